Source: an optimization exercise on an open RTL-to-GDS flow (aim: small area, a short achievable clock period and few clock cycles per item). Production flows keep margins and buffers that such runs may drop.
At most, simulation tests tie the RTL to the original design; equivalence was not proved.
The runs stand in the order in which they began. Some may have run side by side, so a run need not build on the results above it, and the first need not be the original design.
Not every run is shown, and edits may drop behaviour that the tests do not exercise.
Function not checked in runs 2 to 5, 7, 9 to 17, 23, 24, 26 to 28 and 32 to 37: the RTL went through the layout flow alone.

==> design/flow/design.v <==
package jac_pkg;
    localparam int ADC_BITS_DEF = 10;
    localparam int DIGITS  = 7;
    localparam int CNT_W   = $clog2(DIGITS);
    localparam int PCT_W   = 7;
    localparam int SPD_W   = 8;
    localparam int FACT_W  = 15;     
    localparam int PROD_W  = 22;     
    localparam int RCP_IN_W = 14;    
    localparam int RCP_K_W = 13;
    localparam int RCP_W   = RCP_IN_W + RCP_K_W;
    localparam int RCP_SH  = 19;
    localparam logic [PCT_W-1:0]    PCT_FULL   = 7'd100;
    localparam logic [PROD_W-1:0]   SAT_LIM    = 22'd12800;   
    localparam logic [RCP_K_W-1:0]  RCP_K      = 13'd5243;    
    localparam logic [PCT_W-1:0]    SPEED_MAX  = 7'd127;
    localparam logic [6:0]          TICK_MAX   = 7'd127;
    localparam logic [6:0]          INTERVAL_RESET = 7'd100;
    localparam logic [SPD_W-1:0]    INTERVAL_BASE  = 8'd100;
    localparam logic signed [SPD_W-1:0] DIR_THRESH = 8'sd5;
    localparam logic [7:0] MAX_SPEED_RESET = 8'd2;
    localparam logic [7:0] SPEED_DIV_RESET = 8'd20;
    localparam int NUM_AXES = 4;
    localparam int OUT_W    = 40;
    typedef enum logic [2:0] {
        REG_X_ORIGIN,
        REG_Y_ORIGIN,
        REG_X2_ORIGIN,
        REG_Y2_ORIGIN,
        REG_AXIS_MIN,
        REG_AXIS_MAX,
        REG_MAX_SPEED,
        REG_SPEED_DIV
    } cfg_reg_t;
    typedef enum logic [3:0] {
        ST_IDLE,
        ST_LOAD,
        ST_PCT,
        ST_MUL,
        ST_QDIV,
        ST_FIN1,
        ST_FIN2,
        ST_DIR,
        ST_WRITE
    } state_t;
    typedef struct packed {
        logic load;
        logic pct_step;
        logic mul;
        logic q_step;
        logic fin1;
        logic fin2;
    } lane_ctrl_t;
endpackage
import jac_pkg::*;
module jac_axis_lane #(
    parameter int ADC_BITS = jac_pkg::ADC_BITS_DEF
) (
    input  logic                           clk,
    input  jac_pkg::lane_ctrl_t            ctrl,
    input  logic [ADC_BITS-1:0]            sample,
    input  logic [ADC_BITS-1:0]            origin,
    input  logic [ADC_BITS-1:0]            axis_min,
    input  logic [ADC_BITS-1:0]            axis_max,
    input  logic [7:0]                     max_speed,
    input  logic [7:0]                     divisor,
    output logic [jac_pkg::SPD_W-1:0]      speed
);
    localparam int REM_W = ADC_BITS + 7;
    localparam int DSH_W = ADC_BITS + 6;
    logic                 neg_reg, neg_next;
    logic                 zero_reg, zero_next;
    logic                 clamp_reg, clamp_next;
    logic [REM_W-1:0]     rem_reg, rem_next;
    logic [DSH_W-1:0]     dsh_reg, dsh_next;
    logic [PCT_W-1:0]     quo_reg, quo_next;
    logic [FACT_W-1:0]    fact_reg, fact_next;
    logic [PCT_W-1:0]     rem2_reg, rem2_next;
    logic [13:0]          dsh2_reg, dsh2_next;
    logic [PROD_W-1:0]    acc_reg, acc_next;
    logic                 sat_reg, sat_next;
    logic [RCP_W-1:0]     rcp_reg, rcp_next;
    logic [SPD_W-1:0]     speed_reg, speed_next;
    logic                 neg;
    logic [ADC_BITS-1:0]  delta;
    logic [ADC_BITS:0]    span;
    logic                 span_ok;
    logic                 ge1, ge2;
    logic [PCT_W-1:0]     pct;
    logic [PCT_W-1:0]     mag;
    always_comb
    begin
        neg     = sample < origin;
        delta   = neg ? (origin - sample) : (sample - origin);
        span    = neg ? ({1'b0, origin} - {1'b0, axis_min})
                      : ({1'b0, axis_max} - {1'b0, origin});
        span_ok = !span[ADC_BITS] && (span[ADC_BITS-1:0] != '0);
        ge1     = rem_reg >= REM_W'(dsh_reg);
        ge2     = {7'd0, rem2_reg} >= dsh2_reg;
        pct     = zero_reg ? '0 : (clamp_reg ? PCT_FULL : quo_reg);
        mag     = sat_reg ? SPEED_MAX : rcp_reg[RCP_SH +: PCT_W];
    end
    always_comb
    begin
        neg_next   = neg_reg;
        zero_next  = zero_reg;
        clamp_next = clamp_reg;
        rem_next   = rem_reg;
        dsh_next   = dsh_reg;
        quo_next   = quo_reg;
        fact_next  = fact_reg;
        rem2_next  = rem2_reg;
        dsh2_next  = dsh2_reg;
        acc_next   = acc_reg;
        sat_next   = sat_reg;
        rcp_next   = rcp_reg;
        speed_next = speed_reg;
        if (ctrl.load)
        begin
            neg_next   = neg;
            zero_next  = (sample == origin) || !span_ok;
            clamp_next = delta >= span[ADC_BITS-1:0];
            rem_next   = REM_W'({delta, 6'd0}) + REM_W'({delta, 5'd0})
                       + REM_W'({delta, 2'd0});
            dsh_next   = {span[ADC_BITS-1:0], 6'd0};
            quo_next   = '0;
        end
        else if (ctrl.pct_step)
        begin
            if (ge1)
                rem_next = rem_reg - REM_W'(dsh_reg);
            dsh_next = dsh_reg >> 1;
            quo_next = {quo_reg[PCT_W-2:0], ge1};
        end
        else if (ctrl.mul)
        begin
            fact_next = FACT_W'(pct) * FACT_W'(max_speed);
            rem2_next = pct;
            dsh2_next = {divisor, 6'd0};
            acc_next  = '0;
        end
        else if (ctrl.q_step)
        begin
            if (ge2)
                rem2_next = rem2_reg - dsh2_reg[PCT_W-1:0];
            dsh2_next = dsh2_reg >> 1;
            acc_next  = {acc_reg[PROD_W-2:0], 1'b0}
                      + (ge2 ? PROD_W'(fact_reg) : '0);
        end
        else if (ctrl.fin1)
        begin
            sat_next = acc_reg >= SAT_LIM;
            rcp_next = RCP_W'(acc_reg[RCP_IN_W-1:0]) * RCP_W'(RCP_K);
        end
        else if (ctrl.fin2)
        begin
            speed_next = neg_reg ? SPD_W'(-{1'b0, mag}) : {1'b0, mag};
        end
    end
    always_ff @(posedge clk)
    begin
        neg_reg   <= neg_next;
        zero_reg  <= zero_next;
        clamp_reg <= clamp_next;
        rem_reg   <= rem_next;
        dsh_reg   <= dsh_next;
        quo_reg   <= quo_next;
        fact_reg  <= fact_next;
        rem2_reg  <= rem2_next;
        dsh2_reg  <= dsh2_next;
        acc_reg   <= acc_next;
        sat_reg   <= sat_next;
        rcp_reg   <= rcp_next;
        speed_reg <= speed_next;
    end
    assign speed = speed_reg;
endmodule
import jac_pkg::*;
module joystick_axes_to_cursor_motion_unit #(
    parameter int ADC_BITS = jac_pkg::ADC_BITS_DEF
) (
    input  logic                          clk,
    input  logic                          rst_n,
    input  logic                          s_axis_tvalid,
    output logic                          s_axis_tready,
    input  logic [((4*ADC_BITS+8)/8)*8-1:0] s_axis_tdata,
    output logic                          m_axis_tvalid,
    input  logic                          m_axis_tready,
    output logic [jac_pkg::OUT_W-1:0]     m_axis_tdata,
    input  logic                          cfg_we,
    input  logic [2:0]                    cfg_addr,
    input  logic [(ADC_BITS > 8 ? ADC_BITS : 8)-1:0] cfg_data
);
    localparam logic [ADC_BITS-1:0] ORIGIN_RESET = ADC_BITS'(1) << (ADC_BITS - 1);
    localparam logic [ADC_BITS-1:0] AXIS_TOP     = '1;
    jac_pkg::state_t               state_reg, state_next;
    logic [CNT_W-1:0]     cnt_reg, cnt_next;
    logic [6:0]           ticks_reg, ticks_next;
    logic [6:0]           interval_reg, interval_next;
    logic [ADC_BITS-1:0]  origin_reg [NUM_AXES];
    logic [ADC_BITS-1:0]  amin_reg, amax_reg;
    logic [7:0]           max_speed_reg, speed_div_reg;
    logic [ADC_BITS-1:0]  smp_reg [NUM_AXES];
    logic                 pressed_reg;
    logic                 updated_reg;
    logic signed [SPD_W-1:0] v_reg, v_next, w_reg, w_next;
    logic                 out_valid_reg, out_valid_next;
    logic [OUT_W-1:0]     out_data_reg;
    jac_pkg::lane_ctrl_t           ctrl;
    logic                 in_fire, out_load;
    logic [SPD_W-1:0]     lane_speed [NUM_AXES];
    logic [7:0]           div_eff;
    logic [6:0]           ticks_inc;
    logic                 report;
    logic [15:0]          vprod, wprod;
    logic signed [SPD_W-1:0] m_sel;
    logic [SPD_W-1:0]     m_mag;
    logic [SPD_W-1:0]     spd [NUM_AXES];
    assign div_eff   = (speed_div_reg == 8'd0) ? 8'd1 : speed_div_reg;
    assign ticks_inc = (ticks_reg == TICK_MAX) ? TICK_MAX : ticks_reg + 7'd1;
    assign report    = ticks_inc > interval_reg;
    assign in_fire   = s_axis_tvalid && s_axis_tready;
    generate
        for (genvar i = 0; i < NUM_AXES; i++)
        begin : g_lane
            jac_axis_lane #(
                .ADC_BITS (ADC_BITS)
            ) u_lane (
                .clk       (clk),
                .ctrl      (ctrl),
                .sample    (smp_reg[i]),
                .origin    (origin_reg[i]),
                .axis_min  (amin_reg),
                .axis_max  (amax_reg),
                .max_speed (max_speed_reg),
                .divisor   (div_eff),
                .speed     (lane_speed[i])
            );
            assign spd[i] = updated_reg ? lane_speed[i] : '0;
        end
    endgenerate
    always_comb
    begin
        state_next = state_reg;
        unique case (state_reg)
            ST_IDLE:  if (s_axis_tvalid) state_next = report ? ST_LOAD : ST_WRITE;
            ST_LOAD:  state_next = ST_PCT;
            ST_PCT:   if (cnt_reg == '0) state_next = ST_MUL;
            ST_MUL:   state_next = ST_QDIV;
            ST_QDIV:  if (cnt_reg == '0) state_next = ST_FIN1;
            ST_FIN1:  state_next = ST_FIN2;
            ST_FIN2:  state_next = ST_DIR;
            ST_DIR:   state_next = ST_WRITE;
            ST_WRITE: if (!out_valid_reg || m_axis_tready) state_next = ST_IDLE;
            default:  state_next = ST_IDLE;
        endcase
    end
    always_comb
    begin
        ctrl          = '0;
        s_axis_tready = 1'b0;
        out_load      = 1'b0;
        cnt_next      = cnt_reg;
        unique case (state_reg)
            ST_IDLE:  s_axis_tready = 1'b1;
            ST_LOAD:
            begin
                ctrl.load = 1'b1;
                cnt_next  = CNT_W'(DIGITS - 1);
            end
            ST_PCT:
            begin
                ctrl.pct_step = 1'b1;
                cnt_next      = cnt_reg - CNT_W'(1);
            end
            ST_MUL:
            begin
                ctrl.mul = 1'b1;
                cnt_next = CNT_W'(DIGITS - 1);
            end
            ST_QDIV:
            begin
                ctrl.q_step = 1'b1;
                cnt_next    = cnt_reg - CNT_W'(1);
            end
            ST_FIN1:  ctrl.fin1 = 1'b1;
            ST_FIN2:  ctrl.fin2 = 1'b1;
            ST_DIR:   ;
            ST_WRITE: out_load = !out_valid_reg || m_axis_tready;
            default:  ;
        endcase
    end
    always_comb
    begin
        vprod   = 16'(lane_speed[0]) * 16'(div_eff);
        wprod   = 16'(lane_speed[1]) * 16'(div_eff);
        v_next  = v_reg;
        w_next  = w_reg;
        if (in_fire)
        begin
            v_next = '0;
            w_next = '0;
        end
        else if (state_reg == ST_DIR)
        begin
            v_next = vprod[7:0];
            w_next = wprod[7:0];
        end
        m_sel = (v_reg != '0) ? v_reg : w_reg;
        m_mag = m_sel[SPD_W-1] ? SPD_W'(-m_sel) : m_sel;
        interval_next = interval_reg;
        if (out_load && (v_reg != '0 || w_reg != '0))
            interval_next = (m_mag >= INTERVAL_BASE) ? 7'd1
                                                     : 7'(INTERVAL_BASE - m_mag);
        ticks_next = ticks_reg;
        if (in_fire)
            ticks_next = report ? 7'd0 : ticks_inc;
        out_valid_next = out_valid_reg;
        if (out_load)
            out_valid_next = 1'b1;
        else if (m_axis_tready)
            out_valid_next = 1'b0;
    end
    always_ff @(posedge clk or negedge rst_n)
    begin
        if (!rst_n)
        begin
            state_reg     <= ST_IDLE;
            cnt_reg       <= '0;
            ticks_reg     <= '0;
            interval_reg  <= INTERVAL_RESET;
            out_valid_reg <= 1'b0;
            for (int i = 0; i < NUM_AXES; i++)
                origin_reg[i] <= ORIGIN_RESET;
            amin_reg      <= '0;
            amax_reg      <= AXIS_TOP;
            max_speed_reg <= MAX_SPEED_RESET;
            speed_div_reg <= SPEED_DIV_RESET;
        end
        else
        begin
            state_reg     <= state_next;
            cnt_reg       <= cnt_next;
            ticks_reg     <= ticks_next;
            interval_reg  <= interval_next;
            out_valid_reg <= out_valid_next;
            if (cfg_we)
            begin
                unique case (cfg_addr)
                    REG_X_ORIGIN:  origin_reg[0] <= cfg_data[ADC_BITS-1:0];
                    REG_Y_ORIGIN:  origin_reg[1] <= cfg_data[ADC_BITS-1:0];
                    REG_X2_ORIGIN: origin_reg[2] <= cfg_data[ADC_BITS-1:0];
                    REG_Y2_ORIGIN: origin_reg[3] <= cfg_data[ADC_BITS-1:0];
                    REG_AXIS_MIN:  amin_reg      <= cfg_data[ADC_BITS-1:0];
                    REG_AXIS_MAX:  amax_reg      <= cfg_data[ADC_BITS-1:0];
                    REG_MAX_SPEED: max_speed_reg <= cfg_data[7:0];
                    REG_SPEED_DIV: speed_div_reg <= cfg_data[7:0];
                    default:       ;
                endcase
            end
        end
    end
    always_ff @(posedge clk)
    begin
        v_reg <= v_next;
        w_reg <= w_next;
        if (in_fire)
        begin
            for (int i = 0; i < NUM_AXES; i++)
                smp_reg[i] <= s_axis_tdata[i*ADC_BITS +: ADC_BITS];
            pressed_reg <= !s_axis_tdata[NUM_AXES*ADC_BITS];
            updated_reg <= report;
        end
        if (out_load)
            out_data_reg <= {2'b00, updated_reg, pressed_reg,
                             w_reg < -DIR_THRESH, w_reg > DIR_THRESH,
                             v_reg < -DIR_THRESH, v_reg > DIR_THRESH,
                             spd[3], spd[2], spd[1], spd[0]};
    end
    assign m_axis_tvalid = out_valid_reg;
    assign m_axis_tdata  = out_data_reg;
endmodule
==> design/flow/run.sh <==
#!/bin/bash
# synth_recipe.tcl (not shown) runs the flow's synth.tcl, then flattens the netlist and writes it again
# the make line also repeats each setting of config.mk as NAME=value (left out here)
make -C /OpenROAD-flow-scripts/flow DESIGN_CONFIG=/design/flow/config.mk WORK_HOME=/design/flow/orfs CLKGATE_MAP_FILE= SYNTH_SCRIPT=/design/flow/synth_recipe.tcl finish
==> design/flow/config.mk <==
export PLATFORM = sky130hd
export DESIGN_NAME = joystick_axes_to_cursor_motion_unit
export DESIGN_NICKNAME = joystick_axes_to_cursor_motion_unit
export VERILOG_FILES = /design/flow/design.v
export SDC_FILE = /design/flow/constraint.sdc
export NUM_CORES = 4
export LEC_CHECK = 0
export CAP_MARGIN = 20
export CORE_MARGIN = 2
export CORE_UTILIZATION = 40
export SLEW_MARGIN = 20
==> design/flow/constraint.sdc <==
create_clock -name core_clock -period 8.0 [get_ports {clk}]
set_input_delay 1.6000 -clock core_clock [delete_from_list [all_inputs] [get_ports {clk}]]
set_output_delay 1.6000 -clock core_clock [all_outputs]
set_load 0.01 [all_outputs]
==> notes.md, run 1 <==
- Initial antenna violation count: 3
- WS Path Type: reg -> reg
- Largest area contributor in the netlist: edfxtp_1
- Synthesized area per cell: roughly 9.6 µm²
- Final slew viol count: 0
- Final WL: approximately 150000 µm
- WP data arrival: 6.54 ns
- Hold_buf cts: 0
- Layout area overhead: 9.05%
- Most common cell in the netlist: ha_1
- Yosys warns: 9
- Main synth FF type: edfxtp_1
- Core area: approximately 160000 µm²
- Slowest stage cell, crit path: fa_1
- Fin crit share: 0.769
- Vias: between 40000 and 50000
- Maxcap violations: 0
- Avg WL per Cell: 16.9 µm
- Hold WC Path Type: reg -> reg
- Post-synth EDFFs: between 400 and 500
- Clock slew at reported path FFs: around 0.060 ns
- RR Endpoint: g_lane[3].u_lane.rem_reg[15]$_DFFE_PP_
- Yosys reg bits: 620
- Clk_skew: roughly 0.035 ns
- Cts repair resizes: 0
- CP startpoint kind: flip-flop
- TritonCTS clock tree: done
- Final hold violation count: 0
- Root buffer cell: clkbuf_16
- Final setup violation count: 0
- Worst path cell trace: inv_1 -> fa_1 -> a211oi_1 -> o21a_1 -> o31ai_4 -> buf_4 -> inv_2 -> mux2i_1 -> a211o_1 -> a21boi_0 -> o21ai_1 -> xnor2_1 -> ha_1 -> ha_1 -> a21oi_1 -> o21ai_0 -> a2111o_1 -> a31o_2 -> a21oi_1 -> xor2_1 -> a21oi_1
- Fmax: about 160 MHz
- Remaining Overflow, GRT: 0
- Site row count: 146
- Yosys top cell area share: 0.213
- Status: complete, no violations
- Final GP Congestion: a little under 0.9
- # diodes: 0
- Largest net degree at the start of global routing: around 110
- GRT Overall Usage: 0.185
- Asr flop ratio synth: 0.158
- Crit end category: flip-flop
- Routed Antenna Nets: 0
- Setup TNS: 0 ns
- First-pass GRT wire length: around 240000 µm
- Vias per cell: approximately 5.3
- DIE WIDTH: 404 µm
- CTS buffer count: just under 80
- FF-to-FF setup slack: 1.85 ns
- Initial DRC Count: 2711
- Crit-path max FO: 21
- DRC errors left: 0
- Most frequent cells after synthesis: 996 x ha_1, 930 x inv_1, 520 x nand2_1
- Largest cells by area after synthesis: edfxtp_1 21%, ha_1 20%, fa_1 14%
- H-tree depth: 3
- CP most frequent cell: a21oi_1
- Layout Nets: a little over 8000
- Slew HR: 0.294
- Max reg flops: 88
- Hold Crit Start: pressed_reg$_DFFE_PP_
- Crit path time final: between 6 and 7 ns
- Die area: ~160000 µm²
- # IOs: between 100 and 150
- Setup repair after global routing missed its margin: no
- Worst Hold Path Cells: 0
- Worst reg2reg path startpoint: origin_reg[3][1]$_DFFE_PN0P_
- Synthesized instance count: 6666
- Starting Density: 0.403
- Synth cell types: between 100 and 150
- Vias in the first global route: 46500
- Sink Count: between 600 and 700
- HPWL Detailed: between 100000 and 150000 µm
- Register area share after synthesis: 0.273
- R2R depth: 21
- Synthesized cell area: 63900 µm²
- Drt first pass iters: 6
- I/O Buffers: 98
- Hold Path End: m_axis_tdata[36]$_DFFE_PP_
- Share of layout cells above drive strength 1: 0.0468
- Actual slew at the worst max-slew pin: around 1.1 ns
- Slowest stage delay, CP: between 0.5 and 0.6 ns
- Worst Path Required: between 8 and 9 ns
- Die span in y: a little over 400 µm
- Later-pin clock latency in the skew report: 0.68 ns
- Post-CTS Setup Bufs: 0
- Clock Tree Buf Depth: 3
[routing by layer]
metal	wire [µm]	part of all wire	up-vias	GRT usage
met5	9	0.000060	-	0
met4	3220	0.022	2	0.0410
met3	5940	0.040	185	0.0226
met2	69700	0.47	799	0.311
met1	70500	0.47	22600	0.253
li1	-	-	22900	-
[per-stage QoR]
stage	worst slack (ns)	instance area, µm²	utilization	cells	hold WS, ns
floorplan	2.72	63900	-	6667	0.400
global placement	2.01	67000	0.423	8687	0.406
detailed placement	1.91	67100	0.423	8688	0.415
CTS	1.87	69700	0.439	8830	0.430
global route	1.44	69700	0.439	8830	0.438
finish	1.85	69700	0.439	8830	0.426
[worst max-delay path, delay by kind of cell (launching register included)]
kind                       cells  cell delay, ns
AOI/OAI and AO/OA             12            2.67
xor gates and xnor gates       2            0.63
adders and majority gates      3            1.15
buffers and inverters          3            0.78
DFF                            1            0.49
muxes                          1            0.13
[logic make-up (layout without fill, tap and decap cells)]
kind of cell / count (synthesis) / count (layout) / synth area share
simple gates: 1844 / 1844 / 0.142
other cells: 1 / 2 / 0.0000587
buf+inv: 1118 / 1209 / 0.0669
compound gates: 1156 / 1156 / 0.116
xor+xnor: 404 / 404 / 0.0554
fa+ha+maj: 1430 / 1430 / 0.331
mux: 93 / 93 / 0.0155
flops: 620 / 620 / 0.273
[worst max-delay path by stage]
stage                                               start                                endpoint  slack (ns)  cells after the start
4_1_cts                      origin_reg[3][1]$_DFFE_PN0P_  g_lane[3].u_lane.rem_reg[15]$_DFFE_PP_        1.87                     21
6_report                     origin_reg[3][1]$_DFFE_PN0P_  g_lane[3].u_lane.rem_reg[15]$_DFFE_PP_        1.85                     21
5_1_grt                      origin_reg[3][1]$_DFFE_PN0P_  g_lane[3].u_lane.rem_reg[15]$_DFFE_PP_        1.44                     21
3_3_place_gp                 origin_reg[3][1]$_DFFE_PN0P_  g_lane[3].u_lane.rem_reg[15]$_DFFE_PP_        2.01                     21
2_1_floorplan  g_lane[0].u_lane.acc_reg[10]$_SDFFCE_PP0P_  g_lane[0].u_lane.rcp_reg[25]$_DFFE_PP_        2.72                     15
3_5_place_dp                 origin_reg[3][1]$_DFFE_PN0P_  g_lane[3].u_lane.rem_reg[15]$_DFFE_PP_        1.91                     21
[placed cells by master (no fill, tap or decap), types with 33 or more instances in the layout]
cell / instances
a211oi_1: 39
a21o_1: 98
a21oi_1: 364
a31oi_1: 33
and2_1: 229
and3_1: 148
buf_4: 36
clkbuf_16: 79
clkdlybuf4s50_1: 97
dfrtp_1: 78
dfxtp_1: 68
edfxtp_1: 454
fa_1: 432
ha_1: 996
inv_1: 928
mux2_2: 42
mux2i_1: 49
nand2_1: 519
nand2b_1: 41
nand3_1: 118
nand4_1: 33
nor2_1: 392
nor2b_1: 77
nor3_1: 125
o211ai_1: 39
o21a_1: 55
o21ai_0: 233
o22ai_1: 38
or3_1: 40
xnor2_1: 275
xor2_1: 129
[area by class of cell]
class	instances	area (µm²)
Multi-Input combinational cell	4929	42200
Clock inverter	45	546
Clock buffer	97	2070
Inverter	934	3510
Fill cell	15300	88900
Tap cell	2072	2590
Timing Repair Buffer	133	1240
Sequential cell	620	17500
Testbench counts, summed over its fixed seeds: cycles 79,631, items 25,600.
Power of run 1 is not shown: default switching activity piles up to over one toggle a cycle in this logic, so the estimate is an artifact.
==> run 2: changes to the inputs <==
==> design/flow/design.v (replaced) <==
package jac_pkg;
    localparam int ADC_BITS_DEF = 10;
    localparam int SPD_W        = 8;
    localparam int NUM_AXES     = 4;
    localparam int OUT_W        = 40;
    localparam logic [6:0] TICK_MAX       = 7'd127;
    localparam logic [6:0] INTERVAL_RESET = 7'd100;
    localparam logic [7:0] MAX_SPEED_RESET = 8'd2;
    localparam logic [7:0] SPEED_DIV_RESET = 8'd20;
    localparam int LANE_LAT = 9;
endpackage
module jac_axis_lane (
    input  logic       clk,
    input  logic [9:0] sample,
    input  logic [9:0] origin,
    input  logic [9:0] axis_min,
    input  logic [9:0] axis_max,
    input  logic [7:0] ms1,          
    input  logic [9:0] ms3,          
    input  logic [7:0] dv1,          
    input  logic [9:0] dv3,          
    output logic [7:0] speed,
    output logic       neg,
    output logic [7:0] uprod         
);
    localparam logic [6:0] PCT_FULL = 7'd100;
    function automatic logic fix(input logic a, input logic zero, input logic clamp,
                                 input int j);
        fix = zero ? 1'b0 : (clamp ? PCT_FULL[j] : a);
    endfunction
    function automatic logic [8:0] qstep4(input logic [6:0] rem, input logic [1:0] bb,
                                          input logic [7:0] d1, input logic [9:0] d3);
        logic [9:0]  t;
        logic [10:0] s1, s2, s3;
        logic [1:0]  k;
        logic [9:0]  r;
        t  = {1'b0, rem, bb};
        s1 = {1'b0, t} - {3'b0, d1};
        s2 = {1'b0, t} - {2'b0, d1, 1'b0};
        s3 = {1'b0, t} - {1'b0, d3};
        if (!s3[10])      begin k = 2'd3; r = s3[9:0]; end
        else if (!s2[10]) begin k = 2'd2; r = s2[9:0]; end
        else if (!s1[10]) begin k = 2'd1; r = s1[9:0]; end
        else              begin k = 2'd0; r = t;       end
        qstep4 = {k, r[6:0]};
    endfunction
    logic [10:0] a_diff, a_ndiff, a_sn, a_sp;
    logic        a_neg;
    always_comb
    begin
        a_diff  = {1'b0, sample} - {1'b0, origin};
        a_ndiff = {1'b0, origin} - {1'b0, sample};
        a_sn    = {1'b0, origin} - {1'b0, axis_min};
        a_sp    = {1'b0, axis_max} - {1'b0, origin};
        a_neg   = a_diff[10];
    end
    logic [9:0]  ra_dlt;
    logic [10:0] ra_spn;
    logic        ra_neg;
    always_ff @(posedge clk)
    begin
        ra_dlt <= a_neg ? a_ndiff[9:0] : a_diff[9:0];
        ra_spn <= a_neg ? a_sn : a_sp;
        ra_neg <= a_neg;
    end
    logic        b_zero, b_clamp, b_a6;
    logic [10:0] b_cmp;
    logic [17:0] b_n, b_t;
    logic [11:0] b_sp3;
    always_comb
    begin
        b_zero  = ra_spn[10] || (ra_spn[9:0] == 10'd0);
        b_cmp   = {1'b0, ra_dlt} - {1'b0, ra_spn[9:0]};
        b_clamp = !b_cmp[10];
        b_n     = {2'b0, ra_dlt, 6'd0} + {3'b0, ra_dlt, 5'd0} + {6'b0, ra_dlt, 2'd0};
        b_t     = {2'b0, ra_dlt, 6'd0} + {3'b0, ra_dlt, 5'd0} + {6'b0, ra_dlt, 2'd0}
                - {2'b0, ra_spn[9:0], 6'd0};
        b_a6    = !b_t[17];
        b_sp3   = {2'b0, ra_spn[9:0]} + {1'b0, ra_spn[9:0], 1'b0};
    end
    logic [15:0] rb_r;
    logic [9:0]  rb_sp;
    logic [11:0] rb_sp3;
    logic        rb_neg, rb_zero, rb_clamp, rb_a6;
    always_ff @(posedge clk)
    begin
        rb_r     <= b_a6 ? b_t[15:0] : b_n[15:0];
        rb_sp    <= ra_spn[9:0];
        rb_sp3   <= b_sp3;
        rb_neg   <= ra_neg;
        rb_zero  <= b_zero;
        rb_clamp <= b_clamp;
        rb_a6    <= fix(b_a6, b_zero, b_clamp, 6);
    end
    function automatic logic [13:0] pstep4(input logic [11:0] hi, input logic [9:0] sp,
                                           input logic [11:0] sp3);
        logic [12:0] s1, s2, s3;
        logic [1:0]  k;
        logic [11:0] r;
        s1 = {1'b0, hi} - {3'b0, sp};
        s2 = {1'b0, hi} - {2'b0, sp, 1'b0};
        s3 = {1'b0, hi} - {1'b0, sp3};
        if (!s3[12])      begin k = 2'd3; r = s3[11:0]; end
        else if (!s2[12]) begin k = 2'd2; r = s2[11:0]; end
        else if (!s1[12]) begin k = 2'd1; r = s1[11:0]; end
        else              begin k = 2'd0; r = hi;       end
        pstep4 = {k, r};
    endfunction
    logic [13:0] d1_p;
    logic [1:0]  d1_a;
    logic [8:0]  d1_q;
    always_comb
    begin
        d1_p = pstep4(rb_r[15:4], rb_sp, rb_sp3);
        d1_a = {fix(d1_p[13], rb_zero, rb_clamp, 5), fix(d1_p[12], rb_zero, rb_clamp, 4)};
        d1_q = qstep4(7'd0, {1'b0, rb_a6}, dv1, dv3);
    end
    logic [13:0] r1_r;
    logic [9:0]  r1_sp;
    logic [11:0] r1_sp3;
    logic        r1_neg, r1_zero, r1_clamp, r1_a6;
    logic [1:0]  r1_a;
    logic [6:0]  r1_qr;
    logic        r1_q;
    always_ff @(posedge clk)
    begin
        r1_r     <= {d1_p[9:0], rb_r[3:0]};
        r1_sp    <= rb_sp;
        r1_sp3   <= rb_sp3;
        r1_neg   <= rb_neg;
        r1_zero  <= rb_zero;
        r1_clamp <= rb_clamp;
        r1_a6    <= rb_a6;
        r1_a     <= d1_a;
        r1_qr    <= d1_q[6:0];
        r1_q     <= d1_q[7];
    end
    logic [13:0] d2_p;
    logic [1:0]  d2_a;
    logic [8:0]  d2_q;
    logic [10:0] d2_z;
    always_comb
    begin
        d2_p = pstep4(r1_r[13:2], r1_sp, r1_sp3);
        d2_a = {fix(d2_p[13], r1_zero, r1_clamp, 3), fix(d2_p[12], r1_zero, r1_clamp, 2)};
        d2_q = qstep4(r1_qr, r1_a, dv1, dv3);
        d2_z = (r1_a6 ? {1'b0, ms1, 2'b0} : 11'd0)
             + (r1_a == 2'd3 ? {1'b0, ms3} : r1_a == 2'd2 ? {2'b0, ms1, 1'b0}
                : r1_a == 2'd1 ? {3'b0, ms1} : 11'd0);
    end
    logic [11:0] r2_r;
    logic [9:0]  r2_sp;
    logic [11:0] r2_sp3;
    logic        r2_neg, r2_zero, r2_clamp;
    logic [1:0]  r2_a;
    logic [6:0]  r2_qr;
    logic [2:0]  r2_q;
    logic [10:0] r2_z;
    always_ff @(posedge clk)
    begin
        r2_r     <= {d2_p[9:0], r1_r[1:0]};
        r2_sp    <= r1_sp;
        r2_sp3   <= r1_sp3;
        r2_neg   <= r1_neg;
        r2_zero  <= r1_zero;
        r2_clamp <= r1_clamp;
        r2_a     <= d2_a;
        r2_qr    <= d2_q[6:0];
        r2_q     <= {r1_q, d2_q[8:7]};
        r2_z     <= d2_z;
    end
    logic [13:0] d3_p;
    logic [1:0]  d3_a;
    logic [8:0]  d3_q;
    logic [12:0] d3_z;
    always_comb
    begin
        d3_p = pstep4(r2_r, r2_sp, r2_sp3);
        d3_a = {fix(d3_p[13], r2_zero, r2_clamp, 1), fix(d3_p[12], r2_zero, r2_clamp, 0)};
        d3_q = qstep4(r2_qr, r2_a, dv1, dv3);
        d3_z = {r2_z, 2'b0}
             + (r2_a == 2'd3 ? {3'b0, ms3} : r2_a == 2'd2 ? {4'b0, ms1, 1'b0}
                : r2_a == 2'd1 ? {5'b0, ms1} : 13'd0);
    end
    logic        r3_neg;
    logic [1:0]  r3_a;
    logic [6:0]  r3_qr;
    logic [4:0]  r3_q;
    logic [12:0] r3_z;
    always_ff @(posedge clk)
    begin
        r3_neg <= r2_neg;
        r3_a   <= d3_a;
        r3_qr  <= d3_q[6:0];
        r3_q   <= {r2_q, d3_q[8:7]};
        r3_z   <= d3_z;
    end
    logic [8:0]  d4_q;
    logic [14:0] d4_z;
    always_comb
    begin
        d4_q = qstep4(r3_qr, r3_a, dv1, dv3);
        d4_z = {r3_z, 2'b0}
             + (r3_a == 2'd3 ? {5'b0, ms3} : r3_a == 2'd2 ? {6'b0, ms1, 1'b0}
                : r3_a == 2'd1 ? {7'b0, ms1} : 15'd0);
    end
    logic        r4_neg;
    logic [6:0]  r4_q;
    logic [14:0] r4_z;
    always_ff @(posedge clk)
    begin
        r4_neg <= r3_neg;
        r4_q   <= {r3_q, d4_q[8:7]};
        r4_z   <= d4_z;
    end
    logic [18:0] f1_xa;
    logic [17:0] f1_xb;
    always_comb
    begin
        f1_xa = 19'(r4_z) * 19'(r4_q[3:0]);
        f1_xb = 18'(r4_z) * 18'(r4_q[6:4]);
    end
    logic        r5_neg, r5_sat;
    logic [13:0] r5_xa;
    logic [9:0]  r5_xb;
    always_ff @(posedge clk)
    begin
        r5_neg <= r4_neg;
        r5_sat <= (f1_xa[18:14] != 5'd0) || (f1_xb[17:10] != 8'd0);
        r5_xa  <= f1_xa[13:0];
        r5_xb  <= f1_xb[9:0];
    end
    logic [14:0] f2_x;
    always_comb
        f2_x = {1'b0, r5_xb, 4'd0} + {1'b0, r5_xa};
    logic        r6_neg, r6_sat;
    logic [13:0] r6_x;
    always_ff @(posedge clk)
    begin
        r6_neg <= r5_neg;
        r6_sat <= r5_sat || (f2_x >= 15'd12800);
        r6_x   <= f2_x[13:0];
    end
    logic [22:0] g_p;
    always_comb
        g_p = {11'd0, r6_x[13:2]} * 23'd1311;
    logic [6:0] r7_s;
    logic       r7_neg;
    always_ff @(posedge clk)
    begin
        r7_s   <= r6_sat ? 7'd127 : g_p[21:15];
        r7_neg <= r6_neg;
    end
    always_comb
    begin
        speed = r7_neg ? 8'(-{1'b0, r7_s}) : {1'b0, r7_s};
        neg   = r7_neg;
        uprod = 8'({1'b0, r7_s} * dv1);
    end
endmodule
import jac_pkg::*;
module joystick_axes_to_cursor_motion_unit #(
    parameter int ADC_BITS = jac_pkg::ADC_BITS_DEF
) (
    input  logic                          clk,
    input  logic                          rst_n,
    input  logic                          s_axis_tvalid,
    output logic                          s_axis_tready,
    input  logic [((4*ADC_BITS+8)/8)*8-1:0] s_axis_tdata,
    output logic                          m_axis_tvalid,
    input  logic                          m_axis_tready,
    output logic [jac_pkg::OUT_W-1:0]     m_axis_tdata,
    input  logic                          cfg_we,
    input  logic [2:0]                    cfg_addr,
    input  logic [(ADC_BITS > 8 ? ADC_BITS : 8)-1:0] cfg_data
);
    localparam int QD = 4;               
    localparam int RC_LAST = LANE_LAT + NUM_AXES;
    logic [9:0] origin_reg [NUM_AXES];
    logic [9:0] amin_reg, amax_reg;
    logic [7:0] max_speed_reg, speed_div_reg;
    logic [6:0] ticks_reg, interval_reg;
    logic       rdy_reg;
    logic       pend_reg;            
    logic [3:0] rcnt_reg;            
    logic       ivl_wait_reg;        
    logic       allow1_reg;          
    logic       res_busy_reg;        
    logic       res_done_reg;        
    logic [QD-1:0] q_upd, q_prs;
    logic [2:0]    q_cnt;
    logic          out_valid_reg, out_upd_reg, out_prs_reg;
    logic [9:0]  smp_reg [NUM_AXES];
    logic [7:0]  spd_reg [NUM_AXES];
    logic [7:0]  ux_reg, uy_reg;     
    logic        nx_reg, ny_reg;     
    logic [3:0]  flag_reg;           
    logic [1:0]  feed_idx;
    logic [7:0]  lane_speed, lane_uprod;
    logic        lane_neg;
    logic [7:0]  dv1_reg;            
    logic [9:0]  dv3_reg, ms3_reg;   
    assign feed_idx = 2'(rcnt_reg - 4'd1);
    always_ff @(posedge clk)
    begin
        dv1_reg <= (speed_div_reg == 8'd0) ? 8'd1 : speed_div_reg;
        dv3_reg <= (speed_div_reg == 8'd0) ? 10'd3
                 : {2'b0, speed_div_reg} + {1'b0, speed_div_reg, 1'b0};
        ms3_reg <= {2'b0, max_speed_reg} + {1'b0, max_speed_reg, 1'b0};
    end
    jac_axis_lane u_lane (
        .clk       (clk),
        .sample    (smp_reg[feed_idx]),
        .origin    (origin_reg[feed_idx]),
        .axis_min  (amin_reg),
        .axis_max  (amax_reg),
        .ms1       (max_speed_reg),
        .ms3       (ms3_reg),
        .dv1       (dv1_reg),
        .dv3       (dv3_reg),
        .speed     (lane_speed),
        .neg       (lane_neg),
        .uprod     (lane_uprod)
    );
    logic       in_fire, report;
    logic [6:0] ticks_inc;
    logic       out_take, out_load, rpt_take, feed_go, res_last;
    logic       head_ok;
    logic [2:0] q_cnt_next;
    logic [QD-1:0] q_upd_next, q_prs_next;
    logic       ivl_wait_next, allow1_next;
    logic [7:0] m_sel, m_mag, vx, vy;
    logic [6:0] ivl_new;
    always_comb
    begin
        in_fire   = s_axis_tvalid && rdy_reg;
        ticks_inc = (ticks_reg == TICK_MAX) ? TICK_MAX : ticks_reg + 7'd1;
        report    = ticks_inc > interval_reg;
        out_take  = out_valid_reg && m_axis_tready;
        rpt_take  = out_take && out_upd_reg;
        res_last  = rcnt_reg == 4'(RC_LAST);
        head_ok   = (q_cnt != 3'd0) && (!q_upd[0] || res_done_reg || res_last);
        out_load  = head_ok && (!out_valid_reg || m_axis_tready);
        feed_go   = pend_reg && (!res_busy_reg || rpt_take);
        q_upd_next = q_upd;
        q_prs_next = q_prs;
        q_cnt_next = q_cnt;
        if (out_load)
        begin
            q_upd_next = q_upd >> 1;
            q_prs_next = q_prs >> 1;
            q_cnt_next = q_cnt - 3'd1;
        end
        if (in_fire)
        begin
            q_upd_next[q_cnt_next[1:0]] = report;
            q_prs_next[q_cnt_next[1:0]] = !s_axis_tdata[NUM_AXES*ADC_BITS];
            q_cnt_next = q_cnt_next + 3'd1;
        end
        ivl_wait_next = ivl_wait_reg;
        allow1_next   = allow1_reg;
        if (rcnt_reg == 4'(LANE_LAT + 3))
            ivl_wait_next = 1'b0;
        if (in_fire)
        begin
            if (report)
            begin
                ivl_wait_next = 1'b1;
                allow1_next   = 1'b1;
            end
            else
                allow1_next   = 1'b0;
        end
        m_sel   = (ux_reg != 8'd0) ? ux_reg : uy_reg;
        m_mag   = m_sel[7] ? 8'(-m_sel) : m_sel;
        ivl_new = (m_mag >= 8'd100) ? 7'd1 : 7'(8'd100 - m_mag);
        vx      = nx_reg ? 8'(-ux_reg) : ux_reg;
        vy      = ny_reg ? 8'(-uy_reg) : uy_reg;
    end
    always_ff @(posedge clk or negedge rst_n)
    begin
        if (!rst_n)
        begin
            ticks_reg     <= '0;
            interval_reg  <= INTERVAL_RESET;
            rdy_reg       <= 1'b1;
            pend_reg      <= 1'b0;
            rcnt_reg      <= '0;
            ivl_wait_reg  <= 1'b0;
            allow1_reg    <= 1'b0;
            res_busy_reg  <= 1'b0;
            res_done_reg  <= 1'b0;
            q_upd         <= '0;
            q_prs         <= '0;
            q_cnt         <= '0;
            out_valid_reg <= 1'b0;
            out_upd_reg   <= 1'b0;
            out_prs_reg   <= 1'b0;
            for (int i = 0; i < NUM_AXES; i++)
                origin_reg[i] <= 10'd512;
            amin_reg      <= '0;
            amax_reg      <= 10'd1023;
            max_speed_reg <= MAX_SPEED_RESET;
            speed_div_reg <= SPEED_DIV_RESET;
        end
        else
        begin
            if (in_fire)
                ticks_reg <= report ? 7'd0 : ticks_inc;
            if (rcnt_reg == 4'(LANE_LAT + 3) && (ux_reg != 8'd0 || uy_reg != 8'd0))
                interval_reg <= ivl_new;
            rdy_reg      <= (q_cnt_next < 3'(QD)) && (!ivl_wait_next || allow1_next);
            ivl_wait_reg <= ivl_wait_next;
            allow1_reg   <= allow1_next;
            if (in_fire && report)
                pend_reg <= 1'b1;
            else if (feed_go)
                pend_reg <= 1'b0;
            if (feed_go)
                rcnt_reg <= 4'd1;
            else if (rcnt_reg == 4'(RC_LAST))
                rcnt_reg <= 4'd0;
            else if (rcnt_reg != 4'd0)
                rcnt_reg <= rcnt_reg + 4'd1;
            if (feed_go)
                res_busy_reg <= 1'b1;
            else if (rpt_take)
                res_busy_reg <= 1'b0;
            if (out_load && q_upd[0])
                res_done_reg <= 1'b0;
            else if (res_last)
                res_done_reg <= 1'b1;
            q_upd <= q_upd_next;
            q_prs <= q_prs_next;
            q_cnt <= q_cnt_next;
            if (out_load)
            begin
                out_valid_reg <= 1'b1;
                out_upd_reg   <= q_upd[0];
                out_prs_reg   <= q_prs[0];
            end
            else if (m_axis_tready)
                out_valid_reg <= 1'b0;
            if (cfg_we)
            begin
                case (cfg_addr)
                    3'd0: origin_reg[0] <= cfg_data[9:0];
                    3'd1: origin_reg[1] <= cfg_data[9:0];
                    3'd2: origin_reg[2] <= cfg_data[9:0];
                    3'd3: origin_reg[3] <= cfg_data[9:0];
                    3'd4: amin_reg      <= cfg_data[9:0];
                    3'd5: amax_reg      <= cfg_data[9:0];
                    3'd6: max_speed_reg <= cfg_data[7:0];
                    3'd7: speed_div_reg <= cfg_data[7:0];
                    default: ;
                endcase
            end
        end
    end
    always_ff @(posedge clk)
    begin
        if (in_fire && report)
            for (int i = 0; i < NUM_AXES; i++)
                smp_reg[i] <= s_axis_tdata[i*ADC_BITS +: ADC_BITS];
        for (int i = 0; i < NUM_AXES; i++)
            if (rcnt_reg == 4'(LANE_LAT + 1 + i))
                spd_reg[i] <= lane_speed;
        if (rcnt_reg == 4'(LANE_LAT + 1))
        begin
            ux_reg <= lane_uprod;
            nx_reg <= lane_neg;
        end
        if (rcnt_reg == 4'(LANE_LAT + 2))
        begin
            uy_reg <= lane_uprod;
            ny_reg <= lane_neg;
        end
        if (rcnt_reg == 4'(LANE_LAT + 3))
            flag_reg <= {$signed(vy) < -8'sd5, $signed(vy) > 8'sd5,
                         $signed(vx) < -8'sd5, $signed(vx) > 8'sd5};
    end
    assign s_axis_tready = rdy_reg;
    assign m_axis_tvalid = out_valid_reg;
    assign m_axis_tdata  = out_upd_reg
        ? {2'b00, 1'b1, out_prs_reg, flag_reg,
           spd_reg[3], spd_reg[2], spd_reg[1], spd_reg[0]}
        : {2'b00, 1'b0, out_prs_reg, 36'd0};
endmodule
==> run 2 against run 1 <==
Global-route usage decreased by 2.3 points. Synthesized cell count decreased by 49%. First-iteration DRC count decreased by 67%. Worst setup slack gained 0.88 ns. Critical path depth shrank 1. Sequential cell count down 123. Worst hold slack got worse by 0.13 ns. Clock skew is 0.025 ns higher. Sequential share of layout area rose by 5.1 points. Synthesized area decreased by 47%. Die area shrank 46%. Core utilization rose by 1.4 points. Largest cell class unchanged. Highest routed layer is now met4.
==> notes.md, run 2 <==
- Post-synth EDFFs: 94 (was 454)
- Synthesized area per cell: 10.0 µm² (was 9.59 µm²)
- Final hold violation count: 0 (unchanged)
- Clock slew at reported path FFs: 0.06 ns (about the same)
- Fin crit share: 0.659 (was 0.769)
- Post-synthesis mux area share: 0.0704 (was 0.0155)
- WS Path Type: reg -> reg (unchanged)
- Clock Tree Buf Depth: 3 (unchanged)
- Die area: 87300 µm² (was 163000 µm²)
- Register area share after synthesis: 0.338 (was 0.273)
- Fillers: 7949 (was 15300)
- HPWL Detailed: 54400 µm (was 116000 µm)
- Synthesized instance count: 3393 (was 6666)
- Worst Setup Slack, final: 2.73 ns (was 1.85 ns)
- Fmax: 190 MHz (was 163 MHz)
- Vias: 23100 (was 46500)
- Synth cell types: 91 (was 103)
- FF-to-FF setup slack: 2.73 ns (was 1.85 ns)
- Largest net degree at the start of global routing: 72 (was 106)
- Most frequent cells in the layout: 467 x ha_1, 398 x inv_1, 289 x dfxtp_1 (was 996 x ha_1, 928 x inv_1, 519 x nand2_1)
- Asr flop ratio synth: 0.229 (was 0.158)
- Drt first pass iters: 5 (was 6)
- GRT Overall Usage: 0.161 (was 0.185)
- Initial antenna violation count: 1 (was 3)
- Post-place setup slack: 2.74 ns (was 1.91 ns)
- # IOs: 108 (unchanged)
- Worst reg2reg path startpoint: u_lane.ra_dlt[1]$_DFF_P_ (was origin_reg[3][1]$_DFFE_PN0P_)
- Share of layout cells above drive strength 1: 0.0833 (was 0.0468)
- Layout area overhead: 11.9% (was 9.05%)
- Worst Path Required: 8.50 ns (was 8.39 ns)
- Post-CTS Setup Bufs: 0 (unchanged)
- CTS buffer count: 55 (was 77)
- Xor/xnor share of the synthesized area: 0.0590 (was 0.0554)
- Yosys top cell area share: 0.172 (was 0.213)
- DIE WIDTH: 296 µm (was 404 µm)
- Clk_skew: 0.0603 ns (was 0.0352 ns)
- First-pass GRT wire length: 116000 µm (was 245000 µm)
- Die span in y: 296 µm (was 404 µm)
- Main synth FF type: dfxtp_1 (was edfxtp_1)
- Crit path time final: 5.27 ns (was 6.15 ns)
- Maxcap violations: 0 (unchanged)
- Hold Crit Start: u_lane.rb_r[2]$_DFF_P_ (was pressed_reg$_DFFE_PP_)
- Actual slew at the worst max-slew pin: 1.13 ns (was 1.06 ns)
- Vias in the first global route: 23500 (was 46500)
- H-tree depth: 2 (was 3)
- WP data arrival: 5.78 ns (was 6.54 ns)
- Final WL: 68700 µm (was 149000 µm)
- Area taken by multi-input logic gates: 20700 µm² (was 42200 µm²)
- Starting Density: 0.405 (was 0.403)
- Routed Antenna Nets: 0 (unchanged)
- Simple-gate portion of the synthesized area: 0.115 (was 0.142)
- Yosys warns: 8 (was 9)
- Largest area contributor in the netlist: ha_1 (was edfxtp_1)
- Cts repair resizes: 0 (unchanged)
- Site row count: 106 (was 146)
- Final slew viol count: 0 (unchanged)
- Adder-cell share of the synthesized area: 0.242 (was 0.331)
- Setup repair after global routing missed its margin: no (unchanged)
- Worst Hold Path Cells: 0 (unchanged)
- Final GP Congestion: 0.822 (was 0.892)
- Crit-path max FO: 11 (was 21)
- CP startpoint kind: flip-flop (unchanged)
- Root buffer cell: clkbuf_16 (unchanged)
- I/O Buffers: 98 (unchanged)
- Status: complete, no violations (unchanged)
- Vias per cell: 4.93 (was 5.27)
- Commonest non-fill, non-tap cell in the layout: ha_1 (unchanged)
- Yosys reg bits: 497 (was 620)
- TritonCTS clock tree: done (unchanged)
- Most frequent cells after synthesis: 467 x ha_1, 398 x inv_1, 289 x dfxtp_1 (was 996 x ha_1, 930 x inv_1, 520 x nand2_1)
- Crit end category: flip-flop (unchanged)
- Slew HR: 0.247 (was 0.294)
- Layout Nets: 4149 (was 8189)
- Main combinational cell family by area after synthesis: adder cells (unchanged)
- Register Area: 11500 µm² (was 17500 µm²)
- DRC errors left: 0 (unchanged)
- RR Endpoint: u_lane.rb_r[7]$_DFF_P_ (was g_lane[3].u_lane.rem_reg[15]$_DFFE_PP_)
- # diodes: 0 (unchanged)
- Later-pin clock latency in the skew report: 0.64 ns (was 0.68 ns)
- Final core utilization: 0.453 (was 0.439)
- Hold_buf cts: 0 (unchanged)
- Most common cell in the netlist: ha_1 (unchanged)
- Hold Path End: u_lane.r1_r[2]$_DFF_P_ (was m_axis_tdata[36]$_DFFE_PP_)
- R2R depth: 20 (was 21)
- Final setup violation count: 0 (unchanged)
- Setup TNS: 0 ns (unchanged)
- Synthesized cell area: 34000 µm² (was 63900 µm²)
- Core area: 84000 µm² (was 159000 µm²)
- Compound-gate portion of the synthesized area: 0.123 (was 0.116)
- Remaining Overflow, GRT: 0 (unchanged)
- Largest cells by area after synthesis: ha_1 17%, dfxtp_1 17%, edfxtp_1 8.3% (was edfxtp_1 21%, ha_1 20%, fa_1 14%)
- Avg WL per Cell: 14.7 µm (was 16.9 µm)
- Initial DRC Count: 896 (was 2711)
- Hold WC Path Type: reg -> reg (unchanged)
- Sink Count: 497 (was 620)
-- run 2: worst max path at each step --
stage | startpoint | endpoint | slack (ns) | cells after the start
2_1_floorplan | u_lane.r6_x[11]$_DFF_P_ | u_lane.r7_s[6]$_SDFF_PP1_ | 3.23 | 19
3_3_place_gp | u_lane.r6_x[11]$_DFF_P_ | u_lane.r7_s[6]$_SDFF_PP1_ | 2.80 | 19
3_5_place_dp | u_lane.ra_dlt[1]$_DFF_P_ | u_lane.rb_r[10]$_DFF_P_ | 2.74 | 20
4_1_cts | u_lane.ra_dlt[1]$_DFF_P_ | u_lane.rb_r[7]$_DFF_P_ | 2.73 | 20
5_1_grt | u_lane.ra_dlt[1]$_DFF_P_ | u_lane.rb_r[7]$_DFF_P_ | 2.33 | 21
6_report | u_lane.ra_dlt[1]$_DFF_P_ | u_lane.rb_r[7]$_DFF_P_ | 2.73 | 20
-- run 2: layout make-up --
type | instances | area share
Clock buffer | 67 | 0.0379
Clock inverter | 36 | 0.0102
Inverter | 401 | 0.0395
Multi-Input combinational cell | 2429 | 0.545
Sequential cell | 497 | 0.302
Tap cell | 1134 | 0.0373
Timing Repair Buffer | 113 | 0.0287
-- run 2: cell families after synthesis --
kind of cell    count (synthesis)
other cells                     1
compound gates                652
mux                           198
flops                         497
buf+inv                       468
xor+xnor                      228
simple gates                  763
fa+ha+maj                     586
-- run 2: metal layers --
layer	share of wire	routed length [µm]	vias up	track usage
met5	0	0	-	0
met4	0.020	1360	0	0.0375
met3	0.029	1990	83	0.0218
met2	0.46	31700	233	0.274
met1	0.49	33600	10900	0.218
li1	-	-	11900	-
-- run 2: stage by stage --
step	std cells	instance area, µm²	hold slack (ns)
after floorplan	3394	34000	0.310
after global placement	4574	36200	0.310
after detailed placement	4574	36200	0.312
after CTS	4677	38100	0.298
after global routing	4677	38100	0.311
final	4677	38100	0.298
-- run 2: critical path: stages (launching register included) --
cell	delay, ns
dfxtp_1	0.44
ha_1	0.23
inv_1	0.06
fa_1	0.39
nor2b_1	0.19
o21a_1	0.13
nor2_1	0.04
xnor2_1	0.20
ha_1	0.28
a21o_1	0.20
o21a_1	0.18
o21ai_0	0.36
nor3_1	0.16
xor2_1	0.18
ha_1	0.37
nand3_1	0.10
o2111ai_1	0.30
nor2b_1	0.09
nand4_1	0.09
nand4_1	0.62
mux2_4	0.54
Power of run 2 is left out for the same reason.
==> run 3: changes to the inputs <==
--- a/design/flow/config.mk
+++ b/design/flow/config.mk
@@ -9,3 +9,4 @@
 export CORE_MARGIN = 2
 export CORE_UTILIZATION = 40
+export SETUP_SLACK_MARGIN = 4.0
 export SLEW_MARGIN = 20
==> run 3 against run 2 <==
Design area rose by 2.6%. Still clean on timing, DRC and antenna. Non-clock buffer count rose by 56. Core utilization rose by 1.2 points. Highest routed layer unchanged. Clock-buffer cell count rose by 12. Critical endpoint is now u_lane.r7_s[4]$_SDFF_PP1_. Register-to-register slack improved by 0.86 ns. Critical path depth fell by 1. Worst hold slack improved by 0.012 ns. Synthesized area did not move. Synthesized cell count did not move.
==> notes.md, run 3 <==
- Actual slew at the worst max-slew pin: 0.818 ns (was 1.13 ns)
- Worst reg2reg path startpoint: u_lane.r6_x[8]$_DFF_P_ (was u_lane.ra_dlt[1]$_DFF_P_)
- Layout area overhead: 14.8% (was 11.9%)
- Slowest stage cell, crit path: fa_1 (was nand4_1)
- Yosys reg bits: 497 (unchanged)
- R2R depth: 19 (was 20)
- Final GP Congestion: 0.812 (was 0.822)
- Commonest non-fill, non-tap cell in the layout: ha_1 (unchanged)
- Synthesized area per cell: 10.0 µm² (unchanged)
- TritonCTS clock tree: done (unchanged)
- Later-pin clock latency in the skew report: 0.64 ns (about the same)
- Yosys top cell area share: 0.172 (unchanged)
- CP Buf/Inv Count: 4 (was 1)
- WP data arrival: 4.98 ns (was 5.78 ns)
- Die area: 87300 µm² (unchanged)
- Worst path cell trace: inv_4 -> fa_1 -> inv_1 -> ha_2 -> inv_2 -> fa_1 -> fa_1 -> fa_1 -> inv_1 -> ha_1 -> o21a_1 -> o21a_1 -> o21ai_2 -> a211oi_4 -> a41oi_2 -> nor2_2 -> o21a_1 -> o21a_1 -> o21ai_1 (was ha_1 -> inv_1 -> fa_1 -> nor2b_1 -> o21a_1 -> nor2_1 -> xnor2_1 -> ha_1 -> a21o_1 -> o21a_1 -> o21ai_0 -> nor3_1 -> xor2_1 -> ha_1 -> nand3_1 -> o2111ai_1 -> nor2b_1 -> nand4_1 -> nand4_1 -> mux2_4)
- GRT Overall Usage: 0.166 (was 0.161)
- Setup repair after global routing missed its margin: yes (was no)
- Avg WL per Cell: 15.0 µm (was 14.7 µm)
- Fmax: 227 MHz (was 190 MHz)
- Hold_buf cts: 0 (unchanged)
- Remaining Overflow, GRT: 0 (unchanged)
- Post-route insts no fill: 4732 (was 4677)
- FF-to-FF setup slack: 3.59 ns (was 2.73 ns)
- Drt first pass iters: 5 (unchanged)
- Worst Path Required: 8.56 ns (was 8.50 ns)
- Hold WC Path Type: reg -> reg (unchanged)
- Post-synth EDFFs: 94 (unchanged)
- Fin crit share: 0.551 (was 0.659)
- Final hold violation count: 0 (unchanged)
- Synth cell types: 91 (unchanged)
- Die span in y: 296 µm (unchanged)
- CP delay by family, top: adder cells (was simple AND/OR/NAND/NOR gates)
- Crit-path max FO: 3 (was 11)
- Routed Antenna Nets: 0 (unchanged)
- Crit path time final: 4.41 ns (was 5.27 ns)
- Root buffer cell: clkbuf_16 (unchanged)
- Maxcap violations: 0 (unchanged)
- Final WL: 71000 µm (was 68700 µm)
- Setup TNS: 0 ns (unchanged)
- Synthesized cell area: 34000 µm² (unchanged)
- Register area share after synthesis: 0.338 (unchanged)
- Largest net degree at the start of global routing: 64 (was 72)
- # diodes: 0 (unchanged)
- I/O Buffers: 98 (unchanged)
- Most frequent cells in the layout: 453 x ha_1, 386 x inv_1, 269 x dfxtp_1 (was 467 x ha_1, 398 x inv_1, 289 x dfxtp_1)
- Share of layout cells above drive strength 1: 0.123 (was 0.0833)
- DIE WIDTH: 296 µm (unchanged)
- Most frequent cells after synthesis: 467 x ha_1, 398 x inv_1, 289 x dfxtp_1 (unchanged)
- Largest area contributor in the netlist: ha_1 (unchanged)
- Clk_skew: 0.0495 ns (was 0.0603 ns)
- Dpl cells: 4574 (unchanged)
- Layout Nets: 4204 (was 4149)
- Main synth FF type: dfxtp_1 (unchanged)
- Vias: 23400 (was 23100)
- Clock slew at reported path FFs: 0.06 ns (about the same)
- Vias in the first global route: 23600 (was 23500)
- First-pass GRT wire length: 119000 µm (was 116000 µm)
- Final core utilization: 0.465 (was 0.453)
- Yosys warns: 8 (unchanged)
- Sink Count: 497 (unchanged)
- Core area: 84000 µm² (unchanged)
- Synthesized instance count: 3393 (unchanged)
- Slowest stage delay, CP: 0.52 ns (was 0.62 ns)
- Site row count: 106 (unchanged)
- Status: complete, no violations (unchanged)
- Initial DRC Count: 897 (was 896)
- RR Endpoint: u_lane.r7_s[4]$_SDFF_PP1_ (was u_lane.rb_r[7]$_DFF_P_)
- Asr flop ratio synth: 0.229 (unchanged)
- Hold Crit Start: u_lane.rb_r[3]$_DFF_P_ (was u_lane.rb_r[2]$_DFF_P_)
- Initial antenna violation count: 0 (was 1)
- H-tree depth: 2 (unchanged)
- CP startpoint kind: flip-flop (unchanged)
- Hold Path End: u_lane.r1_r[3]$_DFF_P_ (was u_lane.r1_r[2]$_DFF_P_)
- Largest cells by area after synthesis: ha_1 17%, dfxtp_1 17%, edfxtp_1 8.3% (unchanged)
- Worst Hold Path Cells: 0 (unchanged)
- Slew HR: 0.455 (was 0.247)
- Clock Tree Buf Depth: 3 (unchanged)
- Fillers: 7860 (was 7949)
- DRC errors left: 0 (unchanged)
- WS Path Type: reg -> reg (unchanged)
- CTS buffer count: 54 (was 55)
- HPWL Detailed: 54900 µm (was 54400 µm)
- Vias per cell: 4.94 (was 4.93)
- Starting Density: 0.405 (unchanged)
- Final slew viol count: 0 (unchanged)
- Crit end category: flip-flop (unchanged)
- Most common cell in the netlist: ha_1 (unchanged)
- Final setup violation count: 0 (unchanged)
- # IOs: 108 (unchanged)
-- run 3: worst max path at each step --
stage / start / end / slack [ns] / cells past startpoint
after floorplan: u_lane.r6_x[12]$_DFF_P_ / u_lane.r7_s[4]$_SDFF_PP1_ / 3.77 / 19
after global routing: u_lane.r6_x[11]$_DFF_P_ / u_lane.r7_s[4]$_SDFF_PP1_ / 3.36 / 19
after CTS: u_lane.r6_x[8]$_DFF_P_ / u_lane.r7_s[6]$_SDFF_PP1_ / 3.54 / 19
after detailed placement: u_lane.ra_dlt[1]$_DFF_P_ / u_lane.rb_r[11]$_DFF_P_ / 3.06 / 20
final: u_lane.r6_x[8]$_DFF_P_ / u_lane.r7_s[4]$_SDFF_PP1_ / 3.59 / 19
after global placement: u_lane.ra_dlt[1]$_DFF_P_ / u_lane.rb_r[12]$_DFF_P_ / 3.13 / 20
-- run 3: timing repair --
item / 4_1_cts / 5_1_grt
cloned: 2 / 0
setup buffers: 30 / 24
gates resized for setup: 49 / 45
endpoints found under the setup margin: 69 / 28
pin swaps: 26 / 27
-- run 3: metal layers --
metal / routed length (µm) / up-vias / global-route usage
met5: 0 / - / 0
met4: 1350 / 0 / 0.0375
met3: 2250 / 90 / 0.0226
met2: 33100 / 280 / 0.280
met1: 34300 / 11100 / 0.226
li1: - / 12000 / -
-- run 3: worst register-to-register path, cell delays in order (launching register included) --
cell and delay, ns:
dfxtp_4 0.38, inv_4 0.05, fa_1 0.45, inv_1 0.07, ha_2 0.17, inv_2 0.04, fa_1 0.52, fa_1 0.44
fa_1 0.50, inv_1 0.04, ha_1 0.26, o21a_1 0.16, o21a_1 0.17, o21ai_2 0.18, a211oi_4 0.08, a41oi_2 0.28
nor2_2 0.07, o21a_1 0.20, o21a_1 0.19, o21ai_1 0.10
-- run 3: kinds of logic (layout without fill, tap and decap cells) --
logic type | count (synthesis) | count (layout) | share of synthesized area
AND/OR/NAND/NOR | 763 | 763 | 0.115
adder cells (fa/ha/maj) | 586 | 586 | 0.242
flip-flops | 497 | 497 | 0.338
XOR/XNOR | 228 | 228 | 0.0590
buffers and inverters | 468 | 672 | 0.0532
other | 1 | 2 | 0.000110
AO/OA/AOI/OAI | 652 | 652 | 0.123
multiplexers | 198 | 198 | 0.0704
-- run 3: area by class of cell --
class	count	area, µm²	share of cell area
clock buffers	79	1560	0.0400
flip-flops and latches	497	11500	0.296
inverters	401	1520	0.0388
repair buffers	169	1600	0.0410
multi-input cells	2429	21200	0.542
clock inverters	23	254	0.00650
well taps	1134	1420	0.0363
-- run 3: through the flow --
step	hold slack, ns	instance area (µm²)	worst slack [ns]
6_report	0.310	39000	3.59
5_1_grt	0.330	39000	3.36
4_1_cts	0.308	38600	3.54
3_5_place_dp	0.312	36400	3.06
3_3_place_gp	0.310	36400	3.13
2_1_floorplan	0.310	34200	3.77
Power of run 3 is left out for the same reason.
==> run 4: changes to the inputs <==
==> design/flow/design.v (replaced) <==
package jac_pkg;
    localparam int ADC_BITS_DEF = 10;
    localparam int SPD_W        = 8;
    localparam int NUM_AXES     = 4;
    localparam int OUT_W        = 40;
    localparam logic [6:0] TICK_MAX       = 7'd127;
    localparam logic [6:0] INTERVAL_RESET = 7'd100;
    localparam logic [7:0] MAX_SPEED_RESET = 8'd2;
    localparam logic [7:0] SPEED_DIV_RESET = 8'd20;
    localparam int LANE_LAT = 10;
endpackage
module jac_axis_lane (
    input  logic       clk,
    input  logic [9:0] sample,
    input  logic [9:0] origin,
    input  logic [9:0] axis_min,
    input  logic [9:0] axis_max,
    input  logic [7:0] ms1,          
    input  logic [9:0] ms3,          
    input  logic [7:0] dv1,          
    input  logic [9:0] dv3,          
    output logic [7:0] speed,
    output logic       neg,
    output logic [7:0] uprod         
);
    localparam logic [6:0] PCT_FULL = 7'd100;
    function automatic logic fix(input logic a, input logic zero, input logic clamp,
                                 input int j);
        fix = zero ? 1'b0 : (clamp ? PCT_FULL[j] : a);
    endfunction
    function automatic logic [8:0] qstep4(input logic [6:0] rem, input logic [1:0] bb,
                                          input logic [7:0] d1, input logic [9:0] d3);
        logic [10:0] s1, s2, s3;
        logic [1:0]  k;
        logic [8:0]  t, r;
        t  = {rem, bb};
        s1 = {2'b0, t} - {3'b0, d1};
        s2 = {2'b0, t} - {2'b0, d1, 1'b0};
        s3 = {2'b0, t} - {1'b0, d3};
        if (!s3[10])      begin k = 2'd3; r = s3[8:0]; end
        else if (!s2[10]) begin k = 2'd2; r = s2[8:0]; end
        else if (!s1[10]) begin k = 2'd1; r = s1[8:0]; end
        else              begin k = 2'd0; r = t;       end
        qstep4 = {k, r[6:0]};
    endfunction
    function automatic logic [13:0] pstep4(input logic [11:0] hi, input logic [9:0] sp,
                                           input logic [11:0] sp3);
        logic [12:0] s1, s2, s3;
        logic [1:0]  k;
        logic [11:0] r;
        s1 = {1'b0, hi} - {3'b0, sp};
        s2 = {1'b0, hi} - {2'b0, sp, 1'b0};
        s3 = {1'b0, hi} - {1'b0, sp3};
        if (!s3[12])      begin k = 2'd3; r = s3[11:0]; end
        else if (!s2[12]) begin k = 2'd2; r = s2[11:0]; end
        else if (!s1[12]) begin k = 2'd1; r = s1[11:0]; end
        else              begin k = 2'd0; r = hi;       end
        pstep4 = {k, r};
    endfunction
    function automatic logic [9:0] msel(input logic [1:0] k, input logic [7:0] m1,
                                        input logic [9:0] m3);
        case (k)
            2'd0: msel = 10'd0;
            2'd1: msel = {2'b0, m1};
            2'd2: msel = {1'b0, m1, 1'b0};
            default: msel = m3;
        endcase
    endfunction
    logic [10:0] a_diff, a_ndiff, a_sn, a_sp;
    logic        a_neg;
    always_comb
    begin
        a_diff  = {1'b0, sample} - {1'b0, origin};
        a_ndiff = {1'b0, origin} - {1'b0, sample};
        a_sn    = {1'b0, origin} - {1'b0, axis_min};
        a_sp    = {1'b0, axis_max} - {1'b0, origin};
        a_neg   = a_diff[10];
    end
    logic [9:0]  ra_dlt;
    logic [10:0] ra_spn;
    logic        ra_neg;
    always_ff @(posedge clk)
    begin
        ra_dlt <= a_neg ? a_ndiff[9:0] : a_diff[9:0];
        ra_spn <= a_neg ? a_sn : a_sp;
        ra_neg <= a_neg;
    end
    logic [10:0] b_cmp;
    always_comb
        b_cmp = {1'b0, ra_dlt} - {1'b0, ra_spn[9:0]};
    logic [16:0] rb_n;
    logic [9:0]  rb_sp;
    logic [11:0] rb_sp3;
    logic        rb_neg, rb_zero, rb_clamp;
    always_ff @(posedge clk)
    begin
        rb_n     <= {1'b0, ra_dlt, 6'd0} + {2'b0, ra_dlt, 5'd0} + {5'b0, ra_dlt, 2'd0};
        rb_sp    <= ra_spn[9:0];
        rb_sp3   <= {2'b0, ra_spn[9:0]} + {1'b0, ra_spn[9:0], 1'b0};
        rb_neg   <= ra_neg;
        rb_zero  <= ra_spn[10] || (ra_spn[9:0] == 10'd0);
        rb_clamp <= !b_cmp[10];
    end
    logic [13:0] d1_p;
    always_comb
        d1_p = pstep4(rb_n[16:5], rb_sp, rb_sp3);
    logic [14:0] r1_r;
    logic [9:0]  r1_sp;
    logic [11:0] r1_sp3;
    logic        r1_neg, r1_zero, r1_clamp;
    logic [1:0]  r1_a;
    always_ff @(posedge clk)
    begin
        r1_r     <= {d1_p[9:0], rb_n[4:0]};
        r1_sp    <= rb_sp;
        r1_sp3   <= rb_sp3;
        r1_neg   <= rb_neg;
        r1_zero  <= rb_zero;
        r1_clamp <= rb_clamp;
        r1_a     <= {fix(d1_p[13], rb_zero, rb_clamp, 6), fix(d1_p[12], rb_zero, rb_clamp, 5)};
    end
    logic [13:0] d2_p;
    logic [8:0]  d2_q;
    always_comb
    begin
        d2_p = pstep4(r1_r[14:3], r1_sp, r1_sp3);
        d2_q = qstep4(7'd0, r1_a, dv1, dv3);
    end
    logic [12:0] r2_r;
    logic [9:0]  r2_sp;
    logic [11:0] r2_sp3;
    logic        r2_neg, r2_zero, r2_clamp;
    logic [1:0]  r2_a;
    logic [6:0]  r2_qr;
    logic [1:0]  r2_q;
    logic [9:0]  r2_z;
    always_ff @(posedge clk)
    begin
        r2_r     <= {d2_p[9:0], r1_r[2:0]};
        r2_sp    <= r1_sp;
        r2_sp3   <= r1_sp3;
        r2_neg   <= r1_neg;
        r2_zero  <= r1_zero;
        r2_clamp <= r1_clamp;
        r2_a     <= {fix(d2_p[13], r1_zero, r1_clamp, 4), fix(d2_p[12], r1_zero, r1_clamp, 3)};
        r2_qr    <= d2_q[6:0];
        r2_q     <= d2_q[8:7];
        r2_z     <= msel(r1_a, ms1, ms3);
    end
    logic [13:0] d3_p;
    logic [8:0]  d3_q;
    always_comb
    begin
        d3_p = pstep4(r2_r[12:1], r2_sp, r2_sp3);
        d3_q = qstep4(r2_qr, r2_a, dv1, dv3);
    end
    logic [10:0] r3_r;
    logic [9:0]  r3_sp;
    logic        r3_neg, r3_zero, r3_clamp;
    logic [1:0]  r3_a;
    logic [6:0]  r3_qr;
    logic [3:0]  r3_q;
    logic [11:0] r3_z;
    always_ff @(posedge clk)
    begin
        r3_r     <= {d3_p[9:0], r2_r[0]};
        r3_sp    <= r2_sp;
        r3_neg   <= r2_neg;
        r3_zero  <= r2_zero;
        r3_clamp <= r2_clamp;
        r3_a     <= {fix(d3_p[13], r2_zero, r2_clamp, 2), fix(d3_p[12], r2_zero, r2_clamp, 1)};
        r3_qr    <= d3_q[6:0];
        r3_q     <= {r2_q, d3_q[8:7]};
        r3_z     <= {r2_z, 2'b0} + {2'b0, msel(r2_a, ms1, ms3)};
    end
    logic [11:0] d4_c;
    logic [8:0]  d4_q;
    always_comb
    begin
        d4_c = {1'b0, r3_r} - {2'b0, r3_sp};
        d4_q = qstep4(r3_qr, r3_a, dv1, dv3);
    end
    logic        r4_neg, r4_a0;
    logic [6:0]  r4_qr;
    logic [5:0]  r4_q;
    logic [13:0] r4_z;
    always_ff @(posedge clk)
    begin
        r4_neg <= r3_neg;
        r4_a0  <= fix(!d4_c[11], r3_zero, r3_clamp, 0);
        r4_qr  <= d4_q[6:0];
        r4_q   <= {r3_q, d4_q[8:7]};
        r4_z   <= {r3_z, 2'b0} + {4'b0, msel(r3_a, ms1, ms3)};
    end
    logic [8:0] d5_t;
    always_comb
        d5_t = {1'b0, r4_qr, r4_a0} - {1'b0, dv1};
    logic        r5_neg;
    logic [6:0]  r5_q;
    logic [14:0] r5_z;
    always_ff @(posedge clk)
    begin
        r5_neg <= r4_neg;
        r5_q   <= {r4_q, !d5_t[8]};
        r5_z   <= {r4_z, 1'b0} + (r4_a0 ? {7'b0, ms1} : 15'd0);
    end
    logic [14:0] f1_pp [7];
    logic [14:0] f1_s1, f1_c1, f1_s2, f1_c2, f1_s3, f1_c3, f1_s4, f1_c4, f1_s5, f1_c5;
    logic        f1_hi;
    always_comb
    begin
        f1_hi = 1'b0;
        for (int i = 0; i < 7; i++)
        begin
            f1_pp[i] = r5_q[i] ? 15'({r5_z, 7'd0} >> (7 - i)) : 15'd0;
            f1_pp[i][14] = 1'b0;
            f1_hi = f1_hi || (r5_q[i] && ((r5_z >> (14 - i)) != 15'd0));
        end
        f1_s1 = f1_pp[0] ^ f1_pp[1] ^ f1_pp[2];
        f1_c1 = ((f1_pp[0] & f1_pp[1]) | (f1_pp[0] & f1_pp[2]) | (f1_pp[1] & f1_pp[2])) << 1;
        f1_s2 = f1_pp[3] ^ f1_pp[4] ^ f1_pp[5];
        f1_c2 = ((f1_pp[3] & f1_pp[4]) | (f1_pp[3] & f1_pp[5]) | (f1_pp[4] & f1_pp[5])) << 1;
        f1_s3 = f1_s1 ^ f1_c1 ^ f1_pp[6];
        f1_c3 = ((f1_s1 & f1_c1) | (f1_s1 & f1_pp[6]) | (f1_c1 & f1_pp[6])) << 1;
        f1_s4 = f1_s2 ^ f1_c2 ^ f1_s3;
        f1_c4 = ((f1_s2 & f1_c2) | (f1_s2 & f1_s3) | (f1_c2 & f1_s3)) << 1;
        f1_s5 = f1_s4 ^ f1_c4 ^ f1_c3;
        f1_c5 = ((f1_s4 & f1_c4) | (f1_s4 & f1_c3) | (f1_c4 & f1_c3)) << 1;
        f1_hi = f1_hi || f1_s1[14] || f1_c1[14] || f1_s2[14] || f1_c2[14] || f1_s3[14]
              || f1_c3[14] || f1_s4[14] || f1_c4[14] || f1_s5[14] || f1_c5[14];
    end
    logic        r6_neg, r6_sat;
    logic [13:0] r6_s, r6_c;
    always_ff @(posedge clk)
    begin
        r6_neg <= r5_neg;
        r6_sat <= f1_hi;
        r6_s   <= f1_s5[13:0];
        r6_c   <= f1_c5[13:0];
    end
    logic [14:0] f2_x;
    always_comb
        f2_x = {1'b0, r6_s} + {1'b0, r6_c};
    logic        r7_neg, r7_sat;
    logic [13:0] r7_x;
    always_ff @(posedge clk)
    begin
        r7_neg <= r6_neg;
        r7_sat <= r6_sat || (f2_x >= 15'd12800);
        r7_x   <= f2_x[13:0];
    end
    logic [11:0] g_y;
    logic [22:0] g_t1, g_t2, g_t3, g_t4, g_s1, g_c1, g_s2, g_c2, g_p;
    always_comb
    begin
        g_y  = r7_x[13:2];
        g_t1 = {1'b0, g_y, 10'd0};
        g_t2 = {3'b0, g_y, 8'd0};
        g_t3 = {6'b0, g_y, 5'd0};
        g_t4 = ~{11'd0, g_y};
        g_s1 = g_t1 ^ g_t2 ^ g_t3;
        g_c1 = ((g_t1 & g_t2) | (g_t1 & g_t3) | (g_t2 & g_t3)) << 1;
        g_s2 = g_s1 ^ g_c1 ^ g_t4;
        g_c2 = ((g_s1 & g_c1) | (g_s1 & g_t4) | (g_c1 & g_t4)) << 1;
        g_p  = g_s2 + (g_c2 | 23'd1);
    end
    logic [6:0] r8_s;
    logic       r8_neg;
    always_ff @(posedge clk)
    begin
        r8_s   <= r7_sat ? 7'd127 : g_p[21:15];
        r8_neg <= r7_neg;
    end
    logic [7:0] h_pp [7];
    logic [7:0] h_s1, h_c1, h_s2, h_c2, h_s3, h_c3, h_s4, h_c4, h_s5, h_c5;
    always_comb
    begin
        speed = r8_neg ? 8'(-{1'b0, r8_s}) : {1'b0, r8_s};
        neg   = r8_neg;
        for (int i = 0; i < 7; i++)
            h_pp[i] = r8_s[i] ? 8'(dv1 << i) : 8'd0;
        h_s1 = h_pp[0] ^ h_pp[1] ^ h_pp[2];
        h_c1 = ((h_pp[0] & h_pp[1]) | (h_pp[0] & h_pp[2]) | (h_pp[1] & h_pp[2])) << 1;
        h_s2 = h_pp[3] ^ h_pp[4] ^ h_pp[5];
        h_c2 = ((h_pp[3] & h_pp[4]) | (h_pp[3] & h_pp[5]) | (h_pp[4] & h_pp[5])) << 1;
        h_s3 = h_s1 ^ h_c1 ^ h_pp[6];
        h_c3 = ((h_s1 & h_c1) | (h_s1 & h_pp[6]) | (h_c1 & h_pp[6])) << 1;
        h_s4 = h_s2 ^ h_c2 ^ h_s3;
        h_c4 = ((h_s2 & h_c2) | (h_s2 & h_s3) | (h_c2 & h_s3)) << 1;
        h_s5 = h_s4 ^ h_c4 ^ h_c3;
        h_c5 = ((h_s4 & h_c4) | (h_s4 & h_c3) | (h_c4 & h_c3)) << 1;
        uprod = h_s5 + h_c5;
    end
endmodule
import jac_pkg::*;
module joystick_axes_to_cursor_motion_unit #(
    parameter int ADC_BITS = jac_pkg::ADC_BITS_DEF
) (
    input  logic                          clk,
    input  logic                          rst_n,
    input  logic                          s_axis_tvalid,
    output logic                          s_axis_tready,
    input  logic [((4*ADC_BITS+8)/8)*8-1:0] s_axis_tdata,
    output logic                          m_axis_tvalid,
    input  logic                          m_axis_tready,
    output logic [jac_pkg::OUT_W-1:0]     m_axis_tdata,
    input  logic                          cfg_we,
    input  logic [2:0]                    cfg_addr,
    input  logic [(ADC_BITS > 8 ? ADC_BITS : 8)-1:0] cfg_data
);
    localparam int QD = 4;               
    localparam int FD = LANE_LAT + 4;    
    logic [9:0] origin_reg [NUM_AXES];
    logic [9:0] amin_reg, amax_reg;
    logic [7:0] max_speed_reg, speed_div_reg;
    logic [6:0] ticks_reg, interval_reg;
    logic       rdy_reg;
    logic       pend_reg;            
    logic [FD-1:0] fed_reg;          
    logic       ivl_wait_reg;        
    logic       allow1_reg;          
    logic [1:0] rb_cnt_reg;          
    logic       res_done_reg;        
    logic [QD-1:0] q_upd, q_prs;
    logic [2:0]    q_cnt;
    logic          out_valid_reg, out_upd_reg, out_prs_reg;
    logic [35:0]   out_res_reg;
    logic [9:0]  smp_reg [NUM_AXES];
    logic [7:0]  spd_reg [3];
    logic [7:0]  ux_reg, uy_reg;     
    logic        nx_reg, ny_reg;     
    logic [3:0]  flag_reg;           
    logic [1:0]  feed_idx;
    logic [7:0]  lane_speed, lane_uprod;
    logic        lane_neg;
    logic [7:0]  dv1_reg;            
    logic [9:0]  dv3_reg, ms3_reg;   
    assign feed_idx = {fed_reg[2] | fed_reg[3], fed_reg[1] | fed_reg[3]};
    always_ff @(posedge clk)
    begin
        dv1_reg <= (speed_div_reg == 8'd0) ? 8'd1 : speed_div_reg;
        dv3_reg <= (speed_div_reg == 8'd0) ? 10'd3
                 : {2'b0, speed_div_reg} + {1'b0, speed_div_reg, 1'b0};
        ms3_reg <= {2'b0, max_speed_reg} + {1'b0, max_speed_reg, 1'b0};
    end
    jac_axis_lane u_lane (
        .clk       (clk),
        .sample    (smp_reg[feed_idx]),
        .origin    (origin_reg[feed_idx]),
        .axis_min  (amin_reg),
        .axis_max  (amax_reg),
        .ms1       (max_speed_reg),
        .ms3       (ms3_reg),
        .dv1       (dv1_reg),
        .dv3       (dv3_reg),
        .speed     (lane_speed),
        .neg       (lane_neg),
        .uprod     (lane_uprod)
    );
    logic       in_fire, report;
    logic [6:0] ticks_inc;
    logic       out_take, out_load, feed_go, res_last;
    logic       cap_x, cap_y, cap_x2;
    logic       head_ok;
    logic [2:0] q_cnt_next;
    logic [QD-1:0] q_upd_next, q_prs_next;
    logic       ivl_x, ivl_y;
    logic       ivl_wait_next, allow1_next;
    logic [7:0] m_sel, m_mag, vx, vy;
    logic [6:0] ivl_new;
    logic [1:0] push_idx;
    always_comb
    begin
        in_fire   = s_axis_tvalid && rdy_reg;
        ticks_inc = (ticks_reg == TICK_MAX) ? TICK_MAX : ticks_reg + 7'd1;
        report    = ticks_inc > interval_reg;
        out_take  = out_valid_reg && m_axis_tready;
        cap_x     = fed_reg[LANE_LAT];
        cap_y     = fed_reg[LANE_LAT + 1];
        cap_x2    = fed_reg[LANE_LAT + 2];
        res_last  = fed_reg[LANE_LAT + 3];
        head_ok   = (q_cnt != 3'd0) && (!q_upd[0] || res_done_reg || res_last);
        out_load  = head_ok && (!out_valid_reg || m_axis_tready);
        feed_go   = (pend_reg || (in_fire && report))
                 && (rb_cnt_reg == 2'd0
                     || (rb_cnt_reg == 2'd1 && q_upd[0] && (!out_valid_reg || m_axis_tready)));
        push_idx = out_load ? 2'(q_cnt - 3'd1) : 2'(q_cnt);
        for (int i = 0; i < QD; i++)
        begin
            if (in_fire && push_idx == 2'(i))
            begin
                q_upd_next[i] = report;
                q_prs_next[i] = !s_axis_tdata[NUM_AXES*ADC_BITS];
            end
            else if (out_load)
            begin
                q_upd_next[i] = (i < QD - 1) ? q_upd[(i + 1) % QD] : 1'b0;
                q_prs_next[i] = (i < QD - 1) ? q_prs[(i + 1) % QD] : 1'b0;
            end
            else
            begin
                q_upd_next[i] = q_upd[i];
                q_prs_next[i] = q_prs[i];
            end
        end
        q_cnt_next = q_cnt + 3'(in_fire) - 3'(out_load);
        ivl_x = cap_y && (ux_reg != 8'd0);
        ivl_y = cap_x2 && (ux_reg == 8'd0) && (uy_reg != 8'd0);
        ivl_wait_next = ivl_wait_reg;
        allow1_next   = allow1_reg;
        if (ivl_x || cap_x2)
            ivl_wait_next = 1'b0;
        if (in_fire)
        begin
            if (report)
            begin
                ivl_wait_next = 1'b1;
                allow1_next   = 1'b1;
            end
            else
                allow1_next   = 1'b0;
        end
        m_sel   = (ux_reg != 8'd0) ? ux_reg : uy_reg;
        m_mag   = m_sel[7] ? 8'(-m_sel) : m_sel;
        ivl_new = (m_mag >= 8'd100) ? 7'd1 : 7'(8'd100 - m_mag);
        vx      = nx_reg ? 8'(-ux_reg) : ux_reg;
        vy      = ny_reg ? 8'(-uy_reg) : uy_reg;
    end
    always_ff @(posedge clk or negedge rst_n)
    begin
        if (!rst_n)
        begin
            ticks_reg     <= '0;
            interval_reg  <= INTERVAL_RESET;
            rdy_reg       <= 1'b1;
            pend_reg      <= 1'b0;
            fed_reg       <= '0;
            ivl_wait_reg  <= 1'b0;
            allow1_reg    <= 1'b0;
            rb_cnt_reg    <= '0;
            res_done_reg  <= 1'b0;
            q_upd         <= '0;
            q_prs         <= '0;
            q_cnt         <= '0;
            out_valid_reg <= 1'b0;
            out_upd_reg   <= 1'b0;
            out_prs_reg   <= 1'b0;
            for (int i = 0; i < NUM_AXES; i++)
                origin_reg[i] <= 10'd512;
            amin_reg      <= '0;
            amax_reg      <= 10'd1023;
            max_speed_reg <= MAX_SPEED_RESET;
            speed_div_reg <= SPEED_DIV_RESET;
        end
        else
        begin
            if (in_fire)
                ticks_reg <= report ? 7'd0 : ticks_inc;
            if (ivl_x || ivl_y)
                interval_reg <= ivl_new;
            rdy_reg      <= (q_cnt_next < 3'(QD)) && (!ivl_wait_next || allow1_next);
            ivl_wait_reg <= ivl_wait_next;
            allow1_reg   <= allow1_next;
            pend_reg <= (pend_reg || (in_fire && report)) && !feed_go;
            fed_reg  <= {fed_reg[FD-2:0], feed_go};
            rb_cnt_reg <= rb_cnt_reg + 2'(feed_go) - 2'(out_load && q_upd[0]);
            if (out_load && q_upd[0])
                res_done_reg <= 1'b0;
            else if (res_last)
                res_done_reg <= 1'b1;
            q_upd <= q_upd_next;
            q_prs <= q_prs_next;
            q_cnt <= q_cnt_next;
            if (out_load)
            begin
                out_valid_reg <= 1'b1;
                out_upd_reg   <= q_upd[0];
                out_prs_reg   <= q_prs[0];
            end
            else if (m_axis_tready)
                out_valid_reg <= 1'b0;
            if (cfg_we)
            begin
                case (cfg_addr)
                    3'd0: origin_reg[0] <= cfg_data[9:0];
                    3'd1: origin_reg[1] <= cfg_data[9:0];
                    3'd2: origin_reg[2] <= cfg_data[9:0];
                    3'd3: origin_reg[3] <= cfg_data[9:0];
                    3'd4: amin_reg      <= cfg_data[9:0];
                    3'd5: amax_reg      <= cfg_data[9:0];
                    3'd6: max_speed_reg <= cfg_data[7:0];
                    3'd7: speed_div_reg <= cfg_data[7:0];
                    default: ;
                endcase
            end
        end
    end
    always_ff @(posedge clk)
    begin
        if (in_fire && report)
            for (int i = 0; i < NUM_AXES; i++)
                smp_reg[i] <= s_axis_tdata[i*ADC_BITS +: ADC_BITS];
        if (cap_x)
        begin
            spd_reg[0] <= lane_speed;
            ux_reg     <= lane_uprod;
            nx_reg     <= lane_neg;
        end
        if (cap_y)
        begin
            spd_reg[1] <= lane_speed;
            uy_reg     <= lane_uprod;
            ny_reg     <= lane_neg;
        end
        if (cap_x2)
        begin
            spd_reg[2] <= lane_speed;
            flag_reg   <= {$signed(vy) < -8'sd5, $signed(vy) > 8'sd5,
                           $signed(vx) < -8'sd5, $signed(vx) > 8'sd5};
        end
        if (out_load)
            out_res_reg <= q_upd[0] ? {flag_reg, lane_speed_or_hold(), spd_reg[2],
                                       spd_reg[1], spd_reg[0]}
                                    : 36'd0;
    end
    logic [7:0] spd3_reg;
    always_ff @(posedge clk)
        if (res_last)
            spd3_reg <= lane_speed;
    function automatic logic [7:0] lane_speed_or_hold();
        lane_speed_or_hold = res_last ? lane_speed : spd3_reg;
    endfunction
    assign s_axis_tready = rdy_reg;
    assign m_axis_tvalid = out_valid_reg;
    assign m_axis_tdata  = {2'b00, out_upd_reg, out_prs_reg, out_res_reg};
endmodule
==> run 4 against run 3 <==
Core utilization shrank 0.93 points. Worst hold slack gained 0.014 ns. Cell count is essentially flat. Clock-buffer cell count grew 4. First-iteration DRC count grew 33%. Via count grew 2.8%. Register-to-register slack gained 0.55 ns. Global-route usage shrank 0.14 points. Design area shrank 0.29%. Wire length grew 3.0%. Highest routed layer is now met5.
==> notes.md, run 4 <==
- Hold WC Path Type: reg -> reg (unchanged)
- # IOs: 108 (unchanged)
- Most common cell in the netlist: ha_1 (unchanged)
- Main synth FF type: dfxtp_1 (unchanged)
- Most frequent cells after synthesis: 366 x ha_1, 341 x inv_1, 337 x dfxtp_1 (was 467 x ha_1, 398 x inv_1, 289 x dfxtp_1)
- Die area: 88700 µm² (was 87300 µm²)
- Status: complete, no violations (unchanged)
- Sink Count: 584 (was 497)
- Initial antenna violation count: 3 (was 0)
- Largest area contributor in the netlist: dfxtp_1 (was ha_1)
- CP delay by family, top: compound AO/OA/AOI/OAI gates (was adder cells)
- GRT Overall Usage: 0.165 (was 0.166)
- Hold Crit Start: u_lane.r4_q[3]$_DFF_P_ (was u_lane.rb_r[3]$_DFF_P_)
- RR Endpoint: u_lane.ra_dlt[8]$_DFF_P_ (was u_lane.r7_s[4]$_SDFF_PP1_)
- Clock slew at reported path FFs: 0.06 ns (about the same)
- R2R depth: 13 (was 19)
- Vias: 24100 (was 23400)
- Final GP Congestion: 0.868 (was 0.812)
- CTS buffer count: 61 (was 54)
- Actual slew at the worst max-slew pin: 0.981 ns (was 0.818 ns)
- Avg WL per Cell: 15.5 µm (was 15.0 µm)
- Register area share after synthesis: 0.393 (was 0.338)
- Setup repair after global routing missed its margin: yes (unchanged)
- Root buffer cell: clkbuf_16 (unchanged)
- FF-to-FF setup slack: 4.14 ns (was 3.59 ns)
- Final slew viol count: 0 (unchanged)
- Layout Nets: 4074 (was 4204)
- Crit end category: flip-flop (unchanged)
- Hold Path End: u_lane.r5_q[4]$_DFF_P_ (was u_lane.r1_r[3]$_DFF_P_)
- Routed Antenna Nets: 0 (unchanged)
- Slowest stage delay, CP: 0.55 ns (was 0.52 ns)
- # diodes: 0 (unchanged)
- Yosys warns: 10 (was 8)
- Die span in y: 298 µm (was 296 µm)
- WP data arrival: 4.43 ns (was 4.98 ns)
- Site row count: 107 (was 106)
- Commonest non-fill, non-tap cell in the layout: ha_1 (unchanged)
- I/O Buffers: 98 (unchanged)
- Layout area overhead: 12.7% (was 14.8%)
- Setup TNS: 0 ns (unchanged)
- Post-synth EDFFs: 122 (was 94)
- WS Path Type: reg -> reg (unchanged)
- HPWL Detailed: 56100 µm (was 54900 µm)
- Yosys top cell area share: 0.195 (was 0.172)
- Slew HR: 0.343 (was 0.455)
- Synthesized area per cell: 10.1 µm² (was 10.0 µm²)
- Remaining Overflow, GRT: 0 (unchanged)
- Vias in the first global route: 23700 (was 23600)
- Share of layout cells above drive strength 1: 0.0809 (was 0.123)
- Core area: 85400 µm² (was 84000 µm²)
- Clk_skew: 0.0610 ns (was 0.0495 ns)
- H-tree depth: 2 (unchanged)
- CP startpoint kind: flip-flop (unchanged)
- Maxcap violations: 0 (unchanged)
- Fin crit share: 0.483 (was 0.551)
- Starting Density: 0.405 (about the same)
- Most frequent cells in the layout: 365 x ha_1, 337 x inv_1, 333 x dfxtp_1 (was 453 x ha_1, 386 x inv_1, 269 x dfxtp_1)
- Worst Hold Path Cells: 0 (unchanged)
- CP most frequent cell: buf_4
- Yosys reg bits: 584 (was 497)
- Vias per cell: 5.09 (was 4.94)
- DRC errors left: 0 (unchanged)
- TritonCTS clock tree: done (unchanged)
- Initial DRC Count: 1197 (was 897)
- Crit-path max FO: 29 (was 3)
- Fmax: 259 MHz (was 227 MHz)
- Final setup violation count: 0 (unchanged)
- Final WL: 73100 µm (was 71000 µm)
- Worst path cell trace: buf_4 -> a211oi_1 -> a21oi_1 -> o22ai_1 -> ha_1 -> a21o_1 -> a21oi_2 -> o221ai_1 -> and2_4 -> clkinvlp_4 -> buf_4 -> a2111oi_1 -> xnor2_1 (was inv_4 -> fa_1 -> inv_1 -> ha_2 -> inv_2 -> fa_1 -> fa_1 -> fa_1 -> inv_1 -> ha_1 -> o21a_1 -> o21a_1 -> o21ai_2 -> a211oi_4 -> a41oi_2 -> nor2_2 -> o21a_1 -> o21a_1 -> o21ai_1)
- Largest net degree at the start of global routing: 79 (was 64)
- Crit path time final: 3.86 ns (was 4.41 ns)
- CP Buf/Inv Count: 3 (was 4)
- Final hold violation count: 0 (unchanged)
- Synthesized instance count: 3432 (was 3393)
- Worst Path Required: 8.56 ns (about the same)
- DIE WIDTH: 298 µm (was 296 µm)
- Largest cells by area after synthesis: dfxtp_1 20%, ha_1 13%, edfxtp_1 11% (was ha_1 17%, dfxtp_1 17%, edfxtp_1 8.3%)
- Synth cell types: 100 (was 91)
- Clock Tree Buf Depth: 3 (unchanged)
- Asr flop ratio synth: 0.214 (was 0.229)
- Synthesized cell area: 34600 µm² (was 34000 µm²)
- Drt first pass iters: 6 (was 5)
- Slowest stage cell, crit path: dfrtp_2 (was fa_1)
- Later-pin clock latency in the skew report: 0.64 ns (about the same)
- First-pass GRT wire length: 121000 µm (was 119000 µm)
- Worst reg2reg path startpoint: fed_reg[1]$_DFF_PN0_ (was u_lane.r6_x[8]$_DFF_P_)
-- run 4: repair_timing --
action	4_1_cts	5_1_grt
endpoints found under the setup margin	23	37
gates cloned	1	0
setup buffers	3	2
pin swaps	0	1
hold buffers	0	0
gates resized for setup	13	13
-- run 4: layout make-up --
cell class              instances  area (µm²)
clock buffers                  83        1760
well taps                    1144        1430
multi-input cells            2426       19400
clock inverters                32         282
flip-flops and latches        584       13600
repair buffers                117        1140
fillers                      8219       46500
repair inverters                1        5.00
inverters                     343        1290
-- run 4: how the worst max path moves through the flow --
stage	start	endpoint	slack [ns]	cells past startpoint
after CTS	fed_reg[2]$_DFF_PN0_	u_lane.ra_dlt[8]$_DFF_P_	3.98	15
after detailed placement	fed_reg[1]$_DFF_PN0_	u_lane.ra_dlt[8]$_DFF_P_	2.74	12
after global placement	fed_reg[1]$_DFF_PN0_	u_lane.ra_dlt[8]$_DFF_P_	2.76	12
final	fed_reg[1]$_DFF_PN0_	u_lane.ra_dlt[8]$_DFF_P_	4.14	13
after floorplan	m_axis_tready	rdy_reg$_DFF_PN1_	4.12	14
after global routing	fed_reg[2]$_DFF_PN0_	u_lane.ra_dlt[8]$_DFF_P_	3.92	15
-- run 4: logic make-up after synthesis --
family / after synthesis / synth area share
simple gates: 865 / 0.127
fa+ha+maj: 474 / 0.195
xor+xnor: 184 / 0.0469
flops: 584 / 0.393
other cells: 1 / 0.000109
mux: 155 / 0.0479
compound gates: 746 / 0.143
buf+inv: 423 / 0.0470
-- run 4: through the flow --
stage          hold WS (ns)  std cells  worst slack (ns)  utilization  instance area (µm²)
6_report              0.324       4730              4.14        0.456                38900
3_3_place_gp          0.310       4609              2.76        0.430                36800
5_1_grt               0.330       4730              3.92        0.456                38900
2_1_floorplan         0.310       3433              4.12            -                34600
3_5_place_dp          0.312       4609              2.74        0.430                36800
4_1_cts               0.326       4728              3.98        0.455                38900
-- run 4: metal layers --
metal,share of wire,GRT usage
met1,0.48,0.227
met2,0.46,0.273
met3,0.036,0.0223
met4,0.021,0.0410
met5,0.00056,0
Power of run 4 is not shown: the default activity estimate is doubtful for this run.
==> run 5: changes to the inputs <==
--- a/design/flow/config.mk
+++ b/design/flow/config.mk
@@ -9,4 +9,4 @@
 export CORE_MARGIN = 2
 export CORE_UTILIZATION = 40
-export SETUP_SLACK_MARGIN = 4.0
+export SETUP_SLACK_MARGIN = 4.6
 export SLEW_MARGIN = 20
==> run 5 against run 4 <==
Clock-buffer cell count down 4. Register-to-register slack better by 0.33 ns. Synthesized area unchanged. Worst hold slack worse by 0.0038 ns. Clock skew down 0.0084 ns. Cell count up 0.85%. Core utilization up 1.2 points. Synthesized cell count unchanged. Die area unchanged. Sequential cell count unchanged. Critical path depth down 2. Non-clock buffer count up 38.
==> notes.md, run 5 <==
- Slowest stage delay, CP: 0.52 ns (was 0.55 ns)
- Setup repair after global routing missed its margin: yes (unchanged)
- Final setup violation count: 0 (unchanged)
- CP startpoint kind: flip-flop (unchanged)
- Main combinational cell family by area after synthesis: adder cells (unchanged)
- Later-pin clock latency in the skew report: 0.66 ns (was 0.64 ns)
- R2R depth: 11 (was 13)
- Slew HR: 0.356 (was 0.343)
- Share of layout cells above drive strength 1: 0.121 (was 0.0809)
- GRT Overall Usage: 0.169 (was 0.165)
- Synthesized area per cell: 10.1 µm² (unchanged)
- Crit-path max FO: 4 (was 29)
- Hold Crit Start: u_lane.r4_q[2]$_DFF_P_ (was u_lane.r4_q[3]$_DFF_P_)
- Worst path cell trace: clkinvlp_4 -> nor2_2 -> fa_1 -> ha_1 -> fa_1 -> fa_1 -> ha_1 -> a21o_1 -> a21oi_2 -> xnor2_2 -> xnor2_2 (was buf_4 -> a211oi_1 -> a21oi_1 -> o22ai_1 -> ha_1 -> a21o_1 -> a21oi_2 -> o221ai_1 -> and2_4 -> clkinvlp_4 -> buf_4 -> a2111oi_1 -> xnor2_1)
- Most frequent cells in the layout: 351 x ha_1, 325 x inv_1, 321 x dfxtp_1 (was 365 x ha_1, 337 x inv_1, 333 x dfxtp_1)
- Synthesized cell area: 34600 µm² (unchanged)
- Final GP Congestion: 0.870 (was 0.868)
- WS Path Type: reg -> reg (unchanged)
- FF-to-FF setup slack: 4.46 ns (was 4.14 ns)
- Die area: 88700 µm² (unchanged)
- Post-synthesis mux area share: 0.0479 (unchanged)
- Setup TNS: 0 ns (unchanged)
- Drt first pass iters: 5 (was 6)
- Most common cell in the netlist: ha_1 (unchanged)
- Synthesized instance count: 3432 (unchanged)
- Commonest non-fill, non-tap cell in the layout: ha_1 (unchanged)
- Starting Density: 0.405 (unchanged)
- Yosys top cell area share: 0.195 (unchanged)
- RR Endpoint: ux_reg[7]$_DFFE_PP_ (was u_lane.ra_dlt[8]$_DFF_P_)
- H-tree depth: 2 (unchanged)
- Fin crit share: 0.442 (was 0.483)
- I/O Buffers: 98 (unchanged)
- Register area share after synthesis: 0.393 (unchanged)
- Largest area contributor in the netlist: dfxtp_1 (unchanged)
- Root buffer cell: clkbuf_16 (unchanged)
- Yosys reg bits: 584 (unchanged)
- Site row count: 107 (unchanged)
- Final hold violation count: 0 (unchanged)
- Die span in y: 298 µm (unchanged)
- Layout area overhead: 15.6% (was 12.7%)
- Synth cell types: 100 (unchanged)
- Crit end category: flip-flop (unchanged)
- Hold Path End: u_lane.r5_q[3]$_DFF_P_ (was u_lane.r5_q[4]$_DFF_P_)
- Xor/xnor share of the synthesized area: 0.0469 (unchanged)
- Clk_skew: 0.0526 ns (was 0.0610 ns)
- Clock slew at reported path FFs: 0.06 ns (about the same)
- Vias: 24400 (was 24100)
- Vias per cell: 5.11 (was 5.09)
- Actual slew at the worst max-slew pin: 0.961 ns (was 0.981 ns)
- Avg WL per Cell: 15.8 µm (was 15.5 µm)
- # IOs: 108 (unchanged)
- Final WL: 75300 µm (was 73100 µm)
- Routed Antenna Nets: 0 (unchanged)
- CP most frequent cell: fa_1 (was buf_4)
- Final slew viol count: 0 (unchanged)
- Worst Hold Path Cells: 0 (unchanged)
- CTS buffer count: 61 (unchanged)
- TritonCTS clock tree: done (unchanged)
- Simple-gate portion of the synthesized area: 0.127 (unchanged)
- Worst reg2reg path startpoint: dv1_reg[4]$_SDFF_PN0_ (was fed_reg[1]$_DFF_PN0_)
- Initial antenna violation count: 3 (unchanged)
- Sink Count: 584 (unchanged)
- CP Buf/Inv Count: 1 (was 3)
- Hold WC Path Type: reg -> reg (unchanged)
- Clock Tree Buf Depth: 3 (unchanged)
- DRC errors left: 0 (unchanged)
- Met1 usage: 0.227 (about the same)
- CP delay by family, top: adder cells (was compound AO/OA/AOI/OAI gates)
- Largest net degree at the start of global routing: 78 (was 79)
- Vias in the first global route: 24100 (was 23700)
- Main synth FF type: dfxtp_1 (unchanged)
- Layer with the highest usage: met2 (unchanged)
- Post-synth EDFFs: 122 (unchanged)
- Layout Nets: 4115 (was 4074)
- Yosys warns: 10 (unchanged)
- Crit path time final: 3.54 ns (was 3.86 ns)
- DIE WIDTH: 298 µm (unchanged)
- Maxcap violations: 0 (unchanged)
- Largest cells by area after synthesis: dfxtp_1 20%, ha_1 13%, edfxtp_1 11% (unchanged)
- Asr flop ratio synth: 0.214 (unchanged)
- Compound-gate portion of the synthesized area: 0.143 (unchanged)
- Slowest stage cell, crit path: fa_1 (was dfrtp_2)
- Fmax: 283 MHz (was 259 MHz)
- Hold_buf cts: 0 (unchanged)
- Status: complete, no violations (unchanged)
- # diodes: 0 (unchanged)
- Remaining Overflow, GRT: 0 (unchanged)
- Met3 Usage GRT: 0.0261 (was 0.0223)
- Most frequent cells after synthesis: 366 x ha_1, 341 x inv_1, 337 x dfxtp_1 (unchanged)
- First-pass GRT wire length: 124000 µm (was 121000 µm)
- Met2 usage: 0.281 (was 0.273)
- Initial DRC Count: 1404 (was 1197)
- WP data arrival: 3.92 ns (was 4.43 ns)
- HPWL Detailed: 56400 µm (was 56100 µm)
- Core area: 85400 µm² (unchanged)
- Adder-cell share of the synthesized area: 0.195 (unchanged)
- Worst Path Required: 8.38 ns (was 8.56 ns)
-- run 5: cell count changes in the layout (fill, tap and decap cells not counted), sizes merged --
cell           delta
clkinvlp          +1
and2              +1
dlygate4sd2       +1
clkbuf            -4
buf              +38
clkdlybuf4s50     -1
bufinv            +2
inv               +2
-- run 5: metal layers --
metal | part of all wire | vias to the layer above | wire, µm
met4 | 0.025 | 6 | 1870
li1 | - | 12300 | -
met2 | 0.46 | 411 | 34700
met1 | 0.47 | 11600 | 35600
met3 | 0.040 | 121 | 3040
met5 | 0.00045 | - | 34
-- run 5: worst max path at each step --
stage,from,endpoint,slack [ns],cells past startpoint
floorplan,ticks_reg[1]$_DFFE_PN0P_,rb_cnt_reg[1]$_DFF_PN0_,4.38,15
global placement,fed_reg[2]$_DFF_PN0_,u_lane.ra_dlt[8]$_DFF_P_,2.61,15
detailed placement,fed_reg[2]$_DFF_PN0_,u_lane.ra_dlt[8]$_DFF_P_,2.57,12
CTS,dv1_reg[4]$_SDFF_PN0_,uy_reg[7]$_DFFE_PP_,4.48,11
global route,fed_reg[2]$_DFF_PN0_,u_lane.ra_spn[9]$_DFF_P_,4.31,14
finish,dv1_reg[4]$_SDFF_PN0_,ux_reg[7]$_DFFE_PP_,4.46,11
-- run 5: layout make-up --
cell class                      count  area, µm²
Clock buffer                       79       1750
Sequential cell                   584      13600
Tap cell                         1144       1430
Fill cell                        8046      45500
Inverter                          343       1340
Timing Repair Buffer              155       1480
Timing Repair inverter              3       23.8
Multi-Input combinational cell   2427      19900
Clock inverter                     35        398
-- run 5: repair_timing --
item | in CTS | in global routing
setup buffers | 25 | 18
cloned | 3 | 1
endpoints found under the setup margin | 57 | 60
resized for setup | 75 | 73
pin swaps | 16 | 25
-- run 5: cells by family after synthesis --
| family | Yosys count |
|---|---|
| buffers and inverters | 423 |
| and+or+nand+nor | 865 |
| xor gates and xnor gates | 184 |
| adders and majority gates | 474 |
| DFF | 584 |
| other | 1 |
| AOI/OAI and AO/OA | 746 |
| muxes | 155 |
-- run 5: per-stage QoR --
step	hold slack, ns	cell area (µm²)	util	std cells	setup slack [ns]
6_report	0.320	39900	0.468	4770	4.46
5_1_grt	0.327	39900	0.468	4770	4.31
4_1_cts	0.325	39600	0.463	4751	4.48
3_5_place_dp	0.312	36900	0.432	4609	2.57
3_3_place_gp	0.310	36900	0.432	4609	2.61
2_1_floorplan	0.310	34700	-	3433	4.38
Power of run 5 is not shown: the default activity estimate is doubtful for this run.
==> run 6: changes to the inputs <==
--- a/design/flow/design.v
+++ b/design/flow/design.v
@@ -328,4 +328,5 @@
     logic [9:0]  smp_reg [NUM_AXES];
     logic [7:0]  spd_reg [3];
+    logic [7:0]  spd3_reg;
     logic [7:0]  ux_reg, uy_reg;     
     logic        nx_reg, ny_reg;     
@@ -367,5 +368,6 @@
     logic       ivl_x, ivl_y;
     logic       ivl_wait_next, allow1_next;
-    logic [7:0] m_sel, m_mag, vx, vy;
+    logic [7:0] m_sel, m_mag;
+    logic signed [7:0] vx, vy;
     logic [6:0] ivl_new;
     logic [1:0] push_idx;
@@ -516,19 +518,14 @@
         begin
             spd_reg[2] <= lane_speed;
-            flag_reg   <= {$signed(vy) < -8'sd5, $signed(vy) > 8'sd5,
-                           $signed(vx) < -8'sd5, $signed(vx) > 8'sd5};
+            flag_reg   <= {vy < -8'sd5, vy > 8'sd5, vx < -8'sd5, vx > 8'sd5};
         end
         if (out_load)
-            out_res_reg <= q_upd[0] ? {flag_reg, lane_speed_or_hold(), spd_reg[2],
+            out_res_reg <= q_upd[0] ? {flag_reg, res_last ? lane_speed : spd3_reg, spd_reg[2],
                                        spd_reg[1], spd_reg[0]}
                                     : 36'd0;
     end
-    logic [7:0] spd3_reg;
     always_ff @(posedge clk)
         if (res_last)
             spd3_reg <= lane_speed;
-    function automatic logic [7:0] lane_speed_or_hold();
-        lane_speed_or_hold = res_last ? lane_speed : spd3_reg;
-    endfunction
     assign s_axis_tready = rdy_reg;
     assign m_axis_tvalid = out_valid_reg;
==> run 6 against run 5 <==
Still clean. Sequential share of layout area is 0.14 points higher. Global-route usage is 0.11 points lower. Cell count fell by 1.3%. Fmax up 1.0%.
==> notes.md, run 6 <==
- Synthesized instance count: 3370 (was 3432)
- Setup repair after global routing missed its margin: yes (unchanged)
- Sink Count: 584 (unchanged)
- Crit path time final: 3.50 ns (was 3.54 ns)
- Largest area contributor in the netlist: dfxtp_1 (unchanged)
- Clock slew at reported path FFs: 0.06 ns (about the same)
- WP data arrival: 3.83 ns (was 3.92 ns)
- Hold_buf cts: 0 (unchanged)
- Avg WL per Cell: 15.4 µm (was 15.8 µm)
- Clock Tree Buf Depth: 3 (unchanged)
- Final setup violation count: 0 (unchanged)
- I/O Buffers: 98 (unchanged)
- Final GP Congestion: 0.807 (was 0.870)
- Slew HR: 0.270 (was 0.356)
- Main synth FF type: dfxtp_1 (unchanged)
- Crit end category: flip-flop (unchanged)
- Final slew viol count: 0 (unchanged)
- Most frequent cells after synthesis: 366 x ha_1, 337 x dfxtp_1, 325 x inv_1 (was 366 x ha_1, 341 x inv_1, 337 x dfxtp_1)
- Simple-gate portion of the synthesized area: 0.123 (was 0.127)
- Asr flop ratio synth: 0.214 (unchanged)
- WS Path Type: reg -> reg (unchanged)
- Yosys top cell area share: 0.198 (was 0.195)
- Final WL: 72400 µm (was 75300 µm)
- # IOs: 108 (unchanged)
- Compound-gate portion of the synthesized area: 0.137 (was 0.143)
- Root buffer cell: clkbuf_16 (unchanged)
- Worst Path Required: 8.33 ns (was 8.38 ns)
- TritonCTS clock tree: done (unchanged)
- Starting Density: 0.405 (about the same)
- Vias: 23400 (was 24400)
- Post-synthesis mux area share: 0.0445 (was 0.0479)
- Synthesized cell area: 34000 µm² (was 34600 µm²)
- DIE WIDTH: 296 µm (was 298 µm)
- Synthesized area per cell: 10.1 µm² (about the same)
- HPWL Detailed: 53000 µm (was 56400 µm)
- Slowest stage delay, CP: 0.59 ns (was 0.52 ns)
- Fmax: 286 MHz (was 283 MHz)
- Main combinational cell family by area after synthesis: adder cells (unchanged)
- Remaining Overflow, GRT: 0 (unchanged)
- CP most frequent cell: fa_1 (unchanged)
- Vias per cell: 4.97 (was 5.11)
- Share of layout cells above drive strength 1: 0.128 (was 0.121)
- Largest cells by area after synthesis: dfxtp_1 20%, ha_1 13%, edfxtp_1 11% (unchanged)
- Yosys reg bits: 584 (unchanged)
- Drt first pass iters: 5 (unchanged)
- Register Area: 13600 µm² (about the same)
- Maxcap violations: 0 (unchanged)
- Hold WC Path Type: reg -> reg (unchanged)
- CTS buffer count: 66 (was 61)
- Adder-cell share of the synthesized area: 0.198 (was 0.195)
- Area taken by multi-input logic gates: 19600 µm² (was 19900 µm²)
- Yosys warns: 10 (unchanged)
- Largest net degree at the start of global routing: 69 (was 78)
- Register area share after synthesis: 0.399 (was 0.393)
- Initial DRC Count: 1192 (was 1404)
- Crit-path max FO: 4 (unchanged)
- Site row count: 106 (was 107)
- Actual slew at the worst max-slew pin: 1.09 ns (was 0.961 ns)
- Setup TNS: 0 ns (unchanged)
- Synth cell types: 92 (was 100)
- Slowest stage cell, crit path: fa_1 (unchanged)
- Most frequent cells in the layout: 348 x ha_1, 324 x dfxtp_1, 314 x inv_1 (was 351 x ha_1, 325 x inv_1, 321 x dfxtp_1)
- Clk_skew: 0.0274 ns (was 0.0526 ns)
- Post-synth EDFFs: 122 (unchanged)
- H-tree depth: 3 (was 2)
- CP startpoint kind: flip-flop (unchanged)
- Fillers: 7751 (was 8046)
- Vias in the first global route: 23400 (was 24100)
- Die span in y: 296 µm (was 298 µm)
- Xor/xnor share of the synthesized area: 0.0520 (was 0.0469)
- Layout area overhead: 16.9% (was 15.6%)
- Most common cell in the netlist: ha_1 (unchanged)
- Worst path cell trace: clkinvlp_4 -> nor2_4 -> fa_1 -> ha_4 -> fa_1 -> fa_1 -> ha_1 -> a21o_1 -> a21oi_4 -> xnor2_2 -> xnor2_2 (was clkinvlp_4 -> nor2_2 -> fa_1 -> ha_1 -> fa_1 -> fa_1 -> ha_1 -> a21o_1 -> a21oi_2 -> xnor2_2 -> xnor2_2)
- GRT Overall Usage: 0.168 (was 0.169)
- Initial antenna violation count: 7 (was 3)
- Status: complete, no violations (unchanged)
- Commonest non-fill, non-tap cell in the layout: ha_1 (unchanged)
- First-pass GRT wire length: 119000 µm (was 124000 µm)
- Layout Nets: 4063 (was 4115)
- Final hold violation count: 0 (unchanged)
- Fin crit share: 0.438 (was 0.442)
- DRC errors left: 0 (unchanged)
- Later-pin clock latency in the skew report: 0.61 ns (was 0.66 ns)
- Core area: 84000 µm² (was 85400 µm²)
- Die area: 87400 µm² (was 88700 µm²)
- Routed Antenna Nets: 0 (unchanged)
## run 6: logic make-up after synthesis
family,after synthesis
simple gates,841
compound gates,719
flops,584
fa+ha+maj,474
buf+inv,410
xor+xnor,200
mux,141
other cells,1
## run 6: timing repair
action,in CTS,in global routing
cloned,3,3
setup buffers,33,13
pin swaps,28,32
resized for setup,92,101
endpoints found under the setup margin,48,56
## run 6: path summary, 6_finish.rpt
check | startpoint | end | slack (ns) | cells past startpoint
min reg2reg | u_lane.r6_s[2]$_DFF_P_ | u_lane.r7_x[2]$_DFF_P_ | 0.32 | 0
max | u_lane.r8_s[0]$_SDFF_PP1_ | ux_reg[7]$_DFFE_PP_ | 4.50 | 11
max reg2reg | u_lane.r8_s[0]$_SDFF_PP1_ | ux_reg[7]$_DFFE_PP_ | 4.50 | 11
max in group asynchronous | rst_n | max_speed_reg[2]$_DFFE_PN0P_ | 5.81 | 2
min | u_lane.r6_s[2]$_DFF_P_ | u_lane.r7_x[2]$_DFF_P_ | 0.32 | 0
min in group asynchronous | rst_n | fed_reg[11]$_DFF_PN0_ | 0.99 | 1
## run 6: final cells by class
type                       count  share of cell area
antenna                        1           0.0000629
clock buffer                  93              0.0492
clock inverter                24             0.00721
inverter                     331              0.0322
multi-input combinational   2377               0.493
sequential                   584               0.342
tap                         1134              0.0357
timing repair buffer         162              0.0408
timing repair inverter         1           0.0000944
## run 6: per-stage QoR
step | hold WS (ns) | cell area [µm²] | instances | setup WS [ns] | util
floorplan | 0.310 | 34100 | 3371 | 4.52 | -
global placement | 0.311 | 36200 | 4537 | 3.63 | 0.431
detailed placement | 0.312 | 36200 | 4537 | 3.60 | 0.431
CTS | 0.325 | 39100 | 4690 | 4.51 | 0.466
global route | 0.326 | 39800 | 4707 | 4.40 | 0.474
finish | 0.325 | 39800 | 4707 | 4.50 | 0.474
## run 6: per-layer routing
| metal | up-vias | GRT usage | part of all wire |
|---|---|---|---|
| met4 | 12 | 0.0448 | 0.018 |
| met5 | - | 0 | 0.0011 |
| li1 | 11900 | - | - |
| met1 | 11000 | 0.229 | 0.48 |
| met3 | 92 | 0.0263 | 0.039 |
| met2 | 314 | 0.276 | 0.46 |
## run 6: critical path: cells and delay by family, from the launching register on
family	cells	cell delay, ns
adders and majority gates	5	2.08
DFF	1	0.37
AOI/OAI and AO/OA	2	0.36
xor gates and xnor gates	2	0.28
buffers and inverters	1	0.10
and+or+nand+nor	1	0.05
Testbench counts for the RTL of run 6, summed over its fixed seeds: cycles 42,462, items 25,600.
Power of run 6 is not shown: the default activity estimate is doubtful for this run.
==> run 7: changes to the inputs <==
--- a/design/flow/design.v
+++ b/design/flow/design.v
@@ -272,23 +272,24 @@
         r8_neg <= r7_neg;
     end
-    logic [7:0] h_pp [7];
-    logic [7:0] h_s1, h_c1, h_s2, h_c2, h_s3, h_c3, h_s4, h_c4, h_s5, h_c5;
+    logic [7:0] h_pp [4];
+    logic [7:0] h_s1, h_c1, h_s2, h_c2;
     always_comb
     begin
         speed = r8_neg ? 8'(-{1'b0, r8_s}) : {1'b0, r8_s};
         neg   = r8_neg;
-        for (int i = 0; i < 7; i++)
-            h_pp[i] = r8_s[i] ? 8'(dv1 << i) : 8'd0;
+        for (int i = 0; i < 4; i++)
+        begin
+            case ((i < 3) ? r8_s[2*i +: 2] : {1'b0, r8_s[6]})
+                2'd0: h_pp[i] = 8'd0;
+                2'd1: h_pp[i] = 8'(dv1 << (2 * i));
+                2'd2: h_pp[i] = 8'(dv1 << (2 * i + 1));
+                default: h_pp[i] = 8'(dv3 << (2 * i));
+            endcase
+        end
         h_s1 = h_pp[0] ^ h_pp[1] ^ h_pp[2];
         h_c1 = ((h_pp[0] & h_pp[1]) | (h_pp[0] & h_pp[2]) | (h_pp[1] & h_pp[2])) << 1;
-        h_s2 = h_pp[3] ^ h_pp[4] ^ h_pp[5];
-        h_c2 = ((h_pp[3] & h_pp[4]) | (h_pp[3] & h_pp[5]) | (h_pp[4] & h_pp[5])) << 1;
-        h_s3 = h_s1 ^ h_c1 ^ h_pp[6];
-        h_c3 = ((h_s1 & h_c1) | (h_s1 & h_pp[6]) | (h_c1 & h_pp[6])) << 1;
-        h_s4 = h_s2 ^ h_c2 ^ h_s3;
-        h_c4 = ((h_s2 & h_c2) | (h_s2 & h_s3) | (h_c2 & h_s3)) << 1;
-        h_s5 = h_s4 ^ h_c4 ^ h_c3;
-        h_c5 = ((h_s4 & h_c4) | (h_s4 & h_c3) | (h_c4 & h_c3)) << 1;
-        uprod = h_s5 + h_c5;
+        h_s2 = h_s1 ^ h_c1 ^ h_pp[3];
+        h_c2 = ((h_s1 & h_c1) | (h_s1 & h_pp[3]) | (h_c1 & h_pp[3])) << 1;
+        uprod = h_s2 + h_c2;
     end
 endmodule
@@ -322,6 +323,5 @@
     logic [1:0] rb_cnt_reg;          
     logic       res_done_reg;        
-    logic [QD-1:0] q_upd, q_prs;
-    logic [2:0]    q_cnt;
+    logic [QD-1:0] q_v, q_upd, q_prs;  
     logic          out_valid_reg, out_upd_reg, out_prs_reg;
     logic [35:0]   out_res_reg;
@@ -329,13 +329,12 @@
     logic [7:0]  spd_reg [3];
     logic [7:0]  spd3_reg;
-    logic [7:0]  ux_reg, uy_reg;     
-    logic        nx_reg, ny_reg;     
+    logic [7:0]  u1_reg, u2_reg;     
+    logic        n1_reg, n2_reg;     
+    logic [9:0]  rsel_reg, osel_reg;  
     logic [3:0]  flag_reg;           
-    logic [1:0]  feed_idx;
     logic [7:0]  lane_speed, lane_uprod;
     logic        lane_neg;
     logic [7:0]  dv1_reg;            
     logic [9:0]  dv3_reg, ms3_reg;   
-    assign feed_idx = {fed_reg[2] | fed_reg[3], fed_reg[1] | fed_reg[3]};
     always_ff @(posedge clk)
     begin
@@ -347,6 +346,6 @@
     jac_axis_lane u_lane (
         .clk       (clk),
-        .sample    (smp_reg[feed_idx]),
-        .origin    (origin_reg[feed_idx]),
+        .sample    (rsel_reg),
+        .origin    (osel_reg),
         .axis_min  (amin_reg),
         .axis_max  (amax_reg),
@@ -364,6 +363,5 @@
     logic       cap_x, cap_y, cap_x2;
     logic       head_ok;
-    logic [2:0] q_cnt_next;
-    logic [QD-1:0] q_upd_next, q_prs_next;
+    logic [QD-1:0] q_v_next, q_upd_next, q_prs_next, q_kept;
     logic       ivl_x, ivl_y;
     logic       ivl_wait_next, allow1_next;
@@ -371,5 +369,4 @@
     logic signed [7:0] vx, vy;
     logic [6:0] ivl_new;
-    logic [1:0] push_idx;
     always_comb
     begin
@@ -382,31 +379,26 @@
         cap_x2    = fed_reg[LANE_LAT + 2];
         res_last  = fed_reg[LANE_LAT + 3];
-        head_ok   = (q_cnt != 3'd0) && (!q_upd[0] || res_done_reg || res_last);
+        head_ok   = q_v[0] && (!q_upd[0] || res_done_reg || res_last);
         out_load  = head_ok && (!out_valid_reg || m_axis_tready);
         feed_go   = (pend_reg || (in_fire && report))
                  && (rb_cnt_reg == 2'd0
                      || (rb_cnt_reg == 2'd1 && q_upd[0] && (!out_valid_reg || m_axis_tready)));
-        push_idx = out_load ? 2'(q_cnt - 3'd1) : 2'(q_cnt);
         for (int i = 0; i < QD; i++)
         begin
-            if (in_fire && push_idx == 2'(i))
-            begin
-                q_upd_next[i] = report;
-                q_prs_next[i] = !s_axis_tdata[NUM_AXES*ADC_BITS];
-            end
-            else if (out_load)
+            q_kept[i] = out_load ? ((i < QD - 1) ? q_v[(i + 1) % QD] : 1'b0) : q_v[i];
+            if (q_kept[i])
             begin
-                q_upd_next[i] = (i < QD - 1) ? q_upd[(i + 1) % QD] : 1'b0;
-                q_prs_next[i] = (i < QD - 1) ? q_prs[(i + 1) % QD] : 1'b0;
+                q_upd_next[i] = out_load ? q_upd[(i + 1) % QD] : q_upd[i];
+                q_prs_next[i] = out_load ? q_prs[(i + 1) % QD] : q_prs[i];
             end
             else
             begin
-                q_upd_next[i] = q_upd[i];
-                q_prs_next[i] = q_prs[i];
+                q_upd_next[i] = report;
+                q_prs_next[i] = !s_axis_tdata[NUM_AXES*ADC_BITS];
             end
+            q_v_next[i] = q_kept[i] || (in_fire && (i == 0 || q_kept[(i + QD - 1) % QD]));
         end
-        q_cnt_next = q_cnt + 3'(in_fire) - 3'(out_load);
-        ivl_x = cap_y && (ux_reg != 8'd0);
-        ivl_y = cap_x2 && (ux_reg == 8'd0) && (uy_reg != 8'd0);
+        ivl_x = cap_y && (u1_reg != 8'd0);
+        ivl_y = cap_x2 && (u2_reg == 8'd0) && (u1_reg != 8'd0);
         ivl_wait_next = ivl_wait_reg;
         allow1_next   = allow1_reg;
@@ -423,9 +415,9 @@
                 allow1_next   = 1'b0;
         end
-        m_sel   = (ux_reg != 8'd0) ? ux_reg : uy_reg;
+        m_sel   = u1_reg;
         m_mag   = m_sel[7] ? 8'(-m_sel) : m_sel;
         ivl_new = (m_mag >= 8'd100) ? 7'd1 : 7'(8'd100 - m_mag);
-        vx      = nx_reg ? 8'(-ux_reg) : ux_reg;
-        vy      = ny_reg ? 8'(-uy_reg) : uy_reg;
+        vx      = n2_reg ? 8'(-u2_reg) : u2_reg;
+        vy      = n1_reg ? 8'(-u1_reg) : u1_reg;
     end
     always_ff @(posedge clk or negedge rst_n)
@@ -442,7 +434,7 @@
             rb_cnt_reg    <= '0;
             res_done_reg  <= 1'b0;
+            q_v           <= '0;
             q_upd         <= '0;
             q_prs         <= '0;
-            q_cnt         <= '0;
             out_valid_reg <= 1'b0;
             out_upd_reg   <= 1'b0;
@@ -461,5 +453,5 @@
             if (ivl_x || ivl_y)
                 interval_reg <= ivl_new;
-            rdy_reg      <= (q_cnt_next < 3'(QD)) && (!ivl_wait_next || allow1_next);
+            rdy_reg      <= !q_v_next[QD-1] && (!ivl_wait_next || allow1_next);
             ivl_wait_reg <= ivl_wait_next;
             allow1_reg   <= allow1_next;
@@ -471,7 +463,7 @@
             else if (res_last)
                 res_done_reg <= 1'b1;
+            q_v   <= q_v_next;
             q_upd <= q_upd_next;
             q_prs <= q_prs_next;
-            q_cnt <= q_cnt_next;
             if (out_load)
             begin
@@ -504,15 +496,7 @@
                 smp_reg[i] <= s_axis_tdata[i*ADC_BITS +: ADC_BITS];
         if (cap_x)
-        begin
             spd_reg[0] <= lane_speed;
-            ux_reg     <= lane_uprod;
-            nx_reg     <= lane_neg;
-        end
         if (cap_y)
-        begin
             spd_reg[1] <= lane_speed;
-            uy_reg     <= lane_uprod;
-            ny_reg     <= lane_neg;
-        end
         if (cap_x2)
         begin
@@ -528,4 +512,31 @@
         if (res_last)
             spd3_reg <= lane_speed;
+    always_ff @(posedge clk)
+    begin
+        u1_reg <= lane_uprod;
+        u2_reg <= u1_reg;
+        n1_reg <= lane_neg;
+        n2_reg <= n1_reg;
+        if (feed_go)
+        begin
+            rsel_reg <= pend_reg ? smp_reg[0] : s_axis_tdata[ADC_BITS-1:0];
+            osel_reg <= origin_reg[0];
+        end
+        else if (fed_reg[0])
+        begin
+            rsel_reg <= smp_reg[1];
+            osel_reg <= origin_reg[1];
+        end
+        else if (fed_reg[1])
+        begin
+            rsel_reg <= smp_reg[2];
+            osel_reg <= origin_reg[2];
+        end
+        else
+        begin
+            rsel_reg <= smp_reg[3];
+            osel_reg <= origin_reg[3];
+        end
+    end
     assign s_axis_tready = rdy_reg;
     assign m_axis_tvalid = out_valid_reg;
--- a/design/flow/config.mk
+++ b/design/flow/config.mk
@@ -8,5 +8,5 @@
 export CAP_MARGIN = 20
 export CORE_MARGIN = 2
-export CORE_UTILIZATION = 40
-export SETUP_SLACK_MARGIN = 4.6
+export CORE_UTILIZATION = 65
+export SETUP_SLACK_MARGIN = 4.8
 export SLEW_MARGIN = 20
==> run 7 against run 6 <==
Still clean on timing, DRC and antenna. Design area fell by 2.4%. First-iteration DRC count rose by 19%. Clock-buffer cell count is 5 lower. Global-route usage increased by 11 points. Fmax is 8.3% higher. Die area is 37% lower. Register-to-register slack gained 0.27 ns. Core utilization increased by 27 points. Worst hold slack worse by 0.011 ns. Critical path depth rose by 3.
==> notes.md, run 7 <==
- Largest net degree at the start of global routing: 86 (was 69)
- Synth cell types: 97 (was 92)
- Hold_buf cts: 0 (unchanged)
- Commonest non-fill, non-tap cell in the layout: dfxtp_1 (was ha_1)
- DRC errors left: 0 (unchanged)
- Setup repair after global routing missed its margin: yes (unchanged)
- Hold Crit Start: u_lane.r5_neg$_DFF_P_ (was u_lane.r6_s[2]$_DFF_P_)
- Drt first pass iters: 6 (was 5)
- Post-place setup slack: 3.44 ns (was 3.60 ns)
- Starting Density: 0.656 (was 0.405)
- First-pass GRT wire length: 123000 µm (was 119000 µm)
- Clock Tree Buf Depth: 3 (unchanged)
- Most frequent cells in the layout: 357 x dfxtp_1, 350 x ha_1, 308 x inv_1 (was 348 x ha_1, 324 x dfxtp_1, 314 x inv_1)
- Synthesized cell area: 34400 µm² (was 34000 µm²)
- Later-pin clock latency in the skew report: 0.61 ns (about the same)
- Vias: 24700 (was 23400)
- Crit end category: flip-flop (unchanged)
- Clk_skew: 0.0260 ns (was 0.0274 ns)
- Main synth FF type: dfxtp_1 (unchanged)
- HPWL Detailed: 57100 µm (was 53000 µm)
- Fmax: 309 MHz (was 286 MHz)
- Slowest stage cell, crit path: dfrtp_1 (was fa_1)
- Status: complete, no violations (unchanged)
- WS Path Type: reg -> reg (unchanged)
- Slowest stage delay, CP: 0.42 ns (was 0.59 ns)
- # diodes: 0 (was 1)
- Worst Setup Slack, final: 4.77 ns (was 4.50 ns)
- # IOs: 108 (unchanged)
- Actual slew at the worst max-slew pin: 0.963 ns (was 1.09 ns)
- Vias in the first global route: 24700 (was 23400)
- H-tree depth: 3 (unchanged)
- Clock slew at reported path FFs: 0.06 ns (about the same)
- Worst Setup SP: ticks_reg[1]$_DFFE_PN0P_ (was u_lane.r8_s[0]$_SDFF_PP1_)
- I/O Buffers: 98 (unchanged)
- Final hold violation count: 0 (unchanged)
- Vias per cell: 5.82 (was 4.97)
- CP Buf/Inv Count: 1 (unchanged)
- Layout area overhead: 12.8% (was 16.9%)
- GRT Overall Usage: 0.282 (was 0.168)
- WP data arrival: 3.76 ns (was 3.83 ns)
- Synthesized area per cell: 10.2 µm² (was 10.1 µm²)
- Fillers: 3710 (was 7751)
- Final slew viol count: 0 (unchanged)
- Yosys top cell area share: 0.218 (was 0.198)
- Sink Count: 605 (was 584)
- Hold WC Path Type: reg -> reg (unchanged)
- Slew HR: 0.355 (was 0.270)
- Crit path time final: 3.23 ns (was 3.50 ns)
- Fin crit share: 0.404 (was 0.438)
- Layout Nets: 4041 (was 4063)
- Initial antenna violation count: 1 (was 7)
- Largest cells by area after synthesis: dfxtp_1 22%, ha_1 13%, edfxtp_1 9.1% (was dfxtp_1 20%, ha_1 13%, edfxtp_1 11%)
- Initial DRC Count: 1422 (was 1192)
- Setup TNS: 0 ns (unchanged)
- Final GP Congestion: 0.922 (was 0.807)
- Worst reg2reg path startpoint: ticks_reg[1]$_DFFE_PN0P_ (was u_lane.r8_s[0]$_SDFF_PP1_)
- Post-synth EDFFs: 104 (was 122)
- Die span in y: 234 µm (was 296 µm)
- Core area: 52400 µm² (was 84000 µm²)
- CP startpoint kind: flip-flop (unchanged)
- Maxcap violations: 0 (unchanged)
- Die area: 54800 µm² (was 87400 µm²)
- Largest area contributor in the netlist: dfxtp_1 (unchanged)
- Worst Path Required: 8.53 ns (was 8.33 ns)
- Avg WL per Cell: 18.1 µm (was 15.4 µm)
- Register area share after synthesis: 0.401 (was 0.399)
- Hold WS: 0.314 ns (was 0.325 ns)
- Remaining Overflow, GRT: 0 (unchanged)
- CTS buffer count: 67 (was 66)
- Share of layout cells above drive strength 1: 0.101 (was 0.128)
- Final WL: 77000 µm (was 72400 µm)
- Site row count: 84 (was 106)
- Worst path cell trace: ha_4 -> and3_4 -> and3_4 -> or2_2 -> ha_1 -> and4_1 -> o21a_1 -> o311a_4 -> o21ai_4 -> ha_4 -> inv_1 -> ha_2 -> xnor2_2 -> xnor2_1 (was clkinvlp_4 -> nor2_4 -> fa_1 -> ha_4 -> fa_1 -> fa_1 -> ha_1 -> a21o_1 -> a21oi_4 -> xnor2_2 -> xnor2_2)
- Most frequent cells after synthesis: 375 x dfxtp_1, 361 x ha_1, 316 x inv_1 (was 366 x ha_1, 337 x dfxtp_1, 325 x inv_1)
- Yosys warns: 7 (was 10)
- CP delay by family, top: adder cells (unchanged)
- Root buffer cell: clkbuf_16 (unchanged)
- Final setup violation count: 0 (unchanged)
- Routed Antenna Nets: 0 (unchanged)
- Yosys reg bits: 605 (was 584)
- Most common cell in the netlist: dfxtp_1 (was ha_1)
- Synthesized instance count: 3388 (was 3370)
- DIE WIDTH: 234 µm (was 296 µm)
- Asr flop ratio synth: 0.208 (was 0.214)
- Crit-path max FO: 3 (was 4)
- TritonCTS clock tree: done (unchanged)
[run 7: cell types whose count changed after synthesis, moves of 12 or more]
cell,before,now
a21oi_1,191,170
nor2b_1,79,67
o21a_1,30,55
o22ai_1,16,41
mux2i_1,58,99
dfxtp_1,337,375
nand2_1,229,215
edfxtp_1,122,104
a211oi_1,40,24
or3_1,10,23
a22oi_1,2,14
nor2_1,207,181
[run 7: metrics by stage]
step                      cell area [µm²]  std cells   util
after global placement              36000       4108  0.686
final                               38800       4255  0.740
after floorplan                     34400       3389      -
after global routing                38800       4255  0.740
after detailed placement            36000       4108  0.686
after CTS                           38300       4238  0.731
[run 7: repair_timing]
action	4_1_cts	5_1_grt
setup buffers	7	14
gates resized for setup	41	63
endpoints found under the setup margin	94	55
pin swaps	5	14
cloned	3	3
[run 7: cell families (layout without fill, tap and decap cells)]
logic type               Yosys count  after routing  share of synthesized area
other                              1              2                   0.000109
multiplexers                     185            185                     0.0571
buffers and inverters            401            577                     0.0454
flip-flops                       605            605                      0.401
AO/OA/AOI/OAI                    739            741                      0.141
AND/OR/NAND/NOR                  812            812                      0.119
XOR/XNOR                         186            186                     0.0479
adder cells (fa/ha/maj)          459            459                      0.188
[run 7: path summary, 6_finish.rpt]
| kind | end | slack (ns) | cells after the start |
|---|---|---|---|
| max | rb_cnt_reg[1]$_DFF_PN0_ | 4.77 | 14 |
| min | u_lane.r6_neg$_DFF_P_ | 0.31 | 0 |
| max reg2reg | rb_cnt_reg[1]$_DFF_PN0_ | 4.77 | 14 |
| min reg2reg | u_lane.r6_neg$_DFF_P_ | 0.31 | 0 |
| max in group asynchronous | max_speed_reg[4]$_DFFE_PN0P_ | 5.86 | 2 |
| min in group asynchronous | interval_reg[1]$_DFFE_PN0P_ | 0.98 | 1 |
[run 7: per-layer routing]
| layer | routed length [µm] | GRT usage |
|---|---|---|
| met4 | 2030 | 0.0959 |
| met3 | 3790 | 0.0445 |
| met1 | 33700 | 0.363 |
| met2 | 37400 | 0.483 |
| met5 | 13 | 0 |
[run 7: layout make-up]
class | instances | area (µm²) | share of cell area
timing repair inverter | 1 | 5.00 | 0.000129
timing repair buffer | 135 | 1380 | 0.0354
tap | 688 | 861 | 0.0222
inverter | 321 | 1220 | 0.0314
clock inverter | 32 | 292 | 0.00751
clock buffer | 88 | 1840 | 0.0473
sequential | 605 | 13800 | 0.357
multi-input combinational | 2385 | 19400 | 0.499
[run 7: worst register-to-register path, stage by stage (launching register included)]
cell and delay [ns]:
dfrtp_1 0.42, ha_4 0.18, and3_4 0.18, and3_4 0.19, or2_2 0.28, ha_1 0.29
and4_1 0.19, o21a_1 0.15, o311a_4 0.41, o21ai_4 0.17, ha_4 0.22, inv_1 0.05
ha_2 0.18, xnor2_2 0.11, xnor2_1 0.14
Power of run 7 is not shown: the default activity estimate is doubtful for this run.
==> run 8: changes to the inputs <==
--- a/design/flow/design.v
+++ b/design/flow/design.v
@@ -321,4 +321,7 @@
     logic       ivl_wait_reg;        
     logic       allow1_reg;          
+    logic       spec_reg;            
+    logic       spec_fed_reg;        
+    logic       early_reg;           
     logic [1:0] rb_cnt_reg;          
     logic       res_done_reg;        
@@ -364,6 +367,10 @@
     logic       head_ok;
     logic [QD-1:0] q_v_next, q_upd_next, q_prs_next, q_kept;
-    logic       ivl_x, ivl_y;
-    logic       ivl_wait_next, allow1_next;
+    logic       ivl_x, ivl_y, resolve, spec_keep, spec_drop;
+    logic       ivl_wait_next, allow1_next, spec_next, spec_fed_next;
+    logic       early_next, pend_next;
+    logic [6:0] ticks_next, ivl_after;
+    logic [FD-1:0] fed_next;
+    logic       smp_free_next;
     logic [7:0] m_sel, m_mag;
     logic signed [7:0] vx, vy;
@@ -373,5 +380,5 @@
         in_fire   = s_axis_tvalid && rdy_reg;
         ticks_inc = (ticks_reg == TICK_MAX) ? TICK_MAX : ticks_reg + 7'd1;
-        report    = ticks_inc > interval_reg;
+        report    = ivl_wait_reg ? !allow1_reg : (ticks_inc > interval_reg);
         out_take  = out_valid_reg && m_axis_tready;
         cap_x     = fed_reg[LANE_LAT];
@@ -381,5 +388,17 @@
         head_ok   = q_v[0] && (!q_upd[0] || res_done_reg || res_last);
         out_load  = head_ok && (!out_valid_reg || m_axis_tready);
-        feed_go   = (pend_reg || (in_fire && report))
+        ivl_x   = cap_y && (u1_reg != 8'd0);
+        ivl_y   = cap_x2 && (u2_reg == 8'd0) && (u1_reg != 8'd0);
+        resolve = ivl_x || (cap_x2 && !early_reg);
+        m_sel     = u1_reg;
+        m_mag     = m_sel[7] ? 8'(-m_sel) : m_sel;
+        ivl_new   = (m_mag >= 8'd100) ? 7'd1 : 7'(8'd100 - m_mag);
+        ivl_after = (ivl_x || ivl_y) ? ivl_new : interval_reg;
+        vx        = n2_reg ? 8'(-u2_reg) : u2_reg;
+        vy        = n1_reg ? 8'(-u1_reg) : u1_reg;
+        spec_keep = resolve && spec_reg && (ivl_after == 7'd1);
+        spec_drop = resolve && spec_reg && (ivl_after != 7'd1);
+        feed_go   = (pend_reg || (in_fire && report)) && !spec_drop
+                 && !fed_reg[0] && !fed_reg[1] && !fed_reg[2]
                  && (rb_cnt_reg == 2'd0
                      || (rb_cnt_reg == 2'd1 && q_upd[0] && (!out_valid_reg || m_axis_tready)));
@@ -399,25 +418,53 @@
             q_v_next[i] = q_kept[i] || (in_fire && (i == 0 || q_kept[(i + QD - 1) % QD]));
         end
-        ivl_x = cap_y && (u1_reg != 8'd0);
-        ivl_y = cap_x2 && (u2_reg == 8'd0) && (u1_reg != 8'd0);
+        if (spec_drop)
+            for (int i = 0; i < QD; i++)
+                if (i == QD - 1 || !q_kept[(i + 1) % QD])
+                    q_upd_next[i] = 1'b0;
+        fed_next = {fed_reg[FD-2:0], feed_go};
+        if (spec_drop)
+            fed_next[LANE_LAT+1:0] = '0;
+        pend_next = (pend_reg || (in_fire && report)) && !feed_go && !spec_drop;
+        ticks_next = ticks_reg;
+        if (in_fire)
+            ticks_next = report ? 7'd0 : ticks_inc;
+        if (spec_drop)
+            ticks_next = 7'd2;
         ivl_wait_next = ivl_wait_reg;
         allow1_next   = allow1_reg;
-        if (ivl_x || cap_x2)
-            ivl_wait_next = 1'b0;
-        if (in_fire)
+        spec_next     = spec_reg;
+        spec_fed_next = spec_fed_reg || (spec_reg && feed_go);
+        if (resolve)
         begin
-            if (report)
+            if (spec_keep)
             begin
-                ivl_wait_next = 1'b1;
-                allow1_next   = 1'b1;
+                spec_next   = 1'b0;
+                allow1_next = 1'b1;
             end
             else
+            begin
+                ivl_wait_next = 1'b0;
+                spec_next     = 1'b0;
+            end
+        end
+        if (in_fire)
+        begin
+            if (!ivl_wait_reg)
+            begin
+                ivl_wait_next = report;
+                allow1_next   = report;
+            end
+            else if (allow1_reg)
                 allow1_next   = 1'b0;
+            else
+            begin
+                spec_next     = 1'b1;
+                spec_fed_next = feed_go;
+            end
         end
-        m_sel   = u1_reg;
-        m_mag   = m_sel[7] ? 8'(-m_sel) : m_sel;
-        ivl_new = (m_mag >= 8'd100) ? 7'd1 : 7'(8'd100 - m_mag);
-        vx      = n2_reg ? 8'(-u2_reg) : u2_reg;
-        vy      = n1_reg ? 8'(-u1_reg) : u1_reg;
+        if (!spec_next)
+            spec_fed_next = 1'b0;
+        early_next = ivl_x ? 1'b1 : (cap_x2 ? 1'b0 : early_reg);
+        smp_free_next = !pend_next && !fed_next[0] && !fed_next[1];
     end
     always_ff @(posedge clk or negedge rst_n)
@@ -432,4 +479,7 @@
             ivl_wait_reg  <= 1'b0;
             allow1_reg    <= 1'b0;
+            spec_reg      <= 1'b0;
+            spec_fed_reg  <= 1'b0;
+            early_reg     <= 1'b0;
             rb_cnt_reg    <= '0;
             res_done_reg  <= 1'b0;
@@ -449,14 +499,20 @@
         else
         begin
-            if (in_fire)
-                ticks_reg <= report ? 7'd0 : ticks_inc;
+            ticks_reg <= ticks_next;
             if (ivl_x || ivl_y)
                 interval_reg <= ivl_new;
-            rdy_reg      <= !q_v_next[QD-1] && (!ivl_wait_next || allow1_next);
+            rdy_reg      <= !q_v_next[QD-1]
+                         && (!ivl_wait_next || allow1_next
+                             || (!spec_next && ticks_next == 7'd1 && smp_free_next
+                                 && !fed_next[LANE_LAT+1] && !fed_next[LANE_LAT+2]));
             ivl_wait_reg <= ivl_wait_next;
             allow1_reg   <= allow1_next;
-            pend_reg <= (pend_reg || (in_fire && report)) && !feed_go;
-            fed_reg  <= {fed_reg[FD-2:0], feed_go};
-            rb_cnt_reg <= rb_cnt_reg + 2'(feed_go) - 2'(out_load && q_upd[0]);
+            spec_reg     <= spec_next;
+            spec_fed_reg <= spec_fed_next;
+            early_reg    <= early_next;
+            pend_reg <= pend_next;
+            fed_reg  <= fed_next;
+            rb_cnt_reg <= rb_cnt_reg + 2'(feed_go) - 2'(out_load && q_upd[0])
+                        - 2'(spec_drop && spec_fed_reg);
             if (out_load && q_upd[0])
                 res_done_reg <= 1'b0;
==> run 8 against run 7 <==
Synthesized cell count up 1.7%. Clock skew fell by 0.0041 ns. Critical path type is now in -> reg. Critical endpoint is now rdy_reg$_DFF_PN1_. Non-clock buffer count is 37 higher. Highest routed layer is now met4. Worst setup slack improved by 0.064 ns. Largest cell class unchanged.
==> notes.md, run 8 <==
- Status: complete, no violations (unchanged)
- Avg WL per Cell: 17.4 µm (was 18.1 µm)
- Final setup violation count: 0 (unchanged)
- Synthesized instance count: 3444 (was 3388)
- CTS buffer count: 61 (was 67)
- Final GP Congestion: 0.880 (was 0.922)
- Vias per cell: 5.76 (was 5.82)
- Most frequent cells after synthesis: 375 x dfxtp_1, 360 x ha_1, 343 x inv_1 (was 375 x dfxtp_1, 361 x ha_1, 316 x inv_1)
- First-pass GRT wire length: 124000 µm (was 123000 µm)
- Clock Tree Buf Depth: 3 (unchanged)
- Layout Nets: 4121 (was 4041)
- Asr flop ratio synth: 0.212 (was 0.208)
- Slowest stage cell, crit path: nand2_2 (was dfrtp_1)
- Sink Count: 608 (was 605)
- Crit path time final: 3.17 ns (was 3.23 ns)
- Slew HR: 0.327 (was 0.355)
- R2R depth: 11 (was 14)
- Largest area contributor in the netlist: dfxtp_1 (unchanged)
- FF-to-FF setup slack: 4.84 ns (was 4.77 ns)
- Main synth FF type: dfxtp_1 (unchanged)
- Worst Hold Path Cells: 0 (unchanged)
- CP delay by family, top: compound AO/OA/AOI/OAI gates (was adder cells)
- Clk_skew: 0.0220 ns (was 0.0260 ns)
- Hold Crit Start: u_lane.r4_q[1]$_SDFF_PN1_ (was u_lane.r5_neg$_DFF_P_)
- Hold WC Path Type: reg -> reg (unchanged)
- # diodes: 0 (unchanged)
- Hold Path End: u_lane.r5_q[2]$_DFF_P_ (was u_lane.r6_neg$_DFF_P_)
- Root buffer cell: clkbuf_16 (unchanged)
- Hold_buf cts: 0 (unchanged)
- Worst reg2reg path startpoint: u_lane.r7_x[3]$_DFF_P_ (was ticks_reg[1]$_DFFE_PN0P_)
- Routed Antenna Nets: 0 (unchanged)
- Final hold violation count: 0 (unchanged)
- Largest net degree at the start of global routing: 81 (was 86)
- Later-pin clock latency in the skew report: 0.65 ns (was 0.61 ns)
- DIE WIDTH: 235 µm (was 234 µm)
- Share of layout cells above drive strength 1: 0.118 (was 0.101)
- TritonCTS clock tree: done (unchanged)
- # IOs: 108 (unchanged)
- Yosys reg bits: 608 (was 605)
- HPWL Detailed: 54600 µm (was 57100 µm)
- CP Buf/Inv Count: 1 (unchanged)
- Actual slew at the worst max-slew pin: 1.01 ns (was 0.963 ns)
- Register area share after synthesis: 0.401 (about the same)
- Core area: 52700 µm² (was 52400 µm²)
- Fmax: 315 MHz (was 309 MHz)
- WP data arrival: 3.72 ns (was 3.76 ns)
- Synthesized cell area: 34700 µm² (was 34400 µm²)
- H-tree depth: 2 (was 3)
- Worst Path Required: 8.55 ns (was 8.53 ns)
- Most common cell in the netlist: dfxtp_1 (unchanged)
- WS Path Type: in -> reg (was reg -> reg)
- Most frequent cells in the layout: 352 x dfxtp_1, 350 x ha_1, 335 x inv_1 (was 357 x dfxtp_1, 350 x ha_1, 308 x inv_1)
- Yosys warns: 7 (unchanged)
- Site row count: 84 (unchanged)
- Fin crit share: 0.396 (was 0.404)
- DRC errors left: 0 (unchanged)
- Vias in the first global route: 25400 (was 24700)
- GRT Overall Usage: 0.270 (was 0.282)
- Synthesized area per cell: 10.1 µm² (was 10.2 µm²)
- Slowest stage delay, CP: 0.46 ns (was 0.42 ns)
- I/O Buffers: 98 (unchanged)
- Clock slew at reported path FFs: 0.06 ns (about the same)
- Crit end category: flip-flop (unchanged)
- RR Endpoint: u_lane.r8_s[5]$_SDFF_PP1_ (was rb_cnt_reg[1]$_DFF_PN0_)
- Remaining Overflow, GRT: 0 (unchanged)
- CP startpoint kind: primary input (was flip-flop)
- Initial antenna violation count: 1 (unchanged)
- Worst path cell trace: clkdlybuf4s50_1 -> nand2_2 -> a21oi_1 -> a31oi_1 -> and3_1 -> nand4_1 -> o41ai_2 (was ha_4 -> and3_4 -> and3_4 -> or2_2 -> ha_1 -> and4_1 -> o21a_1 -> o311a_4 -> o21ai_4 -> ha_4 -> inv_1 -> ha_2 -> xnor2_2 -> xnor2_1)
- Die area: 55200 µm² (was 54800 µm²)
- Crit-path max FO: 17 (was 3)
- Setup repair after global routing missed its margin: yes (unchanged)
- Final slew viol count: 0 (unchanged)
- Commonest non-fill, non-tap cell in the layout: dfxtp_1 (unchanged)
- Post-synth EDFFs: 104 (unchanged)
- Synth cell types: 86 (was 97)
- Initial DRC Count: 1489 (was 1422)
- Yosys top cell area share: 0.217 (was 0.218)
- Largest cells by area after synthesis: dfxtp_1 22%, ha_1 13%, edfxtp_1 9.0% (was dfxtp_1 22%, ha_1 13%, edfxtp_1 9.1%)
- Maxcap violations: 0 (unchanged)
- Drt first pass iters: 5 (was 6)
- Starting Density: 0.658 (was 0.656)
- Setup TNS: 0 ns (unchanged)
- Die span in y: 235 µm (was 234 µm)
- Vias: 25000 (was 24700)
- Final WL: 75600 µm (was 77000 µm)
- Layout area overhead: 14.0% (was 12.8%)
run 8: changes by cell type after synthesis, moves of 13 or more:
cell,before,now
a21oi_1,170,183
a21boi_0,9,29
or3_1,23,10
o211ai_1,14,31
o31ai_1,9,22
inv_1,316,343
o21a_1,55,39
o22ai_1,41,9
nor2b_1,67,82
run 8: timing repair:
action	4_1_cts	5_1_grt
pin swaps	16	30
endpoints found under the hold margin	0	0
cloned	6	2
setup buffers	17	39
resized for setup	66	105
endpoints found under the setup margin	107	97
run 8: final cells by class:
class	instances	area, µm²
clock buffer	76	1700
fill	3672	13200
timing repair inverter	2	17.5
inverter	346	1330
clock inverter	39	387
tap	688	861
sequential	608	14000
timing repair buffer	172	1630
multi-input combinational	2405	19600
run 8: worst max-delay path by stage:
stage / startpoint / end / slack [ns] / cells past startpoint
floorplan: u1_reg[1]$_DFF_P_ / rb_cnt_reg[1]$_DFF_PN0_ / 4.74 / 15
global placement: m_axis_tready / rb_cnt_reg[1]$_DFF_PN0_ / 3.50 / 9
finish: s_axis_tvalid / rdy_reg$_DFF_PN1_ / 4.83 / 7
detailed placement: m_axis_tready / rb_cnt_reg[1]$_DFF_PN0_ / 3.42 / 9
CTS: m_axis_tready / rb_cnt_reg[1]$_DFF_PN0_ / 4.73 / 9
global route: u_lane.r7_x[6]$_DFF_P_ / u_lane.r8_s[5]$_SDFF_PP1_ / 4.70 / 10
run 8: layer usage:
| metal | vias to the layer above | global-route usage | share of wire |
|---|---|---|---|
| li1 | 12200 | - | - |
| met1 | 12100 | 0.354 | 0.44 |
| met2 | 553 | 0.469 | 0.50 |
| met3 | 132 | 0.0313 | 0.042 |
| met4 | 0 | 0.0863 | 0.024 |
| met5 | - | 0 | 0 |
run 8: kinds of logic after synthesis:
| kind of cell | count (synthesis) | synth area share |
|---|---|---|
| and+or+nand+nor | 816 | 0.118 |
| buffers and inverters | 436 | 0.0486 |
| AOI/OAI and AO/OA | 741 | 0.138 |
| muxes | 196 | 0.0601 |
| DFF | 608 | 0.401 |
| other | 1 | 0.000108 |
| adders and majority gates | 459 | 0.187 |
| xor gates and xnor gates | 187 | 0.0473 |
run 8: through the flow:
stage	worst slack [ns]	cells	util	area [µm²]	hold slack (ns)
2_1_floorplan	4.74	3445	-	34800	0.310
3_3_place_gp	3.50	4157	0.689	36300	0.310
3_5_place_dp	3.42	4157	0.689	36300	0.313
4_1_cts	4.73	4295	0.737	38800	0.327
5_1_grt	4.70	4336	0.750	39500	0.330
6_report	4.83	4336	0.750	39500	0.324
Testbench counts for the RTL of run 8, summed over its fixed seeds: cycles 36,906, items 25,600.
Power of run 8 is not shown: the default activity estimate is doubtful for this run.
==> run 9: changes to the inputs <==
--- a/design/flow/design.v
+++ b/design/flow/design.v
@@ -574,10 +574,5 @@
         n1_reg <= lane_neg;
         n2_reg <= n1_reg;
-        if (feed_go)
-        begin
-            rsel_reg <= pend_reg ? smp_reg[0] : s_axis_tdata[ADC_BITS-1:0];
-            osel_reg <= origin_reg[0];
-        end
-        else if (fed_reg[0])
+        if (fed_reg[0])
         begin
             rsel_reg <= smp_reg[1];
@@ -589,9 +584,14 @@
             osel_reg <= origin_reg[2];
         end
-        else
+        else if (fed_reg[2])
         begin
             rsel_reg <= smp_reg[3];
             osel_reg <= origin_reg[3];
         end
+        else
+        begin
+            rsel_reg <= pend_reg ? smp_reg[0] : s_axis_tdata[ADC_BITS-1:0];
+            osel_reg <= origin_reg[0];
+        end
     end
     assign s_axis_tready = rdy_reg;
==> design/flow/flow/run.sh (new file) <==
#!/bin/bash
# Standard ORFS layout (standard.sh, standard synthesis unchanged),
# except that the port buffers inserted before global placement are buf_2
# cells instead of the cell buffer_ports picks by default.
set -euo pipefail
export BUFFER_PORTS_ARGS="-buffer_cell sky130_fd_sc_hd__buf_2"
bash standard.sh finish > standard_finish.log 2>&1
==> design/flow/standard.sh (new file) <==
#!/bin/bash
# synth_recipe.tcl (not shown) runs the flow's synth.tcl, then flattens the netlist and writes it again
# the make line also repeats each setting of config.mk as NAME=value (left out here)
make -C /OpenROAD-flow-scripts/flow DESIGN_CONFIG=/design/flow/config.mk WORK_HOME=/design/flow/orfs CLKGATE_MAP_FILE= SYNTH_SCRIPT=/design/flow/synth_recipe.tcl "${@:-finish}"
--- a/design/flow/config.mk
+++ b/design/flow/config.mk
@@ -9,4 +9,4 @@
 export CORE_MARGIN = 2
 export CORE_UTILIZATION = 65
-export SETUP_SLACK_MARGIN = 4.8
+export SETUP_SLACK_MARGIN = 5.0
 export SLEW_MARGIN = 20
removed: design/flow/run.sh
==> run 9 against run 8 <==
Register-to-register slack worse by 0.05 ns. Global-route usage about the same. Wire length decreased by 0.43%. Sequential share of layout area barely moved. Core utilization is 0.095 points higher. Fmax decreased by 1.1%. Via count up 0.73%. Worst hold slack worse by 0.0055 ns. Cell count rose by 1.2%. Clock skew up 0.0071 ns. Critical path depth rose by 3.
==> notes.md, run 9 <==
- Post-route insts no fill: 4387 (was 4336)
- Setup TNS: 0 ns (unchanged)
- Adder-cell share of the synthesized area: 0.187 (about the same)
- Fin crit share: 0.401 (was 0.396)
- Clock slew at reported path FFs: 0.06 ns (about the same)
- CP startpoint kind: flip-flop (was primary input)
- Final slew viol count: 0 (unchanged)
- Hold WC Path Type: reg -> reg (unchanged)
- Largest net degree at the start of global routing: 76 (was 81)
- Hold_buf cts: 0 (unchanged)
- Main synth FF type: dfxtp_1 (unchanged)
- Sink Count: 608 (unchanged)
- Simple-gate portion of the synthesized area: 0.122 (was 0.118)
- R2R depth: 10 (was 11)
- Crit path time final: 3.21 ns (was 3.17 ns)
- Post-synth EDFFs: 104 (unchanged)
- Layout Nets: 4169 (was 4121)
- Vias in the first global route: 25500 (was 25400)
- GRT Overall Usage: 0.270 (about the same)
- Layout area overhead: 14.2% (was 14.0%)
- Avg WL per Cell: 17.2 µm (was 17.4 µm)
- Worst Setup Slack, final: 4.79 ns (was 4.83 ns)
- TritonCTS clock tree: done (unchanged)
- Vias per cell: 5.74 (was 5.76)
- Drt first pass iters: 6 (was 5)
- Starting Density: 0.658 (about the same)
- Post-synthesis mux area share: 0.0538 (was 0.0601)
- DIE WIDTH: 235 µm (about the same)
- H-tree depth: 3 (was 2)
- Clock Tree Buf Depth: 3 (unchanged)
- Post-place setup slack: 4.02 ns (was 3.42 ns)
- Fillers: 3632 (was 3672)
- Crit end category: flip-flop (unchanged)
- Main combinational cell family by area after synthesis: adder cells (unchanged)
- Most frequent cells after synthesis: 375 x dfxtp_1, 360 x ha_1, 341 x inv_1 (was 375 x dfxtp_1, 360 x ha_1, 343 x inv_1)
- Most frequent cells in the layout: 346 x ha_1, 343 x dfxtp_1, 330 x inv_1 (was 352 x dfxtp_1, 350 x ha_1, 335 x inv_1)
- Site row count: 84 (unchanged)
- Remaining Overflow, GRT: 0 (unchanged)
- Yosys reg bits: 608 (unchanged)
- Initial antenna violation count: 1 (unchanged)
- Core area: 52700 µm² (unchanged)
- First-pass GRT wire length: 124000 µm (about the same)
- CTS buffer count: 66 (was 61)
- Dpl cells: 4195 (was 4157)
- WP data arrival: 3.68 ns (was 3.72 ns)
- Register area share after synthesis: 0.401 (about the same)
- Final hold violation count: 0 (unchanged)
- Initial DRC Count: 1383 (was 1489)
- DRC errors left: 0 (unchanged)
- Die area: 55100 µm² (was 55200 µm²)
- Share of layout cells above drive strength 1: 0.157 (was 0.118)
- Die span in y: 235 µm (about the same)
- Routed Antenna Nets: 0 (unchanged)
- Largest area contributor in the netlist: dfxtp_1 (unchanged)
- Compound-gate portion of the synthesized area: 0.141 (was 0.138)
- Vias: 25200 (was 25000)
- Hold WS: 0.319 ns (was 0.324 ns)
- Crit-path max FO: 4 (was 17)
- Synthesized instance count: 3481 (was 3444)
- Slew HR: 0.302 (was 0.327)
- Final WL: 75300 µm (was 75600 µm)
- Root buffer cell: clkbuf_16 (unchanged)
- Fmax: 312 MHz (was 315 MHz)
- Synthesized cell area: 34600 µm² (was 34700 µm²)
- Xor/xnor share of the synthesized area: 0.0470 (was 0.0473)
- Largest cells by area after synthesis: dfxtp_1 22%, ha_1 13%, edfxtp_1 9.0% (unchanged)
- WS Path Type: reg -> reg (was in -> reg)
- Asr flop ratio synth: 0.212 (unchanged)
- I/O Buffers: 98 (unchanged)
- Synth cell types: 84 (was 86)
- HPWL Detailed: 54800 µm (was 54600 µm)
- Final setup violation count: 0 (unchanged)
- Worst Path Required: 8.48 ns (was 8.55 ns)
- Worst Hold Path Cells: 0 (unchanged)
- Actual slew at the worst max-slew pin: 1.04 ns (was 1.01 ns)
- Setup repair after global routing missed its margin: yes (unchanged)
- Clk_skew: 0.0291 ns (was 0.0220 ns)
- Commonest non-fill, non-tap cell in the layout: ha_1 (was dfxtp_1)
- Yosys top cell area share: 0.217 (about the same)
- Maxcap violations: 0 (unchanged)
- Later-pin clock latency in the skew report: 0.61 ns (was 0.65 ns)
- # IOs: 108 (unchanged)
- Status: complete, no violations (unchanged)
- Synthesized area per cell: 9.95 µm² (was 10.1 µm²)
- Final GP Congestion: 0.863 (was 0.880)
- Most common cell in the netlist: dfxtp_1 (unchanged)
- Yosys warns: 7 (unchanged)
-- run 9: cell count changes in the layout (fill, tap and decap cells not counted), sizes merged, moves of 13 or more --
cell and delta:
o21ai +29, mux2i -15, nand2b +13, buf +107
clkdlybuf4s50 -93, a21oi +22
-- run 9: cell type report --
cell class | count | area, µm² | share of cell area
antenna | 1 | 2.50 | 0.0000633
clock buffer | 87 | 1890 | 0.0477
clock inverter | 35 | 462 | 0.0117
inverter | 346 | 1350 | 0.0341
multi-input combinational | 2440 | 19800 | 0.501
sequential | 608 | 14000 | 0.353
tap | 688 | 861 | 0.0218
timing repair buffer | 182 | 1200 | 0.0304
-- run 9: path summary, 6_finish.rpt --
kind                                                end                       from  slack (ns)
min reg2reg                      u_lane.r5_q[2]$_DFF_P_  u_lane.r4_q[1]$_SDFF_PN1_        0.32
max reg2reg                   u_lane.r8_s[4]$_SDFF_PP1_     u_lane.r7_x[2]$_DFF_P_        4.79
max                           u_lane.r8_s[4]$_SDFF_PP1_     u_lane.r7_x[2]$_DFF_P_        4.79
max in group asynchronous            q_upd[0]$_DFF_PN0_                      rst_n        5.76
min                              u_lane.r5_q[2]$_DFF_P_  u_lane.r4_q[1]$_SDFF_PN1_        0.32
min in group asynchronous  origin_reg[0][8]$_DFFE_PN0P_                      rst_n        1.00
-- run 9: critical path: stages (launching register included) --
cell	delay, ns
dfxtp_2	0.35
fa_2	0.58
fa_1	0.47
ha_4	0.31
nand3_4	0.08
nor4_4	0.36
a2111oi_4	0.14
buf_4	0.17
nor2_4	0.12
a311oi_2	0.12
o31ai_2	0.41
-- run 9: logic make-up (layout without fill, tap and decap cells) --
logic type               count (synthesis)  count (layout)
flip-flops                             608             608
AO/OA/AOI/OAI                          772             773
AND/OR/NAND/NOR                        845             845
other                                    1               3
XOR/XNOR                               186             186
adder cells (fa/ha/maj)                459             459
buffers and inverters                  435             650
multiplexers                           175             175
-- run 9: layer usage --
metal	up-vias	wire length, µm	part of all wire	track usage
li1	12400	-	-	-
met1	12100	33200	0.44	0.350
met2	544	36800	0.49	0.462
met3	144	3000	0.040	0.0399
met4	0	2290	0.030	0.0926
met5	-	0	0	0
-- run 9: per-stage QoR --
| step | utilization | instance area (µm²) |
|---|---|---|
| final | 0.751 | 39600 |
| after global routing | 0.751 | 39600 |
| after CTS | 0.742 | 39100 |
| after detailed placement | 0.682 | 35900 |
| after global placement | 0.682 | 35900 |
| after floorplan | - | 34800 |
-- run 9: repair_timing --
| item | 4_1_cts | 5_1_grt |
|---|---|---|
| setup buffers | 41 | 25 |
| resized for setup | 112 | 83 |
| pin swaps | 32 | 26 |
| cloned | 2 | 1 |
| endpoints found under the setup margin | 108 | 89 |
Power of run 9 is not shown: the default activity estimate is doubtful for this run.
==> run 10: changes to the inputs <==
--- a/design/flow/design.v
+++ b/design/flow/design.v
@@ -22,5 +22,6 @@
     output logic [7:0] speed,
     output logic       neg,
-    output logic [7:0] uprod         
+    output logic [7:0] uprod,        
+    output logic       sat_g         
 );
     localparam logic [6:0] PCT_FULL = 7'd100;
@@ -272,4 +273,5 @@
         r8_neg <= r7_neg;
     end
+    assign sat_g = r7_sat;
     logic [7:0] h_pp [4];
     logic [7:0] h_s1, h_c1, h_s2, h_c2;
@@ -310,5 +312,5 @@
     input  logic [(ADC_BITS > 8 ? ADC_BITS : 8)-1:0] cfg_data
 );
-    localparam int QD = 4;               
+    localparam int QD = 6;               
     localparam int FD = LANE_LAT + 4;    
     logic [9:0] origin_reg [NUM_AXES];
@@ -340,4 +342,8 @@
     logic [7:0]  dv1_reg;            
     logic [9:0]  dv3_reg, ms3_reg;   
+    logic [6:0]  ivl127_reg;         
+    logic        nz127_reg;          
+    logic        lane_sat;
+    logic [7:0]  u127, m127;
     always_ff @(posedge clk)
     begin
@@ -346,4 +352,11 @@
                  : {2'b0, speed_div_reg} + {1'b0, speed_div_reg, 1'b0};
         ms3_reg <= {2'b0, max_speed_reg} + {1'b0, max_speed_reg, 1'b0};
+        ivl127_reg <= (m127 >= 8'd100) ? 7'd1 : 7'(8'd100 - m127);
+        nz127_reg  <= u127 != 8'd0;
+    end
+    always_comb
+    begin
+        u127 = {dv1_reg[0], 7'd0} - dv1_reg;
+        m127 = u127[7] ? 8'(-u127) : u127;
     end
     jac_axis_lane u_lane (
@@ -359,5 +372,6 @@
         .speed     (lane_speed),
         .neg       (lane_neg),
-        .uprod     (lane_uprod)
+        .uprod     (lane_uprod),
+        .sat_g     (lane_sat)
     );
     logic       in_fire, report;
@@ -367,5 +381,5 @@
     logic       head_ok;
     logic [QD-1:0] q_v_next, q_upd_next, q_prs_next, q_kept;
-    logic       ivl_x, ivl_y, resolve, spec_keep, spec_drop;
+    logic       ivl_s, ivl_x, ivl_y, resolve, spec_keep, spec_drop, res_win;
     logic       ivl_wait_next, allow1_next, spec_next, spec_fed_next;
     logic       early_next, pend_next;
@@ -380,5 +394,5 @@
         in_fire   = s_axis_tvalid && rdy_reg;
         ticks_inc = (ticks_reg == TICK_MAX) ? TICK_MAX : ticks_reg + 7'd1;
-        report    = ivl_wait_reg ? !allow1_reg : (ticks_inc > interval_reg);
+        report    = ivl_wait_reg ? !allow1_reg : (ticks_reg >= interval_reg);
         out_take  = out_valid_reg && m_axis_tready;
         cap_x     = fed_reg[LANE_LAT];
@@ -388,16 +402,18 @@
         head_ok   = q_v[0] && (!q_upd[0] || res_done_reg || res_last);
         out_load  = head_ok && (!out_valid_reg || m_axis_tready);
-        ivl_x   = cap_y && (u1_reg != 8'd0);
-        ivl_y   = cap_x2 && (u2_reg == 8'd0) && (u1_reg != 8'd0);
-        resolve = ivl_x || (cap_x2 && !early_reg);
+        ivl_s   = fed_reg[LANE_LAT - 1] && lane_sat && nz127_reg;
+        ivl_x   = cap_y && (u1_reg != 8'd0) && !early_reg;
+        ivl_y   = cap_x2 && (u2_reg == 8'd0) && (u1_reg != 8'd0) && !early_reg;
+        resolve = ivl_s || ivl_x || (cap_x2 && !early_reg);
         m_sel     = u1_reg;
         m_mag     = m_sel[7] ? 8'(-m_sel) : m_sel;
         ivl_new   = (m_mag >= 8'd100) ? 7'd1 : 7'(8'd100 - m_mag);
-        ivl_after = (ivl_x || ivl_y) ? ivl_new : interval_reg;
+        ivl_after = ivl_s ? ivl127_reg : (ivl_x || ivl_y) ? ivl_new : interval_reg;
         vx        = n2_reg ? 8'(-u2_reg) : u2_reg;
         vy        = n1_reg ? 8'(-u1_reg) : u1_reg;
         spec_keep = resolve && spec_reg && (ivl_after == 7'd1);
         spec_drop = resolve && spec_reg && (ivl_after != 7'd1);
-        feed_go   = (pend_reg || (in_fire && report)) && !spec_drop
+        res_win   = fed_reg[LANE_LAT - 1] || cap_y || cap_x2;
+        feed_go   = (pend_reg || (in_fire && report)) && !(spec_reg && res_win)
                  && !fed_reg[0] && !fed_reg[1] && !fed_reg[2]
                  && (rb_cnt_reg == 2'd0
@@ -424,5 +440,9 @@
         fed_next = {fed_reg[FD-2:0], feed_go};
         if (spec_drop)
-            fed_next[LANE_LAT+1:0] = '0;
+        begin
+            fed_next[LANE_LAT-4:0] = '0;
+            if (!ivl_s)
+                fed_next[LANE_LAT+1:LANE_LAT-3] = '0;
+        end
         pend_next = (pend_reg || (in_fire && report)) && !feed_go && !spec_drop;
         ticks_next = ticks_reg;
@@ -465,5 +485,5 @@
         if (!spec_next)
             spec_fed_next = 1'b0;
-        early_next = ivl_x ? 1'b1 : (cap_x2 ? 1'b0 : early_reg);
+        early_next = cap_x2 ? 1'b0 : (ivl_s || ivl_x) ? 1'b1 : early_reg;
         smp_free_next = !pend_next && !fed_next[0] && !fed_next[1];
     end
@@ -500,10 +520,11 @@
         begin
             ticks_reg <= ticks_next;
-            if (ivl_x || ivl_y)
-                interval_reg <= ivl_new;
+            if (ivl_s || ivl_x || ivl_y)
+                interval_reg <= ivl_after;
             rdy_reg      <= !q_v_next[QD-1]
                          && (!ivl_wait_next || allow1_next
                              || (!spec_next && ticks_next == 7'd1 && smp_free_next
-                                 && !fed_next[LANE_LAT+1] && !fed_next[LANE_LAT+2]));
+                                 && !fed_next[LANE_LAT-1] && !fed_next[LANE_LAT+1]
+                                 && !fed_next[LANE_LAT+2]));
             ivl_wait_reg <= ivl_wait_next;
             allow1_reg   <= allow1_next;
==> run 10 against run 9 <==
Worst hold slack gained 0.0026 ns. Synthesized cell count up 1.3%. Cell count increased by 1.1%. Critical path type unchanged.
==> notes.md, run 10 <==
- Status: complete, no violations (unchanged)
- Largest cells by area after synthesis: dfxtp_1 22%, ha_1 13%, edfxtp_1 8.9% (was dfxtp_1 22%, ha_1 13%, edfxtp_1 9.0%)
- # IOs: 108 (unchanged)
- Post-route insts no fill: 4435 (was 4387)
- Avg WL per Cell: 17.0 µm (was 17.2 µm)
- Fillers: 3840 (was 3632)
- Register area share after synthesis: 0.404 (was 0.401)
- Most frequent cells in the layout: 347 x ha_1, 344 x inv_1, 344 x dfxtp_1 (was 346 x ha_1, 343 x dfxtp_1, 330 x inv_1)
- Site row count: 85 (was 84)
- CP most frequent cell: ha_4
- Later-pin clock latency in the skew report: 0.60 ns (was 0.61 ns)
- Final WL: 75600 µm (was 75300 µm)
- Actual slew at the worst max-slew pin: 0.976 ns (was 1.04 ns)
- Hold WS: 0.321 ns (was 0.319 ns)
- Dpl cells: 4232 (was 4195)
- Worst path cell trace: inv_4 -> ha_4 -> or3b_4 -> a221oi_4 -> nor4_2 -> o21a_1 -> o211ai_2 -> a31o_1 -> nand2_2 -> and3_4 -> and2_4 -> fa_1 -> inv_2 -> ha_4 -> xnor2_2 -> xnor2_1 (was fa_2 -> fa_1 -> ha_4 -> nand3_4 -> nor4_4 -> a2111oi_4 -> buf_4 -> nor2_4 -> a311oi_2 -> o31ai_2)
- Layer with the highest usage: met2 (unchanged)
- I/O Buffers: 98 (unchanged)
- CP Buf/Inv Count: 2 (was 1)
- Synthesized area per cell: 9.97 µm² (was 9.95 µm²)
- GRT Overall Usage: 0.267 (was 0.270)
- Yosys warns: 7 (unchanged)
- Largest net degree at the start of global routing: 77 (was 76)
- Layout Nets: 4211 (was 4169)
- Setup repair after global routing missed its margin: yes (unchanged)
- Hold WC Path Type: reg -> reg (unchanged)
- WS Path Type: reg -> reg (unchanged)
- Initial antenna violation count: 0 (was 1)
- Largest area contributor in the netlist: dfxtp_1 (unchanged)
- CP delay by family, top: compound AO/OA/AOI/OAI gates (was adder cells)
- DIE WIDTH: 237 µm (was 235 µm)
- Met3 Usage GRT: 0.0296 (was 0.0399)
- Main synth FF type: dfxtp_1 (unchanged)
- Crit-path max FO: 5 (was 4)
- Die area: 55900 µm² (was 55100 µm²)
- H-tree depth: 3 (unchanged)
- Routed Antenna Nets: 0 (unchanged)
- Initial DRC Count: 1485 (was 1383)
- Final hold violation count: 0 (unchanged)
- CTS buffer count: 66 (unchanged)
- R2R depth: 16 (was 10)
- Worst Hold Path Cells: 0 (unchanged)
- Slew HR: 0.349 (was 0.302)
- Remaining Overflow, GRT: 0 (unchanged)
- Fin crit share: 0.432 (was 0.401)
- Die span in y: 237 µm (was 235 µm)
- Most common cell in the netlist: dfxtp_1 (unchanged)
- Final setup violation count: 0 (unchanged)
- Vias per cell: 5.67 (was 5.74)
- Starting Density: 0.656 (was 0.658)
- CP startpoint kind: flip-flop (unchanged)
- WP data arrival: 3.91 ns (was 3.68 ns)
- Clk_skew: 0.0174 ns (was 0.0291 ns)
- Core area: 53600 µm² (was 52700 µm²)
- Sink Count: 622 (was 608)
- Slowest stage cell, crit path: fa_1 (was fa_2)
- Yosys top cell area share: 0.218 (was 0.217)
- Most frequent cells after synthesis: 383 x dfxtp_1, 361 x ha_1, 356 x inv_1 (was 375 x dfxtp_1, 360 x ha_1, 341 x inv_1)
- Commonest non-fill, non-tap cell in the layout: ha_1 (unchanged)
- Clock slew at reported path FFs: 0.06 ns (about the same)
- Worst Path Required: 8.46 ns (was 8.48 ns)
- Synthesized instance count: 3525 (was 3481)
- HPWL Detailed: 55400 µm (was 54800 µm)
- Share of layout cells above drive strength 1: 0.158 (was 0.157)
- Asr flop ratio synth: 0.217 (was 0.212)
- Layout area overhead: 13.5% (was 14.2%)
- Maxcap violations: 0 (unchanged)
- Vias: 25100 (was 25200)
- Fmax: 290 MHz (was 312 MHz)
- Clock Tree Buf Depth: 3 (unchanged)
- Final GP Congestion: 0.897 (was 0.863)
- Register Area: 14300 µm² (was 14000 µm²)
- Area taken by multi-input logic gates: 19800 µm² (about the same)
- Drt first pass iters: 5 (was 6)
- Met1 usage: 0.352 (was 0.350)
- Slowest stage delay, CP: 0.49 ns (was 0.58 ns)
- Yosys reg bits: 622 (was 608)
- First-pass GRT wire length: 122000 µm (was 124000 µm)
- Met2 usage: 0.459 (was 0.462)
- Synthesized cell area: 35100 µm² (was 34600 µm²)
- Vias in the first global route: 25100 (was 25500)
- DRC errors left: 0 (unchanged)
- Post-synth EDFFs: 104 (unchanged)
- Setup TNS: 0 ns (unchanged)
- Crit path time final: 3.45 ns (was 3.21 ns)
- Synth cell types: 83 (was 84)
- Stages on the worst setup path: 16 (was 10)
- Root buffer cell: clkbuf_16 (unchanged)
- TritonCTS clock tree: done (unchanged)
- Final slew viol count: 0 (unchanged)
- Crit end category: flip-flop (unchanged)
## run 10: kinds of logic after synthesis
group,Yosys count,synth area share
adders and majority gates,460,0.185
muxes,189,0.0571
and+or+nand+nor,842,0.120
AOI/OAI and AO/OA,745,0.133
buffers and inverters,464,0.0505
other,1,0.000107
DFF,622,0.404
xor gates and xnor gates,202,0.0503
## run 10: area by class of cell
| type | count | area share |
|---|---|---|
| clock buffers | 95 | 0.0474 |
| repair inverters | 2 | 0.000439 |
| well taps | 696 | 0.0218 |
| inverters | 361 | 0.0352 |
| diodes | 3 | 0.000188 |
| clock inverters | 24 | 0.00765 |
| flip-flops and latches | 622 | 0.358 |
| repair buffers | 189 | 0.0317 |
| multi-input cells | 2443 | 0.498 |
## run 10: stage by stage
stage / worst slack (ns) / area (µm²) / utilization
floorplan: 4.50 / 35300 / -
global placement: 3.64 / 36300 / 0.677
detailed placement: 3.60 / 36300 / 0.677
CTS: 4.60 / 39100 / 0.730
global route: 4.44 / 39900 / 0.744
finish: 4.55 / 39900 / 0.744
## run 10: path summary, 6_finish.rpt
path                                                endpoint                    from  slack (ns)
worst max register to register       rb_cnt_reg[1]$_DFF_PN0_       u1_reg[1]$_DFF_P_        4.55
max in group asynchronous       origin_reg[1][2]$_DFFE_PN0P_                   rst_n        5.62
worst min register to register        u_lane.r7_x[3]$_DFF_P_  u_lane.r6_s[3]$_DFF_P_        0.32
min in group asynchronous          out_valid_reg$_DFFE_PN0P_                   rst_n        0.99
worst min-delay path                  u_lane.r7_x[3]$_DFF_P_  u_lane.r6_s[3]$_DFF_P_        0.32
worst max-delay path                 rb_cnt_reg[1]$_DFF_PN0_       u1_reg[1]$_DFF_P_        4.55
## run 10: timing repair
action / 4_1_cts / 5_1_grt
hold buffers: 0 / 0
gates cloned: 2 / 4
pin swaps: 24 / 43
gates resized for setup: 105 / 129
setup buffers: 34 / 41
setup endpoints to repair: 91 / 129
## run 10: worst reg2reg max path, delay by kind of cell, from the launching register on
| kind | cells | cell delay, ns |
|---|---|---|
| compound gates | 4 | 0.89 |
| xor+xnor | 2 | 0.26 |
| fa+ha+maj | 3 | 0.80 |
| buf+inv | 2 | 0.12 |
| flops | 1 | 0.37 |
| simple gates | 5 | 0.88 |
## run 10: per-layer routing
| metal | part of all wire | vias to the layer above | wire (µm) |
|---|---|---|---|
| met1 | 0.45 | 12100 | 34200 |
| met2 | 0.49 | 486 | 36800 |
| li1 | - | 12400 | - |
| met4 | 0.024 | 0 | 1820 |
| met3 | 0.037 | 125 | 2790 |
| met5 | 0 | - | 0 |
Power of run 10 is not shown: the default activity estimate is doubtful for this run.
==> run 11: changes to the inputs <==
==> design/flow/run.sh (new file) <==
#!/bin/bash
# synth_recipe.tcl (not shown) runs the flow's synth.tcl, then flattens the netlist and writes it again
# the make line also repeats each setting of config.mk as NAME=value (left out here)
make -C /OpenROAD-flow-scripts/flow DESIGN_CONFIG=/design/flow/config.mk WORK_HOME=/design/flow/orfs CLKGATE_MAP_FILE= SYNTH_SCRIPT=/design/flow/synth_recipe.tcl finish
removed: design/flow/flow/run.sh
removed: design/flow/standard.sh
==> run 11 against run 10 <==
Clock-buffer cell count down 3. Global-route usage rose by 0.61 points. Synthesized cell count stayed put. Synthesized area did not move. Core utilization rose by 0.62 points. Design area up 0.83%. Sequential share of layout area decreased by 0.29 points. Die area did not move. Highest routed layer unchanged.
==> notes.md, run 11 <==
- Remaining Overflow, GRT: 0 (unchanged)
- Post-route insts no fill: 4429 (was 4435)
- Share of layout cells above drive strength 1: 0.132 (was 0.158)
- # diodes: 0 (was 3)
- Core area: 53600 µm² (unchanged)
- Worst Path Required: 8.50 ns (was 8.46 ns)
- WP data arrival: 3.95 ns (was 3.91 ns)
- Finished Cell Area: 40200 µm² (was 39900 µm²)
- Final hold violation count: 0 (unchanged)
- First-pass GRT wire length: 125000 µm (was 122000 µm)
- TritonCTS clock tree: done (unchanged)
- Die area: 55900 µm² (unchanged)
- Slowest stage delay, CP: 0.49 ns (about the same)
- CTS buffer count: 61 (was 66)
- Largest area contributor in the netlist: dfxtp_1 (unchanged)
- Crit end category: flip-flop (unchanged)
- Fin crit share: 0.431 (was 0.432)
- Synthesized area per cell: 9.97 µm² (unchanged)
- Most common cell in the netlist: dfxtp_1 (unchanged)
- Layout Nets: 4207 (was 4211)
- Fmax: 290 MHz (about the same)
- Avg WL per Cell: 17.4 µm (was 17.0 µm)
- Routed Antenna Nets: 0 (unchanged)
- Site row count: 85 (unchanged)
- Final GP Congestion: 0.868 (was 0.897)
- DIE WIDTH: 237 µm (unchanged)
- Root buffer cell: clkbuf_16 (unchanged)
- Hold_buf cts: 0 (unchanged)
- Clock slew at reported path FFs: 0.06 ns (about the same)
- Final core utilization: 0.750 (was 0.744)
- Initial DRC Count: 1354 (was 1485)
- Dpl cells: 4231 (was 4232)
- Later-pin clock latency in the skew report: 0.63 ns (was 0.60 ns)
- Asr flop ratio synth: 0.217 (unchanged)
- I/O Buffers: 98 (unchanged)
- Hold WC Path Type: reg -> reg (unchanged)
- DRC errors left: 0 (unchanged)
- Slowest stage cell, crit path: fa_1 (unchanged)
- FF-to-FF setup slack: 4.55 ns (about the same)
- Area post-placement: 36800 µm² (was 36300 µm²)
- WS Path Type: reg -> reg (unchanged)
- Crit path time final: 3.45 ns (about the same)
- Maxcap violations: 0 (unchanged)
- Vias: 25200 (was 25100)
- Vias in the first global route: 25500 (was 25100)
- H-tree depth: 2 (was 3)
- Starting Density: 0.656 (unchanged)
- Synthesized instance count: 3525 (unchanged)
- CP most frequent cell: ha_4 (unchanged)
- Largest cells by area after synthesis: dfxtp_1 22%, ha_1 13%, edfxtp_1 8.9% (unchanged)
- Worst path cell trace: inv_4 -> ha_4 -> or3b_4 -> a221oi_4 -> nor4_2 -> o21a_1 -> o211ai_2 -> a31o_1 -> nand2_2 -> and3_4 -> and2_4 -> fa_1 -> inv_2 -> ha_4 -> xnor2_2 -> xnor2_1 (unchanged)
- Main synth FF type: dfxtp_1 (unchanged)
- Status: complete, no violations (unchanged)
- Initial antenna violation count: 3 (was 0)
- Most frequent cells after synthesis: 383 x dfxtp_1, 361 x ha_1, 356 x inv_1 (unchanged)
- Vias per cell: 5.69 (was 5.67)
- # IOs: 108 (unchanged)
- CP startpoint kind: flip-flop (unchanged)
- Final setup violation count: 0 (unchanged)
- Layout area overhead: 14.4% (was 13.5%)
- Register area share after synthesis: 0.404 (unchanged)
- Most frequent cells in the layout: 349 x ha_1, 343 x inv_1, 340 x dfxtp_1 (was 347 x ha_1, 344 x inv_1, 344 x dfxtp_1)
- Drt first pass iters: 5 (unchanged)
- Yosys top cell area share: 0.218 (unchanged)
- Yosys reg bits: 622 (unchanged)
- Yosys warns: 7 (unchanged)
- Clk_skew: 0.0224 ns (was 0.0174 ns)
- Final slew viol count: 0 (unchanged)
- Sink Count: 622 (unchanged)
- Final WL: 77100 µm (was 75600 µm)
- HPWL Detailed: 56300 µm (was 55400 µm)
- Slew HR: 0.372 (was 0.349)
- GRT Overall Usage: 0.273 (was 0.267)
- Setup TNS: 0 ns (unchanged)
- Synthesized cell area: 35100 µm² (unchanged)
- Clock Tree Buf Depth: 3 (unchanged)
- Commonest non-fill, non-tap cell in the layout: ha_1 (unchanged)
- Largest net degree at the start of global routing: 77 (unchanged)
- Setup repair after global routing missed its margin: yes (unchanged)
- Crit-path max FO: 6 (was 5)
- Post-synth EDFFs: 104 (unchanged)
- Actual slew at the worst max-slew pin: 0.941 ns (was 0.976 ns)
- Die span in y: 237 µm (unchanged)
- Synth cell types: 83 (unchanged)
-- run 11: cell counts after synthesis --
No cell type changed its count.
-- run 11: final timing paths --
check	startpoint	to	cells past startpoint
setup reg to reg	u1_reg[1]$_DFF_P_	rb_cnt_reg[1]$_DFF_PN0_	16
min in group asynchronous	rst_n	out_prs_reg$_DFFE_PN0P_	1
hold / removal	u_lane.r3_q[1]$_SDFF_PN1_	u_lane.r4_q[3]$_DFF_P_	0
setup / recovery	u1_reg[1]$_DFF_P_	rb_cnt_reg[1]$_DFF_PN0_	16
hold reg to reg	u_lane.r3_q[1]$_SDFF_PN1_	u_lane.r4_q[3]$_DFF_P_	0
max in group asynchronous	rst_n	origin_reg[1][2]$_DFFE_PN0P_	2
-- run 11: logic make-up (layout without fill, tap and decap cells) --
family	after synthesis	after routing	synth area share
compound gates	745	746	0.133
xor+xnor	202	202	0.0503
fa+ha+maj	460	460	0.185
buf+inv	464	669	0.0505
flops	622	622	0.404
mux	189	189	0.0571
other cells	1	2	0.000107
simple gates	842	843	0.120
-- run 11: cell type report --
type	count	area, µm²
Tap cell	696	871
Timing Repair inverter	2	17.5
Clock inverter	23	314
Timing Repair Buffer	191	1690
Multi-Input combinational cell	2442	19800
Clock buffer	92	1860
Fill cell	3792	13400
Inverter	361	1400
Sequential cell	622	14300
-- run 11: routing by layer --
layer / vias to the layer above / global-route usage / wire (µm)
met5: - / 0 / 0
met4: 0 / 0.0727 / 1540
met3: 120 / 0.0318 / 3480
met2: 518 / 0.477 / 38000
met1: 12200 / 0.360 / 34000
li1: 12400 / - / -
-- run 11: through the flow --
| stage | hold WS (ns) | setup slack, ns |
|---|---|---|
| final | 0.320 | 4.55 |
| after floorplan | 0.310 | 4.50 |
| after global placement | 0.311 | 3.39 |
| after detailed placement | 0.312 | 3.30 |
| after global routing | 0.329 | 4.46 |
| after CTS | 0.321 | 4.58 |
-- run 11: critical path: cells and delay by family, from the launching register on --
kind | cells | cell delay [ns]
AOI/OAI and AO/OA | 4 | 0.91
and+or+nand+nor | 5 | 0.88
adders and majority gates | 3 | 0.79
DFF | 1 | 0.37
xor gates and xnor gates | 2 | 0.25
buffers and inverters | 2 | 0.12
-- run 11: repair_timing --
| item | CTS | global route |
|---|---|---|
| gates cloned | 2 | 2 |
| pin swaps | 18 | 50 |
| setup endpoints to repair | 214 | 125 |
| setup buffers | 35 | 44 |
| resized for setup | 157 | 113 |
Power of run 11 is not shown: the default activity estimate is doubtful for this run.
==> run 12: changes to the inputs <==
--- a/design/flow/design.v
+++ b/design/flow/design.v
@@ -326,4 +326,7 @@
     logic       spec_fed_reg;        
     logic       early_reg;           
+    logic       dfix_reg;            
+    logic       dfix_s_reg;          
+    logic       dfix_fed_reg;        
     logic [1:0] rb_cnt_reg;          
     logic       res_done_reg;        
@@ -402,5 +405,5 @@
         head_ok   = q_v[0] && (!q_upd[0] || res_done_reg || res_last);
         out_load  = head_ok && (!out_valid_reg || m_axis_tready);
-        ivl_s   = fed_reg[LANE_LAT - 1] && lane_sat && nz127_reg;
+        ivl_s   = fed_reg[LANE_LAT - 1] && lane_sat && nz127_reg && !dfix_reg;
         ivl_x   = cap_y && (u1_reg != 8'd0) && !early_reg;
         ivl_y   = cap_x2 && (u2_reg == 8'd0) && (u1_reg != 8'd0) && !early_reg;
@@ -434,14 +437,19 @@
             q_v_next[i] = q_kept[i] || (in_fire && (i == 0 || q_kept[(i + QD - 1) % QD]));
         end
-        if (spec_drop)
-            for (int i = 0; i < QD; i++)
-                if (i == QD - 1 || !q_kept[(i + 1) % QD])
-                    q_upd_next[i] = 1'b0;
+        if (dfix_reg)
+            for (int i = 1; i < QD; i++)
+                if (q_v[i] && (i == QD - 1 || !q_v[(i + 1) % QD]))
+                begin
+                    if (out_load)
+                        q_upd_next[i - 1] = 1'b0;
+                    else
+                        q_upd_next[i] = 1'b0;
+                end
         fed_next = {fed_reg[FD-2:0], feed_go};
-        if (spec_drop)
+        if (dfix_reg)
         begin
-            fed_next[LANE_LAT-4:0] = '0;
-            if (!ivl_s)
-                fed_next[LANE_LAT+1:LANE_LAT-3] = '0;
+            fed_next[LANE_LAT-3:2] = '0;
+            if (!dfix_s_reg)
+                fed_next[LANE_LAT+2:LANE_LAT-2] = '0;
         end
         pend_next = (pend_reg || (in_fire && report)) && !feed_go && !spec_drop;
@@ -502,4 +510,7 @@
             spec_fed_reg  <= 1'b0;
             early_reg     <= 1'b0;
+            dfix_reg      <= 1'b0;
+            dfix_s_reg    <= 1'b0;
+            dfix_fed_reg  <= 1'b0;
             rb_cnt_reg    <= '0;
             res_done_reg  <= 1'b0;
@@ -523,5 +534,5 @@
                 interval_reg <= ivl_after;
             rdy_reg      <= !q_v_next[QD-1]
-                         && (!ivl_wait_next || allow1_next
+                         && (resolve || !ivl_wait_next || allow1_next
                              || (!spec_next && ticks_next == 7'd1 && smp_free_next
                                  && !fed_next[LANE_LAT-1] && !fed_next[LANE_LAT+1]
@@ -535,5 +546,8 @@
             fed_reg  <= fed_next;
             rb_cnt_reg <= rb_cnt_reg + 2'(feed_go) - 2'(out_load && q_upd[0])
-                        - 2'(spec_drop && spec_fed_reg);
+                        - 2'(dfix_reg && dfix_fed_reg);
+            dfix_reg     <= spec_drop;
+            dfix_s_reg   <= ivl_s;
+            dfix_fed_reg <= spec_fed_reg;
             if (out_load && q_upd[0])
                 res_done_reg <= 1'b0;
==> design/flow/flow/run.sh (new file) <==
#!/bin/bash
# Standard ORFS layout (standard.sh, standard synthesis unchanged),
# except that the port buffers inserted before global placement are buf_2
# cells instead of the cell buffer_ports picks by default.
set -euo pipefail
export BUFFER_PORTS_ARGS="-buffer_cell sky130_fd_sc_hd__buf_2"
bash standard.sh finish > standard_finish.log 2>&1
==> design/flow/standard.sh (new file) <==
#!/bin/bash
# synth_recipe.tcl (not shown) runs the flow's synth.tcl, then flattens the netlist and writes it again
# the make line also repeats each setting of config.mk as NAME=value (left out here)
make -C /OpenROAD-flow-scripts/flow DESIGN_CONFIG=/design/flow/config.mk WORK_HOME=/design/flow/orfs CLKGATE_MAP_FILE= SYNTH_SCRIPT=/design/flow/synth_recipe.tcl "${@:-finish}"
removed: design/flow/run.sh
==> run 12 against run 11 <==
Synthesized area increased by 2.0%. Synthesized cell count is 2.5% higher. Still clean. Wire length up 2.6%. Global-route usage grew 0.28 points. First-iteration DRC count grew 21%. Register-to-register slack barely moved. Sequential share of layout area down 0.090 points. Core utilization down 0.96 points.
==> notes.md, run 12 <==
- Synthesized area per cell: 9.92 µm² (was 9.97 µm²)
- Hold WC Path Type: reg -> reg (unchanged)
- Core area: 54800 µm² (was 53600 µm²)
- First-pass GRT wire length: 129000 µm (was 125000 µm)
- WP data arrival: 3.94 ns (was 3.95 ns)
- Die area: 57000 µm² (was 55900 µm²)
- Synthesized cell area: 35800 µm² (was 35100 µm²)
- Yosys reg bits: 625 (was 622)
- HPWL Detailed: 57400 µm (was 56300 µm)
- # IOs: 108 (unchanged)
- Root buffer cell: clkbuf_16 (unchanged)
- Fmax: 290 MHz (about the same)
- Final GP Congestion: 0.924 (was 0.868)
- Routed Antenna Nets: 0 (unchanged)
- Crit path time final: 3.44 ns (was 3.45 ns)
- Setup repair after global routing missed its margin: yes (unchanged)
- Synth cell types: 96 (was 83)
- Later-pin clock latency in the skew report: 0.62 ns (was 0.63 ns)
- Largest net degree at the start of global routing: 80 (was 77)
- Final hold violation count: 0 (unchanged)
- Final slew viol count: 0 (unchanged)
- Largest area contributor in the netlist: dfxtp_1 (unchanged)
- Clk_skew: 0.0200 ns (was 0.0224 ns)
- Vias in the first global route: 26400 (was 25500)
- # diodes: 0 (unchanged)
- Most frequent cells in the layout: 350 x ha_1, 348 x dfxtp_1, 336 x inv_1 (was 349 x ha_1, 343 x inv_1, 340 x dfxtp_1)
- Layout Nets: 4282 (was 4207)
- Setup TNS: 0 ns (unchanged)
- Worst Path Required: 8.50 ns (about the same)
- Yosys warns: 7 (unchanged)
- Fin crit share: 0.430 (was 0.431)
- Post-place setup slack: 3.72 ns (was 3.30 ns)
- Main synth FF type: dfxtp_1 (unchanged)
- Synthesized instance count: 3612 (was 3525)
- TritonCTS clock tree: done (unchanged)
- Register area share after synthesis: 0.398 (was 0.404)
- Yosys top cell area share: 0.214 (was 0.218)
- Crit-path max FO: 4 (was 6)
- Final WL: 79100 µm (was 77100 µm)
- Slew HR: 0.397 (was 0.372)
- Commonest non-fill, non-tap cell in the layout: ha_1 (unchanged)
- Starting Density: 0.654 (was 0.656)
- Layout area overhead: 13.2% (was 14.4%)
- Asr flop ratio synth: 0.221 (was 0.217)
- Most common cell in the netlist: dfxtp_1 (unchanged)
- GRT Overall Usage: 0.275 (was 0.273)
- CTS buffer count: 68 (was 61)
- Drt first pass iters: 6 (was 5)
- Remaining Overflow, GRT: 0 (unchanged)
- I/O Buffers: 98 (unchanged)
- Maxcap violations: 0 (unchanged)
- Clock Tree Buf Depth: 3 (unchanged)
- Crit end category: flip-flop (unchanged)
- WS Path Type: reg -> reg (unchanged)
- Avg WL per Cell: 17.5 µm (was 17.4 µm)
- CP startpoint kind: flip-flop (unchanged)
- Status: complete, no violations (unchanged)
- Share of layout cells above drive strength 1: 0.149 (was 0.132)
- Area taken by multi-input logic gates: 20400 µm² (was 19800 µm²)
- DIE WIDTH: 239 µm (was 237 µm)
- Final setup violation count: 0 (unchanged)
- Actual slew at the worst max-slew pin: 0.900 ns (was 0.941 ns)
- Site row count: 86 (was 85)
- Worst Setup Slack, final: 4.56 ns (was 4.55 ns)
- Fillers: 3897 (was 3792)
- Clock slew at reported path FFs: 0.06 ns (about the same)
- Initial antenna violation count: 0 (was 3)
- Vias per cell: 5.81 (was 5.69)
- DRC errors left: 0 (unchanged)
- Die span in y: 239 µm (was 237 µm)
- Vias: 26200 (was 25200)
- Register Area: 14400 µm² (was 14300 µm²)
- Sink Count: 625 (was 622)
- Largest cells by area after synthesis: dfxtp_1 21%, ha_1 13%, edfxtp_1 8.7% (was dfxtp_1 22%, ha_1 13%, edfxtp_1 8.9%)
- Most frequent cells after synthesis: 383 x dfxtp_1, 361 x ha_1, 347 x inv_1 (was 383 x dfxtp_1, 361 x ha_1, 356 x inv_1)
- H-tree depth: 3 (was 2)
- Post-synth EDFFs: 104 (unchanged)
- Initial DRC Count: 1632 (was 1354)
- Hold_buf cts: 0 (unchanged)
run 12: metrics by stage:
stage	cell area [µm²]	util	hold slack (ns)	std cells
2_1_floorplan	35900	-	0.310	3613
3_3_place_gp	37000	0.675	0.310	4325
3_5_place_dp	37000	0.675	0.312	4325
4_1_cts	39900	0.729	0.326	4481
5_1_grt	40600	0.741	0.329	4515
6_report	40600	0.741	0.324	4515
run 12: worst paths after layout:
kind | from | endpoint | cells past startpoint | slack, ns
setup / recovery | u_lane.r7_x[5]$_DFF_P_ | u_lane.r8_s[6]$_SDFF_PP1_ | 11 | 4.56
hold / removal | u_lane.r4_q[1]$_SDFF_PN1_ | u_lane.r5_q[2]$_DFF_P_ | 0 | 0.32
setup reg to reg | u_lane.r7_x[5]$_DFF_P_ | u_lane.r8_s[6]$_SDFF_PP1_ | 11 | 4.56
hold reg to reg | u_lane.r4_q[1]$_SDFF_PN1_ | u_lane.r5_q[2]$_DFF_P_ | 0 | 0.32
max in group asynchronous | rst_n | ticks_reg[0]$_DFF_PN0_ | 2 | 5.91
min in group asynchronous | rst_n | q_prs[3]$_DFFE_PN0P_ | 1 | 0.95
run 12: cell families (layout without fill, tap and decap cells):
family                   Yosys count  in the layout  synth area share
multiplexers                     176            176            0.0520
XOR/XNOR                         198            198            0.0484
AND/OR/NAND/NOR                  890            891             0.126
other                              1              2          0.000105
adder cells (fa/ha/maj)          460            460             0.181
flip-flops                       625            625             0.398
AO/OA/AOI/OAI                    803            803             0.146
buffers and inverters            459            656            0.0490
run 12: area by class of cell:
class | count | share of cell area
clock buffer | 90 | 0.0489
inverter | 352 | 0.0334
tap | 704 | 0.0217
timing repair buffer | 179 | 0.0281
multi-input combinational | 2530 | 0.503
clock inverter | 35 | 0.0112
sequential | 625 | 0.354
run 12: repair_timing:
| item | in CTS | in global routing |
|---|---|---|
| pin swaps | 24 | 45 |
| endpoints found under the setup margin | 73 | 79 |
| setup buffers | 31 | 32 |
| gates cloned | 0 | 1 |
| resized for setup | 87 | 104 |
run 12: routing by layer:
metal,vias to the layer above,share of wire,track usage
met5,-,0,0
met4,0,0.024,0.0771
met3,145,0.042,0.0387
met2,590,0.49,0.473
met1,12600,0.44,0.365
li1,12900,-,-
run 12: critical path: stages (launching register included):
cell      delay (ns)
dfxtp_4         0.36
fa_1            0.55
fa_1            0.42
ha_1            0.31
a21o_1          0.19
a211oi_2        0.17
nor2_1          0.09
o41a_1          0.41
o41ai_2         0.26
o21bai_1        0.13
a2111o_1        0.37
o21a_1          0.10
Power of run 12 is not shown: the default activity estimate is doubtful for this run.
==> run 13: changes to the inputs <==
--- a/design/flow/design.v
+++ b/design/flow/design.v
@@ -252,17 +252,17 @@
     end
     logic [11:0] g_y;
-    logic [22:0] g_t1, g_t2, g_t3, g_t4, g_s1, g_c1, g_s2, g_c2, g_p;
+    logic [16:0] g_t1, g_t2, g_t3, g_t4, g_s1, g_c1, g_s2, g_c2, g_p;
     always_comb
     begin
         g_y  = r7_x[13:2];
-        g_t1 = {1'b0, g_y, 10'd0};
-        g_t2 = {3'b0, g_y, 8'd0};
-        g_t3 = {6'b0, g_y, 5'd0};
-        g_t4 = ~{11'd0, g_y};
+        g_t1 = {g_y, 5'd0};
+        g_t2 = {2'b0, g_y, 3'd0};
+        g_t3 = {5'b0, g_y};
+        g_t4 = ~{10'd0, g_y[11:5]};
         g_s1 = g_t1 ^ g_t2 ^ g_t3;
         g_c1 = ((g_t1 & g_t2) | (g_t1 & g_t3) | (g_t2 & g_t3)) << 1;
         g_s2 = g_s1 ^ g_c1 ^ g_t4;
         g_c2 = ((g_s1 & g_c1) | (g_s1 & g_t4) | (g_c1 & g_t4)) << 1;
-        g_p  = g_s2 + (g_c2 | 23'd1);
+        g_p  = g_s2 + (g_c2 | {16'd0, g_y[4:0] == 5'd0});
     end
     logic [6:0] r8_s;
@@ -270,5 +270,5 @@
     always_ff @(posedge clk)
     begin
-        r8_s   <= r7_sat ? 7'd127 : g_p[21:15];
+        r8_s   <= g_p[16:10] | {7{r7_sat}};
         r8_neg <= r7_neg;
     end
==> run 13 against run 12 <==
Worst hold slack improved by 0.0015 ns. Sequential cell count did not move. Clock-buffer cell count rose by 4. Critical path depth did not move. Global-route usage rose by 1.5 points. Wire length rose by 4.1%. Synthesized cell count fell by 0.22%. Synthesized area fell by 0.91%. Register-to-register slack improved by 0.37 ns. Clock skew rose by 0.0029 ns. Core utilization rose by 0.86 points.
==> notes.md, run 13 <==
- Status: complete, no violations (unchanged)
- Core area: 53900 µm² (was 54800 µm²)
- Layout area overhead: 13.7% (was 13.2%)
- Main synth FF type: dfxtp_1 (unchanged)
- CP startpoint kind: flip-flop (unchanged)
- Vias: 26100 (was 26200)
- Hold WC Path Type: reg -> reg (unchanged)
- # IOs: 108 (unchanged)
- Clock slew at reported path FFs: 0.06 ns (about the same)
- Largest cells by area after synthesis: dfxtp_1 22%, ha_1 13%, edfxtp_1 8.8% (was dfxtp_1 21%, ha_1 13%, edfxtp_1 8.7%)
- Fin crit share: 0.385 (was 0.430)
- Largest net degree at the start of global routing: 71 (was 80)
- Crit path time final: 3.08 ns (was 3.44 ns)
- Hold WS: 0.325 ns (was 0.324 ns)
- Layout Nets: 4279 (was 4282)
- Fmax: 325 MHz (was 290 MHz)
- WP data arrival: 3.54 ns (was 3.94 ns)
- Synthesized cell area: 35500 µm² (was 35800 µm²)
- Finished Cell Area: 40400 µm² (was 40600 µm²)
- Slew HR: 0.222 (was 0.397)
- WS Path Type: reg -> reg (unchanged)
- Synth cell types: 90 (was 96)
- # diodes: 0 (unchanged)
- Die area: 56500 µm² (was 57000 µm²)
- Maxcap violations: 0 (unchanged)
- First-pass GRT wire length: 132000 µm (was 129000 µm)
- Starting Density: 0.659 (was 0.654)
- Setup TNS: 0 ns (unchanged)
- Yosys warns: 7 (unchanged)
- Vias per cell: 5.79 (was 5.81)
- Site row count: 85 (was 86)
- HPWL Detailed: 59700 µm (was 57400 µm)
- Final setup violation count: 0 (unchanged)
- Die span in y: 238 µm (was 239 µm)
- Share of layout cells above drive strength 1: 0.154 (was 0.149)
- Yosys top cell area share: 0.216 (was 0.214)
- Final slew viol count: 0 (unchanged)
- Sink Count: 625 (unchanged)
- CTS buffer count: 67 (was 68)
- Most frequent cells in the layout: 346 x dfxtp_1, 345 x ha_1, 343 x inv_1 (was 350 x ha_1, 348 x dfxtp_1, 336 x inv_1)
- H-tree depth: 3 (unchanged)
- Vias in the first global route: 26500 (was 26400)
- DRC errors left: 0 (unchanged)
- Yosys reg bits: 625 (unchanged)
- Avg WL per Cell: 18.3 µm (was 17.5 µm)
- Largest area contributor in the netlist: dfxtp_1 (unchanged)
- Later-pin clock latency in the skew report: 0.61 ns (was 0.62 ns)
- Most frequent cells after synthesis: 383 x dfxtp_1, 361 x ha_1, 355 x inv_1 (was 383 x dfxtp_1, 361 x ha_1, 347 x inv_1)
- Register Area: 14400 µm² (about the same)
- Post-route insts no fill: 4504 (was 4515)
- DIE WIDTH: 238 µm (was 239 µm)
- Routed Antenna Nets: 0 (unchanged)
- Clock Tree Buf Depth: 3 (unchanged)
- Register area share after synthesis: 0.402 (was 0.398)
- Crit-path max FO: 4 (unchanged)
- GRT Overall Usage: 0.290 (was 0.275)
- Commonest non-fill, non-tap cell in the layout: dfxtp_1 (was ha_1)
- Worst Path Required: 8.46 ns (was 8.50 ns)
- Root buffer cell: clkbuf_16 (unchanged)
- Hold_buf cts: 0 (unchanged)
- Actual slew at the worst max-slew pin: 1.16 ns (was 0.900 ns)
- Fillers: 3801 (was 3897)
- Final hold violation count: 0 (unchanged)
- Final WL: 82300 µm (was 79100 µm)
- Post-synth EDFFs: 104 (unchanged)
- Crit end category: flip-flop (unchanged)
- Remaining Overflow, GRT: 0 (unchanged)
- Clk_skew: 0.0229 ns (was 0.0200 ns)
- Setup repair after global routing missed its margin: yes (unchanged)
- I/O Buffers: 98 (unchanged)
- Area taken by multi-input logic gates: 20100 µm² (was 20400 µm²)
- Synthesized area per cell: 9.86 µm² (was 9.92 µm²)
- Final GP Congestion: 0.889 (was 0.924)
- Drt first pass iters: 5 (was 6)
- Dpl cells: 4306 (was 4325)
- Most common cell in the netlist: dfxtp_1 (unchanged)
- TritonCTS clock tree: done (unchanged)
- Asr flop ratio synth: 0.221 (unchanged)
- Synthesized instance count: 3604 (was 3612)
- Initial antenna violation count: 7 (was 0)
- Area post-placement: 36700 µm² (was 37000 µm²)
- Initial DRC Count: 1442 (was 1632)
==> run 13: worst paths after layout <==
kind / start / endpoint / slack, ns / depth (start not counted)
hold reg to reg: u_lane.r6_neg$_DFF_P_ / u_lane.r7_neg$_DFF_P_ / 0.33 / 0
setup reg to reg: u_lane.r7_x[2]$_DFF_P_ / u_lane.r8_s[6]$_DFF_P_ / 4.92 / 11
max in group asynchronous: rst_n / max_speed_reg[2]$_DFFE_PN0P_ / 5.69 / 2
hold / removal: u_lane.r6_neg$_DFF_P_ / u_lane.r7_neg$_DFF_P_ / 0.33 / 0
setup / recovery: u_lane.r7_x[2]$_DFF_P_ / u_lane.r8_s[6]$_DFF_P_ / 4.92 / 11
min in group asynchronous: rst_n / origin_reg[0][7]$_DFFE_PN0P_ / 0.96 / 1
==> run 13: layout make-up <==
| type | instances | area share |
|---|---|---|
| clock buffers | 94 | 0.0487 |
| clock inverters | 30 | 0.00929 |
| inverters | 359 | 0.0348 |
| multi-input cells | 2512 | 0.498 |
| flip-flops and latches | 625 | 0.356 |
| well taps | 696 | 0.0216 |
| repair buffers | 187 | 0.0313 |
| repair inverters | 1 | 0.000403 |
==> run 13: cells by family (layout without fill, tap and decap cells) <==
family | Yosys count | in the layout | synth area share
adders and majority gates | 460 | 460 | 0.183
xor gates and xnor gates | 207 | 207 | 0.0510
buffers and inverters | 469 | 671 | 0.0505
other | 1 | 2 | 0.000106
muxes | 156 | 156 | 0.0468
AOI/OAI and AO/OA | 794 | 794 | 0.142
and+or+nand+nor | 892 | 893 | 0.125
DFF | 625 | 625 | 0.402
==> run 13: layer usage <==
layer,part of all wire,global-route usage
met3,0.049,0.0438
met5,0.000085,0
met1,0.43,0.372
met4,0.024,0.0842
met2,0.49,0.510
==> run 13: through the flow <==
step	utilization	worst slack, ns
6_report	0.749	4.92
4_1_cts	0.737	4.88
3_5_place_dp	0.680	4.09
2_1_floorplan	-	4.80
5_1_grt	0.749	4.78
3_3_place_gp	0.680	4.11
==> run 13: what timing repair did <==
| action | in CTS | in global routing |
|---|---|---|
| endpoints found under the setup margin | 70 | 79 |
| gates cloned | 4 | 0 |
| setup buffers | 36 | 34 |
| pin swaps | 18 | 33 |
| resized for setup | 107 | 112 |
==> run 13: worst max-delay path: stages, from the launching register on <==
cell      delay, ns
dfxtp_2        0.35
fa_1           0.57
fa_1           0.46
ha_4           0.24
a21o_1         0.17
a21oi_2        0.19
o22ai_4        0.10
o221ai_2       0.21
o21ai_2        0.08
or4_1          0.39
o21ai_1        0.09
a21oi_1        0.09
Power of run 13 is not shown: the default activity estimate is doubtful for this run.
==> run 14: changes to the inputs <==
==> design/flow/run.sh (new file) <==
#!/bin/bash
# synth_recipe.tcl (not shown) runs the flow's synth.tcl, then flattens the netlist and writes it again
# the make line also repeats each setting of config.mk as NAME=value (left out here)
make -C /OpenROAD-flow-scripts/flow DESIGN_CONFIG=/design/flow/config.mk WORK_HOME=/design/flow/orfs CLKGATE_MAP_FILE= SYNTH_SCRIPT=/design/flow/synth_recipe.tcl finish
removed: design/flow/flow/run.sh
removed: design/flow/standard.sh
==> run 14 against run 13 <==
Register-to-register slack worse by 0.03 ns. Highest routed layer is now met4. Wire length is 2.1% higher. Worst hold slack worse by 0.0026 ns. Clock-buffer cell count is 9 higher. Fmax is 0.98% lower. Clock skew is 0.0039 ns lower. Sequential cell count stayed put. Critical endpoint unchanged. Cell count is 0.42% higher. Critical path depth stayed put.
==> notes.md, run 14 <==
- Post-route insts no fill: 4523 (was 4504)
- Asr flop ratio synth: 0.221 (unchanged)
- Commonest non-fill, non-tap cell in the layout: ha_1 (was dfxtp_1)
- Most frequent cells in the layout: 347 x ha_1, 344 x dfxtp_1, 342 x inv_1 (was 346 x dfxtp_1, 345 x ha_1, 343 x inv_1)
- Status: complete, no violations (unchanged)
- I/O Buffers: 98 (unchanged)
- Root buffer cell: clkbuf_16 (unchanged)
- Vias per cell: 5.85 (was 5.79)
- FF-to-FF setup slack: 4.89 ns (was 4.92 ns)
- Setup TNS: 0 ns (unchanged)
- Die span in y: 238 µm (unchanged)
- Hold WC Path Type: reg -> reg (unchanged)
- Crit-path max FO: 2 (was 4)
- Slew HR: 0.234 (was 0.222)
- Yosys top cell area share: 0.216 (unchanged)
- Post-place setup slack: 3.71 ns (was 4.09 ns)
- R2R depth: 11 (unchanged)
- Worst Path Required: 8.49 ns (was 8.46 ns)
- Crit path time final: 3.11 ns (was 3.08 ns)
- Final WL: 84000 µm (was 82300 µm)
- DRC errors left: 0 (unchanged)
- Vias: 26500 (was 26100)
- Later-pin clock latency in the skew report: 0.62 ns (was 0.61 ns)
- CTS buffer count: 68 (was 67)
- Worst Setup Slack, final: 4.89 ns (was 4.92 ns)
- WP data arrival: 3.60 ns (was 3.54 ns)
- Synth cell types: 90 (unchanged)
- Site row count: 85 (unchanged)
- Crit path capture: u_lane.r8_s[6]$_DFF_P_ (unchanged)
- Final GP Congestion: 0.872 (was 0.889)
- Maxcap violations: 0 (unchanged)
- Initial antenna violation count: 5 (was 7)
- Clock Tree Buf Depth: 3 (unchanged)
- Drt first pass iters: 5 (unchanged)
- RR Endpoint: u_lane.r8_s[6]$_DFF_P_ (unchanged)
- Register area share after synthesis: 0.402 (unchanged)
- Share of layout cells above drive strength 1: 0.135 (was 0.154)
- Most frequent cells after synthesis: 383 x dfxtp_1, 361 x ha_1, 355 x inv_1 (unchanged)
- Synthesized instance count: 3604 (unchanged)
- DIE WIDTH: 238 µm (unchanged)
- Hold_buf cts: 0 (unchanged)
- Starting Density: 0.659 (unchanged)
- TritonCTS clock tree: done (unchanged)
- Remaining Overflow, GRT: 0 (unchanged)
- Largest cells by area after synthesis: dfxtp_1 22%, ha_1 13%, edfxtp_1 8.8% (unchanged)
- Main synth FF type: dfxtp_1 (unchanged)
- Hold WS: 0.323 ns (was 0.325 ns)
- Setup repair after global routing missed its margin: yes (unchanged)
- Initial DRC Count: 1391 (was 1442)
- HPWL Detailed: 60000 µm (was 59700 µm)
- Avg WL per Cell: 18.6 µm (was 18.3 µm)
- Final hold violation count: 0 (unchanged)
- Synthesized cell area: 35500 µm² (unchanged)
- # diodes: 0 (unchanged)
- Sink Count: 625 (unchanged)
- Clock slew at reported path FFs: 0.06 ns (about the same)
- Worst Hold Path Cells: 0 (unchanged)
- Vias in the first global route: 26600 (was 26500)
- First-pass GRT wire length: 133000 µm (was 132000 µm)
- Fmax: 322 MHz (was 325 MHz)
- H-tree depth: 3 (unchanged)
- GRT Overall Usage: 0.293 (was 0.290)
- Layout area overhead: 15.3% (was 13.7%)
- Final slew viol count: 0 (unchanged)
- Most common cell in the netlist: dfxtp_1 (unchanged)
- Actual slew at the worst max-slew pin: 1.14 ns (was 1.16 ns)
- Final setup violation count: 0 (unchanged)
- WS Path Type: reg -> reg (unchanged)
- Die area: 56500 µm² (unchanged)
- Yosys warns: 7 (unchanged)
- Core area: 53900 µm² (unchanged)
- Fin crit share: 0.388 (was 0.385)
- # IOs: 108 (unchanged)
- Largest net degree at the start of global routing: 79 (was 71)
- Worst reg2reg path startpoint: u_lane.r7_x[2]$_DFF_P_ (unchanged)
- CP startpoint kind: flip-flop (unchanged)
- Clk_skew: 0.0190 ns (was 0.0229 ns)
- Yosys reg bits: 625 (unchanged)
- Synthesized area per cell: 9.86 µm² (unchanged)
- Post-synth EDFFs: 104 (unchanged)
- Crit end category: flip-flop (unchanged)
- Worst Setup SP: u_lane.r7_x[2]$_DFF_P_ (unchanged)
- Largest area contributor in the netlist: dfxtp_1 (unchanged)
- Dpl cells: 4305 (was 4306)
- Routed Antenna Nets: 0 (unchanged)
- Layout Nets: 4298 (was 4279)
==> run 14: cell counts after synthesis <==
No cell type changed its count.
==> run 14: metrics by stage <==
stage,area [µm²],util
after floorplan,35600,-
after CTS,40000,0.742
after global routing,41000,0.760
after global placement,37100,0.689
final,41000,0.760
after detailed placement,37100,0.689
==> run 14: cell families (layout without fill, tap and decap cells) <==
kind of cell	Yosys count	in the layout	share of synthesized area
adder cells (fa/ha/maj)	460	460	0.183
flip-flops	625	625	0.402
other	1	2	0.000106
XOR/XNOR	207	207	0.0510
buffers and inverters	469	690	0.0505
AO/OA/AOI/OAI	794	794	0.142
multiplexers	156	156	0.0468
AND/OR/NAND/NOR	892	893	0.125
==> run 14: worst min path at each step <==
stage | to | start | slack (ns)
floorplan | u_lane.r1_neg$_DFF_P_ | u_lane.rb_neg$_DFF_P_ | 0.31
global placement | u_lane.r5_q[2]$_DFF_P_ | u_lane.r4_q[1]$_SDFF_PN1_ | 0.31
detailed placement | u_lane.r1_r[2]$_DFF_P_ | u_lane.rb_n[2]$_DFF_P_ | 0.31
CTS | u_lane.rb_neg$_DFF_P_ | u_lane.ra_neg$_DFF_P_ | 0.33
global route | u_lane.r2_neg$_DFF_P_ | u_lane.r1_neg$_DFF_P_ | 0.33
finish | u_lane.r4_q[4]$_DFF_P_ | u_lane.r3_q[2]$_DFF_P_ | 0.32
==> run 14: cell type report <==
type	instances	area [µm²]
tap	696	871
timing repair inverter	2	32.5
clock inverter	22	283
fill	3729	13000
multi-input combinational	2512	20200
clock buffer	103	1980
sequential	625	14400
inverter	359	1410
timing repair buffer	204	1860
==> run 14: worst max-delay path, cell delays in order (launching register included) <==
cell	delay, ns
dfxtp_4	0.34
fa_1	0.51
fa_1	0.57
ha_4	0.22
a21o_1	0.18
a21oi_2	0.20
o22ai_4	0.10
o221ai_2	0.20
o21ai_2	0.09
or4_1	0.43
o21ai_2	0.09
a21oi_2	0.07
==> run 14: what timing repair did <==
item                       CTS  global route
setup buffers               35            52
pin swaps                   26            44
cloned                       3             2
resized for setup          164           136
setup endpoints to repair  123            90
==> run 14: per-layer routing <==
layer | vias up | wire, µm | global-route usage
met4 | 0 | 2800 | 0.108
met2 | 739 | 41200 | 0.505
met3 | 206 | 3920 | 0.0401
met5 | - | 0 | 0
li1 | 12700 | - | -
met1 | 12800 | 36100 | 0.377
Power of run 14 is not shown: the default activity estimate is doubtful for this run.
==> run 15: changes to the inputs <==
==> design/flow/flow/run.sh (new file) <==
#!/bin/bash
# Standard ORFS layout (standard.sh, standard synthesis unchanged),
# except that the port buffers inserted before global placement are buf_2
# cells instead of the cell buffer_ports picks by default.
set -euo pipefail
export BUFFER_PORTS_ARGS="-buffer_cell sky130_fd_sc_hd__buf_2"
bash standard.sh finish > standard_finish.log 2>&1
==> design/flow/standard.sh (new file) <==
#!/bin/bash
# synth_recipe.tcl (not shown) runs the flow's synth.tcl, then flattens the netlist and writes it again
# the make line also repeats each setting of config.mk as NAME=value (left out here)
make -C /OpenROAD-flow-scripts/flow DESIGN_CONFIG=/design/flow/config.mk WORK_HOME=/design/flow/orfs CLKGATE_MAP_FILE= SYNTH_SCRIPT=/design/flow/synth_recipe.tcl "${@:-finish}"
--- a/design/flow/config.mk
+++ b/design/flow/config.mk
@@ -9,4 +9,4 @@
 export CORE_MARGIN = 2
 export CORE_UTILIZATION = 65
-export SETUP_SLACK_MARGIN = 5.0
+export SETUP_SLACK_MARGIN = 4.7
 export SLEW_MARGIN = 20
removed: design/flow/run.sh
==> run 15 against run 14 <==
Via count down 2.2%. Fmax down 1.9%. Highest routed layer unchanged. Core utilization down 2.7 points. Wire length down 4.5%. Still clean on timing, DRC and antenna. Register-to-register slack worse by 0.06 ns. Design area down 3.6%. First-iteration DRC count up 14%.
==> notes.md, run 15 <==
- Crit-path max FO: 13 (was 2)
- Die area: 56500 µm² (unchanged)
- Final setup violation count: 0 (unchanged)
- Largest area contributor in the netlist: dfxtp_1 (unchanged)
- Status: complete, no violations (unchanged)
- Synthesized instance count: 3604 (unchanged)
- Hold Crit Start: u_lane.r4_q[1]$_SDFF_PN1_ (was u_lane.r3_q[2]$_DFF_P_)
- Register area share after synthesis: 0.402 (unchanged)
- CTS buffer count: 67 (was 68)
- Worst Setup SP: u_lane.r5_q[2]$_DFF_P_ (was u_lane.r7_x[2]$_DFF_P_)
- Fin crit share: 0.396 (was 0.388)
- TritonCTS clock tree: done (unchanged)
- Slew HR: 0.276 (was 0.234)
- Later-pin clock latency in the skew report: 0.60 ns (was 0.62 ns)
- Final slew viol count: 0 (unchanged)
- Die span in y: 238 µm (unchanged)
- Largest net degree at the start of global routing: 78 (was 79)
- Vias in the first global route: 26100 (was 26600)
- Layout area overhead: 11.2% (was 15.3%)
- Clock slew at reported path FFs: 0.06 ns (about the same)
- Largest cells by area after synthesis: dfxtp_1 22%, ha_1 13%, edfxtp_1 8.8% (unchanged)
- GRT Overall Usage: 0.282 (was 0.293)
- Share of layout cells above drive strength 1: 0.125 (was 0.135)
- Hold_buf cts: 0 (unchanged)
- Setup TNS: 0 ns (unchanged)
- Vias: 25900 (was 26500)
- Worst Hold Path Cells: 0 (unchanged)
- Sink Count: 625 (unchanged)
- Clock Tree Buf Depth: 3 (unchanged)
- Crit end category: flip-flop (unchanged)
- Maxcap violations: 0 (unchanged)
- CP startpoint kind: flip-flop (unchanged)
- DIE WIDTH: 238 µm (unchanged)
- Avg WL per Cell: 18.0 µm (was 18.6 µm)
- Fmax: 316 MHz (was 322 MHz)
- Post-synth EDFFs: 104 (unchanged)
- Setup repair after global routing missed its margin: yes (unchanged)
- R2R depth: 8 (was 11)
- Yosys top cell area share: 0.216 (unchanged)
- Actual slew at the worst max-slew pin: 1.08 ns (was 1.14 ns)
- # IOs: 108 (unchanged)
- Final GP Congestion: 0.886 (was 0.872)
- Crit path time final: 3.17 ns (was 3.11 ns)
- Main synth FF type: dfxtp_1 (unchanged)
- Routed Antenna Nets: 0 (unchanged)
- First-pass GRT wire length: 129000 µm (was 133000 µm)
- Most frequent cells after synthesis: 383 x dfxtp_1, 361 x ha_1, 355 x inv_1 (unchanged)
- I/O Buffers: 98 (unchanged)
- Synthesized area per cell: 9.86 µm² (unchanged)
- Core area: 53900 µm² (unchanged)
- Yosys warns: 7 (unchanged)
- H-tree depth: 3 (unchanged)
- Root buffer cell: clkbuf_16 (unchanged)
- # diodes: 0 (unchanged)
- Starting Density: 0.659 (unchanged)
- Most common cell in the netlist: dfxtp_1 (unchanged)
- Synth cell types: 90 (unchanged)
- Asr flop ratio synth: 0.221 (unchanged)
- Area post-placement: 36600 µm² (was 37100 µm²)
- Clk_skew: 0.0203 ns (was 0.0190 ns)
- Final WL: 80200 µm (was 84000 µm)
- HPWL Detailed: 60200 µm (was 60000 µm)
- Final hold violation count: 0 (unchanged)
- Worst Path Required: 8.43 ns (was 8.49 ns)
- Site row count: 85 (unchanged)
- Finished Cell Area: 39500 µm² (was 41000 µm²)
- Initial DRC Count: 1589 (was 1391)
- Drt first pass iters: 6 (was 5)
- Remaining Overflow, GRT: 0 (unchanged)
- Commonest non-fill, non-tap cell in the layout: dfxtp_1 (was ha_1)
- Yosys reg bits: 625 (unchanged)
- Initial antenna violation count: 4 (was 5)
- WP data arrival: 3.60 ns (about the same)
- Hold WC Path Type: reg -> reg (unchanged)
- Vias per cell: 5.80 (was 5.85)
- WS Path Type: reg -> reg (unchanged)
- Layout Nets: 4239 (was 4298)
- Worst reg2reg path startpoint: u_lane.r5_q[2]$_DFF_P_ (was u_lane.r7_x[2]$_DFF_P_)
- Synthesized cell area: 35500 µm² (unchanged)
- Most frequent cells in the layout: 359 x dfxtp_1, 355 x ha_1, 349 x inv_1 (was 347 x ha_1, 344 x dfxtp_1, 342 x inv_1)
- DRC errors left: 0 (unchanged)
## run 15: final timing paths
path | to | slack (ns)
max in group asynchronous | fed_reg[12]$_DFF_PN0_ | 5.68
max | u_lane.r6_sat$_DFF_P_ | 4.83
min in group asynchronous | origin_reg[0][6]$_DFFE_PN0P_ | 1.04
min | u_lane.r5_q[2]$_DFF_P_ | 0.32
min reg2reg | u_lane.r5_q[2]$_DFF_P_ | 0.32
max reg2reg | u_lane.r6_sat$_DFF_P_ | 4.83
## run 15: per-layer routing
metal	wire length, µm	track usage
met3	4070	0.0459
met5	0	0
met2	38500	0.481
met4	2620	0.102
met1	35000	0.363
## run 15: final cells by class
cell class | instances | area (µm²)
repair buffers | 148 | 903
clock inverters | 35 | 427
inverters | 359 | 1400
well taps | 696 | 871
flip-flops and latches | 625 | 14300
clock buffers | 88 | 1880
multi-input cells | 2512 | 19700
fillers | 3993 | 14400
## run 15: worst max-delay path, stage by stage (launching register included)
cell and delay, ns:
dfxtp_1 0.55, nand2_1 0.12, fa_1 0.48, fa_1 0.51, fa_1 0.49, inv_1 0.05
fa_1 0.41, and4b_1 0.27, o2111ai_1 0.12
## run 15: timing repair
action | CTS | global route
gates resized for setup | 32 | 69
cloned | 0 | 1
setup endpoints to repair | 57 | 57
setup buffers | 10 | 24
pin swaps | 4 | 10
## run 15: through the flow
| step | utilization | hold WS [ns] | setup WS [ns] | std cells |
|---|---|---|---|---|
| after floorplan | - | 0.310 | 4.65 | 3605 |
| after global placement | 0.679 | 0.310 | 3.51 | 4305 |
| after CTS | 0.725 | 0.326 | 4.55 | 4438 |
| final | 0.732 | 0.325 | 4.83 | 4463 |
| after global routing | 0.732 | 0.329 | 4.65 | 4463 |
| after detailed placement | 0.679 | 0.312 | 3.44 | 4305 |
## run 15: cells by family after synthesis
family / Yosys count / share of synthesized area
AO/OA/AOI/OAI: 794 / 0.142
XOR/XNOR: 207 / 0.0510
adder cells (fa/ha/maj): 460 / 0.183
buffers and inverters: 469 / 0.0505
flip-flops: 625 / 0.402
multiplexers: 156 / 0.0468
other: 1 / 0.000106
AND/OR/NAND/NOR: 892 / 0.125
Power of run 15 is not shown: the default activity estimate is doubtful for this run.
==> run 16: changes to the inputs <==
--- a/design/flow/config.mk
+++ b/design/flow/config.mk
@@ -8,5 +8,5 @@
 export CAP_MARGIN = 20
 export CORE_MARGIN = 2
-export CORE_UTILIZATION = 65
-export SETUP_SLACK_MARGIN = 4.7
+export CORE_UTILIZATION = 75
+export SETUP_SLACK_MARGIN = 5.0
 export SLEW_MARGIN = 20
==> run 16 against run 15 <==
Still clean. Cell count fell by 0.81%. Non-clock buffer count rose by 49. Via count rose by 6.3%. Register-to-register slack got worse by 0.05 ns. Sequential cell count did not move. Synthesized area did not move. Die area fell by 13%. Worst setup slack got worse by 0.046 ns. Worst hold slack barely moved. Critical path depth rose by 2. First-iteration DRC count rose by 32%. Largest cell class unchanged.
==> notes.md, run 16 <==
- Status: complete, no violations (unchanged)
- Setup repair after global routing missed its margin: yes (unchanged)
- Yosys top cell area share: 0.216 (unchanged)
- Vias in the first global route: 27800 (was 26100)
- First-pass GRT wire length: 138000 µm (was 129000 µm)
- Initial DRC Count: 2100 (was 1589)
- Drt first pass iters: 26 (was 6)
- Synthesized cell area: 35500 µm² (unchanged)
- Setup TNS: 0 ns (unchanged)
- Hold WC Path Type: reg -> reg (unchanged)
- Final slew viol count: 0 (unchanged)
- CP startpoint kind: flip-flop (unchanged)
- DIE WIDTH: 222 µm (was 238 µm)
- DRC errors left: 0 (unchanged)
- Core area: 46700 µm² (was 53900 µm²)
- Share of layout cells above drive strength 1: 0.156 (was 0.125)
- Layout area overhead: 13.7% (was 11.2%)
- Avg WL per Cell: 20.1 µm (was 18.0 µm)
- Slew HR: 0.347 (was 0.276)
- TritonCTS clock tree: done (unchanged)
- Fin crit share: 0.401 (was 0.396)
- Routed Antenna Nets: 0 (unchanged)
- Largest area contributor in the netlist: dfxtp_1 (unchanged)
- Final setup violation count: 0 (unchanged)
- Crit path time final: 3.21 ns (was 3.17 ns)
- Die span in y: 222 µm (was 238 µm)
- Starting Density: 0.761 (was 0.659)
- Commonest non-fill, non-tap cell in the layout: dfxtp_1 (unchanged)
- Clk_skew: 0.0233 ns (was 0.0203 ns)
- H-tree depth: 3 (unchanged)
- Maxcap violations: 0 (unchanged)
- Yosys reg bits: 625 (unchanged)
- FF-to-FF setup slack: 4.79 ns (was 4.83 ns)
- Vias per cell: 6.21 (was 5.80)
- Sink Count: 625 (unchanged)
- Remaining Overflow, GRT: 0 (unchanged)
- Synth cell types: 90 (unchanged)
- Layout Nets: 4290 (was 4239)
- CTS buffer count: 67 (unchanged)
- Die area: 49100 µm² (was 56500 µm²)
- Site row count: 79 (was 85)
- Crit-path max FO: 2 (was 13)
- I/O Buffers: 98 (unchanged)
- Main synth FF type: dfxtp_1 (unchanged)
- Worst Path Required: 8.48 ns (was 8.43 ns)
- # IOs: 108 (unchanged)
- Clock Tree Buf Depth: 3 (unchanged)
- Hold_buf cts: 0 (unchanged)
- Hold Path End: u_lane.r5_q[2]$_DFF_P_ (unchanged)
- Asr flop ratio synth: 0.221 (unchanged)
- Worst reg2reg path startpoint: u_lane.r6_c[5]$_DFF_P_ (was u_lane.r5_q[2]$_DFF_P_)
- WP data arrival: 3.70 ns (was 3.60 ns)
- Register area share after synthesis: 0.402 (unchanged)
- Actual slew at the worst max-slew pin: 0.980 ns (was 1.08 ns)
- Final hold violation count: 0 (unchanged)
- Root buffer cell: clkbuf_16 (unchanged)
- Synthesized instance count: 3604 (unchanged)
- Crit end category: flip-flop (unchanged)
- Later-pin clock latency in the skew report: 0.62 ns (was 0.60 ns)
- Initial antenna violation count: 3 (was 4)
- Fmax: 311 MHz (was 316 MHz)
- RR Endpoint: u_lane.r7_sat$_DFF_P_ (was u_lane.r6_sat$_DFF_P_)
- R2R depth: 10 (was 8)
- Largest net degree at the start of global routing: 80 (was 78)
- Most frequent cells in the layout: 348 x dfxtp_1, 344 x inv_1, 343 x ha_1 (was 359 x dfxtp_1, 355 x ha_1, 349 x inv_1)
- Final WL: 88800 µm (was 80200 µm)
- Final GP Congestion: 0.906 (was 0.886)
- Largest cells by area after synthesis: dfxtp_1 22%, ha_1 13%, edfxtp_1 8.8% (unchanged)
- HPWL Detailed: 59800 µm (was 60200 µm)
- GRT Overall Usage: 0.346 (was 0.282)
- WS Path Type: reg -> reg (unchanged)
- Vias: 27500 (was 25900)
- Clock slew at reported path FFs: 0.06 ns (about the same)
- Synthesized area per cell: 9.86 µm² (unchanged)
- Post-synth EDFFs: 104 (unchanged)
- Yosys warns: 7 (unchanged)
- Hold Crit Start: u_lane.r4_q[1]$_SDFF_PN1_ (unchanged)
- Worst Hold Path Cells: 0 (unchanged)
- Most common cell in the netlist: dfxtp_1 (unchanged)
- Most frequent cells after synthesis: 383 x dfxtp_1, 361 x ha_1, 355 x inv_1 (unchanged)
run 16: cell counts after synthesis:
No cell type changed its count.
run 16: routing by layer:
| metal | wire length (µm) | GRT usage | up-vias |
|---|---|---|---|
| met1 | 34600 | 0.417 | 13300 |
| met3 | 5610 | 0.0570 | 309 |
| met5 | 32 | 0 | - |
| met2 | 44700 | 0.613 | 1167 |
| met4 | 3860 | 0.151 | 4 |
| li1 | - | - | 12700 |
run 16: cell families after synthesis:
group / after synthesis / synth area share
AND/OR/NAND/NOR: 892 / 0.125
flip-flops: 625 / 0.402
AO/OA/AOI/OAI: 794 / 0.142
other: 1 / 0.000106
multiplexers: 156 / 0.0468
buffers and inverters: 469 / 0.0505
XOR/XNOR: 207 / 0.0510
adder cells (fa/ha/maj): 460 / 0.183
run 16: layout make-up:
cell class,instances,area [µm²]
antenna,1,2.50
clock buffer,92,1960
clock inverter,32,454
fill,2332,6270
inverter,359,1410
multi-input combinational,2513,20100
sequential,625,14400
tap,607,759
timing repair buffer,197,1350
timing repair inverter,1,11.3
run 16: worst max-delay path by stage:
stage	start	end
4_1_cts	u_lane.r7_x[2]$_DFF_P_	u_lane.r8_s[6]$_DFF_P_
3_5_place_dp	m_axis_tready	rdy_reg$_DFF_PN1_
3_3_place_gp	m_axis_tready	rdy_reg$_DFF_PN1_
6_report	u_lane.r6_c[5]$_DFF_P_	u_lane.r7_sat$_DFF_P_
2_1_floorplan	m_axis_tready	rb_cnt_reg[1]$_DFF_PN0_
5_1_grt	u_lane.r7_x[2]$_DFF_P_	u_lane.r8_s[6]$_DFF_P_
run 16: worst max-delay path, cell delays in order, from the launching register on:
cell and delay [ns]:
dfxtp_1 0.33, ha_1 0.30, a21o_1 0.20, a21oi_1 0.32
nand2b_1 0.21, a21boi_0 0.16, o41ai_1 0.62, o21bai_1 0.16
a21oi_1 0.25, xnor2_1 0.17, a2111o_1 0.38
run 16: per-stage QoR:
step	cell area, µm²	instances	setup slack [ns]	hold slack (ns)	utilization
finish	40400	4427	4.79	0.325	0.866
global route	40400	4426	4.73	0.329	0.865
CTS	39600	4374	4.86	0.326	0.849
detailed placement	36600	4219	4.02	0.312	0.784
global placement	36600	4219	4.07	0.310	0.784
floorplan	35600	3605	4.80	0.310	-
run 16: repair_timing:
action	4_1_cts	5_1_grt
setup buffers	29	49
endpoints found under the setup margin	73	83
pin swaps	21	35
resized for setup	104	114
gates cloned	2	3
Power of run 16 is not shown: the default activity estimate is doubtful for this run.
==> run 17: changes to the inputs <==
--- a/design/flow/config.mk
+++ b/design/flow/config.mk
@@ -6,7 +6,8 @@
 export NUM_CORES = 4
 export LEC_CHECK = 0
+export ABC_CLOCK_PERIOD_IN_PS = 3000
 export CAP_MARGIN = 20
 export CORE_MARGIN = 2
-export CORE_UTILIZATION = 75
+export CORE_UTILIZATION = 65
 export SETUP_SLACK_MARGIN = 5.0
 export SLEW_MARGIN = 20
==> run 17 against run 16 <==
Still clean on timing, DRC and antenna. Cell count is 1.7% higher. Die area is 15% higher. Critical path depth is 1 higher. Critical endpoint is now u_lane.r8_s[6]$_DFF_P_. Highest routed layer unchanged.
==> notes.md, run 17 <==
- I/O Buffers: 98 (unchanged)
- Largest area contributor in the netlist: dfxtp_1 (unchanged)
- Maxcap violations: 0 (unchanged)
- Commonest non-fill, non-tap cell in the layout: dfxtp_1 (unchanged)
- HPWL Detailed: 59700 µm (was 59800 µm)
- DIE WIDTH: 238 µm (was 222 µm)
- Hold WC Path Type: reg -> reg (unchanged)
- Clock Tree Buf Depth: 3 (unchanged)
- H-tree depth: 3 (unchanged)
- Die span in y: 238 µm (was 222 µm)
- Layout Nets: 4279 (was 4290)
- Setup TNS: 0 ns (unchanged)
- Status: complete, no violations (unchanged)
- Largest net degree at the start of global routing: 71 (was 80)
- Routed Antenna Nets: 0 (unchanged)
- Crit path time final: 3.08 ns (was 3.21 ns)
- Worst Setup Slack, final: 4.92 ns (was 4.79 ns)
- Synthesized area per cell: 9.86 µm² (unchanged)
- Crit-path max FO: 4 (was 2)
- Final hold violation count: 0 (unchanged)
- CTS buffer count: 67 (unchanged)
- Worst Path Required: 8.46 ns (was 8.48 ns)
- Share of layout cells above drive strength 1: 0.154 (was 0.156)
- Main synth FF type: dfxtp_1 (unchanged)
- Setup repair after global routing missed its margin: yes (unchanged)
- Synthesized instance count: 3604 (unchanged)
- Vias per cell: 5.79 (was 6.21)
- Largest cells by area after synthesis: dfxtp_1 22%, ha_1 13%, edfxtp_1 8.8% (unchanged)
- Post-synth EDFFs: 104 (unchanged)
- Post-place setup slack: 4.09 ns (was 4.02 ns)
- Site row count: 85 (was 79)
- Final slew viol count: 0 (unchanged)
- Crit end category: flip-flop (unchanged)
- Synth cell types: 90 (unchanged)
- Root buffer cell: clkbuf_16 (unchanged)
- GRT Overall Usage: 0.290 (was 0.346)
- Yosys reg bits: 625 (unchanged)
- Clock slew at reported path FFs: 0.06 ns (about the same)
- Actual slew at the worst max-slew pin: 1.16 ns (was 0.980 ns)
- Sink Count: 625 (unchanged)
- Clk_skew: 0.0229 ns (was 0.0233 ns)
- Die area: 56500 µm² (was 49100 µm²)
- Core area: 53900 µm² (was 46700 µm²)
- # diodes: 0 (was 1)
- Fmax: 325 MHz (was 311 MHz)
- Yosys warns: 7 (unchanged)
- Register area share after synthesis: 0.402 (unchanged)
- Vias in the first global route: 26500 (was 27800)
- Layout area overhead: 13.7% (about the same)
- First-pass GRT wire length: 132000 µm (was 138000 µm)
- Fin crit share: 0.385 (was 0.401)
- Final WL: 82300 µm (was 88800 µm)
- Initial antenna violation count: 7 (was 3)
- WS Path Type: reg -> reg (unchanged)
- Slew HR: 0.222 (was 0.347)
- TritonCTS clock tree: done (unchanged)
- Final GP Congestion: 0.889 (was 0.906)
- Final setup violation count: 0 (unchanged)
- Drt first pass iters: 5 (was 26)
- Avg WL per Cell: 18.3 µm (was 20.1 µm)
- Hold_buf cts: 0 (unchanged)
- Vias: 26100 (was 27500)
- Synthesized cell area: 35500 µm² (unchanged)
- Starting Density: 0.659 (was 0.761)
- # IOs: 108 (unchanged)
- Most common cell in the netlist: dfxtp_1 (unchanged)
- WP data arrival: 3.54 ns (was 3.70 ns)
- Later-pin clock latency in the skew report: 0.61 ns (was 0.62 ns)
- Remaining Overflow, GRT: 0 (unchanged)
- Yosys top cell area share: 0.216 (unchanged)
- Most frequent cells after synthesis: 383 x dfxtp_1, 361 x ha_1, 355 x inv_1 (unchanged)
- DRC errors left: 0 (unchanged)
- CP startpoint kind: flip-flop (unchanged)
- Asr flop ratio synth: 0.221 (unchanged)
- Most frequent cells in the layout: 346 x dfxtp_1, 345 x ha_1, 343 x inv_1 (was 348 x dfxtp_1, 344 x inv_1, 343 x ha_1)
- Initial DRC Count: 1442 (was 2100)
[run 17: kinds of logic after synthesis]
family,count (synthesis),synth area share
adder cells (fa/ha/maj),460,0.183
AO/OA/AOI/OAI,794,0.142
flip-flops,625,0.402
buffers and inverters,469,0.0505
other,1,0.000106
multiplexers,156,0.0468
XOR/XNOR,207,0.0510
AND/OR/NAND/NOR,892,0.125
[run 17: timing repair]
| action | CTS | global route |
|---|---|---|
| pin swaps | 18 | 33 |
| setup buffers | 36 | 34 |
| hold endpoints to repair | 0 | 0 |
| endpoints found under the setup margin | 70 | 79 |
| gates resized for setup | 107 | 112 |
| cloned | 4 | 0 |
[run 17: area by class of cell]
type / count / area (µm²)
repair inverters: 1 / 16.3
multi-input cells: 2512 / 20100
flip-flops and latches: 625 / 14400
fillers: 3801 / 13500
repair buffers: 187 / 1260
clock inverters: 30 / 375
well taps: 696 / 871
clock buffers: 94 / 1970
inverters: 359 / 1410
[run 17: per-stage QoR]
stage	utilization	cell area, µm²	cells	hold slack, ns
after floorplan	-	35600	3605	0.310
after global placement	0.680	36700	4306	0.310
after detailed placement	0.680	36700	4306	0.312
after CTS	0.737	39700	4470	0.325
after global routing	0.749	40400	4504	0.329
final	0.749	40400	4504	0.325
[run 17: metal layers]
layer  vias up  global-route usage  routed length [µm]
met1     12600               0.372               35700
li1      12700                   -                   -
met5         -                   0                   7
met3       133              0.0438                4030
met2       643               0.510               40500
met4         2              0.0842                1980
[run 17: path summary, 6_finish.rpt]
path / start / end / slack (ns) / cells after the start
max in group asynchronous: rst_n / max_speed_reg[2]$_DFFE_PN0P_ / 5.69 / 2
hold reg to reg: u_lane.r6_neg$_DFF_P_ / u_lane.r7_neg$_DFF_P_ / 0.33 / 0
hold / removal: u_lane.r6_neg$_DFF_P_ / u_lane.r7_neg$_DFF_P_ / 0.33 / 0
min in group asynchronous: rst_n / origin_reg[0][7]$_DFFE_PN0P_ / 0.96 / 1
setup / recovery: u_lane.r7_x[2]$_DFF_P_ / u_lane.r8_s[6]$_DFF_P_ / 4.92 / 11
setup reg to reg: u_lane.r7_x[2]$_DFF_P_ / u_lane.r8_s[6]$_DFF_P_ / 4.92 / 11
[run 17: worst max-delay path: stages, from the launching register on]
cell and delay, ns:
dfxtp_2 0.35, fa_1 0.57, fa_1 0.46, ha_4 0.24, a21o_1 0.17, a21oi_2 0.19, o22ai_4 0.10, o221ai_2 0.21
o21ai_2 0.08, or4_1 0.39, o21ai_1 0.09, a21oi_1 0.09
Power of run 17 is not shown: the default activity estimate is doubtful for this run.
==> run 18: changes to the inputs <==
--- a/design/flow/design.v
+++ b/design/flow/design.v
@@ -337,6 +337,7 @@
     logic [7:0]  spd_reg [3];
     logic [7:0]  spd3_reg;
-    logic [7:0]  u1_reg, u2_reg;     
-    logic        n1_reg, n2_reg;     
+    logic [7:0]  u1_reg;             
+    logic        n1_reg;             
+    logic        xz_reg;             
     logic [9:0]  rsel_reg, osel_reg;  
     logic [3:0]  flag_reg;           
@@ -391,5 +392,5 @@
     logic       smp_free_next;
     logic [7:0] m_sel, m_mag;
-    logic signed [7:0] vx, vy;
+    logic signed [7:0] vx;
     logic [6:0] ivl_new;
     always_comb
@@ -407,5 +408,5 @@
         ivl_s   = fed_reg[LANE_LAT - 1] && lane_sat && nz127_reg && !dfix_reg;
         ivl_x   = cap_y && (u1_reg != 8'd0) && !early_reg;
-        ivl_y   = cap_x2 && (u2_reg == 8'd0) && (u1_reg != 8'd0) && !early_reg;
+        ivl_y   = cap_x2 && xz_reg && (u1_reg != 8'd0) && !early_reg;
         resolve = ivl_s || ivl_x || (cap_x2 && !early_reg);
         m_sel     = u1_reg;
@@ -413,6 +414,5 @@
         ivl_new   = (m_mag >= 8'd100) ? 7'd1 : 7'(8'd100 - m_mag);
         ivl_after = ivl_s ? ivl127_reg : (ivl_x || ivl_y) ? ivl_new : interval_reg;
-        vx        = n2_reg ? 8'(-u2_reg) : u2_reg;
-        vy        = n1_reg ? 8'(-u1_reg) : u1_reg;
+        vx        = n1_reg ? 8'(-u1_reg) : u1_reg;
         spec_keep = resolve && spec_reg && (ivl_after == 7'd1);
         spec_drop = resolve && spec_reg && (ivl_after != 7'd1);
@@ -589,9 +589,13 @@
             spd_reg[0] <= lane_speed;
         if (cap_y)
-            spd_reg[1] <= lane_speed;
+        begin
+            spd_reg[1]    <= lane_speed;
+            flag_reg[1:0] <= {vx < -8'sd5, vx > 8'sd5};
+            xz_reg        <= u1_reg == 8'd0;
+        end
         if (cap_x2)
         begin
             spd_reg[2] <= lane_speed;
-            flag_reg   <= {vy < -8'sd5, vy > 8'sd5, vx < -8'sd5, vx > 8'sd5};
+            flag_reg[3:2] <= {vx < -8'sd5, vx > 8'sd5};
         end
         if (out_load)
@@ -606,7 +610,5 @@
     begin
         u1_reg <= lane_uprod;
-        u2_reg <= u1_reg;
         n1_reg <= lane_neg;
-        n2_reg <= n1_reg;
         if (fed_reg[0])
         begin
--- a/design/flow/config.mk
+++ b/design/flow/config.mk
@@ -6,5 +6,4 @@
 export NUM_CORES = 4
 export LEC_CHECK = 0
-export ABC_CLOCK_PERIOD_IN_PS = 3000
 export CAP_MARGIN = 20
 export CORE_MARGIN = 2
==> run 18 against run 17 <==
Still clean on timing, DRC and antenna. Core utilization fell by 0.83 points. Global-route usage is 1.8 points lower. Via count is 1.5% lower. Register-to-register slack worse by 0.14 ns. Cell count fell by 0.27%. Non-clock buffer count increased by 12. Fmax is 4.3% lower. Synthesized area down 0.53%. Critical endpoint unchanged. Largest cell class unchanged.
==> notes.md, run 18 <==
- CP startpoint kind: flip-flop (unchanged)
- Slowest stage cell, crit path: fa_1 (unchanged)
- CP delay by family, top: adder cells (unchanged)
- CP Buf/Inv Count: 1 (was 0)
- Register Area: 14200 µm² (was 14400 µm²)
- Die span in y: 237 µm (was 238 µm)
- Root buffer cell: clkbuf_16 (unchanged)
- Final slew viol count: 0 (unchanged)
- CTS buffer count: 67 (unchanged)
- Crit end category: flip-flop (unchanged)
- Post-synth EDFFs: 105 (was 104)
- Layout area overhead: 12.8% (was 13.7%)
- Most common cell in the netlist: dfxtp_1 (unchanged)
- Met3 Usage GRT: 0.0318 (was 0.0438)
- Final setup violation count: 0 (unchanged)
- I/O Buffers: 98 (unchanged)
- Vias per cell: 5.72 (was 5.79)
- Slowest stage delay, CP: 0.55 ns (was 0.57 ns)
- DIE WIDTH: 237 µm (was 238 µm)
- Site row count: 85 (unchanged)
- Starting Density: 0.657 (was 0.659)
- GRT Overall Usage: 0.272 (was 0.290)
- Initial antenna violation count: 3 (was 7)
- Yosys top cell area share: 0.212 (was 0.216)
- Hold WC Path Type: reg -> reg (unchanged)
- Hold_buf cts: 0 (unchanged)
- Clock Tree Buf Depth: 3 (unchanged)
- Fmax: 311 MHz (was 325 MHz)
- Final GP Congestion: 0.889 (about the same)
- Core area: 53800 µm² (was 53900 µm²)
- Remaining Overflow, GRT: 0 (unchanged)
- Later-pin clock latency in the skew report: 0.60 ns (was 0.61 ns)
- Commonest non-fill, non-tap cell in the layout: ha_1 (was dfxtp_1)
- TritonCTS clock tree: done (unchanged)
- WP data arrival: 3.70 ns (was 3.54 ns)
- Final WL: 76600 µm (was 82300 µm)
- Synth cell types: 93 (was 90)
- Drt first pass iters: 5 (unchanged)
- Synthesized instance count: 3573 (was 3604)
- Largest net degree at the start of global routing: 77 (was 71)
- Clock slew at reported path FFs: 0.06 ns (about the same)
- Layout Nets: 4265 (was 4279)
- Largest cells by area after synthesis: dfxtp_1 21%, ha_1 13%, edfxtp_1 8.9% (was dfxtp_1 22%, ha_1 13%, edfxtp_1 8.8%)
- Vias: 25700 (was 26100)
- Maxcap violations: 0 (unchanged)
- Vias in the first global route: 26100 (was 26500)
- Routed Antenna Nets: 0 (unchanged)
- Fin crit share: 0.402 (was 0.385)
- Most frequent cells in the layout: 350 x ha_1, 346 x dfxtp_1, 322 x inv_1 (was 346 x dfxtp_1, 345 x ha_1, 343 x inv_1)
- DRC errors left: 0 (unchanged)
- Avg WL per Cell: 17.1 µm (was 18.3 µm)
- Die area: 56200 µm² (was 56500 µm²)
- Slew HR: 0.257 (was 0.222)
- Actual slew at the worst max-slew pin: 1.11 ns (was 1.16 ns)
- Yosys warns: 7 (unchanged)
- Final hold violation count: 0 (unchanged)
- Met2 usage: 0.472 (was 0.510)
- First-pass GRT wire length: 126000 µm (was 132000 µm)
- Sink Count: 617 (was 625)
- Clk_skew: 0.0269 ns (was 0.0229 ns)
- Register area share after synthesis: 0.400 (was 0.402)
- H-tree depth: 3 (unchanged)
- Worst path cell trace: fa_1 -> fa_1 -> ha_1 -> a21o_1 -> a21oi_2 -> o21ai_2 -> a211oi_2 -> nor2_2 -> o41ai_4 -> buf_4 -> a21oi_2 -> xnor2_1 -> nand2b_1 (was fa_1 -> fa_1 -> ha_4 -> a21o_1 -> a21oi_2 -> o22ai_4 -> o221ai_2 -> o21ai_2 -> or4_1 -> o21ai_1 -> a21oi_1)
- Status: complete, no violations (unchanged)
- # IOs: 108 (unchanged)
- Worst Path Required: 8.49 ns (was 8.46 ns)
- Crit-path max FO: 4 (unchanged)
- Initial DRC Count: 1401 (was 1442)
- WS Path Type: reg -> reg (unchanged)
- Synthesized cell area: 35300 µm² (was 35500 µm²)
- Synthesized area per cell: 9.89 µm² (was 9.86 µm²)
- Setup repair after global routing missed its margin: yes (unchanged)
- Layer with the highest usage: met2 (unchanged)
- Largest area contributor in the netlist: dfxtp_1 (unchanged)
- Fillers: 3769 (was 3801)
- Share of layout cells above drive strength 1: 0.148 (was 0.154)
- Met1 usage: 0.361 (was 0.372)
- Crit path time final: 3.21 ns (was 3.08 ns)
- Main synth FF type: dfxtp_1 (unchanged)
- Setup TNS: 0 ns (unchanged)
- Area taken by multi-input logic gates: 19900 µm² (was 20100 µm²)
- HPWL Detailed: 55500 µm (was 59700 µm)
- Most frequent cells after synthesis: 374 x dfxtp_1, 361 x ha_1, 333 x inv_1 (was 383 x dfxtp_1, 361 x ha_1, 355 x inv_1)
- Yosys reg bits: 617 (was 625)
- Asr flop ratio synth: 0.224 (was 0.221)
==> run 18: per-layer routing <==
layer | up-vias | part of all wire
met3 | 117 | 0.043
li1 | 12600 | -
met1 | 12400 | 0.45
met5 | - | 0
met4 | 0 | 0.022
met2 | 521 | 0.49
==> run 18: timing repair <==
action                     in CTS  in global routing
gates resized for setup        77                 81
setup buffers                  28                 58
pin swaps                       9                 32
gates cloned                    1                  1
setup endpoints to repair      90                 91
==> run 18: logic make-up (layout without fill, tap and decap cells) <==
family,count (synthesis),after routing,share of synthesized area
AND/OR/NAND/NOR,910,910,0.130
other,1,4,0.000106
multiplexers,175,175,0.0526
buffers and inverters,444,663,0.0490
flip-flops,617,617,0.400
AO/OA/AOI/OAI,777,778,0.137
adder cells (fa/ha/maj),460,460,0.184
XOR/XNOR,189,189,0.0471
==> run 18: final cells by class <==
class                      count  share of cell area
clock inverter                37              0.0105
antenna                        2            0.000126
inverter                     340              0.0328
timing repair buffer         199              0.0328
sequential                   617               0.356
clock buffer                  87              0.0468
multi-input combinational   2514               0.499
tap                          696              0.0218
==> run 18: path summary, 6_finish.rpt <==
kind / start / to / slack [ns] / cells after the start
min in group asynchronous: rst_n / origin_reg[0][8]$_DFFE_PN0P_ / 0.97 / 1
worst min-delay path: u_lane.r4_q[1]$_SDFF_PN1_ / u_lane.r5_q[2]$_DFF_P_ / 0.32 / 0
worst max register to register: u_lane.r7_x[4]$_DFF_P_ / u_lane.r8_s[6]$_DFF_P_ / 4.79 / 13
worst min register to register: u_lane.r4_q[1]$_SDFF_PN1_ / u_lane.r5_q[2]$_DFF_P_ / 0.32 / 0
max in group asynchronous: rst_n / q_upd[0]$_DFF_PN0_ / 5.56 / 2
worst max-delay path: u_lane.r7_x[4]$_DFF_P_ / u_lane.r8_s[6]$_DFF_P_ / 4.79 / 13
==> run 18: worst reg2reg max path, stage by stage, from the launching register on <==
cell and delay [ns]:
dfxtp_4 0.35, fa_1 0.55, fa_1 0.43, ha_1 0.33, a21o_1 0.17, a21oi_2 0.16, o21ai_2 0.09, a211oi_2 0.18
nor2_2 0.09, o41ai_4 0.29, buf_4 0.18, a21oi_2 0.06, xnor2_1 0.15, nand2b_1 0.07
==> run 18: per-stage QoR <==
step           hold slack [ns]  utilization  instance area, µm²  instances  setup slack, ns
6_report                 0.324        0.741               39900       4492             4.79
5_1_grt                  0.328        0.741               39900       4492             4.62
4_1_cts                  0.324        0.727               39100       4430             4.78
3_5_place_dp             0.312        0.677               36400       4277             4.27
3_3_place_gp             0.310        0.677               36400       4277             4.33
2_1_floorplan            0.310            -               35400       3574             4.68
Testbench counts for the RTL of run 18, summed over its fixed seeds: cycles 36,773, items 25,600.
Power of run 18 is not shown: the default activity estimate is doubtful for this run.
==> run 19: changes to the inputs <==
--- a/design/flow/config.mk
+++ b/design/flow/config.mk
@@ -8,5 +8,5 @@
 export CAP_MARGIN = 20
 export CORE_MARGIN = 2
-export CORE_UTILIZATION = 65
+export CORE_UTILIZATION = 55
 export SETUP_SLACK_MARGIN = 5.0
 export SLEW_MARGIN = 20
==> run 19 against run 18 <==
Still clean on timing, DRC and antenna. Core utilization is 10 points lower. Die area up 18%. Clock skew fell by 0.0071 ns. Clock-buffer cell count grew 13. Cell count grew 3.2%. Worst hold slack lost 0.0040 ns. First-iteration DRC count fell by 5.2%. Register-to-register slack improved by 0.12 ns. Synthesized area did not move. Critical path depth is the same. Sequential cell count did not move. Critical endpoint is now u_lane.r8_s[4]$_DFF_P_.
==> notes.md, run 19 <==
- Status: complete, no violations (unchanged)
- Remaining Overflow, GRT: 0 (unchanged)
- Core area: 63300 µm² (was 53800 µm²)
- Synth cell types: 93 (unchanged)
- Die span in y: 257 µm (was 237 µm)
- Commonest non-fill, non-tap cell in the layout: ha_1 (unchanged)
- First-pass GRT wire length: 129000 µm (was 126000 µm)
- Starting Density: 0.558 (was 0.657)
- Slowest stage delay, CP: 0.56 ns (was 0.55 ns)
- TritonCTS clock tree: done (unchanged)
- Register Area: 14200 µm² (unchanged)
- Fmax: 323 MHz (was 311 MHz)
- Slew HR: 0.359 (was 0.257)
- Final WL: 78600 µm (was 76600 µm)
- FF-to-FF setup slack: 4.90 ns (was 4.79 ns)
- Yosys top cell area share: 0.212 (unchanged)
- Site row count: 92 (was 85)
- Synthesized cell area: 35300 µm² (unchanged)
- Layout area overhead: 14.1% (was 12.8%)
- Final hold violation count: 0 (unchanged)
- Clock Tree Buf Depth: 3 (unchanged)
- H-tree depth: 3 (unchanged)
- Worst Path Required: 8.49 ns (about the same)
- Vias in the first global route: 25500 (was 26100)
- Vias per cell: 5.44 (was 5.72)
- I/O Buffers: 98 (unchanged)
- CP delay by family, top: adder cells (unchanged)
- DIE WIDTH: 257 µm (was 237 µm)
- # IOs: 108 (unchanged)
- Yosys reg bits: 617 (unchanged)
- Largest cells by area after synthesis: dfxtp_1 21%, ha_1 13%, edfxtp_1 8.9% (unchanged)
- Sink Count: 617 (unchanged)
- Main synth FF type: dfxtp_1 (unchanged)
- CP most frequent cell: fa_1
- Share of layout cells above drive strength 1: 0.149 (was 0.148)
- Clock slew at reported path FFs: 0.06 ns (about the same)
- Most common cell in the netlist: dfxtp_1 (unchanged)
- Root buffer cell: clkbuf_16 (unchanged)
- Final slew viol count: 0 (unchanged)
- Most frequent cells in the layout: 351 x ha_1, 347 x dfxtp_1, 324 x inv_1 (was 350 x ha_1, 346 x dfxtp_1, 322 x inv_1)
- Worst path cell trace: fa_1 -> fa_1 -> ha_4 -> a21o_1 -> a21oi_2 -> o21ai_2 -> a211oi_2 -> nor2_2 -> o41ai_4 -> buf_6 -> o21bai_4 -> xnor2_2 -> nand2b_1 (was fa_1 -> fa_1 -> ha_1 -> a21o_1 -> a21oi_2 -> o21ai_2 -> a211oi_2 -> nor2_2 -> o41ai_4 -> buf_4 -> a21oi_2 -> xnor2_1 -> nand2b_1)
- Register area share after synthesis: 0.400 (unchanged)
- Fin crit share: 0.387 (was 0.402)
- Clk_skew: 0.0198 ns (was 0.0269 ns)
- Slowest stage cell, crit path: fa_1 (unchanged)
- Final GP Congestion: 0.860 (was 0.889)
- Fillers: 5258 (was 3769)
- Asr flop ratio synth: 0.224 (unchanged)
- Die area: 66300 µm² (was 56200 µm²)
- Synthesized area per cell: 9.89 µm² (unchanged)
- Crit end category: flip-flop (unchanged)
- CTS buffer count: 70 (was 67)
- Post-synth EDFFs: 105 (unchanged)
- Most frequent cells after synthesis: 374 x dfxtp_1, 361 x ha_1, 333 x inv_1 (unchanged)
- CP startpoint kind: flip-flop (unchanged)
- Drt first pass iters: 5 (unchanged)
- Initial antenna violation count: 0 (was 3)
- CP Buf/Inv Count: 1 (unchanged)
- HPWL Detailed: 58400 µm (was 55500 µm)
- Initial DRC Count: 1328 (was 1401)
- Final setup violation count: 0 (unchanged)
- Setup TNS: 0 ns (unchanged)
- Synthesized instance count: 3573 (unchanged)
- Crit path time final: 3.10 ns (was 3.21 ns)
- WS Path Type: reg -> reg (unchanged)
- DRC errors left: 0 (unchanged)
- Layout Nets: 4260 (was 4265)
- GRT Overall Usage: 0.237 (was 0.272)
- Largest area contributor in the netlist: dfxtp_1 (unchanged)
- Routed Antenna Nets: 0 (unchanged)
- Avg WL per Cell: 17.0 µm (was 17.1 µm)
- Crit-path max FO: 4 (unchanged)
- Largest net degree at the start of global routing: 77 (unchanged)
- Setup repair after global routing missed its margin: yes (unchanged)
- Yosys warns: 7 (unchanged)
- Vias: 25200 (was 25700)
- Later-pin clock latency in the skew report: 0.60 ns (about the same)
- Area taken by multi-input logic gates: 20000 µm² (was 19900 µm²)
- Maxcap violations: 0 (unchanged)
- WP data arrival: 3.58 ns (was 3.70 ns)
- Hold WC Path Type: reg -> reg (unchanged)
- Actual slew at the worst max-slew pin: 0.962 ns (was 1.11 ns)
run 19: cell counts after synthesis:
Identical to the previous run, type by type.
run 19: cell type report:
class | instances | area share
Multi-Input combinational cell | 2513 | 0.495
Sequential cell | 617 | 0.352
Clock buffer | 100 | 0.0516
Inverter | 340 | 0.0324
Timing Repair Buffer | 192 | 0.0320
Tap cell | 846 | 0.0263
Clock inverter | 28 | 0.0104
Antenna cell | 1 | 0.0000621
run 19: path summary, 6_finish.rpt:
path | cells after the start | start | endpoint
max | 13 | u_lane.r7_x[4]$_DFF_P_ | u_lane.r8_s[4]$_DFF_P_
min | 0 | u_lane.r6_s[3]$_DFF_P_ | u_lane.r7_x[3]$_DFF_P_
max reg2reg | 13 | u_lane.r7_x[4]$_DFF_P_ | u_lane.r8_s[4]$_DFF_P_
min reg2reg | 0 | u_lane.r6_s[3]$_DFF_P_ | u_lane.r7_x[3]$_DFF_P_
max in group asynchronous | 2 | rst_n | max_speed_reg[2]$_DFFE_PN0P_
min in group asynchronous | 1 | rst_n | q_upd[2]$_DFF_PN0_
run 19: worst register-to-register path, cell delays in order, from the launching register on:
cell and delay (ns):
dfxtp_4 0.35, fa_1 0.56, fa_1 0.46, ha_4 0.24, a21o_1 0.16, a21oi_2 0.18, o21ai_2 0.10, a211oi_2 0.18
nor2_2 0.09, o41ai_4 0.22, buf_6 0.18, o21bai_4 0.07, xnor2_2 0.16, nand2b_1 0.06
run 19: metrics by stage:
stage / hold slack (ns) / cells / util / setup slack, ns / instance area, µm²
after floorplan: 0.310 / 3574 / - / 4.68 / 35400
final: 0.320 / 4637 / 0.637 / 4.90 / 40300
after global placement: 0.311 / 4431 / 0.578 / 4.34 / 36600
after detailed placement: 0.312 / 4431 / 0.578 / 4.27 / 36600
after CTS: 0.326 / 4596 / 0.626 / 4.81 / 39700
after global routing: 0.332 / 4636 / 0.637 / 4.75 / 40300
run 19: kinds of logic after synthesis:
logic type,synth area share
buffers and inverters,0.0490
XOR/XNOR,0.0471
AND/OR/NAND/NOR,0.130
AO/OA/AOI/OAI,0.137
other,0.000106
flip-flops,0.400
multiplexers,0.0526
adder cells (fa/ha/maj),0.184
run 19: repair_timing:
item | 4_1_cts | 5_1_grt
cloned | 0 | 1
gates resized for setup | 77 | 100
pin swaps | 19 | 32
hold buffers | 0 | 0
endpoints found under the setup margin | 120 | 87
setup buffers | 37 | 39
hold endpoints to repair | 0 | 0
run 19: metal layers:
layer,up-vias,track usage,part of all wire,wire length [µm]
met4,0,0.0612,0.019,1460
li1,12600,-,-,-
met5,-,0,0,0
met3,106,0.0343,0.042,3280
met2,476,0.390,0.46,36500
met1,12000,0.328,0.48,37400
Power of run 19 is not shown: the default activity estimate is doubtful for this run.
==> run 20: changes to the inputs <==
--- a/design/flow/config.mk
+++ b/design/flow/config.mk
@@ -9,4 +9,5 @@
 export CORE_MARGIN = 2
 export CORE_UTILIZATION = 55
+export PLACE_DENSITY = 0.75
 export SETUP_SLACK_MARGIN = 5.0
 export SLEW_MARGIN = 20
==> run 20 against run 19 <==
Still clean. Clock skew grew 0.0082 ns. Sequential cell count is the same. Register-to-register slack lost 0.099 ns. Wire length shrank 6.3%. Fmax shrank 3.1%. Synthesized cell count is the same. Clock-buffer cell count shrank 8. Core utilization shrank 0.76 points. Synthesized area is the same. Die area is the same. Global-route usage shrank 1.9 points. Critical path depth grew 1. Critical path type unchanged. Critical endpoint is now u1_reg[7]$_DFF_P_.
==> notes.md, run 20 <==
- Maxcap violations: 0 (unchanged)
- Vias in the first global route: 24500 (was 25500)
- Yosys top cell area share: 0.212 (unchanged)
- FF-to-FF setup slack: 4.80 ns (was 4.90 ns)
- CP startpoint kind: flip-flop (unchanged)
- Crit-path max FO: 8 (was 4)
- RR Endpoint: u1_reg[7]$_DFF_P_ (was u_lane.r8_s[4]$_DFF_P_)
- Fin crit share: 0.400 (was 0.387)
- Slew HR: 0.366 (was 0.359)
- Initial DRC Count: 1749 (was 1328)
- Yosys reg bits: 617 (unchanged)
- Setup TNS: 0 ns (unchanged)
- HPWL Detailed: 52700 µm (was 58400 µm)
- # IOs: 108 (unchanged)
- Post-synth EDFFs: 105 (unchanged)
- Hold WC Path Type: reg -> reg (unchanged)
- Vias: 25300 (was 25200)
- Synthesized instance count: 3573 (unchanged)
- Share of layout cells above drive strength 1: 0.141 (was 0.149)
- Core area: 63300 µm² (unchanged)
- Starting Density: 0.558 (unchanged)
- CP most frequent cell: xnor2_1 (was fa_1)
- Most frequent cells after synthesis: 374 x dfxtp_1, 361 x ha_1, 333 x inv_1 (unchanged)
- DRC errors left: 0 (unchanged)
- Crit end category: flip-flop (unchanged)
- Main synth FF type: dfxtp_1 (unchanged)
- Later-pin clock latency in the skew report: 0.63 ns (was 0.60 ns)
- Clock slew at reported path FFs: 0.06 ns (about the same)
- Most common cell in the netlist: dfxtp_1 (unchanged)
- WP data arrival: 3.73 ns (was 3.58 ns)
- GRT Overall Usage: 0.218 (was 0.237)
- Layout Nets: 4251 (was 4260)
- Initial antenna violation count: 0 (unchanged)
- Root buffer cell: clkbuf_16 (unchanged)
- Area taken by multi-input logic gates: 19900 µm² (was 20000 µm²)
- Clock Tree Buf Depth: 3 (unchanged)
- Largest cells by area after synthesis: dfxtp_1 21%, ha_1 13%, edfxtp_1 8.9% (unchanged)
- Final setup violation count: 0 (unchanged)
- Largest area contributor in the netlist: dfxtp_1 (unchanged)
- R2R depth: 14 (was 13)
- Commonest non-fill, non-tap cell in the layout: ha_1 (unchanged)
- Synthesized cell area: 35300 µm² (unchanged)
- First-pass GRT wire length: 120000 µm (was 129000 µm)
- Yosys warns: 7 (unchanged)
- CTS buffer count: 68 (was 70)
- Drt first pass iters: 7 (was 5)
- # diodes: 0 (was 1)
- Actual slew at the worst max-slew pin: 0.951 ns (was 0.962 ns)
- WS Path Type: reg -> reg (unchanged)
- Fillers: 5106 (was 5258)
- Worst Path Required: 8.53 ns (was 8.49 ns)
- Crit path time final: 3.20 ns (was 3.10 ns)
- Synthesized area per cell: 9.89 µm² (unchanged)
- Clk_skew: 0.0279 ns (was 0.0198 ns)
- Worst reg2reg path startpoint: u_lane.r8_s[0]$_DFF_P_ (was u_lane.r7_x[4]$_DFF_P_)
- Die area: 66300 µm² (unchanged)
- Slowest stage cell, crit path: fa_1 (unchanged)
- H-tree depth: 3 (unchanged)
- Hold_buf cts: 0 (unchanged)
- Site row count: 92 (unchanged)
- Hold Crit Start: u_lane.rb_n[2]$_DFF_P_ (was u_lane.r6_s[3]$_DFF_P_)
- Most frequent cells in the layout: 352 x ha_1, 347 x dfxtp_1, 327 x inv_1 (was 351 x ha_1, 347 x dfxtp_1, 324 x inv_1)
- Asr flop ratio synth: 0.224 (unchanged)
- I/O Buffers: 98 (unchanged)
- TritonCTS clock tree: done (unchanged)
- Routed Antenna Nets: 0 (unchanged)
- Setup repair after global routing missed its margin: yes (unchanged)
- Fmax: 313 MHz (was 323 MHz)
- Hold Path End: u_lane.r1_r[2]$_DFF_P_ (was u_lane.r7_x[3]$_DFF_P_)
- Layout area overhead: 12.8% (was 14.1%)
- Synth cell types: 93 (unchanged)
- Vias per cell: 5.47 (was 5.44)
- Slowest stage delay, CP: 0.57 ns (was 0.56 ns)
- Sink Count: 617 (unchanged)
- DIE WIDTH: 257 µm (unchanged)
- Status: complete, no violations (unchanged)
- Worst path cell trace: inv_1 -> ha_4 -> a22oi_1 -> nor2_1 -> a21oi_2 -> fa_1 -> inv_1 -> ha_1 -> ha_1 -> a21o_1 -> a21oi_2 -> xnor2_1 -> xnor2_1 -> xnor2_1 (was fa_1 -> fa_1 -> ha_4 -> a21o_1 -> a21oi_2 -> o21ai_2 -> a211oi_2 -> nor2_2 -> o41ai_4 -> buf_6 -> o21bai_4 -> xnor2_2 -> nand2b_1)
- Largest net degree at the start of global routing: 76 (was 77)
- Final slew viol count: 0 (unchanged)
- Final GP Congestion: 0.875 (was 0.860)
- Worst Hold Path Cells: 0 (unchanged)
- Final hold violation count: 0 (unchanged)
- Avg WL per Cell: 15.9 µm (was 17.0 µm)
- Register area share after synthesis: 0.400 (unchanged)
- Die span in y: 257 µm (unchanged)
- Final WL: 73600 µm (was 78600 µm)
- Register Area: 14200 µm² (about the same)
- Remaining Overflow, GRT: 0 (unchanged)
-- run 20: cell counts after synthesis --
No cell type changed its count.
-- run 20: kinds of logic (layout without fill, tap and decap cells) --
family	Yosys count	count (layout)	synth area share
DFF	617	617	0.400
buffers and inverters	444	644	0.0490
other	1	2	0.000106
xor gates and xnor gates	189	189	0.0471
muxes	175	175	0.0526
AOI/OAI and AO/OA	777	778	0.137
adders and majority gates	460	460	0.184
and+or+nand+nor	910	912	0.130
-- run 20: worst max path at each step --
stage / slack, ns / endpoint / start / cells past startpoint
floorplan: 4.68 / rb_cnt_reg[1]$_DFF_PN0_ / s_axis_tvalid / 8
global placement: 4.33 / rb_cnt_reg[1]$_DFF_PN0_ / s_axis_tvalid / 8
detailed placement: 4.26 / rb_cnt_reg[1]$_DFF_PN0_ / s_axis_tvalid / 8
CTS: 4.83 / u1_reg[7]$_DFF_P_ / u_lane.r8_s[0]$_DFF_P_ / 11
global route: 4.64 / u_lane.r8_s[5]$_DFF_P_ / u_lane.r7_x[4]$_DFF_P_ / 12
finish: 4.80 / u1_reg[7]$_DFF_P_ / u_lane.r8_s[0]$_DFF_P_ / 14
-- run 20: area by class of cell --
| class | count | area share |
|---|---|---|
| Clock buffer | 92 | 0.0486 |
| Timing Repair Buffer | 182 | 0.0296 |
| Sequential cell | 617 | 0.356 |
| Multi-Input combinational cell | 2516 | 0.498 |
| Inverter | 340 | 0.0329 |
| Tap cell | 846 | 0.0266 |
| Clock inverter | 30 | 0.00795 |
-- run 20: worst max-delay path, delay by kind of cell, from the launching register on --
| family | cells | cell delay, ns |
|---|---|---|
| XOR/XNOR | 3 | 0.48 |
| buffers and inverters | 2 | 0.20 |
| AND/OR/NAND/NOR | 1 | 0.14 |
| flip-flops | 1 | 0.38 |
| AO/OA/AOI/OAI | 4 | 0.52 |
| adder cells (fa/ha/maj) | 4 | 1.42 |
-- run 20: metrics by stage --
step	setup slack, ns	utilization	std cells	area [µm²]	hold slack, ns
6_report	4.80	0.629	4623	39800	0.318
5_1_grt	4.64	0.629	4623	39800	0.322
4_1_cts	4.83	0.620	4577	39300	0.319
3_5_place_dp	4.26	0.578	4430	36600	0.312
3_3_place_gp	4.33	0.578	4430	36600	0.311
2_1_floorplan	4.68	-	3574	35400	0.310
-- run 20: timing repair --
item,4_1_cts,5_1_grt
gates cloned,2,2
setup buffers,23,43
gates resized for setup,70,66
pin swaps,11,26
endpoints found under the setup margin,71,79
-- run 20: per-layer routing --
metal / vias to the layer above / track usage / routed length [µm]
li1: 12600 / - / -
met5: - / 0 / 0
met1: 12100 / 0.289 / 34000
met4: 0 / 0.0750 / 2020
met3: 132 / 0.0314 / 3140
met2: 513 / 0.365 / 34500
Power of run 20 is not shown: the default activity estimate is doubtful for this run.
==> run 21: changes to the inputs <==
--- a/design/flow/config.mk
+++ b/design/flow/config.mk
@@ -9,5 +9,5 @@
 export CORE_MARGIN = 2
 export CORE_UTILIZATION = 55
-export PLACE_DENSITY = 0.75
+export CTS_BUF_LIST = sky130_fd_sc_hd__clkbuf_4 sky130_fd_sc_hd__clkbuf_8
 export SETUP_SLACK_MARGIN = 5.0
 export SLEW_MARGIN = 20
==> run 21 against run 20 <==
Still clean. Cell count rose by 1.8%. Wire length rose by 7.3%. Fmax rose by 3.7%. Synthesized area did not move. Largest cell class unchanged. Non-clock buffer count rose by 17. Critical endpoint is now u_lane.r8_s[2]$_DFF_P_. Critical path type unchanged. Worst hold slack got worse by 0.0070 ns. Die area did not move.
==> notes.md, run 21 <==
- Status: complete, no violations (unchanged)
- Synthesized cell area: 35300 µm² (unchanged)
- H-tree depth: 3 (unchanged)
- Hold_buf cts: 0 (unchanged)
- Crit-path max FO: 3 (was 8)
- Largest net degree at the start of global routing: 77 (was 76)
- Worst path cell trace: fa_1 -> fa_1 -> ha_4 -> a21o_1 -> a21oi_2 -> o21ai_2 -> a211oi_2 -> nor2_2 -> buf_4 -> o21a_1 -> nor2_1 -> xor2_1 -> nand2b_1 (was inv_1 -> ha_4 -> a22oi_1 -> nor2_1 -> a21oi_2 -> fa_1 -> inv_1 -> ha_1 -> ha_1 -> a21o_1 -> a21oi_2 -> xnor2_1 -> xnor2_1 -> xnor2_1)
- Crit path time final: 3.08 ns (was 3.20 ns)
- Vias: 25500 (was 25300)
- TritonCTS clock tree: done (unchanged)
- Root buffer cell: clkbuf_8 (was clkbuf_16)
- Initial antenna violation count: 1 (was 0)
- DIE WIDTH: 257 µm (unchanged)
- Sink Count: 617 (unchanged)
- DRC errors left: 0 (unchanged)
- Final setup violation count: 0 (unchanged)
- Most common cell in the netlist: dfxtp_1 (unchanged)
- Routed Antenna Nets: 0 (unchanged)
- Final WL: 79000 µm (was 73600 µm)
- Later-pin clock latency in the skew report: 0.72 ns (was 0.63 ns)
- # IOs: 108 (unchanged)
- Commonest non-fill, non-tap cell in the layout: ha_1 (unchanged)
- WS Path Type: reg -> reg (unchanged)
- Initial DRC Count: 1375 (was 1749)
- Avg WL per Cell: 16.8 µm (was 15.9 µm)
- Crit end category: flip-flop (unchanged)
- Die area: 66300 µm² (unchanged)
- Slew HR: 0.353 (was 0.366)
- Clock Tree Buf Depth: 3 (unchanged)
- Worst Path Required: 8.58 ns (was 8.53 ns)
- Synthesized area per cell: 9.89 µm² (unchanged)
- Main synth FF type: dfxtp_1 (unchanged)
- Core area: 63300 µm² (unchanged)
- Most frequent cells in the layout: 347 x ha_1, 345 x dfxtp_1, 323 x inv_1 (was 352 x ha_1, 347 x dfxtp_1, 327 x inv_1)
- Yosys warns: 7 (unchanged)
- Actual slew at the worst max-slew pin: 0.970 ns (was 0.951 ns)
- Site row count: 92 (unchanged)
- Yosys reg bits: 617 (unchanged)
- CP startpoint kind: flip-flop (unchanged)
- First-pass GRT wire length: 129000 µm (was 120000 µm)
- Fin crit share: 0.385 (was 0.400)
- Post-synth EDFFs: 105 (unchanged)
- HPWL Detailed: 58400 µm (was 52700 µm)
- Final hold violation count: 0 (unchanged)
- Layout area overhead: 14.1% (was 12.8%)
- Final slew viol count: 0 (unchanged)
- Largest area contributor in the netlist: dfxtp_1 (unchanged)
- Die span in y: 257 µm (unchanged)
- Synthesized instance count: 3573 (unchanged)
- Fillers: 5307 (was 5106)
- Final GP Congestion: 0.860 (was 0.875)
- Remaining Overflow, GRT: 0 (unchanged)
- Hold WC Path Type: reg -> reg (unchanged)
- Yosys top cell area share: 0.212 (unchanged)
- Synth cell types: 93 (unchanged)
- Maxcap violations: 0 (unchanged)
- Vias in the first global route: 25800 (was 24500)
- Drt first pass iters: 5 (was 7)
- Clk_skew: 0.0551 ns (was 0.0279 ns)
- Clock slew at reported path FFs: 0.06 ns (about the same)
- Slowest stage delay, CP: 0.56 ns (was 0.57 ns)
- WP data arrival: 3.66 ns (was 3.73 ns)
- Largest cells by area after synthesis: dfxtp_1 21%, ha_1 13%, edfxtp_1 8.9% (unchanged)
- Fmax: 324 MHz (was 313 MHz)
- Setup TNS: 0 ns (unchanged)
- Layout Nets: 4298 (was 4251)
- I/O Buffers: 98 (unchanged)
- Asr flop ratio synth: 0.224 (unchanged)
- Share of layout cells above drive strength 1: 0.171 (was 0.141)
- Starting Density: 0.558 (unchanged)
- CTS buffer count: 101 (was 68)
- Vias per cell: 5.42 (was 5.47)
- FF-to-FF setup slack: 4.92 ns (was 4.80 ns)
- CP most frequent cell: fa_1 (was xnor2_1)
- Slowest stage cell, crit path: fa_1 (unchanged)
- Setup repair after global routing missed its margin: yes (unchanged)
- GRT Overall Usage: 0.238 (was 0.218)
- Most frequent cells after synthesis: 374 x dfxtp_1, 361 x ha_1, 333 x inv_1 (unchanged)
- Register area share after synthesis: 0.400 (unchanged)
-- run 21: cells by family (layout without fill, tap and decap cells) --
| family | Yosys count | count (layout) | synth area share |
|---|---|---|---|
| XOR/XNOR | 189 | 189 | 0.0471 |
| AND/OR/NAND/NOR | 910 | 910 | 0.130 |
| AO/OA/AOI/OAI | 777 | 777 | 0.137 |
| adder cells (fa/ha/maj) | 460 | 460 | 0.184 |
| other | 1 | 4 | 0.000106 |
| flip-flops | 617 | 617 | 0.400 |
| multiplexers | 175 | 175 | 0.0526 |
| buffers and inverters | 444 | 728 | 0.0490 |
-- run 21: area by class of cell --
| type | count | area (µm²) | share of cell area |
|---|---|---|---|
| multi-input combinational | 2513 | 20000 | 0.497 |
| sequential | 617 | 14200 | 0.352 |
| clock buffer | 163 | 2010 | 0.0498 |
| timing repair buffer | 199 | 1350 | 0.0335 |
| inverter | 340 | 1310 | 0.0324 |
| tap | 846 | 1060 | 0.0263 |
| clock inverter | 26 | 330 | 0.00820 |
| antenna | 2 | 5.00 | 0.000124 |
-- run 21: repair_timing --
item	CTS	global route
cloned	0	1
resized for setup	93	95
setup buffers	37	46
setup endpoints to repair	103	85
pin swaps	24	35
-- run 21: path summary, 6_finish.rpt --
kind	from	depth (start not counted)	end
setup reg to reg	u_lane.r7_x[4]$_DFF_P_	13	u_lane.r8_s[2]$_DFF_P_
hold reg to reg	u_lane.r1_r[2]$_DFF_P_	0	u_lane.r2_r[2]$_DFF_P_
hold / removal	u_lane.r1_r[2]$_DFF_P_	0	u_lane.r2_r[2]$_DFF_P_
max in group asynchronous	rst_n	2	max_speed_reg[2]$_DFFE_PN0P_
setup / recovery	u_lane.r7_x[4]$_DFF_P_	13	u_lane.r8_s[2]$_DFF_P_
min in group asynchronous	rst_n	1	q_prs[4]$_DFFE_PN0P_
-- run 21: metrics by stage --
| stage | hold WS [ns] | cell area [µm²] | cells | utilization | worst slack, ns |
|---|---|---|---|---|---|
| after global placement | 0.311 | 36600 | 4431 | 0.578 | 4.34 |
| after floorplan | 0.310 | 35400 | 3574 | - | 4.68 |
| after CTS | 0.305 | 39600 | 4657 | 0.625 | 4.85 |
| after detailed placement | 0.312 | 36600 | 4431 | 0.578 | 4.27 |
| after global routing | 0.313 | 40300 | 4706 | 0.637 | 4.81 |
| final | 0.311 | 40300 | 4706 | 0.637 | 4.92 |
-- run 21: layer usage --
metal,wire (µm),GRT usage,vias to the layer above
met3,3340,0.0398,119
met4,1490,0.0594,0
met2,36800,0.392,476
met5,0,0,-
li1,-,-,12700
met1,37400,0.327,12200
-- run 21: critical path: cells and delay by family, from the launching register on --
kind / cells / cell delay, ns
and+or+nand+nor: 3 / 0.27
DFF: 1 / 0.35
adders and majority gates: 3 / 1.26
AOI/OAI and AO/OA: 5 / 0.79
buffers and inverters: 1 / 0.15
xor gates and xnor gates: 1 / 0.16
Power of run 21 is not shown: the default activity estimate is doubtful for this run.
==> run 22: changes to the inputs <==
--- a/design/flow/config.mk
+++ b/design/flow/config.mk
@@ -9,5 +9,6 @@
 export CORE_MARGIN = 2
 export CORE_UTILIZATION = 55
-export CTS_BUF_LIST = sky130_fd_sc_hd__clkbuf_4 sky130_fd_sc_hd__clkbuf_8
+export CTS_BUF_LIST = sky130_fd_sc_hd__clkbuf_8
+export CTS_CLUSTER_SIZE = 40
 export SETUP_SLACK_MARGIN = 5.0
 export SLEW_MARGIN = 20
==> run 22 against run 21 <==
Clock skew is 0.0022 ns higher. Cell count is 0.17% lower. First-iteration DRC count is 2.1% higher. Register-to-register slack hardly changed. Clock-buffer cell count is 38 lower. Wire length is 0.31% lower. Die area stayed put. Non-clock buffer count is 8 lower. Synthesized area stayed put. Fmax hardly changed. Critical path depth stayed put. Critical path type unchanged. Largest cell class unchanged. Highest routed layer unchanged.
==> notes.md, run 22 <==
- DIE WIDTH: 257 µm (unchanged)
- Largest cells by area after synthesis: dfxtp_1 21%, ha_1 13%, edfxtp_1 8.9% (unchanged)
- Initial DRC Count: 1404 (was 1375)
- Area post-placement: 36600 µm² (unchanged)
- Worst Path Required: 8.58 ns (about the same)
- First-pass GRT wire length: 129000 µm (about the same)
- Setup repair after global routing missed its margin: yes (unchanged)
- Final WL: 78800 µm (was 79000 µm)
- Crit end category: flip-flop (unchanged)
- Final hold violation count: 0 (unchanged)
- CTS buffer count: 101 (unchanged)
- Drt first pass iters: 5 (unchanged)
- Later-pin clock latency in the skew report: 0.72 ns (about the same)
- WS Path Type: reg -> reg (unchanged)
- Post-synth EDFFs: 105 (unchanged)
- Clock slew at reported path FFs: 0.06 ns (about the same)
- Hold_buf cts: 0 (unchanged)
- Starting Density: 0.558 (unchanged)
- Vias: 25500 (about the same)
- Fillers: 5322 (was 5307)
- Avg WL per Cell: 16.8 µm (about the same)
- I/O Buffers: 98 (unchanged)
- Layout Nets: 4290 (was 4298)
- Initial antenna violation count: 1 (unchanged)
- Yosys reg bits: 617 (unchanged)
- Fmax: 324 MHz (about the same)
- HPWL Detailed: 58400 µm (unchanged)
- WP data arrival: 3.66 ns (about the same)
- Vias in the first global route: 25800 (about the same)
- Share of layout cells above drive strength 1: 0.159 (was 0.171)
- Synthesized instance count: 3573 (unchanged)
- Maxcap violations: 0 (unchanged)
- Synthesized cell area: 35300 µm² (unchanged)
- Status: complete, no violations (unchanged)
- Final slew viol count: 0 (unchanged)
- Fin crit share: 0.385 (about the same)
- Final GP Congestion: 0.860 (unchanged)
- Vias per cell: 5.43 (was 5.42)
- Crit-path max FO: 4 (was 3)
- Most frequent cells in the layout: 362 x inv_1, 347 x ha_1, 345 x dfxtp_1 (was 347 x ha_1, 345 x dfxtp_1, 323 x inv_1)
- Hold WC Path Type: reg -> reg (unchanged)
- Sink Count: 617 (unchanged)
- Commonest non-fill, non-tap cell in the layout: inv_1 (was ha_1)
- Asr flop ratio synth: 0.224 (unchanged)
- TritonCTS clock tree: done (unchanged)
- DRC errors left: 0 (unchanged)
- Finished Cell Area: 40100 µm² (was 40300 µm²)
- Register area share after synthesis: 0.400 (unchanged)
- Setup TNS: 0 ns (unchanged)
- Synthesized area per cell: 9.89 µm² (unchanged)
- Clk_skew: 0.0574 ns (was 0.0551 ns)
- Remaining Overflow, GRT: 0 (unchanged)
- Routed Antenna Nets: 0 (unchanged)
- Crit path time final: 3.08 ns (about the same)
- H-tree depth: 3 (unchanged)
- Slew HR: 0.353 (about the same)
- Root buffer cell: clkbuf_8 (unchanged)
- GRT Overall Usage: 0.238 (about the same)
- CP startpoint kind: flip-flop (unchanged)
- Yosys warns: 7 (unchanged)
- Clock Tree Buf Depth: 3 (unchanged)
- Die span in y: 257 µm (unchanged)
- Synth cell types: 93 (unchanged)
- Main synth FF type: dfxtp_1 (unchanged)
- Most common cell in the netlist: dfxtp_1 (unchanged)
- Core area: 63300 µm² (unchanged)
- Largest area contributor in the netlist: dfxtp_1 (unchanged)
- # IOs: 108 (unchanged)
- Largest net degree at the start of global routing: 77 (unchanged)
- Layout area overhead: 13.5% (was 14.1%)
- Final setup violation count: 0 (unchanged)
- Most frequent cells after synthesis: 374 x dfxtp_1, 361 x ha_1, 333 x inv_1 (unchanged)
- Die area: 66300 µm² (unchanged)
- Yosys top cell area share: 0.212 (unchanged)
- Actual slew at the worst max-slew pin: 0.970 ns (about the same)
- Site row count: 92 (unchanged)
## run 22: cell counts after synthesis
Identical to the previous run, type by type.
## run 22: critical path, stage by stage, from the launching register on
cell and delay (ns):
dfxtp_4 0.35, fa_1 0.56, fa_1 0.46, ha_4 0.24
a21o_1 0.16, a21oi_2 0.18, o21ai_2 0.10, a211oi_2 0.18
nor2_2 0.08, o41ai_4 0.21, buf_6 0.17, a21oi_2 0.06
xnor2_1 0.14, nand2b_1 0.07
## run 22: worst paths after layout
kind / start / to / slack (ns) / cells after the start
setup / recovery: u_lane.r7_x[4]$_DFF_P_ / u_lane.r8_s[6]$_DFF_P_ / 4.92 / 13
max in group asynchronous: rst_n / max_speed_reg[2]$_DFFE_PN0P_ / 5.68 / 2
setup reg to reg: u_lane.r7_x[4]$_DFF_P_ / u_lane.r8_s[6]$_DFF_P_ / 4.92 / 13
min in group asynchronous: rst_n / q_prs[4]$_DFFE_PN0P_ / 0.87 / 1
hold / removal: u_lane.r1_r[2]$_DFF_P_ / u_lane.r2_r[2]$_DFF_P_ / 0.31 / 0
hold reg to reg: u_lane.r1_r[2]$_DFF_P_ / u_lane.r2_r[2]$_DFF_P_ / 0.31 / 0
## run 22: logic make-up after synthesis
kind of cell | count (synthesis) | synth area share
AND/OR/NAND/NOR | 910 | 0.130
AO/OA/AOI/OAI | 777 | 0.137
multiplexers | 175 | 0.0526
XOR/XNOR | 189 | 0.0471
other | 1 | 0.000106
flip-flops | 617 | 0.400
adder cells (fa/ha/maj) | 460 | 0.184
buffers and inverters | 444 | 0.0490
## run 22: final cells by class
class	count	area, µm²	area share
multi-input combinational	2513	20000	0.500
tap	846	1060	0.0264
sequential	617	14200	0.354
inverter	340	1300	0.0325
clock inverter	64	473	0.0118
timing repair buffer	191	1290	0.0322
antenna	2	5.00	0.000125
clock buffer	125	1720	0.0429
## run 22: timing repair
action | CTS | global route
setup buffers | 37 | 38
pin swaps | 24 | 35
endpoints found under the hold margin | 0 | 0
endpoints found under the setup margin | 101 | 86
gates resized for setup | 93 | 94
cloned | 0 | 1
## run 22: per-layer routing
layer,GRT usage,part of all wire
met1,0.327,0.47
met5,0,0
met4,0.0591,0.018
met2,0.391,0.47
met3,0.0401,0.044
## run 22: stage by stage
| step | std cells | hold slack (ns) | setup WS (ns) | utilization |
|---|---|---|---|---|
| after global routing | 4698 | 0.314 | 4.78 | 0.633 |
| after CTS | 4657 | 0.304 | 4.85 | 0.623 |
| after floorplan | 3574 | 0.310 | 4.68 | - |
| after detailed placement | 4431 | 0.312 | 4.27 | 0.578 |
| after global placement | 4431 | 0.311 | 4.34 | 0.578 |
| final | 4698 | 0.309 | 4.92 | 0.633 |
Power of run 22 is not shown: the default activity estimate is doubtful for this run.
==> run 23: changes to the inputs <==
--- a/design/flow/design.v
+++ b/design/flow/design.v
@@ -241,57 +241,66 @@
     end
     logic [14:0] f2_x;
+    logic [11:0] f2_y;
+    logic [16:0] f2_t1, f2_t2, f2_t3, f2_t4, f2_s1, f2_c1, f2_s2, f2_c2;
     always_comb
-        f2_x = {1'b0, r6_s} + {1'b0, r6_c};
+    begin
+        f2_x  = {1'b0, r6_s} + {1'b0, r6_c};
+        f2_y  = f2_x[13:2];
+        f2_t1 = {f2_y, 5'd0};
+        f2_t2 = {2'b0, f2_y, 3'd0};
+        f2_t3 = {5'b0, f2_y};
+        f2_t4 = ~{10'd0, f2_y[11:5]};
+        f2_s1 = f2_t1 ^ f2_t2 ^ f2_t3;
+        f2_c1 = ((f2_t1 & f2_t2) | (f2_t1 & f2_t3) | (f2_t2 & f2_t3)) << 1;
+        f2_s2 = f2_s1 ^ f2_c1 ^ f2_t4;
+        f2_c2 = ((f2_s1 & f2_c1) | (f2_s1 & f2_t4) | (f2_c1 & f2_t4)) << 1;
+    end
     logic        r7_neg, r7_sat;
-    logic [13:0] r7_x;
+    logic [16:0] r7_ps, r7_pc;
     always_ff @(posedge clk)
     begin
         r7_neg <= r6_neg;
         r7_sat <= r6_sat || (f2_x >= 15'd12800);
-        r7_x   <= f2_x[13:0];
+        r7_ps  <= f2_s2;
+        r7_pc  <= f2_c2 | {16'd0, f2_y[4:0] == 5'd0};
     end
-    logic [11:0] g_y;
-    logic [16:0] g_t1, g_t2, g_t3, g_t4, g_s1, g_c1, g_s2, g_c2, g_p;
+    logic [16:0] g_p;
+    logic [6:0]  g_s;
+    logic [7:0]  g_pp [4];
+    logic [7:0]  g_s1, g_c1, g_s2, g_c2;
     always_comb
     begin
-        g_y  = r7_x[13:2];
-        g_t1 = {g_y, 5'd0};
-        g_t2 = {2'b0, g_y, 3'd0};
-        g_t3 = {5'b0, g_y};
-        g_t4 = ~{10'd0, g_y[11:5]};
-        g_s1 = g_t1 ^ g_t2 ^ g_t3;
-        g_c1 = ((g_t1 & g_t2) | (g_t1 & g_t3) | (g_t2 & g_t3)) << 1;
-        g_s2 = g_s1 ^ g_c1 ^ g_t4;
-        g_c2 = ((g_s1 & g_c1) | (g_s1 & g_t4) | (g_c1 & g_t4)) << 1;
-        g_p  = g_s2 + (g_c2 | {16'd0, g_y[4:0] == 5'd0});
+        g_p = r7_ps + r7_pc;
+        g_s = g_p[16:10] | {7{r7_sat}};
+        for (int i = 0; i < 4; i++)
+        begin
+            case ((i < 3) ? g_s[2*i +: 2] : {1'b0, g_s[6]})
+                2'd0: g_pp[i] = 8'd0;
+                2'd1: g_pp[i] = 8'(dv1 << (2 * i));
+                2'd2: g_pp[i] = 8'(dv1 << (2 * i + 1));
+                default: g_pp[i] = 8'(dv3 << (2 * i));
+            endcase
+        end
+        g_s1 = g_pp[0] ^ g_pp[1] ^ g_pp[2];
+        g_c1 = ((g_pp[0] & g_pp[1]) | (g_pp[0] & g_pp[2]) | (g_pp[1] & g_pp[2])) << 1;
+        g_s2 = g_s1 ^ g_c1 ^ g_pp[3];
+        g_c2 = ((g_s1 & g_c1) | (g_s1 & g_pp[3]) | (g_c1 & g_pp[3])) << 1;
     end
     logic [6:0] r8_s;
     logic       r8_neg;
+    logic [7:0] r8_us, r8_uc;
     always_ff @(posedge clk)
     begin
-        r8_s   <= g_p[16:10] | {7{r7_sat}};
+        r8_s   <= g_s;
         r8_neg <= r7_neg;
+        r8_us  <= g_s2;
+        r8_uc  <= g_c2;
     end
     assign sat_g = r7_sat;
-    logic [7:0] h_pp [4];
-    logic [7:0] h_s1, h_c1, h_s2, h_c2;
     always_comb
     begin
         speed = r8_neg ? 8'(-{1'b0, r8_s}) : {1'b0, r8_s};
         neg   = r8_neg;
-        for (int i = 0; i < 4; i++)
-        begin
-            case ((i < 3) ? r8_s[2*i +: 2] : {1'b0, r8_s[6]})
-                2'd0: h_pp[i] = 8'd0;
-                2'd1: h_pp[i] = 8'(dv1 << (2 * i));
-                2'd2: h_pp[i] = 8'(dv1 << (2 * i + 1));
-                default: h_pp[i] = 8'(dv3 << (2 * i));
-            endcase
-        end
-        h_s1 = h_pp[0] ^ h_pp[1] ^ h_pp[2];
-        h_c1 = ((h_pp[0] & h_pp[1]) | (h_pp[0] & h_pp[2]) | (h_pp[1] & h_pp[2])) << 1;
-        h_s2 = h_s1 ^ h_c1 ^ h_pp[3];
-        h_c2 = ((h_s1 & h_c1) | (h_s1 & h_pp[3]) | (h_c1 & h_pp[3])) << 1;
-        uprod = h_s2 + h_c2;
+        uprod = r8_us + r8_uc;
     end
 endmodule
==> run 23 against run 22 <==
Largest cell class unchanged. Core utilization up 1.3 points. First-iteration DRC count grew 6.2%. Worst setup slack got worse by 0.32 ns. Still clean. Sequential share of layout area is 0.28 points higher. Via count increased by 1.9%. Critical path depth stayed put. Sequential cell count increased by 34. Synthesized area up 1.8%. Clock-buffer cell count up 11. Die area is 1.8% higher.
==> notes.md, run 23 <==
- Main synth FF type: dfxtp_1 (unchanged)
- Setup repair after global routing missed its margin: yes (unchanged)
- Synthesized instance count: 3599 (was 3573)
- Later-pin clock latency in the skew report: 0.71 ns (was 0.72 ns)
- Worst Path Required: 8.59 ns (was 8.58 ns)
- R2R depth: 13 (unchanged)
- Final WL: 84000 µm (was 78800 µm)
- Fin crit share: 0.425 (was 0.385)
- Sink Count: 651 (was 617)
- Post-route insts no fill: 4784 (was 4698)
- Max Used Layer: met5 (was met4)
- I/O Buffers: 98 (unchanged)
- Crit path time final: 3.40 ns (was 3.08 ns)
- Die span in y: 260 µm (was 257 µm)
- Most frequent cells after synthesis: 408 x dfxtp_1, 367 x inv_1, 360 x ha_1 (was 374 x dfxtp_1, 361 x ha_1, 333 x inv_1)
- Clock slew at reported path FFs: 0.06 ns (about the same)
- RR Endpoint: u_lane.r8_us[6]$_DFF_P_ (was u_lane.r8_s[6]$_DFF_P_)
- Wire length on met3: 3960 µm (was 3480 µm)
- First-pass GRT wire length: 133000 µm (was 129000 µm)
- CTS buffer count: 108 (was 101)
- Crit end category: flip-flop (unchanged)
- Crit-path max FO: 5 (was 4)
- Largest net degree at the start of global routing: 77 (unchanged)
- Slew HR: 0.336 (was 0.353)
- Vias: 26000 (was 25500)
- Clk_skew: 0.0335 ns (was 0.0574 ns)
- FF-to-FF setup slack: 4.60 ns (was 4.92 ns)
- Fmax: 294 MHz (was 324 MHz)
- Yosys top cell area share: 0.227 (was 0.212)
- Die area: 67500 µm² (was 66300 µm²)
- Final hold violation count: 0 (unchanged)
- Vias in the first global route: 25800 (about the same)
- Layout area overhead: 16.0% (was 13.5%)
- Layout Nets: 4363 (was 4290)
- Largest cells by area after synthesis: dfxtp_1 23%, ha_1 13%, edfxtp_1 8.8% (was dfxtp_1 21%, ha_1 13%, edfxtp_1 8.9%)
- Post-synth EDFFs: 105 (unchanged)
- Vias per cell: 5.43 (about the same)
- Worst Setup SP: u_lane.r7_pc[5]$_DFF_P_ (was u_lane.r7_x[4]$_DFF_P_)
- Synthesized area per cell: 9.99 µm² (was 9.89 µm²)
- Most common cell in the netlist: dfxtp_1 (unchanged)
- Largest area contributor in the netlist: dfxtp_1 (unchanged)
- Register area share after synthesis: 0.411 (was 0.400)
- WS Path Type: reg -> reg (unchanged)
- Final slew viol count: 0 (unchanged)
- Maxcap violations: 0 (unchanged)
- Avg WL per Cell: 17.6 µm (was 16.8 µm)
- Synth cell types: 92 (was 93)
- Starting Density: 0.557 (was 0.558)
- Asr flop ratio synth: 0.212 (was 0.224)
- GRT Overall Usage: 0.246 (was 0.238)
- HPWL Detailed: 61100 µm (was 58400 µm)
- DIE WIDTH: 260 µm (was 257 µm)
- Hold WC Path Type: reg -> reg (unchanged)
- H-tree depth: 3 (unchanged)
- Initial DRC Count: 1491 (was 1404)
- Remaining Overflow, GRT: 0 (unchanged)
- CP startpoint kind: flip-flop (unchanged)
- Drt first pass iters: 5 (unchanged)
- Hold_buf cts: 0 (unchanged)
- Root buffer cell: clkbuf_8 (unchanged)
- Dpl cells: 4466 (was 4431)
- WP data arrival: 3.99 ns (was 3.66 ns)
- Actual slew at the worst max-slew pin: 0.991 ns (was 0.970 ns)
- Yosys warns: 7 (unchanged)
- Crit path capture: u_lane.r8_us[6]$_DFF_P_ (was u_lane.r8_s[6]$_DFF_P_)
- Status: complete, no violations (unchanged)
- Final setup violation count: 0 (unchanged)
- Routed met2 length: 38300 µm (was 36600 µm)
- Most frequent cells in the layout: 384 x inv_1, 369 x dfxtp_1, 338 x ha_1 (was 362 x inv_1, 347 x ha_1, 345 x dfxtp_1)
- Setup TNS: 0 ns (unchanged)
- Share of layout cells above drive strength 1: 0.189 (was 0.159)
- Synthesized cell area: 36000 µm² (was 35300 µm²)
- DRT met1 WL: 39100 µm (was 37200 µm)
- Site row count: 93 (was 92)
- Initial antenna violation count: 9 (was 1)
- Core area: 64600 µm² (was 63300 µm²)
- Commonest non-fill, non-tap cell in the layout: inv_1 (unchanged)
- Worst reg2reg path startpoint: u_lane.r7_pc[5]$_DFF_P_ (was u_lane.r7_x[4]$_DFF_P_)
- DRC errors left: 0 (unchanged)
- Final GP Congestion: 0.864 (was 0.860)
- Worst Hold Path Cells: 0 (unchanged)
- Clock Tree Buf Depth: 3 (unchanged)
- TritonCTS clock tree: done (unchanged)
- Routed Antenna Nets: 0 (unchanged)
- # IOs: 108 (unchanged)
- Yosys reg bits: 651 (was 617)
run 23: cell count changes after synthesis, sizes merged, moves of 14 or more:
cell,change
dfxtp,+34
inv,+33
nor2,-25
a21o,+18
nand2,-16
clkbuf,+15
nor3,-15
buf,-14
run 23: what timing repair did:
item | CTS | global route
gates resized for setup | 153 | 161
gates cloned | 0 | 7
setup endpoints to repair | 118 | 116
setup buffers | 48 | 62
pin swaps | 40 | 64
run 23: cell type report:
type | instances | area [µm²]
timing repair buffer | 231 | 1650
multi-input combinational | 2473 | 20300
tap | 855 | 1070
fill | 5229 | 22900
clock inverter | 60 | 467
inverter | 373 | 1440
antenna | 5 | 12.5
clock buffer | 136 | 1870
sequential | 651 | 14900
run 23: worst min-delay path by stage:
stage                               from                endpoint  slack, ns
3_3_place_gp   u_lane.r3_q[1]$_SDFF_PN1_  u_lane.r4_q[3]$_DFF_P_       0.31
5_1_grt           u_lane.r3_q[3]$_DFF_P_  u_lane.r4_q[5]$_DFF_P_       0.32
6_report          u_lane.r3_q[3]$_DFF_P_  u_lane.r4_q[5]$_DFF_P_       0.31
3_5_place_dp      u_lane.r4_q[4]$_DFF_P_  u_lane.r5_q[5]$_DFF_P_       0.31
2_1_floorplan    u_lane.r8_us[0]$_DFF_P_       u1_reg[0]$_DFF_P_       0.31
4_1_cts           u_lane.r3_q[3]$_DFF_P_  u_lane.r4_q[5]$_DFF_P_       0.30
run 23: per-layer routing:
metal	global-route usage	vias up
li1	-	12800
met1	0.338	12400
met2	0.396	605
met3	0.0379	165
met4	0.0868	2
met5	0	-
run 23: cell families after synthesis:
logic type | after synthesis | share of synthesized area
and+or+nand+nor | 848 | 0.119
AOI/OAI and AO/OA | 786 | 0.136
DFF | 651 | 0.411
buffers and inverters | 478 | 0.0509
adders and majority gates | 459 | 0.180
xor gates and xnor gates | 196 | 0.0483
muxes | 180 | 0.0534
other | 1 | 0.000104
run 23: through the flow:
stage	util	hold WS [ns]	instance area (µm²)	worst slack, ns
detailed placement	0.579	0.312	37400	3.95
global placement	0.579	0.311	37400	4.01
finish	0.646	0.310	41700	4.60
floorplan	-	0.310	36200	4.52
CTS	0.629	0.301	40600	4.49
global route	0.646	0.318	41700	4.47
run 23: critical path, cell delays in order (launching register included):
cell	delay [ns]
dfxtp_2	0.33
ha_4	0.25
o211a_1	0.25
and3_4	0.18
a22o_4	0.23
o41ai_4	0.32
buf_4	0.18
xnor2_1	0.07
or2_4	0.27
nor2_2	0.12
a22oi_2	0.10
fa_2	0.52
inv_1	0.04
fa_1	0.43
Power of run 23 is not shown: the default activity estimate is doubtful for this run.
==> run 24: changes to the inputs <==
==> design/flow/flow/run.sh (replaced) <==
#!/bin/bash
# Standard ORFS layout (standard.sh, standard synthesis unchanged),
# except that the port buffers inserted before global placement are buf_2
# cells instead of the cell buffer_ports picks by default, and clock tree
# synthesis uses clkbuf_8 cells without dummy loads.
set -euo pipefail
export BUFFER_PORTS_ARGS="-buffer_cell sky130_fd_sc_hd__buf_2"
export CTS_ARGS="-sink_clustering_enable -repair_clock_nets -dont_use_dummy_load -buf_list sky130_fd_sc_hd__clkbuf_8 -sink_clustering_size 40"
bash standard.sh finish > standard_finish.log 2>&1
==> run 24 against run 23 <==
Cell count shrank 1.7%. Sequential share of layout area is 0.63 points higher. Core utilization fell by 1.2 points. First-iteration DRC count shrank 3.4%. Largest cell class unchanged. Synthesized area stayed put. Worst hold slack got worse by 0.021 ns. Worst setup slack worse by 0.055 ns. Still clean. Die area is the same. Synthesized cell count is the same. Critical endpoint unchanged.
==> notes.md, run 24 <==
- Root buffer cell: clkbuf_8 (unchanged)
- Fmax: 289 MHz (was 294 MHz)
- Hold_buf cts: 0 (unchanged)
- CP Buf/Inv Count: 2 (unchanged)
- Status: complete, no violations (unchanged)
- Remaining Overflow, GRT: 0 (unchanged)
- Slowest stage delay, CP: 0.52 ns (about the same)
- Vias in the first global route: 25700 (was 25800)
- R2R depth: 13 (unchanged)
- Yosys top cell area share: 0.227 (unchanged)
- Slew HR: 0.333 (was 0.336)
- Worst reg2reg path startpoint: u_lane.r7_pc[5]$_DFF_P_ (unchanged)
- # IOs: 108 (unchanged)
- DIE WIDTH: 260 µm (unchanged)
- Worst path cell trace: ha_4 -> o211a_1 -> and3_4 -> a22o_4 -> o41ai_4 -> buf_4 -> xnor2_1 -> or2_4 -> nor2_2 -> a22oi_2 -> fa_2 -> inv_1 -> fa_1 (unchanged)
- Synthesized instance count: 3599 (unchanged)
- Most frequent cells after synthesis: 408 x dfxtp_1, 367 x inv_1, 360 x ha_1 (unchanged)
- WP data arrival: 4.02 ns (was 3.99 ns)
- Most frequent cells in the layout: 371 x dfxtp_1, 355 x inv_1, 336 x ha_1 (was 384 x inv_1, 369 x dfxtp_1, 338 x ha_1)
- Drt first pass iters: 5 (unchanged)
- Dpl cells: 4466 (unchanged)
- Yosys warns: 7 (unchanged)
- Clock Tree Buf Depth: 3 (unchanged)
- Share of layout cells above drive strength 1: 0.181 (was 0.189)
- H-tree depth: 3 (unchanged)
- CP delay by family, top: adder cells (unchanged)
- Synth cell types: 92 (unchanged)
- Post-route insts no fill: 4703 (was 4784)
- Later-pin clock latency in the skew report: 0.71 ns (about the same)
- Sink Count: 651 (unchanged)
- Initial antenna violation count: 9 (unchanged)
- Die area: 67500 µm² (unchanged)
- Avg WL per Cell: 17.9 µm (was 17.6 µm)
- Synthesized cell area: 36000 µm² (unchanged)
- Worst Path Required: 8.56 ns (was 8.59 ns)
- Setup TNS: 0 ns (unchanged)
- Post-synth EDFFs: 105 (unchanged)
- CP startpoint kind: flip-flop (unchanged)
- I/O Buffers: 98 (unchanged)
- Clock slew at reported path FFs: 0.06 ns (about the same)
- Fin crit share: 0.432 (was 0.425)
- Layout area overhead: 13.9% (was 16.0%)
- Actual slew at the worst max-slew pin: 0.995 ns (was 0.991 ns)
- First-pass GRT wire length: 133000 µm (about the same)
- Maxcap violations: 0 (unchanged)
- Site row count: 93 (unchanged)
- Commonest non-fill, non-tap cell in the layout: dfxtp_1 (was inv_1)
- Largest cells by area after synthesis: dfxtp_1 23%, ha_1 13%, edfxtp_1 8.8% (unchanged)
- Most common cell in the netlist: dfxtp_1 (unchanged)
- Fillers: 5294 (was 5229)
- Final hold violation count: 0 (unchanged)
- Yosys reg bits: 651 (unchanged)
- Crit path capture: u_lane.r8_us[6]$_DFF_P_ (unchanged)
- Initial DRC Count: 1441 (was 1491)
- Final GP Congestion: 0.864 (unchanged)
- Slowest stage cell, crit path: fa_2 (unchanged)
- Clk_skew: 0.0781 ns (was 0.0335 ns)
- Asr flop ratio synth: 0.212 (unchanged)
- TritonCTS clock tree: done (unchanged)
- WS Path Type: reg -> reg (unchanged)
- Register area share after synthesis: 0.411 (unchanged)
- Crit path time final: 3.46 ns (was 3.40 ns)
- Setup repair after global routing missed its margin: yes (unchanged)
- RR Endpoint: u_lane.r8_us[6]$_DFF_P_ (unchanged)
- Worst Setup SP: u_lane.r7_pc[5]$_DFF_P_ (unchanged)
- Die span in y: 260 µm (unchanged)
- Largest net degree at the start of global routing: 77 (unchanged)
- Layout Nets: 4371 (was 4363)
- DRC errors left: 0 (unchanged)
- Crit-path max FO: 5 (unchanged)
- Vias: 25800 (was 26000)
- GRT Overall Usage: 0.245 (was 0.246)
- Main synth FF type: dfxtp_1 (unchanged)
- Final slew viol count: 0 (unchanged)
- FF-to-FF setup slack: 4.54 ns (was 4.60 ns)
- Starting Density: 0.557 (unchanged)
- HPWL Detailed: 61100 µm (unchanged)
- Core area: 64600 µm² (unchanged)
- CTS buffer count: 108 (unchanged)
- Hold WC Path Type: reg -> reg (unchanged)
- Largest area contributor in the netlist: dfxtp_1 (unchanged)
- Synthesized area per cell: 9.99 µm² (unchanged)
- Vias per cell: 5.49 (was 5.43)
- Stages on the worst setup path: 13 (unchanged)
- Final WL: 84100 µm (was 84000 µm)
- Final setup violation count: 0 (unchanged)
- Crit end category: flip-flop (unchanged)
- Routed Antenna Nets: 0 (unchanged)
[run 24: metal layers]
layer,global-route usage,share of wire
met4,0.0856,0.031
met5,0,0.00015
met1,0.337,0.47
met3,0.0380,0.046
met2,0.394,0.46
[run 24: timing repair]
item / CTS / global route
endpoints found under the setup margin: 120 / 114
gates resized for setup: 148 / 167
setup buffers: 47 / 70
cloned: 0 / 8
pin swaps: 43 / 72
[run 24: cell type report]
class | count | area, µm² | share of cell area
Antenna cell | 4 | 10.0 | 0.000244
Timing Repair Buffer | 239 | 1720 | 0.0420
Multi-Input combinational cell | 2473 | 20400 | 0.497
Tap cell | 855 | 1070 | 0.0261
Inverter | 373 | 1440 | 0.0352
Clock buffer | 108 | 1490 | 0.0363
Sequential cell | 651 | 14900 | 0.363
[run 24: worst min path at each step]
stage,to,depth (start not counted),from
2_1_floorplan,u1_reg[0]$_DFF_P_,0,u_lane.r8_us[0]$_DFF_P_
3_3_place_gp,u_lane.r4_q[3]$_DFF_P_,0,u_lane.r3_q[1]$_SDFF_PN1_
3_5_place_dp,u_lane.r5_q[5]$_DFF_P_,0,u_lane.r4_q[4]$_DFF_P_
4_1_cts,u_lane.r4_q[5]$_DFF_P_,0,u_lane.r3_q[3]$_DFF_P_
5_1_grt,u_lane.r4_q[5]$_DFF_P_,0,u_lane.r3_q[3]$_DFF_P_
6_report,u_lane.r4_q[5]$_DFF_P_,0,u_lane.r3_q[3]$_DFF_P_
[run 24: cells by family after synthesis]
kind of cell,count (synthesis),share of synthesized area
xor gates and xnor gates,196,0.0483
AOI/OAI and AO/OA,786,0.136
and+or+nand+nor,848,0.119
adders and majority gates,459,0.180
muxes,180,0.0534
buffers and inverters,478,0.0509
other,1,0.000104
DFF,651,0.411
[run 24: stage by stage]
stage / instance area (µm²) / hold slack [ns] / setup slack [ns] / utilization
after global placement: 37400 / 0.311 / 4.01 / 0.579
after floorplan: 36200 / 0.310 / 4.52 / -
after CTS: 39700 / 0.274 / 4.47 / 0.615
after detailed placement: 37400 / 0.312 / 3.95 / 0.579
after global routing: 41000 / 0.289 / 4.41 / 0.634
final: 41000 / 0.289 / 4.54 / 0.634
[run 24: worst reg2reg max path: cells and delay by family (launching register included)]
family                   cells  cell delay (ns)
buffers and inverters        2             0.22
flip-flops                   1             0.33
AO/OA/AOI/OAI                4             0.93
XOR/XNOR                     1             0.07
AND/OR/NAND/NOR              3             0.58
adder cells (fa/ha/maj)      3             1.20
Power of run 24 is not shown: the default activity estimate is doubtful for this run.
==> run 25: changes to the inputs <==
==> design/flow/design.v: back to that of run 18 <==
==> run 25 against run 24 <==
Global-route usage fell by 0.85 points. Synthesized cell count shrank 0.72%. Critical path depth did not move. Clock skew is 0.0080 ns higher. Sequential cell count decreased by 34. Clock-buffer cell count down 7.
==> notes.md, run 25 <==
- WP data arrival: 3.67 ns (was 4.02 ns)
- Synth cell types: 93 (was 92)
- Post-synthesis mux area share: 0.0526 (was 0.0534)
- Largest net degree at the start of global routing: 77 (unchanged)
- Hold WC Path Type: reg -> reg (unchanged)
- CTS buffer count: 101 (was 108)
- Compound-gate portion of the synthesized area: 0.137 (was 0.136)
- Largest cells by area after synthesis: dfxtp_1 21%, ha_1 13%, edfxtp_1 8.9% (was dfxtp_1 23%, ha_1 13%, edfxtp_1 8.8%)
- HPWL Detailed: 58400 µm (was 61100 µm)
- Routed Antenna Nets: 0 (unchanged)
- Register Area: 14200 µm² (was 14900 µm²)
- Synthesized area per cell: 9.89 µm² (was 9.99 µm²)
- Crit path time final: 3.13 ns (was 3.46 ns)
- Synthesized cell area: 35300 µm² (was 36000 µm²)
- Later-pin clock latency in the skew report: 0.70 ns (was 0.71 ns)
- Avg WL per Cell: 17.0 µm (was 17.9 µm)
- Most common cell in the netlist: dfxtp_1 (unchanged)
- Simple-gate portion of the synthesized area: 0.130 (was 0.119)
- Layout Nets: 4296 (was 4371)
- Fin crit share: 0.391 (was 0.432)
- Die span in y: 257 µm (was 260 µm)
- Area taken by multi-input logic gates: 20000 µm² (was 20400 µm²)
- Worst Hold Path Cells: 0 (unchanged)
- Hold_buf cts: 0 (unchanged)
- First-pass GRT wire length: 129000 µm (was 133000 µm)
- Initial DRC Count: 1237 (was 1441)
- Drt first pass iters: 6 (was 5)
- Vias per cell: 5.47 (was 5.49)
- Crit-path max FO: 4 (was 5)
- Register area share after synthesis: 0.400 (was 0.411)
- Xor/xnor share of the synthesized area: 0.0471 (was 0.0483)
- Main synth FF type: dfxtp_1 (unchanged)
- GRT Overall Usage: 0.237 (was 0.245)
- Sink Count: 617 (was 651)
- Main combinational cell family by area after synthesis: adder cells (unchanged)
- Starting Density: 0.558 (was 0.557)
- Slew HR: 0.358 (was 0.333)
- Crit end category: flip-flop (unchanged)
- R2R depth: 13 (unchanged)
- Worst Path Required: 8.55 ns (was 8.56 ns)
- TritonCTS clock tree: done (unchanged)
- Root buffer cell: clkbuf_8 (unchanged)
- # IOs: 108 (unchanged)
- Setup TNS: 0 ns (unchanged)
- Final hold violation count: 0 (unchanged)
- DRC errors left: 0 (unchanged)
- Synthesized instance count: 3573 (was 3599)
- Die area: 66300 µm² (was 67500 µm²)
- Initial antenna violation count: 0 (was 9)
- Setup repair after global routing missed its margin: yes (unchanged)
- Layout area overhead: 11.2% (was 13.9%)
- Share of layout cells above drive strength 1: 0.152 (was 0.181)
- Commonest non-fill, non-tap cell in the layout: ha_1 (was dfxtp_1)
- Yosys reg bits: 617 (was 651)
- Yosys warns: 7 (unchanged)
- Most frequent cells after synthesis: 374 x dfxtp_1, 361 x ha_1, 333 x inv_1 (was 408 x dfxtp_1, 367 x inv_1, 360 x ha_1)
- Actual slew at the worst max-slew pin: 0.963 ns (was 0.995 ns)
- I/O Buffers: 98 (unchanged)
- Clock Tree Buf Depth: 3 (unchanged)
- CP startpoint kind: flip-flop (unchanged)
- Yosys top cell area share: 0.212 (was 0.227)
- Final slew viol count: 0 (unchanged)
- WS Path Type: reg -> reg (unchanged)
- Post-synth EDFFs: 105 (unchanged)
- Remaining Overflow, GRT: 0 (unchanged)
- Clk_skew: 0.0862 ns (was 0.0781 ns)
- Largest area contributor in the netlist: dfxtp_1 (unchanged)
- Maxcap violations: 0 (unchanged)
- Asr flop ratio synth: 0.224 (was 0.212)
- Final GP Congestion: 0.860 (was 0.864)
- # diodes: 0 (was 4)
- H-tree depth: 3 (unchanged)
- Most frequent cells in the layout: 347 x ha_1, 343 x dfxtp_1, 322 x inv_1 (was 371 x dfxtp_1, 355 x inv_1, 336 x ha_1)
- Final setup violation count: 0 (unchanged)
- DIE WIDTH: 257 µm (was 260 µm)
- Vias in the first global route: 25700 (about the same)
- Final WL: 78200 µm (was 84100 µm)
- Vias: 25300 (was 25800)
- Status: complete, no violations (unchanged)
- Adder-cell share of the synthesized area: 0.184 (was 0.180)
- Fillers: 5382 (was 5294)
- Site row count: 92 (was 93)
- Core area: 63300 µm² (was 64600 µm²)
- Clock slew at reported path FFs: 0.06 ns (about the same)
- Fmax: 320 MHz (was 289 MHz)
==> run 25: area by class of cell <==
class                           count  area share
Clock buffer                      101      0.0354
Multi-Input combinational cell   2513       0.510
Tap cell                          846      0.0269
Timing Repair Buffer              197      0.0336
Inverter                          340      0.0333
Sequential cell                   617       0.361
==> run 25: metrics by stage <==
step	area (µm²)	instances	utilization	setup slack [ns]	hold slack [ns]
after floorplan	35400	3574	-	4.68	0.310
after global placement	36600	4431	0.578	4.34	0.311
after detailed placement	36600	4431	0.578	4.27	0.312
after CTS	38700	4576	0.611	4.81	0.305
after global routing	39300	4614	0.621	4.73	0.319
final	39300	4614	0.621	4.87	0.309
==> run 25: repair_timing <==
| action | CTS | global route |
|---|---|---|
| setup buffers | 44 | 37 |
| gates cloned | 0 | 1 |
| endpoints found under the setup margin | 86 | 88 |
| resized for setup | 98 | 89 |
| pin swaps | 23 | 37 |
==> run 25: worst paths after layout <==
check	start	endpoint	slack, ns
max	u_lane.r7_x[4]$_DFF_P_	u_lane.r8_s[4]$_DFF_P_	4.87
min	u_lane.r1_r[2]$_DFF_P_	u_lane.r2_r[2]$_DFF_P_	0.31
max reg2reg	u_lane.r7_x[4]$_DFF_P_	u_lane.r8_s[4]$_DFF_P_	4.87
min reg2reg	u_lane.r1_r[2]$_DFF_P_	u_lane.r2_r[2]$_DFF_P_	0.31
max in group asynchronous	rst_n	max_speed_reg[3]$_DFFE_PN0P_	5.64
min in group asynchronous	rst_n	q_upd[3]$_DFF_PN0_	0.87
==> run 25: kinds of logic after synthesis <==
kind of cell / count (synthesis)
muxes: 175
DFF: 617
xor gates and xnor gates: 189
adders and majority gates: 460
AOI/OAI and AO/OA: 777
buffers and inverters: 444
other: 1
and+or+nand+nor: 910
==> run 25: worst max-delay path: stages, from the launching register on <==
cell	delay (ns)
dfxtp_4	0.34
fa_1	0.56
fa_1	0.46
ha_4	0.24
a21o_1	0.16
a21oi_2	0.18
o21ai_2	0.10
a211oi_2	0.18
nor2_2	0.08
o41ai_4	0.19
buf_4	0.19
o21bai_1	0.09
xnor2_1	0.17
nand2b_1	0.07
==> run 25: layer usage <==
metal / vias to the layer above / routed length [µm] / track usage
met2: 459 / 36400 / 0.390
met5: - / 0 / 0
met4: 0 / 1490 / 0.0586
met3: 115 / 3200 / 0.0406
li1: 12600 / - / -
met1: 12100 / 37100 / 0.325
Testbench counts for the RTL of run 25, summed over its fixed seeds: cycles 36,773, items 25,600.
Power of run 25 is not shown: the default activity estimate is doubtful for this run.
==> run 26: changes to the inputs <==
--- a/design/flow/design.v
+++ b/design/flow/design.v
@@ -241,29 +241,31 @@
     end
     logic [14:0] f2_x;
+    logic [11:0] f2_y;
+    logic [16:0] f2_t1, f2_t2, f2_t3, f2_t4, f2_s1, f2_c1, f2_s2, f2_c2;
     always_comb
-        f2_x = {1'b0, r6_s} + {1'b0, r6_c};
+    begin
+        f2_x  = {1'b0, r6_s} + {1'b0, r6_c};
+        f2_y  = f2_x[13:2];
+        f2_t1 = {f2_y, 5'd0};
+        f2_t2 = {2'b0, f2_y, 3'd0};
+        f2_t3 = {5'b0, f2_y};
+        f2_t4 = ~{10'd0, f2_y[11:5]};
+        f2_s1 = f2_t1 ^ f2_t2 ^ f2_t3;
+        f2_c1 = ((f2_t1 & f2_t2) | (f2_t1 & f2_t3) | (f2_t2 & f2_t3)) << 1;
+        f2_s2 = f2_s1 ^ f2_c1 ^ f2_t4;
+        f2_c2 = ((f2_s1 & f2_c1) | (f2_s1 & f2_t4) | (f2_c1 & f2_t4)) << 1;
+    end
     logic        r7_neg, r7_sat;
-    logic [13:0] r7_x;
+    logic [16:0] r7_ps, r7_pc;
     always_ff @(posedge clk)
     begin
         r7_neg <= r6_neg;
         r7_sat <= r6_sat || (f2_x >= 15'd12800);
-        r7_x   <= f2_x[13:0];
+        r7_ps  <= f2_s2;
+        r7_pc  <= f2_c2 | {16'd0, f2_y[4:0] == 5'd0};
     end
-    logic [11:0] g_y;
-    logic [16:0] g_t1, g_t2, g_t3, g_t4, g_s1, g_c1, g_s2, g_c2, g_p;
+    logic [16:0] g_p;
     always_comb
-    begin
-        g_y  = r7_x[13:2];
-        g_t1 = {g_y, 5'd0};
-        g_t2 = {2'b0, g_y, 3'd0};
-        g_t3 = {5'b0, g_y};
-        g_t4 = ~{10'd0, g_y[11:5]};
-        g_s1 = g_t1 ^ g_t2 ^ g_t3;
-        g_c1 = ((g_t1 & g_t2) | (g_t1 & g_t3) | (g_t2 & g_t3)) << 1;
-        g_s2 = g_s1 ^ g_c1 ^ g_t4;
-        g_c2 = ((g_s1 & g_c1) | (g_s1 & g_t4) | (g_c1 & g_t4)) << 1;
-        g_p  = g_s2 + (g_c2 | {16'd0, g_y[4:0] == 5'd0});
-    end
+        g_p = r7_ps + r7_pc;
     logic [6:0] r8_s;
     logic       r8_neg;
==> design/flow/flow/run.sh (replaced) <==
#!/bin/bash
# Standard ORFS layout (standard.sh, standard synthesis unchanged),
# except that the port buffers inserted before global placement are buf_2
# cells instead of the cell buffer_ports picks by default.
set -euo pipefail
export BUFFER_PORTS_ARGS="-buffer_cell sky130_fd_sc_hd__buf_2"
bash standard.sh finish > standard_finish.log 2>&1
==> run 26 against run 25 <==
Non-clock buffer count rose by 13. Still clean on timing, DRC and antenna. Sequential cell count rose by 22. Synthesized cell count fell by 0.20%. First-iteration DRC count rose by 0.16%. Global-route usage fell by 0.58 points. Highest routed layer unchanged. Sequential share of layout area fell by 0.057 points. Wire length rose by 0.15%. Critical path depth fell by 2. Via count rose by 1.1%. Fmax rose by 3.5%. Register-to-register slack improved by 0.11 ns.
==> notes.md, run 26 <==
- Status: complete, no violations (unchanged)
- Drt first pass iters: 5 (was 6)
- Area post-placement: 36800 µm² (was 36600 µm²)
- WS Path Type: reg -> reg (unchanged)
- Vias in the first global route: 25800 (was 25700)
- R2R depth: 11 (was 13)
- DIE WIDTH: 258 µm (was 257 µm)
- Largest cells by area after synthesis: dfxtp_1 22%, ha_1 13%, edfxtp_1 8.9% (was dfxtp_1 21%, ha_1 13%, edfxtp_1 8.9%)
- Asr flop ratio synth: 0.216 (was 0.224)
- Actual slew at the worst max-slew pin: 0.996 ns (was 0.963 ns)
- Fillers: 5373 (was 5382)
- Die span in y: 258 µm (was 257 µm)
- Worst Setup SP: u_lane.r8_s[0]$_DFF_P_ (was u_lane.r7_x[4]$_DFF_P_)
- Fmax: 331 MHz (was 320 MHz)
- Most frequent cells in the layout: 371 x inv_1, 363 x dfxtp_1, 350 x ha_1 (was 347 x ha_1, 343 x dfxtp_1, 322 x inv_1)
- Hold Crit Start: u_lane.r3_q[3]$_DFF_P_ (was u_lane.r1_r[2]$_DFF_P_)
- DRC errors left: 0 (unchanged)
- Final WL: 78400 µm (was 78200 µm)
- Final core utilization: 0.633 (was 0.621)
- Remaining Overflow, GRT: 0 (unchanged)
- CP startpoint kind: flip-flop (unchanged)
- Yosys warns: 7 (unchanged)
- Slew HR: 0.336 (was 0.358)
- Sink Count: 639 (was 617)
- First-pass GRT wire length: 127000 µm (was 129000 µm)
- Hold Path End: u_lane.r4_q[5]$_DFF_P_ (was u_lane.r2_r[2]$_DFF_P_)
- CTS buffer count: 107 (was 101)
- Clock Tree Buf Depth: 3 (unchanged)
- Finished Cell Area: 40600 µm² (was 39300 µm²)
- Slowest stage delay, CP: 0.56 ns (about the same)
- Later-pin clock latency in the skew report: 0.70 ns (about the same)
- Routed met2 length: 36900 µm (was 36400 µm)
- Wire length on met3: 3050 µm (was 3200 µm)
- Worst reg2reg path startpoint: u_lane.r8_s[0]$_DFF_P_ (was u_lane.r7_x[4]$_DFF_P_)
- Clk_skew: 0.0300 ns (was 0.0862 ns)
- Final slew viol count: 0 (unchanged)
- FF-to-FF setup slack: 4.98 ns (was 4.87 ns)
- Routed Antenna Nets: 0 (unchanged)
- Crit-path max FO: 6 (was 4)
- WP data arrival: 3.61 ns (was 3.67 ns)
- Core area: 64100 µm² (was 63300 µm²)
- Synthesized cell area: 35500 µm² (was 35300 µm²)
- Main synth FF type: dfxtp_1 (unchanged)
- Layout Nets: 4311 (was 4296)
- # IOs: 108 (unchanged)
- Most frequent cells after synthesis: 396 x dfxtp_1, 363 x ha_1, 351 x inv_1 (was 374 x dfxtp_1, 361 x ha_1, 333 x inv_1)
- Largest area contributor in the netlist: dfxtp_1 (unchanged)
- Crit end category: flip-flop (unchanged)
- Worst Hold Path Cells: 0 (unchanged)
- Register area share after synthesis: 0.410 (was 0.400)
- Synthesized instance count: 3566 (was 3573)
- RR Endpoint: u1_reg[7]$_DFF_P_ (was u_lane.r8_s[4]$_DFF_P_)
- Share of layout cells above drive strength 1: 0.168 (was 0.152)
- Setup TNS: 0 ns (unchanged)
- Avg WL per Cell: 16.6 µm (was 17.0 µm)
- Layout area overhead: 14.3% (was 11.2%)
- Yosys reg bits: 639 (was 617)
- HPWL Detailed: 56800 µm (was 58400 µm)
- Hold WC Path Type: reg -> reg (unchanged)
- Initial DRC Count: 1239 (was 1237)
- Final hold violation count: 0 (unchanged)
- Vias: 25500 (was 25300)
- Final setup violation count: 0 (unchanged)
- Maxcap violations: 0 (unchanged)
- I/O Buffers: 98 (unchanged)
- Fin crit share: 0.378 (was 0.391)
- Setup repair after global routing missed its margin: yes (unchanged)
- Root buffer cell: clkbuf_8 (unchanged)
- DRT met1 WL: 36300 µm (was 37100 µm)
- Crit path time final: 3.02 ns (was 3.13 ns)
- Synthesized area per cell: 9.96 µm² (was 9.89 µm²)
- Hold_buf cts: 0 (unchanged)
- Starting Density: 0.554 (was 0.558)
- Synth cell types: 96 (was 93)
- H-tree depth: 3 (unchanged)
- Largest net degree at the start of global routing: 79 (was 77)
- Clock slew at reported path FFs: 0.06 ns (about the same)
- Slowest stage cell, crit path: fa_1 (unchanged)
- Post-place setup slack: 4.21 ns (was 4.27 ns)
- Final GP Congestion: 0.884 (was 0.860)
- Yosys top cell area share: 0.223 (was 0.212)
- Max Used Layer: met4 (unchanged)
- TritonCTS clock tree: done (unchanged)
- Most common cell in the netlist: dfxtp_1 (unchanged)
- Worst Setup Slack, final: 4.98 ns (was 4.87 ns)
- Worst Path Required: 8.59 ns (was 8.55 ns)
- GRT Overall Usage: 0.231 (was 0.237)
- Commonest non-fill, non-tap cell in the layout: inv_1 (was ha_1)
- Vias per cell: 5.39 (was 5.47)
- Die area: 66600 µm² (was 66300 µm²)
- Site row count: 93 (was 92)
- Post-synth EDFFs: 105 (unchanged)
- Initial antenna violation count: 2 (was 0)
- Worst path cell trace: inv_4 -> ha_4 -> a221oi_2 -> a21oi_1 -> fa_1 -> fa_1 -> ha_4 -> a21oi_4 -> xnor2_2 -> xnor2_1 -> xnor2_1 (was fa_1 -> fa_1 -> ha_4 -> a21o_1 -> a21oi_2 -> o21ai_2 -> a211oi_2 -> nor2_2 -> o41ai_4 -> buf_4 -> o21bai_1 -> xnor2_1 -> nand2b_1)
-- run 26: area by class of cell --
cell class / count / area (µm²) / area share
multi-input combinational: 2470 / 19700 / 0.486
clock buffer: 142 / 1950 / 0.0481
antenna: 5 / 12.5 / 0.000308
sequential: 639 / 14600 / 0.361
timing repair buffer: 210 / 1450 / 0.0357
clock inverter: 58 / 384 / 0.00946
inverter: 355 / 1370 / 0.0337
tap: 855 / 1070 / 0.0263
-- run 26: critical path: cells and delay by family (launching register included) --
| kind | cells | cell delay [ns] |
|---|---|---|
| adder cells (fa/ha/maj) | 4 | 1.45 |
| AO/OA/AOI/OAI | 3 | 0.52 |
| flip-flops | 1 | 0.42 |
| buffers and inverters | 1 | 0.06 |
| XOR/XNOR | 3 | 0.49 |
-- run 26: kinds of logic after synthesis --
kind of cell    count (synthesis)  synth area share
compound gates                760             0.134
xor+xnor                      191            0.0471
fa+ha+maj                     462             0.184
buf+inv                       459            0.0496
flops                         639             0.410
mux                           164            0.0490
other cells                     1          0.000106
simple gates                  890             0.127
-- run 26: timing repair --
item / in CTS / in global routing
cloned: 0 / 4
setup buffers: 41 / 53
gates resized for setup: 84 / 116
pin swaps: 18 / 50
hold endpoints to repair: 0 / 0
endpoints found under the setup margin: 92 / 92
-- run 26: worst max-delay path by stage --
stage	end	slack [ns]
after global routing	u1_reg[7]$_DFF_P_	4.90
after CTS	u1_reg[7]$_DFF_P_	4.81
after global placement	u1_reg[7]$_DFF_P_	4.30
after detailed placement	u1_reg[7]$_DFF_P_	4.21
final	u1_reg[7]$_DFF_P_	4.98
after floorplan	rb_cnt_reg[1]$_DFF_PN0_	4.65
-- run 26: routing by layer --
layer | up-vias | track usage
li1 | 12700 | -
met4 | 0 | 0.0788
met2 | 461 | 0.384
met5 | - | 0
met1 | 12200 | 0.308
met3 | 147 | 0.0360
-- run 26: per-stage QoR --
stage                     hold WS, ns  instances
final                           0.324       4734
after global routing            0.330       4734
after CTS                       0.321       4672
after detailed placement        0.312       4431
after global placement          0.311       4431
after floorplan                 0.310       3567
Power of run 26 is not shown: the default activity estimate is doubtful for this run.
==> run 27: changes to the inputs <==
==> design/flow/flow/run.sh (replaced) <==
#!/bin/bash
# Standard ORFS layout (standard.sh, standard synthesis unchanged),
# except that the port buffers inserted before global placement are buf_2
# cells instead of the cell buffer_ports picks by default, and clock tree
# synthesis uses clkbuf_8 cells without dummy loads.
set -euo pipefail
export BUFFER_PORTS_ARGS="-buffer_cell sky130_fd_sc_hd__buf_2"
export CTS_ARGS="-sink_clustering_enable -repair_clock_nets -dont_use_dummy_load -buf_list sky130_fd_sc_hd__clkbuf_8 -sink_clustering_size 40"
bash standard.sh finish > standard_finish.log 2>&1
==> run 27 against run 26 <==
Critical path type unchanged. Wire length decreased by 1.3%. Fmax decreased by 4.7%. Sequential cell count unchanged. Clock skew increased by 0.025 ns. Worst hold slack got worse by 0.026 ns. Core utilization decreased by 1.5 points.
==> notes.md, run 27 <==
- Main combinational cell family by area after synthesis: adder cells (unchanged)
- Setup repair after global routing missed its margin: yes (unchanged)
- Final WL: 77400 µm (was 78400 µm)
- Final hold violation count: 0 (unchanged)
- CP Buf/Inv Count: 1 (unchanged)
- Largest net degree at the start of global routing: 79 (unchanged)
- R2R depth: 11 (unchanged)
- Die area: 66600 µm² (unchanged)
- Initial DRC Count: 1215 (was 1239)
- Remaining Overflow, GRT: 0 (unchanged)
- FF-to-FF setup slack: 4.83 ns (was 4.98 ns)
- Compound-gate portion of the synthesized area: 0.134 (unchanged)
- Stages on the worst setup path: 11 (unchanged)
- I/O Buffers: 98 (unchanged)
- Setup TNS: 0 ns (unchanged)
- Synth cell types: 96 (unchanged)
- Sink Count: 639 (unchanged)
- Clock slew at reported path FFs: 0.05 ns (was 0.06 ns)
- Maxcap violations: 0 (unchanged)
- Worst reg2reg path startpoint: u_lane.r8_s[0]$_DFF_P_ (unchanged)
- Fmax: 315 MHz (was 331 MHz)
- Hold_buf cts: 0 (unchanged)
- Commonest non-fill, non-tap cell in the layout: dfxtp_1 (was inv_1)
- CTS buffer count: 107 (unchanged)
- Clk_skew: 0.0552 ns (was 0.0300 ns)
- CP delay by family, top: adder cells (unchanged)
- Final GP Congestion: 0.884 (unchanged)
- Largest cells by area after synthesis: dfxtp_1 22%, ha_1 13%, edfxtp_1 8.9% (unchanged)
- First-pass GRT wire length: 126000 µm (was 127000 µm)
- Die span in y: 258 µm (unchanged)
- Yosys top cell area share: 0.223 (unchanged)
- Fin crit share: 0.396 (was 0.378)
- Initial antenna violation count: 2 (unchanged)
- Largest area contributor in the netlist: dfxtp_1 (unchanged)
- H-tree depth: 3 (unchanged)
- Most frequent cells after synthesis: 396 x dfxtp_1, 363 x ha_1, 351 x inv_1 (unchanged)
- TritonCTS clock tree: done (unchanged)
- WP data arrival: 3.74 ns (was 3.61 ns)
- Starting Density: 0.554 (unchanged)
- Drt first pass iters: 5 (unchanged)
- Vias per cell: 5.46 (was 5.39)
- Worst Path Required: 8.57 ns (was 8.59 ns)
- Vias: 25300 (was 25500)
- Worst Setup SP: u_lane.r8_s[0]$_DFF_P_ (unchanged)
- Synthesized instance count: 3566 (unchanged)
- Xor/xnor share of the synthesized area: 0.0471 (unchanged)
- Avg WL per Cell: 16.7 µm (was 16.6 µm)
- CP startpoint kind: flip-flop (unchanged)
- Final slew viol count: 0 (unchanged)
- Slowest stage cell, crit path: fa_1 (unchanged)
- Layout area overhead: 11.7% (was 14.3%)
- Actual slew at the worst max-slew pin: 1.01 ns (was 0.996 ns)
- Post-synth EDFFs: 105 (unchanged)
- Core area: 64100 µm² (unchanged)
- Hold WC Path Type: reg -> reg (unchanged)
- RR Endpoint: u1_reg[7]$_DFF_P_ (unchanged)
- Share of layout cells above drive strength 1: 0.153 (was 0.168)
- Yosys reg bits: 639 (unchanged)
- Vias in the first global route: 25600 (was 25800)
- HPWL Detailed: 56800 µm (unchanged)
- Site row count: 93 (unchanged)
- WS Path Type: reg -> reg (unchanged)
- DIE WIDTH: 258 µm (unchanged)
- Synthesized area per cell: 9.96 µm² (unchanged)
- Simple-gate portion of the synthesized area: 0.127 (unchanged)
- Adder-cell share of the synthesized area: 0.184 (unchanged)
- Final setup violation count: 0 (unchanged)
- Register area share after synthesis: 0.410 (unchanged)
- Post-synthesis mux area share: 0.0490 (unchanged)
- Slew HR: 0.329 (was 0.336)
- Main synth FF type: dfxtp_1 (unchanged)
- Status: complete, no violations (unchanged)
- Crit path time final: 3.17 ns (was 3.02 ns)
- Crit end category: flip-flop (unchanged)
- Root buffer cell: clkbuf_8 (unchanged)
- Synthesized cell area: 35500 µm² (unchanged)
- GRT Overall Usage: 0.229 (was 0.231)
- Routed Antenna Nets: 0 (unchanged)
- DRC errors left: 0 (unchanged)
- Clock Tree Buf Depth: 3 (unchanged)
- Most frequent cells in the layout: 368 x dfxtp_1, 350 x ha_1, 338 x inv_1 (was 371 x inv_1, 363 x dfxtp_1, 350 x ha_1)
- Most common cell in the netlist: dfxtp_1 (unchanged)
- # IOs: 108 (unchanged)
- Yosys warns: 7 (unchanged)
- Slowest stage delay, CP: 0.56 ns (about the same)
- Crit-path max FO: 8 (was 6)
- Worst path cell trace: inv_4 -> ha_4 -> a221oi_1 -> a21oi_1 -> fa_1 -> fa_1 -> ha_4 -> a21oi_2 -> xnor2_2 -> xnor2_1 -> xnor2_1 (was inv_4 -> ha_4 -> a221oi_2 -> a21oi_1 -> fa_1 -> fa_1 -> ha_4 -> a21oi_4 -> xnor2_2 -> xnor2_1 -> xnor2_1)
- Later-pin clock latency in the skew report: 0.68 ns (was 0.70 ns)
- Asr flop ratio synth: 0.216 (unchanged)
- Crit path capture: u1_reg[7]$_DFF_P_ (unchanged)
- Layout Nets: 4303 (was 4311)
run 27: cell counts after synthesis:
Identical to the previous run, type by type.
run 27: kinds of logic (layout without fill, tap and decap cells):
family	Yosys count	after routing
simple gates	890	890
compound gates	760	761
flops	639	639
fa+ha+maj	462	462
buf+inv	459	664
xor+xnor	191	191
mux	164	164
other cells	1	8
run 27: metrics by stage:
step           cell area (µm²)  setup slack (ns)  utilization  hold slack, ns  instances
2_1_floorplan            35600              4.65            -           0.310       3567
3_3_place_gp             36800              4.30        0.574           0.311       4431
3_5_place_dp             36800              4.21        0.574           0.312       4431
4_1_cts                  38800              4.86        0.606           0.287       4573
5_1_grt                  39700              4.80        0.618           0.296       4633
6_report                 39700              4.83        0.618           0.298       4634
run 27: layout make-up:
type / count / area [µm²]
flip-flops and latches: 639 / 14600
well taps: 855 / 1070
clock buffers: 107 / 1470
diodes: 6 / 15.0
inverters: 355 / 1370
multi-input cells: 2470 / 19700
repair buffers: 202 / 1400
fillers: 5447 / 24500
run 27: repair_timing:
item / in CTS / in global routing
endpoints found under the setup margin: 96 / 91
setup buffers: 35 / 51
resized for setup: 88 / 101
cloned: 0 / 4
pin swaps: 20 / 41
run 27: worst min-delay path by stage:
stage	start	slack [ns]	depth (start not counted)	endpoint
final	u_lane.r4_q[3]$_DFF_P_	0.30	0	u_lane.r5_q[4]$_DFF_P_
after CTS	u_lane.r4_q[3]$_DFF_P_	0.29	0	u_lane.r5_q[4]$_DFF_P_
after detailed placement	u_lane.r3_q[3]$_DFF_P_	0.31	0	u_lane.r4_q[5]$_DFF_P_
after global placement	u_lane.r4_q[5]$_DFF_P_	0.31	0	u_lane.r5_q[6]$_DFF_P_
after floorplan	u_lane.rb_neg$_DFF_P_	0.31	0	u_lane.r1_neg$_DFF_P_
after global routing	u_lane.r4_q[4]$_DFF_P_	0.30	0	u_lane.r5_q[5]$_DFF_P_
run 27: worst register-to-register path, delay by kind of cell (launching register included):
family / cells / cell delay (ns)
AO/OA/AOI/OAI: 3 / 0.58
flip-flops: 1 / 0.44
XOR/XNOR: 3 / 0.52
buffers and inverters: 1 / 0.07
adder cells (fa/ha/maj): 4 / 1.44
run 27: metal layers:
metal	vias up	share of wire	GRT usage
met5	-	0	0
met4	0	0.024	0.0756
met3	141	0.038	0.0326
met2	432	0.48	0.383
met1	12100	0.46	0.307
li1	12600	-	-
Power of run 27 is not shown: the default activity estimate is doubtful for this run.
==> run 28: changes to the inputs <==
--- a/design/flow/design.v
+++ b/design/flow/design.v
@@ -266,12 +266,34 @@
     end
     logic [16:0] g_p;
+    logic [6:0]  g_s;
+    logic [7:0]  g_pp [4];
     always_comb
+    begin
         g_p = r7_ps + r7_pc;
+        g_s = g_p[16:10] | {7{r7_sat}};
+        for (int i = 0; i < 4; i++)
+        begin
+            case ((i < 3) ? g_s[2*i +: 2] : {1'b0, g_s[6]})
+                2'd0: g_pp[i] = 8'd0;
+                2'd1: g_pp[i] = 8'(dv1 << (2 * i));
+                2'd2: g_pp[i] = 8'(dv1 << (2 * i + 1));
+                default: g_pp[i] = 8'(dv3 << (2 * i));
+            endcase
+        end
+    end
     logic [6:0] r8_s;
     logic       r8_neg;
+    logic [7:0] r8_pp0;
+    logic [7:2] r8_pp1;
+    logic [7:4] r8_pp2;
+    logic [7:6] r8_pp3;
     always_ff @(posedge clk)
     begin
-        r8_s   <= g_p[16:10] | {7{r7_sat}};
+        r8_s   <= g_s;
         r8_neg <= r7_neg;
+        r8_pp0 <= g_pp[0];
+        r8_pp1 <= g_pp[1][7:2];
+        r8_pp2 <= g_pp[2][7:4];
+        r8_pp3 <= g_pp[3][7:6];
     end
     assign sat_g = r7_sat;
@@ -282,13 +304,8 @@
         speed = r8_neg ? 8'(-{1'b0, r8_s}) : {1'b0, r8_s};
         neg   = r8_neg;
-        for (int i = 0; i < 4; i++)
-        begin
-            case ((i < 3) ? r8_s[2*i +: 2] : {1'b0, r8_s[6]})
-                2'd0: h_pp[i] = 8'd0;
-                2'd1: h_pp[i] = 8'(dv1 << (2 * i));
-                2'd2: h_pp[i] = 8'(dv1 << (2 * i + 1));
-                default: h_pp[i] = 8'(dv3 << (2 * i));
-            endcase
-        end
+        h_pp[0] = r8_pp0;
+        h_pp[1] = {r8_pp1, 2'b0};
+        h_pp[2] = {r8_pp2, 4'b0};
+        h_pp[3] = {r8_pp3, 6'b0};
         h_s1 = h_pp[0] ^ h_pp[1] ^ h_pp[2];
         h_c1 = ((h_pp[0] & h_pp[1]) | (h_pp[0] & h_pp[2]) | (h_pp[1] & h_pp[2])) << 1;
==> run 28 against run 27 <==
Via count up 3.6%. Critical path depth decreased by 10. Sequential cell count is 20 higher. Global-route usage rose by 0.97 points. Largest cell class unchanged.
==> notes.md, run 28 <==
- WP data arrival: 1.39 ns (was 3.74 ns)
- Fin crit share: 0.374 (was 0.396)
- Die area: 68400 µm² (was 66600 µm²)
- Synthesized cell area: 36500 µm² (was 35500 µm²)
- Fillers: 5537 (was 5447)
- Layout Nets: 4377 (was 4303)
- WS Path Type: reg -> out (was reg -> reg)
- Initial antenna violation count: 5 (was 2)
- Vias in the first global route: 26000 (was 25600)
- Setup repair after global routing missed its margin: yes (unchanged)
- Post-route insts no fill: 4716 (was 4634)
- Maxcap violations: 0 (unchanged)
- Dpl cells: 4522 (was 4431)
- Clk_skew: 0.0786 ns (was 0.0552 ns)
- Crit path time final: 2.99 ns (was 3.17 ns)
- Final setup violation count: 0 (unchanged)
- Largest net degree at the start of global routing: 72 (was 79)
- Setup TNS: 0 ns (unchanged)
- Largest area contributor in the netlist: dfxtp_1 (unchanged)
- Slowest stage delay, CP: 0.58 ns (was 0.56 ns)
- H-tree depth: 3 (unchanged)
- Clock slew at reported path FFs: 0.06 ns (was 0.05 ns)
- TritonCTS clock tree: done (unchanged)
- CP startpoint kind: flip-flop (unchanged)
- Die span in y: 262 µm (was 258 µm)
- Actual slew at the worst max-slew pin: 1.07 ns (was 1.01 ns)
- Slowest stage cell, crit path: dfstp_2 (was fa_1)
- Final slew viol count: 0 (unchanged)
- First-pass GRT wire length: 132000 µm (was 126000 µm)
- Later-pin clock latency in the skew report: 0.71 ns (was 0.68 ns)
- GRT Overall Usage: 0.239 (was 0.229)
- DRT met1 WL: 38500 µm (was 35700 µm)
- Remaining Overflow, GRT: 0 (unchanged)
- Slew HR: 0.289 (was 0.329)
- Site row count: 94 (was 93)
- Yosys top cell area share: 0.228 (was 0.223)
- Max Used Layer: met4 (unchanged)
- Largest cells by area after synthesis: dfxtp_1 23%, ha_1 12%, edfxtp_1 8.6% (was dfxtp_1 22%, ha_1 13%, edfxtp_1 8.9%)
- Commonest non-fill, non-tap cell in the layout: dfxtp_1 (unchanged)
- Worst Path Required: 6.40 ns (was 8.57 ns)
- Starting Density: 0.555 (was 0.554)
- CP delay by family, top: flip-flops (was adder cells)
- Most frequent cells in the layout: 390 x dfxtp_1, 366 x inv_1, 353 x ha_1 (was 368 x dfxtp_1, 350 x ha_1, 338 x inv_1)
- Yosys reg bits: 659 (was 639)
- I/O Buffers: 98 (unchanged)
- FF-to-FF setup slack: 5.05 ns (was 4.83 ns)
- Final hold violation count: 0 (unchanged)
- Final GP Congestion: 0.870 (was 0.884)
- Yosys warns: 8 (was 7)
- Final WL: 82000 µm (was 77400 µm)
- Synth cell types: 89 (was 96)
- DIE WIDTH: 262 µm (was 258 µm)
- CP Buf/Inv Count: 1 (unchanged)
- Register area share after synthesis: 0.410 (about the same)
- Status: complete, no violations (unchanged)
- Avg WL per Cell: 17.4 µm (was 16.7 µm)
- Fmax: 334 MHz (was 315 MHz)
- Routed met2 length: 37900 µm (was 36800 µm)
- Most common cell in the netlist: dfxtp_1 (unchanged)
- Most frequent cells after synthesis: 416 x dfxtp_1, 373 x inv_1, 360 x ha_1 (was 396 x dfxtp_1, 363 x ha_1, 351 x inv_1)
- Core area: 65700 µm² (was 64100 µm²)
- Hold WC Path Type: reg -> reg (unchanged)
- DRC errors left: 0 (unchanged)
- Initial DRC Count: 1538 (was 1215)
- Worst path cell trace: buf_6 (was inv_4 -> ha_4 -> a221oi_1 -> a21oi_1 -> fa_1 -> fa_1 -> ha_4 -> a21oi_2 -> xnor2_2 -> xnor2_1 -> xnor2_1)
- Crit end category: output pin (was flip-flop)
- Wire length on met3: 3440 µm (was 2970 µm)
- Sink Count: 659 (was 639)
- Share of layout cells above drive strength 1: 0.151 (was 0.153)
- CTS buffer count: 109 (was 107)
- Synthesized area per cell: 10.0 µm² (was 9.96 µm²)
- # IOs: 108 (unchanged)
- Asr flop ratio synth: 0.209 (was 0.216)
- Post-place setup slack: 4.02 ns (was 4.21 ns)
- Crit-path max FO: 3 (was 8)
- Post-synth EDFFs: 105 (unchanged)
- Drt first pass iters: 6 (was 5)
- Root buffer cell: clkbuf_8 (unchanged)
- Synthesized instance count: 3636 (was 3566)
- Main synth FF type: dfxtp_1 (unchanged)
- Clock Tree Buf Depth: 3 (unchanged)
- Vias per cell: 5.55 (was 5.46)
- HPWL Detailed: 61500 µm (was 56800 µm)
- Final core utilization: 0.618 (about the same)
- Worst Setup Slack, final: 5.01 ns (was 4.83 ns)
- Vias: 26200 (was 25300)
- Routed Antenna Nets: 0 (unchanged)
- Layout area overhead: 11.4% (was 11.7%)
==> run 28: cell count changes after synthesis, moves of 13 or more <==
cell / delta
o211ai_1: +18
dfxtp_1: +20
a31o_2: +13
mux2i_1: +15
clkbuf_1: -13
inv_1: +22
a21oi_1: -36
xnor2_1: -16
==> run 28: path summary, 6_finish.rpt <==
check	from	endpoint	depth (start not counted)
worst max-delay path	rdy_reg$_DFF_PN1_	s_axis_tready	1
worst min-delay path	u_lane.r1_r[2]$_DFF_P_	u_lane.r2_r[2]$_DFF_P_	0
worst max register to register	u1_reg[1]$_DFF_P_	ivl_wait_reg$_DFF_PN0_	13
worst min register to register	u_lane.r1_r[2]$_DFF_P_	u_lane.r2_r[2]$_DFF_P_	0
max in group asynchronous	rst_n	q_upd[0]$_DFF_PN0_	2
min in group asynchronous	rst_n	origin_reg[3][6]$_DFFE_PN0P_	1
==> run 28: kinds of logic (layout without fill, tap and decap cells) <==
logic type	Yosys count	after routing	synth area share
AOI/OAI and AO/OA	780	780	0.139
xor gates and xnor gates	177	177	0.0435
adders and majority gates	459	459	0.178
buffers and inverters	473	686	0.0496
DFF	659	659	0.410
muxes	181	181	0.0524
other	1	4	0.000103
and+or+nand+nor	906	906	0.128
==> run 28: timing repair <==
action | 4_1_cts | 5_1_grt
pin swaps | 12 | 35
setup buffers | 31 | 50
hold buffers | 0 | 0
endpoints found under the setup margin | 90 | 106
resized for setup | 88 | 111
gates cloned | 2 | 0
==> run 28: cell type report <==
type	instances	area, µm²	area share
Antenna cell	2	5.00	0.000123
Tap cell	864	1080	0.0266
Sequential cell	659	15000	0.370
Multi-Input combinational cell	2505	20200	0.497
Timing Repair Buffer	201	1400	0.0344
Clock buffer	109	1500	0.0369
Inverter	376	1440	0.0355
==> run 28: routing by layer <==
metal / GRT usage / vias to the layer above
met5: 0 / -
met4: 0.0720 / 0
met3: 0.0402 / 159
met2: 0.392 / 530
met1: 0.324 / 12500
li1: - / 13000
==> run 28: per-stage QoR <==
step | cell area [µm²] | hold WS [ns]
final | 40600 | 0.286
after global routing | 40600 | 0.297
after CTS | 40000 | 0.291
after detailed placement | 37900 | 0.312
after global placement | 37900 | 0.312
after floorplan | 36600 | 0.310
Power of run 28 is not shown: the default activity estimate is doubtful for this run.
==> run 29: changes to the inputs <==
--- a/design/flow/design.v
+++ b/design/flow/design.v
@@ -404,5 +404,5 @@
     logic       head_ok;
     logic [QD-1:0] q_v_next, q_upd_next, q_prs_next, q_kept;
-    logic       ivl_s, ivl_x, ivl_y, resolve, spec_keep, spec_drop, res_win;
+    logic       ivl_s, ivl_x, ivl_y, resolve, spec_keep, spec_drop, res_win, ivl_one;
     logic       ivl_wait_next, allow1_next, spec_next, spec_fed_next;
     logic       early_next, pend_next;
@@ -434,6 +434,9 @@
         ivl_after = ivl_s ? ivl127_reg : (ivl_x || ivl_y) ? ivl_new : interval_reg;
         vx        = n1_reg ? 8'(-u1_reg) : u1_reg;
-        spec_keep = resolve && spec_reg && (ivl_after == 7'd1);
-        spec_drop = resolve && spec_reg && (ivl_after != 7'd1);
+        ivl_one   = ivl_s ? (ivl127_reg == 7'd1)
+                  : (ivl_x || ivl_y) ? (u1_reg >= 8'd99 && u1_reg <= 8'd157)
+                  : (interval_reg == 7'd1);
+        spec_keep = resolve && spec_reg && ivl_one;
+        spec_drop = resolve && spec_reg && !ivl_one;
         res_win   = fed_reg[LANE_LAT - 1] || cap_y || cap_x2;
         feed_go   = (pend_reg || (in_fire && report)) && !(spec_reg && res_win)
==> run 29 against run 28 <==
Still clean on timing, DRC and antenna. Fmax fell by 0.21%. Highest routed layer unchanged. Wire length fell by 1.1%. Critical path type unchanged. Synthesized cell count fell by 0.83%. First-iteration DRC count fell by 7.2%.
==> notes.md, run 29 <==
- Layout area overhead: 9.73% (was 11.4%)
- Asr flop ratio synth: 0.209 (unchanged)
- Most frequent cells in the layout: 401 x dfxtp_1, 358 x ha_1, 340 x inv_1 (was 390 x dfxtp_1, 366 x inv_1, 353 x ha_1)
- Post-synthesis mux area share: 0.0532 (was 0.0524)
- Hold Crit Start: u_lane.r3_neg$_DFF_P_ (was u_lane.r1_r[2]$_DFF_P_)
- WP data arrival: 1.40 ns (was 1.39 ns)
- Yosys reg bits: 659 (unchanged)
- Slowest stage cell, crit path: dfstp_2 (unchanged)
- H-tree depth: 3 (unchanged)
- Crit end category: output pin (unchanged)
- Xor/xnor share of the synthesized area: 0.0484 (was 0.0435)
- I/O Buffers: 98 (unchanged)
- Clk_skew: 0.0976 ns (was 0.0786 ns)
- Sink Count: 659 (unchanged)
- Simple-gate portion of the synthesized area: 0.126 (was 0.128)
- Initial antenna violation count: 5 (unchanged)
- DIE WIDTH: 261 µm (was 262 µm)
- Main combinational cell family by area after synthesis: adder cells (unchanged)
- Worst reg2reg path startpoint: u_lane.r6_s[4]$_DFF_P_ (was u1_reg[1]$_DFF_P_)
- WS Path Type: reg -> out (unchanged)
- Hold Path End: u_lane.r4_neg$_DFF_P_ (was u_lane.r2_r[2]$_DFF_P_)
- Later-pin clock latency in the skew report: 0.71 ns (about the same)
- Largest net degree at the start of global routing: 73 (was 72)
- Actual slew at the worst max-slew pin: 1.12 ns (was 1.07 ns)
- Largest cells by area after synthesis: dfxtp_1 23%, ha_1 12%, edfxtp_1 8.7% (was dfxtp_1 23%, ha_1 12%, edfxtp_1 8.6%)
- Compound-gate portion of the synthesized area: 0.133 (was 0.139)
- Worst Setup Slack, final: 5.00 ns (was 5.01 ns)
- Yosys top cell area share: 0.229 (was 0.228)
- Largest area contributor in the netlist: dfxtp_1 (unchanged)
- Vias in the first global route: 26200 (was 26000)
- Setup TNS: 0 ns (unchanged)
- Share of layout cells above drive strength 1: 0.131 (was 0.151)
- Slowest stage delay, CP: 0.57 ns (was 0.58 ns)
- Final setup violation count: 0 (unchanged)
- First-pass GRT wire length: 131000 µm (was 132000 µm)
- RR Endpoint: u_lane.r7_ps[10]$_DFF_P_ (was ivl_wait_reg$_DFF_PN0_)
- Slew HR: 0.246 (was 0.289)
- Die area: 68200 µm² (was 68400 µm²)
- Hold WC Path Type: reg -> reg (unchanged)
- R2R depth: 13 (unchanged)
- Crit path time final: 3.00 ns (was 2.99 ns)
- CTS buffer count: 108 (was 109)
- CP startpoint kind: flip-flop (unchanged)
- CP Buf/Inv Count: 1 (unchanged)
- Most common cell in the netlist: dfxtp_1 (unchanged)
- Root buffer cell: clkbuf_8 (unchanged)
- Final GP Congestion: 0.890 (was 0.870)
- Starting Density: 0.554 (was 0.555)
- Layout Nets: 4302 (was 4377)
- Fmax: 334 MHz (about the same)
- Hold_buf cts: 0 (unchanged)
- Die span in y: 261 µm (was 262 µm)
- Synthesized instance count: 3606 (was 3636)
- Final WL: 81100 µm (was 82000 µm)
- Site row count: 94 (unchanged)
- Crit-path max FO: 3 (unchanged)
- Synthesized area per cell: 10.1 µm² (was 10.0 µm²)
- Status: complete, no violations (unchanged)
- DRC errors left: 0 (unchanged)
- HPWL Detailed: 61700 µm (was 61500 µm)
- Setup repair after global routing missed its margin: yes (unchanged)
- Vias: 25700 (was 26200)
- TritonCTS clock tree: done (unchanged)
- Commonest non-fill, non-tap cell in the layout: dfxtp_1 (unchanged)
- Most frequent cells after synthesis: 416 x dfxtp_1, 363 x ha_1, 349 x inv_1 (was 416 x dfxtp_1, 373 x inv_1, 360 x ha_1)
- Final slew viol count: 0 (unchanged)
- Post-place setup slack: 4.18 ns (was 4.02 ns)
- Post-synth EDFFs: 105 (unchanged)
- Maxcap violations: 0 (unchanged)
- Synthesized cell area: 36400 µm² (was 36500 µm²)
- # IOs: 108 (unchanged)
- Worst path cell trace: buf_6 (unchanged)
- Initial DRC Count: 1428 (was 1538)
- FF-to-FF setup slack: 5.02 ns (was 5.05 ns)
- Avg WL per Cell: 17.5 µm (was 17.4 µm)
- Fillers: 5564 (was 5537)
- Worst Path Required: 6.40 ns (about the same)
- Adder-cell share of the synthesized area: 0.179 (was 0.178)
- Synth cell types: 95 (was 89)
- Remaining Overflow, GRT: 0 (unchanged)
- Routed Antenna Nets: 0 (unchanged)
- Yosys warns: 8 (unchanged)
- Fin crit share: 0.375 (was 0.374)
- Main synth FF type: dfxtp_1 (unchanged)
- Worst Setup SP: rdy_reg$_DFF_PN1_ (unchanged)
- Vias per cell: 5.53 (was 5.55)
- Worst Hold Path Cells: 0 (unchanged)
- GRT Overall Usage: 0.238 (was 0.239)
- Core area: 65600 µm² (was 65700 µm²)
- Drt first pass iters: 5 (was 6)
- Clock Tree Buf Depth: 3 (unchanged)
- CP delay by family, top: flip-flops (unchanged)
- Final hold violation count: 0 (unchanged)
- Register area share after synthesis: 0.411 (was 0.410)
- Clock slew at reported path FFs: 0.06 ns (about the same)
## run 29: layer usage
metal | vias to the layer above | routed length [µm] | global-route usage
met1 | 12300 | 37300 | 0.316
met2 | 512 | 37600 | 0.394
li1 | 12800 | - | -
met4 | 0 | 2080 | 0.0775
met5 | - | 0 | 0
met3 | 150 | 4140 | 0.0423
## run 29: timing repair
item                                    4_1_cts  5_1_grt
endpoints found under the hold margin         0        0
gates cloned                                  0        3
resized for setup                            51       74
endpoints found under the setup margin       65       70
setup buffers                                15       25
pin swaps                                     5       19
## run 29: final cells by class
cell class	count	area, µm²	area share
Clock buffer	108	1490	0.0372
Timing Repair Buffer	155	1000	0.0251
Multi-Input combinational cell	2497	20000	0.501
Sequential cell	659	15000	0.376
Antenna cell	4	10.0	0.000251
Inverter	353	1350	0.0339
Tap cell	864	1080	0.0271
## run 29: kinds of logic (layout without fill, tap and decap cells)
family	after synthesis	after routing
muxes	182	182
AOI/OAI and AO/OA	755	755
other	1	6
DFF	659	659
buffers and inverters	452	616
xor gates and xnor gates	201	201
and+or+nand+nor	894	895
adders and majority gates	462	462
## run 29: worst max-delay path by stage
| stage | end | slack, ns | cells after the start |
|---|---|---|---|
| floorplan | rb_cnt_reg[1]$_DFF_PN0_ | 4.63 | 10 |
| CTS | s_axis_tready | 4.90 | 1 |
| finish | s_axis_tready | 5.00 | 1 |
| global route | s_axis_tready | 4.92 | 1 |
| global placement | rb_cnt_reg[1]$_DFF_PN0_ | 4.16 | 10 |
| detailed placement | rb_cnt_reg[1]$_DFF_PN0_ | 4.18 | 10 |
## run 29: per-stage QoR
stage	cell area (µm²)	cells	hold slack (ns)	utilization
after CTS	39400	4608	0.236	0.601
final	39900	4640	0.255	0.608
after floorplan	36500	3607	0.310	-
after global routing	39900	4640	0.268	0.608
after detailed placement	37700	4485	0.312	0.574
after global placement	37700	4485	0.311	0.574
Testbench counts for the RTL of run 29, summed over its fixed seeds: cycles 36,773, items 25,600.
Power of run 29 is not shown: the default activity estimate is doubtful for this run.
==> run 30: changes to the inputs <==
==> design/flow/flow/run.sh (replaced) <==
#!/bin/bash
# Standard ORFS layout (standard.sh, standard synthesis unchanged),
# except that the port buffers inserted before global placement are buf_2
# cells instead of the cell buffer_ports picks by default, and clock tree
# synthesis uses clkbuf_16 cells, sink clusters of up to 40 and no dummy loads.
set -euo pipefail
export BUFFER_PORTS_ARGS="-buffer_cell sky130_fd_sc_hd__buf_2"
export CTS_ARGS="-sink_clustering_enable -repair_clock_nets -dont_use_dummy_load -buf_list sky130_fd_sc_hd__clkbuf_16 -sink_clustering_size 40"
bash standard.sh finish > standard_finish.log 2>&1
==> run 30 against run 29 <==
Design area is 0.88% higher. Global-route usage is 0.060 points lower. Highest routed layer unchanged. Wire length is 0.45% lower. Sequential cell count stayed put. Synthesized cell count stayed put. Sequential share of layout area is 0.32 points lower. Clock-buffer cell count is 35 lower. Via count is 0.33% lower. Still clean. Core utilization is 0.54 points higher. Worst hold slack better by 0.066 ns. Critical path depth is 10 higher. Critical path type is now reg -> reg.
==> notes.md, run 30 <==
- I/O Buffers: 98 (unchanged)
- DIE WIDTH: 261 µm (unchanged)
- WP data arrival: 3.43 ns (was 1.40 ns)
- Most common cell in the netlist: dfxtp_1 (unchanged)
- Final hold violation count: 0 (unchanged)
- Vias: 25600 (was 25700)
- Hold WC Path Type: reg -> reg (unchanged)
- Initial DRC Count: 1522 (was 1428)
- Synthesized area per cell: 10.1 µm² (unchanged)
- Slowest stage cell, crit path: a2111oi_1 (was dfstp_2)
- Fin crit share: 0.375 (about the same)
- Setup repair after global routing missed its margin: yes (unchanged)
- Die area: 68200 µm² (unchanged)
- Setup TNS: 0 ns (unchanged)
- Crit-path max FO: 10 (was 3)
- # diodes: 0 (was 4)
- Avg WL per Cell: 17.5 µm (about the same)
- Share of layout cells above drive strength 1: 0.123 (was 0.131)
- Site row count: 94 (unchanged)
- Actual slew at the worst max-slew pin: 1.08 ns (was 1.12 ns)
- Crit path time final: 3.00 ns (about the same)
- # IOs: 108 (unchanged)
- Synthesized cell area: 36400 µm² (unchanged)
- Initial antenna violation count: 5 (unchanged)
- Yosys reg bits: 659 (unchanged)
- Later-pin clock latency in the skew report: 0.61 ns (was 0.71 ns)
- Largest area contributor in the netlist: dfxtp_1 (unchanged)
- Vias per cell: 5.56 (was 5.53)
- TritonCTS clock tree: done (unchanged)
- Worst path cell trace: inv_1 -> ha_2 -> fa_1 -> nor2b_1 -> o21ai_0 -> a21boi_1 -> o21ai_0 -> a211oi_1 -> a31o_2 -> a2111oi_1 -> a221oi_1 (was buf_6)
- Layout area overhead: 10.7% (was 9.73%)
- Clock slew at reported path FFs: 0.06 ns (about the same)
- Yosys top cell area share: 0.229 (unchanged)
- Final core utilization: 0.613 (was 0.608)
- Final GP Congestion: 0.890 (unchanged)
- Fmax: 333 MHz (was 334 MHz)
- Most frequent cells in the layout: 399 x dfxtp_1, 356 x ha_1, 340 x inv_1 (was 401 x dfxtp_1, 358 x ha_1, 340 x inv_1)
- Sink Count: 659 (unchanged)
- Yosys warns: 8 (unchanged)
- Vias in the first global route: 25900 (was 26200)
- GRT Overall Usage: 0.237 (was 0.238)
- WS Path Type: reg -> reg (was reg -> out)
- Root buffer cell: clkbuf_16 (was clkbuf_8)
- Remaining Overflow, GRT: 0 (unchanged)
- Slowest stage delay, CP: 0.44 ns (was 0.57 ns)
- CTS buffer count: 73 (was 108)
- Final setup violation count: 0 (unchanged)
- Core area: 65600 µm² (unchanged)
- H-tree depth: 3 (unchanged)
- Die span in y: 261 µm (unchanged)
- HPWL Detailed: 61700 µm (unchanged)
- Most frequent cells after synthesis: 416 x dfxtp_1, 363 x ha_1, 349 x inv_1 (unchanged)
- Status: complete, no violations (unchanged)
- Slew HR: 0.271 (was 0.246)
- DRC errors left: 0 (unchanged)
- Post-route insts no fill: 4602 (was 4640)
- Routed Antenna Nets: 0 (unchanged)
- Worst Path Required: 8.42 ns (was 6.40 ns)
- Synth cell types: 95 (unchanged)
- Clk_skew: 0.0608 ns (was 0.0976 ns)
- Dpl cells: 4485 (unchanged)
- Final WL: 80800 µm (was 81100 µm)
- Largest cells by area after synthesis: dfxtp_1 23%, ha_1 12%, edfxtp_1 8.7% (unchanged)
- CP startpoint kind: flip-flop (unchanged)
- Main synth FF type: dfxtp_1 (unchanged)
- CP most frequent cell: o21ai_0
- Synthesized instance count: 3606 (unchanged)
- First-pass GRT wire length: 131000 µm (about the same)
- Maxcap violations: 0 (unchanged)
- Post-synth EDFFs: 105 (unchanged)
- Drt first pass iters: 6 (was 5)
- Clock Tree Buf Depth: 3 (unchanged)
- Final slew viol count: 0 (unchanged)
- Hold WS: 0.321 ns (was 0.255 ns)
- Commonest non-fill, non-tap cell in the layout: dfxtp_1 (unchanged)
- Crit end category: flip-flop (was output pin)
- Largest net degree at the start of global routing: 73 (unchanged)
- Register area share after synthesis: 0.411 (unchanged)
- Asr flop ratio synth: 0.209 (unchanged)
- Starting Density: 0.554 (unchanged)
- Layout Nets: 4268 (was 4302)
-- run 30: cell type report --
class	instances	area, µm²
tap	864	1080
fill	5521	25400
timing repair buffer	156	1020
multi-input combinational	2497	20000
sequential	659	15000
inverter	353	1350
clock buffer	73	1830
-- run 30: cell families after synthesis --
group	share of synthesized area
AO/OA/AOI/OAI	0.133
XOR/XNOR	0.0484
adder cells (fa/ha/maj)	0.179
buffers and inverters	0.0484
flip-flops	0.411
multiplexers	0.0532
other	0.000103
AND/OR/NAND/NOR	0.126
-- run 30: critical path, delay by kind of cell, from the launching register on --
kind	cells	cell delay (ns)
buffers and inverters	1	0.23
AO/OA/AOI/OAI	7	1.63
flip-flops	1	0.40
AND/OR/NAND/NOR	1	0.06
adder cells (fa/ha/maj)	2	0.52
-- run 30: per-stage QoR --
stage	instance area (µm²)	setup slack, ns
floorplan	36500	4.63
global placement	37700	4.16
detailed placement	37700	4.18
CTS	39800	4.92
global route	40300	4.94
finish	40300	5.00
-- run 30: worst paths after layout --
path                                                end  slack (ns)  cells past startpoint                       from
setup / recovery                u_lane.r4_qr[6]$_DFF_P_        5.00                     11  u_lane.r3_a[0]$_SDFF_PP0_
hold / removal                   u_lane.r3_q[2]$_DFF_P_        0.32                      0  u_lane.r2_q[0]$_SDFF_PP1_
setup reg to reg                u_lane.r4_qr[6]$_DFF_P_        5.00                     11  u_lane.r3_a[0]$_SDFF_PP0_
hold reg to reg                  u_lane.r3_q[2]$_DFF_P_        0.32                      0  u_lane.r2_q[0]$_SDFF_PP1_
max in group asynchronous        ticks_reg[0]$_DFF_PN0_        5.54                      2                      rst_n
min in group asynchronous  origin_reg[3][8]$_DFFE_PN0P_        0.98                      1                      rst_n
-- run 30: layer usage --
metal  track usage  share of wire  vias to the layer above  routed length (µm)
met5             0              0                        -                   0
met4        0.0702          0.024                        0                1920
met3        0.0363          0.047                      126                3810
met2         0.394           0.46                      535               37400
met1         0.321           0.47                    12200               37700
li1              -              -                    12700                   -
-- run 30: timing repair --
item,CTS,global route
resized for setup,54,73
setup buffers,18,22
pin swaps,8,23
endpoints found under the setup margin,70,70
cloned,0,4
hold endpoints to repair,0,0
hold buffers,0,0
Power of run 30 is not shown: the default activity estimate is doubtful for this run.
==> run 31: changes to the inputs <==
==> design/flow/run.sh (new file) <==
#!/bin/bash
# synth_recipe.tcl (not shown) runs the flow's synth.tcl, then flattens the netlist and writes it again
# the make line also repeats each setting of config.mk as NAME=value (left out here)
make -C /OpenROAD-flow-scripts/flow DESIGN_CONFIG=/design/flow/config.mk WORK_HOME=/design/flow/orfs CLKGATE_MAP_FILE= SYNTH_SCRIPT=/design/flow/synth_recipe.tcl finish
removed: design/flow/flow/run.sh
removed: design/flow/standard.sh
==> run 31 against run 30 <==
Still clean on timing, DRC and antenna. Worst hold slack better by 0.0042 ns. Design area rose by 1.9%. Synthesized area unchanged. Global-route usage barely moved. Wire length is 0.32% higher. Sequential cell count stayed put. Clock-buffer cell count is 56 higher. Worst setup slack worse by 0.029 ns. Die area unchanged. Critical endpoint is now u_lane.r7_ps[10]$_DFF_P_. Largest cell class unchanged. Highest routed layer is now met5.
==> notes.md, run 31 <==
- Die area: 68200 µm² (unchanged)
- Clock slew at reported path FFs: 0.06 ns (about the same)
- CP delay by family, top: adder cells (was compound AO/OA/AOI/OAI gates)
- Most frequent cells after synthesis: 416 x dfxtp_1, 363 x ha_1, 349 x inv_1 (unchanged)
- Worst Hold Path Cells: 0 (unchanged)
- Vias in the first global route: 26300 (was 25900)
- Synthesized instance count: 3606 (unchanged)
- First-pass GRT wire length: 131000 µm (about the same)
- TritonCTS clock tree: done (unchanged)
- Worst reg2reg path startpoint: u_lane.r6_s[4]$_DFF_P_ (was u_lane.r3_a[0]$_SDFF_PP0_)
- Die span in y: 261 µm (unchanged)
- Main synth FF type: dfxtp_1 (unchanged)
- # IOs: 108 (unchanged)
- Final WL: 81000 µm (was 80800 µm)
- Share of layout cells above drive strength 1: 0.125 (was 0.123)
- Slowest stage cell, crit path: fa_1 (was a2111oi_1)
- Worst path cell trace: ha_4 -> fa_2 -> a21o_1 -> a21oi_2 -> nor2b_1 -> o311a_1 -> o22ai_2 -> xor2_2 -> inv_2 -> fa_1 -> inv_1 -> ha_1 -> inv_1 (was inv_1 -> ha_2 -> fa_1 -> nor2b_1 -> o21ai_0 -> a21boi_1 -> o21ai_0 -> a211oi_1 -> a31o_2 -> a2111oi_1 -> a221oi_1)
- Final GP Congestion: 0.874 (was 0.890)
- Asr flop ratio synth: 0.209 (unchanged)
- Largest area contributor in the netlist: dfxtp_1 (unchanged)
- CP most frequent cell: inv_1 (was o21ai_0)
- Slew HR: 0.277 (was 0.271)
- Synthesized cell area: 36400 µm² (unchanged)
- Fin crit share: 0.379 (was 0.375)
- Clk_skew: 0.0479 ns (was 0.0608 ns)
- Later-pin clock latency in the skew report: 0.72 ns (was 0.61 ns)
- Setup repair after global routing missed its margin: yes (unchanged)
- Synth cell types: 95 (unchanged)
- RR Endpoint: u_lane.r7_ps[10]$_DFF_P_ (was u_lane.r4_qr[6]$_DFF_P_)
- Hold WC Path Type: reg -> reg (unchanged)
- Drt first pass iters: 6 (unchanged)
- Crit-path max FO: 2 (was 10)
- I/O Buffers: 98 (unchanged)
- Clock Tree Buf Depth: 3 (unchanged)
- Fmax: 330 MHz (was 333 MHz)
- Site row count: 94 (unchanged)
- CP Buf/Inv Count: 3 (was 1)
- R2R depth: 13 (was 11)
- Vias per cell: 5.52 (was 5.56)
- Sink Count: 659 (unchanged)
- Core area: 65600 µm² (unchanged)
- Worst Path Required: 8.60 ns (was 8.42 ns)
- Slowest stage delay, CP: 0.47 ns (was 0.44 ns)
- WP data arrival: 3.63 ns (was 3.43 ns)
- Met1 usage: 0.316 (was 0.321)
- HPWL Detailed: 61800 µm (was 61700 µm)
- Routed Antenna Nets: 0 (unchanged)
- Status: complete, no violations (unchanged)
- Starting Density: 0.554 (unchanged)
- Initial DRC Count: 1542 (was 1522)
- Post-synth EDFFs: 105 (unchanged)
- Root buffer cell: clkbuf_8 (was clkbuf_16)
- Initial antenna violation count: 5 (unchanged)
- CTS buffer count: 111 (was 73)
- Layout Nets: 4303 (was 4268)
- CP startpoint kind: flip-flop (unchanged)
- Final setup violation count: 0 (unchanged)
- DRC errors left: 0 (unchanged)
- Crit end category: flip-flop (unchanged)
- Hold Path End: u_lane.r4_neg$_DFF_P_ (was u_lane.r3_q[2]$_DFF_P_)
- Crit path time final: 3.03 ns (was 3.00 ns)
- Maxcap violations: 0 (unchanged)
- Yosys top cell area share: 0.229 (unchanged)
- Most frequent cells in the layout: 397 x dfxtp_1, 381 x inv_1, 357 x ha_1 (was 399 x dfxtp_1, 356 x ha_1, 340 x inv_1)
- Layer with the highest usage: met2 (unchanged)
- Layout area overhead: 12.8% (was 10.7%)
- GRT Overall Usage: 0.237 (about the same)
- FF-to-FF setup slack: 4.97 ns (was 5.00 ns)
- Final slew viol count: 0 (unchanged)
- Met3 Usage GRT: 0.0361 (was 0.0363)
- Remaining Overflow, GRT: 0 (unchanged)
- Synthesized area per cell: 10.1 µm² (unchanged)
- Vias: 26100 (was 25600)
- Largest cells by area after synthesis: dfxtp_1 23%, ha_1 12%, edfxtp_1 8.7% (unchanged)
- Largest net degree at the start of global routing: 73 (unchanged)
- H-tree depth: 3 (unchanged)
- Actual slew at the worst max-slew pin: 1.08 ns (about the same)
- Register area share after synthesis: 0.411 (unchanged)
- Met2 usage: 0.399 (was 0.394)
- Avg WL per Cell: 17.1 µm (was 17.5 µm)
- Setup TNS: 0 ns (unchanged)
- Yosys warns: 8 (unchanged)
- Yosys reg bits: 659 (unchanged)
- Final hold violation count: 0 (unchanged)
- Hold_buf cts: 0 (unchanged)
- DIE WIDTH: 261 µm (unchanged)
- Commonest non-fill, non-tap cell in the layout: dfxtp_1 (unchanged)
- Hold Crit Start: u_lane.r3_neg$_DFF_P_ (was u_lane.r2_q[0]$_SDFF_PP1_)
- WS Path Type: reg -> reg (unchanged)
- Most common cell in the netlist: dfxtp_1 (unchanged)
[run 31: cell families (layout without fill, tap and decap cells)]
logic type	after synthesis	in the layout	synth area share
AO/OA/AOI/OAI	755	755	0.133
XOR/XNOR	201	201	0.0484
adder cells (fa/ha/maj)	462	462	0.179
buffers and inverters	452	710	0.0484
flip-flops	659	659	0.411
multiplexers	182	182	0.0532
other	1	3	0.000103
AND/OR/NAND/NOR	894	894	0.126
[run 31: how the worst max path moves through the flow]
stage,from,to,slack (ns),depth (start not counted)
final,u_lane.r6_s[4]$_DFF_P_,u_lane.r7_ps[10]$_DFF_P_,4.97,13
after global routing,u_lane.r3_a[0]$_SDFF_PP0_,u_lane.r4_qr[6]$_DFF_P_,4.83,11
after CTS,dv1_reg[0]$_SDFF_PN1_,u_lane.r4_qr[6]$_DFF_P_,4.86,11
after detailed placement,s_axis_tvalid,rb_cnt_reg[1]$_DFF_PN0_,3.97,9
after global placement,s_axis_tvalid,rb_cnt_reg[1]$_DFF_PN0_,3.99,9
after floorplan,m_axis_tready,rb_cnt_reg[1]$_DFF_PN0_,4.63,10
[run 31: timing repair]
action / CTS / global route
resized for setup: 158 / 104
setup buffers: 20 / 21
pin swaps: 6 / 18
setup endpoints to repair: 110 / 106
[run 31: final cells by class]
class	instances	area (µm²)
fillers	5556	24600
multi-input cells	2496	20000
flip-flops and latches	659	15000
clock buffers	129	1780
inverters	353	1350
repair buffers	154	1310
well taps	864	1080
clock inverters	74	495
diodes	1	2.50
[run 31: metrics by stage]
step | setup slack [ns] | std cells | hold slack [ns] | area, µm² | util
after floorplan | 4.63 | 3607 | 0.310 | 36500 | -
after global placement | 3.99 | 4485 | 0.312 | 38200 | 0.582
after detailed placement | 3.97 | 4485 | 0.312 | 38200 | 0.582
after CTS | 4.86 | 4708 | 0.319 | 40700 | 0.620
after global routing | 4.83 | 4730 | 0.329 | 41000 | 0.625
final | 4.97 | 4730 | 0.325 | 41000 | 0.625
[run 31: metal layers]
metal	vias up	routed length, µm	part of all wire
li1	12900	-	-
met1	12500	37600	0.46
met2	566	38100	0.47
met3	155	3370	0.042
met4	2	1910	0.024
met5	-	7	0.000086
Power of run 31 is not shown: the default activity estimate is doubtful for this run.
==> run 32: changes to the inputs <==
--- a/design/flow/design.v
+++ b/design/flow/design.v
@@ -8,16 +8,16 @@
     localparam logic [7:0] MAX_SPEED_RESET = 8'd2;
     localparam logic [7:0] SPEED_DIV_RESET = 8'd20;
-    localparam int LANE_LAT = 10;
+    localparam int LANE_LAT = 9;
 endpackage
 module jac_axis_lane (
-    input  logic       clk,
-    input  logic [9:0] sample,
-    input  logic [9:0] origin,
-    input  logic [9:0] axis_min,
-    input  logic [9:0] axis_max,
-    input  logic [7:0] ms1,          
-    input  logic [9:0] ms3,          
-    input  logic [7:0] dv1,          
-    input  logic [9:0] dv3,          
+    input  logic        clk,
+    input  logic [10:0] diff,        
+    input  logic [9:0]  ndiff,       
+    input  logic [10:0] spn_n,       
+    input  logic [10:0] spn_p,       
+    input  logic [7:0]  ms1,         
+    input  logic [9:0]  ms3,         
+    input  logic [7:0]  dv1,         
+    input  logic [9:0]  dv3,         
     output logic [7:0] speed,
     output logic       neg,
@@ -68,26 +68,14 @@
         endcase
     endfunction
-    logic [10:0] a_diff, a_ndiff, a_sn, a_sp;
-    logic        a_neg;
+    logic        b_neg;
+    logic [9:0]  b_dlt;
+    logic [10:0] b_spn, b_cmp;
     always_comb
     begin
-        a_diff  = {1'b0, sample} - {1'b0, origin};
-        a_ndiff = {1'b0, origin} - {1'b0, sample};
-        a_sn    = {1'b0, origin} - {1'b0, axis_min};
-        a_sp    = {1'b0, axis_max} - {1'b0, origin};
-        a_neg   = a_diff[10];
+        b_neg = diff[10];
+        b_dlt = b_neg ? ndiff : diff[9:0];
+        b_spn = b_neg ? spn_n : spn_p;
+        b_cmp = {1'b0, b_dlt} - {1'b0, b_spn[9:0]};
     end
-    logic [9:0]  ra_dlt;
-    logic [10:0] ra_spn;
-    logic        ra_neg;
-    always_ff @(posedge clk)
-    begin
-        ra_dlt <= a_neg ? a_ndiff[9:0] : a_diff[9:0];
-        ra_spn <= a_neg ? a_sn : a_sp;
-        ra_neg <= a_neg;
-    end
-    logic [10:0] b_cmp;
-    always_comb
-        b_cmp = {1'b0, ra_dlt} - {1'b0, ra_spn[9:0]};
     logic [16:0] rb_n;
     logic [9:0]  rb_sp;
@@ -96,9 +84,9 @@
     always_ff @(posedge clk)
     begin
-        rb_n     <= {1'b0, ra_dlt, 6'd0} + {2'b0, ra_dlt, 5'd0} + {5'b0, ra_dlt, 2'd0};
-        rb_sp    <= ra_spn[9:0];
-        rb_sp3   <= {2'b0, ra_spn[9:0]} + {1'b0, ra_spn[9:0], 1'b0};
-        rb_neg   <= ra_neg;
-        rb_zero  <= ra_spn[10] || (ra_spn[9:0] == 10'd0);
+        rb_n     <= {1'b0, b_dlt, 6'd0} + {2'b0, b_dlt, 5'd0} + {5'b0, b_dlt, 2'd0};
+        rb_sp    <= b_spn[9:0];
+        rb_sp3   <= {2'b0, b_spn[9:0]} + {1'b0, b_spn[9:0], 1'b0};
+        rb_neg   <= b_neg;
+        rb_zero  <= b_spn[10] || (b_spn[9:0] == 10'd0);
         rb_clamp <= !b_cmp[10];
     end
@@ -359,5 +347,7 @@
     logic        n1_reg;             
     logic        xz_reg;             
-    logic [9:0]  rsel_reg, osel_reg;  
+    logic [10:0] dif_reg, spn_n_reg, spn_p_reg;  
+    logic [9:0]  ndif_reg;           
+    logic [9:0]  rsel, osel;
     logic [3:0]  flag_reg;           
     logic [7:0]  lane_speed, lane_uprod;
@@ -385,8 +375,8 @@
     jac_axis_lane u_lane (
         .clk       (clk),
-        .sample    (rsel_reg),
-        .origin    (osel_reg),
-        .axis_min  (amin_reg),
-        .axis_max  (amax_reg),
+        .diff      (dif_reg),
+        .ndiff     (ndif_reg),
+        .spn_n     (spn_n_reg),
+        .spn_p     (spn_p_reg),
         .ms1       (max_speed_reg),
         .ms3       (ms3_reg),
@@ -629,29 +619,36 @@
         if (res_last)
             spd3_reg <= lane_speed;
-    always_ff @(posedge clk)
+    always_comb
     begin
-        u1_reg <= lane_uprod;
-        n1_reg <= lane_neg;
         if (fed_reg[0])
         begin
-            rsel_reg <= smp_reg[1];
-            osel_reg <= origin_reg[1];
+            rsel = smp_reg[1];
+            osel = origin_reg[1];
         end
         else if (fed_reg[1])
         begin
-            rsel_reg <= smp_reg[2];
-            osel_reg <= origin_reg[2];
+            rsel = smp_reg[2];
+            osel = origin_reg[2];
         end
         else if (fed_reg[2])
         begin
-            rsel_reg <= smp_reg[3];
-            osel_reg <= origin_reg[3];
+            rsel = smp_reg[3];
+            osel = origin_reg[3];
         end
         else
         begin
-            rsel_reg <= pend_reg ? smp_reg[0] : s_axis_tdata[ADC_BITS-1:0];
-            osel_reg <= origin_reg[0];
+            rsel = pend_reg ? smp_reg[0] : s_axis_tdata[ADC_BITS-1:0];
+            osel = origin_reg[0];
         end
     end
+    always_ff @(posedge clk)
+    begin
+        u1_reg <= lane_uprod;
+        n1_reg <= lane_neg;
+        dif_reg   <= {1'b0, rsel} - {1'b0, osel};
+        ndif_reg  <= osel - rsel;
+        spn_n_reg <= {1'b0, osel} - {1'b0, amin_reg};
+        spn_p_reg <= {1'b0, amax_reg} - {1'b0, osel};
+    end
     assign s_axis_tready = rdy_reg;
     assign m_axis_tvalid = out_valid_reg;
==> design/flow/flow/run.sh (new file) <==
#!/bin/bash
# Standard ORFS layout (standard.sh, standard synthesis unchanged),
# except that the port buffers inserted before global placement are buf_2
# cells instead of the cell buffer_ports picks by default, and clock tree
# synthesis uses clkbuf_8 cells without dummy loads.
set -euo pipefail
export BUFFER_PORTS_ARGS="-buffer_cell sky130_fd_sc_hd__buf_2"
export CTS_ARGS="-sink_clustering_enable -repair_clock_nets -dont_use_dummy_load -buf_list sky130_fd_sc_hd__clkbuf_8 -sink_clustering_size 40"
bash standard.sh finish > standard_finish.log 2>&1
==> design/flow/standard.sh (new file) <==
#!/bin/bash
# synth_recipe.tcl (not shown) runs the flow's synth.tcl, then flattens the netlist and writes it again
# the make line also repeats each setting of config.mk as NAME=value (left out here)
make -C /OpenROAD-flow-scripts/flow DESIGN_CONFIG=/design/flow/config.mk WORK_HOME=/design/flow/orfs CLKGATE_MAP_FILE= SYNTH_SCRIPT=/design/flow/synth_recipe.tcl "${@:-finish}"
removed: design/flow/run.sh
==> run 32 against run 31 <==
Synthesized area rose by 0.19%. Clock-buffer cell count decreased by 21. Non-clock buffer count grew 50. Global-route usage is 0.98 points higher. Critical endpoint is now dif_reg[10]$_DFF_P_.
==> notes.md, run 32 <==
- Most common cell in the netlist: dfxtp_1 (unchanged)
- Root buffer cell: clkbuf_8 (unchanged)
- TritonCTS clock tree: done (unchanged)
- Actual slew at the worst max-slew pin: 1.04 ns (was 1.08 ns)
- Worst Path Required: 8.65 ns (was 8.60 ns)
- Main synth FF type: dfxtp_1 (unchanged)
- Final WL: 84300 µm (was 81000 µm)
- Initial antenna violation count: 4 (was 5)
- Crit end category: flip-flop (unchanged)
- Fin crit share: 0.426 (was 0.379)
- Layout area overhead: 12.0% (was 12.8%)
- Setup TNS: 0 ns (unchanged)
- Vias: 26300 (was 26100)
- Final slew viol count: 0 (unchanged)
- Share of layout cells above drive strength 1: 0.151 (was 0.125)
- Max Used Layer: met4 (was met5)
- Sink Count: 658 (was 659)
- Setup repair after global routing missed its margin: yes (unchanged)
- WS Path Type: in -> reg (was reg -> reg)
- Asr flop ratio synth: 0.208 (was 0.209)
- DRT met1 WL: 40600 µm (was 37600 µm)
- Avg WL per Cell: 17.9 µm (was 17.1 µm)
- Commonest non-fill, non-tap cell in the layout: dfxtp_1 (unchanged)
- Final hold violation count: 0 (unchanged)
- Vias in the first global route: 26600 (was 26300)
- Yosys top cell area share: 0.229 (about the same)
- Slew HR: 0.301 (was 0.277)
- Hold WC Path Type: reg -> reg (unchanged)
- Drt first pass iters: 7 (was 6)
- Crit path time final: 3.41 ns (was 3.03 ns)
- WP data arrival: 4.06 ns (was 3.63 ns)
- Initial DRC Count: 1529 (was 1542)
- Maxcap violations: 0 (unchanged)
- Die span in y: 261 µm (about the same)
- HPWL Detailed: 62100 µm (was 61800 µm)
- Synthesized cell area: 36400 µm² (about the same)
- Remaining Overflow, GRT: 0 (unchanged)
- Register area share after synthesis: 0.410 (was 0.411)
- CP startpoint kind: primary input (was flip-flop)
- Core area: 65600 µm² (unchanged)
- Die area: 68300 µm² (was 68200 µm²)
- Fmax: 293 MHz (was 330 MHz)
- Most frequent cells in the layout: 402 x dfxtp_1, 353 x ha_1, 321 x inv_1 (was 397 x dfxtp_1, 381 x inv_1, 357 x ha_1)
- Starting Density: 0.555 (was 0.554)
- Clock Tree Buf Depth: 3 (unchanged)
- Wire length on met3: 3510 µm (was 3370 µm)
- DRC errors left: 0 (unchanged)
- Area taken by multi-input logic gates: 20500 µm² (was 20000 µm²)
- Yosys reg bits: 658 (was 659)
- Layout Nets: 4366 (was 4303)
- Site row count: 94 (unchanged)
- Register Area: 15000 µm² (about the same)
- Status: complete, no violations (unchanged)
- Synthesized area per cell: 10.1 µm² (about the same)
- Yosys warns: 8 (unchanged)
- Largest cells by area after synthesis: dfxtp_1 23%, ha_1 12%, edfxtp_1 8.7% (unchanged)
- Final setup violation count: 0 (unchanged)
- Routed Antenna Nets: 0 (unchanged)
- Later-pin clock latency in the skew report: 0.72 ns (about the same)
- # IOs: 108 (unchanged)
- H-tree depth: 3 (unchanged)
- Synth cell types: 90 (was 95)
- Vias per cell: 5.58 (was 5.52)
- DIE WIDTH: 261 µm (about the same)
- Final GP Congestion: 0.855 (was 0.874)
- Most frequent cells after synthesis: 416 x dfxtp_1, 362 x ha_1, 330 x inv_1 (was 416 x dfxtp_1, 363 x ha_1, 349 x inv_1)
- Clk_skew: 0.103 ns (was 0.0479 ns)
- Largest area contributor in the netlist: dfxtp_1 (unchanged)
- GRT Overall Usage: 0.247 (was 0.237)
- Clock slew at reported path FFs: 0.05 ns (was 0.06 ns)
- I/O Buffers: 98 (unchanged)
- Synthesized instance count: 3625 (was 3606)
- Largest net degree at the start of global routing: 72 (was 73)
- Post-synth EDFFs: 105 (unchanged)
- CTS buffer count: 108 (was 111)
- Crit-path max FO: 2 (unchanged)
- First-pass GRT wire length: 135000 µm (was 131000 µm)
- Routed met2 length: 37600 µm (was 38100 µm)
- Fillers: 5552 (was 5556)
run 32: cells by family (layout without fill, tap and decap cells):
family,Yosys count,count (layout),synth area share
AND/OR/NAND/NOR,926,926,0.128
AO/OA/AOI/OAI,743,745,0.131
flip-flops,658,658,0.410
adder cells (fa/ha/maj),461,461,0.179
buffers and inverters,438,647,0.0467
XOR/XNOR,201,201,0.0483
multiplexers,197,197,0.0573
other,1,4,0.000103
run 32: critical path, stage by stage:
cell,delay (ns)
buf_6,0.10
mux2i_4,0.21
nor2_2,0.07
a21oi_2,0.10
nor2_1,0.05
a21oi_1,0.14
o21a_1,0.20
ha_4,0.17
fa_2,0.23
nor2b_4,0.05
o21ai_2,0.10
nand2b_1,0.09
a21o_1,0.18
a21o_1,0.17
a221o_1,0.34
a21o_1,0.18
a21oi_1,0.10
run 32: final timing paths:
kind	start	end	slack (ns)	cells past startpoint
max	s_axis_tdata[0]	dif_reg[10]$_DFF_P_	4.59	17
min	u_lane.r3_q[1]$_SDFF_PN1_	u_lane.r4_q[3]$_DFF_P_	0.31	0
max reg2reg	pend_reg$_DFF_PN0_	dif_reg[10]$_DFF_P_	4.81	17
min reg2reg	u_lane.r3_q[1]$_SDFF_PN1_	u_lane.r4_q[3]$_DFF_P_	0.31	0
max in group asynchronous	rst_n	out_upd_reg$_DFFE_PN0P_	5.65	2
min in group asynchronous	rst_n	origin_reg[0][0]$_DFFE_PN0P_	0.88	1
run 32: layout make-up:
class,instances,area share
antenna,2,0.000123
clock buffer,108,0.0364
inverter,334,0.0320
multi-input combinational,2532,0.501
sequential,658,0.367
tap,864,0.0265
timing repair buffer,204,0.0367
timing repair inverter,1,0.000276
run 32: stage by stage:
step,hold slack (ns),utilization,worst slack [ns],instances,area [µm²]
6_report,0.315,0.622,4.59,4703,40800
5_1_grt,0.306,0.622,4.52,4703,40800
4_1_cts,0.302,0.610,4.61,4657,40100
3_5_place_dp,0.312,0.576,3.59,4501,37800
3_3_place_gp,0.311,0.576,3.57,4501,37800
2_1_floorplan,0.310,-,4.27,3626,36600
run 32: what timing repair did:
item                       in CTS  in global routing
hold buffers                    0                  0
gates resized for setup        91                100
cloned                          2                  3
setup endpoints to repair      89                 95
pin swaps                      24                 33
setup buffers                  46                 41
run 32: routing by layer:
layer,global-route usage,vias up
met5,0,-
met4,0.0878,0
met3,0.0365,176
met2,0.395,539
met1,0.341,12600
li1,-,12900
Power of run 32 is not shown: default switching activity piles up to over one toggle a cycle in this logic, so the estimate is an artifact.
==> run 33: changes to the inputs <==
--- a/design/flow/design.v
+++ b/design/flow/design.v
@@ -12,8 +12,7 @@
 module jac_axis_lane (
     input  logic        clk,
-    input  logic [10:0] diff,        
-    input  logic [9:0]  ndiff,       
-    input  logic [10:0] spn_n,       
-    input  logic [10:0] spn_p,       
+    input  logic [9:0]  delta,       
+    input  logic [10:0] span,        
+    input  logic        sneg,        
     input  logic [7:0]  ms1,         
     input  logic [9:0]  ms3,         
@@ -68,14 +67,7 @@
         endcase
     endfunction
-    logic        b_neg;
-    logic [9:0]  b_dlt;
-    logic [10:0] b_spn, b_cmp;
+    logic [10:0] b_cmp;
     always_comb
-    begin
-        b_neg = diff[10];
-        b_dlt = b_neg ? ndiff : diff[9:0];
-        b_spn = b_neg ? spn_n : spn_p;
-        b_cmp = {1'b0, b_dlt} - {1'b0, b_spn[9:0]};
-    end
+        b_cmp = {1'b0, delta} - {1'b0, span[9:0]};
     logic [16:0] rb_n;
     logic [9:0]  rb_sp;
@@ -84,9 +76,9 @@
     always_ff @(posedge clk)
     begin
-        rb_n     <= {1'b0, b_dlt, 6'd0} + {2'b0, b_dlt, 5'd0} + {5'b0, b_dlt, 2'd0};
-        rb_sp    <= b_spn[9:0];
-        rb_sp3   <= {2'b0, b_spn[9:0]} + {1'b0, b_spn[9:0], 1'b0};
-        rb_neg   <= b_neg;
-        rb_zero  <= b_spn[10] || (b_spn[9:0] == 10'd0);
+        rb_n     <= {1'b0, delta, 6'd0} + {2'b0, delta, 5'd0} + {5'b0, delta, 2'd0};
+        rb_sp    <= span[9:0];
+        rb_sp3   <= {2'b0, span[9:0]} + {1'b0, span[9:0], 1'b0};
+        rb_neg   <= sneg;
+        rb_zero  <= span[10] || (span[9:0] == 10'd0);
         rb_clamp <= !b_cmp[10];
     end
@@ -347,7 +339,10 @@
     logic        n1_reg;             
     logic        xz_reg;             
-    logic [10:0] dif_reg, spn_n_reg, spn_p_reg;  
-    logic [9:0]  ndif_reg;           
+    logic [9:0]  dlt_reg;            
+    logic [10:0] spn_reg;            
+    logic        sneg_reg;           
     logic [9:0]  rsel, osel;
+    logic [10:0] p_diff, p_ndiff, s_diff, s_ndiff, s_spn_n, s_spn_p;
+    logic        use_port;
     logic [3:0]  flag_reg;           
     logic [7:0]  lane_speed, lane_uprod;
@@ -375,8 +370,7 @@
     jac_axis_lane u_lane (
         .clk       (clk),
-        .diff      (dif_reg),
-        .ndiff     (ndif_reg),
-        .spn_n     (spn_n_reg),
-        .spn_p     (spn_p_reg),
+        .delta     (dlt_reg),
+        .span      (spn_reg),
+        .sneg      (sneg_reg),
         .ms1       (max_speed_reg),
         .ms3       (ms3_reg),
@@ -638,7 +632,14 @@
         else
         begin
-            rsel = pend_reg ? smp_reg[0] : s_axis_tdata[ADC_BITS-1:0];
+            rsel = smp_reg[0];
             osel = origin_reg[0];
         end
+        use_port = !fed_reg[0] && !fed_reg[1] && !fed_reg[2] && !pend_reg;
+        p_diff   = {1'b0, s_axis_tdata[ADC_BITS-1:0]} - {1'b0, origin_reg[0]};
+        p_ndiff  = {1'b0, origin_reg[0]} - {1'b0, s_axis_tdata[ADC_BITS-1:0]};
+        s_diff   = {1'b0, rsel} - {1'b0, osel};
+        s_ndiff  = {1'b0, osel} - {1'b0, rsel};
+        s_spn_n  = {1'b0, osel} - {1'b0, amin_reg};
+        s_spn_p  = {1'b0, amax_reg} - {1'b0, osel};
     end
     always_ff @(posedge clk)
@@ -646,8 +647,16 @@
         u1_reg <= lane_uprod;
         n1_reg <= lane_neg;
-        dif_reg   <= {1'b0, rsel} - {1'b0, osel};
-        ndif_reg  <= osel - rsel;
-        spn_n_reg <= {1'b0, osel} - {1'b0, amin_reg};
-        spn_p_reg <= {1'b0, amax_reg} - {1'b0, osel};
+        if (use_port)
+        begin
+            sneg_reg <= p_diff[10];
+            dlt_reg  <= p_diff[10] ? p_ndiff[9:0] : p_diff[9:0];
+            spn_reg  <= p_diff[10] ? s_spn_n : s_spn_p;
+        end
+        else
+        begin
+            sneg_reg <= s_diff[10];
+            dlt_reg  <= s_diff[10] ? s_ndiff[9:0] : s_diff[9:0];
+            spn_reg  <= s_diff[10] ? s_spn_n : s_spn_p;
+        end
     end
     assign s_axis_tready = rdy_reg;
==> run 33 against run 32 <==
Fmax down 14%. Core utilization down 0.25 points. First-iteration DRC count up 2.9%. Synthesized area up 1.6%. Sequential cell count down 20. Clock skew down 0.011 ns. Largest cell class unchanged.
==> notes.md, run 33 <==
- Status: complete, no violations (unchanged)
- Maxcap violations: 0 (unchanged)
- Layout area overhead: 11.9% (was 12.0%)
- Clock slew at reported path FFs: 0.06 ns (was 0.05 ns)
- CP Buf/Inv Count: 3 (was 1)
- Core area: 66900 µm² (was 65600 µm²)
- Fin crit share: 0.497 (was 0.426)
- Routed Antenna Nets: 0 (unchanged)
- DIE WIDTH: 264 µm (was 261 µm)
- Clk_skew: 0.0917 ns (was 0.103 ns)
- Final slew viol count: 0 (unchanged)
- TritonCTS clock tree: done (unchanged)
- Largest cells by area after synthesis: dfxtp_1 21%, ha_1 13%, edfxtp_1 8.5% (was dfxtp_1 23%, ha_1 12%, edfxtp_1 8.7%)
- Area taken by multi-input logic gates: 21300 µm² (was 20500 µm²)
- Crit path time final: 3.98 ns (was 3.41 ns)
- Synth cell types: 98 (was 90)
- WS Path Type: reg -> reg (was in -> reg)
- Worst path cell trace: buf_12 -> buf_16 -> a211oi_2 -> o31a_1 -> inv_2 -> ha_4 -> fa_2 -> nand3b_1 -> a2111oi_4 -> o32ai_4 -> mux2_4 -> a221o_1 -> o21bai_1 -> xnor2_1 -> mux2i_1 (was buf_6 -> mux2i_4 -> nor2_2 -> a21oi_2 -> nor2_1 -> a21oi_1 -> o21a_1 -> ha_4 -> fa_2 -> nor2b_4 -> o21ai_2 -> nand2b_1 -> a21o_1 -> a21o_1 -> a221o_1 -> a21o_1 -> a21oi_1)
- Worst Setup Slack, final: 4.02 ns (was 4.59 ns)
- First-pass GRT wire length: 144000 µm (was 135000 µm)
- Commonest non-fill, non-tap cell in the layout: dfxtp_1 (unchanged)
- Final hold violation count: 0 (unchanged)
- Hold WC Path Type: reg -> reg (unchanged)
- Synthesized cell area: 37000 µm² (was 36400 µm²)
- Crit end category: flip-flop (unchanged)
- CP startpoint kind: flip-flop (was primary input)
- Vias: 27300 (was 26300)
- GRT Overall Usage: 0.255 (was 0.247)
- Main synth FF type: dfxtp_1 (unchanged)
- Fillers: 5657 (was 5552)
- Yosys warns: 8 (unchanged)
- WP data arrival: 4.49 ns (was 4.06 ns)
- Yosys top cell area share: 0.214 (was 0.229)
- Later-pin clock latency in the skew report: 0.72 ns (about the same)
- Remaining Overflow, GRT: 0 (unchanged)
- Setup repair after global routing missed its margin: yes (unchanged)
- DRC errors left: 0 (unchanged)
- Clock Tree Buf Depth: 3 (unchanged)
- Post-synth EDFFs: 105 (unchanged)
- Sink Count: 638 (was 658)
- Final WL: 89500 µm (was 84300 µm)
- # IOs: 108 (unchanged)
- Setup TNS: 0 ns (unchanged)
- Slowest stage delay, CP: 0.47 ns (was 0.34 ns)
- Initial antenna violation count: 3 (was 4)
- Synthesized instance count: 3774 (was 3625)
- H-tree depth: 3 (unchanged)
- Most common cell in the netlist: dfxtp_1 (unchanged)
- Die area: 69400 µm² (was 68300 µm²)
- Final GP Congestion: 0.864 (was 0.855)
- Synthesized area per cell: 9.81 µm² (was 10.1 µm²)
- Die span in y: 264 µm (was 261 µm)
- Asr flop ratio synth: 0.215 (was 0.208)
- Largest area contributor in the netlist: dfxtp_1 (unchanged)
- Drt first pass iters: 5 (was 7)
- Starting Density: 0.554 (was 0.555)
- Vias per cell: 5.62 (was 5.58)
- CTS buffer count: 106 (was 108)
- Site row count: 95 (was 94)
- Crit-path max FO: 7 (was 2)
- Root buffer cell: clkbuf_8 (unchanged)
- Yosys reg bits: 638 (was 658)
- Largest net degree at the start of global routing: 77 (was 72)
- Fmax: 251 MHz (was 293 MHz)
- Initial DRC Count: 1574 (was 1529)
- Final setup violation count: 0 (unchanged)
- Most frequent cells after synthesis: 396 x dfxtp_1, 381 x ha_1, 379 x inv_1 (was 416 x dfxtp_1, 362 x ha_1, 330 x inv_1)
- Register Area: 14600 µm² (was 15000 µm²)
- Layout Nets: 4530 (was 4366)
- Actual slew at the worst max-slew pin: 1.00 ns (was 1.04 ns)
- Register area share after synthesis: 0.392 (was 0.410)
- Share of layout cells above drive strength 1: 0.150 (was 0.151)
- Vias in the first global route: 28000 (was 26600)
- Slew HR: 0.332 (was 0.301)
- HPWL Detailed: 65800 µm (was 62100 µm)
- Most frequent cells in the layout: 378 x dfxtp_1, 370 x inv_1, 370 x ha_1 (was 402 x dfxtp_1, 353 x ha_1, 321 x inv_1)
- Worst Path Required: 8.51 ns (was 8.65 ns)
- Avg WL per Cell: 18.4 µm (was 17.9 µm)
- Slowest stage cell, crit path: a2111oi_4 (was a221o_1)
- CP delay by family, top: compound AO/OA/AOI/OAI gates (unchanged)
- I/O Buffers: 98 (unchanged)
- Post-place setup slack: 3.25 ns (was 3.59 ns)
-- run 33: cell types whose count changed after synthesis, sizes merged, moves of 16 or more --
cell | before | now
dfxtp | 416 | 396
clkbuf | 75 | 94
a21oi | 173 | 203
mux2i | 104 | 79
nand2b | 64 | 45
o21ai | 206 | 225
o211ai | 23 | 39
inv | 330 | 380
ha | 362 | 381
-- run 33: stage by stage --
stage | instance area (µm²) | hold WS [ns] | util | cells
after floorplan | 37300 | 0.310 | - | 3775
after global placement | 38600 | 0.310 | 0.576 | 4656
after detailed placement | 38600 | 0.312 | 0.576 | 4656
after CTS | 40700 | 0.294 | 0.608 | 4803
after global routing | 41500 | 0.302 | 0.620 | 4855
final | 41500 | 0.316 | 0.620 | 4855
-- run 33: final timing paths --
path	startpoint	endpoint	slack, ns	cells past startpoint
min in group asynchronous	rst_n	res_done_reg$_DFFE_PN0P_	0.87	1
setup / recovery	fed_reg[2]$_DFF_PN0_	dlt_reg[6]$_DFF_P_	4.02	15
hold reg to reg	u_lane.rb_n[2]$_DFF_P_	u_lane.r1_r[2]$_DFF_P_	0.32	0
setup reg to reg	fed_reg[2]$_DFF_PN0_	dlt_reg[6]$_DFF_P_	4.02	15
hold / removal	u_lane.rb_n[2]$_DFF_P_	u_lane.r1_r[2]$_DFF_P_	0.32	0
max in group asynchronous	rst_n	origin_reg[2][6]$_DFFE_PN0P_	5.64	2
-- run 33: repair_timing --
item | in CTS | in global routing
setup buffers | 38 | 50
gates cloned | 3 | 0
resized for setup | 91 | 90
endpoints found under the setup margin | 105 | 103
pin swaps | 21 | 32
hold buffers | 0 | 0
endpoints found under the hold margin | 0 | 0
-- run 33: layer usage --
metal | up-vias | part of all wire | track usage
met1 | 13100 | 0.46 | 0.339
met2 | 535 | 0.47 | 0.430
met5 | - | 0 | 0
met4 | 0 | 0.035 | 0.0886
met3 | 184 | 0.037 | 0.0326
li1 | 13400 | - | -
-- run 33: cells by family (layout without fill, tap and decap cells) --
family | count (synthesis) | in the layout | share of synthesized area
adders and majority gates | 482 | 482 | 0.183
and+or+nand+nor | 950 | 950 | 0.131
DFF | 638 | 638 | 0.392
buffers and inverters | 496 | 700 | 0.0515
xor gates and xnor gates | 198 | 198 | 0.0468
other | 1 | 4 | 0.000101
muxes | 158 | 158 | 0.0455
AOI/OAI and AO/OA | 851 | 852 | 0.149
-- run 33: final cells by class --
type                    count  share of cell area
diodes                      2            0.000121
inverters                 384              0.0362
multi-input cells        2642               0.514
repair buffers            210              0.0368
well taps                 873              0.0263
flip-flops and latches    638               0.352
clock buffers             106              0.0352
Power of run 33 is left out for the same reason.
==> run 34: changes to the inputs <==
--- a/design/flow/design.v
+++ b/design/flow/design.v
@@ -12,7 +12,7 @@
 module jac_axis_lane (
     input  logic        clk,
-    input  logic [9:0]  delta,       
-    input  logic [10:0] span,        
-    input  logic        sneg,        
+    input  logic [10:0] diff,        
+    input  logic [10:0] spn_n,       
+    input  logic [10:0] spn_p,       
     input  logic [7:0]  ms1,         
     input  logic [9:0]  ms3,         
@@ -67,7 +67,15 @@
         endcase
     endfunction
-    logic [10:0] b_cmp;
+    logic        b_neg;
+    logic [9:0]  b_dd;
+    logic [10:0] b_spn;
+    logic [11:0] b_cmp;
     always_comb
-        b_cmp = {1'b0, delta} - {1'b0, span[9:0]};
+    begin
+        b_neg = diff[10];
+        b_dd  = diff[9:0] ^ {10{b_neg}};
+        b_spn = b_neg ? spn_n : spn_p;
+        b_cmp = {2'b0, b_dd} + {1'b0, ~b_spn} + {11'd0, b_neg} + 12'd1;
+    end
     logic [16:0] rb_n;
     logic [9:0]  rb_sp;
@@ -76,10 +84,11 @@
     always_ff @(posedge clk)
     begin
-        rb_n     <= {1'b0, delta, 6'd0} + {2'b0, delta, 5'd0} + {5'b0, delta, 2'd0};
-        rb_sp    <= span[9:0];
-        rb_sp3   <= {2'b0, span[9:0]} + {1'b0, span[9:0], 1'b0};
-        rb_neg   <= sneg;
-        rb_zero  <= span[10] || (span[9:0] == 10'd0);
-        rb_clamp <= !b_cmp[10];
+        rb_n     <= {1'b0, b_dd, 6'd0} + {2'b0, b_dd, 5'd0} + {5'b0, b_dd, 2'd0}
+                  + (b_neg ? 17'd100 : 17'd0);
+        rb_sp    <= b_spn[9:0];
+        rb_sp3   <= {2'b0, b_spn[9:0]} + {1'b0, b_spn[9:0], 1'b0};
+        rb_neg   <= b_neg;
+        rb_zero  <= b_spn[10] || (b_spn[9:0] == 10'd0);
+        rb_clamp <= b_cmp[11];
     end
     logic [13:0] d1_p;
@@ -339,9 +348,8 @@
     logic        n1_reg;             
     logic        xz_reg;             
-    logic [9:0]  dlt_reg;            
-    logic [10:0] spn_reg;            
-    logic        sneg_reg;           
+    logic [10:0] dif_reg;            
+    logic [10:0] spn_n_reg, spn_p_reg;  
     logic [9:0]  rsel, osel;
-    logic [10:0] p_diff, p_ndiff, s_diff, s_ndiff, s_spn_n, s_spn_p;
+    logic [10:0] p_diff, s_diff, s_spn_n, s_spn_p;
     logic        use_port;
     logic [3:0]  flag_reg;           
@@ -370,7 +378,7 @@
     jac_axis_lane u_lane (
         .clk       (clk),
-        .delta     (dlt_reg),
-        .span      (spn_reg),
-        .sneg      (sneg_reg),
+        .diff      (dif_reg),
+        .spn_n     (spn_n_reg),
+        .spn_p     (spn_p_reg),
         .ms1       (max_speed_reg),
         .ms3       (ms3_reg),
@@ -637,7 +645,5 @@
         use_port = !fed_reg[0] && !fed_reg[1] && !fed_reg[2] && !pend_reg;
         p_diff   = {1'b0, s_axis_tdata[ADC_BITS-1:0]} - {1'b0, origin_reg[0]};
-        p_ndiff  = {1'b0, origin_reg[0]} - {1'b0, s_axis_tdata[ADC_BITS-1:0]};
         s_diff   = {1'b0, rsel} - {1'b0, osel};
-        s_ndiff  = {1'b0, osel} - {1'b0, rsel};
         s_spn_n  = {1'b0, osel} - {1'b0, amin_reg};
         s_spn_p  = {1'b0, amax_reg} - {1'b0, osel};
@@ -647,16 +653,7 @@
         u1_reg <= lane_uprod;
         n1_reg <= lane_neg;
-        if (use_port)
-        begin
-            sneg_reg <= p_diff[10];
-            dlt_reg  <= p_diff[10] ? p_ndiff[9:0] : p_diff[9:0];
-            spn_reg  <= p_diff[10] ? s_spn_n : s_spn_p;
-        end
-        else
-        begin
-            sneg_reg <= s_diff[10];
-            dlt_reg  <= s_diff[10] ? s_ndiff[9:0] : s_diff[9:0];
-            spn_reg  <= s_diff[10] ? s_spn_n : s_spn_p;
-        end
+        dif_reg   <= use_port ? p_diff : s_diff;
+        spn_n_reg <= s_spn_n;
+        spn_p_reg <= s_spn_p;
     end
     assign s_axis_tready = rdy_reg;
==> run 34 against run 33 <==
Still clean. Core utilization increased by 1.3 points. Wire length decreased by 4.6%. Synthesized area decreased by 0.72%. Cell count decreased by 1.6%. Die area decreased by 0.71%. Worst hold slack got worse by 0.017 ns. Worst setup slack improved by 0.74 ns. Critical path depth decreased by 2. Via count decreased by 2.3%. Fmax increased by 23%. Clock-buffer cell count unchanged. Highest routed layer unchanged.
==> notes.md, run 34 <==
- Vias in the first global route: 27600 (was 28000)
- Final hold violation count: 0 (unchanged)
- Synthesized cell area: 36800 µm² (was 37000 µm²)
- Worst path cell trace: buf_12 -> xor2_4 -> fa_1 -> ha_4 -> ha_4 -> a31oi_4 -> o21bai_1 -> a21oi_2 -> o21ai_2 -> or4_4 -> a31o_4 -> a21oi_2 -> xnor2_1 (was buf_12 -> buf_16 -> a211oi_2 -> o31a_1 -> inv_2 -> ha_4 -> fa_2 -> nand3b_1 -> a2111oi_4 -> o32ai_4 -> mux2_4 -> a221o_1 -> o21bai_1 -> xnor2_1 -> mux2i_1)
- Synth cell types: 95 (was 98)
- Largest cells by area after synthesis: dfxtp_1 22%, ha_1 13%, edfxtp_1 8.6% (was dfxtp_1 21%, ha_1 13%, edfxtp_1 8.5%)
- GRT Overall Usage: 0.247 (was 0.255)
- Vias: 26700 (was 27300)
- Initial DRC Count: 1292 (was 1574)
- Starting Density: 0.557 (was 0.554)
- DIE WIDTH: 263 µm (was 264 µm)
- Clock Tree Buf Depth: 3 (unchanged)
- Asr flop ratio synth: 0.211 (was 0.215)
- Slowest stage cell, crit path: fa_1 (was a2111oi_4)
- Die area: 68900 µm² (was 69400 µm²)
- Crit-path max FO: 6 (was 7)
- Final slew viol count: 0 (unchanged)
- Post-synth EDFFs: 105 (unchanged)
- Clock slew at reported path FFs: 0.06 ns (about the same)
- Final WL: 85300 µm (was 89500 µm)
- Final GP Congestion: 0.878 (was 0.864)
- Status: complete, no violations (unchanged)
- I/O Buffers: 98 (unchanged)
- Root buffer cell: clkbuf_8 (unchanged)
- Most common cell in the netlist: dfxtp_1 (unchanged)
- H-tree depth: 3 (unchanged)
- R2R depth: 13 (was 15)
- WP data arrival: 3.84 ns (was 4.49 ns)
- Yosys reg bits: 649 (was 638)
- Hold WC Path Type: reg -> reg (unchanged)
- WS Path Type: reg -> reg (unchanged)
- TritonCTS clock tree: done (unchanged)
- Fin crit share: 0.405 (was 0.497)
- Final setup violation count: 0 (unchanged)
- Drt first pass iters: 7 (was 5)
- Vias per cell: 5.58 (was 5.62)
- Commonest non-fill, non-tap cell in the layout: dfxtp_1 (unchanged)
- Synthesized instance count: 3679 (was 3774)
- Worst Path Required: 8.60 ns (was 8.51 ns)
- Main synth FF type: dfxtp_1 (unchanged)
- Setup repair after global routing missed its margin: yes (unchanged)
- Layout area overhead: 13.6% (was 11.9%)
- Most frequent cells in the layout: 395 x dfxtp_1, 362 x ha_1, 346 x inv_1 (was 378 x dfxtp_1, 370 x inv_1, 370 x ha_1)
- Most frequent cells after synthesis: 407 x dfxtp_1, 385 x ha_1, 356 x inv_1 (was 396 x dfxtp_1, 381 x ha_1, 379 x inv_1)
- Largest area contributor in the netlist: dfxtp_1 (unchanged)
- Worst reg2reg path startpoint: dif_reg[10]$_DFF_P_ (was fed_reg[2]$_DFF_PN0_)
- RR Endpoint: u_lane.rb_n[16]$_DFF_P_ (was dlt_reg[6]$_DFF_P_)
- Share of layout cells above drive strength 1: 0.168 (was 0.150)
- CTS buffer count: 106 (unchanged)
- Clk_skew: 0.0804 ns (was 0.0917 ns)
- Site row count: 94 (was 95)
- HPWL Detailed: 63400 µm (was 65800 µm)
- Slowest stage delay, CP: 0.58 ns (was 0.47 ns)
- Actual slew at the worst max-slew pin: 1.03 ns (was 1.00 ns)
- FF-to-FF setup slack: 4.76 ns (was 4.02 ns)
- Avg WL per Cell: 17.9 µm (was 18.4 µm)
- Layout Nets: 4465 (was 4530)
- Maxcap violations: 0 (unchanged)
- Die span in y: 263 µm (was 264 µm)
- Worst Setup SP: dif_reg[10]$_DFF_P_ (was fed_reg[2]$_DFF_PN0_)
- Crit path capture: u_lane.rb_n[16]$_DFF_P_ (was dlt_reg[6]$_DFF_P_)
- Yosys warns: 8 (unchanged)
- Initial antenna violation count: 5 (was 3)
- Fillers: 5481 (was 5657)
- Remaining Overflow, GRT: 0 (unchanged)
- # IOs: 108 (unchanged)
- First-pass GRT wire length: 139000 µm (was 144000 µm)
- CP startpoint kind: flip-flop (unchanged)
- Routed Antenna Nets: 0 (unchanged)
- Register area share after synthesis: 0.401 (was 0.392)
- Crit end category: flip-flop (unchanged)
- Fmax: 309 MHz (was 251 MHz)
- Synthesized area per cell: 10.0 µm² (was 9.81 µm²)
- Sink Count: 649 (was 638)
- Largest net degree at the start of global routing: 75 (was 77)
- Yosys top cell area share: 0.222 (was 0.214)
- DRC errors left: 0 (unchanged)
- Setup TNS: 0 ns (unchanged)
- Slew HR: 0.307 (was 0.332)
- Core area: 66000 µm² (was 66900 µm²)
- Later-pin clock latency in the skew report: 0.69 ns (was 0.72 ns)
- Crit path time final: 3.24 ns (was 3.98 ns)
## run 34: changes by cell type after synthesis, sizes merged, moves of 11 or more
cell | before | now
dfxtp | 396 | 407
clkbuf | 94 | 71
nand2b | 45 | 60
xnor2 | 133 | 147
a22oi | 18 | 7
inv | 380 | 361
o21ai | 225 | 189
o211ai | 39 | 27
buf | 18 | 31
a21oi | 203 | 171
nand2 | 242 | 222
nor3 | 55 | 67
nand3 | 46 | 30
nor2 | 195 | 226
## run 34: routing by layer
metal  track usage  wire [µm]
met2         0.427      40600
met1         0.324      39600
met3        0.0358       3080
met5             0          0
met4        0.0637       2060
## run 34: area by class of cell
type	instances	area (µm²)	area share
Multi-Input combinational cell	2566	21300	0.510
Clock buffer	106	1460	0.0349
Tap cell	864	1080	0.0259
Sequential cell	649	14800	0.354
Timing Repair Buffer	229	1730	0.0415
Inverter	364	1400	0.0335
Antenna cell	1	2.50	0.0000599
## run 34: worst min path at each step
stage | startpoint | endpoint | slack [ns] | depth (start not counted)
after floorplan | u_lane.r8_pp0[0]$_DFF_P_ | u1_reg[0]$_DFF_P_ | 0.31 | 0
after global placement | u_lane.r2_neg$_DFF_P_ | u_lane.r3_neg$_DFF_P_ | 0.31 | 0
after detailed placement | u_lane.rb_neg$_DFF_P_ | u_lane.r1_neg$_DFF_P_ | 0.31 | 0
after CTS | u_lane.r2_q[0]$_SDFF_PP1_ | u_lane.r3_q[2]$_DFF_P_ | 0.30 | 0
after global routing | u_lane.r2_q[0]$_SDFF_PP1_ | u_lane.r3_q[2]$_DFF_P_ | 0.30 | 0
final | u_lane.r2_q[0]$_SDFF_PP1_ | u_lane.r3_q[2]$_DFF_P_ | 0.30 | 0
## run 34: stage by stage
stage | area, µm² | setup WS [ns] | utilization | hold WS, ns | cells
after floorplan | 37100 | 4.65 | - | 0.310 | 3680
after global placement | 38400 | 4.35 | 0.582 | 0.310 | 4562
after detailed placement | 38400 | 4.32 | 0.582 | 0.312 | 4562
after CTS | 40800 | 4.67 | 0.618 | 0.301 | 4721
after global routing | 41800 | 4.65 | 0.633 | 0.298 | 4779
final | 41800 | 4.76 | 0.633 | 0.299 | 4779
## run 34: critical path: cells and delay by family, from the launching register on
family                   cells  cell delay [ns]
adder cells (fa/ha/maj)      3             1.01
AO/OA/AOI/OAI                6             0.88
AND/OR/NAND/NOR              1             0.44
flip-flops                   1             0.37
XOR/XNOR                     2             0.29
buffers and inverters        1             0.16
## run 34: cell families (layout without fill, tap and decap cells)
group / count (synthesis) / in the layout / share of synthesized area
other: 1 / 3 / 0.000102
multiplexers: 168 / 168 / 0.0486
AND/OR/NAND/NOR: 928 / 929 / 0.127
buffers and inverters: 466 / 699 / 0.0490
flip-flops: 649 / 649 / 0.401
adder cells (fa/ha/maj): 483 / 483 / 0.184
XOR/XNOR: 212 / 212 / 0.0507
AO/OA/AOI/OAI: 772 / 772 / 0.139
## run 34: what timing repair did
action	CTS	global route
gates resized for setup	110	150
endpoints found under the setup margin	105	107
pin swaps	37	55
setup buffers	49	56
hold buffers	0	0
cloned	4	1
Power of run 34 is left out for the same reason.
==> run 35: changes to the inputs <==
--- a/design/flow/design.v
+++ b/design/flow/design.v
@@ -623,24 +623,10 @@
     always_comb
     begin
-        if (fed_reg[0])
-        begin
-            rsel = smp_reg[1];
-            osel = origin_reg[1];
-        end
-        else if (fed_reg[1])
-        begin
-            rsel = smp_reg[2];
-            osel = origin_reg[2];
-        end
-        else if (fed_reg[2])
-        begin
-            rsel = smp_reg[3];
-            osel = origin_reg[3];
-        end
-        else
-        begin
-            rsel = smp_reg[0];
-            osel = origin_reg[0];
-        end
+        rsel = ({10{fed_reg[0]}} & smp_reg[1]) | ({10{fed_reg[1]}} & smp_reg[2])
+             | ({10{fed_reg[2]}} & smp_reg[3])
+             | ({10{!fed_reg[0] && !fed_reg[1] && !fed_reg[2]}} & smp_reg[0]);
+        osel = ({10{fed_reg[0]}} & origin_reg[1]) | ({10{fed_reg[1]}} & origin_reg[2])
+             | ({10{fed_reg[2]}} & origin_reg[3])
+             | ({10{!fed_reg[0] && !fed_reg[1] && !fed_reg[2]}} & origin_reg[0]);
         use_port = !fed_reg[0] && !fed_reg[1] && !fed_reg[2] && !pend_reg;
         p_diff   = {1'b0, s_axis_tdata[ADC_BITS-1:0]} - {1'b0, origin_reg[0]};
==> run 35 against run 34 <==
Critical path depth up 2. Still clean on timing, DRC and antenna. Via count down 0.15%. Highest routed layer unchanged. Fmax down 5.9%. Register-to-register slack got worse by 0.20 ns. Clock skew fell by 0.0030 ns. Non-clock buffer count up 18.
==> notes.md, run 35 <==
- Worst Path Required: 8.56 ns (was 8.60 ns)
- Final setup violation count: 0 (unchanged)
- # IOs: 108 (unchanged)
- Sink Count: 649 (unchanged)
- Site row count: 94 (unchanged)
- Initial DRC Count: 1482 (was 1292)
- Yosys warns: 8 (unchanged)
- Asr flop ratio synth: 0.211 (unchanged)
- Share of layout cells above drive strength 1: 0.179 (was 0.168)
- WP data arrival: 4.01 ns (was 3.84 ns)
- Setup repair after global routing missed its margin: yes (unchanged)
- Main combinational cell family by area after synthesis: adder cells (unchanged)
- Vias in the first global route: 27100 (was 27600)
- First-pass GRT wire length: 139000 µm (about the same)
- Final WL: 86700 µm (was 85300 µm)
- Slowest stage delay, CP: 0.70 ns (was 0.58 ns)
- Root buffer cell: clkbuf_8 (unchanged)
- Crit end category: flip-flop (unchanged)
- I/O Buffers: 98 (unchanged)
- Avg WL per Cell: 18.2 µm (was 17.9 µm)
- Compound-gate portion of the synthesized area: 0.138 (was 0.139)
- Simple-gate portion of the synthesized area: 0.127 (about the same)
- Hold WC Path Type: reg -> reg (unchanged)
- Synthesized instance count: 3623 (was 3679)
- Synthesized cell area: 36400 µm² (was 36800 µm²)
- Actual slew at the worst max-slew pin: 0.852 ns (was 1.03 ns)
- Fmax: 290 MHz (was 309 MHz)
- Core area: 65600 µm² (was 66000 µm²)
- Main synth FF type: dfxtp_1 (unchanged)
- Commonest non-fill, non-tap cell in the layout: dfxtp_1 (unchanged)
- Yosys top cell area share: 0.224 (was 0.222)
- H-tree depth: 3 (unchanged)
- Slew HR: 0.432 (was 0.307)
- Remaining Overflow, GRT: 0 (unchanged)
- Clk_skew: 0.0773 ns (was 0.0804 ns)
- Routed Antenna Nets: 0 (unchanged)
- Clock Tree Buf Depth: 3 (unchanged)
- Synthesized area per cell: 10.0 µm² (about the same)
- WS Path Type: reg -> reg (unchanged)
- Starting Density: 0.554 (was 0.557)
- Drt first pass iters: 5 (was 7)
- Later-pin clock latency in the skew report: 0.71 ns (was 0.69 ns)
- Layout Nets: 4439 (was 4465)
- Register area share after synthesis: 0.406 (was 0.401)
- GRT Overall Usage: 0.252 (was 0.247)
- Final GP Congestion: 0.834 (was 0.878)
- DRC errors left: 0 (unchanged)
- CTS buffer count: 107 (was 106)
- Layout area overhead: 14.8% (was 13.6%)
- Largest area contributor in the netlist: dfxtp_1 (unchanged)
- Die area: 68200 µm² (was 68900 µm²)
- Post-synthesis mux area share: 0.0414 (was 0.0486)
- Most common cell in the netlist: dfxtp_1 (unchanged)
- Hold_buf cts: 0 (unchanged)
- TritonCTS clock tree: done (unchanged)
- Worst path cell trace: buf_12 -> a222oi_1 -> nand2_1 -> buf_6 -> buf_6 -> buf_6 -> fa_2 -> a21o_1 -> a21oi_2 -> o21bai_1 -> a21oi_2 -> o21bai_1 -> a21oi_2 -> nor2_1 -> a211oi_2 (was buf_12 -> xor2_4 -> fa_1 -> ha_4 -> ha_4 -> a31oi_4 -> o21bai_1 -> a21oi_2 -> o21ai_2 -> or4_4 -> a31o_4 -> a21oi_2 -> xnor2_1)
- Vias per cell: 5.60 (was 5.58)
- Final hold violation count: 0 (unchanged)
- Status: complete, no violations (unchanged)
- DIE WIDTH: 261 µm (was 263 µm)
- Crit-path max FO: 4 (was 6)
- Largest net degree at the start of global routing: 75 (unchanged)
- Die span in y: 261 µm (was 263 µm)
- Most frequent cells in the layout: 387 x dfxtp_1, 362 x ha_1, 348 x inv_1 (was 395 x dfxtp_1, 362 x ha_1, 346 x inv_1)
- Maxcap violations: 0 (unchanged)
- Xor/xnor share of the synthesized area: 0.0518 (was 0.0507)
- CP startpoint kind: flip-flop (unchanged)
- Slowest stage cell, crit path: a222oi_1 (was fa_1)
- Largest cells by area after synthesis: dfxtp_1 22%, ha_1 13%, edfxtp_1 8.7% (was dfxtp_1 22%, ha_1 13%, edfxtp_1 8.6%)
- Final slew viol count: 0 (unchanged)
- HPWL Detailed: 63600 µm (was 63400 µm)
- Vias: 26600 (was 26700)
- Adder-cell share of the synthesized area: 0.186 (was 0.184)
- Synth cell types: 90 (was 95)
- Most frequent cells after synthesis: 407 x dfxtp_1, 385 x ha_1, 365 x inv_1 (was 407 x dfxtp_1, 385 x ha_1, 356 x inv_1)
- Crit path time final: 3.44 ns (was 3.24 ns)
- Fin crit share: 0.430 (was 0.405)
- Yosys reg bits: 649 (unchanged)
- Clock slew at reported path FFs: 0.06 ns (about the same)
- Initial antenna violation count: 4 (was 5)
- Post-synth EDFFs: 105 (unchanged)
- Setup TNS: 0 ns (unchanged)
-- run 35: cell count changes after synthesis, sizes merged, moves of 10 or more --
cell and delta:
nor2 -27, nand2 +17, mux2i -19, nor2b -13, a211oi -13, xor2 +13
xnor2 -10, o31a -16, a222oi +20
-- run 35: layout make-up --
class / count / area, µm²
Tap cell: 864 / 1080
Timing Repair Buffer: 247 / 1860
Antenna cell: 3 / 7.51
Fill cell: 5411 / 23900
Clock buffer: 107 / 1470
Sequential cell: 649 / 14800
Inverter: 369 / 1440
Multi-Input combinational cell: 2516 / 21100
-- run 35: timing repair --
item	CTS	global route
cloned	2	1
pin swaps	44	86
endpoints found under the setup margin	117	109
setup buffers	69	56
gates resized for setup	146	164
-- run 35: worst paths after layout --
check                           slack [ns]                      start                        end  cells after the start
worst max-delay path                  4.56       fed_reg[0]$_DFF_PN0_      spn_n_reg[10]$_DFF_P_                     15
worst min-delay path                  0.31  u_lane.r1_sp3[11]$_DFF_P_  u_lane.r2_sp3[11]$_DFF_P_                      0
worst max register to register        4.56       fed_reg[0]$_DFF_PN0_      spn_n_reg[10]$_DFF_P_                     15
worst min register to register        0.31  u_lane.r1_sp3[11]$_DFF_P_  u_lane.r2_sp3[11]$_DFF_P_                      0
max in group asynchronous             5.64                      rst_n      fed_reg[11]$_DFF_PN0_                      2
min in group asynchronous             0.91                      rst_n    amin_reg[0]$_DFFE_PN0P_                      1
-- run 35: worst max-delay path: cells and delay by family, from the launching register on --
kind | cells | cell delay (ns)
AND/OR/NAND/NOR | 2 | 0.21
buffers and inverters | 4 | 0.55
adder cells (fa/ha/maj) | 1 | 0.38
flip-flops | 1 | 0.42
AO/OA/AOI/OAI | 8 | 1.75
-- run 35: cell families after synthesis --
| group | after synthesis |
|---|---|
| DFF | 649 |
| adders and majority gates | 483 |
| AOI/OAI and AO/OA | 760 |
| muxes | 141 |
| other | 1 |
| buffers and inverters | 460 |
| xor gates and xnor gates | 215 |
| and+or+nand+nor | 914 |
-- run 35: through the flow --
stage	worst slack (ns)	utilization	hold WS (ns)	cells	cell area, µm²
final	4.56	0.636	0.309	4755	41700
after global routing	4.49	0.636	0.317	4754	41700
after CTS	4.47	0.619	0.300	4695	40600
after detailed placement	3.92	0.579	0.312	4517	38000
after global placement	3.94	0.579	0.312	4517	38000
after floorplan	4.40	-	0.310	3624	36700
-- run 35: per-layer routing --
metal  vias up  routed length [µm]  track usage
li1      13000                   -            -
met1     12900               40200        0.344
met2       564               40200        0.414
met3       161                3440       0.0360
met4         0                2840       0.0841
met5         -                   0            0
Power of run 35 is left out for the same reason.
==> run 36: changes to the inputs <==
--- a/design/flow/design.v
+++ b/design/flow/design.v
@@ -12,7 +12,7 @@
 module jac_axis_lane (
     input  logic        clk,
-    input  logic [10:0] diff,        
-    input  logic [10:0] spn_n,       
-    input  logic [10:0] spn_p,       
+    input  logic        sneg,        
+    input  logic [9:0]  dd,          
+    input  logic [10:0] span,        
     input  logic [7:0]  ms1,         
     input  logic [9:0]  ms3,         
@@ -67,15 +67,7 @@
         endcase
     endfunction
-    logic        b_neg;
-    logic [9:0]  b_dd;
-    logic [10:0] b_spn;
     logic [11:0] b_cmp;
     always_comb
-    begin
-        b_neg = diff[10];
-        b_dd  = diff[9:0] ^ {10{b_neg}};
-        b_spn = b_neg ? spn_n : spn_p;
-        b_cmp = {2'b0, b_dd} + {1'b0, ~b_spn} + {11'd0, b_neg} + 12'd1;
-    end
+        b_cmp = {2'b0, dd} + {1'b0, ~span} + {11'd0, sneg} + 12'd1;
     logic [16:0] rb_n;
     logic [9:0]  rb_sp;
@@ -84,10 +76,10 @@
     always_ff @(posedge clk)
     begin
-        rb_n     <= {1'b0, b_dd, 6'd0} + {2'b0, b_dd, 5'd0} + {5'b0, b_dd, 2'd0}
-                  + (b_neg ? 17'd100 : 17'd0);
-        rb_sp    <= b_spn[9:0];
-        rb_sp3   <= {2'b0, b_spn[9:0]} + {1'b0, b_spn[9:0], 1'b0};
-        rb_neg   <= b_neg;
-        rb_zero  <= b_spn[10] || (b_spn[9:0] == 10'd0);
+        rb_n     <= {1'b0, dd, 6'd0} + {2'b0, dd, 5'd0} + {5'b0, dd, 2'd0}
+                  + (sneg ? 17'd100 : 17'd0);
+        rb_sp    <= span[9:0];
+        rb_sp3   <= {2'b0, span[9:0]} + {1'b0, span[9:0], 1'b0};
+        rb_neg   <= sneg;
+        rb_zero  <= span[10] || (span[9:0] == 10'd0);
         rb_clamp <= b_cmp[11];
     end
@@ -348,6 +340,7 @@
     logic        n1_reg;             
     logic        xz_reg;             
-    logic [10:0] dif_reg;            
-    logic [10:0] spn_n_reg, spn_p_reg;  
+    logic        sneg_reg;           
+    logic [9:0]  dd_reg;             
+    logic [10:0] spn_reg;            
     logic [9:0]  rsel, osel;
     logic [10:0] p_diff, s_diff, s_spn_n, s_spn_p;
@@ -378,7 +371,7 @@
     jac_axis_lane u_lane (
         .clk       (clk),
-        .diff      (dif_reg),
-        .spn_n     (spn_n_reg),
-        .spn_p     (spn_p_reg),
+        .sneg      (sneg_reg),
+        .dd        (dd_reg),
+        .span      (spn_reg),
         .ms1       (max_speed_reg),
         .ms3       (ms3_reg),
@@ -639,7 +632,16 @@
         u1_reg <= lane_uprod;
         n1_reg <= lane_neg;
-        dif_reg   <= use_port ? p_diff : s_diff;
-        spn_n_reg <= s_spn_n;
-        spn_p_reg <= s_spn_p;
+        if (use_port)
+        begin
+            sneg_reg <= p_diff[10];
+            dd_reg   <= p_diff[9:0] ^ {10{p_diff[10]}};
+            spn_reg  <= p_diff[10] ? s_spn_n : s_spn_p;
+        end
+        else
+        begin
+            sneg_reg <= s_diff[10];
+            dd_reg   <= s_diff[9:0] ^ {10{s_diff[10]}};
+            spn_reg  <= s_diff[10] ? s_spn_n : s_spn_p;
+        end
     end
     assign s_axis_tready = rdy_reg;
==> run 36 against run 35 <==
Critical path type unchanged. Sequential cell count down 11. Critical path depth down 3. Sequential share of layout area down 0.17 points. Die area up 0.18%. Register-to-register slack better by 0.02 ns. Cell count down 0.38%. Synthesized area up 0.18%. Non-clock buffer count down 21. Fmax up 0.54%. First-iteration DRC count up 13%.
==> notes.md, run 36 <==
- Final slew viol count: 0 (unchanged)
- Final GP Congestion: 0.886 (was 0.834)
- Avg WL per Cell: 18.5 µm (was 18.2 µm)
- I/O Buffers: 98 (unchanged)
- Fmax: 292 MHz (was 290 MHz)
- Yosys warns: 8 (unchanged)
- First-pass GRT wire length: 139000 µm (about the same)
- Sink Count: 638 (was 649)
- Layout Nets: 4425 (was 4439)
- Final setup violation count: 0 (unchanged)
- CP Buf/Inv Count: 5 (was 4)
- Most frequent cells in the layout: 374 x ha_1, 373 x dfxtp_1, 337 x inv_1 (was 387 x dfxtp_1, 362 x ha_1, 348 x inv_1)
- TritonCTS clock tree: done (unchanged)
- Adder-cell share of the synthesized area: 0.188 (was 0.186)
- Setup TNS: 0 ns (unchanged)
- CP startpoint kind: flip-flop (unchanged)
- H-tree depth: 3 (unchanged)
- Slew HR: 0.312 (was 0.432)
- Area taken by multi-input logic gates: 21100 µm² (about the same)
- Fin crit share: 0.428 (was 0.430)
- WS Path Type: reg -> reg (unchanged)
- Main synth FF type: dfxtp_1 (unchanged)
- Worst Path Required: 8.55 ns (was 8.56 ns)
- Setup repair after global routing missed its margin: yes (unchanged)
- Largest area contributor in the netlist: dfxtp_1 (unchanged)
- WP data arrival: 3.97 ns (was 4.01 ns)
- Synthesized area per cell: 10.1 µm² (was 10.0 µm²)
- Post-synth EDFFs: 105 (unchanged)
- Synth cell types: 95 (was 90)
- Die span in y: 261 µm (about the same)
- Crit end category: flip-flop (unchanged)
- R2R depth: 12 (was 15)
- Worst Setup SP: fed_reg[0]$_DFF_PN0_ (unchanged)
- Core area: 65600 µm² (unchanged)
- GRT Overall Usage: 0.255 (was 0.252)
- Remaining Overflow, GRT: 0 (unchanged)
- Die area: 68300 µm² (was 68200 µm²)
- Fillers: 5464 (was 5411)
- Xor/xnor share of the synthesized area: 0.0548 (was 0.0518)
- Largest net degree at the start of global routing: 74 (was 75)
- Worst path cell trace: buf_12 -> buf_4 -> a222oi_1 -> nand2_2 -> inv_2 -> ha_2 -> nor3_1 -> o41ai_2 -> buf_4 -> mux2i_4 -> buf_6 -> mux2_4 (was buf_12 -> a222oi_1 -> nand2_1 -> buf_6 -> buf_6 -> buf_6 -> fa_2 -> a21o_1 -> a21oi_2 -> o21bai_1 -> a21oi_2 -> o21bai_1 -> a21oi_2 -> nor2_1 -> a211oi_2)
- DIE WIDTH: 261 µm (about the same)
- # IOs: 108 (unchanged)
- Hold WC Path Type: reg -> reg (unchanged)
- Post-synthesis mux area share: 0.0430 (was 0.0414)
- Status: complete, no violations (unchanged)
- Worst Hold Path Cells: 0 (unchanged)
- Main combinational cell family by area after synthesis: adder cells (unchanged)
- CTS buffer count: 106 (was 107)
- Yosys reg bits: 638 (was 649)
- Most frequent cells after synthesis: 396 x dfxtp_1, 386 x ha_1, 354 x inv_1 (was 407 x dfxtp_1, 385 x ha_1, 365 x inv_1)
- HPWL Detailed: 64600 µm (was 63600 µm)
- Simple-gate portion of the synthesized area: 0.130 (was 0.127)
- Layout area overhead: 13.5% (was 14.8%)
- Crit path time final: 3.42 ns (was 3.44 ns)
- Most common cell in the netlist: dfxtp_1 (unchanged)
- Commonest non-fill, non-tap cell in the layout: ha_1 (was dfxtp_1)
- Site row count: 94 (unchanged)
- Final WL: 87700 µm (was 86700 µm)
- Slowest stage cell, crit path: a222oi_1 (unchanged)
- Synthesized cell area: 36400 µm² (about the same)
- Maxcap violations: 0 (unchanged)
- Largest cells by area after synthesis: dfxtp_1 22%, ha_1 13%, edfxtp_1 8.7% (unchanged)
- Drt first pass iters: 5 (unchanged)
- CP delay by family, top: buffers and inverters (was compound AO/OA/AOI/OAI gates)
- CP most frequent cell: buf_4
- RR Endpoint: spn_reg[1]$_DFF_P_ (was spn_n_reg[10]$_DFF_P_)
- Crit path capture: spn_reg[1]$_DFF_P_ (was spn_n_reg[10]$_DFF_P_)
- Register Area: 14600 µm² (was 14800 µm²)
- Crit-path max FO: 8 (was 4)
- Asr flop ratio synth: 0.215 (was 0.211)
- Clock slew at reported path FFs: 0.05 ns (was 0.06 ns)
- Vias per cell: 5.66 (was 5.60)
- Starting Density: 0.555 (was 0.554)
- Actual slew at the worst max-slew pin: 1.03 ns (was 0.852 ns)
- Compound-gate portion of the synthesized area: 0.138 (about the same)
- Yosys top cell area share: 0.218 (was 0.224)
- Vias in the first global route: 26900 (was 27100)
- Initial DRC Count: 1682 (was 1482)
- Vias: 26800 (was 26600)
- Dpl cells: 4518 (was 4517)
- Worst reg2reg path startpoint: fed_reg[0]$_DFF_PN0_ (unchanged)
- Stages on the worst setup path: 12 (was 15)
- Share of layout cells above drive strength 1: 0.173 (was 0.179)
- Clock Tree Buf Depth: 3 (unchanged)
- Later-pin clock latency in the skew report: 0.71 ns (about the same)
- Hold_buf cts: 0 (unchanged)
- Final hold violation count: 0 (unchanged)
- Post-route insts no fill: 4737 (was 4755)
- Initial antenna violation count: 1 (was 4)
- Root buffer cell: clkbuf_8 (unchanged)
- Routed Antenna Nets: 0 (unchanged)
- FF-to-FF setup slack: 4.58 ns (was 4.56 ns)
- DRC errors left: 0 (unchanged)
- Slowest stage delay, CP: 0.55 ns (was 0.70 ns)
- Register area share after synthesis: 0.399 (was 0.406)
- Clk_skew: 0.0846 ns (was 0.0773 ns)
- Synthesized instance count: 3623 (unchanged)
==> run 36: cell type report <==
| cell class | instances | share of cell area |
|---|---|---|
| antenna | 2 | 0.000121 |
| clock buffer | 106 | 0.0353 |
| inverter | 357 | 0.0337 |
| multi-input combinational | 2543 | 0.511 |
| sequential | 638 | 0.353 |
| tap | 864 | 0.0262 |
| timing repair buffer | 226 | 0.0400 |
| timing repair inverter | 1 | 0.000212 |
==> run 36: timing repair <==
item	4_1_cts	5_1_grt
setup buffers	59	45
gates resized for setup	156	116
endpoints found under the hold margin	0	0
setup endpoints to repair	109	111
pin swaps	43	51
gates cloned	4	3
==> run 36: worst min-delay path by stage <==
stage | startpoint | end | slack [ns]
after floorplan | u_lane.r8_pp0[0]$_DFF_P_ | u1_reg[0]$_DFF_P_ | 0.31
after global placement | u_lane.r4_q[4]$_DFF_P_ | u_lane.r5_q[5]$_DFF_P_ | 0.31
after detailed placement | u_lane.r4_q[0]$_SDFF_PN1_ | u_lane.r5_q[1]$_DFF_P_ | 0.31
after CTS | u_lane.r2_q[0]$_SDFF_PP1_ | u_lane.r3_q[2]$_DFF_P_ | 0.26
after global routing | u_lane.r2_q[0]$_SDFF_PP1_ | u_lane.r3_q[2]$_DFF_P_ | 0.26
final | u_lane.r2_q[0]$_SDFF_PP1_ | u_lane.r3_q[2]$_DFF_P_ | 0.27
==> run 36: per-stage QoR <==
| stage | hold WS [ns] | instance area, µm² | setup WS (ns) | util |
|---|---|---|---|---|
| CTS | 0.264 | 40500 | 4.67 | 0.617 |
| finish | 0.271 | 41300 | 4.58 | 0.630 |
| detailed placement | 0.312 | 38000 | 3.72 | 0.579 |
| global placement | 0.310 | 38000 | 3.85 | 0.579 |
| global route | 0.257 | 41300 | 4.47 | 0.630 |
| floorplan | 0.310 | 36600 | 4.44 | - |
==> run 36: kinds of logic after synthesis <==
| kind of cell | count (synthesis) |
|---|---|
| AOI/OAI and AO/OA | 751 |
| muxes | 147 |
| buffers and inverters | 446 |
| xor gates and xnor gates | 228 |
| other | 1 |
| and+or+nand+nor | 926 |
| adders and majority gates | 486 |
| DFF | 638 |
==> run 36: worst register-to-register path, cell delays in order (launching register included) <==
cell,delay [ns]
dfrtp_2,0.42
buf_12,0.15
buf_4,0.14
a222oi_1,0.55
nand2_2,0.19
inv_2,0.14
ha_2,0.30
nor3_1,0.40
o41ai_2,0.14
buf_4,0.18
mux2i_4,0.18
buf_6,0.18
mux2_4,0.30
==> run 36: metal layers <==
layer,GRT usage,wire length (µm),share of wire,up-vias
met5,0,0,0,-
met4,0.0750,2210,0.025,0
met3,0.0345,3610,0.041,143
met2,0.420,40600,0.46,572
met1,0.353,41300,0.47,13000
li1,-,-,-,13100
Power of run 36 is left out for the same reason.
==> run 37: changes to the inputs <==
--- a/design/flow/design.v
+++ b/design/flow/design.v
@@ -12,7 +12,8 @@
 module jac_axis_lane (
     input  logic        clk,
-    input  logic        sneg,        
-    input  logic [9:0]  dd,          
-    input  logic [10:0] span,        
+    input  logic [10:0] diff,        
+    input  logic [9:0]  ndiff,       
+    input  logic [10:0] spn_n,       
+    input  logic [10:0] spn_p,       
     input  logic [7:0]  ms1,         
     input  logic [9:0]  ms3,         
@@ -67,7 +68,14 @@
         endcase
     endfunction
-    logic [11:0] b_cmp;
+    logic        b_neg;
+    logic [9:0]  b_dlt;
+    logic [10:0] b_spn, b_cmp;
     always_comb
-        b_cmp = {2'b0, dd} + {1'b0, ~span} + {11'd0, sneg} + 12'd1;
+    begin
+        b_neg = diff[10];
+        b_dlt = b_neg ? ndiff : diff[9:0];
+        b_spn = b_neg ? spn_n : spn_p;
+        b_cmp = {1'b0, b_dlt} - {1'b0, b_spn[9:0]};
+    end
     logic [16:0] rb_n;
     logic [9:0]  rb_sp;
@@ -76,11 +84,10 @@
     always_ff @(posedge clk)
     begin
-        rb_n     <= {1'b0, dd, 6'd0} + {2'b0, dd, 5'd0} + {5'b0, dd, 2'd0}
-                  + (sneg ? 17'd100 : 17'd0);
-        rb_sp    <= span[9:0];
-        rb_sp3   <= {2'b0, span[9:0]} + {1'b0, span[9:0], 1'b0};
-        rb_neg   <= sneg;
-        rb_zero  <= span[10] || (span[9:0] == 10'd0);
-        rb_clamp <= b_cmp[11];
+        rb_n     <= {1'b0, b_dlt, 6'd0} + {2'b0, b_dlt, 5'd0} + {5'b0, b_dlt, 2'd0};
+        rb_sp    <= b_spn[9:0];
+        rb_sp3   <= {2'b0, b_spn[9:0]} + {1'b0, b_spn[9:0], 1'b0};
+        rb_neg   <= b_neg;
+        rb_zero  <= b_spn[10] || (b_spn[9:0] == 10'd0);
+        rb_clamp <= !b_cmp[10];
     end
     logic [13:0] d1_p;
@@ -340,10 +347,8 @@
     logic        n1_reg;             
     logic        xz_reg;             
-    logic        sneg_reg;           
-    logic [9:0]  dd_reg;             
-    logic [10:0] spn_reg;            
+    logic [10:0] px_dif_reg, dif_reg, spn_n_reg, spn_p_reg;
+    logic [9:0]  px_ndif_reg, ndif_reg;
+    logic        use_port_reg;       
     logic [9:0]  rsel, osel;
-    logic [10:0] p_diff, s_diff, s_spn_n, s_spn_p;
-    logic        use_port;
     logic [3:0]  flag_reg;           
     logic [7:0]  lane_speed, lane_uprod;
@@ -371,7 +376,8 @@
     jac_axis_lane u_lane (
         .clk       (clk),
-        .sneg      (sneg_reg),
-        .dd        (dd_reg),
-        .span      (spn_reg),
+        .diff      (use_port_reg ? px_dif_reg : dif_reg),
+        .ndiff     (use_port_reg ? px_ndif_reg : ndif_reg),
+        .spn_n     (spn_n_reg),
+        .spn_p     (spn_p_reg),
         .ms1       (max_speed_reg),
         .ms3       (ms3_reg),
@@ -616,33 +622,37 @@
     always_comb
     begin
-        rsel = ({10{fed_reg[0]}} & smp_reg[1]) | ({10{fed_reg[1]}} & smp_reg[2])
-             | ({10{fed_reg[2]}} & smp_reg[3])
-             | ({10{!fed_reg[0] && !fed_reg[1] && !fed_reg[2]}} & smp_reg[0]);
-        osel = ({10{fed_reg[0]}} & origin_reg[1]) | ({10{fed_reg[1]}} & origin_reg[2])
-             | ({10{fed_reg[2]}} & origin_reg[3])
-             | ({10{!fed_reg[0] && !fed_reg[1] && !fed_reg[2]}} & origin_reg[0]);
-        use_port = !fed_reg[0] && !fed_reg[1] && !fed_reg[2] && !pend_reg;
-        p_diff   = {1'b0, s_axis_tdata[ADC_BITS-1:0]} - {1'b0, origin_reg[0]};
-        s_diff   = {1'b0, rsel} - {1'b0, osel};
-        s_spn_n  = {1'b0, osel} - {1'b0, amin_reg};
-        s_spn_p  = {1'b0, amax_reg} - {1'b0, osel};
-    end
-    always_ff @(posedge clk)
-    begin
-        u1_reg <= lane_uprod;
-        n1_reg <= lane_neg;
-        if (use_port)
+        if (fed_reg[0])
+        begin
+            rsel = smp_reg[1];
+            osel = origin_reg[1];
+        end
+        else if (fed_reg[1])
+        begin
+            rsel = smp_reg[2];
+            osel = origin_reg[2];
+        end
+        else if (fed_reg[2])
         begin
-            sneg_reg <= p_diff[10];
-            dd_reg   <= p_diff[9:0] ^ {10{p_diff[10]}};
-            spn_reg  <= p_diff[10] ? s_spn_n : s_spn_p;
+            rsel = smp_reg[3];
+            osel = origin_reg[3];
         end
         else
         begin
-            sneg_reg <= s_diff[10];
-            dd_reg   <= s_diff[9:0] ^ {10{s_diff[10]}};
-            spn_reg  <= s_diff[10] ? s_spn_n : s_spn_p;
+            rsel = smp_reg[0];
+            osel = origin_reg[0];
         end
     end
+    always_ff @(posedge clk)
+    begin
+        u1_reg <= lane_uprod;
+        n1_reg <= lane_neg;
+        px_dif_reg   <= {1'b0, s_axis_tdata[ADC_BITS-1:0]} - {1'b0, origin_reg[0]};
+        px_ndif_reg  <= origin_reg[0] - s_axis_tdata[ADC_BITS-1:0];
+        use_port_reg <= !fed_reg[0] && !fed_reg[1] && !fed_reg[2] && !pend_reg;
+        dif_reg   <= {1'b0, rsel} - {1'b0, osel};
+        ndif_reg  <= osel - rsel;
+        spn_n_reg <= {1'b0, osel} - {1'b0, amin_reg};
+        spn_p_reg <= {1'b0, amax_reg} - {1'b0, osel};
+    end
     assign s_axis_tready = rdy_reg;
     assign m_axis_tvalid = out_valid_reg;
==> run 37 against run 36 <==
Clock-buffer cell count rose by 8. Register-to-register slack gained 0.27 ns. Die area up 3.5%. Core utilization increased by 1.2 points. Design area up 4.8%. Worst setup slack better by 0.27 ns. Fmax grew 8.7%. Synthesized area rose by 3.5%. Largest cell class unchanged.
==> notes.md, run 37 <==
- Status: complete, no violations (unchanged)
- Final GP Congestion: 0.857 (was 0.886)
- Later-pin clock latency in the skew report: 0.70 ns (was 0.71 ns)
- Setup repair after global routing missed its margin: yes (unchanged)
- WP data arrival: 3.70 ns (was 3.97 ns)
- Main synth FF type: dfxtp_1 (unchanged)
- Area taken by multi-input logic gates: 21800 µm² (was 21100 µm²)
- Synthesized cell area: 37700 µm² (was 36400 µm²)
- Synth cell types: 85 (was 95)
- Asr flop ratio synth: 0.202 (was 0.215)
- Final WL: 85800 µm (was 87700 µm)
- CTS buffer count: 114 (was 106)
- Yosys warns: 8 (unchanged)
- H-tree depth: 3 (unchanged)
- Most common cell in the netlist: dfxtp_1 (unchanged)
- Yosys reg bits: 679 (was 638)
- I/O Buffers: 98 (unchanged)
- Clk_skew: 0.0549 ns (was 0.0846 ns)
- Register area share after synthesis: 0.407 (was 0.399)
- Wire length on met3: 3490 µm (was 3610 µm)
- Layout area overhead: 14.9% (was 13.5%)
- WS Path Type: reg -> reg (unchanged)
- Slowest stage cell, crit path: fa_1 (was a222oi_1)
- Maxcap violations: 0 (unchanged)
- Hold WC Path Type: reg -> reg (unchanged)
- Largest net degree at the start of global routing: 71 (was 74)
- Crit-path max FO: 6 (was 8)
- Root buffer cell: clkbuf_8 (unchanged)
- Starting Density: 0.558 (was 0.555)
- Fillers: 5592 (was 5464)
- Final hold violation count: 0 (unchanged)
- Vias per cell: 5.55 (was 5.66)
- Final core utilization: 0.642 (was 0.630)
- Routed met2 length: 41000 µm (was 40600 µm)
- Vias: 27400 (was 26800)
- Finished Cell Area: 43300 µm² (was 41300 µm²)
- Fmax: 317 MHz (was 292 MHz)
- Clock Tree Buf Depth: 3 (unchanged)
- Die area: 70700 µm² (was 68300 µm²)
- Remaining Overflow, GRT: 0 (unchanged)
- CP Buf/Inv Count: 8 (was 5)
- Most frequent cells in the layout: 413 x dfxtp_1, 356 x ha_1, 355 x inv_1 (was 374 x ha_1, 373 x dfxtp_1, 337 x inv_1)
- Synthesized area per cell: 9.97 µm² (was 10.1 µm²)
- Core area: 67500 µm² (was 65600 µm²)
- Crit end category: flip-flop (unchanged)
- Worst path cell trace: buf_12 -> mux2i_4 -> a21oi_4 -> fa_1 -> ha_2 -> inv_2 -> fa_2 -> nor2b_2 -> o21ai_2 -> a21boi_2 -> buf_4 -> buf_6 -> buf_6 -> buf_6 -> buf_6 -> buf_6 -> nor2_2 (was buf_12 -> buf_4 -> a222oi_1 -> nand2_2 -> inv_2 -> ha_2 -> nor3_1 -> o41ai_2 -> buf_4 -> mux2i_4 -> buf_6 -> mux2_4)
- Die span in y: 266 µm (was 261 µm)
- GRT Overall Usage: 0.239 (was 0.255)
- Initial antenna violation count: 6 (was 1)
- Yosys top cell area share: 0.232 (was 0.218)
- Largest area contributor in the netlist: dfxtp_1 (unchanged)
- HPWL Detailed: 61400 µm (was 64600 µm)
- DIE WIDTH: 266 µm (was 261 µm)
- Initial DRC Count: 1501 (was 1682)
- Post-synth EDFFs: 105 (unchanged)
- DRT met1 WL: 38900 µm (was 41300 µm)
- Crit path time final: 3.15 ns (was 3.42 ns)
- Avg WL per Cell: 17.4 µm (was 18.5 µm)
- First-pass GRT wire length: 137000 µm (was 139000 µm)
- Register Area: 15400 µm² (was 14600 µm²)
- CP delay by family, top: adder cells (was buffers and inverters)
- # IOs: 108 (unchanged)
- CP most frequent cell: buf_6 (was buf_4)
- Routed Antenna Nets: 0 (unchanged)
- Area post-placement: 39200 µm² (was 38000 µm²)
- TritonCTS clock tree: done (unchanged)
- Share of layout cells above drive strength 1: 0.186 (was 0.173)
- Slew HR: 0.385 (was 0.312)
- Clock slew at reported path FFs: 0.05 ns (about the same)
- Sink Count: 679 (was 638)
- Max Used Layer: met5 (was met4)
- DRC errors left: 0 (unchanged)
- Most frequent cells after synthesis: 437 x dfxtp_1, 381 x ha_1, 379 x inv_1 (was 396 x dfxtp_1, 386 x ha_1, 354 x inv_1)
- Slowest stage delay, CP: 0.51 ns (was 0.55 ns)
- Hold WS: 0.296 ns (was 0.271 ns)
- Synthesized instance count: 3782 (was 3623)
- Actual slew at the worst max-slew pin: 0.923 ns (was 1.03 ns)
- Fin crit share: 0.394 (was 0.428)
- Site row count: 95 (was 94)
- FF-to-FF setup slack: 4.85 ns (was 4.58 ns)
- Final setup violation count: 0 (unchanged)
- Commonest non-fill, non-tap cell in the layout: dfxtp_1 (was ha_1)
- Worst Path Required: 8.55 ns (about the same)
- Vias in the first global route: 27300 (was 26900)
- Largest cells by area after synthesis: dfxtp_1 23%, ha_1 13%, edfxtp_1 8.4% (was dfxtp_1 22%, ha_1 13%, edfxtp_1 8.7%)
- CP startpoint kind: flip-flop (unchanged)
- Drt first pass iters: 5 (unchanged)
- Final slew viol count: 0 (unchanged)
- Hold_buf cts: 0 (unchanged)
- Setup TNS: 0 ns (unchanged)
- Layout Nets: 4605 (was 4425)
[run 37: changes by cell type after synthesis, moves of 13 or more]
cell / previous run / this run
a21o_1: 48 / 71
xor2_1: 69 / 53
nor2b_1: 67 / 110
dfxtp_1: 396 / 437
a222oi_1: 20 / 0
o31a_1: 11 / 33
clkbuf_1: 61 / 86
nand2b_1: 42 / 60
o21ai_0: 175 / 197
o22ai_1: 11 / 28
nor3_1: 69 / 54
nand2_1: 236 / 223
a211oi_1: 32 / 56
inv_1: 354 / 379
[run 37: worst paths after layout]
check                                       startpoint                      endpoint  depth (start not counted)
worst min register to register   u_lane.r3_neg$_DFF_P_         u_lane.r4_neg$_DFF_P_                          0
worst max register to register  px_dif_reg[10]$_DFF_P_       u_lane.rb_n[10]$_DFF_P_                         17
worst max-delay path            px_dif_reg[10]$_DFF_P_       u_lane.rb_n[10]$_DFF_P_                         17
worst min-delay path             u_lane.r3_neg$_DFF_P_         u_lane.r4_neg$_DFF_P_                          0
min in group asynchronous                        rst_n  origin_reg[3][7]$_DFFE_PN0P_                          1
max in group asynchronous                        rst_n            q_upd[0]$_DFF_PN0_                          2
[run 37: repair_timing]
item / 4_1_cts / 5_1_grt
pin swaps: 40 / 90
setup buffers: 80 / 63
endpoints found under the setup margin: 132 / 113
gates resized for setup: 168 / 202
gates cloned: 1 / 4
[run 37: cell type report]
class,instances,share of cell area
antenna,3,0.000173
clock buffer,114,0.0362
inverter,382,0.0336
multi-input combinational,2617,0.503
sequential,679,0.356
tap,873,0.0252
timing repair buffer,263,0.0466
[run 37: cell families (layout without fill, tap and decap cells)]
family          Yosys count  count (layout)  synth area share
simple gates            928             928             0.126
compound gates          850             852             0.147
flops                   679             679             0.407
buf+inv                 489             759            0.0498
fa+ha+maj               482             482             0.180
xor+xnor                205             205            0.0476
mux                     148             148            0.0419
other cells               1               5         0.0000995
[run 37: per-stage QoR]
stage / instances / setup slack [ns]
2_1_floorplan: 3783 / 4.75
3_3_place_gp: 4666 / 3.61
3_5_place_dp: 4666 / 3.59
4_1_cts: 4861 / 4.80
5_1_grt: 4930 / 4.75
6_report: 4931 / 4.85
[run 37: routing by layer]
metal / up-vias / global-route usage
li1: 13600 / -
met1: 13100 / 0.314
met2: 519 / 0.401
met3: 164 / 0.0381
met4: 6 / 0.0793
met5: - / 0
Power of run 37 is left out for the same reason.
==> run 38: changes to the inputs <==
==> design/flow/design.v: back to that of run 29 <==
--- a/design/flow/config.mk
+++ b/design/flow/config.mk
@@ -11,4 +11,5 @@
 export CTS_BUF_LIST = sky130_fd_sc_hd__clkbuf_8
 export CTS_CLUSTER_SIZE = 40
+export PLACE_DENSITY = 0.5
 export SETUP_SLACK_MARGIN = 5.0
 export SLEW_MARGIN = 20
==> run 38 against run 37 <==
Critical path type is now reg -> out. Sequential cell count shrank 20. Synthesized cell count shrank 4.7%. Worst setup slack gained 0.15 ns. Die area shrank 3.5%. Fmax grew 5.1%. Global-route usage shrank 0.081 points. Clock-buffer cell count shrank 6. Non-clock buffer count shrank 108. Highest routed layer is now met4.
==> notes.md, run 38 <==
- Slowest stage delay, CP: 0.57 ns (was 0.51 ns)
- Root buffer cell: clkbuf_8 (unchanged)
- Largest net degree at the start of global routing: 73 (was 71)
- Asr flop ratio synth: 0.209 (was 0.202)
- Site row count: 94 (was 95)
- Initial antenna violation count: 5 (was 6)
- Initial DRC Count: 1428 (was 1501)
- Post-synth EDFFs: 105 (unchanged)
- CP delay by family, top: flip-flops (was adder cells)
- HPWL Detailed: 61700 µm (was 61400 µm)
- Met2 usage: 0.394 (was 0.401)
- Later-pin clock latency in the skew report: 0.71 ns (was 0.70 ns)
- Die span in y: 261 µm (was 266 µm)
- Worst path cell trace: buf_6 (was buf_12 -> mux2i_4 -> a21oi_4 -> fa_1 -> ha_2 -> inv_2 -> fa_2 -> nor2b_2 -> o21ai_2 -> a21boi_2 -> buf_4 -> buf_6 -> buf_6 -> buf_6 -> buf_6 -> buf_6 -> nor2_2)
- Hold Crit Start: u_lane.r3_neg$_DFF_P_ (unchanged)
- Avg WL per Cell: 17.5 µm (was 17.4 µm)
- Worst Setup Slack, final: 5.00 ns (was 4.85 ns)
- TritonCTS clock tree: done (unchanged)
- WP data arrival: 1.40 ns (was 3.70 ns)
- Most frequent cells in the layout: 401 x dfxtp_1, 358 x ha_1, 340 x inv_1 (was 413 x dfxtp_1, 356 x ha_1, 355 x inv_1)
- Yosys top cell area share: 0.229 (was 0.232)
- DRC errors left: 0 (unchanged)
- Layer with the highest usage: met2 (unchanged)
- Hold WC Path Type: reg -> reg (unchanged)
- Setup TNS: 0 ns (unchanged)
- Final GP Congestion: 0.890 (was 0.857)
- Register area share after synthesis: 0.411 (was 0.407)
- Yosys reg bits: 659 (was 679)
- Die area: 68200 µm² (was 70700 µm²)
- CP Buf/Inv Count: 1 (was 8)
- Core area: 65600 µm² (was 67500 µm²)
- Crit path time final: 3.00 ns (was 3.15 ns)
- Yosys warns: 8 (unchanged)
- Crit-path max FO: 3 (was 6)
- GRT Overall Usage: 0.238 (was 0.239)
- Synthesized area per cell: 10.1 µm² (was 9.97 µm²)
- Synthesized cell area: 36400 µm² (was 37700 µm²)
- Met1 usage: 0.316 (was 0.314)
- Vias per cell: 5.53 (was 5.55)
- Starting Density: 0.554 (was 0.558)
- Sink Count: 659 (was 679)
- Drt first pass iters: 5 (unchanged)
- Share of layout cells above drive strength 1: 0.131 (was 0.186)
- H-tree depth: 3 (unchanged)
- Maxcap violations: 0 (unchanged)
- CP startpoint kind: flip-flop (unchanged)
- Synth cell types: 95 (was 85)
- Clock Tree Buf Depth: 3 (unchanged)
- Remaining Overflow, GRT: 0 (unchanged)
- Layout Nets: 4302 (was 4605)
- Routed Antenna Nets: 0 (unchanged)
- Most common cell in the netlist: dfxtp_1 (unchanged)
- Layout area overhead: 9.73% (was 14.9%)
- Main synth FF type: dfxtp_1 (unchanged)
- Worst Setup SP: rdy_reg$_DFF_PN1_ (was px_dif_reg[10]$_DFF_P_)
- Final setup violation count: 0 (unchanged)
- Worst reg2reg path startpoint: u_lane.r6_s[4]$_DFF_P_ (was px_dif_reg[10]$_DFF_P_)
- Crit end category: output pin (was flip-flop)
- Largest area contributor in the netlist: dfxtp_1 (unchanged)
- Vias in the first global route: 26200 (was 27300)
- Final slew viol count: 0 (unchanged)
- Clk_skew: 0.0976 ns (was 0.0549 ns)
- Largest cells by area after synthesis: dfxtp_1 23%, ha_1 12%, edfxtp_1 8.7% (was dfxtp_1 23%, ha_1 13%, edfxtp_1 8.4%)
- WS Path Type: reg -> out (was reg -> reg)
- Vias: 25700 (was 27400)
- Setup repair after global routing missed its margin: yes (unchanged)
- Slew HR: 0.246 (was 0.385)
- Fmax: 334 MHz (was 317 MHz)
- Slowest stage cell, crit path: dfstp_2 (was fa_1)
- Final hold violation count: 0 (unchanged)
- Synthesized instance count: 3606 (was 3782)
- CTS buffer count: 108 (was 114)
- DIE WIDTH: 261 µm (was 266 µm)
- # IOs: 108 (unchanged)
- Final WL: 81100 µm (was 85800 µm)
- Fin crit share: 0.375 (was 0.394)
- Status: complete, no violations (unchanged)
- Most frequent cells after synthesis: 416 x dfxtp_1, 363 x ha_1, 349 x inv_1 (was 437 x dfxtp_1, 381 x ha_1, 379 x inv_1)
- Commonest non-fill, non-tap cell in the layout: dfxtp_1 (unchanged)
- First-pass GRT wire length: 131000 µm (was 137000 µm)
- Actual slew at the worst max-slew pin: 1.12 ns (was 0.923 ns)
- I/O Buffers: 98 (unchanged)
- Post-place setup slack: 4.18 ns (was 3.59 ns)
- Met3 Usage GRT: 0.0423 (was 0.0381)
- Worst Path Required: 6.40 ns (was 8.55 ns)
- Clock slew at reported path FFs: 0.06 ns (was 0.05 ns)
## run 38: final timing paths
kind | endpoint | slack, ns | cells past startpoint
min reg2reg | u_lane.r4_neg$_DFF_P_ | 0.25 | 0
min in group asynchronous | origin_reg[3][7]$_DFFE_PN0P_ | 0.90 | 1
min | u_lane.r4_neg$_DFF_P_ | 0.25 | 0
max | s_axis_tready | 5.00 | 1
max reg2reg | u_lane.r7_ps[10]$_DFF_P_ | 5.02 | 13
max in group asynchronous | q_prs[0]$_DFFE_PN0P_ | 5.67 | 2
## run 38: metrics by stage
stage | instances | util | instance area, µm² | hold WS [ns]
6_report | 4640 | 0.608 | 39900 | 0.255
5_1_grt | 4640 | 0.608 | 39900 | 0.268
4_1_cts | 4608 | 0.601 | 39400 | 0.236
3_5_place_dp | 4485 | 0.574 | 37700 | 0.312
3_3_place_gp | 4485 | 0.574 | 37700 | 0.311
2_1_floorplan | 3607 | - | 36500 | 0.310
## run 38: final cells by class
type | count | area, µm²
well taps | 864 | 1080
flip-flops and latches | 659 | 15000
inverters | 353 | 1350
clock buffers | 108 | 1490
repair buffers | 155 | 1000
multi-input cells | 2497 | 20000
fillers | 5564 | 25700
diodes | 4 | 10.0
## run 38: what timing repair did
action	in CTS	in global routing
setup buffers	15	25
cloned	0	3
endpoints found under the setup margin	65	70
hold buffers	0	0
resized for setup	51	74
pin swaps	5	19
## run 38: cells by family after synthesis
kind of cell | synth area share
multiplexers | 0.0532
adder cells (fa/ha/maj) | 0.179
XOR/XNOR | 0.0484
other | 0.000103
AND/OR/NAND/NOR | 0.126
AO/OA/AOI/OAI | 0.133
flip-flops | 0.411
buffers and inverters | 0.0484
## run 38: metal layers
layer	part of all wire	vias up
met4	0.026	0
met1	0.46	12300
met5	0	-
li1	-	12800
met3	0.051	150
met2	0.46	512
Testbench counts for the RTL of run 38, summed over its fixed seeds: cycles 36,773, items 25,600.
Power of run 38 is not shown: the default activity estimate is doubtful for this run.
==> run 39: changes to the inputs <==
--- a/design/flow/config.mk
+++ b/design/flow/config.mk
@@ -8,8 +8,7 @@
 export CAP_MARGIN = 20
 export CORE_MARGIN = 2
-export CORE_UTILIZATION = 55
+export CORE_UTILIZATION = 45
 export CTS_BUF_LIST = sky130_fd_sc_hd__clkbuf_8
 export CTS_CLUSTER_SIZE = 40
-export PLACE_DENSITY = 0.5
 export SETUP_SLACK_MARGIN = 5.0
 export SLEW_MARGIN = 20
==> run 39 against run 38 <==
Clock-buffer cell count is 4 higher. Highest routed layer unchanged. Sequential share of layout area shrank 0.35 points. Critical path type is now reg -> reg. Synthesized area is the same. Still clean on timing, DRC and antenna. Non-clock buffer count increased by 9. Clock skew increased by 0.010 ns. Register-to-register slack improved by 0.02 ns. Core utilization shrank 11 points.
==> notes.md, run 39 <==
- Hold_buf cts: 0 (unchanged)
- Largest net degree at the start of global routing: 77 (was 73)
- H-tree depth: 3 (unchanged)
- WS Path Type: reg -> reg (was reg -> out)
- Fmax: 337 MHz (was 334 MHz)
- Largest area contributor in the netlist: dfxtp_1 (unchanged)
- GRT Overall Usage: 0.188 (was 0.238)
- Site row count: 104 (was 94)
- Most common cell in the netlist: dfxtp_1 (unchanged)
- Starting Density: 0.453 (was 0.554)
- DRC errors left: 0 (unchanged)
- Final WL: 77500 µm (was 81100 µm)
- Initial DRC Count: 1250 (was 1428)
- Most frequent cells after synthesis: 416 x dfxtp_1, 363 x ha_1, 349 x inv_1 (unchanged)
- I/O Buffers: 98 (unchanged)
- Layout area overhead: 10.8% (was 9.73%)
- Setup repair after global routing missed its margin: yes (unchanged)
- Routed Antenna Nets: 0 (unchanged)
- Slew HR: 0.314 (was 0.246)
- Clk_skew: 0.108 ns (was 0.0976 ns)
- Root buffer cell: clkbuf_8 (unchanged)
- Hold WC Path Type: reg -> reg (unchanged)
- CP startpoint kind: flip-flop (unchanged)
- Yosys warns: 8 (unchanged)
- Share of layout cells above drive strength 1: 0.134 (was 0.131)
- Register area share after synthesis: 0.411 (unchanged)
- TritonCTS clock tree: done (unchanged)
- Later-pin clock latency in the skew report: 0.73 ns (was 0.71 ns)
- Die span in y: 288 µm (was 261 µm)
- Vias per cell: 5.21 (was 5.53)
- Sink Count: 659 (unchanged)
- Hold Crit Start: u_lane.r6_neg$_DFF_P_ (was u_lane.r3_neg$_DFF_P_)
- Asr flop ratio synth: 0.209 (unchanged)
- Crit end category: flip-flop (was output pin)
- Post-place setup slack: 4.41 ns (was 4.18 ns)
- Worst Path Required: 8.57 ns (was 6.40 ns)
- DIE WIDTH: 288 µm (was 261 µm)
- First-pass GRT wire length: 128000 µm (was 131000 µm)
- Status: complete, no violations (unchanged)
- Core area: 80300 µm² (was 65600 µm²)
- # IOs: 108 (unchanged)
- Final hold violation count: 0 (unchanged)
- RR Endpoint: u_lane.r7_ps[10]$_DFF_P_ (unchanged)
- Final slew viol count: 0 (unchanged)
- Synth cell types: 95 (unchanged)
- Avg WL per Cell: 16.0 µm (was 17.5 µm)
- Clock Tree Buf Depth: 3 (unchanged)
- Initial antenna violation count: 2 (was 5)
- Drt first pass iters: 5 (unchanged)
- R2R depth: 13 (unchanged)
- Actual slew at the worst max-slew pin: 1.03 ns (was 1.12 ns)
- HPWL Detailed: 58100 µm (was 61700 µm)
- Most frequent cells in the layout: 396 x dfxtp_1, 358 x ha_1, 340 x inv_1 (was 401 x dfxtp_1, 358 x ha_1, 340 x inv_1)
- WP data arrival: 3.54 ns (was 1.40 ns)
- Synthesized area per cell: 10.1 µm² (unchanged)
- Synthesized cell area: 36400 µm² (unchanged)
- CTS buffer count: 112 (was 108)
- Fin crit share: 0.371 (was 0.375)
- Crit path time final: 2.96 ns (was 3.00 ns)
- Yosys reg bits: 659 (unchanged)
- Worst reg2reg path startpoint: u_lane.r6_c[4]$_DFF_P_ (was u_lane.r6_s[4]$_DFF_P_)
- Layout Nets: 4314 (was 4302)
- Remaining Overflow, GRT: 0 (unchanged)
- Die area: 83100 µm² (was 68200 µm²)
- Maxcap violations: 0 (unchanged)
- Yosys top cell area share: 0.229 (unchanged)
- Vias: 25200 (was 25700)
- Main synth FF type: dfxtp_1 (unchanged)
- Largest cells by area after synthesis: dfxtp_1 23%, ha_1 12%, edfxtp_1 8.7% (unchanged)
- Commonest non-fill, non-tap cell in the layout: dfxtp_1 (unchanged)
- Final setup violation count: 0 (unchanged)
- Worst Setup Slack, final: 5.04 ns (was 5.00 ns)
- Crit-path max FO: 2 (was 3)
- Post-synth EDFFs: 105 (unchanged)
- FF-to-FF setup slack: 5.04 ns (was 5.02 ns)
- Synthesized instance count: 3606 (unchanged)
- Clock slew at reported path FFs: 0.06 ns (about the same)
- Vias in the first global route: 25500 (was 26200)
- Final core utilization: 0.502 (was 0.608)
- Final GP Congestion: 0.842 (was 0.890)
- Setup TNS: 0 ns (unchanged)
- Worst Hold Path Cells: 0 (unchanged)
- Hold Path End: u_lane.r7_neg$_DFF_P_ (was u_lane.r4_neg$_DFF_P_)
==> run 39: changes by cell type in the layout (fill, tap and decap cells not counted), moves of 4 or more <==
| cell | change |
|---|---|
| clkbuf_8 | +4 |
| dfxtp_2 | +7 |
| buf_4 | +9 |
| a21oi_1 | +6 |
| a21oi_2 | -7 |
| dfxtp_1 | -5 |
==> run 39: layer usage <==
metal  wire length, µm  share of wire  global-route usage
met1             35500           0.46               0.243
met2             37000           0.48               0.326
met3              3300          0.043              0.0285
met4              1750          0.023              0.0527
met5                 0              0                   0
==> run 39: metrics by stage <==
step,cell area [µm²],cells,hold slack [ns]
3_3_place_gp,38000,4686,0.311
5_1_grt,40300,4845,0.318
6_report,40300,4845,0.309
2_1_floorplan,36500,3607,0.310
4_1_cts,39800,4813,0.310
3_5_place_dp,38000,4686,0.312
==> run 39: logic make-up (layout without fill, tap and decap cells) <==
kind of cell | Yosys count | after routing | synth area share
adders and majority gates | 462 | 462 | 0.179
muxes | 182 | 182 | 0.0532
and+or+nand+nor | 894 | 894 | 0.126
other | 1 | 3 | 0.000103
xor gates and xnor gates | 201 | 201 | 0.0484
AOI/OAI and AO/OA | 755 | 755 | 0.133
buffers and inverters | 452 | 629 | 0.0484
DFF | 659 | 659 | 0.411
==> run 39: how the worst max path moves through the flow <==
stage               cells after the start                     from                  endpoint  slack [ns]
floorplan                              10            m_axis_tready   rb_cnt_reg[1]$_DFF_PN0_        4.63
global placement                       10    dv1_reg[1]$_SDFF_PN0_   u_lane.r3_qr[1]$_DFF_P_        4.42
detailed placement                     10    dv1_reg[1]$_SDFF_PN0_   u_lane.r3_qr[1]$_DFF_P_        4.41
CTS                                    13   u_lane.r6_c[4]$_DFF_P_  u_lane.r7_ps[10]$_DFF_P_        4.92
global route                           10  u_lane.r1_sp[1]$_DFF_P_    u_lane.r2_r[5]$_DFF_P_        4.92
finish                                 13   u_lane.r6_c[4]$_DFF_P_  u_lane.r7_ps[10]$_DFF_P_        5.04
==> run 39: what timing repair did <==
item,in CTS,in global routing
pin swaps,4,25
setup endpoints to repair,66,74
setup buffers,15,27
cloned,0,3
resized for setup,44,83
==> run 39: cell type report <==
type	count	area, µm²
antenna	1	2.50
clock buffer	112	1540
fill	7416	40000
inverter	353	1350
multi-input combinational	2496	20000
sequential	659	15000
tap	1060	1330
timing repair buffer	164	1100
==> run 39: worst max-delay path: stages, from the launching register on <==
cell,delay (ns)
dfxtp_2,0.32
ha_4,0.16
fa_2,0.36
a21o_1,0.17
a21oi_2,0.17
nor2b_2,0.07
o311a_1,0.38
o22ai_4,0.22
xor2_4,0.17
inv_2,0.06
fa_1,0.47
inv_1,0.04
ha_1,0.26
inv_1,0.03
Power of run 39 is not shown: the default activity estimate is doubtful for this run.

## port drivers added, routing unchanged
The results above use ideal ports. As a check the final layouts listed here were re-extracted and re-timed, cells and wires unchanged. Step 1: set_driving_cell puts a clkbuf_16 on clk and a buf_2 on each other input, an assumption about the parent block. Step 2 also shifts input and output timing later by t, the mid clock arrival at the registers, as if the neighbouring blocks saw the same clock. Three values: ideal, step 1, step 2; two values: the first two.
| run | t, ns | setup slack, ns | worst hold slack (ns) | worst slew at a driven data input, ns |
|---|---|---|---|---|
| run 1 | 0.736 | 1.851 / 1.851 / 1.851 | 0.426 / 0.426 / 0.426 | 0.04 |
| run 2 | 0.676 | 2.726 / 2.726 / 2.726 | 0.298 / 0.298 / 0.298 | 0.05 |
| run 3 | 0.681 | 3.588 / 3.588 / 3.588 | 0.310 / 0.310 / 0.310 | 0.07 |
| run 4 | 0.681 | 4.137 / 4.137 / 3.629 | 0.324 / 0.324 / 0.324 | 0.07 |
| run 5 | 0.696 | 4.463 / 4.463 / 4.053 | 0.320 / 0.320 / 0.320 | 0.07 |
| run 6 | 0.657 | 4.499 / 4.499 / 4.099 | 0.325 / 0.325 / 0.325 | 0.11 |
| run 7 | 0.657 | 4.767 / 4.767 / 4.171 | 0.314 / 0.314 / 0.314 | 0.07 |
| run 8 | 0.700 | 4.830 / 4.793 / 4.171 | 0.324 / 0.324 / 0.324 | 0.06 |
| run 9 | 0.653 | 4.794 / 4.794 / 4.358 | 0.319 / 0.319 / 0.319 | 0.06 |
| run 10 | 0.648 | 4.546 / 4.546 / 4.390 | 0.321 / 0.321 / 0.321 | 0.06 |
| run 11 | 0.679 | 4.551 / 4.551 / 4.289 | 0.320 / 0.320 / 0.320 | 0.06 |
| run 12 | 0.669 | 4.556 / 4.556 / 4.463 | 0.324 / 0.324 / 0.324 | 0.05 |
| run 13 | 0.653 | 4.924 / 4.924 / 4.499 | 0.325 / 0.325 / 0.325 | 0.06 |
| run 14 | 0.673 | 4.893 / 4.893 / 4.437 | 0.323 / 0.323 / 0.323 | 0.06 |
| run 15 | 0.651 | 4.834 / 4.834 / 4.270 | 0.325 / 0.325 / 0.325 | 0.06 |
| run 16 | 0.667 | 4.789 / 4.789 / 4.392 | 0.325 / 0.325 / 0.325 | 0.08 |
| run 17 | 0.653 | 4.924 / 4.924 / 4.499 | 0.325 / 0.325 / 0.325 | 0.06 |
| run 18 | 0.643 | 4.786 / 4.786 / 4.559 | 0.324 / 0.324 / 0.324 | 0.12 |
| run 19 | 0.653 | 4.902 / 4.902 / 4.543 | 0.320 / 0.320 / 0.320 | 0.05 |
| run 20 | 0.670 | 4.802 / 4.802 / 4.491 | 0.318 / 0.318 / 0.318 | 0.05 |
| run 21 | 0.755 | 4.917 / 4.917 / 4.552 | 0.311 / 0.311 / 0.311 | 0.05 |
| run 22 | 0.748 | 4.917 / 4.917 / 4.552 | 0.309 / 0.309 / 0.309 | 0.05 |
| run 23 | 0.768 | 4.598 / 4.598 / 4.289 | 0.310 / 0.310 / 0.310 | 0.16 |
| run 24 | 0.743 | 4.543 / 4.543 / 4.521 | 0.289 / 0.289 / 0.289 | 0.14 |
| run 25 | 0.719 | 4.873 / 4.873 / 4.579 | 0.309 / 0.309 / 0.309 | 0.04 |
| run 26 | 0.744 | 4.979 / 4.979 / 4.477 | 0.324 / 0.324 / 0.324 | 0.07 |
| run 27 | 0.715 | 4.830 / 4.830 / 4.483 | 0.298 / 0.298 / 0.298 | 0.07 |
| run 28 | 0.721 | 5.009 / 4.952 / 4.441 | 0.286 / 0.286 / 0.286 | 0.05 |
| run 29 | 0.721 | 5.003 / 4.944 / 4.388 | 0.255 / 0.255 / 0.255 | 0.06 |
| run 30 | 0.645 | 4.999 / 4.999 / 4.544 | 0.321 / 0.321 / 0.321 | 0.07 |
| run 31 | 0.755 | 4.970 / 4.960 / 4.430 | 0.325 / 0.325 / 0.325 | 0.08 |
| run 32 | 0.725 | 4.589 / 4.604 / 3.879 | 0.315 / 0.315 / 0.315 | 0.07 |
| run 33 | 0.742 | 4.023 / 4.023 / 3.580 | 0.316 / 0.316 / 0.316 | 0.04 |
| run 34 | 0.713 | 4.760 / 4.760 / 4.380 | 0.299 / 0.299 / 0.299 | 0.09 |
| run 35 | 0.728 | 4.557 / 4.557 / 3.882 | 0.309 / 0.309 / 0.309 | 0.12 |
| run 36 | 0.727 | 4.575 / 4.575 / 3.931 | 0.271 / 0.271 / 0.271 | 0.07 |
| run 37 | 0.735 | 4.849 / 4.849 / 4.376 | 0.296 / 0.296 / 0.296 | 0.07 |
| run 38 | 0.721 | 5.003 / 4.944 / 4.388 | 0.255 / 0.255 / 0.255 | 0.06 |
| run 39 | 0.743 | 5.035 / 5.023 / 4.528 | 0.309 / 0.309 / 0.309 | 0.05 |
After both steps setup and hold are still met in every run listed. For run 32, which loses most, drivers alone change the setup slack by +0.015 ns; drivers and shift together by -0.710 ns.
